What follows belongs to an exercise in optimizing a design on an open flow for small area, a short achievable clock period and few clock cycles per item; a production flow would make more cautious choices. Where RTL was checked, it was by simulation tests only, not by an equivalence proof against the original. Runs are listed by start time; runs that overlapped did not see each other's results, and the first one shown may already differ from the original design. Some runs may be left out. An edit can pass the tests and still lose a function that they never use. For runs 22 and 23, only the layout was checked, not whether the RTL still works. The clock input has no modelled driver; a real chip could not lean on it and would need a root buffer or a full tree. Power is estimated from default activity; no workload was simulated.

==> flow/design.v <==
`default_nettype none
package psd_pkg;
	localparam int SLOT_COUNT_DEF = 16;
	localparam int PAGE_W   = 32;
	localparam int STATUS_W = 3;
	localparam int SLOT_W   = 4;
	typedef enum logic {
		OP_GET    = 1'b0,
		OP_REMOVE = 1'b1
	} op_t;
	typedef enum logic [STATUS_W-1:0] {
		ST_HIT     = 3'd0,
		ST_LOAD    = 3'd1,
		ST_FULL    = 3'd2,
		ST_REMOVED = 3'd3,
		ST_ABSENT  = 3'd4
	} status_t;
	typedef enum logic {
		S_IDLE    = 1'b0,
		S_RESOLVE = 1'b1
	} state_t;
	typedef struct packed {
		logic capture;
		logic resolve;
	} psd_cmd_t;
endpackage
`default_nettype wire
`default_nettype none
module psd_ctrl (
	input  wire logic              clk,
	input  wire logic              arst_n,
	input  wire logic              start,
	output logic                   busy,
	output psd_pkg::psd_cmd_t      cmd
);
	psd_pkg::state_t state_q;
	psd_pkg::state_t state_next;
	always_ff @(posedge clk or negedge arst_n) begin
		if (!arst_n) begin
			state_q <= psd_pkg::S_IDLE;
		end else begin
			state_q <= state_next;
		end
	end
	always_comb begin
		state_next = state_q;
		case (state_q)
			psd_pkg::S_IDLE: begin
				if (start) begin
					state_next = psd_pkg::S_RESOLVE;
				end
			end
			psd_pkg::S_RESOLVE: begin
				state_next = psd_pkg::S_IDLE;
			end
			default: begin
				state_next = psd_pkg::S_IDLE;
			end
		endcase
	end
	always_comb begin
		busy        = 1'b0;
		cmd.capture = 1'b0;
		cmd.resolve = 1'b0;
		case (state_q)
			psd_pkg::S_IDLE: begin
				cmd.capture = start;
			end
			psd_pkg::S_RESOLVE: begin
				busy        = 1'b1;
				cmd.resolve = 1'b1;
			end
			default: begin
				busy = 1'b0;
			end
		endcase
	end
endmodule
`default_nettype wire
`default_nettype none
module psd_datapath #(
	parameter int SLOT_COUNT = psd_pkg::SLOT_COUNT_DEF
) (
	input  wire logic                          clk,
	input  wire logic                          arst_n,
	input  wire psd_pkg::psd_cmd_t             cmd,
	input  wire logic                          operation,
	input  wire logic [psd_pkg::PAGE_W-1:0]    page_id,
	output logic                               done,
	output logic [psd_pkg::STATUS_W-1:0]       status,
	output logic [psd_pkg::SLOT_W-1:0]         slot
);
	localparam int IDX_W = (SLOT_COUNT > 1) ? $clog2(SLOT_COUNT) : 1;
	logic [SLOT_COUNT-1:0]  valid_q;
	logic [psd_pkg::PAGE_W-1:0]      page_q [SLOT_COUNT];
	logic                   op_s1;
	logic [psd_pkg::PAGE_W-1:0]      page_s1;
	logic [SLOT_COUNT-1:0]  match_s1;
	logic [SLOT_COUNT-1:0]  free_s1;
	logic                   hit_any;
	logic [IDX_W-1:0]       hit_idx;
	logic                   free_any;
	logic [IDX_W-1:0]       free_idx;
	logic                   alloc;
	logic                   drop;
	psd_pkg::status_t                status_d;
	logic [IDX_W-1:0]       slot_idx_d;
	logic                   slot_none_d;
	logic                   done_q;
	logic [psd_pkg::STATUS_W-1:0]    status_q;
	logic [psd_pkg::SLOT_W-1:0]      slot_q;
	always_ff @(posedge clk) begin
		if (cmd.capture) begin
			op_s1   <= operation;
			page_s1 <= page_id;
			for (int k = 0; k < SLOT_COUNT; k++) begin
				match_s1[k] <= valid_q[k] && (page_q[k] == page_id);
				free_s1[k]  <= !valid_q[k];
			end
		end
	end
	always_comb begin
		hit_any  = 1'b0;
		hit_idx  = '0;
		free_any = 1'b0;
		free_idx = '0;
		for (int k = SLOT_COUNT - 1; k >= 0; k--) begin
			if (match_s1[k]) begin
				hit_any = 1'b1;
				hit_idx = IDX_W'(k);
			end
			if (free_s1[k]) begin
				free_any = 1'b1;
				free_idx = IDX_W'(k);
			end
		end
	end
	always_comb begin
		alloc       = 1'b0;
		drop        = 1'b0;
		status_d    = psd_pkg::ST_ABSENT;
		slot_idx_d  = '0;
		slot_none_d = 1'b1;
		if (op_s1 == psd_pkg::OP_GET) begin
			if (hit_any) begin
				status_d    = psd_pkg::ST_HIT;
				slot_idx_d  = hit_idx;
				slot_none_d = 1'b0;
			end else if (free_any) begin
				alloc       = 1'b1;
				status_d    = psd_pkg::ST_LOAD;
				slot_idx_d  = free_idx;
				slot_none_d = 1'b0;
			end else begin
				status_d = psd_pkg::ST_FULL;
			end
		end else begin
			if (hit_any) begin
				drop        = 1'b1;
				status_d    = psd_pkg::ST_REMOVED;
				slot_idx_d  = hit_idx;
				slot_none_d = 1'b0;
			end else begin
				status_d = psd_pkg::ST_ABSENT;
			end
		end
	end
	always_ff @(posedge clk or negedge arst_n) begin
		if (!arst_n) begin
			valid_q <= '0;
		end else if (cmd.resolve) begin
			if (alloc) begin
				valid_q[free_idx] <= 1'b1;
			end else if (drop) begin
				valid_q[hit_idx] <= 1'b0;
			end
		end
	end
	always_ff @(posedge clk) begin
		if (cmd.resolve && alloc) begin
			page_q[free_idx] <= page_s1;
		end
	end
	always_ff @(posedge clk or negedge arst_n) begin
		if (!arst_n) begin
			done_q <= 1'b0;
		end else begin
			done_q <= cmd.resolve;
		end
	end
	always_ff @(posedge clk) begin
		if (cmd.resolve) begin
			status_q <= status_d;
			slot_q   <= slot_none_d ? '0 : psd_pkg::SLOT_W'(slot_idx_d);
		end
	end
	assign done   = done_q;
	assign status = status_q;
	assign slot   = slot_q;
endmodule
`default_nettype wire
`default_nettype none
module page_slot_directory_top #(
	parameter int SLOT_COUNT = psd_pkg::SLOT_COUNT_DEF
) (
	input  wire logic                          clk,
	input  wire logic                          arst_n,
	input  wire logic                          start,
	output logic                               busy,
	input  wire logic                          operation,
	input  wire logic [psd_pkg::PAGE_W-1:0]    page_id,
	output logic                               done,
	output logic [psd_pkg::STATUS_W-1:0]       status,
	output logic [psd_pkg::SLOT_W-1:0]         slot
);
	psd_pkg::psd_cmd_t cmd;
	psd_ctrl u_ctrl (
		.clk    (clk),
		.arst_n (arst_n),
		.start  (start),
		.busy   (busy),
		.cmd    (cmd)
	);
	psd_datapath #(
		.SLOT_COUNT (SLOT_COUNT)
	) u_datapath (
		.clk       (clk),
		.arst_n    (arst_n),
		.cmd       (cmd),
		.operation (operation),
		.page_id   (page_id),
		.done      (done),
		.status    (status),
		.slot      (slot)
	);
endmodule
`default_nettype wire
==> flow/run.sh <==
#!/bin/bash
# synth_recipe.tcl (not shown) runs the flow's synth.tcl, then flattens the netlist and writes it again
# the make line also repeats each setting of config.mk as NAME=value (left out here)
make -C /OpenROAD-flow-scripts/flow DESIGN_CONFIG=/design/flow/config.mk WORK_HOME=/design/flow/orfs CLKGATE_MAP_FILE= SYNTH_SCRIPT=/design/flow/synth_recipe.tcl finish
==> flow/config.mk <==
export PLATFORM = sky130hd
export DESIGN_NAME = page_slot_directory_top
export DESIGN_NICKNAME = page_slot_directory_top
export VERILOG_FILES = /design/flow/design.v
export SDC_FILE = /design/flow/constraint.sdc
export NUM_CORES = 4
export LEC_CHECK = 0
export CAP_MARGIN = 20
export CORE_MARGIN = 2
export CORE_UTILIZATION = 40
export SLEW_MARGIN = 20
==> flow/constraint.sdc <==
create_clock -name core_clock -period 5.0 [get_ports {clk}]
set_input_delay 1.0000 -clock core_clock [delete_from_list [all_inputs] [get_ports {clk}]]
set_output_delay 1.0000 -clock core_clock [all_outputs]
set_load 0.01 [all_outputs]
==> results of run 1 <==
-- cells by family (layout without fill, tap and decap cells) --
kind of cell	count (synthesis)	in the layout	synth area share [%]
and+or+nand+nor	288	288	6.82
buffers and inverters	95	264	1.48
muxes	2	2	0.0848
xor gates and xnor gates	514	514	17.9
AOI/OAI and AO/OA	64	64	1.71
adders and majority gates	5	5	0.249
DFF	602	602	71.7
other	0	1	0
-- Yosys cell counts (2+ instances only) --
library cell	n	area share, %
edfxtp_1	584	70
xnor2_1	424	15
nand4_1	111	2.8
xor2_1	90	3.1
nor4_1	67	1.7
clkbuf_1	62	0.93
nor2_1	39	0.58
inv_1	28	0.42
nand3_1	19	0.38
dfrtp_1	18	1.8
nand2_1	17	0.25
a21oi_1	14	0.28
nor3_1	11	0.22
o21ai_0	11	0.22
o22ai_1	7	0.17
o31ai_1	6	0.18
a31oi_1	5	0.12
ha_1	5	0.25
or4_4	5	0.22
nor2b_1	3	0.075
or4_1	3	0.090
a211oi_1	2	0.060
a21o_1	2	0.060
a221o_1	2	0.080
and3_1	2	0.050
buf_1	2	0.030
buf_6	2	0.090
nand4_2	2	0.10
o41ai_1	2	0.070
or3_1	2	0.050
-- power breakdown --
| group | internal [uW] | switching, uW |
|---|---|---|
| sequential | 5560 | 115 |
| combinational | 204 | 344 |
| clock | 2440 | 1960 |
| total | 8210 | 2420 |
-- worst paths after layout --
| path | slack [ns] | to |
|---|---|---|
| min in group asynchronous | 0.89 | u_datapath.valid_q[11] |
| max in group asynchronous | 3.52 | u_datapath.valid_q[6] |
| worst max-delay path | 0.86 | u_datapath.match_s1[6] |
| worst max register to register | 1.24 | u_datapath.page_q[8][11] |
| worst min-delay path | 0.59 | u_datapath.free_s1[10] |
| worst min register to register | 0.59 | u_datapath.free_s1[10] |
-- stage by stage --
stage,instances,utilization (%)
5_1_grt,2576,46.9
6_report,2577,46.9
2_1_floorplan,1570,-
3_5_place_dp,2463,43.8
3_3_place_gp,2460,43.7
4_1_cts,2576,46.9
-- state kept, by name, indices dropped and copies added, names as in the netlist --
name and count:
u_datapath.page_q 512, u_datapath.valid_q 16, u_ctrl.state_q 1, u_datapath.status_q 3, u_datapath.slot_q 4, u_datapath.op_s1 1
u_datapath.match_s1 16, u_datapath.done_q 1, u_datapath.page_s1 32, u_datapath.free_s1 16
-- cell usage in the layout (no fill, tap or decap), types with 16 or more instances in the layout --
| cell | netlist | layout |
|---|---|---|
| nor2_4 | 1 | 16 |
| clkbuf_16 | 0 | 61 |
| xor2_1 | 90 | 90 |
| clkinv_2 | 0 | 16 |
| buf_4 | 0 | 73 |
| nand2_1 | 17 | 17 |
| nor4_1 | 67 | 67 |
| nor2_1 | 39 | 24 |
| clkdlybuf4s50_1 | 0 | 44 |
| dfrtp_1 | 18 | 18 |
| xnor2_1 | 424 | 424 |
| inv_1 | 28 | 28 |
| nand4_1 | 111 | 111 |
| edfxtp_1 | 584 | 584 |
| nand3_1 | 19 | 19 |
-- worst max-delay path, delay by kind of cell --
kind	cells	cell delay, ns
xor+xnor	1	0.37
buf+inv	2	1.45
simple gates	4	1.65
-- metal layers --
metal  part of all wire (%)  global-route usage, %
met4                    3.8                   9.13
met2                     47                   39.9
met5                      0                      0
met1                     41                   34.0
met3                    8.2                   3.94
-- final cells by class --
type                            instances  area [um^2]
Fill cell                            5335        32800
Sequential cell                       602        18000
Multi-Input combinational cell        873         6850
Clock buffer                           76         1610
Timing Repair Buffer                  122         1080
Tap cell                              837         1050
Clock inverter                         37          305
Inverter                               29          109
Antenna cell                            1         2.50
==> results.cfg, run 1 <==
[route]
drc_errors = 0
drt_iter0_drc = 1650
vias_per_cell = 5.54
vias = 14300
finalWirelength_um = 78800
avgRoutedWirePerCell_um = 30.6
ant_nets = 0
dr.pass1.iters = 5

[logic_synthesis]
syn_avg_cell_area_um2 = 16.0
syn_nets = 1611
synthesis.area_um2 = 25100
yosysSeqAreaShare_pct = 71.7
synthFlopType = edfxtp_1
synth_edf_count = 584
postSynthCellCount = 1570
ys_ff_latch = 602
synth_cell_type_count = 53
yosysWarnings = 2
synthArstFlopShare_pct = 2.99

[placement]
gp_congestion = 0.888
io_buffer_count = 44
dp_slack_ns = 0.378
postPlaceCellArea_um2 = 27100
dpl.hpwl_um = 51900

[critical_path]
worstSetupStartpointType = input pin
crit_path_end_kind = flop
required_ns = 5.34
cp_cell_sequence = clkdlybuf4s50_1 > buf_4 > xnor2_1 > nand4_1 > nor4_1 > nand4_1 > nor4_1
r2r_start = u_datapath.free_s1[10]
startpoint = page_id[13]
crit_arrival_ns = 4.48
cpPeakStageDelay_ns = 0.98
crit_type = in -> reg
slowest_stage = clkdlybuf4s50_1
crit_fanout = 10
rr_worst_depth = 9

[grt]
grt_max_degree = 34
grt_pass1_vias = 13900
antenna_found_initial = 3
grt_pass1_wl_um = 110000
groute.usage.overall_pct = 24.8
gr-total-overflow = 0

[clock_network]
cts_resized = 0
tritoncts = built
htreeDepth = 2
cts_setup_buffers = 0
clkLatencyLatePin_ns = 0.66
clk_pin_slew_ns = 0.06
cts_made_buffers = 60
clock-sinks = 602
hold_buffers = 0
ctsRootBufferMaster = clkbuf_16
clockBufferDepth = 3

[die]
core_um2 = 61800
io_pins = 45
dieHeight_um = 254
die_w_um = 254
die-area_um2 = 64700
initial_core_util_pct = 40.6
rows = 91

[final_layout]
fin_nets = 1729
fin_area_um2 = 29000
final_layout_size_suffix_gt1_share_pct = 11.4
area_growth_pct = 15.6

[timing]
period_needed_ns = 4.14
rsz0062_at_grt = false
fmax_ghz = 0.242
worst_slew_pin_slew_ns = 1.24
slew_headroom_pct = 17.5
hold_slack_ns = 0.594
finClkSkew_ns = 0.0527
tns_ns = 0
finalCritPeriodShare_pct = 82.7
setup_slack_ns = 0.863
setup_violations = 0
hold_viol_final = 0
timing.final.max_slew_violations = 0

[power]
leakage_uw = 0.00877
powerDensity_nw_per_um2 = 367
power_uw = 10600
vdd_drop_max_v = 0.000300

[min_path]
hold_class = reg -> reg
min-delay-start = u_datapath.valid_q[10]
hold_depth = 1

[status]
outcome = no timing/DRC/antenna violations

[run]
maxCapViolCount = 0
Testbench counts, summed over its fixed seeds: cycles 32,008, items 16,000.
==> run 2, diff against run 1 <==
==> flow/design.v (replaced) <==
`default_nettype none
package psd_pkg;
	localparam int SLOT_COUNT_DEF = 16;
	localparam int PAGE_W   = 32;
	localparam int STATUS_W = 3;
	localparam int SLOT_W   = 4;
	typedef enum logic {
		OP_GET    = 1'b0,
		OP_REMOVE = 1'b1
	} op_t;
	typedef enum logic [STATUS_W-1:0] {
		ST_HIT     = 3'd0,
		ST_LOAD    = 3'd1,
		ST_FULL    = 3'd2,
		ST_REMOVED = 3'd3,
		ST_ABSENT  = 3'd4
	} status_t;
	typedef enum logic {
		S_IDLE    = 1'b0,
		S_RESOLVE = 1'b1
	} state_t;
	typedef struct packed {
		logic capture;
		logic resolve;
	} psd_cmd_t;
endpackage
`default_nettype wire
`default_nettype none
module psd_ctrl (
	input  wire logic              clk,
	input  wire logic              arst_n,
	input  wire logic              start,
	output logic                   busy,
	output psd_pkg::psd_cmd_t      cmd
);
	logic cmp_q;
	logic res_q;
	always_ff @(posedge clk or negedge arst_n) begin
		if (!arst_n) begin
			cmp_q <= 1'b0;
			res_q <= 1'b0;
		end else begin
			cmp_q <= start;
			res_q <= cmp_q;
		end
	end
	assign busy        = 1'b0;
	assign cmd.capture = start;
	assign cmd.resolve = res_q;
endmodule
`default_nettype wire
`default_nettype none
module psd_datapath #(
	parameter int SLOT_COUNT = psd_pkg::SLOT_COUNT_DEF
) (
	input  wire logic                          clk,
	input  wire logic                          arst_n,
	input  wire psd_pkg::psd_cmd_t             cmd,
	input  wire logic                          operation,
	input  wire logic [psd_pkg::PAGE_W-1:0]    page_id,
	output logic                               done,
	output logic [psd_pkg::STATUS_W-1:0]       status,
	output logic [psd_pkg::SLOT_W-1:0]         slot
);
	localparam int IDX_W = (SLOT_COUNT > 1) ? $clog2(SLOT_COUNT) : 1;
	logic [SLOT_COUNT-1:0]           valid_q;
	logic [psd_pkg::PAGE_W-1:0]      page_q [SLOT_COUNT];
	logic                            op_s1;
	logic [psd_pkg::PAGE_W-1:0]      page_s1;
	logic                            op_s2;
	logic [psd_pkg::PAGE_W-1:0]      page_s2;
	logic [SLOT_COUNT-1:0]           raw_s2;    
	logic                            same_s2;   
	logic [SLOT_COUNT-1:0]           claim_q;   
	logic [SLOT_COUNT-1:0]           match;
	logic [SLOT_COUNT-1:0]           first_free;
	logic [SLOT_COUNT-1:0]           claim;
	logic [SLOT_COUNT-1:0]           clear;
	logic                            hit_any;
	logic                            free_any;
	logic                            below_full;
	logic [IDX_W-1:0]                hit_idx;
	logic [IDX_W-1:0]                free_idx;
	logic [psd_pkg::STATUS_W-1:0]    status_d;
	logic [psd_pkg::SLOT_W-1:0]      slot_d;
	logic                            done_q;
	logic [psd_pkg::STATUS_W-1:0]    status_q;
	logic [psd_pkg::SLOT_W-1:0]      slot_q;
	always_ff @(posedge clk) begin
		if (cmd.capture) begin
			op_s1   <= operation;
			page_s1 <= page_id;
		end
	end
	always_ff @(posedge clk) begin
		op_s2   <= op_s1;
		page_s2 <= page_s1;
		same_s2 <= (page_s1 == page_s2);
		for (int k = 0; k < SLOT_COUNT; k++) begin
			raw_s2[k] <= (page_q[k] == page_s1);
		end
	end
	always_comb begin
		hit_idx  = '0;
		free_idx = '0;
		for (int k = 0; k < SLOT_COUNT; k++) begin
			match[k] = valid_q[k] && (claim_q[k] ? same_s2 : raw_s2[k]);
		end
		for (int k = 0; k < SLOT_COUNT; k++) begin
			if (match[k]) begin
				hit_idx = hit_idx | IDX_W'(k);
			end
		end
		for (int k = SLOT_COUNT - 1; k >= 0; k--) begin
			if (!valid_q[k]) begin
				free_idx = IDX_W'(k);
			end
		end
		below_full = 1'b1;
		for (int k = 0; k < SLOT_COUNT; k++) begin
			first_free[k] = !valid_q[k] && below_full;
			below_full    = below_full && valid_q[k];
		end
		hit_any  = |match;
		free_any = !(&valid_q);
	end
	always_comb begin
		claim    = '0;
		clear    = '0;
		status_d = psd_pkg::ST_ABSENT;
		slot_d   = '0;
		if (op_s2 == psd_pkg::OP_GET) begin
			if (hit_any) begin
				status_d = psd_pkg::ST_HIT;
				slot_d   = psd_pkg::SLOT_W'(hit_idx);
			end else if (free_any) begin
				claim    = cmd.resolve ? first_free : '0;
				status_d = psd_pkg::ST_LOAD;
				slot_d   = psd_pkg::SLOT_W'(free_idx);
			end else begin
				status_d = psd_pkg::ST_FULL;
			end
		end else begin
			if (hit_any) begin
				clear    = cmd.resolve ? match : '0;
				status_d = psd_pkg::ST_REMOVED;
				slot_d   = psd_pkg::SLOT_W'(hit_idx);
			end
		end
	end
	always_ff @(posedge clk or negedge arst_n) begin
		if (!arst_n) begin
			valid_q <= '0;
		end else begin
			valid_q <= (valid_q & ~clear) | claim;
		end
	end
	always_ff @(posedge clk) begin
		claim_q <= claim;
		for (int k = 0; k < SLOT_COUNT; k++) begin
			if (claim[k]) begin
				page_q[k] <= page_s2;
			end
		end
	end
	always_ff @(posedge clk or negedge arst_n) begin
		if (!arst_n) begin
			done_q <= 1'b0;
		end else begin
			done_q <= cmd.resolve;
		end
	end
	always_ff @(posedge clk) begin
		status_q <= status_d;
		slot_q   <= slot_d;
	end
	assign done   = done_q;
	assign status = status_q;
	assign slot   = slot_q;
endmodule
`default_nettype wire
`default_nettype none
module page_slot_directory_top #(
	parameter int SLOT_COUNT = psd_pkg::SLOT_COUNT_DEF
) (
	input  wire logic                          clk,
	input  wire logic                          arst_n,
	input  wire logic                          start,
	output logic                               busy,
	input  wire logic                          operation,
	input  wire logic [psd_pkg::PAGE_W-1:0]    page_id,
	output logic                               done,
	output logic [psd_pkg::STATUS_W-1:0]       status,
	output logic [psd_pkg::SLOT_W-1:0]         slot
);
	psd_pkg::psd_cmd_t cmd;
	psd_ctrl u_ctrl (
		.clk    (clk),
		.arst_n (arst_n),
		.start  (start),
		.busy   (busy),
		.cmd    (cmd)
	);
	psd_datapath #(
		.SLOT_COUNT (SLOT_COUNT)
	) u_datapath (
		.clk       (clk),
		.arst_n    (arst_n),
		.cmd       (cmd),
		.operation (operation),
		.page_id   (page_id),
		.done      (done),
		.status    (status),
		.slot      (slot)
	);
endmodule
`default_nettype wire
==> run 2 against run 1 <==
Compared with the run above: highest routed layer is now met5; total power rose by 18%; via count up 0.79%; hold slack worse by 0.25 ns; still clean; sequential cell count grew 35; non-clock buffer count fell by 3; fmax is 12% higher; global-route usage decreased by 0.76 points; combinational power grew 120%; wire length grew 1.2%; core utilization hardly changed; first-iteration DRC count shrank 0.55%.
==> results.cfg, run 2 <==
[status]
outcome = no timing/DRC/antenna violations

[die]
rows = 92
die-area_um2 = 66000
io_pins = 45
dieHeight_um = 257
core_um2 = 63200
initial_core_util_pct = 40.5
die_w_um = 257

[logic_synthesis]
synthFlopType = edfxtp_1
synth_area_leaders = edfxtp_1 (64%), xor2_1 (19%), dfxtp_1 (5.7%)
synth_most_common_cell = edfxtp_1
synthArstFlopShare_pct = 2.98
ys_ff_latch = 637
yosys.area_share.simple_pct = 6.58
postSynthCellCount = 1611
synth_compound_area_share_pct = 1.12
yosysSeqAreaShare_pct = 71.5
synth_cell_type_count = 45
synthXorXnorAreaFrac_pct = 18.6
syn_nets = 1647
yosys.area_share.adder_pct = 0
muxShareOfSynthArea_pct = 0.704
synthTopCellsByCount = edfxtp_1 (545), xor2_1 (544), nor4_1 (137)
yosysTopAreaCellShare_pct = 63.9
synth_comb_area_leader = XOR/XNOR gates
synthesis.area_um2 = 25600
synth_edf_count = 545
yosysWarnings = 3
yosys.area.top_type = edfxtp_1
syn_avg_cell_area_um2 = 15.9

[timing]
tns_ns = 0
fmax_ghz = 0.272
hold_slack_ns = 0.347
period_needed_ns = 3.68
hold_viol_final = 0
slew_headroom_pct = 27.7
finClkSkew_ns = 0.0220
timing.final.max_slew_violations = 0
worst_slew_pin_slew_ns = 1.08
finalCritPeriodShare_pct = 73.6
setup_slack_ns = 1.32
setup_violations = 0
rsz0062_at_grt = false

[clock_network]
cts_made_buffers = 69
htreeDepth = 3
hold_buffers = 0
cts_setup_buffers = 0
tritoncts = built
cts_resized = 0
ctsRootBufferMaster = clkbuf_16
clockBufferDepth = 3
clkLatencyLatePin_ns = 0.60
clock-sinks = 637
clk_pin_slew_ns = 0.06

[final_layout]
largest_register_ffs = 512
layout_commonest_cell = edfxtp_1
area_growth_pct = 15.8
antenna_cells = 0
fin_nets = 1760
reg_top3 = u_datapath.page_q: 512 flops, u_datapath.page_s1: 32 flops, u_datapath.page_s2: 32 flops
final_cell_mix = edfxtp_1 (545), xor2_1 (544), nor4_1 (136)
num-fill-cells = 5416
final_layout_size_suffix_gt1_share_pct = 12.5
top_register = u_datapath.page_q

[route]
finalWirelength_um = 79700
avgRoutedWirePerCell_um = 30.4
ant_nets = 0
dr.pass1.iters = 5
drt_iter0_drc = 1641
drc_errors = 0
vias = 14400
vias_per_cell = 5.49

[grt]
gr-total-overflow = 0
groute.usage.overall_pct = 24.0
grt_max_degree = 35
antenna_found_initial = 5
grt_pass1_vias = 14000
grt_pass1_wl_um = 109000

[critical_path]
required_ns = 5.23
crit_type = reg -> reg
reg2reg_slack_ns = 1.32
crit_path_end_kind = flop
worstSetupStartpointType = flop
crit_fanout = 33
crit_arrival_ns = 3.92

[placement]
io_buffer_count = 43
dp_slack_ns = 1.30
dpl.hpwl_um = 45200
gp_congestion = 0.954

[power]
power_uw = 12600
leakage_uw = 0.0102
vdd_drop_max_v = 0.000225
powerDensity_nw_per_um2 = 424

[min_path]
hold_class = reg -> reg

[run]
maxCapViolCount = 0
-- run 2: changes by cell type in the layout (fill, tap and decap cells not counted), moves of 39 or more --
cell | before | now
dfxtp_1 | 0 | 66
edfxtp_1 | 584 | 545
nand4_1 | 111 | 42
nor4_1 | 67 | 136
xnor2_1 | 424 | 0
xor2_1 | 90 | 544
-- run 2: metrics by stage --
stage | cell area, um^2 | cells | util, %
after floorplan | 25600 | 1611 | -
after global routing | 29600 | 2621 | 46.9
after detailed placement | 27400 | 2499 | 43.4
final | 29600 | 2621 | 46.9
after CTS | 29600 | 2621 | 46.9
after global placement | 27400 | 2499 | 43.4
-- run 2: worst max-delay path, stage by stage, from the launching register on --
cell	delay [ns]
dfxtp_1	0.51
mux2_2	0.38
a22oi_1	0.39
nand4_2	0.26
nor3_4	0.45
nand3b_2	0.56
nor3_4	0.32
buf_4	0.43
-- run 2: kinds of logic after synthesis --
logic type / after synthesis
AND/OR/NAND/NOR: 288
AO/OA/AOI/OAI: 43
flip-flops: 637
XOR/XNOR: 544
other: 1
buffers and inverters: 82
multiplexers: 16
-- run 2: layout make-up --
| class | instances | area (um^2) | share of cell area [%] |
|---|---|---|---|
| Tap cell | 846 | 1060 | 3.57 |
| Timing Repair Buffer | 119 | 996 | 3.36 |
| Inverter | 5 | 18.8 | 0.0633 |
| Sequential cell | 637 | 18300 | 61.8 |
| Clock inverter | 20 | 209 | 0.705 |
| Multi-Input combinational cell | 892 | 7030 | 23.7 |
| Clock buffer | 102 | 2020 | 6.83 |
-- run 2: final timing paths --
check,depth (start not counted),to,start
worst min register to register,0,u_ctrl.res_q,u_ctrl.cmp_q
worst max register to register,7,u_datapath.page_q[11][10],u_datapath.same_s2
max in group asynchronous,2,u_datapath.valid_q[12],arst_n
worst min-delay path,0,u_ctrl.res_q,u_ctrl.cmp_q
min in group asynchronous,2,u_ctrl.res_q,arst_n
worst max-delay path,7,u_datapath.page_q[11][10],u_datapath.same_s2
-- run 2: report_power, final --
group / internal [uW] / total [uW] / switching (uW)
Sequential: 6050 / 6290 / 231
Clock: 3010 / 5070 / 2060
Combinational: 376 / 1220 / 845
Total: 9440 / 12600 / 3130
-- run 2: layer usage --
metal	part of all wire, %	up-vias	wire (um)	track usage, %
li1	-	6106	-	-
met1	42	7564	33700	32.7
met2	48	582	38500	39.6
met3	6.9	127	5490	3.72
met4	2.6	2	2110	7.43
met5	0.016	-	13	0
Testbench counts for the RTL of run 2, summed over its fixed seeds: cycles 16,024, items 16,000.
==> run 3, diff against run 2 <==
--- a/flow/design.v
+++ b/flow/design.v
@@ -70,14 +70,17 @@
 	logic                            op_s2;
 	logic [psd_pkg::PAGE_W-1:0]      page_s2;
-	logic [SLOT_COUNT-1:0]           raw_s2;    
+	logic [SLOT_COUNT-1:0]           match_s2;  
 	logic                            same_s2;   
-	logic [SLOT_COUNT-1:0]           claim_q;   
+	logic                            prev_present;
+	logic [SLOT_COUNT-1:0]           prev_onehot;
 	logic [SLOT_COUNT-1:0]           match;
 	logic [SLOT_COUNT-1:0]           first_free;
 	logic [SLOT_COUNT-1:0]           claim;
 	logic [SLOT_COUNT-1:0]           clear;
+	logic                            below_full;
 	logic                            hit_any;
 	logic                            free_any;
-	logic                            below_full;
+	logic                            alloc;
+	logic [IDX_W-1:0]                cmp_idx;
 	logic [IDX_W-1:0]                hit_idx;
 	logic [IDX_W-1:0]                free_idx;
@@ -88,28 +91,32 @@
 	logic [psd_pkg::SLOT_W-1:0]      slot_q;
 	always_ff @(posedge clk) begin
-		if (cmd.capture) begin
-			op_s1   <= operation;
-			page_s1 <= page_id;
-		end
+		op_s1   <= operation;
+		page_s1 <= page_id;
 	end
 	always_ff @(posedge clk) begin
 		op_s2   <= op_s1;
 		page_s2 <= page_s1;
-		same_s2 <= (page_s1 == page_s2);
-		for (int k = 0; k < SLOT_COUNT; k++) begin
-			raw_s2[k] <= (page_q[k] == page_s1);
+		same_s2 <= cmd.resolve && (page_s1 == page_s2);
+		for (int k = 0; k < SLOT_COUNT; k++) begin
+			match_s2[k] <= valid_q[k] && (page_q[k] == page_s1);
 		end
 	end
 	always_comb begin
-		hit_idx  = '0;
+		prev_present = (status_q == psd_pkg::ST_HIT) || (status_q == psd_pkg::ST_LOAD);
+		for (int k = 0; k < SLOT_COUNT; k++) begin
+			prev_onehot[k] = prev_present && (slot_q == psd_pkg::SLOT_W'(k));
+		end
+	end
+	always_comb begin
+		match   = same_s2 ? prev_onehot : match_s2;
+		hit_any = same_s2 ? prev_present : |match_s2;
+		cmp_idx = '0;
+		for (int k = 0; k < SLOT_COUNT; k++) begin
+			if (match_s2[k]) begin
+				cmp_idx = cmp_idx | IDX_W'(k);
+			end
+		end
+		hit_idx  = same_s2 ? IDX_W'(slot_q) : cmp_idx;
 		free_idx = '0;
-		for (int k = 0; k < SLOT_COUNT; k++) begin
-			match[k] = valid_q[k] && (claim_q[k] ? same_s2 : raw_s2[k]);
-		end
-		for (int k = 0; k < SLOT_COUNT; k++) begin
-			if (match[k]) begin
-				hit_idx = hit_idx | IDX_W'(k);
-			end
-		end
 		for (int k = SLOT_COUNT - 1; k >= 0; k--) begin
 			if (!valid_q[k]) begin
@@ -122,10 +129,10 @@
 			below_full    = below_full && valid_q[k];
 		end
-		hit_any  = |match;
 		free_any = !(&valid_q);
 	end
 	always_comb begin
-		claim    = '0;
-		clear    = '0;
+		alloc    = cmd.resolve && (op_s2 == psd_pkg::OP_GET) && !hit_any && free_any;
+		claim    = alloc ? first_free : '0;
+		clear    = (cmd.resolve && (op_s2 == psd_pkg::OP_REMOVE)) ? match : '0;
 		status_d = psd_pkg::ST_ABSENT;
 		slot_d   = '0;
@@ -135,5 +142,4 @@
 				slot_d   = psd_pkg::SLOT_W'(hit_idx);
 			end else if (free_any) begin
-				claim    = cmd.resolve ? first_free : '0;
 				status_d = psd_pkg::ST_LOAD;
 				slot_d   = psd_pkg::SLOT_W'(free_idx);
@@ -143,5 +149,4 @@
 		end else begin
 			if (hit_any) begin
-				clear    = cmd.resolve ? match : '0;
 				status_d = psd_pkg::ST_REMOVED;
 				slot_d   = psd_pkg::SLOT_W'(hit_idx);
@@ -157,7 +162,6 @@
 	end
 	always_ff @(posedge clk) begin
-		claim_q <= claim;
-		for (int k = 0; k < SLOT_COUNT; k++) begin
-			if (claim[k]) begin
+		for (int k = 0; k < SLOT_COUNT; k++) begin
+			if (!valid_q[k]) begin
 				page_q[k] <= page_s2;
 			end
==> run 3 against run 2 <==
Compared with the run above: clock power is 3% lower; first-iteration DRC count is 12% higher; fmax is 30% higher; cell count is 0.65% lower; die area is 2.8% lower; synthesized cell count is 0.50% lower; total power is 7.4% higher; clock skew is 0.0075 ns higher; register-to-register slack better by 0.84 ns; final area is 2.8% lower; synthesized area is 2.8% lower; sequential cell count is 16 lower; largest power group unchanged; highest routed layer unchanged.
==> results.cfg, run 3 <==
[status]
outcome = no timing/DRC/antenna violations

[critical_path]
crit_path_end = u_datapath.match_s2[9]
worstSetupPathDepth = 5
crit_fanout = 10
crit_arrival_ns = 3.29
rr_endpoint = u_datapath.match_s2[9]
required_ns = 5.45
startpoint = u_datapath.page_s1[0]
crit_type = reg -> reg
rr_worst_depth = 5
r2r_start = u_datapath.page_s1[0]
crit_path_end_kind = flop
reg2reg_slack_ns = 2.16
cp_top_family = simple AND/OR/NAND/NOR gates
path_buf_inv = 1
worstSetupStartpointType = flop
cpPeakStageDelay_ns = 0.81
slowest_stage = dfxtp_1
cp_cell_sequence = buf_4 > xor2_1 > nor4_1 > nand4_1 > nor3_1

[die]
io_pins = 45
die_w_um = 253
core_um2 = 61600
die-area_um2 = 64200
initial_core_util_pct = 40.4
dieHeight_um = 253
rows = 91

[clock_network]
clk_pin_slew_ns = 0.06
cts_setup_buffers = 0
cts_resized = 0
clockBufferDepth = 3
clock-sinks = 621
cts_made_buffers = 68
clkLatencyLatePin_ns = 0.61
tritoncts = built
hold_buffers = 0
htreeDepth = 3
ctsRootBufferMaster = clkbuf_16

[logic_synthesis]
yosys.area_share.simple_pct = 6.34
syn_avg_cell_area_um2 = 15.5
synthFlopType = edfxtp_1
synth_edf_count = 512
ys_ff_latch = 621
synth_area_leaders = edfxtp_1 (62%), xor2_1 (19%), dfxtp_1 (7.2%)
synthesis.area_um2 = 24900
postSynthCellCount = 1603
synth_most_common_cell = xor2_1
yosysTopAreaCellShare_pct = 61.8
yosysWarnings = 3
yosys.area_share.adder_pct = 0
syn_nets = 1639
synthTopCellsByCount = xor2_1 (527), edfxtp_1 (512), nor4_1 (124)
synthArstFlopShare_pct = 3.06
synthXorXnorAreaFrac_pct = 19.1
synth_compound_area_share_pct = 1.95
muxShareOfSynthArea_pct = 0.121
synth_cell_type_count = 43
yosysSeqAreaShare_pct = 70.9
synth_comb_area_leader = XOR/XNOR gates
yosys.area.top_type = edfxtp_1

[route]
vias_per_cell = 5.58
met3_length_um = 8130
dr.pass1.iters = 5
wl_met2_um = 37500
avgRoutedWirePerCell_um = 31.7
vias = 14500
drt_iter0_drc = 1845
top_layer_used = met5
ant_nets = 0
finalWirelength_um = 82500
wirelength_met1_um = 34000
drc_errors = 0

[final_layout]
fin_area_um2 = 28800
top_register = u_datapath.page_q
antenna_cells = 0
fin_nets = 1750
largest_register_ffs = 512
num-fill-cells = 5286
final_layout_size_suffix_gt1_share_pct = 10.6
layout_commonest_cell = xor2_1
area_growth_pct = 15.8
reg_top3 = u_datapath.page_q: 512 flops, u_datapath.page_s1: 32 flops, u_datapath.page_s2: 32 flops
final_cell_mix = xor2_1 (527), edfxtp_1 (512), nor4_1 (120)

[timing]
finClkSkew_ns = 0.0294
tns_ns = 0
setup_violations = 0
timing.final.max_slew_violations = 0
hold_viol_final = 0
fmax_ghz = 0.352
finalCritPeriodShare_pct = 56.8
rsz0062_at_grt = false
slew_headroom_pct = 21.4
worst_slew_pin_slew_ns = 1.18
period_needed_ns = 2.84

[grt]
grt_max_degree = 37
antenna_found_initial = 6
gr-total-overflow = 0
grt_pass1_wl_um = 113000
grt_pass1_vias = 14000
groute.usage.overall_pct = 25.9

[run]
maxCapViolCount = 0

[power]
swShare_pct = 27.1
p_int_uw = 9850
power_switching_uw = 3660
pwr-share-seq_pct = 51.3
leakage_uw = 0.0104
clkPwrFrac_pct = 36.3
powerDensity_nw_per_um2 = 469
vdd_drop_max_v = 0.000248
p_comb_share_pct = 12.4

[placement]
postPlaceCellArea_um2 = 26600
dpl.hpwl_um = 52700
gp_congestion = 0.892
io_buffer_count = 43

[min_path]
hold_class = reg -> reg
## run 3: changes by cell type in the layout (fill, tap and decap cells not counted), sizes merged, moves of 16 or more
| cell | previous run | this run |
|---|---|---|
| nor3 | 14 | 41 |
| xnor2 | 0 | 17 |
| xor2 | 544 | 527 |
| a32oi | 0 | 16 |
| dfxtp | 73 | 90 |
| nor2 | 40 | 8 |
| mux2 | 16 | 0 |
| edfxtp | 545 | 512 |
| nand2 | 32 | 13 |
| nand3 | 4 | 40 |
## run 3: layout make-up
class                           count  area (um^2)  share of cell area, %
Clock buffer                       97         1970                   6.82
Clock inverter                     26          211                  0.734
Inverter                           20         75.1                  0.261
Multi-Input combinational cell    888         6890                   23.9
Sequential cell                   621        17700                   61.3
Tap cell                          837         1050                   3.64
Timing Repair Buffer              115          971                   3.37
## run 3: how the worst min path moves through the flow
stage / start / end / depth (start not counted)
after global placement: u_datapath.op_s1 / u_datapath.op_s2 / 0
final: u_datapath.op_s1 / u_datapath.op_s2 / 0
after floorplan: u_datapath.op_s1 / u_datapath.op_s2 / 0
after detailed placement: u_datapath.op_s1 / u_datapath.op_s2 / 0
after CTS: u_datapath.op_s1 / u_datapath.op_s2 / 0
after global routing: u_datapath.op_s1 / u_datapath.op_s2 / 0
## run 3: through the flow
stage | total power (uW) | worst slack (ns) | util (%) | hold WS, ns | cells
after floorplan | 7830 | 2.97 | - | 0.310 | 1603
after global placement | 8650 | 1.94 | 43.2 | 0.323 | 2481
after detailed placement | 8670 | 2.05 | 43.2 | 0.318 | 2481
after CTS | 13500 | 2.05 | 46.7 | 0.339 | 2604
after global routing | 13900 | 2.21 | 46.8 | 0.347 | 2604
final | 13500 | 2.16 | 46.8 | 0.339 | 2604
## run 3: cell families (layout without fill, tap and decap cells)
family | count (synthesis) | after routing
other | 1 | 1
muxes | 3 | 3
and+or+nand+nor | 273 | 273
xor gates and xnor gates | 544 | 544
buffers and inverters | 94 | 258
DFF | 621 | 621
AOI/OAI and AO/OA | 67 | 67
## run 3: per-layer routing
metal / GRT usage (%) / vias to the layer above
met1: 35.6 / 7516
met5: 0 / -
met3: 6.78 / 127
li1: - / 6082
met2: 39.9 / 808
met4: 8.83 / 6
## run 3: power groups by stage
stage | combinational (uW) | sequential [uW] | clock [uW]
after floorplan | 957 | 6870 | 0
after global placement | 1650 | 7000 | 0
after detailed placement | 1640 | 7030 | 0
after CTS | 1660 | 6920 | 4970
after global routing | 1770 | 6990 | 5180
final | 1670 | 6930 | 4900
Testbench counts for the RTL of run 3, summed over its fixed seeds: cycles 16,024, items 16,000.
==> run 4, diff against run 3 <==
--- a/flow/config.mk
+++ b/flow/config.mk
@@ -9,3 +9,4 @@
 export CORE_MARGIN = 2
 export CORE_UTILIZATION = 40
+export SETUP_SLACK_MARGIN = 2.8
 export SLEW_MARGIN = 20
==> run 4 against run 3 <==
Compared with the run above: cell count is 0.27% higher; non-clock buffer count increased by 6; critical path depth unchanged; final area is 0.83% higher; synthesized area unchanged; via count is 0.52% higher; setup slack improved by 0.53 ns; highest routed layer unchanged; sequential share of layout area shrank 0.30 points; clock power is essentially flat.
==> results.cfg, run 4 <==
[timing]
worst_slew_pin_slew_ns = 1.07
finalCritPeriodShare_pct = 46.2
setup_violations = 0
hold_viol_final = 0
fmax_ghz = 0.433
tns_ns = 0
setup_slack_ns = 2.69
rsz0062_at_grt = true
hold_slack_ns = 0.335
period_needed_ns = 2.31
finClkSkew_ns = 0.0283
slew_headroom_pct = 29.0
timing.final.max_slew_violations = 0

[grt]
grt_pass1_vias = 14100
grt_max_degree = 37
antenna_found_initial = 3
gr-total-overflow = 0
groute.usage.overall_pct = 26.0
grt_pass1_wl_um = 114000

[power]
swShare_pct = 27.2
power_switching_uw = 3690
power_uw = 13600
clkPwrFrac_pct = 36.2
p_int_uw = 9860
leakage_uw = 0.0105
pwr-share-seq_pct = 51.1
p_comb_share_pct = 12.6
powerDensity_nw_per_um2 = 467
vdd_drop_max_v = 0.000249

[logic_synthesis]
synthesis.area_um2 = 24900
synthTopCellsByCount = xor2_1 (527), edfxtp_1 (512), nor4_1 (124)
yosys.area.top_type = edfxtp_1
synth_area_leaders = edfxtp_1 (62%), xor2_1 (19%), dfxtp_1 (7.2%)
yosysWarnings = 3
synth_cell_type_count = 43
synthArstFlopShare_pct = 3.06
synthFlopType = edfxtp_1
postSynthCellCount = 1603
yosysSeqAreaShare_pct = 70.9
yosysTopAreaCellShare_pct = 61.8
ys_ff_latch = 621
synth_most_common_cell = xor2_1
syn_nets = 1639
synth_edf_count = 512
syn_avg_cell_area_um2 = 15.5

[route]
dr.pass1.iters = 5
finalWirelength_um = 82800
vias_per_cell = 5.60
drt_iter0_drc = 1975
ant_nets = 0
drc_errors = 0
avgRoutedWirePerCell_um = 31.7
vias = 14600

[run]
maxCapViolCount = 0

[final_layout]
finish.utilization_pct = 47.2
num-fill-cells = 5266
largest_register_ffs = 512
area_growth_pct = 16.7
top_register = u_datapath.page_q
layout_commonest_cell = xor2_1
final_layout_size_suffix_gt1_share_pct = 13.9
fin_nets = 1757
reg_top3 = u_datapath.page_q: 512 flops, u_datapath.page_s1: 32 flops, u_datapath.page_s2: 32 flops
antenna_cells = 0
final_cell_mix = xor2_1 (527), edfxtp_1 (512), nor4_1 (114)

[clock_network]
cts_made_buffers = 68
hold_buffers = 0
htreeDepth = 3
clkLatencyLatePin_ns = 0.61
clockBufferDepth = 3
clk_pin_slew_ns = 0.06
tritoncts = built
clock-sinks = 621
ctsRootBufferMaster = clkbuf_16

[die]
die-area_um2 = 64200
dieHeight_um = 253
core_um2 = 61600
die_w_um = 253
io_pins = 45
initial_core_util_pct = 40.4
rows = 91

[critical_path]
crit_path_end_kind = flop
crit_type = reg -> reg
worstSetupStartpointType = flop
crit_fanout = 10
crit_arrival_ns = 2.83
required_ns = 5.52

[placement]
gp_congestion = 0.892
dpl.hpwl_um = 52700
dp_slack_ns = 2.05
io_buffer_count = 43

[min_path]
hold_class = reg -> reg

[status]
outcome = no timing/DRC/antenna violations
run 4: final timing paths:
kind | endpoint | cells past startpoint | start | slack, ns
max | u_datapath.match_s2[10] | 5 | u_datapath.page_s1[20] | 2.69
min | u_datapath.op_s2 | 0 | u_datapath.op_s1 | 0.34
max reg2reg | u_datapath.match_s2[10] | 5 | u_datapath.page_s1[20] | 2.69
min reg2reg | u_datapath.op_s2 | 0 | u_datapath.op_s1 | 0.34
max in group asynchronous | u_datapath.valid_q[10] | 1 | arst_n | 3.49
min in group asynchronous | u_datapath.valid_q[6] | 1 | arst_n | 0.93
run 4: kinds of logic after synthesis:
group	after synthesis	share of synthesized area [%]
DFF	621	70.9
xor gates and xnor gates	544	19.1
and+or+nand+nor	273	6.34
buffers and inverters	94	1.49
AOI/OAI and AO/OA	67	1.95
muxes	3	0.121
other	1	0.0151
run 4: critical path, cell delays in order, from the launching register on:
cell and delay [ns]:
dfxtp_2 0.54, buf_4 0.37, xor2_1 0.11, nor4_1 0.39
nand4_1 0.46, nor3_1 0.32
run 4: cell type report:
cell class              instances  area [um^2]  share of cell area [%]
well taps                     837         1050                    3.60
repair buffers                121         1010                    3.48
inverters                      20         80.1                   0.276
flip-flops and latches        621        17700                    61.0
clock inverters                26          211                   0.728
clock buffers                  97         1970                    6.77
multi-input cells             889         7020                    24.2
run 4: power groups by stage:
stage | Combinational, uW | Sequential, uW | Clock, uW
floorplan | 957 | 6870 | 0
CTS | 1670 | 6920 | 4970
detailed placement | 1640 | 7030 | 0
global route | 1810 | 6990 | 5180
global placement | 1650 | 7000 | 0
finish | 1710 | 6930 | 4910
run 4: per-layer routing:
layer  GRT usage, %  share of wire (%)  vias to the layer above
met4           7.17                2.7                        2
met1           37.1                 42                     7556
met3           4.76                9.7                      120
li1               -                  -                     6096
met5              0              0.011                        -
met2           40.8                 46                      841
run 4: timing repair:
action,in CTS,in global routing
setup buffers,2,4
endpoints found under the hold margin,0,0
gates cloned,1,0
setup endpoints to repair,29,19
gates resized for setup,69,25
pin swaps,0,2
run 4: through the flow:
| stage | instance area, um^2 | instances |
|---|---|---|
| after floorplan | 24900 | 1603 |
| after global placement | 26600 | 2481 |
| after detailed placement | 26600 | 2481 |
| after CTS | 28900 | 2607 |
| after global routing | 29100 | 2611 |
| final | 29100 | 2611 |
==> run 5, diff against run 4 <==
--- a/flow/config.mk
+++ b/flow/config.mk
@@ -6,4 +6,5 @@
 export NUM_CORES = 4
 export LEC_CHECK = 0
+export ABC_CLOCK_PERIOD_IN_PS = 1800
 export CAP_MARGIN = 20
 export CORE_MARGIN = 2
==> run 5 against run 4 <==
Compared with the run above: cell count unchanged; largest power group unchanged; still clean on timing, DRC and antenna; critical path depth stayed put; wire length stayed put; combinational power is essentially flat; via count is the same; critical path type unchanged.
==> results.cfg, run 5 <==
[critical_path]
crit_path_end_kind = flop
cp_top_family = simple AND/OR/NAND/NOR gates
crit_fanout = 10
reg2reg_slack_ns = 2.69
startpoint = u_datapath.page_s1[20]
r2r_start = u_datapath.page_s1[20]
cp_cell_sequence = buf_4 > xor2_1 > nor4_1 > nand4_1 > nor3_1
rr_worst_depth = 5
worstSetupPathDepth = 5
crit_type = reg -> reg
worstSetupStartpointType = flop
slowest_stage = dfxtp_2
required_ns = 5.52
crit_arrival_ns = 2.83
path_buf_inv = 1
cpPeakStageDelay_ns = 0.54
crit_path_end = u_datapath.match_s2[10]
rr_endpoint = u_datapath.match_s2[10]

[final_layout]
antenna_cells = 0
fin_nets = 1757
layout_commonest_cell = xor2_1
stdcell_count = 2611
top_register = u_datapath.page_q
largest_register_ffs = 512
reg_top3 = u_datapath.page_q: 512 flops, u_datapath.page_s1: 32 flops, u_datapath.page_s2: 32 flops
final_cell_mix = xor2_1 (527), edfxtp_1 (512), nor4_1 (114)
area_growth_pct = 16.7
num-fill-cells = 5266
final_layout_size_suffix_gt1_share_pct = 13.9

[timing]
hold_viol_final = 0
tns_ns = 0
finalCritPeriodShare_pct = 46.2
period_needed_ns = 2.31
setup_violations = 0
finClkSkew_ns = 0.0283
slew_headroom_pct = 29.0
timing.final.max_slew_violations = 0
rsz0062_at_grt = true
fmax_ghz = 0.433
worst_slew_pin_slew_ns = 1.07

[route]
drt_iter0_drc = 1975
vias = 14600
dr.pass1.iters = 5
ant_nets = 0
finalWirelength_um = 82800
drc_errors = 0
avgRoutedWirePerCell_um = 31.7
vias_per_cell = 5.60

[die]
die-area_um2 = 64200
die_w_um = 253
dieHeight_um = 253
rows = 91
initial_core_util_pct = 40.4
core_um2 = 61600
io_pins = 45

[grt]
grt_pass1_vias = 14100
grt_max_degree = 37
gr-total-overflow = 0
grt_pass1_wl_um = 114000
groute.usage.overall_pct = 26.0
antenna_found_initial = 3

[power]
powerDensity_nw_per_um2 = 467
leakage_uw = 0.0105
vdd_drop_max_v = 0.000249
power_uw = 13600

[logic_synthesis]
synth_area_leaders = edfxtp_1 (62%), xor2_1 (19%), dfxtp_1 (7.2%)
yosysWarnings = 3
syn_nets = 1639
synth_cell_type_count = 43
synth_most_common_cell = xor2_1
yosys.area.top_type = edfxtp_1
synthArstFlopShare_pct = 3.06
syn_avg_cell_area_um2 = 15.5
synthFlopType = edfxtp_1
synthTopCellsByCount = xor2_1 (527), edfxtp_1 (512), nor4_1 (124)
ys_ff_latch = 621
synth_edf_count = 512
yosysSeqAreaShare_pct = 70.9
yosysTopAreaCellShare_pct = 61.8
postSynthCellCount = 1603
synthesis.area_um2 = 24900

[placement]
placed_cells = 2481
io_buffer_count = 43
gp_congestion = 0.892
dpl.hpwl_um = 52700

[clock_network]
clock-sinks = 621
ctsRootBufferMaster = clkbuf_16
clk_pin_slew_ns = 0.06
cts_made_buffers = 68
tritoncts = built
clkLatencyLatePin_ns = 0.61
clockBufferDepth = 3
htreeDepth = 3
hold_buffers = 0

[min_path]
hold_class = reg -> reg

[status]
outcome = no timing/DRC/antenna violations

[run]
maxCapViolCount = 0
[run 5: kinds of logic after synthesis]
group           after synthesis  synth area share, %
other cells                   1               0.0151
xor+xnor                    544                 19.1
mux                           3                0.121
flops                       621                 70.9
compound gates               67                 1.95
buf+inv                      94                 1.49
simple gates                273                 6.34
[run 5: per-layer routing]
metal / share of wire, % / GRT usage (%) / wire length [um]
met2: 46 / 40.8 / 38100
met4: 2.7 / 7.17 / 2250
met3: 9.7 / 4.76 / 8010
met5: 0.011 / 0 / 9
met1: 42 / 37.1 / 34400
[run 5: power by group]
part	switching, uW	internal (uW)	leakage [uW]
clock network	2060	2850	0.00106
registers	447	6480	0.00615
logic	1190	523	0.00324
[run 5: repair_timing]
action                     in CTS  in global routing
pin swaps                       0                  2
setup buffers                   2                  4
gates cloned                    1                  0
hold endpoints to repair        0                  0
gates resized for setup        69                 25
setup endpoints to repair      29                 19
[run 5: layout make-up]
type,instances,area [um^2],area share (%)
Inverter,20,80.1,0.276
Tap cell,837,1050,3.60
Timing Repair Buffer,121,1010,3.48
Clock buffer,97,1970,6.77
Sequential cell,621,17700,61.0
Clock inverter,26,211,0.728
Multi-Input combinational cell,889,7020,24.2
[run 5: worst min path at each step]
stage,from,to,slack [ns],depth (start not counted)
4_1_cts,u_datapath.op_s1,u_datapath.op_s2,0.34,0
5_1_grt,u_datapath.op_s1,u_datapath.op_s2,0.35,0
2_1_floorplan,u_datapath.op_s1,u_datapath.op_s2,0.31,0
3_3_place_gp,u_datapath.op_s1,u_datapath.op_s2,0.32,0
6_report,u_datapath.op_s1,u_datapath.op_s2,0.34,0
3_5_place_dp,u_datapath.op_s1,u_datapath.op_s2,0.32,0
[run 5: metrics by stage]
step                      cell area, um^2  hold slack [ns]  util, %  setup WS (ns)
after floorplan                     24900            0.310        -           2.97
after global placement              26600            0.323     43.2           1.94
after detailed placement            26600            0.318     43.2           2.05
after CTS                           28900            0.339     47.0           2.63
after global routing                29100            0.348     47.2           2.67
final                               29100            0.335     47.2           2.69
==> run 6, diff against run 5 <==
--- a/flow/config.mk
+++ b/flow/config.mk
@@ -6,8 +6,9 @@
 export NUM_CORES = 4
 export LEC_CHECK = 0
-export ABC_CLOCK_PERIOD_IN_PS = 1800
 export CAP_MARGIN = 20
 export CORE_MARGIN = 2
 export CORE_UTILIZATION = 40
+export CTS_CLUSTER_DIAMETER = 100
+export CTS_CLUSTER_SIZE = 30
 export SETUP_SLACK_MARGIN = 2.8
 export SLEW_MARGIN = 20
==> run 6 against run 5 <==
Compared with the run above: sequential cell count is the same; non-clock buffer count increased by 4; clock-buffer cell count decreased by 57; combinational power barely moved; final area decreased by 4.7%; via count decreased by 2.1%; total power down 17%; critical path type unchanged; first-iteration DRC count grew 0.76%.
==> results.cfg, run 6 <==
[clock_network]
clkLatencyLatePin_ns = 0.62
tritoncts = built
hold_buffers = 0
ctsRootBufferMaster = clkbuf_16
clock-sinks = 621
clk_pin_slew_ns = 0.12
htreeDepth = 1
clockBufferDepth = 3
cts_made_buffers = 25

[die]
rows = 91
die_w_um = 253
die-area_um2 = 64200
core_um2 = 61600
io_pins = 45
initial_core_util_pct = 40.4
dieHeight_um = 253

[logic_synthesis]
synthesis.area_um2 = 24900
yosys.area.top_type = edfxtp_1
synth_cell_type_count = 43
yosysWarnings = 3
synthTopCellsByCount = xor2_1 (527), edfxtp_1 (512), nor4_1 (124)
ys_ff_latch = 621
synthFlopType = edfxtp_1
synth_edf_count = 512
yosysTopAreaCellShare_pct = 61.8
syn_avg_cell_area_um2 = 15.5
syn_nets = 1639
synthArstFlopShare_pct = 3.06
synth_most_common_cell = xor2_1
yosysSeqAreaShare_pct = 70.9
postSynthCellCount = 1603
synth_area_leaders = edfxtp_1 (62%), xor2_1 (19%), dfxtp_1 (7.2%)

[final_layout]
top_register = u_datapath.page_q
layout_commonest_cell = xor2_1
largest_register_ffs = 512
final_cell_mix = xor2_1 (527), edfxtp_1 (512), nor4_1 (112)
reg_top3 = u_datapath.page_q: 512 flops, u_datapath.page_s1: 32 flops, u_datapath.page_s2: 32 flops
final_layout_size_suffix_gt1_share_pct = 11.2
finish.utilization_pct = 44.9
area_growth_pct = 11.3
antenna_cells = 0
fin_nets = 1718

[timing]
timing.final.max_slew_violations = 0
fmax_ghz = 0.441
period_needed_ns = 2.27
hold_viol_final = 0
worst_slew_pin_slew_ns = 1.05
slew_headroom_pct = 30.3
setup_violations = 0
finalCritPeriodShare_pct = 45.4
setup_slack_ns = 2.73
tns_ns = 0
finClkSkew_ns = 0.0249
rsz0062_at_grt = true

[critical_path]
cpPeakStageDelay_ns = 0.47
crit_arrival_ns = 2.79
crit_type = reg -> reg
crit_fanout = 18
required_ns = 5.52
worstSetupStartpointType = flop
cp_cell_sequence = buf_4 > xor2_1 > nor4_4 > nand4_1 > nor3_1
crit_path_end_kind = flop
slowest_stage = nand4_1

[power]
leakage_uw = 0.00979
powerDensity_nw_per_um2 = 407
vdd_drop_max_v = 0.000247

[route]
vias = 14300
finalWirelength_um = 81800
avgRoutedWirePerCell_um = 32.2
drc_errors = 0
drt_iter0_drc = 1990
dr.pass1.iters = 5
vias_per_cell = 5.64
ant_nets = 0

[placement]
io_buffer_count = 43
dp_slack_ns = 2.05
dpl.hpwl_um = 52700
gp_congestion = 0.892

[grt]
antenna_found_initial = 3
grt_max_degree = 37
grt_pass1_vias = 13700
groute.usage.overall_pct = 25.5
grt_pass1_wl_um = 112000
gr-total-overflow = 0

[run]
maxCapViolCount = 0

[status]
outcome = no timing/DRC/antenna violations

[min_path]
hold_class = reg -> reg
-- run 6: changes by cell type in the layout (fill, tap and decap cells not counted), sizes merged --
cell           before  now
buf                80   89
bufinv              2    1
clkbuf             99   40
clkdlybuf4s15       3    1
clkinv             25    8
clkinvlp            4    0
dlygate4sd2         1    0
inv                15   16
-- run 6: what timing repair did --
action / 4_1_cts / 5_1_grt
pin swaps: 2 / 3
setup buffers: 9 / 1
gates resized for setup: 87 / 24
endpoints found under the hold margin: 0 / 0
endpoints found under the setup margin: 30 / 17
gates cloned: 1 / 0
-- run 6: worst paths after layout --
kind                                             from                       to  slack, ns  cells past startpoint
max in group asynchronous                      arst_n    u_datapath.valid_q[7]       3.45                      1
worst min register to register       u_datapath.op_s1         u_datapath.op_s2       0.35                      0
worst max register to register  u_datapath.page_s1[7]  u_datapath.match_s2[10]       2.73                      5
min in group asynchronous                      arst_n    u_datapath.valid_q[8]       0.91                      1
worst min-delay path                 u_datapath.op_s1         u_datapath.op_s2       0.35                      0
worst max-delay path            u_datapath.page_s1[7]  u_datapath.match_s2[10]       2.73                      5
-- run 6: per-stage QoR --
stage               hold slack (ns)  total power, uW  std cells  cell area [um^2]
finish                        0.345            11300       2537             27700
global route                  0.355            11600       2537             27700
CTS                           0.351            11300       2536             27600
detailed placement            0.318             8670       2481             26600
global placement              0.323             8650       2481             26600
floorplan                     0.310             7830       1603             24900
-- run 6: cells by family after synthesis --
| logic type | after synthesis | share of synthesized area [%] |
|---|---|---|
| AOI/OAI and AO/OA | 67 | 1.95 |
| xor gates and xnor gates | 544 | 19.1 |
| buffers and inverters | 94 | 1.49 |
| DFF | 621 | 70.9 |
| muxes | 3 | 0.121 |
| other | 1 | 0.0151 |
| and+or+nand+nor | 273 | 6.34 |
-- run 6: power by group --
group | internal, uW | switching, uW
clock | 1040 | 1620
sequential | 6470 | 440
combinational | 526 | 1190
-- run 6: worst max-delay path: cells and delay by family (launching register included) --
family | cells | cell delay (ns)
and+or+nand+nor | 3 | 1.29
buffers and inverters | 1 | 0.37
DFF | 1 | 0.33
xor gates and xnor gates | 1 | 0.17
-- run 6: per-layer routing --
metal	global-route usage [%]	up-vias	share of wire, %
met5	0	-	0
met4	5.78	0	2.6
met3	3.02	95	8.6
met2	40.8	783	46
met1	37.1	7462	42
li1	-	5970	-
-- run 6: cell type report --
cell class / count / area (um^2)
Tap cell: 837 / 1050
Fill cell: 5371 / 33900
Inverter: 20 / 80.1
Clock buffer: 40 / 692
Timing Repair Buffer: 125 / 1030
Sequential cell: 621 / 17700
Clock inverter: 5 / 78.8
Multi-Input combinational cell: 889 / 7030
==> run 7, diff against run 6 <==
--- a/flow/config.mk
+++ b/flow/config.mk
@@ -9,6 +9,6 @@
 export CORE_MARGIN = 2
 export CORE_UTILIZATION = 40
-export CTS_CLUSTER_DIAMETER = 100
-export CTS_CLUSTER_SIZE = 30
+export CTS_CLUSTER_DIAMETER = 80
+export CTS_CLUSTER_SIZE = 24
 export SETUP_SLACK_MARGIN = 2.8
 export SLEW_MARGIN = 20
==> run 7 against run 6 <==
Compared with the run above: setup slack gained 0.038 ns; combinational power about the same; register-to-register slack better by 0.04 ns; total power increased by 2.8%; cell count is 0.55% higher; core utilization increased by 0.38 points; synthesized cell count is the same; die area is the same; non-clock buffer count rose by 1; critical path type unchanged; critical endpoint is now u_datapath.match_s2[13].
==> results.cfg, run 7 <==
[route]
finalWirelength_um = 82000
ant_nets = 0
top_layer_used = met5
dr.pass1.iters = 5
wirelength_met1_um = 33400
wl_met2_um = 37900
avgRoutedWirePerCell_um = 32.2
vias_per_cell = 5.62
drt_iter0_drc = 1898
vias = 14300
drc_errors = 0
met3_length_um = 8440

[timing]
rsz0062_at_grt = true
setup_violations = 0
finalCritPeriodShare_pct = 44.6
worst_slew_pin_slew_ns = 1.07
hold_viol_final = 0
finClkSkew_ns = 0.0340
fmax_ghz = 0.448
period_needed_ns = 2.23
tns_ns = 0
timing.final.max_slew_violations = 0
slew_headroom_pct = 28.9

[final_layout]
largest_register_ffs = 512
regArea_um2 = 17700
fin_nets = 1725
area_growth_pct = 12.2
final_layout_size_suffix_gt1_share_pct = 11.7
reg_top3 = u_datapath.page_q: 512 flops, u_datapath.page_s1: 32 flops, u_datapath.page_s2: 32 flops
top_register = u_datapath.page_q
num-fill-cells = 5385
antenna_cells = 0
layout_commonest_cell = xor2_1
multi_input_comb_area_um2 = 7050
final_cell_mix = xor2_1 (527), edfxtp_1 (512), nor4_1 (111)

[logic_synthesis]
synth_cell_type_count = 43
syn_avg_cell_area_um2 = 15.5
yosysWarnings = 3
synth_area_leaders = edfxtp_1 (62%), xor2_1 (19%), dfxtp_1 (7.2%)
syn_nets = 1639
synth_most_common_cell = xor2_1
postSynthCellCount = 1603
ys_ff_latch = 621
synth_edf_count = 512
synthFlopType = edfxtp_1
yosysTopAreaCellShare_pct = 61.8
yosysSeqAreaShare_pct = 70.9
synthArstFlopShare_pct = 3.06
synthTopCellsByCount = xor2_1 (527), edfxtp_1 (512), nor4_1 (124)
yosys.area.top_type = edfxtp_1
synthesis.area_um2 = 24900

[grt]
grt_pass1_vias = 13700
gr-total-overflow = 0
grt_pass1_wl_um = 112000
met1_usage_pct = 35.7
antenna_found_initial = 8
grt_max_degree = 37
use_met2_pct = 40.5
busiest_layer = met2
groute.usage.overall_pct = 25.4
use_met3_pct = 4.92

[die]
core_um2 = 61600
rows = 91
io_pins = 45
die_w_um = 253
dieHeight_um = 253
die-area_um2 = 64200
initial_core_util_pct = 40.4

[clock_network]
hold_buffers = 0
clk_pin_slew_ns = 0.10
clkLatencyLatePin_ns = 0.63
clockBufferDepth = 3
clock-sinks = 621
tritoncts = built
ctsRootBufferMaster = clkbuf_16
cts_made_buffers = 31
htreeDepth = 1

[power]
power_switching_uw = 3320
swShare_pct = 28.6
p_comb_share_pct = 14.9
p_int_uw = 8280
power_uw = 11600
powerDensity_nw_per_um2 = 415
pwr-share-seq_pct = 59.6
clkPwrFrac_pct = 25.5
leakage_uw = 0.00989
vdd_drop_max_v = 0.000347

[placement]
io_buffer_count = 43
gp_congestion = 0.892
dpl.hpwl_um = 52700

[critical_path]
worstSetupStartpointType = flop
crit_type = reg -> reg
crit_path_end_kind = flop
crit_arrival_ns = 2.77
required_ns = 5.54
crit_fanout = 11

[status]
outcome = no timing/DRC/antenna violations

[run]
maxCapViolCount = 0

[min_path]
hold_class = reg -> reg
==> run 7: changes by cell type in the layout (fill, tap and decap cells not counted), moves of 2 or more <==
cell,delta
buf_4,+2
clkbuf_1,+4
clkbuf_16,+6
dfxtp_2,-4
dfxtp_4,+3
inv_4,+2
o31ai_1,-2
o31ai_2,+2
==> run 7: path summary, 6_finish.rpt <==
| check | from | to | slack (ns) | cells after the start |
|---|---|---|---|---|
| setup / recovery | u_datapath.page_s1[27] | u_datapath.match_s2[13] | 2.77 | 5 |
| hold / removal | u_datapath.op_s1 | u_datapath.op_s2 | 0.34 | 0 |
| setup reg to reg | u_datapath.page_s1[27] | u_datapath.match_s2[13] | 2.77 | 5 |
| hold reg to reg | u_datapath.op_s1 | u_datapath.op_s2 | 0.34 | 0 |
| max in group asynchronous | arst_n | u_datapath.valid_q[7] | 3.44 | 1 |
| min in group asynchronous | arst_n | u_datapath.valid_q[8] | 0.91 | 1 |
==> run 7: worst max-delay path: stages, from the launching register on <==
cell     delay, ns
dfxtp_2       0.53
buf_4         0.37
xor2_1        0.17
nor4_2        0.40
nand4_1       0.40
nor3_1        0.27
==> run 7: logic make-up (layout without fill, tap and decap cells) <==
logic type,Yosys count,after routing,share of synthesized area [%]
flops,621,621,70.9
simple gates,273,273,6.34
compound gates,67,68,1.95
other cells,1,1,0.0151
mux,3,3,0.121
buf+inv,94,204,1.49
xor+xnor,544,544,19.1
==> run 7: timing repair <==
action / in CTS / in global routing
pin swaps: 1 / 4
setup buffers: 8 / 3
cloned: 1 / 0
resized for setup: 78 / 37
setup endpoints to repair: 30 / 20
==> run 7: through the flow <==
stage / hold WS, ns / std cells / worst slack [ns] / cell area (um^2) / utilization (%)
floorplan: 0.310 / 1603 / 2.97 / 24900 / -
global placement: 0.323 / 2481 / 1.94 / 26600 / 43.2
detailed placement: 0.318 / 2481 / 2.05 / 26600 / 43.2
CTS: 0.347 / 2548 / 2.61 / 27800 / 45.1
global route: 0.352 / 2551 / 2.62 / 27900 / 45.3
finish: 0.341 / 2551 / 2.77 / 27900 / 45.3
==> run 7: area by class of cell <==
class	instances	area share (%)
clock buffer	50	3.07
clock inverter	8	0.394
inverter	20	0.287
multi-input combinational	889	25.2
sequential	621	63.5
tap	837	3.75
timing repair buffer	126	3.74
==> run 7: power groups by stage <==
stage / registers (uW) / logic, uW / clock network, uW
global route: 6970 / 1820 / 3150
CTS: 6900 / 1680 / 2980
floorplan: 6870 / 957 / 0
detailed placement: 7030 / 1640 / 0
global placement: 7000 / 1650 / 0
finish: 6910 / 1730 / 2960
==> run 8, diff against run 7 <==
--- a/flow/design.v
+++ b/flow/design.v
@@ -34,13 +34,10 @@
 	output psd_pkg::psd_cmd_t      cmd
 );
-	logic cmp_q;
 	logic res_q;
 	always_ff @(posedge clk or negedge arst_n) begin
 		if (!arst_n) begin
-			cmp_q <= 1'b0;
 			res_q <= 1'b0;
 		end else begin
-			cmp_q <= start;
-			res_q <= cmp_q;
+			res_q <= start;
 		end
 	end
@@ -66,20 +63,17 @@
 	logic [SLOT_COUNT-1:0]           valid_q;
 	logic [psd_pkg::PAGE_W-1:0]      page_q [SLOT_COUNT];
-	logic                            op_s1;
-	logic [psd_pkg::PAGE_W-1:0]      page_s1;
-	logic                            op_s2;
-	logic [psd_pkg::PAGE_W-1:0]      page_s2;
-	logic [SLOT_COUNT-1:0]           match_s2;  
-	logic                            same_s2;   
+	logic                            op_r;
+	logic [psd_pkg::PAGE_W-1:0]      page_r;
+	logic [SLOT_COUNT-1:0]           match_r;   
+	logic                            same_r;    
 	logic                            prev_present;
 	logic [SLOT_COUNT-1:0]           prev_onehot;
 	logic [SLOT_COUNT-1:0]           match;
 	logic [SLOT_COUNT-1:0]           first_free;
-	logic [SLOT_COUNT-1:0]           claim;
-	logic [SLOT_COUNT-1:0]           clear;
+	logic [SLOT_COUNT-1:0]           valid_hit;
+	logic [SLOT_COUNT-1:0]           valid_miss;
 	logic                            below_full;
 	logic                            hit_any;
 	logic                            free_any;
-	logic                            alloc;
 	logic [IDX_W-1:0]                cmp_idx;
 	logic [IDX_W-1:0]                hit_idx;
@@ -91,13 +85,9 @@
 	logic [psd_pkg::SLOT_W-1:0]      slot_q;
 	always_ff @(posedge clk) begin
-		op_s1   <= operation;
-		page_s1 <= page_id;
-	end
-	always_ff @(posedge clk) begin
-		op_s2   <= op_s1;
-		page_s2 <= page_s1;
-		same_s2 <= cmd.resolve && (page_s1 == page_s2);
-		for (int k = 0; k < SLOT_COUNT; k++) begin
-			match_s2[k] <= valid_q[k] && (page_q[k] == page_s1);
+		op_r   <= operation;
+		page_r <= page_id;
+		same_r <= cmd.resolve && (page_id == page_r);
+		for (int k = 0; k < SLOT_COUNT; k++) begin
+			match_r[k] <= valid_q[k] && (page_q[k] == page_id);
 		end
 	end
@@ -109,13 +99,13 @@
 	end
 	always_comb begin
-		match   = same_s2 ? prev_onehot : match_s2;
-		hit_any = same_s2 ? prev_present : |match_s2;
+		match   = same_r ? prev_onehot : match_r;
+		hit_any = same_r ? prev_present : |match_r;
 		cmp_idx = '0;
 		for (int k = 0; k < SLOT_COUNT; k++) begin
-			if (match_s2[k]) begin
+			if (match_r[k]) begin
 				cmp_idx = cmp_idx | IDX_W'(k);
 			end
 		end
-		hit_idx  = same_s2 ? IDX_W'(slot_q) : cmp_idx;
+		hit_idx  = same_r ? IDX_W'(slot_q) : cmp_idx;
 		free_idx = '0;
 		for (int k = SLOT_COUNT - 1; k >= 0; k--) begin
@@ -132,10 +122,7 @@
 	end
 	always_comb begin
-		alloc    = cmd.resolve && (op_s2 == psd_pkg::OP_GET) && !hit_any && free_any;
-		claim    = alloc ? first_free : '0;
-		clear    = (cmd.resolve && (op_s2 == psd_pkg::OP_REMOVE)) ? match : '0;
 		status_d = psd_pkg::ST_ABSENT;
 		slot_d   = '0;
-		if (op_s2 == psd_pkg::OP_GET) begin
+		if (op_r == psd_pkg::OP_GET) begin
 			if (hit_any) begin
 				status_d = psd_pkg::ST_HIT;
@@ -154,9 +141,15 @@
 		end
 	end
+	always_comb begin
+		for (int k = 0; k < SLOT_COUNT; k++) begin
+			valid_hit[k]  = valid_q[k] && !(cmd.resolve && (op_r == psd_pkg::OP_REMOVE) && match[k]);
+			valid_miss[k] = valid_q[k] || (cmd.resolve && (op_r == psd_pkg::OP_GET) && first_free[k]);
+		end
+	end
 	always_ff @(posedge clk or negedge arst_n) begin
 		if (!arst_n) begin
 			valid_q <= '0;
 		end else begin
-			valid_q <= (valid_q & ~clear) | claim;
+			valid_q <= hit_any ? valid_hit : valid_miss;
 		end
 	end
@@ -164,5 +157,5 @@
 		for (int k = 0; k < SLOT_COUNT; k++) begin
 			if (!valid_q[k]) begin
-				page_q[k] <= page_s2;
+				page_q[k] <= page_r;
 			end
 		end
==> run 8 against run 7 <==
Compared with the run above: still clean on timing, DRC and antenna; critical path depth increased by 1; register-to-register slack gained 0.13 ns; setup slack gained 0.0028 ns; via count is 3.0% lower; cell count decreased by 1.8%; clock skew rose by 0.022 ns; final area decreased by 0.27%; combinational power down 27%; sequential share of layout area is 2.5 points lower; hold slack gained 0.11 ns; clock-buffer cell count fell by 3; sequential cell count down 34; critical endpoint is now u_datapath.match_r[13]; largest power group unchanged.
==> results.cfg, run 8 <==
[route]
finalWirelength_um = 78000
dr.pass1.iters = 5
vias = 13900
drt_iter0_drc = 1549
ant_nets = 0
avgRoutedWirePerCell_um = 31.2
drc_errors = 0
vias_per_cell = 5.55

[timing]
tns_ns = 0
timing.final.max_slew_violations = 0
worst_slew_pin_slew_ns = 1.16
slew_headroom_pct = 22.9
finClkSkew_ns = 0.0557
period_needed_ns = 2.23
finalCritPeriodShare_pct = 44.6
hold_viol_final = 0
rsz0062_at_grt = true
fmax_ghz = 0.449
setup_violations = 0

[clock_network]
cts_made_buffers = 31
tritoncts = built
ctsRootBufferMaster = clkbuf_16
clk_pin_slew_ns = 0.09
clockBufferDepth = 3
htreeDepth = 1
clkLatencyLatePin_ns = 0.66
clock-sinks = 587

[min_path]
hold_class = reg -> reg

[critical_path]
crit_fanout = 10
path_buf_inv = 2
required_ns = 5.55
cp_cell_sequence = buf_2 > buf_4 > xor2_1 > nor4_1 > nand4_1 > nor3_2
worstSetupStartpointType = input pin
slowest_stage = nand4_1
cpPeakStageDelay_ns = 0.38
crit_path_end_kind = flop
crit_arrival_ns = 2.78
cp_top_family = simple AND/OR/NAND/NOR gates
crit_type = in -> reg

[grt]
antenna_found_initial = 1
grt_pass1_wl_um = 107000
groute.usage.overall_pct = 24.7
gr-total-overflow = 0
grt_pass1_vias = 13600
grt_max_degree = 38

[final_layout]
reg_top3 = u_datapath.page_q: 512 flops, u_datapath.page_r: 32 flops
fin_area_um2 = 27800
final_layout_size_suffix_gt1_share_pct = 15.6
largest_register_ffs = 512
final_cell_mix = edfxtp_1 (512), xor2_1 (496), buf_4 (103)
area_growth_pct = 14.4
fin_nets = 1732
num-fill-cells = 5223
layout_commonest_cell = edfxtp_1
top_register = u_datapath.page_q

[logic_synthesis]
synthesis.area_um2 = 24300
yosysWarnings = 3
synthTopCellsByCount = edfxtp_1 (512), xor2_1 (496), nor4_1 (117)
syn_avg_cell_area_um2 = 15.5
yosysSeqAreaShare_pct = 69.7
synthFlopType = edfxtp_1
yosysTopAreaCellShare_pct = 63.2
synthArstFlopShare_pct = 3.07
syn_nets = 1603
synth_cell_type_count = 57
synth_most_common_cell = edfxtp_1
synth_area_leaders = edfxtp_1 (63%), xor2_1 (18%), dfxtp_1 (4.7%)
synth_edf_count = 512
ys_ff_latch = 587
yosys.area.top_type = edfxtp_1
postSynthCellCount = 1567

[power]
pwr-share-seq_pct = 57.9
p_comb_share_pct = 12.5
leakage_uw = 0.00962
p_int_uw = 7480
clkPwrFrac_pct = 29.6
vdd_drop_max_v = 0.000288
power_switching_uw = 2700
swShare_pct = 26.5
powerDensity_nw_per_um2 = 366

[placement]
gp_congestion = 0.878
io_buffer_count = 43
dpl.hpwl_um = 49800
postPlaceCellArea_um2 = 26100

[die]
core_um2 = 60200
rows = 90
initial_core_util_pct = 40.4
die-area_um2 = 62800
io_pins = 45
die_w_um = 251
dieHeight_um = 251

[run]
maxCapViolCount = 0

[status]
outcome = no timing/DRC/antenna violations
[run 8: per-stage QoR]
step / utilization (%) / cells / power, uW / setup WS, ns / hold WS, ns
4_1_cts: 46.0 / 2499 / 10200 / 2.76 / 0.448
3_5_place_dp: 43.3 / 2415 / 7170 / 1.09 / 0.427
3_3_place_gp: 43.3 / 2415 / 7160 / 0.878 / 0.416
6_report: 46.2 / 2505 / 10200 / 2.77 / 0.447
5_1_grt: 46.2 / 2503 / 10500 / 2.76 / 0.461
2_1_floorplan: - / 1567 / 6620 / 2.86 / 0.449
[run 8: power by group through the flow]
stage | sequential (uW) | clock, uW | combinational, uW
after floorplan | 5990 | 0 | 621
after global placement | 6010 | 0 | 1150
after detailed placement | 6020 | 0 | 1150
after CTS | 5900 | 3050 | 1250
after global routing | 5930 | 3180 | 1340
final | 5900 | 3020 | 1270
[run 8: timing repair]
action | in CTS | in global routing
resized for setup | 214 | 29
cloned | 1 | 0
pin swaps | 12 | 11
endpoints found under the setup margin | 32 | 23
setup buffers | 25 | 4
hold buffers | 0 | 0
[run 8: cell type report]
| cell class | instances | area [um^2] | share of cell area, % |
|---|---|---|---|
| well taps | 782 | 978 | 3.51 |
| flip-flops and latches | 587 | 17000 | 61.0 |
| repair buffers | 166 | 1440 | 5.18 |
| inverters | 27 | 105 | 0.377 |
| clock inverters | 11 | 206 | 0.742 |
| clock buffers | 47 | 836 | 3.00 |
| diodes | 2 | 5.00 | 0.0180 |
| multi-input cells | 883 | 7280 | 26.1 |
[run 8: final timing paths]
kind                                       start                  endpoint  slack, ns  cells past startpoint
min in group asynchronous                 arst_n     u_datapath.valid_q[6]       0.87                      1
setup reg to reg           u_datapath.page_r[28]         u_datapath.same_r       2.90                      4
setup / recovery                     page_id[20]    u_datapath.match_r[13]       2.77                      6
hold reg to reg            u_datapath.page_r[14]  u_datapath.page_q[6][14]       0.45                      0
hold / removal             u_datapath.page_r[14]  u_datapath.page_q[6][14]       0.45                      0
max in group asynchronous                 arst_n     u_datapath.valid_q[3]       3.60                      1
[run 8: per-layer routing]
| layer | global-route usage [%] | vias up | share of wire, % |
|---|---|---|---|
| li1 | - | 5973 | - |
| met1 | 33.4 | 7223 | 41 |
| met2 | 41.4 | 597 | 48 |
| met3 | 3.35 | 110 | 7.2 |
| met4 | 7.80 | 0 | 3.6 |
| met5 | 0 | - | 0 |
[run 8: cells by family after synthesis]
family / Yosys count / share of synthesized area (%)
compound gates: 77 / 2.29
xor+xnor: 539 / 19.4
buf+inv: 97 / 1.93
flops: 587 / 69.7
mux: 2 / 0.0874
other cells: 1 / 0.0154
simple gates: 264 / 6.53
Testbench counts for the RTL of run 8, summed over its fixed seeds: cycles 16,016, items 16,000.
==> run 9, diff against run 8 <==
--- a/flow/config.mk
+++ b/flow/config.mk
@@ -9,6 +9,6 @@
 export CORE_MARGIN = 2
 export CORE_UTILIZATION = 40
-export CTS_CLUSTER_DIAMETER = 80
-export CTS_CLUSTER_SIZE = 24
-export SETUP_SLACK_MARGIN = 2.8
+export CTS_CLUSTER_DIAMETER = 60
+export CTS_CLUSTER_SIZE = 20
+export SETUP_SLACK_MARGIN = 3.1
 export SLEW_MARGIN = 20
==> run 9 against run 8 <==
Compared with the run above: clock-buffer cell count grew 10; critical endpoint is now done; hold slack gained 0.11 ns; largest power group unchanged; clock power grew 27%; core utilization grew 2.3 points; die area is the same; total power grew 9.2%; first-iteration DRC count grew 13%; critical path depth shrank 5; non-clock buffer count grew 36.
==> results.cfg, run 9 <==
[logic_synthesis]
synth_cell_type_count = 57
syn_avg_cell_area_um2 = 15.5
synth_edf_count = 512
synthArstFlopShare_pct = 3.07
yosysTopAreaCellShare_pct = 63.2
yosys.area.top_type = edfxtp_1
synthFlopType = edfxtp_1
syn_nets = 1603
synthTopCellsByCount = edfxtp_1 (512), xor2_1 (496), nor4_1 (117)
postSynthCellCount = 1567
yosysWarnings = 3
ys_ff_latch = 587
yosysSeqAreaShare_pct = 69.7
synth_area_leaders = edfxtp_1 (63%), xor2_1 (18%), dfxtp_1 (4.7%)
synth_most_common_cell = edfxtp_1
synthesis.area_um2 = 24300

[final_layout]
reg_top3 = u_datapath.page_q: 512 flops, u_datapath.page_r: 32 flops
num-fill-cells = 5049
stdcell_count = 2564
antenna_cells = 0
layout_commonest_cell = edfxtp_1
area_growth_pct = 20.2
fin_nets = 1782
largest_register_ffs = 512
fin_area_um2 = 29300
final_layout_size_suffix_gt1_share_pct = 21.7
top_register = u_datapath.page_q
final_cell_mix = edfxtp_1 (512), xor2_1 (492), buf_4 (126)

[timing]
worst_slew_pin_slew_ns = 0.929
setup_violations = 0
setup_slack_ns = 2.91
timing.final.max_slew_violations = 0
finalCritPeriodShare_pct = 41.9
fmax_ghz = 0.478
tns_ns = 0
finClkSkew_ns = 0.0384
period_needed_ns = 2.09
rsz0062_at_grt = true
hold_viol_final = 0
slew_headroom_pct = 37.8

[grt]
antenna_found_initial = 2
grt_pass1_wl_um = 111000
grt_pass1_vias = 14200
groute.usage.overall_pct = 25.6
gr-total-overflow = 0
grt_max_degree = 38

[clock_network]
clockBufferDepth = 3
clkLatencyLatePin_ns = 0.62
clock-sinks = 587
cts_made_buffers = 45
tritoncts = built
htreeDepth = 2
clk_pin_slew_ns = 0.09
ctsRootBufferMaster = clkbuf_16

[critical_path]
cp_cell_sequence = buf_2
crit_type = reg -> out
cp_top_family = flip-flops
crit_arrival_ns = 1.09
cpPeakStageDelay_ns = 0.36
slowest_stage = dfrtp_1
crit_fanout = 1
path_buf_inv = 1
reg2reg_slack_ns = 3.15
crit_path_end_kind = output port
worstSetupStartpointType = flop
required_ns = 4.00

[die]
die-area_um2 = 62800
core_um2 = 60200
rows = 90
die_w_um = 251
dieHeight_um = 251
initial_core_util_pct = 40.4
io_pins = 45

[route]
avgRoutedWirePerCell_um = 31.3
top_layer_used = met4
met3_length_um = 5830
vias_per_cell = 5.63
drt_iter0_drc = 1748
dr.pass1.iters = 5
wl_met2_um = 38200
finalWirelength_um = 80300
drc_errors = 0
wirelength_met1_um = 32600
ant_nets = 0
vias = 14400

[power]
vdd_drop_max_v = 0.000345
leakage_uw = 0.0102
powerDensity_nw_per_um2 = 380

[placement]
placed_cells = 2411
postPlaceCellArea_um2 = 26000
gp_congestion = 0.882
io_buffer_count = 43
dpl.hpwl_um = 48600
dp_slack_ns = 1.09

[min_path]
hold_class = reg -> reg

[status]
outcome = no timing/DRC/antenna violations

[run]
maxCapViolCount = 0
run 9: cell types whose count changed in the layout (fill, tap and decap cells not counted), sizes merged:
cell	before	now
buf	144	190
clkbuf	48	62
inv	26	38
clkdlybuf4s15	10	0
clkdlybuf4s50	7	3
clkinv	6	10
bufbuf	1	4
dlygate4sd2	3	0
diode	2	0
bufinv	3	2
run 9: cell families after synthesis:
family	after synthesis	synth area share [%]
DFF	587	69.7
xor gates and xnor gates	539	19.4
and+or+nand+nor	264	6.53
buffers and inverters	97	1.93
AOI/OAI and AO/OA	77	2.29
muxes	2	0.0874
other	1	0.0154
run 9: area by class of cell:
class / instances / area (um^2) / share of cell area, %
Clock inverter: 26 / 328 / 1.12
Inverter: 27 / 121 / 0.415
Sequential cell: 587 / 17000 / 58.1
Tap cell: 782 / 978 / 3.35
Clock buffer: 57 / 1190 / 4.08
Multi-Input combinational cell: 883 / 7530 / 25.7
Timing Repair Buffer: 202 / 2100 / 7.16
run 9: report_power, final:
| group | internal (uW) | switching (uW) | total [uW] |
|---|---|---|---|
| clock | 1890 | 1930 | 3830 |
| combinational | 472 | 912 | 1380 |
| sequential | 5730 | 181 | 5910 |
| total | 8090 | 3020 | 11100 |
run 9: path summary, 6_finish.rpt:
kind	startpoint	endpoint	cells after the start
worst max-delay path	u_datapath.done_q	done	1
worst min-delay path	u_datapath.page_r[11]	u_datapath.page_q[7][11]	0
worst max register to register	u_datapath.page_r[26]	u_datapath.same_r	5
worst min register to register	u_datapath.page_r[11]	u_datapath.page_q[7][11]	0
max in group asynchronous	arst_n	u_datapath.valid_q[8]	1
min in group asynchronous	arst_n	u_datapath.valid_q[1]	1
run 9: repair_timing:
action	4_1_cts	5_1_grt
hold endpoints to repair	0	0
resized for setup	336	66
setup endpoints to repair	42	55
gates cloned	5	1
hold buffers	0	0
setup buffers	46	18
pin swaps	37	32
run 9: routing by layer:
layer / global-route usage [%] / vias to the layer above
met1: 34.0 / 7532
met4: 11.0 / 0
met3: 3.57 / 147
met2: 42.1 / 658
li1: - / 6098
met5: 0 / -
run 9: through the flow:
step / hold slack, ns / util, % / total power [uW]
floorplan: 0.449 / - / 6680
global placement: 0.551 / 43.2 / 7140
detailed placement: 0.550 / 43.2 / 7160
CTS: 0.555 / 47.9 / 11100
global route: 0.578 / 48.6 / 11400
finish: 0.554 / 48.6 / 11100
==> run 10, diff against run 9 <==
==> flow/flow/run.sh (new file) <==
#!/bin/bash
set -euo pipefail
export BUFFER_PORTS_ARGS="-buffer_cell sky130_fd_sc_hd__buf_4"
export MATCH_CELL_FOOTPRINT=0
bash standard.sh "BUFFER_PORTS_ARGS=-buffer_cell sky130_fd_sc_hd__buf_4" "MATCH_CELL_FOOTPRINT=0" finish > flow_make.log 2>&1
==> flow/standard.sh (new file) <==
#!/bin/bash
# synth_recipe.tcl (not shown) runs the flow's synth.tcl, then flattens the netlist and writes it again
# the make line also repeats each setting of config.mk as NAME=value (left out here)
make -C /OpenROAD-flow-scripts/flow DESIGN_CONFIG=/design/flow/config.mk WORK_HOME=/design/flow/orfs CLKGATE_MAP_FILE= SYNTH_SCRIPT=/design/flow/synth_recipe.tcl "${@:-finish}"
--- a/flow/config.mk
+++ b/flow/config.mk
@@ -9,6 +9,6 @@
 export CORE_MARGIN = 2
 export CORE_UTILIZATION = 40
-export CTS_CLUSTER_DIAMETER = 60
-export CTS_CLUSTER_SIZE = 20
-export SETUP_SLACK_MARGIN = 3.1
+export CTS_CLUSTER_DIAMETER = 80
+export CTS_CLUSTER_SIZE = 24
+export SETUP_SLACK_MARGIN = 2.8
 export SLEW_MARGIN = 20
removed: flow/run.sh
==> run 10 against run 9 <==
Compared with the run above: largest cell class unchanged; critical path type is now in -> reg; largest power group unchanged; total power decreased by 10%; core utilization decreased by 4.1 points; clock-buffer cell count decreased by 8; hold slack got worse by 0.33 ns.
==> results.cfg, run 10 <==
[final_layout]
num-fill-cells = 5264
reg_top3 = u_datapath.page_q: 512 flops, u_datapath.page_r: 32 flops
area_growth_pct = 10.1
antenna_cells = 0
largest_register_ffs = 512
final_layout_size_suffix_gt1_share_pct = 10.6
layout_commonest_cell = edfxtp_1
multi_input_comb_area_um2 = 7020
regArea_um2 = 17000
finish.utilization_pct = 44.5
top_register = u_datapath.page_q
final_cell_mix = edfxtp_1 (512), xor2_1 (496), nor4_1 (98)
stdcell_count = 2428
fin_nets = 1657

[critical_path]
crit_arrival_ns = 2.87
required_ns = 5.57
path_buf_inv = 1
worstSetupStartpointType = input pin
cp_top_family = simple AND/OR/NAND/NOR gates
slowest_stage = nor4_1
crit_type = in -> reg
cp_cell_sequence = buf_4 > xor2_1 > nor4_1 > nand4_1 > nor3_1
cpPeakStageDelay_ns = 0.86
crit_fanout = 18
crit_path_end_kind = flop

[timing]
hold_viol_final = 0
tns_ns = 0
worst_slew_pin_slew_ns = 1.11
period_needed_ns = 2.30
finalCritPeriodShare_pct = 46.1
timing.final.max_slew_violations = 0
setup_slack_ns = 2.70
finClkSkew_ns = 0.0395
slew_headroom_pct = 24.9
fmax_ghz = 0.434
setup_violations = 0
rsz0062_at_grt = false

[logic_synthesis]
ys_ff_latch = 587
synth_most_common_cell = edfxtp_1
postSynthCellCount = 1567
synth_cell_type_count = 57
synthesis.area_um2 = 24300
synthFlopType = edfxtp_1
yosys.area.top_type = edfxtp_1
synth_edf_count = 512
yosysWarnings = 3
yosysSeqAreaShare_pct = 69.7
syn_nets = 1603
syn_avg_cell_area_um2 = 15.5
synthTopCellsByCount = edfxtp_1 (512), xor2_1 (496), nor4_1 (117)
yosysTopAreaCellShare_pct = 63.2
synthArstFlopShare_pct = 3.07
synth_area_leaders = edfxtp_1 (63%), xor2_1 (18%), dfxtp_1 (4.7%)

[route]
finalWirelength_um = 77200
drc_errors = 0
dr.pass1.iters = 6
vias = 13700
vias_per_cell = 5.62
ant_nets = 0
drt_iter0_drc = 1751
avgRoutedWirePerCell_um = 31.8

[power]
vdd_drop_max_v = 0.000292
powerDensity_nw_per_um2 = 374
leakage_uw = 0.00915
power_uw = 10000

[grt]
grt_pass1_wl_um = 106000
antenna_found_initial = 0
groute.usage.overall_pct = 24.4
gr-total-overflow = 0
grt_max_degree = 38
grt_pass1_vias = 13300

[die]
io_pins = 45
die_w_um = 251
die-area_um2 = 62800
rows = 90
core_um2 = 60200
dieHeight_um = 251
initial_core_util_pct = 40.4

[clock_network]
cts_made_buffers = 31
clock-sinks = 587
clk_pin_slew_ns = 0.10
clockBufferDepth = 3
ctsRootBufferMaster = clkbuf_16
hold_buffers = 0
clkLatencyLatePin_ns = 0.65
tritoncts = built
htreeDepth = 1

[run]
maxCapViolCount = 0

[status]
outcome = no timing/DRC/antenna violations

[min_path]
hold_class = in -> async

[placement]
io_buffer_count = 43
dpl.hpwl_um = 47300
dp_slack_ns = 1.82
placed_cells = 2369
gp_congestion = 0.899
==> run 10: path summary, 6_finish.rpt <==
check	endpoint	slack, ns	from	cells after the start
setup / recovery	u_datapath.match_r[6]	2.70	page_id[26]	5
hold / removal	u_datapath.valid_q[12]	0.23	arst_n	1
setup reg to reg	u_datapath.slot_q[0]	2.93	u_datapath.valid_q[12]	4
hold reg to reg	u_datapath.match_r[4]	0.58	u_datapath.page_q[4][6]	3
max in group asynchronous	u_datapath.valid_q[5]	4.56	arst_n	1
min in group core_clock	u_datapath.op_r	0.47	operation	1
==> run 10: cell type report <==
cell class	instances	area share [%]
clock buffers	49	3.15
clock inverters	9	0.565
inverters	27	0.411
multi-input cells	883	26.2
flip-flops and latches	587	63.4
well taps	782	3.65
repair buffers	91	2.60
==> run 10: cell families after synthesis <==
logic type / after synthesis / synth area share (%)
compound gates: 77 / 2.29
flops: 587 / 69.7
other cells: 1 / 0.0154
simple gates: 264 / 6.53
mux: 2 / 0.0874
buf+inv: 97 / 1.93
xor+xnor: 539 / 19.4
==> run 10: what timing repair did <==
action / 4_1_cts / 5_1_grt
setup buffers: 1 / 0
endpoints found under the setup margin: 22 / 15
resized for setup: 23 / 14
pin swaps: 1 / 3
==> run 10: through the flow <==
step           hold slack [ns]  cell area [um^2]
2_1_floorplan            0.449             24300
3_3_place_gp             0.560             25600
3_5_place_dp             0.565             25600
4_1_cts                  0.221             26700
5_1_grt                  0.239             26800
6_report                 0.227             26800
==> run 10: worst register-to-register path: cells and delay by family (launching register included) <==
kind / cells / cell delay [ns]
compound gates: 3 / 1.07
buf+inv: 1 / 0.30
flops: 1 / 0.59
==> run 10: report_power, final <==
group | internal [uW] | leakage, uW | switching (uW) | total (uW)
Sequential | 5730 | 0.00545 | 184 | 5910
Clock | 1270 | 0.000472 | 1660 | 2930
Combinational | 332 | 0.00323 | 837 | 1170
==> run 10: per-layer routing <==
metal / vias up / global-route usage (%) / wire, um
met4: 0 / 9.26 / 3510
met1: 7070 / 33.0 / 31500
met5: - / 0 / 0
li1: 5807 / - / -
met3: 135 / 2.90 / 5420
met2: 641 / 40.3 / 36700
==> run 11, diff against run 10 <==
--- a/flow/config.mk
+++ b/flow/config.mk
@@ -11,4 +11,4 @@
 export CTS_CLUSTER_DIAMETER = 80
 export CTS_CLUSTER_SIZE = 24
-export SETUP_SLACK_MARGIN = 2.8
+export SETUP_SLACK_MARGIN = 3.2
 export SLEW_MARGIN = 20
==> run 11 against run 10 <==
Compared with the run above: still clean on timing, DRC and antenna; synthesized cell count unchanged; register-to-register slack better by 0.23 ns; core utilization up 3.3 points; critical endpoint is now done.
==> results.cfg, run 11 <==
[clock_network]
clk_pin_slew_ns = 0.10
clockBufferDepth = 3
clock-sinks = 587
cts_made_buffers = 30
clkLatencyLatePin_ns = 0.67
tritoncts = built
ctsRootBufferMaster = clkbuf_16
hold_buffers = 0
htreeDepth = 1

[critical_path]
required_ns = 4.00
crit_path_end_kind = output port
crit_fanout = 1
worstSetupStartpointType = flop
cpPeakStageDelay_ns = 0.38
cp_cell_sequence = buf_6
path_buf_inv = 1
crit_type = reg -> out
cp_top_family = flip-flops
slowest_stage = dfrtp_1
crit_arrival_ns = 1.09

[route]
vias = 14200
dr.pass1.iters = 5
finalWirelength_um = 79000
vias_per_cell = 5.68
avgRoutedWirePerCell_um = 31.6
drt_iter0_drc = 1825
drc_errors = 0
ant_nets = 0

[logic_synthesis]
ys_ff_latch = 587
synthTopCellsByCount = edfxtp_1 (512), xor2_1 (496), nor4_1 (117)
synthArstFlopShare_pct = 3.07
synthesis.area_um2 = 24300
synthFlopType = edfxtp_1
yosys.area.top_type = edfxtp_1
synth_area_leaders = edfxtp_1 (63%), xor2_1 (18%), dfxtp_1 (4.7%)
syn_avg_cell_area_um2 = 15.5
postSynthCellCount = 1567
synth_most_common_cell = edfxtp_1
synth_edf_count = 512
yosysWarnings = 3
synth_cell_type_count = 57
syn_nets = 1603
yosysTopAreaCellShare_pct = 63.2
yosysSeqAreaShare_pct = 69.7

[timing]
fmax_ghz = 0.478
period_needed_ns = 2.09
worst_slew_pin_slew_ns = 0.751
finalCritPeriodShare_pct = 41.8
tns_ns = 0
finClkSkew_ns = 0.0764
setup_violations = 0
timing.final.max_slew_violations = 0
rsz0062_at_grt = true
hold_viol_final = 0
slew_headroom_pct = 49.6

[final_layout]
multi_input_comb_area_um2 = 7660
final_cell_mix = edfxtp_1 (512), xor2_1 (488), buf_4 (106)
stdcell_count = 2505
fin_nets = 1735
area_growth_pct = 18.2
reg_top3 = u_datapath.page_q: 512 flops, u_datapath.page_r: 32 flops
finish.utilization_pct = 47.7
largest_register_ffs = 512
top_register = u_datapath.page_q
num-fill-cells = 5081
regArea_um2 = 17000
fin_area_um2 = 28800
layout_commonest_cell = edfxtp_1
final_layout_size_suffix_gt1_share_pct = 20.7
antenna_cells = 0

[grt]
antenna_found_initial = 1
grt_pass1_vias = 13600
grt_pass1_wl_um = 109000
groute.usage.overall_pct = 24.9
gr-total-overflow = 0
grt_max_degree = 38

[placement]
placed_cells = 2363
postPlaceCellArea_um2 = 25600
dpl.hpwl_um = 46000
gp_congestion = 0.868
io_buffer_count = 43

[min_path]
hold_class = in -> async

[die]
die_w_um = 251
io_pins = 45
dieHeight_um = 251
rows = 90
initial_core_util_pct = 40.4
die-area_um2 = 62800
core_um2 = 60200

[run]
maxCapViolCount = 0

[power]
vdd_drop_max_v = 0.000330
leakage_uw = 0.00994
powerDensity_nw_per_um2 = 353

[status]
outcome = no timing/DRC/antenna violations
-- run 11: cell count changes in the layout (fill, tap and decap cells not counted), sizes merged --
cell,previous run,this run
inv,27,25
clkbuf,49,51
buf,91,167
clkinv,6,5
clkinvlp,2,4
-- run 11: power by group --
group / leakage [uW] / switching, uW / internal, uW / total, uW
combinational: 0.00403 / 897 / 478 / 1370
sequential: 0.00545 / 185 / 5730 / 5910
clock: 0.000454 / 1620 / 1230 / 2860
total: 0.00994 / 2710 / 7440 / 10100
-- run 11: logic make-up (layout without fill, tap and decap cells) --
family,Yosys count,count (layout),synth area share (%)
compound gates,77,77,2.29
buf+inv,97,253,1.93
mux,2,2,0.0874
simple gates,264,264,6.53
other cells,1,1,0.0154
xor+xnor,539,539,19.4
flops,587,587,69.7
-- run 11: worst paths after layout --
check / depth (start not counted) / slack [ns] / from / end
setup / recovery: 1 / 2.91 / u_datapath.done_q / done
hold / removal: 1 / 0.26 / arst_n / u_datapath.valid_q[15]
setup reg to reg: 4 / 3.16 / u_datapath.page_q[4][12] / u_datapath.match_r[4]
hold reg to reg: 3 / 0.57 / u_datapath.page_q[12][5] / u_datapath.match_r[12]
max in group asynchronous: 1 / 4.51 / arst_n / u_datapath.valid_q[0]
min in group core_clock: 1 / 0.50 / page_id[7] / u_datapath.page_r[7]
-- run 11: repair_timing --
item                       4_1_cts  5_1_grt
pin swaps                       34       29
cloned                           2        1
resized for setup              232       68
setup buffers                   68       15
setup endpoints to repair       92       39
-- run 11: routing by layer --
layer | GRT usage (%) | wire length [um] | vias up
met5 | 0 | 0 | -
met4 | 5.87 | 2260 | 0
met3 | 3.03 | 6230 | 112
met2 | 42.5 | 38900 | 701
met1 | 34.0 | 31700 | 7451
li1 | - | - | 5973
-- run 11: through the flow --
| step | hold WS, ns | power, uW | setup slack, ns |
|---|---|---|---|
| 2_1_floorplan | 0.449 | 6690 | 3.02 |
| 3_3_place_gp | 0.568 | 7110 | 1.75 |
| 3_5_place_dp | 0.567 | 7140 | 1.82 |
| 4_1_cts | 0.249 | 10100 | 2.88 |
| 5_1_grt | 0.256 | 10400 | 2.86 |
| 6_report | 0.258 | 10100 | 2.91 |
-- run 11: cell type report --
| class | instances | area share (%) |
|---|---|---|
| clock buffer | 49 | 2.89 |
| clock inverter | 7 | 0.435 |
| inverter | 27 | 0.444 |
| multi-input combinational | 883 | 26.6 |
| sequential | 587 | 59.2 |
| tap | 782 | 3.40 |
| timing repair buffer | 169 | 6.92 |
| timing repair inverter | 1 | 0.0261 |
==> run 12, diff against run 11 <==
--- a/flow/config.mk
+++ b/flow/config.mk
@@ -11,4 +11,5 @@
 export CTS_CLUSTER_DIAMETER = 80
 export CTS_CLUSTER_SIZE = 24
+export PLACE_DENSITY = 0.75
 export SETUP_SLACK_MARGIN = 3.2
 export SLEW_MARGIN = 20
==> run 12 against run 11 <==
Compared with the run above: still clean; critical path depth is the same; non-clock buffer count shrank 32; core utilization shrank 0.92 points; final area shrank 1.9%; register-to-register slack gained 0.02 ns; wire length shrank 4.4%; combinational power is essentially flat; via count is essentially flat; hold slack lost 0.011 ns; clock skew shrank 0.039 ns; setup slack lost 0.020 ns; sequential cell count is the same; critical endpoint unchanged; largest cell class unchanged; largest power group unchanged; highest routed layer is now met5.
==> results.cfg, run 12 <==
[status]
outcome = no timing/DRC/antenna violations

[placement]
postPlaceCellArea_um2 = 25600
dpl.hpwl_um = 45200
io_buffer_count = 43
placed_cells = 2363
gp_congestion = 0.899

[logic_synthesis]
synthTopCellsByCount = edfxtp_1 (512), xor2_1 (496), nor4_1 (117)
synth_edf_count = 512
postSynthCellCount = 1567
synthesis.area_um2 = 24300
synth_most_common_cell = edfxtp_1
syn_avg_cell_area_um2 = 15.5
synth_area_leaders = edfxtp_1 (63%), xor2_1 (18%), dfxtp_1 (4.7%)
yosysTopAreaCellShare_pct = 63.2
syn_nets = 1603
synthArstFlopShare_pct = 3.07
yosys.area.top_type = edfxtp_1
synthFlopType = edfxtp_1
ys_ff_latch = 587
synth_cell_type_count = 57
yosysSeqAreaShare_pct = 69.7
yosysWarnings = 3

[final_layout]
area_growth_pct = 15.9
fin_nets = 1703
final_layout_size_suffix_gt1_share_pct = 17.7
num-fill-cells = 5025
top_register = u_datapath.page_q
fin_area_um2 = 28200
layout_commonest_cell = edfxtp_1
largest_register_ffs = 512
final_cell_mix = edfxtp_1 (512), xor2_1 (489), buf_4 (87)
reg_top3 = u_datapath.page_q: 512 flops, u_datapath.page_r: 32 flops
finish.utilization_pct = 46.8
stdcell_count = 2474

[power]
pwr-share-seq_pct = 58.9
p_comb_share_pct = 13.6
vdd_drop_max_v = 0.000331
leakage_uw = 0.00965
powerDensity_nw_per_um2 = 356
power_switching_uw = 2660
clkPwrFrac_pct = 27.6
p_int_uw = 7390
swShare_pct = 26.5

[timing]
setup_violations = 0
hold_viol_final = 0
timing.final.max_slew_violations = 0
finClkSkew_ns = 0.0372
period_needed_ns = 2.11
finalCritPeriodShare_pct = 42.2
tns_ns = 0
worst_slew_pin_slew_ns = 0.641
hold_slack_ns = 0.246
fmax_ghz = 0.474
slew_headroom_pct = 57.3
rsz0062_at_grt = true

[critical_path]
slowest_stage = dfrtp_1
crit_path_end_kind = output port
cp_cell_sequence = buf_6
r2r_start = u_datapath.page_r[12]
cpPeakStageDelay_ns = 0.38
crit_arrival_ns = 1.11
worstSetupStartpointType = flop
path_buf_inv = 1
worstSetupPathDepth = 1
cp_top_family = flip-flops
crit_fanout = 1
required_ns = 4.00
crit_type = reg -> out
reg2reg_slack_ns = 3.18
startpoint = u_datapath.done_q
rr_worst_depth = 5
rr_endpoint = u_datapath.same_r
crit_path_end = done

[route]
finalWirelength_um = 75500
avgRoutedWirePerCell_um = 30.5
dr.pass1.iters = 5
drc_errors = 0
vias_per_cell = 5.75
drt_iter0_drc = 1978
vias = 14200
ant_nets = 0

[clock_network]
cts_made_buffers = 30
clock-sinks = 587
tritoncts = built
clockBufferDepth = 3
hold_buffers = 0
htreeDepth = 1
ctsRootBufferMaster = clkbuf_16
clk_pin_slew_ns = 0.10
clkLatencyLatePin_ns = 0.62

[run]
maxCapViolCount = 0

[grt]
gr-total-overflow = 0
grt_max_degree = 38
groute.usage.overall_pct = 23.4
grt_pass1_vias = 13800
grt_pass1_wl_um = 104000
antenna_found_initial = 2

[min_path]
hold_class = in -> async

[die]
die-area_um2 = 62800
initial_core_util_pct = 40.4
die_w_um = 251
io_pins = 45
rows = 90
core_um2 = 60200
dieHeight_um = 251
run 12: cell count changes in the layout (fill, tap and decap cells not counted), moves of 5 or more:
| cell | change |
|---|---|
| buf_8 | +6 |
| buf_4 | -19 |
| buf_12 | -7 |
| dfxtp_4 | -5 |
| nor4_1 | +5 |
| nor4_2 | -18 |
| buf_16 | -11 |
| dfxtp_1 | +5 |
| xor2_2 | -5 |
| nor4_4 | +13 |
run 12: worst min path at each step:
stage	start	end	slack, ns	cells after the start
after floorplan	u_ctrl.res_q	u_datapath.done_q	0.45	0
after global placement	u_datapath.page_q[14][2]	u_datapath.match_r[14]	0.55	3
after detailed placement	u_datapath.page_r[7]	u_datapath.page_q[0][7]	0.54	0
after CTS	arst_n	u_datapath.valid_q[14]	0.24	1
after global routing	arst_n	u_datapath.valid_q[11]	0.24	1
final	arst_n	u_datapath.valid_q[10]	0.25	1
run 12: metal layers:
layer | vias to the layer above | global-route usage (%) | wire, um | part of all wire, %
met5 | - | 0 | 13 | 0.017
met4 | 2 | 12.3 | 4680 | 6.2
met3 | 191 | 3.41 | 6810 | 9.0
met2 | 848 | 37.9 | 35100 | 47
met1 | 7296 | 30.6 | 28900 | 38
li1 | 5897 | - | - | -
run 12: logic make-up after synthesis:
group,count (synthesis),share of synthesized area (%)
flops,587,69.7
other cells,1,0.0154
simple gates,264,6.53
buf+inv,97,1.93
xor+xnor,539,19.4
mux,2,0.0874
compound gates,77,2.29
run 12: per-stage QoR:
step	worst slack, ns	power, uW
floorplan	3.02	6690
finish	2.89	10100
detailed placement	1.86	7130
global placement	1.85	7090
CTS	2.87	9950
global route	2.85	10300
run 12: repair_timing:
action	CTS	global route
gates cloned	1	1
endpoints found under the setup margin	78	40
setup buffers	9	43
gates resized for setup	161	75
pin swaps	13	24
run 12: power groups by stage:
stage,Sequential [uW],Combinational (uW),Clock [uW]
after global placement,6020,1080,0
after detailed placement,6030,1100,0
after floorplan,6000,691,0
after global routing,5940,1420,2950
final,5920,1360,2770
after CTS,5910,1250,2790
run 12: area by class of cell:
type                    count  area, um^2  share of cell area, %
inverters                  27         113                  0.399
diodes                      1        2.50                0.00887
clock inverters             6        76.3                  0.271
multi-input cells         883        7680                   27.2
repair inverters            1        7.51                 0.0266
well taps                 782         978                   3.47
flip-flops and latches    587       17000                   60.3
clock buffers              50         857                   3.04
repair buffers            137        1470                   5.21
==> run 13, diff against run 12 <==
--- a/flow/config.mk
+++ b/flow/config.mk
@@ -8,5 +8,5 @@
 export CAP_MARGIN = 20
 export CORE_MARGIN = 2
-export CORE_UTILIZATION = 40
+export CORE_UTILIZATION = 65
 export CTS_CLUSTER_DIAMETER = 80
 export CTS_CLUSTER_SIZE = 24
==> run 13 against run 12 <==
Compared with the run above: largest power group unchanged; hold slack gained 0.016 ns; combinational power shrank 11%; sequential share of layout area grew 2.7 points; non-clock buffer count shrank 40; fmax grew 0.77%; critical path type unchanged; final area shrank 4.4%; register-to-register slack is essentially flat.
==> results.cfg, run 13 <==
[clock_network]
clock-sinks = 587
clk_pin_slew_ns = 0.10
htreeDepth = 1
cts_made_buffers = 29
tritoncts = built
ctsRootBufferMaster = clkbuf_16
clkLatencyLatePin_ns = 0.60
clockBufferDepth = 3

[critical_path]
path_buf_inv = 1
crit_path_end_kind = output port
reg2reg_slack_ns = 3.19
cpPeakStageDelay_ns = 0.38
required_ns = 4.00
cp_cell_sequence = buf_6
cp_top_family = flip-flops
crit_type = reg -> out
crit_fanout = 1
crit_arrival_ns = 1.10
worstSetupStartpointType = flop
slowest_stage = dfrtp_1

[timing]
hold_slack_ns = 0.262
setup_slack_ns = 2.90
hold_viol_final = 0
finalCritPeriodShare_pct = 41.9
worst_slew_pin_slew_ns = 0.672
finClkSkew_ns = 0.0202
tns_ns = 0
timing.final.max_slew_violations = 0
rsz0062_at_grt = true
fmax_ghz = 0.477
setup_violations = 0
period_needed_ns = 2.10
slew_headroom_pct = 55.1

[power]
vdd_drop_max_v = 0.000313
power_uw = 9860
leakage_uw = 0.00928
powerDensity_nw_per_um2 = 366

[route]
avgRoutedWirePerCell_um = 33.5
drc_errors = 0
ant_nets = 0
vias_per_cell = 6.68
dr.pass1.iters = 5
finalWirelength_um = 70900
drt_iter0_drc = 1725
vias = 14200

[status]
outcome = no timing/DRC/antenna violations

[placement]
postPlaceCellArea_um2 = 25300
io_buffer_count = 43
gp_congestion = 0.900
dp_slack_ns = 2.03
dpl.hpwl_um = 42600

[logic_synthesis]
yosys.area.top_type = edfxtp_1
yosysTopAreaCellShare_pct = 63.2
synth_cell_type_count = 57
synthTopCellsByCount = edfxtp_1 (512), xor2_1 (496), nor4_1 (117)
syn_nets = 1603
ys_ff_latch = 587
synthesis.area_um2 = 24300
syn_avg_cell_area_um2 = 15.5
synthArstFlopShare_pct = 3.07
synth_edf_count = 512
synth_most_common_cell = edfxtp_1
yosysSeqAreaShare_pct = 69.7
postSynthCellCount = 1567
synth_area_leaders = edfxtp_1 (63%), xor2_1 (18%), dfxtp_1 (4.7%)
yosysWarnings = 3
synthFlopType = edfxtp_1

[die]
initial_core_util_pct = 66.3
die-area_um2 = 39000
die_w_um = 197
rows = 70
core_um2 = 36700
dieHeight_um = 197
io_pins = 45

[final_layout]
final_cell_mix = edfxtp_1 (512), xor2_1 (496), nor4_1 (73)
num-fill-cells = 2312
area_growth_pct = 10.9
reg_top3 = u_datapath.page_q: 512 flops, u_datapath.page_r: 32 flops
final_layout_size_suffix_gt1_share_pct = 13.9
largest_register_ffs = 512
layout_commonest_cell = edfxtp_1
fin_area_um2 = 27000
fin_nets = 1663
top_register = u_datapath.page_q

[grt]
grt_pass1_vias = 13700
gr-total-overflow = 0
groute.usage.overall_pct = 36.9
grt_pass1_wl_um = 98800
antenna_found_initial = 3
grt_max_degree = 38

[run]
maxCapViolCount = 0

[min_path]
hold_class = in -> async
[run 13: cell count changes in the layout (fill, tap and decap cells not counted), moves of 4 or more]
| cell | previous run | this run |
|---|---|---|
| nor4_1 | 68 | 73 |
| buf_12 | 11 | 1 |
| dfrtp_1 | 11 | 15 |
| dfxtp_1 | 41 | 46 |
| buf_6 | 20 | 27 |
| nor4_2 | 26 | 34 |
| nor4_4 | 26 | 13 |
| xor2_1 | 489 | 496 |
| buf_4 | 87 | 56 |
| xor2_4 | 4 | 0 |
| dfrtp_2 | 7 | 3 |
| buf_16 | 6 | 0 |
[run 13: kinds of logic (layout without fill, tap and decap cells)]
kind of cell	after synthesis	in the layout	synth area share (%)
AND/OR/NAND/NOR	264	264	6.53
other	1	2	0.0154
flip-flops	587	587	69.7
buffers and inverters	97	179	1.93
multiplexers	2	2	0.0874
XOR/XNOR	539	539	19.4
AO/OA/AOI/OAI	77	78	2.29
[run 13: final timing paths]
kind,from,end,cells after the start
setup / recovery,u_datapath.done_q,done,1
hold / removal,arst_n,u_datapath.valid_q[10],1
setup reg to reg,u_datapath.valid_q[2],u_datapath.slot_q[0],5
hold reg to reg,u_datapath.page_r[15],u_datapath.page_q[11][15],0
max in group asynchronous,arst_n,u_datapath.valid_q[3],1
min in group core_clock,u_datapath.page_r[15],u_datapath.page_q[11][15],0
[run 13: what timing repair did]
action	in CTS	in global routing
pin swaps	2	10
endpoints found under the setup margin	97	51
gates resized for setup	110	46
hold buffers	0	0
setup buffers	10	0
cloned	1	1
[run 13: final cells by class]
| type | count | area [um^2] | share of cell area, % |
|---|---|---|---|
| Sequential cell | 587 | 17000 | 63.0 |
| Timing Repair inverter | 1 | 7.51 | 0.0278 |
| Clock inverter | 6 | 103 | 0.380 |
| Antenna cell | 1 | 2.50 | 0.00928 |
| Clock buffer | 48 | 797 | 2.95 |
| Inverter | 27 | 123 | 0.455 |
| Timing Repair Buffer | 97 | 940 | 3.48 |
| Tap cell | 468 | 586 | 2.17 |
| Multi-Input combinational cell | 884 | 7420 | 27.5 |
[run 13: where the power goes]
part / internal (uW) / switching, uW / total [uW] / leakage [uW]
logic: 387 / 828 / 1210 / 0.00340
registers: 5730 / 178 / 5910 / 0.00545
clock network: 1220 / 1520 / 2740 / 0.000430
total: 7330 / 2530 / 9860 / 0.00928
[run 13: through the flow]
stage | utilization [%] | cells
after CTS | 72.9 | 2117
after global routing | 73.5 | 2118
after floorplan | - | 1567
after detailed placement | 68.8 | 2052
after global placement | 68.8 | 2052
final | 73.5 | 2119
[run 13: per-layer routing]
layer / wire, um / global-route usage (%) / share of wire [%]
met3: 6980 / 4.08 / 9.8
met5: 11 / 0 / 0.016
met4: 3780 / 16.8 / 5.3
met1: 26200 / 51.1 / 37
met2: 34000 / 60.0 / 48
==> run 14, diff against run 13 <==
--- a/flow/config.mk
+++ b/flow/config.mk
@@ -8,8 +8,8 @@
 export CAP_MARGIN = 20
 export CORE_MARGIN = 2
-export CORE_UTILIZATION = 65
-export CTS_CLUSTER_DIAMETER = 80
+export CORE_UTILIZATION = 55
+export CTS_CLUSTER_DIAMETER = 60
 export CTS_CLUSTER_SIZE = 24
-export PLACE_DENSITY = 0.75
+export PLACE_DENSITY = 0.7
 export SETUP_SLACK_MARGIN = 3.2
 export SLEW_MARGIN = 20
==> run 14 against run 13 <==
Compared with the run above: synthesized cell count unchanged; clock-buffer cell count is 4 lower; largest cell class unchanged; hold slack better by 0.027 ns; cell count rose by 10%.
==> results.cfg, run 14 <==
[final_layout]
final_cell_mix = edfxtp_1 (512), xor2_1 (481), buf_4 (122)
largest_register_ffs = 512
area_growth_pct = 18.2
reg_top3 = u_datapath.page_q: 512 flops, u_datapath.page_r: 32 flops
fin_area_um2 = 28700
final_layout_size_suffix_gt1_share_pct = 21.1
stdcell_count = 2330
top_register = u_datapath.page_q
antenna_cells = 0
layout_commonest_cell = edfxtp_1
num-fill-cells = 3155
fin_nets = 1745

[critical_path]
crit_type = reg -> out
crit_path_end_kind = output port
cpPeakStageDelay_ns = 0.37
crit_fanout = 1
required_ns = 4.00
slowest_stage = dfrtp_1
worstSetupStartpointType = flop
path_buf_inv = 1
cp_top_family = flip-flops
cp_cell_sequence = buf_6
crit_arrival_ns = 1.07

[logic_synthesis]
yosysTopAreaCellShare_pct = 63.2
synth_most_common_cell = edfxtp_1
syn_avg_cell_area_um2 = 15.5
synthTopCellsByCount = edfxtp_1 (512), xor2_1 (496), nor4_1 (117)
synth_edf_count = 512
synthesis.area_um2 = 24300
synth_area_leaders = edfxtp_1 (63%), xor2_1 (18%), dfxtp_1 (4.7%)
yosysSeqAreaShare_pct = 69.7
synthArstFlopShare_pct = 3.07
yosys.area.top_type = edfxtp_1
synth_cell_type_count = 57
ys_ff_latch = 587
postSynthCellCount = 1567
synthFlopType = edfxtp_1
syn_nets = 1603
yosysWarnings = 3

[clock_network]
clockBufferDepth = 3
clock-sinks = 587
clk_pin_slew_ns = 0.08
hold_buffers = 0
tritoncts = built
ctsRootBufferMaster = clkbuf_16
clkLatencyLatePin_ns = 0.60
cts_made_buffers = 38
htreeDepth = 2

[timing]
hold_viol_final = 0
period_needed_ns = 2.07
worst_slew_pin_slew_ns = 0.643
timing.final.max_slew_violations = 0
fmax_ghz = 0.483
hold_slack_ns = 0.290
slew_headroom_pct = 57.1
finClkSkew_ns = 0.0238
rsz0062_at_grt = true
finalCritPeriodShare_pct = 41.4
setup_slack_ns = 2.93
tns_ns = 0
setup_violations = 0

[status]
outcome = no timing/DRC/antenna violations

[route]
finalWirelength_um = 76100
drc_errors = 0
vias_per_cell = 6.23
avgRoutedWirePerCell_um = 32.6
vias = 14500
ant_nets = 0
drt_iter0_drc = 2290
dr.pass1.iters = 5

[grt]
use_met3_pct = 5.36
use_met2_pct = 52.3
gr-total-overflow = 0
grt_max_degree = 38
grt_pass1_vias = 13800
groute.usage.overall_pct = 32.4
busiest_layer = met2
grt_pass1_wl_um = 104000
antenna_found_initial = 3
met1_usage_pct = 44.9

[placement]
dp_slack_ns = 1.88
gp_congestion = 0.919
dpl.hpwl_um = 43900
postPlaceCellArea_um2 = 25400
placed_cells = 2178
io_buffer_count = 43

[die]
io_pins = 45
die-area_um2 = 45900
initial_core_util_pct = 55.4
rows = 77
die_w_um = 214
dieHeight_um = 214
core_um2 = 43900

[power]
vdd_drop_max_v = 0.000238
leakage_uw = 0.0101
powerDensity_nw_per_um2 = 373

[min_path]
hold_class = in -> async

[run]
maxCapViolCount = 0
## run 14: cell counts after synthesis
Identical to the previous run, type by type.
## run 14: area by class of cell
class | instances | area [um^2] | area share, %
timing repair buffer | 171 | 1810 | 6.31
sequential | 587 | 17000 | 59.2
clock inverter | 25 | 305 | 1.06
inverter | 27 | 115 | 0.400
tap | 592 | 741 | 2.58
multi-input combinational | 884 | 7770 | 27.0
clock buffer | 44 | 995 | 3.46
## run 14: report_power, final
part | total, uW | leakage [uW] | internal [uW] | switching (uW)
logic | 1380 | 0.00398 | 462 | 916
registers | 5920 | 0.00545 | 5730 | 186
clock network | 3440 | 0.000632 | 1660 | 1780
total | 10700 | 0.0101 | 7850 | 2880
## run 14: logic make-up (layout without fill, tap and decap cells)
family | count (synthesis) | in the layout | synth area share (%)
flip-flops | 587 | 587 | 69.7
XOR/XNOR | 539 | 539 | 19.4
AND/OR/NAND/NOR | 264 | 264 | 6.53
buffers and inverters | 97 | 267 | 1.93
AO/OA/AOI/OAI | 77 | 78 | 2.29
multiplexers | 2 | 2 | 0.0874
other | 1 | 1 | 0.0154
## run 14: worst paths after layout
path,start,endpoint,slack [ns],cells after the start
min in group core_clock,u_datapath.page_r[23],u_datapath.page_q[14][23],0.50,0
max reg2reg,u_datapath.page_q[12][1],u_datapath.match_r[12],3.19,4
max in group asynchronous,arst_n,u_datapath.valid_q[10],4.47,1
min reg2reg,u_datapath.page_r[23],u_datapath.page_q[14][23],0.50,0
min,arst_n,u_datapath.valid_q[3],0.29,1
max,u_datapath.done_q,done,2.93,1
## run 14: timing repair
action,in CTS,in global routing
setup buffers,19,59
pin swaps,18,35
gates resized for setup,176,77
cloned,0,5
endpoints found under the setup margin,48,36
## run 14: through the flow
step | util, % | total power [uW]
3_3_place_gp | 57.9 | 7120
4_1_cts | 63.1 | 10600
3_5_place_dp | 57.9 | 7130
2_1_floorplan | - | 6690
6_report | 65.4 | 10700
5_1_grt | 65.4 | 11000
## run 14: per-layer routing
metal | up-vias | share of wire, % | routed length (um)
li1 | 6000 | - | -
met1 | 7456 | 38 | 29000
met2 | 889 | 47 | 36000
met3 | 160 | 10 | 7860
met4 | 2 | 4.3 | 3230
met5 | - | 0.017 | 13
==> run 15, diff against run 14 <==
==> flow/flow/run.sh (replaced) <==
#!/bin/bash
set -euo pipefail
here=$(cd "$(dirname "$0")" && pwd)
args=("BUFFER_PORTS_ARGS=-buffer_cell sky130_fd_sc_hd__buf_4" "MATCH_CELL_FOOTPRINT=0")
export BUFFER_PORTS_ARGS="-buffer_cell sky130_fd_sc_hd__buf_4"
export MATCH_CELL_FOOTPRINT=0
if [[ -f "$here/cts_args" ]]; then
  export CTS_ARGS="$(tr '\n' ' ' < "$here/cts_args")"
  args+=("CTS_ARGS=$CTS_ARGS")
fi
bash standard.sh "${args[@]}" finish > flow_make.log 2>&1
==> flow/flow/cts_args (new file) <==
-sink_clustering_enable -repair_clock_nets -sink_clustering_size 24 -sink_clustering_max_diameter 80 -dont_use_dummy_load
--- a/flow/config.mk
+++ b/flow/config.mk
@@ -8,8 +8,6 @@
 export CAP_MARGIN = 20
 export CORE_MARGIN = 2
-export CORE_UTILIZATION = 55
-export CTS_CLUSTER_DIAMETER = 60
-export CTS_CLUSTER_SIZE = 24
-export PLACE_DENSITY = 0.7
+export CORE_UTILIZATION = 65
+export PLACE_DENSITY = 0.75
 export SETUP_SLACK_MARGIN = 3.2
 export SLEW_MARGIN = 20
==> run 15 against run 14 <==
Compared with the run above: sequential power hardly changed; critical path type unchanged; first-iteration DRC count is 20% lower; cell count is 9.7% lower; critical path depth stayed put; synthesized cell count stayed put; total power is 11% lower; final area is 6.3% lower; register-to-register slack hardly changed; clock-buffer cell count is 15 lower; hold slack worse by 0.014 ns; setup slack worse by 0.011 ns; largest power group unchanged.
==> results.cfg, run 15 <==
[timing]
slew_headroom_pct = 54.5
finalCritPeriodShare_pct = 41.6
setup_violations = 0
finClkSkew_ns = 0.0511
hold_viol_final = 0
rsz0062_at_grt = true
tns_ns = 0
period_needed_ns = 2.08
fmax_ghz = 0.481
timing.final.max_slew_violations = 0
hold_slack_ns = 0.276
worst_slew_pin_slew_ns = 0.676
setup_slack_ns = 2.92

[die]
io_pins = 45
dieHeight_um = 197
die_w_um = 197
initial_core_util_pct = 66.3
die-area_um2 = 39000
core_um2 = 36700
rows = 70

[critical_path]
crit_type = reg -> out
reg2reg_slack_ns = 3.19
cpPeakStageDelay_ns = 0.38
crit_arrival_ns = 1.08
worstSetupStartpointType = flop
cp_cell_sequence = buf_6
crit_fanout = 1
crit_path_end_kind = output port
slowest_stage = dfrtp_1
path_buf_inv = 1
required_ns = 4.00
cp_top_family = flip-flops

[grt]
grt_pass1_wl_um = 98900
antenna_found_initial = 2
grt_pass1_vias = 13700
grt_max_degree = 38
gr-total-overflow = 0
groute.usage.overall_pct = 37.0

[status]
outcome = no timing/DRC/antenna violations

[power]
powerDensity_nw_per_um2 = 356
leakage_uw = 0.00927
vdd_drop_max_v = 0.000356

[clock_network]
clk_pin_slew_ns = 0.10
ctsRootBufferMaster = clkbuf_16
cts_made_buffers = 29
clock-sinks = 587
clkLatencyLatePin_ns = 0.60
tritoncts = built
clockBufferDepth = 3
htreeDepth = 1

[route]
ant_nets = 0
finalWirelength_um = 70900
drt_iter0_drc = 1829
avgRoutedWirePerCell_um = 33.7
vias_per_cell = 6.71
dr.pass1.iters = 5
drc_errors = 0
vias = 14100

[run]
maxCapViolCount = 0

[logic_synthesis]
synthFlopType = edfxtp_1
syn_avg_cell_area_um2 = 15.5
synthesis.area_um2 = 24300
synth_most_common_cell = edfxtp_1
yosys.area.top_type = edfxtp_1
synth_area_leaders = edfxtp_1 (63%), xor2_1 (18%), dfxtp_1 (4.7%)
synth_cell_type_count = 57
syn_nets = 1603
synthArstFlopShare_pct = 3.07
postSynthCellCount = 1567
synthTopCellsByCount = edfxtp_1 (512), xor2_1 (496), nor4_1 (117)
yosysWarnings = 3
yosysSeqAreaShare_pct = 69.7
synth_edf_count = 512
yosysTopAreaCellShare_pct = 63.2
ys_ff_latch = 587

[final_layout]
multi_input_comb_area_um2 = 7430
largest_register_ffs = 512
top_register = u_datapath.page_q
area_growth_pct = 10.7
final_layout_size_suffix_gt1_share_pct = 14.6
num-fill-cells = 2313
final_cell_mix = edfxtp_1 (512), xor2_1 (496), nor4_1 (72)
reg_top3 = u_datapath.page_q: 512 flops, u_datapath.page_r: 32 flops
fin_nets = 1673
regArea_um2 = 17000
layout_commonest_cell = edfxtp_1
fin_area_um2 = 26900

[placement]
postPlaceCellArea_um2 = 25300
dpl.hpwl_um = 42600
dp_slack_ns = 2.03
io_buffer_count = 43
gp_congestion = 0.900

[min_path]
hold_class = in -> async
run 15: what timing repair did:
item                       4_1_cts  5_1_grt
setup endpoints to repair       98       49
setup buffers                   13        8
cloned                           1        0
hold endpoints to repair         0        0
pin swaps                        7       13
resized for setup              116       51
hold buffers                     0        0
run 15: cell families (layout without fill, tap and decap cells):
family	Yosys count	in the layout	share of synthesized area [%]
buffers and inverters	97	165	1.93
AOI/OAI and AO/OA	77	77	2.29
muxes	2	2	0.0874
DFF	587	587	69.7
and+or+nand+nor	264	264	6.53
xor gates and xnor gates	539	539	19.4
other	1	3	0.0154
run 15: final cells by class:
type                       count  area share, %
sequential                   587           63.1
multi-input combinational    883           27.6
timing repair buffer         108           3.91
clock buffer                  29           2.69
tap                          468           2.17
inverter                      27          0.446
timing repair inverter         1         0.0279
antenna                        2         0.0186
run 15: layer usage:
| metal | vias up | share of wire [%] | GRT usage, % |
|---|---|---|---|
| met3 | 171 | 9.9 | 3.77 |
| met5 | - | 0 | 0 |
| met1 | 7222 | 37 | 50.9 |
| met4 | 0 | 5.7 | 16.8 |
| met2 | 914 | 48 | 60.7 |
| li1 | 5825 | - | - |
run 15: power breakdown:
group,total (uW),internal (uW),switching (uW)
Sequential,5900,5730,176
Combinational,1220,395,829
Clock,2460,1030,1430
run 15: final timing paths:
path | to | cells after the start | startpoint
setup / recovery | done | 1 | u_datapath.done_q
hold / removal | u_datapath.valid_q[10] | 1 | arst_n
setup reg to reg | u_datapath.valid_q[15] | 5 | u_datapath.match_r[6]
hold reg to reg | u_datapath.page_q[11][15] | 0 | u_datapath.page_r[15]
max in group asynchronous | u_datapath.valid_q[8] | 1 | arst_n
min in group core_clock | u_datapath.page_q[11][15] | 0 | u_datapath.page_r[15]
run 15: stage by stage:
| step | power, uW | std cells | util [%] |
|---|---|---|---|
| global route | 9820 | 2103 | 73.4 |
| finish | 9580 | 2105 | 73.4 |
| CTS | 9520 | 2095 | 72.5 |
| global placement | 7050 | 2052 | 68.8 |
| floorplan | 6690 | 1567 | - |
| detailed placement | 7080 | 2052 | 68.8 |
==> run 16, diff against run 15 <==
==> flow/flow/cts_args (replaced) <==
-sink_clustering_enable -repair_clock_nets -sink_clustering_size 44 -sink_clustering_max_diameter 60 -dont_use_dummy_load
==> run 16 against run 15 <==
Compared with the run above: sequential cell count unchanged; first-iteration DRC count decreased by 0.33%; synthesized area unchanged; total power increased by 3.8%; sequential power about the same; setup slack improved by 0.047 ns; non-clock buffer count decreased by 3; register-to-register slack about the same.
==> results.cfg, run 16 <==
[run]
maxCapViolCount = 0

[critical_path]
rr_worst_depth = 6
crit_fanout = 1
cp_cell_sequence = buf_6
cpPeakStageDelay_ns = 0.38
path_buf_inv = 1
required_ns = 4.00
slowest_stage = dfrtp_1
r2r_start = u_datapath.match_r[7]
crit_path_end = done
worstSetupStartpointType = flop
crit_path_end_kind = output port
rr_endpoint = u_datapath.valid_q[8]
crit_arrival_ns = 1.03
crit_type = reg -> out
worstSetupPathDepth = 1
startpoint = u_datapath.done_q
reg2reg_slack_ns = 3.20
cp_top_family = flip-flops

[logic_synthesis]
synthesis.area_um2 = 24300
synth_edf_count = 512
yosysSeqAreaShare_pct = 69.7
synth_area_leaders = edfxtp_1 (63%), xor2_1 (18%), dfxtp_1 (4.7%)
syn_nets = 1603
yosysWarnings = 3
synth_cell_type_count = 57
yosysTopAreaCellShare_pct = 63.2
synthArstFlopShare_pct = 3.07
yosys.area.top_type = edfxtp_1
synth_most_common_cell = edfxtp_1
syn_avg_cell_area_um2 = 15.5
synthTopCellsByCount = edfxtp_1 (512), xor2_1 (496), nor4_1 (117)
synthFlopType = edfxtp_1
ys_ff_latch = 587
postSynthCellCount = 1567

[power]
swShare_pct = 25.1
pwr-share-seq_pct = 59.4
clkPwrFrac_pct = 28.1
p_int_uw = 7450
leakage_uw = 0.00939
powerDensity_nw_per_um2 = 365
power_uw = 9950
vdd_drop_max_v = 0.000395
p_comb_share_pct = 12.5
power_switching_uw = 2500

[placement]
dpl.hpwl_um = 42600
io_buffer_count = 43
gp_congestion = 0.900
postPlaceCellArea_um2 = 25300
placed_cells = 2052

[final_layout]
fin_nets = 1678
finish.utilization_pct = 74.2
largest_register_ffs = 512
num-fill-cells = 2263
final_cell_mix = edfxtp_1 (512), xor2_1 (494), nor4_1 (67)
fin_area_um2 = 27200
top_register = u_datapath.page_q
reg_top3 = u_datapath.page_q: 512 flops, u_datapath.page_r: 32 flops
area_growth_pct = 11.9
final_layout_size_suffix_gt1_share_pct = 15.2
multi_input_comb_area_um2 = 7490
layout_commonest_cell = edfxtp_1
stdcell_count = 2109
regArea_um2 = 17000

[timing]
worst_slew_pin_slew_ns = 0.664
finalCritPeriodShare_pct = 40.7
setup_violations = 0
slew_headroom_pct = 55.7
finClkSkew_ns = 0.0459
timing.final.max_slew_violations = 0
rsz0062_at_grt = true
period_needed_ns = 2.03
tns_ns = 0
fmax_ghz = 0.492
hold_viol_final = 0

[grt]
use_met3_pct = 5.48
use_met2_pct = 60.0
grt_pass1_wl_um = 99800
grt_max_degree = 38
met1_usage_pct = 50.9
groute.usage.overall_pct = 37.5
grt_pass1_vias = 13900
busiest_layer = met2
antenna_found_initial = 2
gr-total-overflow = 0

[route]
drc_errors = 0
dr.pass1.iters = 5
finalWirelength_um = 71600
ant_nets = 0
vias = 14200
drt_iter0_drc = 1823
avgRoutedWirePerCell_um = 33.9
vias_per_cell = 6.73

[die]
io_pins = 45
rows = 70
core_um2 = 36700
die-area_um2 = 39000
dieHeight_um = 197
die_w_um = 197
initial_core_util_pct = 66.3

[status]
outcome = no timing/DRC/antenna violations

[clock_network]
htreeDepth = 2
clk_pin_slew_ns = 0.08
ctsRootBufferMaster = clkbuf_16
clockBufferDepth = 3
hold_buffers = 0
clock-sinks = 587
clkLatencyLatePin_ns = 0.55
cts_made_buffers = 37
tritoncts = built

[min_path]
hold_class = in -> async
[run 16: timing repair]
item                                    CTS  global route
gates resized for setup                 134            58
gates cloned                              1             0
pin swaps                                12            19
endpoints found under the setup margin   98            41
setup buffers                            11             7
[run 16: cell type report]
| class | count | area share (%) |
|---|---|---|
| sequential | 587 | 62.4 |
| multi-input combinational | 883 | 27.5 |
| timing repair buffer | 105 | 4.01 |
| clock buffer | 37 | 3.40 |
| tap | 468 | 2.15 |
| inverter | 27 | 0.450 |
| timing repair inverter | 1 | 0.0276 |
| antenna | 1 | 0.00919 |
[run 16: metrics by stage]
stage,setup WS (ns),hold slack (ns)
6_report,2.97,0.321
5_1_grt,2.94,0.323
4_1_cts,2.95,0.310
3_5_place_dp,2.03,0.464
3_3_place_gp,2.02,0.451
2_1_floorplan,3.02,0.449
[run 16: how the worst min path moves through the flow]
stage | from | endpoint | slack [ns] | cells past startpoint
floorplan | u_ctrl.res_q | u_datapath.done_q | 0.45 | 0
global placement | u_datapath.page_r[15] | u_datapath.page_q[11][15] | 0.45 | 0
detailed placement | u_datapath.page_r[15] | u_datapath.page_q[11][15] | 0.46 | 0
CTS | arst_n | u_datapath.valid_q[6] | 0.31 | 1
global route | arst_n | u_datapath.valid_q[10] | 0.32 | 1
finish | arst_n | u_datapath.valid_q[10] | 0.32 | 1
[run 16: logic make-up (layout without fill, tap and decap cells)]
family	count (synthesis)	count (layout)	synth area share (%)
AND/OR/NAND/NOR	264	264	6.53
flip-flops	587	587	69.7
AO/OA/AOI/OAI	77	77	2.29
XOR/XNOR	539	539	19.4
other	1	2	0.0154
multiplexers	2	2	0.0874
buffers and inverters	97	170	1.93
[run 16: power by group through the flow]
stage          logic [uW]  registers [uW]  clock network (uW)
3_5_place_dp         1060            6020                   0
5_1_grt              1310            5930                2960
2_1_floorplan         691            6000                   0
6_report             1250            5910                2790
3_3_place_gp         1050            6000                   0
4_1_cts              1180            5900                2800
[run 16: routing by layer]
metal	part of all wire [%]	up-vias
li1	-	5848
met1	37	7225
met2	47	945
met3	9.7	179
met4	5.7	0
met5	0	-
==> run 17, diff against run 16 <==
--- a/flow/design.v
+++ b/flow/design.v
@@ -34,10 +34,13 @@
 	output psd_pkg::psd_cmd_t      cmd
 );
+	logic cmp_q;
 	logic res_q;
 	always_ff @(posedge clk or negedge arst_n) begin
 		if (!arst_n) begin
+			cmp_q <= 1'b0;
 			res_q <= 1'b0;
 		end else begin
-			res_q <= start;
+			cmp_q <= start;
+			res_q <= cmp_q;
 		end
 	end
@@ -63,4 +66,6 @@
 	logic [SLOT_COUNT-1:0]           valid_q;
 	logic [psd_pkg::PAGE_W-1:0]      page_q [SLOT_COUNT];
+	logic                            op_c;
+	logic [psd_pkg::PAGE_W-1:0]      page_c;
 	logic                            op_r;
 	logic [psd_pkg::PAGE_W-1:0]      page_r;
@@ -85,9 +90,13 @@
 	logic [psd_pkg::SLOT_W-1:0]      slot_q;
 	always_ff @(posedge clk) begin
-		op_r   <= operation;
-		page_r <= page_id;
-		same_r <= cmd.resolve && (page_id == page_r);
-		for (int k = 0; k < SLOT_COUNT; k++) begin
-			match_r[k] <= valid_q[k] && (page_q[k] == page_id);
+		op_c   <= operation;
+		page_c <= page_id;
+	end
+	always_ff @(posedge clk) begin
+		op_r   <= op_c;
+		page_r <= page_c;
+		same_r <= cmd.resolve && (page_c == page_r);
+		for (int k = 0; k < SLOT_COUNT; k++) begin
+			match_r[k] <= valid_q[k] && (page_q[k] == page_c);
 		end
 	end
==> run 17 against run 16 <==
Compared with the run above: still clean; sequential cell count grew 34; critical path depth stayed put; sequential share of layout area grew 1.5 points; synthesized cell count grew 2.1%; non-clock buffer count up 25; register-to-register slack lost 0.02 ns; clock-buffer cell count fell by 1; final area increased by 2.1%; die area increased by 2.8%; global-route usage shrank 1.1 points; cell count grew 4.7%; critical path type unchanged; critical endpoint is now status[2].
==> results.cfg, run 17 <==
[status]
outcome = no timing/DRC/antenna violations

[die]
io_pins = 45
die_w_um = 200
rows = 71
core_um2 = 37800
die-area_um2 = 40100
dieHeight_um = 200
initial_core_util_pct = 66.3

[grt]
antenna_found_initial = 2
grt_pass1_vias = 14100
grt_pass1_wl_um = 102000
grt_max_degree = 38
gr-total-overflow = 0
groute.usage.overall_pct = 36.4

[logic_synthesis]
synth_cell_type_count = 54
synthArstFlopShare_pct = 3.06
ys_ff_latch = 621
yosysWarnings = 3
synthFlopType = edfxtp_1
synthesis.area_um2 = 25000
synth_edf_count = 512
yosys.area.top_type = edfxtp_1
synthTopCellsByCount = edfxtp_1 (512), xor2_1 (511), nor4_1 (121)
synth_most_common_cell = edfxtp_1
postSynthCellCount = 1600
synth_area_leaders = edfxtp_1 (61%), xor2_1 (18%), dfxtp_1 (7.2%)
syn_nets = 1636
yosysSeqAreaShare_pct = 70.6
yosysTopAreaCellShare_pct = 61.5
syn_avg_cell_area_um2 = 15.6

[clock_network]
clockBufferDepth = 3
clock-sinks = 621
ctsRootBufferMaster = clkbuf_16
tritoncts = built
clkLatencyLatePin_ns = 0.58
htreeDepth = 2
clk_pin_slew_ns = 0.08
cts_made_buffers = 36

[critical_path]
cp_top_family = flip-flops
rr_endpoint = u_datapath.match_r[12]
crit_arrival_ns = 1.02
reg2reg_slack_ns = 3.18
r2r_start = u_datapath.page_c[30]
rr_worst_depth = 5
worstSetupStartpointType = flop
required_ns = 4.00
cp_cell_sequence = buf_6
cpPeakStageDelay_ns = 0.35
crit_path_end = status[2]
crit_fanout = 2
path_buf_inv = 1
crit_type = reg -> out
crit_path_end_kind = output port
worstSetupPathDepth = 1
startpoint = u_datapath.status_q[2]
slowest_stage = dfxtp_4

[timing]
hold_viol_final = 0
timing.final.max_slew_violations = 0
fmax_ghz = 0.496
tns_ns = 0
worst_slew_pin_slew_ns = 1.02
rsz0062_at_grt = true
finClkSkew_ns = 0.0498
finalCritPeriodShare_pct = 40.4
setup_violations = 0
slew_headroom_pct = 31.7
period_needed_ns = 2.02

[power]
p_int_uw = 7690
powerDensity_nw_per_um2 = 369
leakage_uw = 0.00980
clkPwrFrac_pct = 27.7
swShare_pct = 25.0
p_comb_share_pct = 11.4
vdd_drop_max_v = 0.000348
power_switching_uw = 2560
pwr-share-seq_pct = 60.9

[placement]
io_buffer_count = 43
dpl.hpwl_um = 44600
postPlaceCellArea_um2 = 26100
gp_congestion = 0.929

[route]
finalWirelength_um = 72800
dr.pass1.iters = 5
vias_per_cell = 6.53
wl_met2_um = 34400
met3_length_um = 8110
wirelength_met1_um = 26600
vias = 14400
top_layer_used = met4
ant_nets = 0
drc_errors = 0
drt_iter0_drc = 2008
avgRoutedWirePerCell_um = 33.0

[final_layout]
fin_area_um2 = 27800
top_register = u_datapath.page_q
reg_top3 = u_datapath.page_q: 512 flops, u_datapath.page_c: 32 flops, u_datapath.page_r: 32 flops
area_growth_pct = 11.1
largest_register_ffs = 512
fin_nets = 1735
layout_commonest_cell = edfxtp_1
final_cell_mix = edfxtp_1 (512), xor2_1 (511), nor4_1 (104)
num-fill-cells = 2399
final_layout_size_suffix_gt1_share_pct = 15.4

[min_path]
hold_class = in -> async

[run]
maxCapViolCount = 0
[run 17: cell count changes after synthesis, moves of 2 or more]
cell	previous run	this run
nor3_1	37	34
dfxtp_1	57	90
buf_2	60	56
xor2_1	496	511
nand3_1	38	35
o22ai_1	2	0
xnor2_1	43	27
o21ai_0	4	6
buf_4	6	10
a21oi_1	7	9
nand4_1	28	26
nor4_1	117	121
[run 17: cell type report]
class | instances | area, um^2 | share of cell area (%)
multi-input cells | 884 | 7170 | 25.8
repair buffers | 130 | 1190 | 4.29
well taps | 511 | 639 | 2.30
flip-flops and latches | 621 | 17800 | 63.9
clock buffers | 36 | 901 | 3.24
diodes | 1 | 2.50 | 0.00900
inverters | 26 | 121 | 0.437
[run 17: power by group through the flow]
stage                     registers (uW)  logic (uW)  clock network (uW)
after floorplan                     6280         621                   0
after global placement              6340        1030                   0
after detailed placement            6360        1040                   0
after CTS                           6240        1120                2840
after global routing                6270        1230                3020
final                               6240        1170                2840
[run 17: repair_timing]
| item | in CTS | in global routing |
|---|---|---|
| cloned | 0 | 1 |
| pin swaps | 5 | 7 |
| setup endpoints to repair | 47 | 38 |
| setup buffers | 13 | 5 |
| gates resized for setup | 105 | 62 |
| hold buffers | 0 | 0 |
[run 17: worst min path at each step]
| stage | to | slack, ns | cells past startpoint |
|---|---|---|---|
| 6_report | u_datapath.valid_q[0] | 0.31 | 1 |
| 5_1_grt | u_datapath.valid_q[2] | 0.32 | 1 |
| 4_1_cts | u_datapath.valid_q[0] | 0.32 | 1 |
| 3_5_place_dp | u_datapath.op_r | 0.31 | 0 |
| 3_3_place_gp | u_datapath.op_r | 0.31 | 0 |
| 2_1_floorplan | u_datapath.op_r | 0.31 | 0 |
[run 17: through the flow]
step / util (%) / hold WS (ns) / total power, uW / worst slack [ns] / cells
4_1_cts: 72.8 / 0.315 / 10200 / 2.97 / 2202
6_report: 73.6 / 0.309 / 10200 / 2.98 / 2209
3_3_place_gp: 69.2 / 0.313 / 7370 / 2.54 / 2153
3_5_place_dp: 69.2 / 0.312 / 7400 / 2.51 / 2153
5_1_grt: 73.6 / 0.319 / 10500 / 2.96 / 2208
2_1_floorplan: - / 0.310 / 6900 / 3.24 / 1600
[run 17: cells by family (layout without fill, tap and decap cells)]
group	after synthesis	count (layout)	synth area share [%]
XOR/XNOR	538	538	18.8
AND/OR/NAND/NOR	261	261	6.26
multiplexers	2	2	0.0850
flip-flops	621	621	70.6
other	1	2	0.0150
AO/OA/AOI/OAI	81	82	2.34
buffers and inverters	96	192	1.90
[run 17: metal layers]
layer,global-route usage (%),vias to the layer above
met3,6.35,183
li1,-,5976
met4,16.5,0
met5,0,-
met2,57.9,979
met1,49.9,7293
Testbench counts for the RTL of run 17, summed over its fixed seeds: cycles 16,024, items 16,000.
==> run 18, diff against run 17 <==
--- a/flow/design.v
+++ b/flow/design.v
@@ -34,13 +34,10 @@
 	output psd_pkg::psd_cmd_t      cmd
 );
-	logic cmp_q;
 	logic res_q;
 	always_ff @(posedge clk or negedge arst_n) begin
 		if (!arst_n) begin
-			cmp_q <= 1'b0;
 			res_q <= 1'b0;
 		end else begin
-			cmp_q <= start;
-			res_q <= cmp_q;
+			res_q <= start;
 		end
 	end
@@ -66,6 +63,4 @@
 	logic [SLOT_COUNT-1:0]           valid_q;
 	logic [psd_pkg::PAGE_W-1:0]      page_q [SLOT_COUNT];
-	logic                            op_c;
-	logic [psd_pkg::PAGE_W-1:0]      page_c;
 	logic                            op_r;
 	logic [psd_pkg::PAGE_W-1:0]      page_r;
@@ -90,13 +85,9 @@
 	logic [psd_pkg::SLOT_W-1:0]      slot_q;
 	always_ff @(posedge clk) begin
-		op_c   <= operation;
-		page_c <= page_id;
-	end
-	always_ff @(posedge clk) begin
-		op_r   <= op_c;
-		page_r <= page_c;
-		same_r <= cmd.resolve && (page_c == page_r);
-		for (int k = 0; k < SLOT_COUNT; k++) begin
-			match_r[k] <= valid_q[k] && (page_q[k] == page_c);
+		op_r   <= operation;
+		page_r <= page_id;
+		same_r <= cmd.resolve && (page_id == page_r);
+		for (int k = 0; k < SLOT_COUNT; k++) begin
+			match_r[k] <= valid_q[k] && (page_q[k] == page_id);
 		end
 	end
--- a/flow/config.mk
+++ b/flow/config.mk
@@ -10,4 +10,4 @@
 export CORE_UTILIZATION = 65
 export PLACE_DENSITY = 0.75
-export SETUP_SLACK_MARGIN = 3.2
+export SETUP_SLACK_MARGIN = 3.0
 export SLEW_MARGIN = 20
==> run 18 against run 17 <==
Compared with the run above: still clean on timing, DRC and antenna; via count fell by 1.7%; sequential power shrank 5.3%; combinational power grew 5%; sequential share of layout area fell by 0.30 points; fmax fell by 1.1%; clock power barely moved; critical path depth stayed put; first-iteration DRC count grew 3.2%; wire length fell by 1.4%; global-route usage is 1.3 points higher; clock-buffer cell count is 1 higher.
==> results.cfg, run 18 <==
[logic_synthesis]
synthesis.area_um2 = 24300
yosysTopAreaCellShare_pct = 63.2
yosys.area_share.adder_pct = 0
yosysWarnings = 3
yosys.area_share.simple_pct = 6.53
synth_cell_type_count = 57
synthFlopType = edfxtp_1
synth_compound_area_share_pct = 2.29
yosysSeqAreaShare_pct = 69.7
synth_area_leaders = edfxtp_1 (63%), xor2_1 (18%), dfxtp_1 (4.7%)
synth_edf_count = 512
synth_comb_area_leader = XOR/XNOR gates
muxShareOfSynthArea_pct = 0.0874
syn_nets = 1603
synth_most_common_cell = edfxtp_1
yosys.area.top_type = edfxtp_1
syn_avg_cell_area_um2 = 15.5
synthTopCellsByCount = edfxtp_1 (512), xor2_1 (496), nor4_1 (117)
ys_ff_latch = 587
synthArstFlopShare_pct = 3.07
postSynthCellCount = 1567
synthXorXnorAreaFrac_pct = 19.4

[clock_network]
hold_buffers = 0
cts_made_buffers = 37
clk_pin_slew_ns = 0.06
tritoncts = built
clockBufferDepth = 3
htreeDepth = 2
clkLatencyLatePin_ns = 0.60
clock-sinks = 587
ctsRootBufferMaster = clkbuf_16

[placement]
placed_cells = 2050
dp_slack_ns = 2.05
gp_congestion = 0.914
dpl.hpwl_um = 43300
io_buffer_count = 43

[final_layout]
stdcell_count = 2098
fin_nets = 1667
reg_top3 = u_datapath.page_q: 512 flops, u_datapath.page_r: 32 flops
num-fill-cells = 2314
area_growth_pct = 9.85
final_cell_mix = edfxtp_1 (512), xor2_1 (496), nor4_1 (81)
top_register = u_datapath.page_q
layout_commonest_cell = edfxtp_1
final_layout_size_suffix_gt1_share_pct = 12.5
largest_register_ffs = 512

[grt]
busiest_layer = met2
use_met3_pct = 6.23
grt_max_degree = 38
antenna_found_initial = 2
met1_usage_pct = 53.0
use_met2_pct = 58.5
grt_pass1_wl_um = 99900
gr-total-overflow = 0
grt_pass1_vias = 13500
groute.usage.overall_pct = 37.8

[critical_path]
worstSetupPathDepth = 1
cpPeakStageDelay_ns = 0.37
slowest_stage = dfrtp_1
crit_type = reg -> out
cp_top_family = flip-flops
crit_path_end = done
worstSetupStartpointType = flop
rr_worst_depth = 5
required_ns = 4.00
path_buf_inv = 1
crit_fanout = 1
reg2reg_slack_ns = 3.12
rr_endpoint = u_datapath.valid_q[3]
crit_path_end_kind = output port
r2r_start = u_datapath.status_q[2]
cp_cell_sequence = buf_6
startpoint = u_datapath.done_q
crit_arrival_ns = 1.04

[die]
die-area_um2 = 39000
dieHeight_um = 197
rows = 70
io_pins = 45
initial_core_util_pct = 66.3
core_um2 = 36700
die_w_um = 197

[timing]
period_needed_ns = 2.04
rsz0062_at_grt = true
fmax_ghz = 0.490
setup_violations = 0
timing.final.max_slew_violations = 0
hold_viol_final = 0
hold_slack_ns = 0.308
tns_ns = 0
slew_headroom_pct = 35.4
finalCritPeriodShare_pct = 40.8
finClkSkew_ns = 0.0603
setup_slack_ns = 2.96
worst_slew_pin_slew_ns = 0.968

[route]
dr.pass1.iters = 5
ant_nets = 0
finalWirelength_um = 71700
avgRoutedWirePerCell_um = 34.2
vias_per_cell = 6.76
vias = 14200
drc_errors = 0
drt_iter0_drc = 2072

[power]
power_uw = 9970
vdd_drop_max_v = 0.000349
leakage_uw = 0.00924
powerDensity_nw_per_um2 = 373

[run]
maxCapViolCount = 0

[min_path]
hold_class = in -> async

[status]
outcome = no timing/DRC/antenna violations
## run 18: worst min path at each step
stage                           from                         to  slack (ns)  cells past startpoint
5_1_grt                       arst_n               u_ctrl.res_q        0.32                      1
2_1_floorplan           u_ctrl.res_q          u_datapath.done_q        0.45                      0
3_3_place_gp   u_datapath.page_r[27]  u_datapath.page_q[13][27]        0.42                      0
6_report                      arst_n               u_ctrl.res_q        0.31                      1
4_1_cts                       arst_n               u_ctrl.res_q        0.30                      1
3_5_place_dp   u_datapath.page_r[27]  u_datapath.page_q[13][27]        0.42                      0
## run 18: worst register-to-register path, cell delays in order (launching register included)
cell      delay [ns]
dfxtp_4         0.34
buf_4           0.15
nor4bb_1        0.67
a31oi_1         0.27
o21ai_1         0.21
o41ai_1         0.09
## run 18: kinds of logic after synthesis
| family | count (synthesis) |
|---|---|
| xor+xnor | 539 |
| buf+inv | 97 |
| mux | 2 |
| compound gates | 77 |
| other cells | 1 |
| flops | 587 |
| simple gates | 264 |
## run 18: where the power goes
group	internal (uW)	switching, uW
sequential	5730	179
clock	1320	1510
combinational	368	859
## run 18: through the flow
step	cell area [um^2]	util, %
after detailed placement	25200	68.7
after global placement	25200	68.6
after CTS	26600	72.4
after floorplan	24800	-
after global routing	26700	72.8
final	26700	72.8
## run 18: layer usage
| layer | share of wire, % | routed length, um |
|---|---|---|
| met1 | 37 | 26700 |
| met2 | 47 | 33400 |
| met3 | 11 | 7840 |
| met4 | 5.3 | 3810 |
| met5 | 0 | 0 |
## run 18: layout make-up
| class | count | area, um^2 | share of cell area [%] |
|---|---|---|---|
| clock buffers | 37 | 926 | 3.46 |
| well taps | 468 | 586 | 2.19 |
| diodes | 1 | 2.50 | 0.00936 |
| flip-flops and latches | 587 | 17000 | 63.6 |
| multi-input cells | 883 | 7250 | 27.1 |
| repair inverters | 1 | 7.51 | 0.0281 |
| inverters | 27 | 110 | 0.412 |
| repair buffers | 94 | 848 | 3.17 |
## run 18: repair_timing
item,4_1_cts,5_1_grt
resized for setup,82,32
setup endpoints to repair,30,30
gates cloned,1,0
pin swaps,0,4
setup buffers,8,1
Testbench counts for the RTL of run 18, summed over its fixed seeds: cycles 16,016, items 16,000.
==> run 19, diff against run 18 <==
==> flow/flow/run.sh (replaced) <==
#!/bin/bash
set -euo pipefail
here=$(cd "$(dirname "$0")" && pwd)
export BUFFER_PORTS_ARGS="-buffer_cell sky130_fd_sc_hd__buf_4"
export MATCH_CELL_FOOTPRINT=0
export POST_CTS_TCL="$here/collapse_cts.tcl"
args=("BUFFER_PORTS_ARGS=$BUFFER_PORTS_ARGS" "MATCH_CELL_FOOTPRINT=0" "POST_CTS_TCL=$POST_CTS_TCL")
if [[ -f "$here/cts_args" ]]; then
  export CTS_ARGS="$(tr '\n' ' ' < "$here/cts_args")"
  args+=("CTS_ARGS=$CTS_ARGS")
fi
bash standard.sh "${args[@]}" finish > flow_make.log 2>&1
==> flow/flow/collapse_cts.tcl (new file) <==
# POST_CTS hook: take out the clock tree's middle level. Every buffer the
# H-tree put between the root buffer and the leaf buffers is removed and its
# loads (leaf buffers) are moved onto the root buffer's net, so each register
# is two clock buffers from the clock port instead of three. All registers
# keep the same number of buffers on their clock path.
set block [ord::get_db_block]
set root [$block findInst clkbuf_0_clk]
if {$root eq "NULL"} { puts "collapse_cts: no root buffer, nothing done"; return }
set root_net ""
foreach it [$root getITerms] {
  if {[$it isOutputSignal]} { set root_net [[$it getNet] getName] }
}
set changed 1
while {$changed} {
  set changed 0
  foreach inst [$block getInsts] {
    set name [$inst getName]
    if {![string match "clkbuf_*__f_clk" $name]} continue
    set in_net ""; set out_net ""
    foreach it [$inst getITerms] {
      set n [$it getNet]
      if {$n eq "NULL"} continue
      if {[$it isOutputSignal]} { set out_net [$n getName] } elseif {[$it isInputSignal]} { set in_net [$n getName] }
    }
    if {$in_net ne $root_net} continue
    set loads {}
    foreach it [[$block findNet $out_net] getITerms] {
      if {[$it getInst] eq $inst} continue
      lappend loads "[[$it getInst] getName]/[[$it getMTerm] getName]"
    }
    foreach p $loads {
      disconnect_pin $out_net $p
      connect_pin $root_net $p
    }
    puts "collapse_cts: removed $name, moved [llength $loads] loads to $root_net"
    delete_instance $name
    delete_net $out_net
    set changed 1
    break
  }
}
estimate_parasitics -placement
report_clock_min_period
--- a/flow/config.mk
+++ b/flow/config.mk
@@ -10,4 +10,4 @@
 export CORE_UTILIZATION = 65
 export PLACE_DENSITY = 0.75
-export SETUP_SLACK_MARGIN = 3.0
+export SETUP_SLACK_MARGIN = 3.2
 export SLEW_MARGIN = 20
==> run 19 against run 18 <==
Compared with the run above: still clean; non-clock buffer count is 9 higher; synthesized area did not move; setup slack worse by 0.12 ns; synthesized cell count did not move; final area grew 0.60%; clock skew increased by 0.0025 ns; first-iteration DRC count is 11% lower; fmax decreased by 5.7%; hold slack got worse by 0.12 ns; sequential cell count is the same; cell count is 0.19% higher; sequential share of layout area decreased by 0.37 points; largest cell class unchanged.
==> results.cfg, run 19 <==
[status]
outcome = no timing/DRC/antenna violations

[final_layout]
largest_register_ffs = 512
final_layout_size_suffix_gt1_share_pct = 13.8
reg_top3 = u_datapath.page_q: 512 flops, u_datapath.page_r: 32 flops
antenna_cells = 0
area_growth_pct = 10.5
fin_nets = 1672
num-fill-cells = 2308
top_register = u_datapath.page_q
layout_commonest_cell = edfxtp_1
fin_area_um2 = 26900
final_cell_mix = edfxtp_1 (512), xor2_1 (496), nor4_1 (78)

[timing]
tns_ns = 0
hold_viol_final = 0
period_needed_ns = 2.16
finClkSkew_ns = 0.0628
rsz0062_at_grt = true
fmax_ghz = 0.462
setup_violations = 0
worst_slew_pin_slew_ns = 0.690
finalCritPeriodShare_pct = 43.3
slew_headroom_pct = 53.9
timing.final.max_slew_violations = 0

[logic_synthesis]
synthTopCellsByCount = edfxtp_1 (512), xor2_1 (496), nor4_1 (117)
synth_edf_count = 512
yosys.area.top_type = edfxtp_1
synth_most_common_cell = edfxtp_1
ys_ff_latch = 587
synth_cell_type_count = 57
synth_area_leaders = edfxtp_1 (63%), xor2_1 (18%), dfxtp_1 (4.7%)
yosysWarnings = 3
syn_avg_cell_area_um2 = 15.5
syn_nets = 1603
synthFlopType = edfxtp_1
yosysTopAreaCellShare_pct = 63.2
synthesis.area_um2 = 24300
yosysSeqAreaShare_pct = 69.7
synthArstFlopShare_pct = 3.07
postSynthCellCount = 1567

[power]
powerDensity_nw_per_um2 = 361
clkPwrFrac_pct = 26.6
leakage_uw = 0.00928
power_switching_uw = 2450
pwr-share-seq_pct = 60.9
p_comb_share_pct = 12.5
power_uw = 9710
vdd_drop_max_v = 0.000483
swShare_pct = 25.2
p_int_uw = 7260

[clock_network]
clock-sinks = 587
clkLatencyLatePin_ns = 0.68
clk_pin_slew_ns = 0.08

[critical_path]
crit_type = reg -> out
slowest_stage = dfrtp_1
cpPeakStageDelay_ns = 0.38
cp_top_family = flip-flops
cp_cell_sequence = buf_6
worstSetupStartpointType = flop
path_buf_inv = 1
crit_fanout = 1
crit_path_end_kind = output port
crit_arrival_ns = 1.16
required_ns = 4.00

[grt]
grt_pass1_wl_um = 99700
grt_pass1_vias = 13800
antenna_found_initial = 2
grt_max_degree = 38
groute.usage.overall_pct = 38.2
gr-total-overflow = 0

[die]
io_pins = 45
dieHeight_um = 197
initial_core_util_pct = 66.3
rows = 70
die_w_um = 197
die-area_um2 = 39000
core_um2 = 36700

[placement]
dpl.hpwl_um = 42600
postPlaceCellArea_um2 = 25300
gp_congestion = 0.900
io_buffer_count = 43

[min_path]
hold_class = in -> async

[route]
avgRoutedWirePerCell_um = 33.9
vias = 14100
drc_errors = 0
ant_nets = 0
dr.pass1.iters = 6
vias_per_cell = 6.72
finalWirelength_um = 71300
drt_iter0_drc = 1841

[run]
maxCapViolCount = 0
run 19: cell counts after synthesis:
No cell type changed its count.
run 19: cells by family after synthesis:
logic type / share of synthesized area [%]
flip-flops: 69.7
XOR/XNOR: 19.4
AND/OR/NAND/NOR: 6.53
buffers and inverters: 1.93
AO/OA/AOI/OAI: 2.29
multiplexers: 0.0874
other: 0.0154
run 19: final cells by class:
cell class	count	area (um^2)	share of cell area, %
sequential	587	17000	63.2
multi-input combinational	883	7340	27.3
timing repair buffer	103	1000	3.73
clock buffer	33	826	3.07
tap	468	586	2.18
inverter	27	123	0.456
timing repair inverter	1	7.51	0.0279
run 19: stage by stage:
stage                     setup WS [ns]  hold slack [ns]  utilization (%)  instances
final                              2.84            0.186             73.3       2102
after global routing               2.82            0.196             73.3       2102
after detailed placement           2.03            0.464             68.8       2052
after global placement             2.02            0.451             68.8       2052
after floorplan                    3.02            0.449                -       1567
run 19: routing by layer:
layer	part of all wire (%)	vias up	GRT usage, %
met4	5.4	0	20.0
li1	-	5820	-
met5	0	-	0
met1	36	7170	51.0
met3	11	177	7.84
met2	47	964	60.0
run 19: worst paths after layout:
| path | slack (ns) | end | cells after the start | from |
|---|---|---|---|---|
| max in group asynchronous | 4.55 | u_datapath.valid_q[8] | 1 | arst_n |
| setup / recovery | 2.84 | done | 1 | u_datapath.done_q |
| setup reg to reg | 3.14 | u_datapath.valid_q[8] | 6 | u_datapath.match_r[4] |
| min in group core_clock | 0.43 | u_datapath.op_r | 1 | operation |
| hold / removal | 0.19 | u_datapath.valid_q[10] | 1 | arst_n |
| hold reg to reg | 0.50 | u_datapath.page_q[11][15] | 0 | u_datapath.page_r[15] |
run 19: power by group through the flow:
stage,Sequential (uW),Clock [uW],Combinational [uW]
finish,5910,2590,1210
global route,5930,2740,1280
detailed placement,6020,0,1060
global placement,6000,0,1050
floorplan,6000,0,691
==> run 20, diff against run 19 <==
==> flow/flow/run.sh (replaced) <==
#!/bin/bash
set -euo pipefail
here=$(cd "$(dirname "$0")" && pwd)
args=("BUFFER_PORTS_ARGS=-buffer_cell sky130_fd_sc_hd__buf_4" "MATCH_CELL_FOOTPRINT=0")
export BUFFER_PORTS_ARGS="-buffer_cell sky130_fd_sc_hd__buf_4"
export MATCH_CELL_FOOTPRINT=0
if [[ -f "$here/cts_args" ]]; then
  export CTS_ARGS="$(tr '\n' ' ' < "$here/cts_args")"
  args+=("CTS_ARGS=$CTS_ARGS")
fi
bash standard.sh "${args[@]}" finish > flow_make.log 2>&1
==> flow/flow/cts_args (replaced) <==
-sink_clustering_enable -repair_clock_nets -sink_clustering_size 30 -sink_clustering_max_diameter 50 -dont_use_dummy_load
--- a/flow/config.mk
+++ b/flow/config.mk
@@ -8,6 +8,6 @@
 export CAP_MARGIN = 20
 export CORE_MARGIN = 2
-export CORE_UTILIZATION = 65
-export PLACE_DENSITY = 0.75
+export CORE_UTILIZATION = 72
+export PLACE_DENSITY = 0.8
 export SETUP_SLACK_MARGIN = 3.2
 export SLEW_MARGIN = 20
removed: flow/flow/collapse_cts.tcl
==> run 20 against run 19 <==
Compared with the run above: sequential cell count did not move; largest power group unchanged; critical endpoint is now u_datapath.match_r[10]; total power rose by 6.1%; combinational power rose by 7%.
==> results.cfg, run 20 <==
[status]
outcome = no timing/DRC/antenna violations

[logic_synthesis]
synthFlopType = edfxtp_1
syn_nets = 1603
ys_ff_latch = 587
yosysWarnings = 3
postSynthCellCount = 1567
synthesis.area_um2 = 24300
synth_area_leaders = edfxtp_1 (63%), xor2_1 (18%), dfxtp_1 (4.7%)
synth_cell_type_count = 57
yosysTopAreaCellShare_pct = 63.2
synthTopCellsByCount = edfxtp_1 (512), xor2_1 (496), nor4_1 (117)
synth_most_common_cell = edfxtp_1
synthArstFlopShare_pct = 3.07
yosys.area.top_type = edfxtp_1
yosysSeqAreaShare_pct = 69.7
syn_avg_cell_area_um2 = 15.5
synth_edf_count = 512

[timing]
worst_slew_pin_slew_ns = 0.628
setup_violations = 0
hold_viol_final = 0
slew_headroom_pct = 58.0
finClkSkew_ns = 0.0525
timing.final.max_slew_violations = 0
rsz0062_at_grt = true
tns_ns = 0
setup_slack_ns = 2.95
finalCritPeriodShare_pct = 41.0
period_needed_ns = 2.05
fmax_ghz = 0.488

[power]
powerDensity_nw_per_um2 = 377
vdd_drop_max_v = 0.000380
leakage_uw = 0.00949

[final_layout]
multi_input_comb_area_um2 = 7460
layout_commonest_cell = edfxtp_1
final_cell_mix = edfxtp_1 (512), xor2_1 (495), nor4_1 (68)
largest_register_ffs = 512
fin_area_um2 = 27400
fin_nets = 1685
top_register = u_datapath.page_q
area_growth_pct = 12.4
reg_top3 = u_datapath.page_q: 512 flops, u_datapath.page_r: 32 flops
num-fill-cells = 1733
final_layout_size_suffix_gt1_share_pct = 16.1
regArea_um2 = 17000

[route]
vias_per_cell = 6.91
drc_errors = 0
vias = 14500
dr.pass1.iters = 5
ant_nets = 0
drt_iter0_drc = 2154
finalWirelength_um = 71700
avgRoutedWirePerCell_um = 34.2

[die]
die_w_um = 188
io_pins = 45
initial_core_util_pct = 72.9
rows = 67
dieHeight_um = 188
core_um2 = 33400
die-area_um2 = 35300

[critical_path]
worstSetupStartpointType = input pin
required_ns = 5.45
crit_path_end_kind = flop
path_buf_inv = 1
cpPeakStageDelay_ns = 0.56
r2r_start = u_datapath.match_r[5]
crit_path_end = u_datapath.match_r[10]
crit_fanout = 18
cp_cell_sequence = buf_8 > xor2_1 > nor4_2 > nand4_1 > nor3_1
slowest_stage = nor4_2
cp_top_family = simple AND/OR/NAND/NOR gates
reg2reg_slack_ns = 3.21
worstSetupPathDepth = 5
rr_worst_depth = 5
crit_arrival_ns = 2.50
crit_type = in -> reg
startpoint = page_id[25]
rr_endpoint = u_datapath.valid_q[3]

[grt]
antenna_found_initial = 4
grt_pass1_vias = 14300
grt_max_degree = 38
gr-total-overflow = 0
grt_pass1_wl_um = 101000
groute.usage.overall_pct = 41.3

[clock_network]
clk_pin_slew_ns = 0.08
clockBufferDepth = 3
tritoncts = built
cts_made_buffers = 44
clkLatencyLatePin_ns = 0.56
clock-sinks = 587
ctsRootBufferMaster = clkbuf_16
htreeDepth = 2

[run]
maxCapViolCount = 0

[placement]
dpl.hpwl_um = 41600
postPlaceCellArea_um2 = 25200
dp_slack_ns = 1.81
gp_congestion = 0.907
io_buffer_count = 43

[min_path]
hold_class = in -> async
==> run 20: cell type report <==
type,count,area share (%)
Sequential cell,587,62.2
Timing Repair inverter,1,0.0274
Tap cell,448,2.05
Antenna cell,1,0.00915
Clock buffer,44,4.03
Multi-Input combinational cell,883,27.3
Timing Repair Buffer,105,3.98
Inverter,27,0.439
==> run 20: layer usage <==
metal  routed length, um  share of wire [%]  track usage (%)
met3                9070                 13             7.80
met2               32600                 45             63.4
met4                5090                7.1             24.0
met1               25000                 35             56.2
met5                   0                  0                0
==> run 20: repair_timing <==
item	4_1_cts	5_1_grt
gates cloned	1	0
hold buffers	0	0
endpoints found under the setup margin	64	53
pin swaps	15	16
setup buffers	10	8
gates resized for setup	142	52
==> run 20: worst reg2reg max path: stages, from the launching register on <==
cell	delay, ns
dfxtp_4	0.39
nor4_4	0.36
nand3_4	0.16
o22a_4	0.28
buf_4	0.16
o41ai_1	0.30
==> run 20: cells by family after synthesis <==
kind of cell	synth area share (%)
AO/OA/AOI/OAI	2.29
XOR/XNOR	19.4
buffers and inverters	1.93
flip-flops	69.7
multiplexers	0.0874
other	0.0154
AND/OR/NAND/NOR	6.53
==> run 20: per-stage QoR <==
stage | power, uW | util, % | std cells | hold slack, ns
2_1_floorplan | 6690 | - | 1567 | 0.449
3_3_place_gp | 7070 | 75.6 | 2031 | 0.550
3_5_place_dp | 7100 | 75.6 | 2032 | 0.553
4_1_cts | 10200 | 81.0 | 2087 | 0.320
5_1_grt | 10500 | 82.0 | 2095 | 0.330
6_report | 10300 | 82.0 | 2096 | 0.318
==> run 20: worst min path at each step <==
| stage | cells past startpoint | start | end |
|---|---|---|---|
| 6_report | 1 | arst_n | u_datapath.valid_q[13] |
| 5_1_grt | 1 | arst_n | u_datapath.valid_q[13] |
| 3_3_place_gp | 3 | u_datapath.page_q[2][3] | u_datapath.match_r[2] |
| 4_1_cts | 1 | arst_n | u_datapath.valid_q[13] |
| 3_5_place_dp | 3 | u_datapath.page_q[2][3] | u_datapath.match_r[2] |
| 2_1_floorplan | 0 | u_ctrl.res_q | u_datapath.done_q |
==> run 20: where the power goes <==
part | internal [uW] | switching [uW] | total (uW)
Clock | 1550 | 1530 | 3080
Combinational | 406 | 887 | 1290
Sequential | 5730 | 189 | 5920
Total | 7690 | 2610 | 10300
==> run 21, diff against run 20 <==
==> flow/flow/cts_args (replaced) <==
-sink_clustering_enable -repair_clock_nets -sink_clustering_size 44 -sink_clustering_max_diameter 60 -dont_use_dummy_load
--- a/flow/config.mk
+++ b/flow/config.mk
@@ -8,6 +8,6 @@
 export CAP_MARGIN = 20
 export CORE_MARGIN = 2
-export CORE_UTILIZATION = 72
-export PLACE_DENSITY = 0.8
+export CORE_UTILIZATION = 78
+export PLACE_DENSITY = 0.86
 export SETUP_SLACK_MARGIN = 3.2
 export SLEW_MARGIN = 20
==> run 21 against run 20 <==
Compared with the run above: the run now fails in 5_1_grt; synthesized area is the same; synthesized cell count is the same.
==> results.cfg, run 21 <==
[status]
outcome = did not finish
lastStage = 5_1_grt
firstError = [ERROR GRT-0232] Routing congestion too high. Check the congestion heatmap in the GUI.

[die]
io_pins = 45
initial_core_util_pct = 79.3
die_w_um = 181
dieHeight_um = 181
rows = 64

[grt]
groute.usage.overall_pct = 82.0
gr-total-overflow = 60
antenna_found_initial = 12
grt_max_degree = 38

[placement]
gp_congestion = 0.916
dpl.hpwl_um = 44100
io_buffer_count = 43
dp_slack_ns = 2.03
postPlaceCellArea_um2 = 25200

[logic_synthesis]
syn_nets = 1603
synthArstFlopShare_pct = 3.07
postSynthCellCount = 1567
synthTopCellsByCount = edfxtp_1 (512), xor2_1 (496), nor4_1 (117)
synthFlopType = edfxtp_1
synth_area_leaders = edfxtp_1 (63%), xor2_1 (18%), dfxtp_1 (4.7%)
yosysTopAreaCellShare_pct = 63.2
syn_avg_cell_area_um2 = 15.5
synthesis.area_um2 = 24300
synth_most_common_cell = edfxtp_1
yosysWarnings = 3
synth_edf_count = 512
yosys.area.top_type = edfxtp_1
yosysSeqAreaShare_pct = 69.7
synth_cell_type_count = 57
ys_ff_latch = 587

[timing]
worstEndpointGrtRepair = u_datapath.match_r[1]$_DFF_P_/D
worstEpCategory = register input

[clock_network]
cts_made_buffers = 34
clock-sinks = 587
clockBufferDepth = 3
htreeDepth = 2
ctsRootBufferMaster = clkbuf_16
run 21: cell counts after synthesis:
Identical to the previous run, type by type.
run 21: worst max path at each step:
stage	cells past startpoint	endpoint	slack, ns
after global placement	5	u_datapath.match_r[9]	1.88
after detailed placement	5	u_datapath.match_r[9]	2.03
after CTS	1	done	3.01
after floorplan	6	u_datapath.same_r	3.02
run 21: through the flow:
step	total power (uW)	util, %	instances
after floorplan	6690	-	1567
after global placement	7040	82.0	1977
after detailed placement	7100	82.0	1977
after CTS	9860	90.3	2063
run 21: routing by layer:
layer	track usage, %	overflow
met1	84.6	0
met2	93.2	20
met3	72.4	1
met4	79.2	38
met5	31.3	1
run 21: cell families after synthesis:
family | after synthesis | share of synthesized area, %
xor+xnor | 539 | 19.4
other cells | 1 | 0.0154
mux | 2 | 0.0874
simple gates | 264 | 6.53
buf+inv | 97 | 1.93
compound gates | 77 | 2.29
flops | 587 | 69.7
run 21: power by group through the flow:
| stage | registers, uW | logic [uW] | clock network [uW] |
|---|---|---|---|
| 3_5_place_dp | 6030 | 1070 | 0 |
| 3_3_place_gp | 6010 | 1040 | 0 |
| 2_1_floorplan | 6000 | 691 | 0 |
| 4_1_cts | 5920 | 1280 | 2650 |
run 21: repair_timing:
action,4_1_cts
pin swaps,42
hold buffers,0
gates cloned,6
setup buffers,46
endpoints found under the setup margin,43
resized for setup,220
==> run 22, diff against run 21 <==
--- a/flow/design.v
+++ b/flow/design.v
@@ -62,4 +62,5 @@
 	localparam int IDX_W = (SLOT_COUNT > 1) ? $clog2(SLOT_COUNT) : 1;
 	logic [SLOT_COUNT-1:0]           valid_q;
+	logic [SLOT_COUNT-1:0]           free_q;    
 	logic [psd_pkg::PAGE_W-1:0]      page_q [SLOT_COUNT];
 	logic                            op_r;
@@ -155,8 +156,10 @@
 	end
 	always_ff @(posedge clk) begin
-		for (int k = 0; k < SLOT_COUNT; k++) begin
-			if (!valid_q[k]) begin
-				page_q[k] <= page_r;
-			end
+		free_q <= ~(hit_any ? valid_hit : valid_miss);
+	end
+	always_ff @(posedge clk) begin
+		for (int k = 0; k < SLOT_COUNT; k++) begin
+			page_q[k] <= (page_q[k] & {psd_pkg::PAGE_W{valid_q[k]}})
+			           | (page_r & {psd_pkg::PAGE_W{free_q[k]}});
 		end
 	end
--- a/flow/config.mk
+++ b/flow/config.mk
@@ -8,6 +8,6 @@
 export CAP_MARGIN = 20
 export CORE_MARGIN = 2
-export CORE_UTILIZATION = 78
-export PLACE_DENSITY = 0.86
+export CORE_UTILIZATION = 65
+export PLACE_DENSITY = 0.75
 export SETUP_SLACK_MARGIN = 3.2
 export SLEW_MARGIN = 20
==> run 22 against run 21 <==
Compared with the run above: now clean on timing, DRC and antenna; synthesized cell count is 44% higher; synthesized area is 2.6% higher.
==> results.cfg, run 22 <==
[route]
ant_nets = 0
drt_iter0_drc = 3129
avgRoutedWirePerCell_um = 31.2
finalWirelength_um = 86300
vias = 19500
vias_per_cell = 7.04
dr.pass1.iters = 6
drc_errors = 0

[placement]
placed_cells = 2628
gp_congestion = 0.922
dpl.hpwl_um = 46200
dp_slack_ns = 2.00
postPlaceCellArea_um2 = 25200
io_buffer_count = 43

[grt]
grt_pass1_vias = 18300
antenna_found_initial = 1
grt_max_degree = 41
gr-total-overflow = 0
groute.usage.overall_pct = 42.0
grt_pass1_wl_um = 122000

[logic_synthesis]
ys_ff_latch = 603
yosysWarnings = 3
synthesis.area_um2 = 24900
yosysTopAreaCellShare_pct = 46.9
synthXorXnorAreaFrac_pct = 19.3
synth_most_common_cell = dfxtp_1
muxShareOfSynthArea_pct = 0
postSynthCellCount = 2262
synth_comb_area_leader = compound AO/OA/AOI/OAI gates
synth_compound_area_share_pct = 20.2
synthFlopType = dfxtp_1
yosys.area.top_type = dfxtp_1
synthTopCellsByCount = dfxtp_1 (585), a22o_1 (511), xnor2_1 (440)
synth_cell_type_count = 53
syn_avg_cell_area_um2 = 11.0
synth_edf_count = 0
yosysSeqAreaShare_pct = 48.7
synth_area_leaders = dfxtp_1 (47%), a22o_1 (18%), xnor2_1 (15%)
yosys.area_share.simple_pct = 6.45
syn_nets = 2298
yosys.area_share.adder_pct = 0
synthArstFlopShare_pct = 2.99

[timing]
finClkSkew_ns = 0.0390
setup_violations = 0
finalCritPeriodShare_pct = 40.9
rsz0062_at_grt = true
tns_ns = 0
fmax_ghz = 0.489
slew_headroom_pct = 47.6
setup_slack_ns = 2.95
period_needed_ns = 2.05
timing.final.max_slew_violations = 0
worst_slew_pin_slew_ns = 0.785
hold_viol_final = 0

[critical_path]
r2r_start = u_datapath.match_r[5]
crit_type = reg -> out
worstSetupStartpointType = flop
startpoint = u_datapath.done_q
rr_endpoint = u_datapath.free_q[4]
reg2reg_slack_ns = 3.07
path_buf_inv = 1
crit_path_end = done
crit_fanout = 1
slowest_stage = dfrtp_1
rr_worst_depth = 6
cp_top_family = flip-flops
cp_cell_sequence = buf_6
required_ns = 4.00
crit_path_end_kind = output port
cpPeakStageDelay_ns = 0.37
worstSetupPathDepth = 1
crit_arrival_ns = 1.05

[power]
power_switching_uw = 4960
powerDensity_nw_per_um2 = 551
leakage_uw = 0.0113
swShare_pct = 31.7
p_int_uw = 10700
vdd_drop_max_v = 0.000407
p_comb_share_pct = 29.4
pwr-share-seq_pct = 51.7
clkPwrFrac_pct = 18.8

[clock_network]
clockBufferDepth = 3
tritoncts = built
clkLatencyLatePin_ns = 0.57
clock-sinks = 603
ctsRootBufferMaster = clkbuf_16
clk_pin_slew_ns = 0.07
cts_made_buffers = 38
htreeDepth = 2

[die]
die_w_um = 200
core_um2 = 37800
initial_core_util_pct = 66.1
dieHeight_um = 200
die-area_um2 = 40000
rows = 71
io_pins = 45

[final_layout]
largest_register_ffs = 512
num-fill-cells = 2543
area_growth_pct = 13.6
final_cell_mix = dfxtp_1 (563), a22o_1 (511), xnor2_1 (400)
stdcell_count = 2764
finish.utilization_pct = 75.0
reg_top3 = u_datapath.page_q: 512 flops, u_datapath.page_r: 32 flops
layout_commonest_cell = dfxtp_1
top_register = u_datapath.page_q
fin_nets = 2290
final_layout_size_suffix_gt1_share_pct = 16.6
fin_area_um2 = 28300

[status]
outcome = no timing/DRC/antenna violations

[min_path]
hold_class = in -> async

[run]
maxCapViolCount = 0
## run 22: cell count changes after synthesis, moves of 87 or more
cell      previous run  this run
dfxtp_1             57       585
edfxtp_1           512         0
a22o_1               1       511
xor2_1             496        90
xnor2_1             43       440
clkbuf_1             3       122
nand4_1             28       115
## run 22: cells by family after synthesis
logic type / after synthesis
other: 1
XOR/XNOR: 540
AO/OA/AOI/OAI: 596
flip-flops: 603
AND/OR/NAND/NOR: 263
buffers and inverters: 259
## run 22: through the flow
step                      hold slack, ns  total power [uW]
after CTS                          0.301             15300
final                              0.303             15600
after global routing               0.320             16200
after detailed placement           0.473             12200
after global placement             0.472             12100
after floorplan                    0.352             11200
## run 22: what timing repair did
action	4_1_cts	5_1_grt
pin swaps	8	30
endpoints found under the setup margin	63	52
gates resized for setup	194	91
hold buffers	0	0
setup buffers	39	52
cloned	4	2
## run 22: worst min path at each step
stage | startpoint | endpoint | slack [ns] | depth (start not counted)
2_1_floorplan | u_ctrl.res_q | u_datapath.done_q | 0.35 | 0
3_3_place_gp | u_datapath.page_q[14][18] | u_datapath.page_q[14][18] | 0.47 | 1
3_5_place_dp | u_datapath.page_q[9][19] | u_datapath.page_q[9][19] | 0.47 | 1
4_1_cts | arst_n | u_datapath.done_q | 0.30 | 1
5_1_grt | arst_n | u_datapath.valid_q[0] | 0.32 | 1
6_report | arst_n | u_datapath.done_q | 0.30 | 1
## run 22: final cells by class
type / instances / area, um^2 / area share (%)
sequential: 603 / 12200 / 43.1
multi-input combinational: 1400 / 12100 / 42.7
timing repair buffer: 198 / 2350 / 8.31
clock buffer: 38 / 951 / 3.36
tap: 511 / 639 / 2.26
inverter: 13 / 52.6 / 0.185
antenna: 1 / 2.50 / 0.00883
## run 22: power groups by stage
stage                     Sequential, uW  Combinational [uW]  Clock [uW]
after floorplan                     7700                3530           0
final                               8080                4600        2940
after global placement              8010                4080           0
after global routing                8200                4920        3100
after detailed placement            8050                4180           0
after CTS                           7980                4390        2930
## run 22: routing by layer
layer  track usage (%)  routed length (um)
met1              56.2               32600
met2              62.6               36900
met3              9.64               10900
met4              24.4                5960
met5                 0                   0
==> run 23, diff against run 22 <==
--- a/flow/config.mk
+++ b/flow/config.mk
@@ -10,4 +10,4 @@
 export CORE_UTILIZATION = 65
 export PLACE_DENSITY = 0.75
-export SETUP_SLACK_MARGIN = 3.2
+export SETUP_SLACK_MARGIN = 3.0
 export SLEW_MARGIN = 20
==> run 23 against run 22 <==
Compared with the run above: core utilization decreased by 4.1 points; non-clock buffer count decreased by 76; highest routed layer unchanged; global-route usage decreased by 0.66 points; synthesized cell count unchanged; largest power group unchanged; synthesized area unchanged; still clean; clock skew increased by 0.041 ns; first-iteration DRC count decreased by 18%; register-to-register slack got worse by 0.03 ns; final area decreased by 5.4%; fmax decreased by 2.3%; wire length decreased by 3.8%.
==> results.cfg, run 23 <==
[power]
clkPwrFrac_pct = 18.8
p_int_uw = 10500
p_comb_share_pct = 28.8
pwr-share-seq_pct = 52.4
leakage_uw = 0.0106
power_switching_uw = 4840
swShare_pct = 31.6
power_uw = 15300
vdd_drop_max_v = 0.000461
powerDensity_nw_per_um2 = 571

[clock_network]
htreeDepth = 2
clk_pin_slew_ns = 0.08
cts_made_buffers = 36
tritoncts = built
ctsRootBufferMaster = clkbuf_16
hold_buffers = 0
clockBufferDepth = 3
clock-sinks = 603
clkLatencyLatePin_ns = 0.61

[critical_path]
crit_type = reg -> out
worstSetupStartpointType = flop
cp_cell_sequence = buf_6
path_buf_inv = 1
startpoint = u_datapath.slot_q[3]
reg2reg_slack_ns = 3.04
slowest_stage = dfxtp_4
cpPeakStageDelay_ns = 0.38
worstSetupPathDepth = 1
crit_arrival_ns = 1.10
rr_worst_depth = 5
crit_path_end = slot[3]
rr_endpoint = u_datapath.free_q[0]
crit_fanout = 2
required_ns = 4.00
r2r_start = u_datapath.status_q[2]
crit_path_end_kind = output port
cp_top_family = flip-flops

[final_layout]
fin_nets = 2212
reg_top3 = u_datapath.page_q: 512 flops, u_datapath.page_r: 32 flops
final_layout_size_suffix_gt1_share_pct = 10.9
final_cell_mix = dfxtp_1 (570), a22o_1 (511), xnor2_1 (416)
area_growth_pct = 7.39
layout_commonest_cell = dfxtp_1
top_register = u_datapath.page_q
stdcell_count = 2687
largest_register_ffs = 512

[logic_synthesis]
synthArstFlopShare_pct = 2.99
synth_cell_type_count = 53
synth_edf_count = 0
yosys.area.top_type = dfxtp_1
yosysTopAreaCellShare_pct = 46.9
synthTopCellsByCount = dfxtp_1 (585), a22o_1 (511), xnor2_1 (440)
ys_ff_latch = 603
postSynthCellCount = 2262
yosysWarnings = 3
synth_area_leaders = dfxtp_1 (47%), a22o_1 (18%), xnor2_1 (15%)
synthesis.area_um2 = 24900
synthFlopType = dfxtp_1
syn_nets = 2298
synth_most_common_cell = dfxtp_1
syn_avg_cell_area_um2 = 11.0
yosysSeqAreaShare_pct = 48.7

[grt]
gr-total-overflow = 0
grt_pass1_vias = 17600
groute.usage.overall_pct = 41.4
antenna_found_initial = 2
grt_max_degree = 41
grt_pass1_wl_um = 120000

[die]
die-area_um2 = 40000
initial_core_util_pct = 66.1
rows = 71
dieHeight_um = 200
core_um2 = 37800
die_w_um = 200
io_pins = 45

[placement]
dp_slack_ns = 2.08
dpl.hpwl_um = 47200
gp_congestion = 0.885
placed_cells = 2630
io_buffer_count = 43

[route]
drc_errors = 0
finalWirelength_um = 83000
dr.pass1.iters = 6
ant_nets = 0
avgRoutedWirePerCell_um = 30.9
vias_per_cell = 7.04
drt_iter0_drc = 2558
vias = 18900

[run]
maxCapViolCount = 0

[timing]
slew_headroom_pct = 45.6
finClkSkew_ns = 0.0797
hold_viol_final = 0
fmax_ghz = 0.477
finalCritPeriodShare_pct = 41.9
tns_ns = 0
setup_violations = 0
rsz0062_at_grt = true
worst_slew_pin_slew_ns = 0.816
timing.final.max_slew_violations = 0
period_needed_ns = 2.10
hold_slack_ns = 0.268
setup_slack_ns = 2.90

[min_path]
hold_class = in -> async

[status]
outcome = no timing/DRC/antenna violations
==> run 23: cell counts after synthesis <==
Identical to the previous run, type by type.
==> run 23: power groups by stage <==
stage	combinational, uW	sequential [uW]	clock, uW
after floorplan	3530	7700	0
after global placement	4100	7980	0
after detailed placement	4210	8030	0
final	4410	8030	2870
after CTS	4300	7950	2880
after global routing	4740	8150	3030
==> run 23: cell type report <==
| cell class | count | area, um^2 |
|---|---|---|
| multi-input cells | 1400 | 11700 |
| fillers | 2741 | 11000 |
| clock buffers | 36 | 901 |
| repair buffers | 122 | 1270 |
| flip-flops and latches | 603 | 12200 |
| inverters | 13 | 52.6 |
| well taps | 511 | 639 |
| diodes | 2 | 5.00 |
==> run 23: worst min-delay path by stage <==
stage | start | endpoint | slack [ns] | cells past startpoint
final | arst_n | u_datapath.valid_q[3] | 0.27 | 1
after global routing | arst_n | u_datapath.valid_q[3] | 0.28 | 1
after CTS | arst_n | u_datapath.valid_q[3] | 0.26 | 1
after detailed placement | u_datapath.page_q[14][9] | u_datapath.page_q[14][9] | 0.47 | 1
after global placement | u_datapath.page_r[3] | u_datapath.page_q[14][3] | 0.47 | 1
after floorplan | u_ctrl.res_q | u_datapath.done_q | 0.35 | 0
==> run 23: logic make-up (layout without fill, tap and decap cells) <==
kind of cell / count (synthesis) / in the layout / synth area share, %
AO/OA/AOI/OAI: 596 / 596 / 20.2
XOR/XNOR: 540 / 540 / 19.3
buffers and inverters: 259 / 171 / 5.37
flip-flops: 603 / 603 / 48.7
other: 1 / 3 / 0.0150
AND/OR/NAND/NOR: 263 / 263 / 6.45
==> run 23: timing repair <==
| item | in CTS | in global routing |
|---|---|---|
| resized for setup | 55 | 73 |
| endpoints found under the hold margin | 0 | 0 |
| setup endpoints to repair | 44 | 40 |
| setup buffers | 9 | 10 |
| pin swaps | 1 | 5 |
==> run 23: per-stage QoR <==
stage	cell area, um^2	util (%)
after global placement	25200	66.9
final	26800	71.0
after CTS	26400	70.0
after detailed placement	25200	66.9
after global routing	26800	71.0
after floorplan	25400	-
==> run 23: per-layer routing <==
metal,part of all wire (%),global-route usage [%],vias up,routed length (um)
li1,-,-,7988,-
met1,39,55.2,9398,32200
met2,44,61.1,1272,36100
met3,12,11.1,270,9950
met4,5.7,23.0,0,4700
met5,0,0,-,0
==> run 24, diff against run 23 <==
--- a/flow/design.v
+++ b/flow/design.v
@@ -62,5 +62,4 @@
 	localparam int IDX_W = (SLOT_COUNT > 1) ? $clog2(SLOT_COUNT) : 1;
 	logic [SLOT_COUNT-1:0]           valid_q;
-	logic [SLOT_COUNT-1:0]           free_q;    
 	logic [psd_pkg::PAGE_W-1:0]      page_q [SLOT_COUNT];
 	logic                            op_r;
@@ -156,10 +155,8 @@
 	end
 	always_ff @(posedge clk) begin
-		free_q <= ~(hit_any ? valid_hit : valid_miss);
-	end
-	always_ff @(posedge clk) begin
-		for (int k = 0; k < SLOT_COUNT; k++) begin
-			page_q[k] <= (page_q[k] & {psd_pkg::PAGE_W{valid_q[k]}})
-			           | (page_r & {psd_pkg::PAGE_W{free_q[k]}});
+		for (int k = 0; k < SLOT_COUNT; k++) begin
+			if (!valid_q[k]) begin
+				page_q[k] <= page_r;
+			end
 		end
 	end
--- a/flow/config.mk
+++ b/flow/config.mk
@@ -7,7 +7,9 @@
 export LEC_CHECK = 0
 export CAP_MARGIN = 20
+export CELL_PAD_IN_SITES_DETAIL_PLACEMENT = 0
+export CELL_PAD_IN_SITES_GLOBAL_PLACEMENT = 0
 export CORE_MARGIN = 2
 export CORE_UTILIZATION = 65
 export PLACE_DENSITY = 0.75
-export SETUP_SLACK_MARGIN = 3.0
+export SETUP_SLACK_MARGIN = 3.2
 export SLEW_MARGIN = 20
==> run 24 against run 23 <==
Compared with the run above: fmax up 3.0%; wire length down 14%; largest power group unchanged; cell count down 22%.
==> results.cfg, run 24 <==
[clock_network]
clockBufferDepth = 3
cts_made_buffers = 37
ctsRootBufferMaster = clkbuf_16
clk_pin_slew_ns = 0.08
tritoncts = built
htreeDepth = 2
clock-sinks = 587
clkLatencyLatePin_ns = 0.55

[min_path]
hold_class = in -> async

[critical_path]
cp_top_family = flip-flops
rr_worst_depth = 6
required_ns = 4.00
worstSetupPathDepth = 1
crit_arrival_ns = 1.03
reg2reg_slack_ns = 3.20
crit_fanout = 1
slowest_stage = dfrtp_1
crit_path_end_kind = output port
cp_cell_sequence = buf_6
cpPeakStageDelay_ns = 0.38
crit_type = reg -> out
path_buf_inv = 1
worstSetupStartpointType = flop

[logic_synthesis]
synth_area_leaders = edfxtp_1 (63%), xor2_1 (18%), dfxtp_1 (4.7%)
synthFlopType = edfxtp_1
yosysTopAreaCellShare_pct = 63.2
ys_ff_latch = 587
postSynthCellCount = 1567
synth_most_common_cell = edfxtp_1
synthArstFlopShare_pct = 3.07
synthesis.area_um2 = 24300
yosysWarnings = 3
syn_nets = 1603
synth_edf_count = 512
yosys.area.top_type = edfxtp_1
synth_cell_type_count = 57
yosysSeqAreaShare_pct = 69.7
syn_avg_cell_area_um2 = 15.5
synthTopCellsByCount = edfxtp_1 (512), xor2_1 (496), nor4_1 (117)

[placement]
io_buffer_count = 43
postPlaceCellArea_um2 = 25300
dpl.hpwl_um = 42600
gp_congestion = 0.900

[final_layout]
area_growth_pct = 11.9
final_cell_mix = edfxtp_1 (512), xor2_1 (494), nor4_1 (67)
reg_top3 = u_datapath.page_q: 512 flops, u_datapath.page_r: 32 flops
fin_nets = 1678
final_layout_size_suffix_gt1_share_pct = 15.2
largest_register_ffs = 512
fin_area_um2 = 27200
top_register = u_datapath.page_q
layout_commonest_cell = edfxtp_1

[route]
avgRoutedWirePerCell_um = 33.9
drc_errors = 0
dr.pass1.iters = 5
ant_nets = 0
finalWirelength_um = 71600
vias_per_cell = 6.73
vias = 14200
drt_iter0_drc = 1823

[grt]
antenna_found_initial = 2
groute.usage.overall_pct = 37.5
grt_max_degree = 38
grt_pass1_vias = 13900
gr-total-overflow = 0
grt_pass1_wl_um = 99800

[power]
leakage_uw = 0.00939
vdd_drop_max_v = 0.000395
powerDensity_nw_per_um2 = 365

[die]
dieHeight_um = 197
io_pins = 45
rows = 70
core_um2 = 36700
initial_core_util_pct = 66.3
die_w_um = 197
die-area_um2 = 39000

[timing]
worst_slew_pin_slew_ns = 0.664
tns_ns = 0
period_needed_ns = 2.03
finalCritPeriodShare_pct = 40.7
hold_viol_final = 0
timing.final.max_slew_violations = 0
setup_violations = 0
rsz0062_at_grt = true
slew_headroom_pct = 55.7
fmax_ghz = 0.492
finClkSkew_ns = 0.0459

[status]
outcome = no timing/DRC/antenna violations

[run]
maxCapViolCount = 0
-- run 24: path summary, 6_finish.rpt --
| path | startpoint | to |
|---|---|---|
| setup / recovery | u_datapath.done_q | done |
| min in group core_clock | u_datapath.page_r[15] | u_datapath.page_q[11][15] |
| setup reg to reg | u_datapath.match_r[7] | u_datapath.valid_q[8] |
| max in group asynchronous | arst_n | u_datapath.valid_q[5] |
| hold reg to reg | u_datapath.page_r[15] | u_datapath.page_q[11][15] |
| hold / removal | arst_n | u_datapath.valid_q[10] |
-- run 24: layer usage --
layer,part of all wire [%],GRT usage (%)
met5,0,0
met4,5.7,19.2
met3,9.7,5.48
met2,47,60.0
met1,37,50.9
-- run 24: stage by stage --
| step | std cells | setup WS [ns] | power [uW] | util [%] | hold WS, ns |
|---|---|---|---|---|---|
| finish | 2109 | 2.97 | 9950 | 74.2 | 0.321 |
| global route | 2108 | 2.94 | 10200 | 74.2 | 0.323 |
| CTS | 2101 | 2.95 | 9880 | 73.2 | 0.310 |
| detailed placement | 2052 | 2.03 | 7080 | 68.8 | 0.464 |
| global placement | 2052 | 2.02 | 7050 | 68.8 | 0.451 |
| floorplan | 1567 | 3.02 | 6690 | - | 0.449 |
-- run 24: final cells by class --
cell class / instances / area [um^2]
Sequential cell: 587 / 17000
Multi-Input combinational cell: 883 / 7490
Tap cell: 468 / 586
Clock buffer: 37 / 926
Fill cell: 2263 / 9470
Antenna cell: 1 / 2.50
Inverter: 27 / 123
Timing Repair Buffer: 105 / 1090
Timing Repair inverter: 1 / 7.51
-- run 24: logic make-up (layout without fill, tap and decap cells) --
family	count (synthesis)	in the layout	share of synthesized area [%]
and+or+nand+nor	264	264	6.53
DFF	587	587	69.7
AOI/OAI and AO/OA	77	77	2.29
other	1	2	0.0154
muxes	2	2	0.0874
buffers and inverters	97	170	1.93
xor gates and xnor gates	539	539	19.4
-- run 24: power breakdown --
part | internal (uW) | switching (uW)
clock | 1320 | 1480
combinational | 401 | 845
sequential | 5730 | 180
total | 7450 | 2500
-- run 24: repair_timing --
item / in CTS / in global routing
pin swaps: 12 / 19
setup buffers: 11 / 7
hold buffers: 0 / 0
resized for setup: 134 / 58
gates cloned: 1 / 0
endpoints found under the setup margin: 98 / 41
Testbench counts for the RTL of run 24, summed over its fixed seeds: cycles 16,016, items 16,000.
==> run 25, diff against run 24 <==
==> flow/flow/cts_args (replaced) <==
-sink_clustering_enable -repair_clock_nets -sink_clustering_size 36 -sink_clustering_max_diameter 50 -dont_use_dummy_load
==> flow/config.mk (replaced) <==
export PLATFORM = sky130hd
export DESIGN_NAME = page_slot_directory_top
export DESIGN_NICKNAME = page_slot_directory_top
export VERILOG_FILES = /design/flow/design.v
export SDC_FILE = /design/flow/constraint.sdc
export NUM_CORES = 4
export LEC_CHECK = 0
export CAP_MARGIN = 20
export CORE_MARGIN = 2
export CORE_UTILIZATION = 68
export PLACE_DENSITY = 0.78
export SETUP_SLACK_MARGIN = 3.3
export SLEW_MARGIN = 20
==> run 25 against run 24 <==
Compared with the run above: non-clock buffer count is 100 higher; core utilization is 9.7 points higher; setup slack better by 0.0055 ns; critical path depth stayed put; synthesized cell count stayed put; first-iteration DRC count is 28% higher; final area is 9.0% higher; highest routed layer is now met5; synthesized area stayed put; hold slack better by 0.010 ns; wire length is 14% higher; clock power is 11% higher.
==> results.cfg, run 25 <==
[placement]
io_buffer_count = 43
gp_congestion = 0.915
dpl.hpwl_um = 42700
placed_cells = 2042

[timing]
fmax_ghz = 0.493
tns_ns = 0
setup_violations = 0
rsz0062_at_grt = true
timing.final.max_slew_violations = 0
finClkSkew_ns = 0.0355
finalCritPeriodShare_pct = 40.6
hold_viol_final = 0
slew_headroom_pct = 59.7
period_needed_ns = 2.03
worst_slew_pin_slew_ns = 0.602

[logic_synthesis]
yosysWarnings = 3
muxShareOfSynthArea_pct = 0.0874
synthFlopType = edfxtp_1
yosys.area.top_type = edfxtp_1
synth_compound_area_share_pct = 2.29
syn_nets = 1603
synth_edf_count = 512
synthesis.area_um2 = 24300
synthArstFlopShare_pct = 3.07
syn_avg_cell_area_um2 = 15.5
yosysTopAreaCellShare_pct = 63.2
yosysSeqAreaShare_pct = 69.7
synthTopCellsByCount = edfxtp_1 (512), xor2_1 (496), nor4_1 (117)
yosys.area_share.adder_pct = 0
synth_area_leaders = edfxtp_1 (63%), xor2_1 (18%), dfxtp_1 (4.7%)
synth_cell_type_count = 57
ys_ff_latch = 587
synthXorXnorAreaFrac_pct = 19.4
synth_comb_area_leader = XOR/XNOR gates
postSynthCellCount = 1567
yosys.area_share.simple_pct = 6.53
synth_most_common_cell = edfxtp_1

[route]
finalWirelength_um = 81700
vias = 15600
drt_iter0_drc = 2339
dr.pass1.iters = 5
ant_nets = 0
drc_errors = 0
vias_per_cell = 7.06
avgRoutedWirePerCell_um = 37.0

[final_layout]
area_growth_pct = 22.0
final_cell_mix = edfxtp_1 (512), xor2_1 (469), buf_4 (127)
multi_input_comb_area_um2 = 8370
stdcell_count = 2209
largest_register_ffs = 512
reg_top3 = u_datapath.page_q: 512 flops, u_datapath.page_r: 32 flops
top_register = u_datapath.page_q
num-fill-cells = 1683
final_layout_size_suffix_gt1_share_pct = 26.4
fin_nets = 1786
regArea_um2 = 17000
antenna_cells = 0
layout_commonest_cell = edfxtp_1

[critical_path]
cp_cell_sequence = buf_6
crit_type = reg -> out
required_ns = 4.00
path_buf_inv = 1
cpPeakStageDelay_ns = 0.37
slowest_stage = dfrtp_1
crit_path_end_kind = output port
rr_endpoint = u_datapath.same_r
crit_arrival_ns = 1.03
reg2reg_slack_ns = 3.27
cp_top_family = flip-flops
worstSetupStartpointType = flop
r2r_start = u_datapath.page_r[8]
rr_worst_depth = 5
crit_fanout = 1

[grt]
use_met2_pct = 65.6
grt_pass1_vias = 14600
groute.usage.overall_pct = 42.8
gr-total-overflow = 0
antenna_found_initial = 3
grt_max_degree = 38
use_met3_pct = 10.9
met1_usage_pct = 56.4
grt_pass1_wl_um = 108000
busiest_layer = met2

[clock_network]
ctsRootBufferMaster = clkbuf_16
clockBufferDepth = 3
cts_made_buffers = 43
clkLatencyLatePin_ns = 0.56
htreeDepth = 2
clock-sinks = 587
hold_buffers = 0
clk_pin_slew_ns = 0.06
tritoncts = built

[power]
p_comb_share_pct = 15.3
powerDensity_nw_per_um2 = 359
swShare_pct = 26.5
power_switching_uw = 2820
leakage_uw = 0.0104
clkPwrFrac_pct = 28.9
pwr-share-seq_pct = 55.8
p_int_uw = 7840
vdd_drop_max_v = 0.000312

[status]
outcome = no timing/DRC/antenna violations

[die]
die_w_um = 193
initial_core_util_pct = 68.7
core_um2 = 35400
rows = 69
dieHeight_um = 193
io_pins = 45
die-area_um2 = 37300

[run]
maxCapViolCount = 0

[min_path]
hold_class = in -> async
==> run 25: worst max-delay path by stage <==
stage | start | endpoint | cells past startpoint
after floorplan | page_id[7] | u_datapath.same_r | 6
after global placement | page_id[3] | u_datapath.match_r[11] | 5
after detailed placement | page_id[3] | u_datapath.match_r[11] | 5
after CTS | u_datapath.done_q | done | 1
after global routing | u_datapath.done_q | done | 1
final | u_datapath.done_q | done | 1
==> run 25: kinds of logic after synthesis <==
logic type,Yosys count
AO/OA/AOI/OAI,77
XOR/XNOR,539
buffers and inverters,97
flip-flops,587
multiplexers,2
other,1
AND/OR/NAND/NOR,264
==> run 25: worst register-to-register path: cells and delay by family, from the launching register on <==
kind	cells	cell delay (ns)
flops	1	0.31
buf+inv	1	0.35
xor+xnor	1	0.14
simple gates	3	0.86
==> run 25: power groups by stage <==
stage               combinational, uW  sequential, uW  clock (uW)
finish                           1630            5950        3090
global route                     1660            5970        3210
CTS                              1370            5920        3050
detailed placement               1090            6030           0
global placement                 1070            6000           0
floorplan                         695            6000           0
==> run 25: what timing repair did <==
item / in CTS / in global routing
endpoints found under the setup margin: 132 / 44
gates cloned: 10 / 4
endpoints found under the hold margin: 0 / 0
pin swaps: 70 / 79
setup buffers: 70 / 40
resized for setup: 272 / 127
==> run 25: cell type report <==
type | instances | share of cell area [%]
Sequential cell | 587 | 57.4
Multi-Input combinational cell | 884 | 28.2
Timing Repair Buffer | 205 | 8.38
Clock buffer | 43 | 3.63
Tap cell | 461 | 1.94
Inverter | 27 | 0.426
Timing Repair inverter | 2 | 0.0506
==> run 25: through the flow <==
stage / hold WS [ns] / utilization, % / area [um^2] / total power [uW] / setup WS [ns]
floorplan: 0.449 / - / 25100 / 6690 / 3.02
global placement: 0.527 / 71.3 / 25200 / 7080 / 1.92
detailed placement: 0.538 / 71.3 / 25200 / 7120 / 1.95
CTS: 0.336 / 80.7 / 28500 / 10300 / 2.96
global route: 0.345 / 83.8 / 29700 / 10800 / 2.95
finish: 0.331 / 83.8 / 29700 / 10700 / 2.97
==> run 25: layer usage <==
metal  wire length (um)  vias up
met5                 12        -
met3              11700      335
met2              37300     1489
met1              26400     7744
met4               6270        2
li1                   -     6030
==> run 26, diff against run 25 <==
--- a/flow/design.v
+++ b/flow/design.v
@@ -34,10 +34,13 @@
 	output psd_pkg::psd_cmd_t      cmd
 );
+	logic cmp_q;
 	logic res_q;
 	always_ff @(posedge clk or negedge arst_n) begin
 		if (!arst_n) begin
+			cmp_q <= 1'b0;
 			res_q <= 1'b0;
 		end else begin
-			res_q <= start;
+			cmp_q <= start;
+			res_q <= cmp_q;
 		end
 	end
@@ -63,4 +66,6 @@
 	logic [SLOT_COUNT-1:0]           valid_q;
 	logic [psd_pkg::PAGE_W-1:0]      page_q [SLOT_COUNT];
+	logic                            op_c;
+	logic [psd_pkg::PAGE_W-1:0]      page_c;
 	logic                            op_r;
 	logic [psd_pkg::PAGE_W-1:0]      page_r;
@@ -85,9 +90,13 @@
 	logic [psd_pkg::SLOT_W-1:0]      slot_q;
 	always_ff @(posedge clk) begin
-		op_r   <= operation;
-		page_r <= page_id;
-		same_r <= cmd.resolve && (page_id == page_r);
-		for (int k = 0; k < SLOT_COUNT; k++) begin
-			match_r[k] <= valid_q[k] && (page_q[k] == page_id);
+		op_c   <= operation;
+		page_c <= page_id;
+	end
+	always_ff @(posedge clk) begin
+		op_r   <= op_c;
+		page_r <= page_c;
+		same_r <= cmd.resolve && (page_c == page_r);
+		for (int k = 0; k < SLOT_COUNT; k++) begin
+			match_r[k] <= valid_q[k] && (page_q[k] == page_c);
 		end
 	end
==> flow/flow/cts_args (replaced) <==
-sink_clustering_enable -repair_clock_nets -sink_clustering_size 44 -sink_clustering_max_diameter 60 -dont_use_dummy_load
--- a/flow/config.mk
+++ b/flow/config.mk
@@ -8,6 +8,6 @@
 export CAP_MARGIN = 20
 export CORE_MARGIN = 2
-export CORE_UTILIZATION = 68
-export PLACE_DENSITY = 0.78
-export SETUP_SLACK_MARGIN = 3.3
+export CORE_UTILIZATION = 65
+export PLACE_DENSITY = 0.75
+export SETUP_SLACK_MARGIN = 3.05
 export SLEW_MARGIN = 20
==> run 26 against run 25 <==
Compared with the run above: wire length shrank 12%; clock-buffer cell count fell by 7; synthesized cell count rose by 2.1%; synthesized area grew 2.8%; critical endpoint is now status[2]; still clean on timing, DRC and antenna; largest power group unchanged; total power shrank 4.4%; die area is 7.4% higher; clock power decreased by 8.4%.
==> results.cfg, run 26 <==
[status]
outcome = no timing/DRC/antenna violations

[timing]
fmax_ghz = 0.496
hold_viol_final = 0
worst_slew_pin_slew_ns = 1.10
rsz0062_at_grt = true
period_needed_ns = 2.01
finClkSkew_ns = 0.0500
slew_headroom_pct = 26.7
finalCritPeriodShare_pct = 40.3
setup_violations = 0
timing.final.max_slew_violations = 0
tns_ns = 0

[placement]
postPlaceCellArea_um2 = 26100
placed_cells = 2153
io_buffer_count = 43
gp_congestion = 0.929
dpl.hpwl_um = 44600

[route]
vias_per_cell = 6.50
ant_nets = 0
finalWirelength_um = 72200
drt_iter0_drc = 1833
dr.pass1.iters = 8
avgRoutedWirePerCell_um = 32.9
drc_errors = 0
vias = 14300

[final_layout]
finish.utilization_pct = 72.4
fin_area_um2 = 27300
area_growth_pct = 9.31
stdcell_count = 2195
num-fill-cells = 2443
largest_register_ffs = 512
reg_top3 = u_datapath.page_q: 512 flops, u_datapath.page_c: 32 flops, u_datapath.page_r: 32 flops
antenna_cells = 0
top_register = u_datapath.page_q
final_layout_size_suffix_gt1_share_pct = 12.8
final_cell_mix = edfxtp_1 (512), xor2_1 (511), nor4_1 (110)
fin_nets = 1722
layout_commonest_cell = edfxtp_1

[power]
powerDensity_nw_per_um2 = 373
swShare_pct = 24.8
vdd_drop_max_v = 0.000348
p_int_uw = 7660
pwr-share-seq_pct = 61.3
p_comb_share_pct = 10.9
clkPwrFrac_pct = 27.8
power_switching_uw = 2530
leakage_uw = 0.00964

[critical_path]
cpPeakStageDelay_ns = 0.35
slowest_stage = dfxtp_4
crit_path_end_kind = output port
crit_fanout = 2
path_buf_inv = 1
cp_cell_sequence = buf_6
crit_arrival_ns = 1.01
cp_top_family = flip-flops
required_ns = 4.00
worstSetupStartpointType = flop
crit_type = reg -> out

[logic_synthesis]
yosysTopAreaCellShare_pct = 61.5
synth_most_common_cell = edfxtp_1
synth_cell_type_count = 54
yosys.area.top_type = edfxtp_1
yosysSeqAreaShare_pct = 70.6
ys_ff_latch = 621
synthArstFlopShare_pct = 3.06
synthTopCellsByCount = edfxtp_1 (512), xor2_1 (511), nor4_1 (121)
syn_avg_cell_area_um2 = 15.6
synthesis.area_um2 = 25000
yosysWarnings = 3
synth_edf_count = 512
syn_nets = 1636
postSynthCellCount = 1600
synthFlopType = edfxtp_1
synth_area_leaders = edfxtp_1 (61%), xor2_1 (18%), dfxtp_1 (7.2%)

[die]
initial_core_util_pct = 66.3
io_pins = 45
die_w_um = 200
dieHeight_um = 200
die-area_um2 = 40100
rows = 71
core_um2 = 37800

[clock_network]
hold_buffers = 0
cts_made_buffers = 36
clk_pin_slew_ns = 0.08
tritoncts = built
clock-sinks = 621
clockBufferDepth = 3
htreeDepth = 2
ctsRootBufferMaster = clkbuf_16
clkLatencyLatePin_ns = 0.58

[grt]
groute.usage.overall_pct = 36.3
grt_max_degree = 38
gr-total-overflow = 0
antenna_found_initial = 0
grt_pass1_vias = 13900
grt_pass1_wl_um = 102000

[run]
maxCapViolCount = 0

[min_path]
hold_class = in -> async
-- run 26: cell types whose count changed in the layout (fill, tap and decap cells not counted), moves of 18 or more --
| cell | previous run | this run |
|---|---|---|
| buf_4 | 127 | 98 |
| dfxtp_1 | 41 | 62 |
| buf_12 | 23 | 2 |
| clkbuf_16 | 54 | 36 |
| nor4_2 | 57 | 11 |
| nor4_4 | 27 | 3 |
| xor2_1 | 469 | 511 |
| nor4_1 | 36 | 110 |
-- run 26: worst paths after layout --
check	slack (ns)	to	from	depth (start not counted)
min in group core_clock	0.35	u_datapath.op_r	u_datapath.op_c	0
max in group asynchronous	4.43	u_datapath.done_q	arst_n	1
worst max register to register	3.05	u_datapath.match_r[4]	u_datapath.page_c[21]	5
worst min-delay path	0.31	u_datapath.valid_q[0]	arst_n	1
worst min register to register	0.35	u_datapath.op_r	u_datapath.op_c	0
worst max-delay path	2.99	status[2]	u_datapath.status_q[2]	1
-- run 26: cell type report --
class | count | area [um^2] | share of cell area (%)
Multi-Input combinational cell | 883 | 6990 | 25.6
Clock buffer | 36 | 901 | 3.29
Tap cell | 511 | 639 | 2.34
Timing Repair Buffer | 118 | 982 | 3.59
Sequential cell | 621 | 17700 | 64.8
Inverter | 26 | 108 | 0.394
-- run 26: through the flow --
step                setup slack [ns]  hold WS (ns)  total power (uW)
floorplan                       3.24         0.310              6900
global placement                2.54         0.313              7370
detailed placement              2.51         0.312              7400
CTS                             2.97         0.315             10200
global route                    2.96         0.320             10500
finish                          2.99         0.308             10200
-- run 26: cell families after synthesis --
kind of cell	synth area share (%)
compound gates	2.34
flops	70.6
mux	0.0850
other cells	0.0150
simple gates	6.26
buf+inv	1.90
xor+xnor	18.8
-- run 26: what timing repair did --
| item | 4_1_cts | 5_1_grt |
|---|---|---|
| endpoints found under the setup margin | 45 | 31 |
| setup buffers | 6 | 0 |
| resized for setup | 56 | 29 |
| pin swaps | 0 | 0 |
-- run 26: per-layer routing --
layer	part of all wire [%]	up-vias	track usage, %
met2	47	988	57.5
li1	-	5946	-
met5	0	-	0
met4	5.0	0	16.6
met1	36	7157	49.9
met3	12	177	6.17
-- run 26: power groups by stage --
| stage | logic, uW | clock network, uW | registers, uW |
|---|---|---|---|
| after global placement | 1030 | 0 | 6340 |
| after detailed placement | 1040 | 0 | 6360 |
| after global routing | 1180 | 3020 | 6270 |
| after CTS | 1090 | 2840 | 6240 |
| after floorplan | 621 | 0 | 6280 |
| final | 1110 | 2830 | 6240 |
Testbench counts for the RTL of run 26, summed over its fixed seeds: cycles 16,024, items 16,000.
==> run 27, diff against run 26 <==
--- a/flow/config.mk
+++ b/flow/config.mk
@@ -10,4 +10,4 @@
 export CORE_UTILIZATION = 65
 export PLACE_DENSITY = 0.75
-export SETUP_SLACK_MARGIN = 3.05
+export SETUP_SLACK_MARGIN = 2.95
 export SLEW_MARGIN = 20
==> run 27 against run 26 <==
Compared with the run above: combinational power barely moved; first-iteration DRC count is 3.4% higher; largest cell class unchanged; clock-buffer cell count stayed put; non-clock buffer count increased by 1; global-route usage hardly changed; largest power group unchanged; hold slack gained 0.0025 ns; sequential power barely moved; still clean; wire length barely moved; critical path type unchanged.
==> results.cfg, run 27 <==
[clock_network]
clock-sinks = 621
tritoncts = built
htreeDepth = 2
ctsRootBufferMaster = clkbuf_16
clk_pin_slew_ns = 0.08
cts_made_buffers = 36
clockBufferDepth = 3
clkLatencyLatePin_ns = 0.58

[critical_path]
worstSetupStartpointType = flop
slowest_stage = dfxtp_4
required_ns = 4.00
crit_type = reg -> out
cp_top_family = flip-flops
crit_arrival_ns = 1.03
crit_path_end_kind = output port
cp_cell_sequence = buf_4
cpPeakStageDelay_ns = 0.35
path_buf_inv = 1
crit_fanout = 2

[timing]
finalCritPeriodShare_pct = 40.7
finClkSkew_ns = 0.0515
slew_headroom_pct = 20.9
fmax_ghz = 0.492
timing.final.max_slew_violations = 0
worst_slew_pin_slew_ns = 1.19
tns_ns = 0
period_needed_ns = 2.03
hold_viol_final = 0
rsz0062_at_grt = false
setup_violations = 0

[route]
avgRoutedWirePerCell_um = 32.9
vias = 14300
finalWirelength_um = 72200
ant_nets = 0
vias_per_cell = 6.52
drc_errors = 0
dr.pass1.iters = 5
drt_iter0_drc = 1896

[power]
pwr-share-seq_pct = 61.3
vdd_drop_max_v = 0.000347
power_uw = 10200
clkPwrFrac_pct = 27.8
power_switching_uw = 2530
powerDensity_nw_per_um2 = 374
p_comb_share_pct = 10.8
swShare_pct = 24.9
leakage_uw = 0.00962
p_int_uw = 7650

[final_layout]
area_growth_pct = 8.88
final_cell_mix = edfxtp_1 (512), xor2_1 (511), buf_4 (114)
top_register = u_datapath.page_q
fin_area_um2 = 27200
largest_register_ffs = 512
reg_top3 = u_datapath.page_q: 512 flops, u_datapath.page_c: 32 flops, u_datapath.page_r: 32 flops
finish.utilization_pct = 72.1
layout_commonest_cell = edfxtp_1
fin_nets = 1723
antenna_cells = 0
final_layout_size_suffix_gt1_share_pct = 12.0

[die]
rows = 71
initial_core_util_pct = 66.3
die_w_um = 200
dieHeight_um = 200
die-area_um2 = 40100
core_um2 = 37800
io_pins = 45

[logic_synthesis]
synthTopCellsByCount = edfxtp_1 (512), xor2_1 (511), nor4_1 (121)
synth_comb_area_leader = XOR/XNOR gates
syn_avg_cell_area_um2 = 15.6
muxShareOfSynthArea_pct = 0.0850
synthXorXnorAreaFrac_pct = 18.8
postSynthCellCount = 1600
yosys.area_share.adder_pct = 0
yosysSeqAreaShare_pct = 70.6
synth_edf_count = 512
synthesis.area_um2 = 25000
yosys.area_share.simple_pct = 6.26
yosysWarnings = 3
synth_area_leaders = edfxtp_1 (61%), xor2_1 (18%), dfxtp_1 (7.2%)
yosys.area.top_type = edfxtp_1
synth_cell_type_count = 54
synthArstFlopShare_pct = 3.06
synthFlopType = edfxtp_1
synth_compound_area_share_pct = 2.34
synth_most_common_cell = edfxtp_1
ys_ff_latch = 621
syn_nets = 1636
yosysTopAreaCellShare_pct = 61.5

[min_path]
hold_class = in -> async

[placement]
io_buffer_count = 43
postPlaceCellArea_um2 = 26100
dpl.hpwl_um = 44600
gp_congestion = 0.929

[grt]
gr-total-overflow = 0
grt_max_degree = 38
grt_pass1_wl_um = 101000
groute.usage.overall_pct = 36.3
grt_pass1_vias = 14000
antenna_found_initial = 0

[run]
maxCapViolCount = 0

[status]
outcome = no timing/DRC/antenna violations
## run 27: power by group through the flow
stage	combinational (uW)	sequential (uW)	clock, uW
global route	1160	6270	3020
CTS	1060	6240	2840
finish	1100	6250	2840
detailed placement	1040	6360	0
global placement	1030	6340	0
floorplan	621	6280	0
## run 27: timing repair
| action | in CTS | in global routing |
|---|---|---|
| setup buffers | 4 | 3 |
| endpoints found under the setup margin | 34 | 17 |
| resized for setup | 36 | 14 |
| hold buffers | 0 | 0 |
## run 27: cell type report
type / count / area [um^2]
Clock buffer: 36 / 901
Fill cell: 2451 / 10500
Inverter: 26 / 105
Multi-Input combinational cell: 883 / 6960
Sequential cell: 621 / 17700
Tap cell: 511 / 639
Timing Repair Buffer: 119 / 930
## run 27: path summary, 6_finish.rpt
path                                        start                     end  slack (ns)  cells after the start
max                        u_datapath.status_q[2]               status[2]        2.97                      1
max reg2reg                 u_datapath.page_c[30]  u_datapath.match_r[12]        2.99                      5
min                                        arst_n   u_datapath.valid_q[1]        0.31                      1
min reg2reg                       u_datapath.op_c         u_datapath.op_r        0.35                      0
max in group asynchronous                  arst_n       u_datapath.done_q        4.44                      1
min in group core_clock           u_datapath.op_c         u_datapath.op_r        0.35                      0
## run 27: cells by family (layout without fill, tap and decap cells)
logic type	after synthesis	after routing
flops	621	621
xor+xnor	538	538
simple gates	261	261
buf+inv	96	181
compound gates	81	81
mux	2	2
other cells	1	1
## run 27: metal layers
metal  wire length [um]  global-route usage [%]  vias up
met4               3720                    17.0        0
met5                  0                       0        -
li1                   -                       -     5950
met3               8000                    6.46      177
met1              26700                    49.6     7213
met2              33800                    57.3      985
## run 27: per-stage QoR
stage | worst slack (ns) | instances | hold WS [ns]
after floorplan | 3.24 | 1600 | 0.310
after global placement | 2.54 | 2153 | 0.313
final | 2.97 | 2196 | 0.311
after CTS | 2.95 | 2193 | 0.315
after global routing | 2.95 | 2196 | 0.320
after detailed placement | 2.51 | 2153 | 0.312
==> run 28, diff against run 27 <==
--- a/flow/design.v
+++ b/flow/design.v
@@ -34,13 +34,10 @@
 	output psd_pkg::psd_cmd_t      cmd
 );
-	logic cmp_q;
 	logic res_q;
 	always_ff @(posedge clk or negedge arst_n) begin
 		if (!arst_n) begin
-			cmp_q <= 1'b0;
 			res_q <= 1'b0;
 		end else begin
-			cmp_q <= start;
-			res_q <= cmp_q;
+			res_q <= start;
 		end
 	end
@@ -66,6 +63,4 @@
 	logic [SLOT_COUNT-1:0]           valid_q;
 	logic [psd_pkg::PAGE_W-1:0]      page_q [SLOT_COUNT];
-	logic                            op_c;
-	logic [psd_pkg::PAGE_W-1:0]      page_c;
 	logic                            op_r;
 	logic [psd_pkg::PAGE_W-1:0]      page_r;
@@ -90,13 +85,9 @@
 	logic [psd_pkg::SLOT_W-1:0]      slot_q;
 	always_ff @(posedge clk) begin
-		op_c   <= operation;
-		page_c <= page_id;
-	end
-	always_ff @(posedge clk) begin
-		op_r   <= op_c;
-		page_r <= page_c;
-		same_r <= cmd.resolve && (page_c == page_r);
-		for (int k = 0; k < SLOT_COUNT; k++) begin
-			match_r[k] <= valid_q[k] && (page_q[k] == page_c);
+		op_r   <= operation;
+		page_r <= page_id;
+		same_r <= cmd.resolve && (page_id == page_r);
+		for (int k = 0; k < SLOT_COUNT; k++) begin
+			match_r[k] <= valid_q[k] && (page_q[k] == page_id);
 		end
 	end
--- a/flow/config.mk
+++ b/flow/config.mk
@@ -10,4 +10,4 @@
 export CORE_UTILIZATION = 65
 export PLACE_DENSITY = 0.75
-export SETUP_SLACK_MARGIN = 2.95
+export SETUP_SLACK_MARGIN = 3.15
 export SLEW_MARGIN = 20
==> run 28 against run 27 <==
Compared with the run above: still clean; die area is 2.7% lower; cell count is 4.1% lower; sequential share of layout area is 1.9 points lower; total power is 2.2% lower; largest cell class unchanged; largest power group unchanged.
==> results.cfg, run 28 <==
[logic_synthesis]
yosys.area.top_type = edfxtp_1
synthFlopType = edfxtp_1
synth_most_common_cell = edfxtp_1
synth_edf_count = 512
synth_area_leaders = edfxtp_1 (63%), xor2_1 (18%), dfxtp_1 (4.7%)
yosysTopAreaCellShare_pct = 63.2
synth_cell_type_count = 57
yosysSeqAreaShare_pct = 69.7
synthesis.area_um2 = 24300
syn_nets = 1603
ys_ff_latch = 587
yosysWarnings = 3
synthTopCellsByCount = edfxtp_1 (512), xor2_1 (496), nor4_1 (117)
syn_avg_cell_area_um2 = 15.5
synthArstFlopShare_pct = 3.07
postSynthCellCount = 1567

[die]
initial_core_util_pct = 66.3
dieHeight_um = 197
core_um2 = 36700
die_w_um = 197
die-area_um2 = 39000
io_pins = 45
rows = 70

[clock_network]
tritoncts = built
htreeDepth = 2
cts_made_buffers = 37
ctsRootBufferMaster = clkbuf_16
hold_buffers = 0
clockBufferDepth = 3
clkLatencyLatePin_ns = 0.59
clock-sinks = 587
clk_pin_slew_ns = 0.07

[power]
power_uw = 9960
p_int_uw = 7430
vdd_drop_max_v = 0.000377
powerDensity_nw_per_um2 = 370
swShare_pct = 25.4
clkPwrFrac_pct = 28.4
leakage_uw = 0.00930
p_comb_share_pct = 12.1
power_switching_uw = 2530
pwr-share-seq_pct = 59.4

[critical_path]
crit_arrival_ns = 1.05
crit_fanout = 1
cpPeakStageDelay_ns = 0.37
worstSetupStartpointType = flop
cp_top_family = flip-flops
crit_type = reg -> out
crit_path_end_kind = output port
required_ns = 4.00
path_buf_inv = 1
slowest_stage = dfrtp_1
cp_cell_sequence = buf_6

[timing]
finClkSkew_ns = 0.0684
setup_violations = 0
rsz0062_at_grt = true
timing.final.max_slew_violations = 0
fmax_ghz = 0.488
finalCritPeriodShare_pct = 41.0
period_needed_ns = 2.05
worst_slew_pin_slew_ns = 0.604
tns_ns = 0
slew_headroom_pct = 59.2
hold_viol_final = 0
hold_slack_ns = 0.299

[route]
ant_nets = 0
drc_errors = 0
finalWirelength_um = 71600
vias_per_cell = 6.74
avgRoutedWirePerCell_um = 34.0
dr.pass1.iters = 6
drt_iter0_drc = 1984
vias = 14200

[placement]
io_buffer_count = 43
dpl.hpwl_um = 43600
placed_cells = 2051
gp_congestion = 0.950

[final_layout]
final_layout_size_suffix_gt1_share_pct = 14.3
top_register = u_datapath.page_q
finish.utilization_pct = 73.4
final_cell_mix = edfxtp_1 (512), xor2_1 (496), nor4_1 (78)
largest_register_ffs = 512
fin_nets = 1676
stdcell_count = 2107
num-fill-cells = 2323
reg_top3 = u_datapath.page_q: 512 flops, u_datapath.page_r: 32 flops
layout_commonest_cell = edfxtp_1
area_growth_pct = 10.8

[grt]
gr-total-overflow = 0
groute.usage.overall_pct = 37.7
grt_max_degree = 38
grt_pass1_wl_um = 100000
antenna_found_initial = 3
grt_pass1_vias = 13700

[min_path]
hold_class = in -> async

[status]
outcome = no timing/DRC/antenna violations

[run]
maxCapViolCount = 0
run 28: changes by cell type after synthesis, moves of 3 or more:
| cell | delta |
|---|---|
| dfxtp_1 | -33 |
| xnor2_1 | +16 |
| xor2_1 | -15 |
| buf_2 | +4 |
| buf_4 | -4 |
| nor4_1 | -4 |
| nand3_1 | +3 |
| nor3_1 | +3 |
run 28: metal layers:
| layer | global-route usage [%] | share of wire, % | wire, um | vias to the layer above |
|---|---|---|---|---|
| li1 | - | - | - | 5822 |
| met1 | 51.6 | 36 | 25900 | 7250 |
| met2 | 60.8 | 47 | 33900 | 963 |
| met3 | 6.20 | 12 | 8380 | 172 |
| met4 | 15.7 | 4.8 | 3400 | 2 |
| met5 | 0 | 0.018 | 13 | - |
run 28: what timing repair did:
action / 4_1_cts / 5_1_grt
setup endpoints to repair: 42 / 33
setup buffers: 11 / 6
resized for setup: 118 / 37
gates cloned: 1 / 0
pin swaps: 3 / 10
run 28: cell type report:
cell class                 count  area [um^2]  share of cell area [%]
antenna                        1         2.50                 0.00929
clock buffer                  37          926                    3.44
inverter                      27          119                   0.441
multi-input combinational    883         7330                    27.2
sequential                   587        17000                    63.1
tap                          468          586                    2.17
timing repair buffer         103          973                    3.61
timing repair inverter         1         7.51                  0.0279
run 28: worst paths after layout:
kind / startpoint / endpoint / slack, ns / cells after the start
setup / recovery: u_datapath.done_q / done / 2.95 / 1
hold / removal: arst_n / u_datapath.valid_q[1] / 0.30 / 1
setup reg to reg: u_datapath.page_r[22] / u_datapath.same_r / 3.12 / 5
hold reg to reg: u_datapath.page_r[13] / u_datapath.page_q[5][13] / 0.55 / 0
max in group asynchronous: arst_n / u_datapath.valid_q[9] / 4.46 / 1
min in group core_clock: operation / u_datapath.op_r / 0.54 / 1
run 28: stage by stage:
step	worst slack [ns]	instance area [um^2]
final	2.95	27000
after global placement	2.01	25200
after floorplan	2.98	25000
after detailed placement	2.11	25200
after CTS	2.93	26700
after global routing	2.92	26900
run 28: power by group through the flow:
stage | logic [uW] | clock network (uW) | registers (uW)
2_1_floorplan | 685 | 0 | 6000
3_3_place_gp | 1060 | 0 | 6010
3_5_place_dp | 1060 | 0 | 6030
4_1_cts | 1180 | 2840 | 5910
5_1_grt | 1270 | 2980 | 5950
6_report | 1210 | 2830 | 5920
run 28: cell families (layout without fill, tap and decap cells):
logic type             count (synthesis)  count (layout)  synth area share, %
AO/OA/AOI/OAI                         77              77                 2.29
XOR/XNOR                             539             539                 19.4
buffers and inverters                 97             168                 1.93
flip-flops                           587             587                 69.7
multiplexers                           2               2               0.0874
other                                  1               2               0.0154
AND/OR/NAND/NOR                      264             264                 6.53
Testbench counts for the RTL of run 28, summed over its fixed seeds: cycles 16,016, items 16,000.
==> run 29, diff against run 28 <==
--- a/flow/config.mk
+++ b/flow/config.mk
@@ -10,4 +10,4 @@
 export CORE_UTILIZATION = 65
 export PLACE_DENSITY = 0.75
-export SETUP_SLACK_MARGIN = 3.15
+export SETUP_SLACK_MARGIN = 3.1
 export SLEW_MARGIN = 20
==> run 29 against run 28 <==
Compared with the run above: still clean; critical path depth stayed put; wire length is 0.89% lower; clock-buffer cell count stayed put; final area is 0.19% lower; clock power hardly changed; global-route usage is 0.34 points lower; synthesized cell count stayed put; via count is 1.6% lower; synthesized area stayed put; critical path type unchanged; largest cell class unchanged.
==> results.cfg, run 29 <==
[die]
core_um2 = 36700
dieHeight_um = 197
initial_core_util_pct = 66.3
rows = 70
die-area_um2 = 39000
die_w_um = 197
io_pins = 45

[min_path]
hold_class = in -> async

[final_layout]
final_layout_size_suffix_gt1_share_pct = 12.7
layout_commonest_cell = edfxtp_1
final_cell_mix = edfxtp_1 (512), xor2_1 (496), nor4_1 (75)
finish.utilization_pct = 73.3
fin_nets = 1664
reg_top3 = u_datapath.page_q: 512 flops, u_datapath.page_r: 32 flops
antenna_cells = 0
largest_register_ffs = 512
area_growth_pct = 10.6
top_register = u_datapath.page_q
num-fill-cells = 2325

[grt]
busiest_layer = met2
met1_usage_pct = 52.0
use_met3_pct = 5.55
grt_pass1_wl_um = 98900
groute.usage.overall_pct = 37.3
use_met2_pct = 57.9
grt_max_degree = 38
antenna_found_initial = 1
grt_pass1_vias = 13500
gr-total-overflow = 0

[timing]
setup_violations = 0
worst_slew_pin_slew_ns = 1.03
fmax_ghz = 0.491
tns_ns = 0
finClkSkew_ns = 0.0410
finalCritPeriodShare_pct = 40.7
timing.final.max_slew_violations = 0
slew_headroom_pct = 31.5
rsz0062_at_grt = true
hold_viol_final = 0
period_needed_ns = 2.04

[critical_path]
worstSetupStartpointType = flop
required_ns = 4.00
rr_endpoint = u_datapath.valid_q[10]
crit_arrival_ns = 1.04
crit_fanout = 1
rr_worst_depth = 4
crit_type = reg -> out
reg2reg_slack_ns = 3.06
path_buf_inv = 1
slowest_stage = dfrtp_1
crit_path_end_kind = output port
cp_top_family = flip-flops
cpPeakStageDelay_ns = 0.37
cp_cell_sequence = buf_6
r2r_start = u_datapath.valid_q[2]

[route]
ant_nets = 0
drc_errors = 0
vias_per_cell = 6.68
dr.pass1.iters = 6
finalWirelength_um = 71000
avgRoutedWirePerCell_um = 33.9
drt_iter0_drc = 1918
vias = 14000

[power]
clkPwrFrac_pct = 28.3
leakage_uw = 0.00927
powerDensity_nw_per_um2 = 368
pwr-share-seq_pct = 59.7
swShare_pct = 25.1
p_comb_share_pct = 12.0
vdd_drop_max_v = 0.000418
power_switching_uw = 2480
p_int_uw = 7420

[logic_synthesis]
synth_edf_count = 512
postSynthCellCount = 1567
ys_ff_latch = 587
yosysWarnings = 3
yosysTopAreaCellShare_pct = 63.2
synth_cell_type_count = 57
syn_nets = 1603
synthArstFlopShare_pct = 3.07
yosys.area.top_type = edfxtp_1
synthTopCellsByCount = edfxtp_1 (512), xor2_1 (496), nor4_1 (117)
synth_area_leaders = edfxtp_1 (63%), xor2_1 (18%), dfxtp_1 (4.7%)
yosysSeqAreaShare_pct = 69.7
synthesis.area_um2 = 24300
synthFlopType = edfxtp_1
synth_most_common_cell = edfxtp_1
syn_avg_cell_area_um2 = 15.5

[clock_network]
tritoncts = built
clk_pin_slew_ns = 0.09
clock-sinks = 587
hold_buffers = 0
clkLatencyLatePin_ns = 0.57
htreeDepth = 2
cts_made_buffers = 37
clockBufferDepth = 3
ctsRootBufferMaster = clkbuf_16

[run]
maxCapViolCount = 0

[placement]
gp_congestion = 0.948
io_buffer_count = 43
dpl.hpwl_um = 42400

[status]
outcome = no timing/DRC/antenna violations
-- run 29: final cells by class --
class | count | area [um^2] | area share, %
sequential | 587 | 17000 | 63.2
multi-input combinational | 883 | 7350 | 27.3
clock buffer | 37 | 926 | 3.44
timing repair buffer | 91 | 918 | 3.41
tap | 468 | 586 | 2.18
inverter | 27 | 115 | 0.428
timing repair inverter | 1 | 7.51 | 0.0279
-- run 29: power by group through the flow --
stage               registers (uW)  logic (uW)  clock network [uW]
global placement              6010        1030                   0
detailed placement            6030        1050                   0
global route                  5940        1250                2950
finish                        5920        1180                2800
floorplan                     6000         684                   0
CTS                           5910        1140                2820
-- run 29: what timing repair did --
action | in CTS | in global routing
hold endpoints to repair | 0 | 0
pin swaps | 4 | 7
cloned | 1 | 0
setup endpoints to repair | 38 | 52
setup buffers | 8 | 0
gates resized for setup | 108 | 50
-- run 29: metrics by stage --
step	setup WS [ns]	power, uW	hold slack [ns]	area, um^2	std cells
floorplan	2.98	6680	0.449	25000	1567
global placement	1.92	7040	0.535	25200	2048
detailed placement	1.83	7070	0.532	25200	2048
CTS	2.95	9870	0.291	26700	2094
global route	2.95	10100	0.307	26900	2094
finish	2.96	9900	0.289	26900	2094
-- run 29: worst register-to-register path: cells and delay by family (launching register included) --
kind,cells,cell delay (ns)
flops,1,0.64
compound gates,1,0.33
simple gates,2,0.62
buf+inv,1,0.20
-- run 29: layer usage --
layer  vias to the layer above  share of wire (%)  wire (um)
li1                       5797                  -          -
met1                      7010                 37      26000
met4                         0                6.0       4280
met2                       991                 46      32500
met5                         -                  0          0
met3                       190                 12       8190
-- run 29: how the worst max path moves through the flow --
stage / start / depth (start not counted) / to / slack, ns
final: u_datapath.done_q / 1 / done / 2.96
after global routing: u_datapath.done_q / 1 / done / 2.95
after floorplan: page_id[17] / 6 / u_datapath.same_r / 2.98
after detailed placement: page_id[7] / 5 / u_datapath.match_r[2] / 1.83
after CTS: u_datapath.done_q / 1 / done / 2.95
after global placement: page_id[7] / 5 / u_datapath.match_r[2] / 1.92
-- run 29: cell families (layout without fill, tap and decap cells) --
family | Yosys count | count (layout) | synth area share (%)
xor gates and xnor gates | 539 | 539 | 19.4
muxes | 2 | 2 | 0.0874
other | 1 | 1 | 0.0154
DFF | 587 | 587 | 69.7
and+or+nand+nor | 264 | 264 | 6.53
buffers and inverters | 97 | 156 | 1.93
AOI/OAI and AO/OA | 77 | 77 | 2.29
==> run 30, diff against run 29 <==
--- a/flow/config.mk
+++ b/flow/config.mk
@@ -6,8 +6,8 @@
 export NUM_CORES = 4
 export LEC_CHECK = 0
-export CAP_MARGIN = 20
+export CAP_MARGIN = 5
 export CORE_MARGIN = 2
 export CORE_UTILIZATION = 65
 export PLACE_DENSITY = 0.75
 export SETUP_SLACK_MARGIN = 3.1
-export SLEW_MARGIN = 20
+export SLEW_MARGIN = 5
==> run 30 against run 29 <==
Compared with the run above: still clean; final area is the same; synthesized area is the same; first-iteration DRC count is the same; die area is the same; critical path depth is the same; total power is the same; sequential share of layout area is the same; via count is the same; register-to-register slack is essentially flat; clock power is essentially flat; sequential cell count is the same; core utilization is the same; critical path type unchanged.
==> results.cfg, run 30 <==
[final_layout]
finish.utilization_pct = 73.3
antenna_cells = 0
reg_top3 = u_datapath.page_q: 512 flops, u_datapath.page_r: 32 flops
final_layout_size_suffix_gt1_share_pct = 12.7
layout_commonest_cell = edfxtp_1
fin_nets = 1664
largest_register_ffs = 512
final_cell_mix = edfxtp_1 (512), xor2_1 (496), nor4_1 (75)
area_growth_pct = 10.6
top_register = u_datapath.page_q

[logic_synthesis]
synth_most_common_cell = edfxtp_1
synth_cell_type_count = 57
synth_area_leaders = edfxtp_1 (63%), xor2_1 (18%), dfxtp_1 (4.7%)
synth_edf_count = 512
syn_nets = 1603
synthArstFlopShare_pct = 3.07
yosys.area.top_type = edfxtp_1
synthesis.area_um2 = 24300
ys_ff_latch = 587
yosysTopAreaCellShare_pct = 63.2
synthTopCellsByCount = edfxtp_1 (512), xor2_1 (496), nor4_1 (117)
yosysWarnings = 3
syn_avg_cell_area_um2 = 15.5
yosysSeqAreaShare_pct = 69.7
synthFlopType = edfxtp_1
postSynthCellCount = 1567

[critical_path]
cp_top_family = flip-flops
crit_fanout = 1
rr_worst_depth = 4
cp_cell_sequence = buf_6
required_ns = 4.00
slowest_stage = dfrtp_1
path_buf_inv = 1
crit_type = reg -> out
startpoint = u_datapath.done_q
crit_path_end = done
r2r_start = u_datapath.valid_q[2]
cpPeakStageDelay_ns = 0.37
worstSetupStartpointType = flop
reg2reg_slack_ns = 3.06
rr_endpoint = u_datapath.valid_q[10]
worstSetupPathDepth = 1
crit_arrival_ns = 1.04
crit_path_end_kind = output port

[grt]
grt_pass1_vias = 13500
antenna_found_initial = 1
grt_pass1_wl_um = 98900
grt_max_degree = 38
groute.usage.overall_pct = 37.3
gr-total-overflow = 0

[status]
outcome = no timing/DRC/antenna violations

[clock_network]
clockBufferDepth = 3
cts_made_buffers = 37
clk_pin_slew_ns = 0.09
ctsRootBufferMaster = clkbuf_16
htreeDepth = 2
hold_buffers = 0
clkLatencyLatePin_ns = 0.57
clock-sinks = 587
tritoncts = built

[die]
initial_core_util_pct = 66.3
core_um2 = 36700
dieHeight_um = 197
io_pins = 45
die_w_um = 197
rows = 70
die-area_um2 = 39000

[placement]
dpl.hpwl_um = 42400
io_buffer_count = 43
gp_congestion = 0.948

[route]
avgRoutedWirePerCell_um = 33.9
dr.pass1.iters = 6
drt_iter0_drc = 1918
vias = 14000
finalWirelength_um = 71000
vias_per_cell = 6.68
drc_errors = 0
ant_nets = 0

[timing]
slew_headroom_pct = 31.5
finClkSkew_ns = 0.0410
hold_viol_final = 0
tns_ns = 0
setup_violations = 0
timing.final.max_slew_violations = 0
finalCritPeriodShare_pct = 40.7
period_needed_ns = 2.04
worst_slew_pin_slew_ns = 1.03
fmax_ghz = 0.491
rsz0062_at_grt = true

[min_path]
hold_class = in -> async

[power]
leakage_uw = 0.00927
vdd_drop_max_v = 0.000418
powerDensity_nw_per_um2 = 368

[run]
maxCapViolCount = 0
run 30: cell counts after synthesis:
No cell type changed its count.
run 30: how the worst min path moves through the flow:
stage	endpoint	startpoint
after CTS	u_datapath.valid_q[15]	arst_n
after global routing	u_datapath.valid_q[15]	arst_n
final	u_datapath.valid_q[14]	arst_n
after global placement	u_datapath.page_q[1][18]	u_datapath.page_r[18]
after floorplan	u_datapath.done_q	u_ctrl.res_q
after detailed placement	u_datapath.page_q[1][18]	u_datapath.page_r[18]
run 30: layout make-up:
cell class,count,area [um^2]
flip-flops and latches,587,17000
fillers,2325,9800
multi-input cells,883,7350
clock buffers,37,926
repair buffers,91,918
well taps,468,586
inverters,27,115
repair inverters,1,7.51
run 30: kinds of logic (layout without fill, tap and decap cells):
logic type             Yosys count  count (layout)  share of synthesized area, %
AO/OA/AOI/OAI                   77              77                          2.29
buffers and inverters           97             156                          1.93
multiplexers                     2               2                        0.0874
AND/OR/NAND/NOR                264             264                          6.53
flip-flops                     587             587                          69.7
other                            1               1                        0.0154
XOR/XNOR                       539             539                          19.4
run 30: stage by stage:
step | hold slack [ns] | setup WS (ns) | total power (uW) | instance area (um^2) | cells
detailed placement | 0.532 | 1.83 | 7070 | 25200 | 2048
finish | 0.289 | 2.96 | 9900 | 26900 | 2094
global route | 0.307 | 2.95 | 10100 | 26900 | 2094
global placement | 0.535 | 1.92 | 7040 | 25200 | 2048
floorplan | 0.449 | 2.98 | 6680 | 25000 | 1567
CTS | 0.291 | 2.95 | 9870 | 26700 | 2094
run 30: layer usage:
metal	track usage, %	wire length (um)	share of wire (%)
met5	0	0	0
met4	19.5	4280	6.0
met3	5.55	8190	12
met2	57.9	32500	46
met1	52.0	26000	37
run 30: power breakdown:
part / internal [uW] / switching (uW)
registers: 5730 / 188
clock network: 1320 / 1490
logic: 376 / 808
total: 7420 / 2480
run 30: timing repair:
item	4_1_cts	5_1_grt
setup buffers	8	0
pin swaps	4	7
resized for setup	108	50
cloned	1	0
endpoints found under the setup margin	38	52
==> run 31, diff against run 30 <==
--- a/flow/config.mk
+++ b/flow/config.mk
@@ -9,4 +9,5 @@
 export CORE_MARGIN = 2
 export CORE_UTILIZATION = 65
+export GPL_TIMING_DRIVEN = 0
 export PLACE_DENSITY = 0.75
 export SETUP_SLACK_MARGIN = 3.1
==> run 31 against run 30 <==
Compared with the run above: sequential share of layout area fell by 6.4 points; still clean; clock skew rose by 0.020 ns; highest routed layer unchanged; hold slack improved by 0.036 ns; cell count rose by 7.7%; clock-buffer cell count rose by 1; setup slack got worse by 0.42 ns; total power rose by 5.3%; final area rose by 11%; synthesized area did not move; sequential power rose by 2%.
==> results.cfg, run 31 <==
[status]
outcome = no timing/DRC/antenna violations

[power]
vdd_drop_max_v = 0.000399
p_comb_share_pct = 14.0
power_switching_uw = 2750
powerDensity_nw_per_um2 = 348
p_int_uw = 7680
pwr-share-seq_pct = 58.1
leakage_uw = 0.0106
swShare_pct = 26.4
clkPwrFrac_pct = 27.8

[die]
dieHeight_um = 197
core_um2 = 36700
die-area_um2 = 39000
io_pins = 45
die_w_um = 197
rows = 70
initial_core_util_pct = 66.3

[logic_synthesis]
synthesis.area_um2 = 24300
synth_most_common_cell = edfxtp_1
synth_comb_area_leader = XOR/XNOR gates
yosysSeqAreaShare_pct = 69.7
synthXorXnorAreaFrac_pct = 19.4
yosysWarnings = 3
ys_ff_latch = 587
synth_edf_count = 512
synthArstFlopShare_pct = 3.07
synth_area_leaders = edfxtp_1 (63%), xor2_1 (18%), dfxtp_1 (4.7%)
yosys.area.top_type = edfxtp_1
synth_cell_type_count = 57
synthFlopType = edfxtp_1
yosysTopAreaCellShare_pct = 63.2
syn_avg_cell_area_um2 = 15.5
syn_nets = 1603
postSynthCellCount = 1567
synthTopCellsByCount = edfxtp_1 (512), xor2_1 (496), nor4_1 (117)
yosys.area_share.adder_pct = 0
muxShareOfSynthArea_pct = 0.0874
yosys.area_share.simple_pct = 6.53
synth_compound_area_share_pct = 2.29

[route]
drt_iter0_drc = 2553
ant_nets = 0
finalWirelength_um = 82900
avgRoutedWirePerCell_um = 36.8
dr.pass1.iters = 5
vias = 15400
vias_per_cell = 6.82
drc_errors = 0

[clock_network]
tritoncts = built
clockBufferDepth = 3
htreeDepth = 2
clkLatencyLatePin_ns = 0.57
clk_pin_slew_ns = 0.07
hold_buffers = 0
clock-sinks = 587
ctsRootBufferMaster = clkbuf_16
cts_made_buffers = 38

[final_layout]
layout_commonest_cell = edfxtp_1
largest_register_ffs = 512
antenna_cells = 0
final_layout_size_suffix_gt1_share_pct = 26.5
fin_nets = 1825
final_cell_mix = edfxtp_1 (512), xor2_1 (467), buf_4 (120)
area_growth_pct = 23.3
finish.utilization_pct = 81.7
reg_top3 = u_datapath.page_q: 512 flops, u_datapath.page_r: 32 flops
top_register = u_datapath.page_q

[grt]
gr-total-overflow = 0
antenna_found_initial = 1
grt_pass1_wl_um = 110000
grt_max_degree = 38
grt_pass1_vias = 14600
groute.usage.overall_pct = 42.0

[timing]
slew_headroom_pct = 16.2
rsz0062_at_grt = true
worst_slew_pin_slew_ns = 1.26
timing.final.max_slew_violations = 0
finalCritPeriodShare_pct = 49.1
setup_violations = 0
fmax_ghz = 0.408
hold_viol_final = 0
period_needed_ns = 2.45
tns_ns = 0
finClkSkew_ns = 0.0610

[placement]
dpl.hpwl_um = 46000
io_buffer_count = 43
gp_congestion = 0.904

[critical_path]
worstSetupStartpointType = input pin
crit_path_end_kind = flop
required_ns = 5.46
rr_worst_depth = 4
crit_arrival_ns = 2.91
crit_fanout = 6
crit_type = in -> reg
r2r_start = u_datapath.page_q[1][22]
rr_endpoint = u_datapath.match_r[1]
reg2reg_slack_ns = 2.95

[run]
maxCapViolCount = 0

[min_path]
hold_class = in -> async
==> run 31: changes by cell type in the layout (fill, tap and decap cells not counted), sizes merged <==
cell and change:
clkinvlp +3, inv -1, clkbuf +7, buf +153
clkinv -1
==> run 31: area by class of cell <==
type                            count  area [um^2]
Sequential cell                   587        17000
Multi-Input combinational cell    883         8100
Fill cell                        1774         6710
Timing Repair Buffer              180         1880
Buffer                             70         1310
Clock buffer                       38          951
Tap cell                          468          586
Inverter                           27          130
Timing Repair inverter              2         15.0
==> run 31: stage by stage <==
step	cells	hold slack (ns)	total power [uW]	area (um^2)	worst slack (ns)
after floorplan	1567	0.449	6680	25000	2.98
after global placement	2078	0.542	7130	25900	1.65
after detailed placement	2082	0.547	7180	26000	1.68
after CTS	2210	0.322	10200	29000	2.94
after global routing	2255	0.336	10600	30000	2.62
final	2255	0.325	10400	30000	2.55
==> run 31: power by group through the flow <==
stage | clock network, uW | logic (uW) | registers [uW]
floorplan | 0 | 684 | 6000
global placement | 0 | 1010 | 6110
detailed placement | 0 | 1050 | 6130
CTS | 2850 | 1320 | 6040
global route | 3030 | 1520 | 6080
finish | 2910 | 1470 | 6060
==> run 31: what timing repair did <==
item	in CTS	in global routing
gates cloned	3	3
pin swaps	83	56
gates resized for setup	237	91
setup buffers	87	41
setup endpoints to repair	116	66
==> run 31: worst max path at each step <==
stage	startpoint	to	slack, ns	cells past startpoint
2_1_floorplan	page_id[17]	u_datapath.same_r	2.98	6
3_3_place_gp	page_id[21]	u_datapath.match_r[2]	1.65	7
3_5_place_dp	page_id[21]	u_datapath.match_r[2]	1.68	7
4_1_cts	page_id[12]	u_datapath.match_r[10]	2.94	7
5_1_grt	page_id[16]	u_datapath.match_r[1]	2.62	7
6_report	page_id[16]	u_datapath.match_r[1]	2.55	7
==> run 31: logic make-up after synthesis <==
logic type      count (synthesis)
mux                             2
xor+xnor                      539
other cells                     1
buf+inv                        97
simple gates                  264
compound gates                 77
flops                         587
==> run 31: critical path, stage by stage <==
cell and delay [ns]:
buf_4 0.13, buf_12 0.14, buf_16 0.16, xor2_1 0.15, nor4_1 0.47, nand4_1 0.55, nor3_2 0.30
==> run 31: per-layer routing <==
metal / routed length, um / track usage [%] / up-vias
li1: - / - / 6111
met1: 27900 / 56.0 / 7622
met2: 37600 / 65.4 / 1362
met3: 11600 / 8.66 / 277
met4: 5780 / 23.7 / 0
met5: 0 / 0 / -
==> run 32, diff against run 31 <==
--- a/flow/config.mk
+++ b/flow/config.mk
@@ -6,5 +6,5 @@
 export NUM_CORES = 4
 export LEC_CHECK = 0
-export CAP_MARGIN = 5
+export CAP_MARGIN = 20
 export CORE_MARGIN = 2
 export CORE_UTILIZATION = 65
@@ -12,3 +12,3 @@
 export PLACE_DENSITY = 0.75
 export SETUP_SLACK_MARGIN = 3.1
-export SLEW_MARGIN = 5
+export SLEW_MARGIN = 20
==> run 32 against run 31 <==
Compared with the run above: wire length fell by 1.7%; core utilization decreased by 0.66 points; sequential share of layout area grew 0.48 points; hold slack lost 0.018 ns; sequential power about the same; combinational power decreased by 3%; fmax grew 16%; critical endpoint is now u_datapath.match_r[5]; largest cell class unchanged.
==> results.cfg, run 32 <==
[final_layout]
num-fill-cells = 1805
area_growth_pct = 22.3
final_cell_mix = edfxtp_1 (512), xor2_1 (473), buf_4 (109)
largest_register_ffs = 512
fin_area_um2 = 29800
stdcell_count = 2244
multi_input_comb_area_um2 = 7950
regArea_um2 = 17000
reg_top3 = u_datapath.page_q: 512 flops, u_datapath.page_r: 32 flops
layout_commonest_cell = edfxtp_1
fin_nets = 1813
final_layout_size_suffix_gt1_share_pct = 25.7
top_register = u_datapath.page_q
finish.utilization_pct = 81.1

[placement]
postPlaceCellArea_um2 = 26100
dpl.hpwl_um = 46300
placed_cells = 2086
io_buffer_count = 43
gp_congestion = 0.904

[critical_path]
worstSetupPathDepth = 7
crit_type = in -> reg
required_ns = 5.47
crit_fanout = 6
cpPeakStageDelay_ns = 0.38
cp_top_family = simple AND/OR/NAND/NOR gates
crit_path_end_kind = flop
rr_worst_depth = 4
cp_cell_sequence = buf_4 > buf_12 > buf_16 > xor2_1 > nor4_4 > nand4_1 > nor3_2
worstSetupStartpointType = input pin
path_buf_inv = 3
slowest_stage = nor4_4
crit_arrival_ns = 2.58

[clock_network]
clockBufferDepth = 3
clock-sinks = 587
ctsRootBufferMaster = clkbuf_16
cts_made_buffers = 38
clkLatencyLatePin_ns = 0.59
tritoncts = built
clk_pin_slew_ns = 0.08
htreeDepth = 2

[die]
die-area_um2 = 39000
core_um2 = 36700
rows = 70
die_w_um = 197
dieHeight_um = 197
initial_core_util_pct = 66.3
io_pins = 45

[timing]
timing.final.max_slew_violations = 0
period_needed_ns = 2.11
rsz0062_at_grt = true
tns_ns = 0
setup_violations = 0
hold_viol_final = 0
worst_slew_pin_slew_ns = 1.20
fmax_ghz = 0.473
finalCritPeriodShare_pct = 42.2
slew_headroom_pct = 20.2
finClkSkew_ns = 0.0556

[logic_synthesis]
yosysWarnings = 3
synthFlopType = edfxtp_1
syn_avg_cell_area_um2 = 15.5
postSynthCellCount = 1567
syn_nets = 1603
synth_most_common_cell = edfxtp_1
synthArstFlopShare_pct = 3.07
yosysSeqAreaShare_pct = 69.7
synth_area_leaders = edfxtp_1 (63%), xor2_1 (18%), dfxtp_1 (4.7%)
ys_ff_latch = 587
synthTopCellsByCount = edfxtp_1 (512), xor2_1 (496), nor4_1 (117)
synth_cell_type_count = 57
synthesis.area_um2 = 24300
yosys.area.top_type = edfxtp_1
yosysTopAreaCellShare_pct = 63.2
synth_edf_count = 512

[route]
ant_nets = 0
drc_errors = 0
drt_iter0_drc = 2705
dr.pass1.iters = 6
finalWirelength_um = 81500
vias_per_cell = 6.82
avgRoutedWirePerCell_um = 36.3
vias = 15300

[grt]
grt_pass1_wl_um = 104000
gr-total-overflow = 0
antenna_found_initial = 3
groute.usage.overall_pct = 40.0
grt_max_degree = 38
grt_pass1_vias = 13800

[power]
vdd_drop_max_v = 0.000298
powerDensity_nw_per_um2 = 349
leakage_uw = 0.0105

[min_path]
hold_class = in -> async

[run]
maxCapViolCount = 0

[status]
outcome = no timing/DRC/antenna violations
[run 32: layout make-up]
cell class	instances	share of cell area [%]
diodes	1	0.00841
inverters	27	0.400
repair buffers	169	6.11
plain buffers	70	4.34
repair inverters	1	0.0252
multi-input cells	883	26.7
well taps	468	1.97
flip-flops and latches	587	57.2
clock buffers	38	3.20
[run 32: kinds of logic (layout without fill, tap and decap cells)]
| group | Yosys count | in the layout | share of synthesized area (%) |
|---|---|---|---|
| flops | 587 | 587 | 69.7 |
| simple gates | 264 | 264 | 6.53 |
| compound gates | 77 | 77 | 2.29 |
| xor+xnor | 539 | 539 | 19.4 |
| other cells | 1 | 2 | 0.0154 |
| mux | 2 | 2 | 0.0874 |
| buf+inv | 97 | 305 | 1.93 |
[run 32: path summary, 6_finish.rpt]
path	to	startpoint	slack [ns]
max	u_datapath.match_r[5]	page_id[10]	2.89
min	u_datapath.valid_q[15]	arst_n	0.31
max reg2reg	u_datapath.same_r	u_datapath.page_r[0]	3.11
min reg2reg	u_datapath.match_r[1]	u_datapath.page_q[1][4]	0.57
max in group asynchronous	u_datapath.valid_q[12]	arst_n	4.44
min in group core_clock	u_datapath.page_r[14]	page_id[14]	0.52
[run 32: routing by layer]
layer / up-vias / wire [um] / GRT usage, %
met5: - / 0 / 0
met2: 1312 / 37500 / 62.9
li1: 6095 / - / -
met3: 310 / 11100 / 7.65
met4: 0 / 5850 / 19.7
met1: 7586 / 27000 / 54.4
[run 32: through the flow]
stage	hold slack, ns	setup WS, ns	power [uW]
5_1_grt	0.309	2.93	10600
4_1_cts	0.298	2.54	10100
3_5_place_dp	0.547	1.65	7190
2_1_floorplan	0.449	2.98	6680
6_report	0.306	2.89	10400
3_3_place_gp	0.542	1.65	7130
[run 32: power breakdown]
group | switching (uW) | internal (uW) | total (uW) | leakage (uW)
clock network | 1550 | 1350 | 2910 | 0.000468
registers | 320 | 5730 | 6050 | 0.00545
logic | 854 | 568 | 1420 | 0.00459
total | 2730 | 7660 | 10400 | 0.0105
[run 32: repair_timing]
| action | 4_1_cts | 5_1_grt |
|---|---|---|
| hold endpoints to repair | 0 | 0 |
| hold buffers | 0 | 0 |
| resized for setup | 152 | 150 |
| gates cloned | 1 | 3 |
| pin swaps | 50 | 83 |
| setup buffers | 36 | 79 |
| endpoints found under the setup margin | 95 | 38 |
==> run 33, diff against run 32 <==
--- a/flow/config.mk
+++ b/flow/config.mk
@@ -9,6 +9,5 @@
 export CORE_MARGIN = 2
 export CORE_UTILIZATION = 65
-export GPL_TIMING_DRIVEN = 0
-export PLACE_DENSITY = 0.75
+export PLACE_DENSITY = 0.7
 export SETUP_SLACK_MARGIN = 3.1
 export SLEW_MARGIN = 20
==> run 33 against run 32 <==
Compared with the run above: die area stayed put; first-iteration DRC count is 27% lower; critical path depth is 6 lower; sequential power is 2% lower; core utilization is 6.6 points lower; sequential share of layout area is 5.0 points higher; hold slack better by 0.0087 ns; cell count is 5.2% lower; wire length is 9.2% lower; critical endpoint is now done.
==> results.cfg, run 33 <==
[timing]
worst_slew_pin_slew_ns = 0.980
finalCritPeriodShare_pct = 40.7
timing.final.max_slew_violations = 0
setup_violations = 0
period_needed_ns = 2.04
fmax_ghz = 0.491
slew_headroom_pct = 34.6
hold_viol_final = 0
setup_slack_ns = 2.96
tns_ns = 0
rsz0062_at_grt = true
finClkSkew_ns = 0.0477

[final_layout]
top_register = u_datapath.page_q
layout_commonest_cell = edfxtp_1
multi_input_comb_area_um2 = 7350
fin_nets = 1697
final_cell_mix = edfxtp_1 (512), xor2_1 (494), buf_4 (78)
regArea_um2 = 17000
final_layout_size_suffix_gt1_share_pct = 15.2
num-fill-cells = 2257
antenna_cells = 0
area_growth_pct = 12.3
reg_top3 = u_datapath.page_q: 512 flops, u_datapath.page_r: 32 flops
largest_register_ffs = 512

[logic_synthesis]
synth_area_leaders = edfxtp_1 (63%), xor2_1 (18%), dfxtp_1 (4.7%)
synth_most_common_cell = edfxtp_1
synthFlopType = edfxtp_1
ys_ff_latch = 587
synth_edf_count = 512
yosysSeqAreaShare_pct = 69.7
postSynthCellCount = 1567
yosys.area_share.simple_pct = 6.53
synth_comb_area_leader = XOR/XNOR gates
synthesis.area_um2 = 24300
yosysWarnings = 3
yosys.area.top_type = edfxtp_1
syn_avg_cell_area_um2 = 15.5
syn_nets = 1603
yosysTopAreaCellShare_pct = 63.2
yosys.area_share.adder_pct = 0
synth_cell_type_count = 57
muxShareOfSynthArea_pct = 0.0874
synthArstFlopShare_pct = 3.07
synthXorXnorAreaFrac_pct = 19.4
synthTopCellsByCount = edfxtp_1 (512), xor2_1 (496), nor4_1 (117)
synth_compound_area_share_pct = 2.29

[critical_path]
worstSetupPathDepth = 1
slowest_stage = dfrtp_1
path_buf_inv = 1
crit_fanout = 1
r2r_start = u_datapath.page_r[31]
cpPeakStageDelay_ns = 0.38
startpoint = u_datapath.done_q
worstSetupStartpointType = flop
reg2reg_slack_ns = 3.03
crit_type = reg -> out
cp_cell_sequence = buf_6
crit_path_end = done
rr_endpoint = u_datapath.same_r
cp_top_family = flip-flops
crit_path_end_kind = output port
crit_arrival_ns = 1.04
required_ns = 4.00
rr_worst_depth = 4

[grt]
grt_max_degree = 38
antenna_found_initial = 2
grt_pass1_wl_um = 101000
grt_pass1_vias = 13500
groute.usage.overall_pct = 38.3
gr-total-overflow = 0

[power]
powerDensity_nw_per_um2 = 368
vdd_drop_max_v = 0.000469
leakage_uw = 0.00947

[route]
finalWirelength_um = 74000
ant_nets = 0
vias_per_cell = 6.70
vias = 14200
drt_iter0_drc = 1984
drc_errors = 0
avgRoutedWirePerCell_um = 34.8
dr.pass1.iters = 5

[clock_network]
htreeDepth = 2
cts_made_buffers = 38
clkLatencyLatePin_ns = 0.57
clk_pin_slew_ns = 0.07
clockBufferDepth = 3
ctsRootBufferMaster = clkbuf_16
tritoncts = built
clock-sinks = 587
hold_buffers = 0

[die]
die_w_um = 197
die-area_um2 = 39000
core_um2 = 36700
io_pins = 45
initial_core_util_pct = 66.3
rows = 70
dieHeight_um = 197

[placement]
io_buffer_count = 43
gp_congestion = 0.943
dpl.hpwl_um = 43700
dp_slack_ns = 1.97

[run]
maxCapViolCount = 0

[status]
outcome = no timing/DRC/antenna violations

[min_path]
hold_class = in -> async
-- run 33: stage by stage --
step / hold slack (ns) / utilization [%] / std cells / area, um^2 / power, uW
2_1_floorplan: 0.449 / - / 1567 / 25000 / 6680
4_1_cts: 0.311 / 72.9 / 2094 / 26700 / 9960
6_report: 0.315 / 74.4 / 2127 / 27300 / 10000
3_5_place_dp: 0.445 / 68.6 / 2047 / 25200 / 7110
5_1_grt: 0.323 / 74.4 / 2127 / 27300 / 10300
3_3_place_gp: 0.446 / 68.6 / 2047 / 25200 / 7080
-- run 33: cell families (layout without fill, tap and decap cells) --
group           count (synthesis)  count (layout)
mux                             2               2
flops                         587             587
xor+xnor                      539             539
other cells                     1               1
compound gates                 77              77
simple gates                  264             264
buf+inv                        97             189
-- run 33: layer usage --
metal  GRT usage [%]  vias up  share of wire, %
met5               0        -                 0
met1            53.4     7183                37
met3            7.05      176                12
met4            15.4        0               4.8
li1                -     5864                 -
met2            60.3     1018                46
-- run 33: report_power, final --
part	switching [uW]	total, uW	internal, uW	leakage, uW
sequential	193	5920	5730	0.00545
clock	1510	2860	1350	0.000468
combinational	854	1260	405	0.00355
total	2550	10000	7490	0.00947
-- run 33: layout make-up --
| cell class | count | area share (%) |
|---|---|---|
| clock buffer | 38 | 3.48 |
| inverter | 27 | 0.440 |
| multi-input combinational | 883 | 26.9 |
| sequential | 587 | 62.3 |
| tap | 468 | 2.14 |
| timing repair buffer | 123 | 4.75 |
| timing repair inverter | 1 | 0.0275 |
-- run 33: worst min-delay path by stage --
stage | startpoint | end | slack (ns) | cells past startpoint
final | arst_n | u_ctrl.res_q | 0.32 | 1
after global routing | arst_n | u_datapath.done_q | 0.32 | 1
after CTS | arst_n | u_ctrl.res_q | 0.31 | 1
after detailed placement | u_datapath.page_r[17] | u_datapath.page_q[13][17] | 0.45 | 0
after global placement | u_datapath.page_r[17] | u_datapath.page_q[13][17] | 0.45 | 0
after floorplan | u_ctrl.res_q | u_datapath.done_q | 0.45 | 0
-- run 33: what timing repair did --
item                       CTS  global route
gates cloned                 1             2
setup endpoints to repair   55            36
resized for setup          119            57
pin swaps                    5            12
setup buffers                8            31
==> run 34, diff against run 33 <==
==> flow/flow/cts_args (replaced) <==
-sink_clustering_enable -repair_clock_nets -sink_clustering_size 40 -sink_clustering_max_diameter 70 -dont_use_dummy_load
--- a/flow/config.mk
+++ b/flow/config.mk
@@ -9,5 +9,5 @@
 export CORE_MARGIN = 2
 export CORE_UTILIZATION = 65
-export PLACE_DENSITY = 0.7
+export PLACE_DENSITY = 0.8
 export SETUP_SLACK_MARGIN = 3.1
 export SLEW_MARGIN = 20
==> run 34 against run 33 <==
Compared with the run above: still clean on timing, DRC and antenna; via count fell by 0.42%; final area fell by 2.2%; hold slack got worse by 0.042 ns; core utilization fell by 1.6 points; largest power group unchanged; fmax fell by 2.1%; clock-buffer cell count fell by 8; global-route usage fell by 1.6 points; highest routed layer unchanged; total power fell by 4.2%.
==> results.cfg, run 34 <==
[critical_path]
crit_fanout = 1
path_buf_inv = 1
cpPeakStageDelay_ns = 0.38
required_ns = 4.00
cp_top_family = flip-flops
slowest_stage = dfrtp_1
cp_cell_sequence = buf_6
crit_arrival_ns = 1.08
crit_path_end_kind = output port
crit_type = reg -> out
worstSetupStartpointType = flop

[logic_synthesis]
synthFlopType = edfxtp_1
synth_edf_count = 512
synth_most_common_cell = edfxtp_1
synthArstFlopShare_pct = 3.07
postSynthCellCount = 1567
yosysWarnings = 3
syn_nets = 1603
synth_cell_type_count = 57
syn_avg_cell_area_um2 = 15.5
synthTopCellsByCount = edfxtp_1 (512), xor2_1 (496), nor4_1 (117)
yosys.area.top_type = edfxtp_1
yosysSeqAreaShare_pct = 69.7
synth_area_leaders = edfxtp_1 (63%), xor2_1 (18%), dfxtp_1 (4.7%)
ys_ff_latch = 587
synthesis.area_um2 = 24300
yosysTopAreaCellShare_pct = 63.2

[placement]
io_buffer_count = 43
placed_cells = 2050
gp_congestion = 0.926
dpl.hpwl_um = 41500

[final_layout]
largest_register_ffs = 512
area_growth_pct = 9.81
reg_top3 = u_datapath.page_q: 512 flops, u_datapath.page_r: 32 flops
antenna_cells = 0
fin_nets = 1666
stdcell_count = 2096
final_cell_mix = edfxtp_1 (512), xor2_1 (494), nor4_1 (80)
final_layout_size_suffix_gt1_share_pct = 12.7
top_register = u_datapath.page_q
layout_commonest_cell = edfxtp_1

[die]
io_pins = 45
die-area_um2 = 39000
initial_core_util_pct = 66.3
dieHeight_um = 197
core_um2 = 36700
rows = 70
die_w_um = 197

[clock_network]
clock-sinks = 587
clkLatencyLatePin_ns = 0.64
hold_buffers = 0
clockBufferDepth = 3
cts_made_buffers = 30
tritoncts = built
clk_pin_slew_ns = 0.09
ctsRootBufferMaster = clkbuf_16
htreeDepth = 1

[power]
pwr-share-seq_pct = 61.5
power_uw = 9620
p_int_uw = 7180
leakage_uw = 0.00923
powerDensity_nw_per_um2 = 360
p_comb_share_pct = 12.7
swShare_pct = 25.4
clkPwrFrac_pct = 25.8
power_switching_uw = 2440
vdd_drop_max_v = 0.000394

[route]
drc_errors = 0
finalWirelength_um = 70200
dr.pass1.iters = 7
vias_per_cell = 6.77
avgRoutedWirePerCell_um = 33.5
vias = 14200
drt_iter0_drc = 1937
ant_nets = 0

[timing]
setup_violations = 0
period_needed_ns = 2.08
finClkSkew_ns = 0.0925
worst_slew_pin_slew_ns = 0.621
hold_viol_final = 0
slew_headroom_pct = 58.0
finalCritPeriodShare_pct = 41.6
fmax_ghz = 0.480
tns_ns = 0
timing.final.max_slew_violations = 0
rsz0062_at_grt = true

[grt]
grt_pass1_wl_um = 98300
antenna_found_initial = 1
grt_max_degree = 38
gr-total-overflow = 0
groute.usage.overall_pct = 36.7
grt_pass1_vias = 13900

[run]
maxCapViolCount = 0

[min_path]
hold_class = in -> async

[status]
outcome = no timing/DRC/antenna violations
-- run 34: cell count changes in the layout (fill, tap and decap cells not counted), sizes merged --
| cell | change |
|---|---|
| clkinvlp | -2 |
| clkinv | -3 |
| buf | -21 |
| inv | +5 |
| clkbuf | -10 |
-- run 34: layer usage --
metal	part of all wire [%]	vias to the layer above	track usage [%]
met5	0	-	0
met1	35	7160	48.5
met4	6.4	0	20.2
li1	-	5798	-
met2	47	1014	58.7
met3	11	209	6.21
-- run 34: power by group through the flow --
stage	registers, uW	logic (uW)	clock network [uW]
after floorplan	6000	684	0
after global placement	6010	1030	0
after detailed placement	6030	1050	0
after CTS	5910	1170	2490
after global routing	5940	1280	2630
final	5920	1220	2480
-- run 34: final timing paths --
path | depth (start not counted) | to | from | slack [ns]
max in group asynchronous | 1 | u_datapath.valid_q[6] | arst_n | 4.50
setup reg to reg | 4 | u_datapath.valid_q[15] | u_datapath.match_r[6] | 3.14
hold / removal | 1 | u_datapath.valid_q[1] | arst_n | 0.27
setup / recovery | 1 | done | u_datapath.done_q | 2.92
min in group core_clock | 0 | u_datapath.page_q[13][22] | u_datapath.page_r[22] | 0.49
hold reg to reg | 0 | u_datapath.page_q[13][22] | u_datapath.page_r[22] | 0.49
-- run 34: final cells by class --
cell class / instances / area [um^2]
tap: 468 / 586
multi-input combinational: 883 / 7260
fill: 2255 / 9980
clock buffer: 30 / 751
timing repair buffer: 100 / 996
timing repair inverter: 1 / 7.51
inverter: 27 / 110
sequential: 587 / 17000
-- run 34: per-stage QoR --
step / worst slack [ns] / hold WS (ns) / utilization (%) / area (um^2)
CTS: 2.91 / 0.269 / 72.2 / 26500
global placement: 1.99 / 0.439 / 68.6 / 25200
finish: 2.92 / 0.274 / 72.8 / 26700
floorplan: 2.98 / 0.449 / - / 25000
detailed placement: 1.98 / 0.450 / 68.6 / 25200
global route: 2.90 / 0.286 / 72.8 / 26700
-- run 34: repair_timing --
| item | in CTS | in global routing |
|---|---|---|
| setup buffers | 11 | 4 |
| resized for setup | 112 | 34 |
| endpoints found under the setup margin | 38 | 29 |
| gates cloned | 1 | 0 |
| pin swaps | 7 | 7 |
-- run 34: cells by family (layout without fill, tap and decap cells) --
group                  count (synthesis)  in the layout  share of synthesized area, %
AO/OA/AOI/OAI                         77             77                          2.29
buffers and inverters                 97            158                          1.93
multiplexers                           2              2                        0.0874
other                                  1              1                        0.0154
AND/OR/NAND/NOR                      264            264                          6.53
XOR/XNOR                             539            539                          19.4
flip-flops                           587            587                          69.7
==> run 35, diff against run 34 <==
--- a/flow/design.v
+++ b/flow/design.v
@@ -34,10 +34,13 @@
 	output psd_pkg::psd_cmd_t      cmd
 );
+	logic cmp_q;
 	logic res_q;
 	always_ff @(posedge clk or negedge arst_n) begin
 		if (!arst_n) begin
+			cmp_q <= 1'b0;
 			res_q <= 1'b0;
 		end else begin
-			res_q <= start;
+			cmp_q <= start;
+			res_q <= cmp_q;
 		end
 	end
@@ -63,4 +66,6 @@
 	logic [SLOT_COUNT-1:0]           valid_q;
 	logic [psd_pkg::PAGE_W-1:0]      page_q [SLOT_COUNT];
+	logic                            op_c;
+	logic [psd_pkg::PAGE_W-1:0]      page_c;
 	logic                            op_r;
 	logic [psd_pkg::PAGE_W-1:0]      page_r;
@@ -85,9 +90,13 @@
 	logic [psd_pkg::SLOT_W-1:0]      slot_q;
 	always_ff @(posedge clk) begin
-		op_r   <= operation;
-		page_r <= page_id;
-		same_r <= cmd.resolve && (page_id == page_r);
-		for (int k = 0; k < SLOT_COUNT; k++) begin
-			match_r[k] <= valid_q[k] && (page_q[k] == page_id);
+		op_c   <= operation;
+		page_c <= page_id;
+	end
+	always_ff @(posedge clk) begin
+		op_r   <= op_c;
+		page_r <= page_c;
+		same_r <= cmd.resolve && (page_c == page_r);
+		for (int k = 0; k < SLOT_COUNT; k++) begin
+			match_r[k] <= valid_q[k] && (page_q[k] == page_c);
 		end
 	end
==> flow/flow/cts_args (replaced) <==
-sink_clustering_enable -repair_clock_nets -sink_clustering_size 44 -sink_clustering_max_diameter 60 -dont_use_dummy_load
--- a/flow/config.mk
+++ b/flow/config.mk
@@ -9,5 +9,5 @@
 export CORE_MARGIN = 2
 export CORE_UTILIZATION = 65
-export PLACE_DENSITY = 0.8
-export SETUP_SLACK_MARGIN = 3.1
+export PLACE_DENSITY = 0.75
+export SETUP_SLACK_MARGIN = 3.15
 export SLEW_MARGIN = 20
==> run 35 against run 34 <==
Compared with the run above: sequential power increased by 5.4%; fmax increased by 3.4%; largest power group unchanged; clock skew decreased by 0.038 ns; sequential cell count increased by 34; critical endpoint unchanged.
==> results.cfg, run 35 <==
[clock_network]
hold_buffers = 0
tritoncts = built
clkLatencyLatePin_ns = 0.58
cts_made_buffers = 36
clock-sinks = 621
clk_pin_slew_ns = 0.08
htreeDepth = 2
ctsRootBufferMaster = clkbuf_16
clockBufferDepth = 3

[route]
dr.pass1.iters = 5
drt_iter0_drc = 1951
wl_met2_um = 33900
avgRoutedWirePerCell_um = 33.0
vias_per_cell = 6.55
vias = 14400
top_layer_used = met4
ant_nets = 0
finalWirelength_um = 72600
drc_errors = 0
wirelength_met1_um = 26900
met3_length_um = 7830

[timing]
finClkSkew_ns = 0.0546
worst_slew_pin_slew_ns = 0.993
slew_headroom_pct = 33.7
hold_viol_final = 0
fmax_ghz = 0.497
tns_ns = 0
setup_violations = 0
finalCritPeriodShare_pct = 40.3
rsz0062_at_grt = true
period_needed_ns = 2.01
timing.final.max_slew_violations = 0

[die]
core_um2 = 37800
initial_core_util_pct = 66.3
die-area_um2 = 40100
rows = 71
dieHeight_um = 200
die_w_um = 200
io_pins = 45

[logic_synthesis]
muxShareOfSynthArea_pct = 0.0850
ys_ff_latch = 621
yosysSeqAreaShare_pct = 70.6
yosysWarnings = 3
synthFlopType = edfxtp_1
synthesis.area_um2 = 25000
synthXorXnorAreaFrac_pct = 18.8
synth_area_leaders = edfxtp_1 (61%), xor2_1 (18%), dfxtp_1 (7.2%)
yosysTopAreaCellShare_pct = 61.5
synth_edf_count = 512
synth_compound_area_share_pct = 2.34
syn_nets = 1636
synth_most_common_cell = edfxtp_1
synth_cell_type_count = 54
yosys.area_share.simple_pct = 6.26
synth_comb_area_leader = XOR/XNOR gates
synthTopCellsByCount = edfxtp_1 (512), xor2_1 (511), nor4_1 (121)
yosys.area_share.adder_pct = 0
synthArstFlopShare_pct = 3.06
postSynthCellCount = 1600
yosys.area.top_type = edfxtp_1
syn_avg_cell_area_um2 = 15.6

[power]
vdd_drop_max_v = 0.000349
powerDensity_nw_per_um2 = 370
leakage_uw = 0.00972

[final_layout]
largest_register_ffs = 512
final_cell_mix = edfxtp_1 (512), xor2_1 (511), nor4_1 (107)
reg_top3 = u_datapath.page_q: 512 flops, u_datapath.page_c: 32 flops, u_datapath.page_r: 32 flops
layout_commonest_cell = edfxtp_1
area_growth_pct = 10.4
fin_nets = 1730
top_register = u_datapath.page_q
finish.utilization_pct = 73.1
antenna_cells = 0
final_layout_size_suffix_gt1_share_pct = 14.3

[critical_path]
crit_path_end_kind = output port
worstSetupPathDepth = 1
crit_type = reg -> out
reg2reg_slack_ns = 3.17
required_ns = 4.00
r2r_start = u_datapath.page_c[23]
cp_cell_sequence = buf_6
rr_worst_depth = 5
cpPeakStageDelay_ns = 0.37
path_buf_inv = 1
crit_fanout = 1
startpoint = u_datapath.done_q
crit_path_end = done
worstSetupStartpointType = flop
rr_endpoint = u_datapath.match_r[9]
cp_top_family = flip-flops
crit_arrival_ns = 1.01
slowest_stage = dfrtp_1

[placement]
io_buffer_count = 43
dpl.hpwl_um = 44600
gp_congestion = 0.929

[grt]
grt_max_degree = 38
grt_pass1_vias = 14000
groute.usage.overall_pct = 36.4
antenna_found_initial = 0
gr-total-overflow = 0
grt_pass1_wl_um = 102000

[run]
maxCapViolCount = 0

[min_path]
hold_class = in -> async

[status]
outcome = no timing/DRC/antenna violations
run 35: cell type report:
class	count	area [um^2]
inverter	26	113
fill	2420	10100
clock buffer	36	901
sequential	621	17700
multi-input combinational	884	7080
timing repair buffer	125	1130
tap	511	639
run 35: metrics by stage:
stage               power, uW  setup WS (ns)  hold WS [ns]  instances  area [um^2]
floorplan                6900           3.24         0.310       1600        25000
global placement         7370           2.54         0.313       2153        26100
detailed placement       7400           2.51         0.312       2153        26100
CTS                     10200           2.97         0.315       2199        27400
global route            10500           2.96         0.319       2203        27600
finish                  10200           2.99         0.310       2203        27600
run 35: cell families (layout without fill, tap and decap cells):
group	count (synthesis)	count (layout)
AOI/OAI and AO/OA	81	82
xor gates and xnor gates	538	538
buffers and inverters	96	187
DFF	621	621
muxes	2	2
other	1	1
and+or+nand+nor	261	261
run 35: report_power, final:
group          switching, uW  internal (uW)
combinational            765            379
clock                   1550           1290
sequential               233           6010
total                   2550           7670
run 35: worst min path at each step:
stage | start | cells past startpoint | end
floorplan | u_datapath.op_c | 0 | u_datapath.op_r
global placement | u_datapath.op_c | 0 | u_datapath.op_r
detailed placement | u_datapath.op_c | 0 | u_datapath.op_r
CTS | arst_n | 1 | u_datapath.valid_q[1]
global route | arst_n | 1 | u_datapath.valid_q[2]
finish | arst_n | 1 | u_datapath.valid_q[0]
run 35: worst reg2reg max path: cells and delay by family, from the launching register on:
family        cells  cell delay, ns
buf+inv           1            0.26
xor+xnor          1            0.10
simple gates      3            0.87
flops             1            0.49
run 35: per-layer routing:
metal / vias to the layer above / track usage [%]
met2: 984 / 57.5
met5: - / 0
met1: 7288 / 49.8
li1: 5972 / -
met4: 0 / 17.2
met3: 186 / 6.61
run 35: timing repair:
item,CTS,global route
cloned,0,1
gates resized for setup,83,52
endpoints found under the setup margin,47,32
setup buffers,10,3
pin swaps,1,4
Testbench counts for the RTL of run 35, summed over its fixed seeds: cycles 16,024, items 16,000.
==> run 36, diff against run 35 <==
--- a/flow/config.mk
+++ b/flow/config.mk
@@ -10,4 +10,4 @@
 export CORE_UTILIZATION = 65
 export PLACE_DENSITY = 0.75
-export SETUP_SLACK_MARGIN = 3.15
+export SETUP_SLACK_MARGIN = 3.1
 export SLEW_MARGIN = 20
==> run 36 against run 35 <==
Compared with the run above: synthesized area did not move; core utilization fell by 0.24 points; clock skew fell by 0.0017 ns; synthesized cell count did not move; critical endpoint is now status[2]; combinational power barely moved; still clean; critical path type unchanged; critical path depth did not move; setup slack got worse by 0.0034 ns; cell count rose by 0.14%; wire length fell by 0.54%; first-iteration DRC count fell by 0.97%; final area fell by 0.32%.
==> results.cfg, run 36 <==
[final_layout]
antenna_cells = 0
final_cell_mix = edfxtp_1 (512), xor2_1 (511), nor4_1 (108)
fin_area_um2 = 27500
largest_register_ffs = 512
top_register = u_datapath.page_q
final_layout_size_suffix_gt1_share_pct = 13.4
layout_commonest_cell = edfxtp_1
area_growth_pct = 10.0
fin_nets = 1733
reg_top3 = u_datapath.page_q: 512 flops, u_datapath.page_c: 32 flops, u_datapath.page_r: 32 flops

[logic_synthesis]
synth_area_leaders = edfxtp_1 (61%), xor2_1 (18%), dfxtp_1 (7.2%)
synthArstFlopShare_pct = 3.06
yosysWarnings = 3
syn_nets = 1636
synthTopCellsByCount = edfxtp_1 (512), xor2_1 (511), nor4_1 (121)
synth_most_common_cell = edfxtp_1
yosys.area.top_type = edfxtp_1
synth_edf_count = 512
postSynthCellCount = 1600
yosysTopAreaCellShare_pct = 61.5
ys_ff_latch = 621
yosysSeqAreaShare_pct = 70.6
synthFlopType = edfxtp_1
synthesis.area_um2 = 25000
synth_cell_type_count = 54
syn_avg_cell_area_um2 = 15.6

[timing]
tns_ns = 0
hold_viol_final = 0
slew_headroom_pct = 21.2
fmax_ghz = 0.496
period_needed_ns = 2.02
finClkSkew_ns = 0.0528
worst_slew_pin_slew_ns = 1.18
setup_violations = 0
finalCritPeriodShare_pct = 40.3
rsz0062_at_grt = true
timing.final.max_slew_violations = 0

[placement]
dpl.hpwl_um = 44600
postPlaceCellArea_um2 = 26100
gp_congestion = 0.929
io_buffer_count = 43

[grt]
grt_pass1_vias = 14000
gr-total-overflow = 0
grt_pass1_wl_um = 102000
antenna_found_initial = 0
grt_max_degree = 38
groute.usage.overall_pct = 36.3

[status]
outcome = no timing/DRC/antenna violations

[die]
die_w_um = 200
rows = 71
die-area_um2 = 40100
initial_core_util_pct = 66.3
dieHeight_um = 200
core_um2 = 37800
io_pins = 45

[critical_path]
worstSetupStartpointType = flop
crit_path_end_kind = output port
slowest_stage = dfxtp_4
crit_type = reg -> out
reg2reg_slack_ns = 3.09
rr_endpoint = u_datapath.same_r
cp_top_family = flip-flops
rr_worst_depth = 4
crit_fanout = 2
r2r_start = u_datapath.page_r[12]
required_ns = 4.00
cpPeakStageDelay_ns = 0.35
cp_cell_sequence = buf_6
path_buf_inv = 1
crit_arrival_ns = 1.02

[power]
vdd_drop_max_v = 0.000348
p_int_uw = 7670
pwr-share-seq_pct = 61.1
swShare_pct = 24.9
leakage_uw = 0.00972
p_comb_share_pct = 11.1
clkPwrFrac_pct = 27.8
power_uw = 10200
powerDensity_nw_per_um2 = 371
power_switching_uw = 2540

[route]
dr.pass1.iters = 5
met3_length_um = 7690
vias = 14300
wl_met2_um = 33800
avgRoutedWirePerCell_um = 32.7
wirelength_met1_um = 27000
vias_per_cell = 6.46
drc_errors = 0
finalWirelength_um = 72200
ant_nets = 0
top_layer_used = met4
drt_iter0_drc = 1932

[clock_network]
ctsRootBufferMaster = clkbuf_16
clockBufferDepth = 3
clkLatencyLatePin_ns = 0.58
cts_made_buffers = 36
htreeDepth = 2
tritoncts = built
clk_pin_slew_ns = 0.08
clock-sinks = 621

[min_path]
hold_class = in -> async

[run]
maxCapViolCount = 0
-- run 36: layout make-up --
| class | instances | area [um^2] |
|---|---|---|
| Inverter | 26 | 110 |
| Fill cell | 2417 | 10200 |
| Tap cell | 511 | 639 |
| Sequential cell | 621 | 17700 |
| Clock buffer | 36 | 901 |
| Multi-Input combinational cell | 883 | 7020 |
| Timing Repair Buffer | 129 | 1130 |
-- run 36: layer usage --
| layer | vias up | track usage, % |
|---|---|---|
| met3 | 188 | 6.80 |
| met5 | - | 0 |
| li1 | 5974 | - |
| met1 | 7174 | 49.6 |
| met2 | 921 | 57.1 |
| met4 | 0 | 17.0 |
-- run 36: how the worst max path moves through the flow --
stage,from,to,slack [ns],depth (start not counted)
global placement,u_datapath.page_c[30],u_datapath.match_r[12],2.54,5
floorplan,u_datapath.valid_q[2],u_datapath.slot_q[0],3.24,4
detailed placement,u_datapath.page_c[30],u_datapath.match_r[12],2.51,5
CTS,u_datapath.status_q[2],status[2],2.97,1
global route,u_datapath.done_q,done,2.96,1
finish,u_datapath.status_q[2],status[2],2.98,1
-- run 36: power groups by stage --
stage / sequential, uW / clock, uW / combinational (uW)
final: 6240 / 2840 / 1130
after global routing: 6270 / 3020 / 1200
after CTS: 6240 / 2840 / 1100
after detailed placement: 6360 / 0 / 1040
after global placement: 6340 / 0 / 1030
after floorplan: 6280 / 0 / 621
-- run 36: kinds of logic after synthesis --
family	count (synthesis)	synth area share, %
AO/OA/AOI/OAI	81	2.34
XOR/XNOR	538	18.8
buffers and inverters	96	1.90
flip-flops	621	70.6
multiplexers	2	0.0850
other	1	0.0150
AND/OR/NAND/NOR	261	6.26
-- run 36: timing repair --
action                                  in CTS  in global routing
gates resized for setup                     65                 33
pin swaps                                    0                  3
endpoints found under the setup margin      46                 30
setup buffers                                6                 11
hold buffers                                 0                  0
-- run 36: through the flow --
stage	setup WS [ns]	util [%]	std cells	hold WS, ns
2_1_floorplan	3.24	-	1600	0.310
5_1_grt	2.96	72.9	2206	0.320
6_report	2.98	72.9	2206	0.309
4_1_cts	2.97	72.3	2195	0.315
3_3_place_gp	2.54	69.2	2153	0.313
3_5_place_dp	2.51	69.2	2153	0.312
==> run 37, diff against run 36 <==
--- a/flow/design.v
+++ b/flow/design.v
@@ -34,13 +34,10 @@
 	output psd_pkg::psd_cmd_t      cmd
 );
-	logic cmp_q;
 	logic res_q;
 	always_ff @(posedge clk or negedge arst_n) begin
 		if (!arst_n) begin
-			cmp_q <= 1'b0;
 			res_q <= 1'b0;
 		end else begin
-			cmp_q <= start;
-			res_q <= cmp_q;
+			res_q <= start;
 		end
 	end
@@ -66,6 +63,4 @@
 	logic [SLOT_COUNT-1:0]           valid_q;
 	logic [psd_pkg::PAGE_W-1:0]      page_q [SLOT_COUNT];
-	logic                            op_c;
-	logic [psd_pkg::PAGE_W-1:0]      page_c;
 	logic                            op_r;
 	logic [psd_pkg::PAGE_W-1:0]      page_r;
@@ -90,13 +85,9 @@
 	logic [psd_pkg::SLOT_W-1:0]      slot_q;
 	always_ff @(posedge clk) begin
-		op_c   <= operation;
-		page_c <= page_id;
-	end
-	always_ff @(posedge clk) begin
-		op_r   <= op_c;
-		page_r <= page_c;
-		same_r <= cmd.resolve && (page_c == page_r);
-		for (int k = 0; k < SLOT_COUNT; k++) begin
-			match_r[k] <= valid_q[k] && (page_q[k] == page_c);
+		op_r   <= operation;
+		page_r <= page_id;
+		same_r <= cmd.resolve && (page_id == page_r);
+		for (int k = 0; k < SLOT_COUNT; k++) begin
+			match_r[k] <= valid_q[k] && (page_q[k] == page_id);
 		end
 	end
--- a/flow/config.mk
+++ b/flow/config.mk
@@ -12,2 +12,3 @@
 export SETUP_SLACK_MARGIN = 3.1
 export SLEW_MARGIN = 20
+export TNS_END_PERCENT = 20
==> run 37 against run 36 <==
Compared with the run above: largest cell class unchanged; register-to-register slack got worse by 0.11 ns; largest power group unchanged; first-iteration DRC count fell by 8.5%; clock power barely moved; cell count fell by 5.3%; clock-buffer cell count rose by 1; sequential share of layout area fell by 0.18 points; synthesized cell count fell by 2.1%; sequential cell count fell by 34; critical path depth rose by 4; synthesized area fell by 2.7%; still clean.
==> results.cfg, run 37 <==
[timing]
rsz0062_at_grt = true
setup_violations = 0
finClkSkew_ns = 0.0602
fmax_ghz = 0.471
timing.final.max_slew_violations = 0
hold_viol_final = 0
hold_slack_ns = 0.307
period_needed_ns = 2.12
finalCritPeriodShare_pct = 42.4
slew_headroom_pct = 29.4
tns_ns = 0
setup_slack_ns = 2.88
worst_slew_pin_slew_ns = 1.06

[logic_synthesis]
synth_cell_type_count = 57
synth_most_common_cell = edfxtp_1
yosysSeqAreaShare_pct = 69.7
synthArstFlopShare_pct = 3.07
synth_area_leaders = edfxtp_1 (63%), xor2_1 (18%), dfxtp_1 (4.7%)
synthTopCellsByCount = edfxtp_1 (512), xor2_1 (496), nor4_1 (117)
yosysTopAreaCellShare_pct = 63.2
postSynthCellCount = 1567
synth_edf_count = 512
yosys.area.top_type = edfxtp_1
ys_ff_latch = 587
synthFlopType = edfxtp_1
syn_avg_cell_area_um2 = 15.5
synthesis.area_um2 = 24300
yosysWarnings = 3
syn_nets = 1603

[run]
maxCapViolCount = 0

[power]
powerDensity_nw_per_um2 = 375
leakage_uw = 0.00917
vdd_drop_max_v = 0.000326

[route]
drc_errors = 0
finalWirelength_um = 71000
drt_iter0_drc = 1768
dr.pass1.iters = 5
ant_nets = 0
vias = 13900
vias_per_cell = 6.67
avgRoutedWirePerCell_um = 34.0

[final_layout]
regArea_um2 = 17000
antenna_cells = 0
fin_area_um2 = 26400
fin_nets = 1660
reg_top3 = u_datapath.page_q: 512 flops, u_datapath.page_r: 32 flops
final_cell_mix = edfxtp_1 (512), xor2_1 (496), nor4_1 (103)
area_growth_pct = 8.69
largest_register_ffs = 512
num-fill-cells = 2304
layout_commonest_cell = edfxtp_1
stdcell_count = 2090
top_register = u_datapath.page_q
multi_input_comb_area_um2 = 7030
final_layout_size_suffix_gt1_share_pct = 10.3

[critical_path]
cp_top_family = simple AND/OR/NAND/NOR gates
slowest_stage = nor4_1
worstSetupStartpointType = input pin
reg2reg_slack_ns = 2.98
crit_path_end_kind = flop
r2r_start = u_datapath.page_r[20]
cpPeakStageDelay_ns = 0.75
cp_cell_sequence = buf_4 > xor2_1 > nor4_1 > nand4_1 > nor3_1
required_ns = 5.47
crit_fanout = 18
rr_worst_depth = 4
crit_type = in -> reg
path_buf_inv = 1
crit_arrival_ns = 2.59
rr_endpoint = u_datapath.same_r

[clock_network]
cts_made_buffers = 37
clockBufferDepth = 3
hold_buffers = 0
clk_pin_slew_ns = 0.07
tritoncts = built
ctsRootBufferMaster = clkbuf_16
clock-sinks = 587
htreeDepth = 2
clkLatencyLatePin_ns = 0.58

[die]
io_pins = 45
initial_core_util_pct = 66.3
rows = 70
die_w_um = 197
core_um2 = 36700
dieHeight_um = 197
die-area_um2 = 39000

[grt]
antenna_found_initial = 0
gr-total-overflow = 0
groute.usage.overall_pct = 37.4
grt_pass1_vias = 13600
grt_pass1_wl_um = 98800
grt_max_degree = 38

[min_path]
hold_class = in -> async

[placement]
io_buffer_count = 43
dp_slack_ns = 1.91
gp_congestion = 0.908
placed_cells = 2047
dpl.hpwl_um = 41700
postPlaceCellArea_um2 = 25200

[status]
outcome = no timing/DRC/antenna violations
==> run 37: worst max path at each step <==
| stage | from | end | cells past startpoint |
|---|---|---|---|
| 3_5_place_dp | page_id[19] | u_datapath.match_r[9] | 5 |
| 2_1_floorplan | page_id[16] | u_datapath.match_r[11] | 6 |
| 6_report | page_id[20] | u_datapath.match_r[0] | 5 |
| 4_1_cts | u_datapath.status_q[2] | status[2] | 1 |
| 3_3_place_gp | page_id[19] | u_datapath.match_r[9] | 5 |
| 5_1_grt | u_datapath.status_q[2] | status[2] | 1 |
==> run 37: cell families after synthesis <==
kind of cell / count (synthesis) / share of synthesized area (%)
simple gates: 264 / 6.53
flops: 587 / 69.7
other cells: 1 / 0.0154
mux: 2 / 0.0874
buf+inv: 97 / 1.93
xor+xnor: 539 / 19.4
compound gates: 77 / 2.29
==> run 37: worst register-to-register path: cells and delay by family (launching register included) <==
| kind | cells | cell delay [ns] |
|---|---|---|
| DFF | 1 | 0.87 |
| and+or+nand+nor | 3 | 0.91 |
| xor gates and xnor gates | 1 | 0.16 |
==> run 37: layout make-up <==
| type | instances | share of cell area [%] |
|---|---|---|
| Inverter | 27 | 0.431 |
| Timing Repair Buffer | 87 | 3.02 |
| Clock buffer | 37 | 3.50 |
| Tap cell | 468 | 2.21 |
| Timing Repair inverter | 1 | 0.0284 |
| Multi-Input combinational cell | 883 | 26.6 |
| Sequential cell | 587 | 64.2 |
==> run 37: repair_timing <==
action,4_1_cts,5_1_grt
pin swaps,3,0
setup buffers,3,2
gates resized for setup,73,3
cloned,1,0
endpoints found under the hold margin,0,0
endpoints found under the setup margin,56,54
==> run 37: layer usage <==
layer	GRT usage, %	routed length, um	part of all wire (%)
met1	50.1	25700	36
met2	57.7	32500	46
met3	7.05	8060	11
met4	22.4	4770	6.7
met5	0	0	0
==> run 37: stage by stage <==
step	utilization, %	total power, uW
finish	72.0	9910
global route	72.0	10200
CTS	72.0	9880
detailed placement	68.6	7100
global placement	68.6	7070
floorplan	-	6660
==> run 37: report_power, final <==
part	total, uW	switching [uW]	internal [uW]
Clock	2830	1510	1320
Sequential	5920	194	5730
Combinational	1170	811	356
Total	9910	2510	7400
Testbench counts for the RTL of run 37, summed over its fixed seeds: cycles 16,016, items 16,000.
==> run 38, diff against run 37 <==
--- a/flow/config.mk
+++ b/flow/config.mk
@@ -8,7 +8,6 @@
 export CAP_MARGIN = 20
 export CORE_MARGIN = 2
-export CORE_UTILIZATION = 65
-export PLACE_DENSITY = 0.75
+export CORE_UTILIZATION = 60
+export PLACE_DENSITY = 0.72
 export SETUP_SLACK_MARGIN = 3.1
 export SLEW_MARGIN = 20
-export TNS_END_PERCENT = 20
==> run 38 against run 37 <==
Compared with the run above: register-to-register slack improved by 0.14 ns; die area rose by 8.2%; still clean; final area rose by 4.8%; critical path type is now reg -> out; critical endpoint is now done; clock-buffer cell count rose by 1; largest power group unchanged.
==> results.cfg, run 38 <==
[status]
outcome = no timing/DRC/antenna violations

[clock_network]
cts_made_buffers = 38
clkLatencyLatePin_ns = 0.60
hold_buffers = 0
htreeDepth = 2
clockBufferDepth = 3
clock-sinks = 587
ctsRootBufferMaster = clkbuf_16
clk_pin_slew_ns = 0.07
tritoncts = built

[route]
vias_per_cell = 6.45
drt_iter0_drc = 1954
ant_nets = 0
vias = 14300
finalWirelength_um = 73600
avgRoutedWirePerCell_um = 33.1
dr.pass1.iters = 6
drc_errors = 0

[critical_path]
required_ns = 4.00
cp_top_family = flip-flops
crit_arrival_ns = 1.01
slowest_stage = dfrtp_1
worstSetupStartpointType = flop
crit_fanout = 1
cpPeakStageDelay_ns = 0.37
crit_path_end_kind = output port
crit_type = reg -> out
path_buf_inv = 1
cp_cell_sequence = buf_6

[die]
dieHeight_um = 205
die_w_um = 205
die-area_um2 = 42200
rows = 73
io_pins = 45
initial_core_util_pct = 60.9
core_um2 = 39900

[logic_synthesis]
postSynthCellCount = 1567
synth_cell_type_count = 57
yosysSeqAreaShare_pct = 69.7
synth_area_leaders = edfxtp_1 (63%), xor2_1 (18%), dfxtp_1 (4.7%)
yosysWarnings = 3
yosysTopAreaCellShare_pct = 63.2
synth_edf_count = 512
yosys.area.top_type = edfxtp_1
synthesis.area_um2 = 24300
synthFlopType = edfxtp_1
syn_nets = 1603
ys_ff_latch = 587
synth_most_common_cell = edfxtp_1
synthTopCellsByCount = edfxtp_1 (512), xor2_1 (496), nor4_1 (117)
syn_avg_cell_area_um2 = 15.5
synthArstFlopShare_pct = 3.07

[timing]
setup_violations = 0
finClkSkew_ns = 0.0719
worst_slew_pin_slew_ns = 0.778
hold_viol_final = 0
finalCritPeriodShare_pct = 40.3
rsz0062_at_grt = true
tns_ns = 0
timing.final.max_slew_violations = 0
slew_headroom_pct = 47.8
hold_slack_ns = 0.323
fmax_ghz = 0.497
period_needed_ns = 2.01

[run]
maxCapViolCount = 0

[grt]
grt_max_degree = 38
groute.usage.overall_pct = 35.6
grt_pass1_wl_um = 101000
antenna_found_initial = 1
grt_pass1_vias = 13600
gr-total-overflow = 0

[final_layout]
largest_register_ffs = 512
fin_nets = 1738
top_register = u_datapath.page_q
area_growth_pct = 13.9
reg_top3 = u_datapath.page_q: 512 flops, u_datapath.page_r: 32 flops
final_layout_size_suffix_gt1_share_pct = 16.8
final_cell_mix = edfxtp_1 (512), xor2_1 (488), buf_4 (119)
layout_commonest_cell = edfxtp_1
finish.utilization_pct = 69.4

[placement]
io_buffer_count = 43
gp_congestion = 0.867
dpl.hpwl_um = 43000

[min_path]
hold_class = in -> async

[power]
vdd_drop_max_v = 0.000269
leakage_uw = 0.00971
powerDensity_nw_per_um2 = 362
-- run 38: cell counts after synthesis --
No cell type changed its count.
-- run 38: area by class of cell --
type / count / area [um^2]
Sequential cell: 587 / 17000
Fill cell: 2648 / 12200
Multi-Input combinational cell: 883 / 7290
Timing Repair Buffer: 164 / 1670
Clock buffer: 38 / 951
Tap cell: 525 / 657
Inverter: 27 / 119
Timing Repair inverter: 1 / 7.51
Antenna cell: 1 / 2.50
-- run 38: logic make-up after synthesis --
group	Yosys count	synth area share [%]
multiplexers	2	0.0874
other	1	0.0154
XOR/XNOR	539	19.4
AND/OR/NAND/NOR	264	6.53
buffers and inverters	97	1.93
flip-flops	587	69.7
AO/OA/AOI/OAI	77	2.29
-- run 38: what timing repair did --
action	4_1_cts	5_1_grt
setup buffers	21	53
endpoints found under the setup margin	67	32
pin swaps	6	10
gates resized for setup	118	55
cloned	1	2
-- run 38: worst paths after layout --
kind,slack [ns],startpoint,depth (start not counted),end
worst max-delay path,2.99,u_datapath.done_q,1,done
worst min-delay path,0.32,arst_n,1,u_datapath.valid_q[1]
worst max register to register,3.12,u_datapath.status_q[2],5,u_datapath.valid_q[3]
worst min register to register,0.53,u_datapath.page_r[15],0,u_datapath.page_q[1][15]
max in group asynchronous,4.45,arst_n,1,u_datapath.valid_q[8]
min in group core_clock,0.53,u_datapath.page_r[15],0,u_datapath.page_q[1][15]
-- run 38: layer usage --
metal | global-route usage, % | routed length [um]
met1 | 48.7 | 26700
met2 | 56.9 | 35000
met3 | 5.16 | 7870
met4 | 16.6 | 4050
met5 | 0 | 0
-- run 38: power breakdown --
part           leakage (uW)  switching, uW  internal (uW)
combinational       0.00378            832            427
clock              0.000468           1520           1350
sequential          0.00545            180           5730
-- run 38: metrics by stage --
step           power (uW)  instances  instance area, um^2  setup slack [ns]
6_report            10000       2226                27700              2.99
5_1_grt             10300       2225                27700              2.97
4_1_cts              9960       2170                26900              2.96
3_5_place_dp         7090       2110                25300              1.92
3_3_place_gp         7060       2110                25300              1.96
2_1_floorplan        6680       1567                25000              2.98
==> run 39, diff against run 38 <==
==> flow/flow/cts_args (replaced) <==
-sink_clustering_enable -repair_clock_nets -sink_clustering_size 44 -sink_clustering_max_diameter 60 -dont_use_dummy_load -balance_levels
--- a/flow/config.mk
+++ b/flow/config.mk
@@ -8,6 +8,6 @@
 export CAP_MARGIN = 20
 export CORE_MARGIN = 2
-export CORE_UTILIZATION = 60
-export PLACE_DENSITY = 0.72
+export CORE_UTILIZATION = 65
+export PLACE_DENSITY = 0.75
 export SETUP_SLACK_MARGIN = 3.1
 export SLEW_MARGIN = 20
==> run 39 against run 38 <==
Compared with the run above: critical path type unchanged; sequential cell count unchanged; clock skew decreased by 0.031 ns; sequential power about the same; via count decreased by 2.5%; setup slack got worse by 0.023 ns; critical endpoint unchanged.
==> results.cfg, run 39 <==
[power]
leakage_uw = 0.00927
vdd_drop_max_v = 0.000418
powerDensity_nw_per_um2 = 368

[timing]
worst_slew_pin_slew_ns = 1.03
setup_violations = 0
fmax_ghz = 0.491
setup_slack_ns = 2.96
finalCritPeriodShare_pct = 40.7
period_needed_ns = 2.04
tns_ns = 0
hold_viol_final = 0
rsz0062_at_grt = true
slew_headroom_pct = 31.5
timing.final.max_slew_violations = 0
finClkSkew_ns = 0.0410

[route]
drc_errors = 0
vias = 14000
dr.pass1.iters = 6
finalWirelength_um = 71000
ant_nets = 0
avgRoutedWirePerCell_um = 33.9
vias_per_cell = 6.68
drt_iter0_drc = 1918

[logic_synthesis]
synth_most_common_cell = edfxtp_1
synth_cell_type_count = 57
yosysWarnings = 3
ys_ff_latch = 587
synthFlopType = edfxtp_1
syn_nets = 1603
synthArstFlopShare_pct = 3.07
synth_edf_count = 512
synth_area_leaders = edfxtp_1 (63%), xor2_1 (18%), dfxtp_1 (4.7%)
postSynthCellCount = 1567
yosysTopAreaCellShare_pct = 63.2
yosysSeqAreaShare_pct = 69.7
yosys.area.top_type = edfxtp_1
syn_avg_cell_area_um2 = 15.5
synthTopCellsByCount = edfxtp_1 (512), xor2_1 (496), nor4_1 (117)
synthesis.area_um2 = 24300

[placement]
dp_slack_ns = 1.83
dpl.hpwl_um = 42400
io_buffer_count = 43
placed_cells = 2048
postPlaceCellArea_um2 = 25200
gp_congestion = 0.948

[critical_path]
cpPeakStageDelay_ns = 0.37
crit_path_end_kind = output port
crit_type = reg -> out
cp_top_family = flip-flops
required_ns = 4.00
worstSetupStartpointType = flop
crit_fanout = 1
cp_cell_sequence = buf_6
crit_arrival_ns = 1.04
path_buf_inv = 1
slowest_stage = dfrtp_1

[clock_network]
tritoncts = built
ctsRootBufferMaster = clkbuf_16
clkLatencyLatePin_ns = 0.57
cts_made_buffers = 37
clk_pin_slew_ns = 0.09
clockBufferDepth = 3
hold_buffers = 0
htreeDepth = 2
clock-sinks = 587

[status]
outcome = no timing/DRC/antenna violations

[run]
maxCapViolCount = 0

[die]
initial_core_util_pct = 66.3
die_w_um = 197
core_um2 = 36700
io_pins = 45
dieHeight_um = 197
rows = 70
die-area_um2 = 39000

[final_layout]
reg_top3 = u_datapath.page_q: 512 flops, u_datapath.page_r: 32 flops
stdcell_count = 2094
antenna_cells = 0
final_layout_size_suffix_gt1_share_pct = 12.7
fin_nets = 1664
top_register = u_datapath.page_q
fin_area_um2 = 26900
finish.utilization_pct = 73.3
largest_register_ffs = 512
layout_commonest_cell = edfxtp_1
final_cell_mix = edfxtp_1 (512), xor2_1 (496), nor4_1 (75)
area_growth_pct = 10.6

[grt]
grt_pass1_vias = 13500
antenna_found_initial = 1
gr-total-overflow = 0
grt_max_degree = 38
grt_pass1_wl_um = 98900
groute.usage.overall_pct = 37.3

[min_path]
hold_class = in -> async
run 39: cell counts after synthesis:
Identical to the previous run, type by type.
run 39: timing repair:
item | in CTS | in global routing
gates cloned | 1 | 0
resized for setup | 108 | 50
setup endpoints to repair | 38 | 52
setup buffers | 8 | 0
pin swaps | 4 | 7
run 39: routing by layer:
layer / vias up / track usage (%) / routed length [um]
met5: - / 0 / 0
li1: 5797 / - / -
met2: 991 / 57.9 / 32500
met4: 0 / 19.5 / 4280
met1: 7010 / 52.0 / 26000
met3: 190 / 5.55 / 8190
run 39: kinds of logic after synthesis:
logic type | after synthesis | share of synthesized area, %
xor gates and xnor gates | 539 | 19.4
buffers and inverters | 97 | 1.93
DFF | 587 | 69.7
AOI/OAI and AO/OA | 77 | 2.29
and+or+nand+nor | 264 | 6.53
other | 1 | 0.0154
muxes | 2 | 0.0874
run 39: final timing paths:
check                                 startpoint                   endpoint  slack, ns  cells past startpoint
max in group asynchronous                 arst_n     u_datapath.valid_q[11]       4.46                      1
max                            u_datapath.done_q                       done       2.96                      1
min in group core_clock    u_datapath.page_r[18]  u_datapath.page_q[15][18]       0.51                      0
min                                       arst_n     u_datapath.valid_q[14]       0.29                      1
max reg2reg                u_datapath.valid_q[2]     u_datapath.valid_q[10]       3.06                      4
min reg2reg                u_datapath.page_r[18]  u_datapath.page_q[15][18]       0.51                      0
run 39: worst reg2reg max path, cell delays in order, from the launching register on:
cell and delay [ns]:
dfrtp_1 0.64, nand4_4 0.25, nor3_2 0.37, inv_1 0.20, o41ai_1 0.33
run 39: final cells by class:
class	instances	area, um^2
inverters	27	115
repair buffers	91	918
fillers	2325	9800
well taps	468	586
multi-input cells	883	7350
clock buffers	37	926
repair inverters	1	7.51
flip-flops and latches	587	17000
run 39: power by group:
group          total (uW)  internal, uW  leakage (uW)  switching [uW]
registers            5920          5730       0.00545             188
clock network        2800          1320      0.000456            1490
logic                1180           376       0.00336             808
run 39: through the flow:
step	power, uW	hold slack, ns
after CTS	9870	0.291
final	9900	0.289
after global routing	10100	0.307
after detailed placement	7070	0.532
after global placement	7040	0.535
after floorplan	6680	0.449
==> run 40, diff against run 39 <==
==> flow/flow/cts_args (replaced) <==
-sink_clustering_enable -repair_clock_nets -sink_clustering_size 30 -sink_clustering_max_diameter 45 -dont_use_dummy_load
==> run 40 against run 39 <==
Compared with the run above: non-clock buffer count grew 1; sequential share of layout area shrank 0.54 points; cell count grew 0.67%; total power grew 5.1%; wire length grew 0.97%; combinational power is essentially flat; synthesized area is the same; final area grew 0.87%; critical path type unchanged.
==> results.cfg, run 40 <==
[logic_synthesis]
yosys.area.top_type = edfxtp_1
synth_area_leaders = edfxtp_1 (63%), xor2_1 (18%), dfxtp_1 (4.7%)
synth_most_common_cell = edfxtp_1
yosysSeqAreaShare_pct = 69.7
yosysWarnings = 3
synthFlopType = edfxtp_1
postSynthCellCount = 1567
synth_edf_count = 512
synthesis.area_um2 = 24300
syn_nets = 1603
synthTopCellsByCount = edfxtp_1 (512), xor2_1 (496), nor4_1 (117)
ys_ff_latch = 587
syn_avg_cell_area_um2 = 15.5
synthArstFlopShare_pct = 3.07
yosysTopAreaCellShare_pct = 63.2
synth_cell_type_count = 57

[power]
p_comb_share_pct = 11.3
pwr-share-seq_pct = 56.9
p_int_uw = 7820
clkPwrFrac_pct = 31.8
powerDensity_nw_per_um2 = 384
leakage_uw = 0.00940
power_switching_uw = 2590
vdd_drop_max_v = 0.000322
swShare_pct = 24.8

[die]
core_um2 = 36700
initial_core_util_pct = 66.3
io_pins = 45
die_w_um = 197
die-area_um2 = 39000
dieHeight_um = 197
rows = 70

[route]
finalWirelength_um = 71700
vias = 14100
ant_nets = 0
drt_iter0_drc = 2146
vias_per_cell = 6.71
drc_errors = 0
dr.pass1.iters = 5
avgRoutedWirePerCell_um = 34.0

[timing]
setup_violations = 0
worst_slew_pin_slew_ns = 0.992
period_needed_ns = 2.03
tns_ns = 0
hold_slack_ns = 0.303
timing.final.max_slew_violations = 0
finalCritPeriodShare_pct = 40.6
rsz0062_at_grt = true
finClkSkew_ns = 0.0808
slew_headroom_pct = 33.8
fmax_ghz = 0.493
hold_viol_final = 0

[final_layout]
final_layout_size_suffix_gt1_share_pct = 13.5
num-fill-cells = 2279
finish.utilization_pct = 73.9
fin_nets = 1677
layout_commonest_cell = edfxtp_1
stdcell_count = 2108
regArea_um2 = 17000
top_register = u_datapath.page_q
area_growth_pct = 11.5
final_cell_mix = edfxtp_1 (512), xor2_1 (496), nor4_1 (75)
largest_register_ffs = 512
multi_input_comb_area_um2 = 7320
reg_top3 = u_datapath.page_q: 512 flops, u_datapath.page_r: 32 flops

[clock_network]
cts_made_buffers = 49
htreeDepth = 2
ctsRootBufferMaster = clkbuf_16
clkLatencyLatePin_ns = 0.61
clk_pin_slew_ns = 0.06
clockBufferDepth = 3
clock-sinks = 587
hold_buffers = 0
tritoncts = built

[grt]
gr-total-overflow = 0
antenna_found_initial = 0
grt_max_degree = 38
groute.usage.overall_pct = 37.6
grt_pass1_vias = 13600
grt_pass1_wl_um = 99400

[placement]
io_buffer_count = 43
gp_congestion = 0.948
dpl.hpwl_um = 42400
placed_cells = 2048

[critical_path]
reg2reg_slack_ns = 3.11
crit_path_end_kind = output port
cp_top_family = flip-flops
worstSetupStartpointType = flop
r2r_start = u_datapath.valid_q[2]
crit_type = reg -> out
crit_fanout = 1
required_ns = 4.00
slowest_stage = dfrtp_1
crit_arrival_ns = 1.03
cp_cell_sequence = buf_6
startpoint = u_datapath.done_q
cpPeakStageDelay_ns = 0.37
path_buf_inv = 1

[status]
outcome = no timing/DRC/antenna violations

[run]
maxCapViolCount = 0

[min_path]
hold_class = in -> async
run 40: layer usage:
| metal | GRT usage, % | wire length (um) |
|---|---|---|
| met1 | 51.9 | 26600 |
| met2 | 58.6 | 33200 |
| met3 | 6.54 | 8170 |
| met4 | 18.3 | 3730 |
| met5 | 0 | 0 |
run 40: stage by stage:
stage               cell area [um^2]  worst slack (ns)  power [uW]
global route                   27100              2.94       10600
detailed placement             25200              1.83        7070
global placement               25200              1.92        7040
CTS                            26900              2.95       10400
floorplan                      25000              2.98        6680
finish                         27100              2.97       10400
run 40: area by class of cell:
type                       instances  share of cell area, %
multi-input combinational        883                   27.0
timing repair inverter             1                 0.0184
sequential                       587                   62.7
clock buffer                      49                   4.52
timing repair buffer              92                   3.26
antenna                            1                0.00922
inverter                          27                  0.406
tap                              468                   2.16
run 40: cell families (layout without fill, tap and decap cells):
group | after synthesis | after routing | share of synthesized area [%]
AOI/OAI and AO/OA | 77 | 77 | 2.29
xor gates and xnor gates | 539 | 539 | 19.4
buffers and inverters | 97 | 169 | 1.93
DFF | 587 | 587 | 69.7
muxes | 2 | 2 | 0.0874
other | 1 | 2 | 0.0154
and+or+nand+nor | 264 | 264 | 6.53
run 40: worst paths after layout:
kind | end | cells after the start
worst min register to register | u_datapath.page_q[13][18] | 0
worst max-delay path | done | 1
min in group core_clock | u_datapath.page_q[13][18] | 0
max in group asynchronous | u_datapath.valid_q[3] | 1
worst min-delay path | u_datapath.valid_q[14] | 1
worst max register to register | u_datapath.slot_q[0] | 5
run 40: power groups by stage:
| stage | registers (uW) | logic (uW) | clock network [uW] |
|---|---|---|---|
| after CTS | 5920 | 1140 | 3310 |
| after detailed placement | 6030 | 1050 | 0 |
| after floorplan | 6000 | 684 | 0 |
| after global routing | 5950 | 1240 | 3460 |
| after global placement | 6010 | 1030 | 0 |
| final | 5920 | 1180 | 3310 |
run 40: timing repair:
item / CTS / global route
resized for setup: 100 / 42
setup endpoints to repair: 40 / 34
setup buffers: 9 / 0
cloned: 1 / 0
pin swaps: 3 / 6
==> run 41, diff against run 40 <==
--- a/flow/design.v
+++ b/flow/design.v
@@ -34,10 +34,13 @@
 	output psd_pkg::psd_cmd_t      cmd
 );
+	logic cmp_q;
 	logic res_q;
 	always_ff @(posedge clk or negedge arst_n) begin
 		if (!arst_n) begin
+			cmp_q <= 1'b0;
 			res_q <= 1'b0;
 		end else begin
-			res_q <= start;
+			cmp_q <= start;
+			res_q <= cmp_q;
 		end
 	end
@@ -63,4 +66,6 @@
 	logic [SLOT_COUNT-1:0]           valid_q;
 	logic [psd_pkg::PAGE_W-1:0]      page_q [SLOT_COUNT];
+	logic                            op_c;
+	logic [psd_pkg::PAGE_W-1:0]      page_c;
 	logic                            op_r;
 	logic [psd_pkg::PAGE_W-1:0]      page_r;
@@ -85,9 +90,13 @@
 	logic [psd_pkg::SLOT_W-1:0]      slot_q;
 	always_ff @(posedge clk) begin
-		op_r   <= operation;
-		page_r <= page_id;
-		same_r <= cmd.resolve && (page_id == page_r);
-		for (int k = 0; k < SLOT_COUNT; k++) begin
-			match_r[k] <= valid_q[k] && (page_q[k] == page_id);
+		op_c   <= operation;
+		page_c <= page_id;
+	end
+	always_ff @(posedge clk) begin
+		op_r   <= op_c;
+		page_r <= page_c;
+		same_r <= cmd.resolve && (page_c == page_r);
+		for (int k = 0; k < SLOT_COUNT; k++) begin
+			match_r[k] <= valid_q[k] && (page_q[k] == page_c);
 		end
 	end
==> flow/flow/run.sh (replaced) <==
#!/bin/bash
set -euo pipefail
here=$(cd "$(dirname "$0")" && pwd)
export BUFFER_PORTS_ARGS="-buffer_cell sky130_fd_sc_hd__buf_4"
export MATCH_CELL_FOOTPRINT=0
export POST_CTS_TCL="$here/split_root.tcl"
args=("BUFFER_PORTS_ARGS=$BUFFER_PORTS_ARGS" "MATCH_CELL_FOOTPRINT=0" "POST_CTS_TCL=$POST_CTS_TCL")
if [[ -f "$here/cts_args" ]]; then
  export CTS_ARGS="$(tr '\n' ' ' < "$here/cts_args")"
  args+=("CTS_ARGS=$CTS_ARGS")
fi
bash standard.sh "${args[@]}" finish > flow_make.log 2>&1
==> flow/flow/cts_args (replaced) <==
-sink_clustering_enable -repair_clock_nets -sink_clustering_size 44 -sink_clustering_max_diameter 60 -dont_use_dummy_load
==> flow/flow/split_root.tcl (new file) <==
# POST_CTS hook: replace the clock tree's root buffer and the H-tree level
# below it by two root buffers, each driving the leaf buffers of one half of
# the core (split at the median x of the leaf buffers). The clock port then
# feeds these two buffers directly. Every register stays behind exactly two
# clock buffers (a root and a leaf), so the tree stays balanced.
set block [ord::get_db_block]
proc sr_out_net {inst} {
  foreach it [$inst getITerms] {
    if {[$it isOutputSignal] && [$it getNet] ne "NULL"} { return [$it getNet] }
  }
  return "NULL"
}
proc sr_in_net {inst} {
  foreach it [$inst getITerms] {
    if {[$it isInputSignal] && [$it getNet] ne "NULL"} { return [$it getNet] }
  }
  return "NULL"
}
proc sr_split {block} {
  set root [$block findInst clkbuf_0_clk]
  if {$root eq "NULL"} { puts "split_root: no root buffer, nothing done"; return }
  set clk_name [[sr_in_net $root] getName]
  set root_name [[sr_out_net $root] getName]
  set levels {}
  foreach it [[sr_out_net $root] getITerms] {
    set i [$it getInst]
    if {$i eq $root} continue
    if {![string match "clkbuf_*__f_clk" [$i getName]]} {
      puts "split_root: root drives [$i getName], nothing done"; return
    }
    lappend levels $i
  }
  if {[llength $levels] < 2} { puts "split_root: fewer than two level buffers, nothing done"; return }
  set leaves {}
  foreach l $levels {
    foreach it [[sr_out_net $l] getITerms] {
      set i [$it getInst]
      if {$i eq $l} continue
      if {![string match "clkbuf_leaf_*" [$i getName]] || [[$it getMTerm] getName] ne "A"} {
        puts "split_root: [$l getName] drives [$i getName], nothing done"; return
      }
      lappend leaves [list [$i getName] [lindex [$i getLocation] 0] [lindex [$i getLocation] 1] [[sr_out_net $l] getName]]
    }
  }
  set leaves [lsort -integer -index 1 $leaves]
  set half [expr {[llength $leaves] / 2}]
  set groupA [lrange $leaves 0 [expr {$half - 1}]]
  set groupB [lrange $leaves $half end]
  set rootB [lindex $levels 0]
  set rootB_name [$rootB getName]
  set rootB_net [[sr_out_net $rootB] getName]
  # detach every leaf buffer from its level buffer
  foreach lf $leaves {
    disconnect_pin [lindex $lf 3] [lindex $lf 0]/A
  }
  # the first level buffer becomes root B, fed by the clock port
  disconnect_pin $root_name $rootB_name/A
  connect_pin $clk_name $rootB_name/A
  # the other level buffers go
  foreach l [lrange $levels 1 end] {
    set n [[sr_out_net $l] getName]
    set ln [$l getName]
    disconnect_pin $root_name $ln/A
    delete_instance $ln
    delete_net $n
  }
  foreach lf $groupA { connect_pin $root_name [lindex $lf 0]/A }
  foreach lf $groupB { connect_pin $rootB_net [lindex $lf 0]/A }
  # put each root at the middle of its leaves
  foreach {inst grp} [list $root $groupA $rootB $groupB] {
    set sx 0; set sy 0
    foreach lf $grp { incr sx [lindex $lf 1]; incr sy [lindex $lf 2] }
    set n [llength $grp]
    $inst setLocation [expr {$sx / $n}] [expr {$sy / $n}]
    $inst setPlacementStatus PLACED
  }
  puts "split_root: [llength $groupA] leaf buffers on [$root getName], [llength $groupB] on $rootB_name, [expr {[llength $levels] - 1}] level buffers removed"
}
sr_split $block
detailed_placement
check_placement -verbose
estimate_parasitics -placement
report_clock_skew
--- a/flow/config.mk
+++ b/flow/config.mk
@@ -10,4 +10,4 @@
 export CORE_UTILIZATION = 65
 export PLACE_DENSITY = 0.75
-export SETUP_SLACK_MARGIN = 3.1
+export SETUP_SLACK_MARGIN = 3.2
 export SLEW_MARGIN = 20
==> run 41 against run 40 <==
Compared with the run above: synthesized area up 2.8%; hold slack better by 0.043 ns; core utilization down 0.64 points; sequential share of layout area up 1.5 points; fmax up 4.4%; critical path type unchanged.
==> results.cfg, run 41 <==
[route]
drt_iter0_drc = 2128
drc_errors = 0
vias = 14400
avgRoutedWirePerCell_um = 32.9
ant_nets = 0
vias_per_cell = 6.53
dr.pass1.iters = 5
finalWirelength_um = 72500

[timing]
period_needed_ns = 1.94
finClkSkew_ns = 0.0508
tns_ns = 0
hold_viol_final = 0
rsz0062_at_grt = true
fmax_ghz = 0.514
finalCritPeriodShare_pct = 38.9
timing.final.max_slew_violations = 0
worst_slew_pin_slew_ns = 1.00
setup_violations = 0
slew_headroom_pct = 33.2

[logic_synthesis]
postSynthCellCount = 1600
synth_area_leaders = edfxtp_1 (61%), xor2_1 (18%), dfxtp_1 (7.2%)
yosys.area.top_type = edfxtp_1
synth_edf_count = 512
yosysSeqAreaShare_pct = 70.6
syn_nets = 1636
yosysTopAreaCellShare_pct = 61.5
yosysWarnings = 3
synthArstFlopShare_pct = 3.06
synth_cell_type_count = 54
synthFlopType = edfxtp_1
ys_ff_latch = 621
syn_avg_cell_area_um2 = 15.6
synth_most_common_cell = edfxtp_1
synthesis.area_um2 = 25000
synthTopCellsByCount = edfxtp_1 (512), xor2_1 (511), nor4_1 (121)

[critical_path]
crit_path_end_kind = output port
rr_worst_depth = 5
path_buf_inv = 1
reg2reg_slack_ns = 3.20
cp_top_family = flip-flops
crit_fanout = 2
crit_arrival_ns = 0.94
required_ns = 4.00
worstSetupStartpointType = flop
crit_type = reg -> out
cp_cell_sequence = buf_6
worstSetupPathDepth = 1
cpPeakStageDelay_ns = 0.35
slowest_stage = dfxtp_4

[die]
die-area_um2 = 40100
core_um2 = 37800
die_w_um = 200
dieHeight_um = 200
rows = 71
initial_core_util_pct = 66.3
io_pins = 45

[final_layout]
regArea_um2 = 17800
multi_input_comb_area_um2 = 7150
final_cell_mix = edfxtp_1 (512), xor2_1 (511), nor4_1 (103)
top_register = u_datapath.page_q
antenna_cells = 0
area_growth_pct = 10.6
fin_area_um2 = 27700
stdcell_count = 2204
final_layout_size_suffix_gt1_share_pct = 15.2
finish.utilization_pct = 73.3
layout_commonest_cell = edfxtp_1
largest_register_ffs = 512
fin_nets = 1731
reg_top3 = u_datapath.page_q: 512 flops, u_datapath.page_c: 32 flops, u_datapath.page_r: 32 flops
num-fill-cells = 2410

[power]
powerDensity_nw_per_um2 = 364
leakage_uw = 0.00973
vdd_drop_max_v = 0.000347

[min_path]
hold_class = reg -> reg
hold_depth = 0

[clock_network]
clkLatencyLatePin_ns = 0.49
clk_pin_slew_ns = 0.07
clock-sinks = 621

[grt]
grt_max_degree = 38
gr-total-overflow = 0
grt_pass1_vias = 14100
antenna_found_initial = 0
groute.usage.overall_pct = 36.6
grt_pass1_wl_um = 102000

[placement]
postPlaceCellArea_um2 = 26100
io_buffer_count = 43
placed_cells = 2153
gp_congestion = 0.929
dpl.hpwl_um = 44600

[status]
outcome = no timing/DRC/antenna violations

[run]
maxCapViolCount = 0
## run 41: cell types whose count changed after synthesis, moves of 4 or more
cell / delta
dfxtp_1: +33
xnor2_1: -16
xor2_1: +15
buf_2: -4
buf_4: +4
nor4_1: +4
## run 41: kinds of logic after synthesis
| group | count (synthesis) | synth area share (%) |
|---|---|---|
| multiplexers | 2 | 0.0850 |
| flip-flops | 621 | 70.6 |
| XOR/XNOR | 538 | 18.8 |
| AND/OR/NAND/NOR | 261 | 6.26 |
| other | 1 | 0.0150 |
| buffers and inverters | 96 | 1.90 |
| AO/OA/AOI/OAI | 81 | 2.34 |
## run 41: per-stage QoR
stage	worst slack, ns	power (uW)	hold slack, ns
after floorplan	3.24	6900	0.310
after global placement	2.54	7370	0.313
after detailed placement	2.51	7400	0.312
after global routing	3.03	10300	0.363
final	3.06	10100	0.347
## run 41: where the power goes
group | internal (uW) | switching [uW] | total (uW)
logic | 393 | 776 | 1170
registers | 6010 | 232 | 6240
clock network | 1160 | 1490 | 2660
## run 41: worst paths after layout
check | from | end
hold reg to reg | u_datapath.op_c | u_datapath.op_r
max in group asynchronous | arst_n | u_datapath.valid_q[12]
hold / removal | u_datapath.op_c | u_datapath.op_r
setup reg to reg | u_datapath.page_c[30] | u_datapath.match_r[12]
setup / recovery | u_datapath.status_q[2] | status[2]
min in group asynchronous | arst_n | u_datapath.valid_q[0]
## run 41: final cells by class
cell class | instances | area share [%]
well taps | 511 | 2.31
repair buffers | 129 | 4.26
clock buffers | 33 | 2.98
flip-flops and latches | 621 | 64.2
inverters | 26 | 0.439
multi-input cells | 884 | 25.8
## run 41: per-layer routing
layer  wire [um]  GRT usage, %  vias to the layer above
li1            -             -                     5976
met1       26700          49.7                     7241
met2       34100          57.6                      984
met3        7970          7.39                      182
met4        3680          17.0                        0
met5           0             0                        -
Testbench counts for the RTL of run 41, summed over its fixed seeds: cycles 16,024, items 16,000.
==> run 42, diff against run 41 <==
--- a/flow/design.v
+++ b/flow/design.v
@@ -34,13 +34,10 @@
 	output psd_pkg::psd_cmd_t      cmd
 );
-	logic cmp_q;
 	logic res_q;
 	always_ff @(posedge clk or negedge arst_n) begin
 		if (!arst_n) begin
-			cmp_q <= 1'b0;
 			res_q <= 1'b0;
 		end else begin
-			cmp_q <= start;
-			res_q <= cmp_q;
+			res_q <= start;
 		end
 	end
@@ -66,6 +63,4 @@
 	logic [SLOT_COUNT-1:0]           valid_q;
 	logic [psd_pkg::PAGE_W-1:0]      page_q [SLOT_COUNT];
-	logic                            op_c;
-	logic [psd_pkg::PAGE_W-1:0]      page_c;
 	logic                            op_r;
 	logic [psd_pkg::PAGE_W-1:0]      page_r;
@@ -90,13 +85,9 @@
 	logic [psd_pkg::SLOT_W-1:0]      slot_q;
 	always_ff @(posedge clk) begin
-		op_c   <= operation;
-		page_c <= page_id;
-	end
-	always_ff @(posedge clk) begin
-		op_r   <= op_c;
-		page_r <= page_c;
-		same_r <= cmd.resolve && (page_c == page_r);
-		for (int k = 0; k < SLOT_COUNT; k++) begin
-			match_r[k] <= valid_q[k] && (page_q[k] == page_c);
+		op_r   <= operation;
+		page_r <= page_id;
+		same_r <= cmd.resolve && (page_id == page_r);
+		for (int k = 0; k < SLOT_COUNT; k++) begin
+			match_r[k] <= valid_q[k] && (page_q[k] == page_id);
 		end
 	end
--- a/flow/config.mk
+++ b/flow/config.mk
@@ -10,4 +10,4 @@
 export CORE_UTILIZATION = 65
 export PLACE_DENSITY = 0.75
-export SETUP_SLACK_MARGIN = 3.2
+export SETUP_SLACK_MARGIN = 3.1
 export SLEW_MARGIN = 20
==> run 42 against run 41 <==
Compared with the run above: synthesized area shrank 2.7%; sequential cell count decreased by 34; final area is 0.70% lower; clock power about the same; setup slack lost 0.093 ns; critical path depth rose by 5; global-route usage up 0.96 points; largest power group unchanged; sequential share of layout area down 2.3 points; die area is 2.7% lower; total power fell by 2.6%; core utilization is 1.6 points higher; wire length is 1.1% lower; highest routed layer is now met5.
==> results.cfg, run 42 <==
[status]
outcome = no timing/DRC/antenna violations

[timing]
rsz0062_at_grt = true
timing.final.max_slew_violations = 0
worst_slew_pin_slew_ns = 1.04
period_needed_ns = 2.04
slew_headroom_pct = 30.5
tns_ns = 0
finClkSkew_ns = 0.0450
finalCritPeriodShare_pct = 40.8
setup_violations = 0
fmax_ghz = 0.491
hold_viol_final = 0
hold_slack_ns = 0.367

[critical_path]
crit_arrival_ns = 2.41
reg2reg_slack_ns = 3.11
required_ns = 5.37
worst_path_most_repeated_cell = buf_6
startpoint = page_id[26]
crit_fanout = 11
cpPeakStageDelay_ns = 0.40
crit_path_end_kind = flop
rr_worst_depth = 5
rr_endpoint = u_datapath.same_r
crit_path_end = u_datapath.match_r[2]
cp_cell_sequence = buf_6 > buf_6 > xor2_1 > nor4_1 > nand4_1 > nor3_1
slowest_stage = nor4_1
worstSetupStartpointType = input pin
crit_type = in -> reg
r2r_start = u_datapath.page_r[17]

[die]
rows = 70
core_um2 = 36700
initial_core_util_pct = 66.3
io_pins = 45
dieHeight_um = 197
die_w_um = 197
die-area_um2 = 39000

[grt]
grt_pass1_vias = 13400
grt_max_degree = 38
gr-total-overflow = 0
groute.usage.overall_pct = 37.6
grt_pass1_wl_um = 99000
antenna_found_initial = 2

[min_path]
hold_class = in -> async

[logic_synthesis]
synthTopCellsByCount = edfxtp_1 (512), xor2_1 (496), nor4_1 (117)
synthXorXnorAreaFrac_pct = 19.4
synth_comb_area_leader = XOR/XNOR gates
synth_area_leaders = edfxtp_1 (63%), xor2_1 (18%), dfxtp_1 (4.7%)
postSynthCellCount = 1567
yosysWarnings = 3
synth_most_common_cell = edfxtp_1
yosysSeqAreaShare_pct = 69.7
synthArstFlopShare_pct = 3.07
synthFlopType = edfxtp_1
syn_nets = 1603
syn_avg_cell_area_um2 = 15.5
synth_compound_area_share_pct = 2.29
yosys.area_share.adder_pct = 0
muxShareOfSynthArea_pct = 0.0874
yosysTopAreaCellShare_pct = 63.2
synth_edf_count = 512
yosys.area_share.simple_pct = 6.53
synthesis.area_um2 = 24300
ys_ff_latch = 587
synth_cell_type_count = 57
yosys.area.top_type = edfxtp_1

[placement]
dpl.hpwl_um = 42400
gp_congestion = 0.948
io_buffer_count = 43
postPlaceCellArea_um2 = 25200

[final_layout]
area_growth_pct = 13.0
final_layout_size_suffix_gt1_share_pct = 16.0
largest_register_ffs = 512
fin_nets = 1702
fin_area_um2 = 27500
top_register = u_datapath.page_q
reg_top3 = u_datapath.page_q: 512 flops, u_datapath.page_r: 32 flops
num-fill-cells = 2260
layout_commonest_cell = edfxtp_1
final_cell_mix = edfxtp_1 (512), xor2_1 (489), buf_4 (89)

[clock_network]
clk_pin_slew_ns = 0.09
clkLatencyLatePin_ns = 0.49
clock-sinks = 587

[route]
drt_iter0_drc = 1992
finalWirelength_um = 71700
drc_errors = 0
dr.pass1.iters = 5
vias = 14400
vias_per_cell = 6.73
ant_nets = 0
avgRoutedWirePerCell_um = 33.6

[run]
maxCapViolCount = 0

[power]
leakage_uw = 0.00951
powerDensity_nw_per_um2 = 357
vdd_drop_max_v = 0.000417
==> run 42: cell families after synthesis <==
group                  Yosys count
other                            1
XOR/XNOR                       539
flip-flops                     587
buffers and inverters           97
AO/OA/AOI/OAI                   77
AND/OR/NAND/NOR                264
multiplexers                     2
==> run 42: final cells by class <==
cell class	instances	area (um^2)	area share, %
flip-flops and latches	587	17000	61.9
repair inverters	1	7.51	0.0273
repair buffers	132	1380	5.01
multi-input cells	883	7540	27.4
diodes	2	5.00	0.0182
inverters	27	115	0.419
well taps	468	586	2.13
clock buffers	34	851	3.10
==> run 42: worst min-delay path by stage <==
stage,start,endpoint,slack [ns],depth (start not counted)
finish,arst_n,u_datapath.valid_q[13],0.37,1
floorplan,u_ctrl.res_q,u_datapath.done_q,0.45,0
detailed placement,u_datapath.page_r[18],u_datapath.page_q[1][18],0.53,0
global placement,u_datapath.page_r[18],u_datapath.page_q[1][18],0.54,0
global route,arst_n,u_datapath.valid_q[15],0.38,1
==> run 42: critical path, delay by kind of cell <==
family        cells  cell delay, ns
xor+xnor          1            0.09
buf+inv           2            0.45
simple gates      3            0.86
==> run 42: through the flow <==
stage          power, uW  worst slack, ns  std cells  util (%)
6_report            9800             2.96       2134      74.9
3_3_place_gp        7040             1.92       2048      68.6
5_1_grt            10000             3.02       2132      74.9
2_1_floorplan       6680             2.98       1567         -
3_5_place_dp        7070             1.83       2048      68.6
==> run 42: power by group <==
part | internal (uW) | total (uW) | switching (uW) | leakage, uW
registers | 5730 | 5920 | 191 | 0.00545
clock network | 1190 | 2630 | 1430 | 0.000419
logic | 418 | 1260 | 839 | 0.00364
total | 7340 | 9800 | 2460 | 0.00951
==> run 42: metal layers <==
layer | vias to the layer above | routed length (um) | track usage, %
li1 | 5872 | - | -
met1 | 7252 | 26700 | 52.1
met2 | 1060 | 33400 | 59.0
met3 | 176 | 8120 | 6.42
met4 | 2 | 3420 | 17.3
met5 | - | 11 | 0
Testbench counts for the RTL of run 42, summed over its fixed seeds: cycles 16,016, items 16,000.
==> run 43, diff against run 42 <==
--- a/flow/design.v
+++ b/flow/design.v
@@ -34,10 +34,13 @@
 	output psd_pkg::psd_cmd_t      cmd
 );
+	logic cmp_q;
 	logic res_q;
 	always_ff @(posedge clk or negedge arst_n) begin
 		if (!arst_n) begin
+			cmp_q <= 1'b0;
 			res_q <= 1'b0;
 		end else begin
-			res_q <= start;
+			cmp_q <= start;
+			res_q <= cmp_q;
 		end
 	end
@@ -63,4 +66,6 @@
 	logic [SLOT_COUNT-1:0]           valid_q;
 	logic [psd_pkg::PAGE_W-1:0]      page_q [SLOT_COUNT];
+	logic                            op_c;
+	logic [psd_pkg::PAGE_W-1:0]      page_c;
 	logic                            op_r;
 	logic [psd_pkg::PAGE_W-1:0]      page_r;
@@ -85,9 +90,13 @@
 	logic [psd_pkg::SLOT_W-1:0]      slot_q;
 	always_ff @(posedge clk) begin
-		op_r   <= operation;
-		page_r <= page_id;
-		same_r <= cmd.resolve && (page_id == page_r);
-		for (int k = 0; k < SLOT_COUNT; k++) begin
-			match_r[k] <= valid_q[k] && (page_q[k] == page_id);
+		op_c   <= operation;
+		page_c <= page_id;
+	end
+	always_ff @(posedge clk) begin
+		op_r   <= op_c;
+		page_r <= page_c;
+		same_r <= cmd.resolve && (page_c == page_r);
+		for (int k = 0; k < SLOT_COUNT; k++) begin
+			match_r[k] <= valid_q[k] && (page_q[k] == page_c);
 		end
 	end
--- a/flow/config.mk
+++ b/flow/config.mk
@@ -10,4 +10,4 @@
 export CORE_UTILIZATION = 65
 export PLACE_DENSITY = 0.75
-export SETUP_SLACK_MARGIN = 3.1
+export SETUP_SLACK_MARGIN = 3.3
 export SLEW_MARGIN = 20
==> run 43 against run 42 <==
Compared with the run above: hold slack worse by 0.032 ns; synthesized area up 2.8%; combinational power up 12%; sequential share of layout area down 1.9 points; critical path depth down 5; register-to-register slack better by 0.08 ns; fmax up 3.8%; global-route usage up 0.75 points; via count up 5.6%; wire length up 7.9%; largest cell class unchanged; highest routed layer is now met4.
==> results.cfg, run 43 <==
[status]
outcome = no timing/DRC/antenna violations

[final_layout]
regArea_um2 = 17800
reg_top3 = u_datapath.page_q: 512 flops, u_datapath.page_c: 32 flops, u_datapath.page_r: 32 flops
num-fill-cells = 2143
top_register = u_datapath.page_q
layout_commonest_cell = edfxtp_1
final_cell_mix = edfxtp_1 (512), xor2_1 (506), buf_4 (177)
antenna_cells = 0
largest_register_ffs = 512
multi_input_comb_area_um2 = 7740
area_growth_pct = 18.6
fin_nets = 1855
final_layout_size_suffix_gt1_share_pct = 25.0

[timing]
fmax_ghz = 0.509
finClkSkew_ns = 0.0441
setup_violations = 0
slew_headroom_pct = 57.4
period_needed_ns = 1.96
worst_slew_pin_slew_ns = 0.638
tns_ns = 0
rsz0062_at_grt = true
timing.final.max_slew_violations = 0
finalCritPeriodShare_pct = 39.3
hold_viol_final = 0

[critical_path]
cp_cell_sequence = buf_6
crit_arrival_ns = 0.96
cp_top_family = flip-flops
crit_path_end_kind = output port
crit_type = reg -> out
crit_fanout = 1
path_buf_inv = 1
worstSetupStartpointType = flop
required_ns = 4.00
cpPeakStageDelay_ns = 0.37
slowest_stage = dfrtp_1

[clock_network]
clk_pin_slew_ns = 0.06
clock-sinks = 621
clkLatencyLatePin_ns = 0.50

[logic_synthesis]
synthArstFlopShare_pct = 3.06
syn_nets = 1636
synthTopCellsByCount = edfxtp_1 (512), xor2_1 (511), nor4_1 (121)
synthFlopType = edfxtp_1
yosysWarnings = 3
synth_edf_count = 512
yosysTopAreaCellShare_pct = 61.5
synth_cell_type_count = 54
synthesis.area_um2 = 25000
synth_most_common_cell = edfxtp_1
synth_area_leaders = edfxtp_1 (61%), xor2_1 (18%), dfxtp_1 (7.2%)
yosys.area.top_type = edfxtp_1
postSynthCellCount = 1600
syn_avg_cell_area_um2 = 15.6
ys_ff_latch = 621
yosysSeqAreaShare_pct = 70.6

[die]
rows = 71
core_um2 = 37800
dieHeight_um = 200
io_pins = 45
initial_core_util_pct = 66.3
die-area_um2 = 40100
die_w_um = 200

[route]
drc_errors = 0
dr.pass1.iters = 7
vias = 15200
vias_per_cell = 6.51
ant_nets = 0
drt_iter0_drc = 2169
finalWirelength_um = 77400
avgRoutedWirePerCell_um = 33.2

[placement]
io_buffer_count = 43
gp_congestion = 0.948
dpl.hpwl_um = 45500

[run]
maxCapViolCount = 0

[power]
powerDensity_nw_per_um2 = 350
power_uw = 10400
vdd_drop_max_v = 0.000310
leakage_uw = 0.0105

[grt]
grt_pass1_vias = 14800
grt_pass1_wl_um = 106000
grt_max_degree = 38
gr-total-overflow = 0
antenna_found_initial = 1
groute.usage.overall_pct = 38.3

[min_path]
hold_class = reg -> reg
[run 43: changes by cell type in the layout (fill, tap and decap cells not counted), sizes merged, moves of 3 or more]
cell / before / now
clkbuf: 34 / 37
xor2: 496 / 511
nor4: 120 / 124
xnor2: 43 / 27
buf: 132 / 249
dfxtp: 57 / 90
nor3: 37 / 34
nand3: 39 / 36
[run 43: routing by layer]
metal,track usage [%],wire length [um],up-vias
met2,60.4,37000,1084
met5,0,0,-
met4,19.4,3990,0
met3,7.76,9110,186
met1,51.3,27300,7670
li1,-,-,6222
[run 43: per-stage QoR]
step | area, um^2 | hold WS [ns] | utilization [%] | std cells | worst slack (ns)
2_1_floorplan | 25000 | 0.310 | - | 1600 | 3.31
3_3_place_gp | 26200 | 0.312 | 69.3 | 2157 | 2.32
3_5_place_dp | 26200 | 0.314 | 69.3 | 2157 | 2.51
5_1_grt | 29700 | 0.352 | 78.6 | 2328 | 3.02
6_report | 29700 | 0.335 | 78.6 | 2328 | 3.04
[run 43: final timing paths]
check / slack [ns] / depth (start not counted) / startpoint / end
max: 3.04 / 1 / u_datapath.done_q / done
min: 0.34 / 0 / u_datapath.op_c / u_datapath.op_r
max reg2reg: 3.19 / 6 / u_datapath.match_r[3] / u_datapath.valid_q[9]
min reg2reg: 0.34 / 0 / u_datapath.op_c / u_datapath.op_r
max in group asynchronous: 4.34 / 1 / arst_n / u_datapath.valid_q[7]
min in group asynchronous: 0.38 / 1 / arst_n / u_datapath.valid_q[14]
[run 43: layout make-up]
type	count	share of cell area (%)
Clock buffer	35	2.95
Inverter	26	0.401
Multi-Input combinational cell	883	26.1
Sequential cell	621	60.0
Tap cell	511	2.16
Timing Repair Buffer	251	8.37
Timing Repair inverter	1	0.0253
[run 43: power breakdown]
| part | internal (uW) | total, uW | switching [uW] |
|---|---|---|---|
| registers | 6000 | 6210 | 210 |
| clock network | 1230 | 2760 | 1530 |
| logic | 510 | 1410 | 900 |
[run 43: cells by family (layout without fill, tap and decap cells)]
group           count (synthesis)  count (layout)  synth area share, %
other cells                     1               1               0.0150
compound gates                 81              81                 2.34
simple gates                  261             261                 6.26
xor+xnor                      538             538                 18.8
buf+inv                        96             313                 1.90
flops                         621             621                 70.6
mux                             2               2               0.0850
Testbench counts for the RTL of run 43, summed over its fixed seeds: cycles 16,024, items 16,000.
==> run 44, diff against run 43 <==
--- a/flow/config.mk
+++ b/flow/config.mk
@@ -10,4 +10,4 @@
 export CORE_UTILIZATION = 65
 export PLACE_DENSITY = 0.75
-export SETUP_SLACK_MARGIN = 3.3
+export SETUP_SLACK_MARGIN = 3.1
 export SLEW_MARGIN = 20
==> run 44 against run 43 <==
Compared with the run above: sequential cell count stayed put; final area shrank 7.5%; via count fell by 5.2%; largest cell class unchanged; register-to-register slack lost 0.08 ns; largest power group unchanged.
==> results.cfg, run 44 <==
[grt]
grt_pass1_wl_um = 101000
gr-total-overflow = 0
antenna_found_initial = 0
grt_max_degree = 38
groute.usage.overall_pct = 36.5
grt_pass1_vias = 14000

[logic_synthesis]
synth_edf_count = 512
yosysSeqAreaShare_pct = 70.6
synthesis.area_um2 = 25000
synthTopCellsByCount = edfxtp_1 (512), xor2_1 (511), nor4_1 (121)
synthFlopType = edfxtp_1
yosys.area.top_type = edfxtp_1
syn_nets = 1636
ys_ff_latch = 621
synth_cell_type_count = 54
postSynthCellCount = 1600
syn_avg_cell_area_um2 = 15.6
synthArstFlopShare_pct = 3.06
synth_area_leaders = edfxtp_1 (61%), xor2_1 (18%), dfxtp_1 (7.2%)
synth_most_common_cell = edfxtp_1
yosysTopAreaCellShare_pct = 61.5
yosysWarnings = 3

[placement]
dpl.hpwl_um = 44600
postPlaceCellArea_um2 = 26100
dp_slack_ns = 2.51
io_buffer_count = 43
gp_congestion = 0.929

[timing]
worst_slew_pin_slew_ns = 1.02
fmax_ghz = 0.515
tns_ns = 0
finClkSkew_ns = 0.0494
setup_slack_ns = 3.06
timing.final.max_slew_violations = 0
finalCritPeriodShare_pct = 38.8
setup_violations = 0
hold_viol_final = 0
slew_headroom_pct = 31.9
period_needed_ns = 1.94
rsz0062_at_grt = true

[final_layout]
reg_top3 = u_datapath.page_q: 512 flops, u_datapath.page_c: 32 flops, u_datapath.page_r: 32 flops
largest_register_ffs = 512
top_register = u_datapath.page_q
layout_commonest_cell = edfxtp_1
fin_nets = 1728
area_growth_pct = 9.64
antenna_cells = 0
final_cell_mix = edfxtp_1 (512), xor2_1 (511), nor4_1 (109)
final_layout_size_suffix_gt1_share_pct = 13.3
fin_area_um2 = 27400

[die]
rows = 71
core_um2 = 37800
die-area_um2 = 40100
die_w_um = 200
initial_core_util_pct = 66.3
io_pins = 45
dieHeight_um = 200

[critical_path]
crit_type = reg -> out
cp_cell_sequence = buf_6
crit_fanout = 2
path_buf_inv = 1
crit_path_end_kind = output port
required_ns = 4.00
cpPeakStageDelay_ns = 0.35
crit_arrival_ns = 0.94
cp_top_family = flip-flops
worstSetupStartpointType = flop
slowest_stage = dfxtp_4

[clock_network]
clock-sinks = 621
clk_pin_slew_ns = 0.07
clkLatencyLatePin_ns = 0.49

[route]
vias_per_cell = 6.53
avgRoutedWirePerCell_um = 32.8
ant_nets = 0
finalWirelength_um = 72100
drt_iter0_drc = 2024
vias = 14400
drc_errors = 0
dr.pass1.iters = 6

[power]
vdd_drop_max_v = 0.000348
powerDensity_nw_per_um2 = 366
leakage_uw = 0.00967

[status]
outcome = no timing/DRC/antenna violations

[run]
maxCapViolCount = 0

[min_path]
hold_class = reg -> reg
==> run 44: changes by cell type in the layout (fill, tap and decap cells not counted), moves of 12 or more <==
cell / before / now
nor4_1: 62 / 109
nor4_2: 43 / 11
nor4_4: 19 / 4
dfxtp_1: 49 / 61
dfxtp_4: 30 / 15
buf_12: 32 / 6
buf_6: 34 / 21
buf_4: 177 / 99
==> run 44: per-stage QoR <==
step	hold slack [ns]	cells	utilization (%)	power, uW
3_5_place_dp	0.312	2153	69.2	7400
3_3_place_gp	0.313	2153	69.2	7370
6_report	0.349	2201	72.6	10000
2_1_floorplan	0.310	1600	-	6900
5_1_grt	0.361	2201	72.6	10300
==> run 44: report_power, final <==
group | leakage [uW] | internal (uW) | switching (uW)
clock | 0.000407 | 1160 | 1500
combinational | 0.00350 | 375 | 759
sequential | 0.00576 | 6010 | 233
==> run 44: logic make-up after synthesis <==
group	Yosys count	share of synthesized area, %
XOR/XNOR	538	18.8
buffers and inverters	96	1.90
flip-flops	621	70.6
AND/OR/NAND/NOR	261	6.26
multiplexers	2	0.0850
AO/OA/AOI/OAI	81	2.34
other	1	0.0150
==> run 44: layer usage <==
layer | track usage [%] | wire length, um | part of all wire [%] | up-vias
li1 | - | - | - | 5959
met1 | 49.5 | 26400 | 37 | 7252
met2 | 57.1 | 34200 | 47 | 985
met3 | 6.98 | 7900 | 11 | 174
met4 | 18.1 | 3670 | 5.1 | 0
met5 | 0 | 0 | 0 | -
==> run 44: worst paths after layout <==
check	from	endpoint	slack (ns)	depth (start not counted)
setup / recovery	u_datapath.status_q[2]	status[2]	3.06	1
hold / removal	u_datapath.op_c	u_datapath.op_r	0.35	0
setup reg to reg	u_datapath.page_c[20]	u_datapath.match_r[11]	3.11	5
hold reg to reg	u_datapath.op_c	u_datapath.op_r	0.35	0
max in group asynchronous	arst_n	u_datapath.done_q	4.36	1
min in group asynchronous	arst_n	u_datapath.valid_q[2]	0.38	1
==> run 44: area by class of cell <==
cell class | instances | area, um^2
sequential | 621 | 17700
fill | 2424 | 10300
multi-input combinational | 883 | 7010
timing repair buffer | 127 | 1110
clock buffer | 33 | 826
tap | 511 | 639
inverter | 26 | 108
==> run 45, diff against run 44 <==
--- a/flow/config.mk
+++ b/flow/config.mk
@@ -10,4 +10,4 @@
 export CORE_UTILIZATION = 65
 export PLACE_DENSITY = 0.75
-export SETUP_SLACK_MARGIN = 3.1
+export SETUP_SLACK_MARGIN = 3.02
 export SLEW_MARGIN = 20
==> run 45 against run 44 <==
Compared with the run above: critical path depth unchanged; global-route usage about the same; first-iteration DRC count up 2.0%; largest cell class unchanged; final area down 0.73%; critical endpoint is now done; sequential power about the same; setup slack worse by 0.0023 ns; critical path type unchanged; highest routed layer unchanged; still clean on timing, DRC and antenna; total power down 0.21%.
==> results.cfg, run 45 <==
[status]
outcome = no timing/DRC/antenna violations

[timing]
timing.final.max_slew_violations = 0
tns_ns = 0
slew_headroom_pct = 20.6
period_needed_ns = 1.94
setup_slack_ns = 3.06
hold_viol_final = 0
worst_slew_pin_slew_ns = 1.19
finalCritPeriodShare_pct = 38.9
setup_violations = 0
finClkSkew_ns = 0.0510
fmax_ghz = 0.514
rsz0062_at_grt = true

[critical_path]
r2r_start = u_datapath.page_c[29]
rr_endpoint = u_datapath.match_r[3]
reg2reg_slack_ns = 3.08
crit_arrival_ns = 0.94
cp_top_family = flip-flops
path_buf_inv = 1
required_ns = 4.00
slowest_stage = dfrtp_1
rr_worst_depth = 5
worstSetupStartpointType = flop
cp_cell_sequence = buf_6
crit_path_end_kind = output port
startpoint = u_datapath.done_q
crit_type = reg -> out
cpPeakStageDelay_ns = 0.37
crit_fanout = 1

[final_layout]
fin_nets = 1719
num-fill-cells = 2452
stdcell_count = 2192
final_cell_mix = edfxtp_1 (512), xor2_1 (511), nor4_1 (110)
layout_commonest_cell = edfxtp_1
largest_register_ffs = 512
final_layout_size_suffix_gt1_share_pct = 12.3
area_growth_pct = 8.84
top_register = u_datapath.page_q
antenna_cells = 0
reg_top3 = u_datapath.page_q: 512 flops, u_datapath.page_c: 32 flops, u_datapath.page_r: 32 flops

[die]
dieHeight_um = 200
die_w_um = 200
io_pins = 45
die-area_um2 = 40100
core_um2 = 37800
initial_core_util_pct = 66.3
rows = 71

[power]
clkPwrFrac_pct = 26.5
power_switching_uw = 2480
vdd_drop_max_v = 0.000347
swShare_pct = 24.8
leakage_uw = 0.00959
p_comb_share_pct = 11.1
pwr-share-seq_pct = 62.3
power_uw = 10000
p_int_uw = 7530
powerDensity_nw_per_um2 = 368

[route]
dr.pass1.iters = 5
vias_per_cell = 6.49
ant_nets = 0
drt_iter0_drc = 2064
finalWirelength_um = 71900
drc_errors = 0
vias = 14200
avgRoutedWirePerCell_um = 32.8

[placement]
dpl.hpwl_um = 44600
placed_cells = 2153
dp_slack_ns = 2.51
gp_congestion = 0.929
io_buffer_count = 43

[grt]
grt_pass1_wl_um = 101000
grt_pass1_vias = 14000
antenna_found_initial = 0
groute.usage.overall_pct = 36.4
gr-total-overflow = 0
grt_max_degree = 38

[min_path]
min-delay-start = u_datapath.op_c
hold_end = u_datapath.op_r
hold_class = reg -> reg
hold_depth = 0

[logic_synthesis]
yosysWarnings = 3
synth_area_leaders = edfxtp_1 (61%), xor2_1 (18%), dfxtp_1 (7.2%)
synthArstFlopShare_pct = 3.06
synth_edf_count = 512
syn_nets = 1636
yosysTopAreaCellShare_pct = 61.5
yosys.area_share.adder_pct = 0
postSynthCellCount = 1600
yosys.area_share.simple_pct = 6.26
yosysSeqAreaShare_pct = 70.6
synthTopCellsByCount = edfxtp_1 (512), xor2_1 (511), nor4_1 (121)
synthXorXnorAreaFrac_pct = 18.8
ys_ff_latch = 621
muxShareOfSynthArea_pct = 0.0850
synth_comb_area_leader = XOR/XNOR gates
synth_compound_area_share_pct = 2.34
yosys.area.top_type = edfxtp_1
synthesis.area_um2 = 25000
synthFlopType = edfxtp_1
synth_cell_type_count = 54
synth_most_common_cell = edfxtp_1
syn_avg_cell_area_um2 = 15.6

[run]
maxCapViolCount = 0

[clock_network]
clk_pin_slew_ns = 0.07
clock-sinks = 621
clkLatencyLatePin_ns = 0.50
[run 45: cell families after synthesis]
kind of cell,count (synthesis)
DFF,621
xor gates and xnor gates,538
and+or+nand+nor,261
buffers and inverters,96
AOI/OAI and AO/OA,81
muxes,2
other,1
[run 45: power by group through the flow]
stage               clock, uW  combinational (uW)  sequential, uW
floorplan                   0                 621            6280
global placement            0                1030            6340
detailed placement          0                1040            6360
global route             2830                1180            6270
finish                   2660                1110            6240
[run 45: cell type report]
cell class / instances / area [um^2] / share of cell area, %
Timing Repair Buffer: 118 / 960 / 3.52
Tap cell: 511 / 639 / 2.35
Inverter: 26 / 105 / 0.386
Multi-Input combinational cell: 883 / 6980 / 25.7
Sequential cell: 621 / 17700 / 65.1
Clock buffer: 33 / 826 / 3.03
[run 45: worst max-delay path by stage]
stage,to,slack (ns),cells after the start
after detailed placement,u_datapath.match_r[12],2.51,5
after floorplan,u_datapath.slot_q[0],3.24,4
after global placement,u_datapath.match_r[12],2.54,5
final,done,3.06,1
after global routing,u_datapath.valid_q[15],3.00,4
[run 45: metal layers]
layer | GRT usage (%) | share of wire, % | vias up
met2 | 57.2 | 47 | 980
met4 | 18.2 | 5.4 | 0
li1 | - | - | 5939
met1 | 49.4 | 37 | 7133
met3 | 6.96 | 11 | 184
met5 | 0 | 0 | -
[run 45: metrics by stage]
stage          util (%)  hold slack [ns]  instance area (um^2)
6_report           72.1            0.350                 27200
5_1_grt            72.1            0.361                 27200
3_5_place_dp       69.2            0.312                 26100
3_3_place_gp       69.2            0.313                 26100
2_1_floorplan         -            0.310                 25000
==> run 46, diff against run 45 <==
==> flow/flow/cts_args (replaced) <==
-sink_clustering_enable -repair_clock_nets -sink_clustering_size 30 -sink_clustering_max_diameter 45 -dont_use_dummy_load
--- a/flow/config.mk
+++ b/flow/config.mk
@@ -10,4 +10,4 @@
 export CORE_UTILIZATION = 65
 export PLACE_DENSITY = 0.75
-export SETUP_SLACK_MARGIN = 3.02
+export SETUP_SLACK_MARGIN = 3.1
 export SLEW_MARGIN = 20
==> run 46 against run 45 <==
Compared with the run above: wire length grew 0.99%; sequential power barely moved; cell count grew 0.91%; largest cell class unchanged; combinational power about the same; core utilization rose by 1.4 points; still clean.
==> results.cfg, run 46 <==
[status]
outcome = no timing/DRC/antenna violations

[critical_path]
crit_fanout = 1
reg2reg_slack_ns = 3.11
crit_type = reg -> out
crit_path_end_kind = output port
cp_cell_sequence = buf_6
cpPeakStageDelay_ns = 0.37
worstSetupStartpointType = flop
rr_worst_depth = 4
slowest_stage = dfrtp_1
required_ns = 4.00
r2r_start = u_datapath.valid_q[12]
crit_arrival_ns = 1.01
path_buf_inv = 1
cp_top_family = flip-flops
rr_endpoint = u_datapath.slot_q[0]

[route]
vias_per_cell = 6.57
dr.pass1.iters = 5
vias = 14500
drc_errors = 0
drt_iter0_drc = 2068
finalWirelength_um = 72600
ant_nets = 0
avgRoutedWirePerCell_um = 32.8

[placement]
gp_congestion = 0.929
dpl.hpwl_um = 44600
io_buffer_count = 43

[power]
powerDensity_nw_per_um2 = 382
leakage_uw = 0.00982
vdd_drop_max_v = 0.000391

[logic_synthesis]
ys_ff_latch = 621
yosysWarnings = 3
synthArstFlopShare_pct = 3.06
yosys.area.top_type = edfxtp_1
synth_area_leaders = edfxtp_1 (61%), xor2_1 (18%), dfxtp_1 (7.2%)
synth_most_common_cell = edfxtp_1
yosysSeqAreaShare_pct = 70.6
synth_cell_type_count = 54
synthesis.area_um2 = 25000
postSynthCellCount = 1600
synthFlopType = edfxtp_1
syn_nets = 1636
syn_avg_cell_area_um2 = 15.6
synthTopCellsByCount = edfxtp_1 (512), xor2_1 (511), nor4_1 (121)
yosysTopAreaCellShare_pct = 61.5
synth_edf_count = 512

[final_layout]
top_register = u_datapath.page_q
final_layout_size_suffix_gt1_share_pct = 13.8
area_growth_pct = 10.9
fin_nets = 1739
largest_register_ffs = 512
antenna_cells = 0
final_cell_mix = edfxtp_1 (512), xor2_1 (511), nor4_1 (108)
layout_commonest_cell = edfxtp_1
finish.utilization_pct = 73.5
reg_top3 = u_datapath.page_q: 512 flops, u_datapath.page_c: 32 flops, u_datapath.page_r: 32 flops

[die]
core_um2 = 37800
initial_core_util_pct = 66.3
rows = 71
dieHeight_um = 200
io_pins = 45
die-area_um2 = 40100
die_w_um = 200

[timing]
fmax_ghz = 0.497
hold_viol_final = 0
slew_headroom_pct = 21.8
period_needed_ns = 2.01
finalCritPeriodShare_pct = 40.3
finClkSkew_ns = 0.0478
timing.final.max_slew_violations = 0
worst_slew_pin_slew_ns = 1.17
setup_violations = 0
rsz0062_at_grt = true
tns_ns = 0

[grt]
grt_max_degree = 38
gr-total-overflow = 0
antenna_found_initial = 1
grt_pass1_wl_um = 102000
groute.usage.overall_pct = 36.7
grt_pass1_vias = 14200

[clock_network]
clkLatencyLatePin_ns = 0.55
clock-sinks = 621
clk_pin_slew_ns = 0.07

[run]
maxCapViolCount = 0

[min_path]
hold_class = in -> async
-- run 46: metrics by stage --
stage               hold WS [ns]  area, um^2  cells  setup slack (ns)  power [uW]
global placement           0.313       26100   2153              2.54        7370
global route               0.340       27700   2212              2.96       10900
detailed placement         0.312       26100   2153              2.51        7400
finish                     0.325       27700   2212              2.99       10600
floorplan                  0.310       25000   1600              3.24        6900
-- run 46: power breakdown --
part           internal, uW  switching, uW  total, uW  leakage (uW)
clock                  1620           1580       3200      0.000579
combinational           371            764       1130       0.00349
sequential             6010            234       6250       0.00576
-- run 46: layout make-up --
type	count	area, um^2
Timing Repair Buffer	124	1080
Multi-Input combinational cell	883	7020
Tap cell	511	639
Inverter	26	105
Fill cell	2374	10000
Sequential cell	621	17700
Clock buffer	47	1180
-- run 46: kinds of logic (layout without fill, tap and decap cells) --
family,Yosys count,in the layout,synth area share [%]
compound gates,81,81,2.34
xor+xnor,538,538,18.8
buf+inv,96,197,1.90
flops,621,621,70.6
mux,2,2,0.0850
other cells,1,1,0.0150
simple gates,261,261,6.26
-- run 46: worst max-delay path by stage --
stage	startpoint	endpoint	slack (ns)	cells past startpoint
final	u_datapath.done_q	done	2.99	1
after global routing	u_datapath.done_q	done	2.96	1
after detailed placement	u_datapath.page_c[30]	u_datapath.match_r[12]	2.51	5
after global placement	u_datapath.page_c[30]	u_datapath.match_r[12]	2.54	5
after floorplan	u_datapath.valid_q[2]	u_datapath.slot_q[0]	3.24	4
-- run 46: layer usage --
metal	share of wire, %	GRT usage (%)	routed length [um]
met1	36	49.8	26400
met2	47	57.3	34000
met3	12	7.48	8620
met4	5.0	18.3	3660
met5	0	0	0
==> run 47, diff against run 46 <==
==> flow/flow/cts_args (replaced) <==
-sink_clustering_enable -repair_clock_nets -sink_clustering_size 44 -sink_clustering_max_diameter 60 -dont_use_dummy_load
--- a/flow/config.mk
+++ b/flow/config.mk
@@ -8,6 +8,6 @@
 export CAP_MARGIN = 20
 export CORE_MARGIN = 2
-export CORE_UTILIZATION = 65
-export PLACE_DENSITY = 0.75
-export SETUP_SLACK_MARGIN = 3.1
+export CORE_UTILIZATION = 68
+export PLACE_DENSITY = 0.76
+export SETUP_SLACK_MARGIN = 3.15
 export SLEW_MARGIN = 20
==> run 47 against run 46 <==
Compared with the run above: highest routed layer unchanged; fmax is 2.7% higher; first-iteration DRC count is 6.8% lower; total power is 5.1% lower; critical path depth stayed put; sequential power hardly changed; via count is 1.7% lower; synthesized cell count stayed put.
==> results.cfg, run 47 <==
[final_layout]
final_layout_size_suffix_gt1_share_pct = 15.0
final_cell_mix = edfxtp_1 (512), xor2_1 (511), buf_4 (101)
layout_commonest_cell = edfxtp_1
fin_nets = 1737
top_register = u_datapath.page_q
reg_top3 = u_datapath.page_q: 512 flops, u_datapath.page_c: 32 flops, u_datapath.page_r: 32 flops
area_growth_pct = 10.2
largest_register_ffs = 512
num-fill-cells = 2234
antenna_cells = 0

[critical_path]
rr_worst_depth = 5
rr_endpoint = u_datapath.match_r[8]
worstSetupStartpointType = flop
slowest_stage = dfxtp_4
path_buf_inv = 1
crit_path_end = slot[3]
crit_arrival_ns = 0.96
crit_fanout = 8
r2r_start = u_datapath.page_c[18]
cp_top_family = flip-flops
startpoint = u_datapath.slot_q[3]
cpPeakStageDelay_ns = 0.39
crit_path_end_kind = output port
worstSetupPathDepth = 1
reg2reg_slack_ns = 3.17
crit_type = reg -> out
cp_cell_sequence = buf_6
required_ns = 4.00

[status]
outcome = no timing/DRC/antenna violations

[logic_synthesis]
synth_cell_type_count = 54
synth_compound_area_share_pct = 2.34
syn_nets = 1636
yosys.area_share.simple_pct = 6.26
synth_edf_count = 512
yosysSeqAreaShare_pct = 70.6
synthXorXnorAreaFrac_pct = 18.8
synthArstFlopShare_pct = 3.06
syn_avg_cell_area_um2 = 15.6
ys_ff_latch = 621
yosys.area_share.adder_pct = 0
yosysTopAreaCellShare_pct = 61.5
synthesis.area_um2 = 25000
synth_most_common_cell = edfxtp_1
postSynthCellCount = 1600
yosysWarnings = 3
synthFlopType = edfxtp_1
synth_area_leaders = edfxtp_1 (61%), xor2_1 (18%), dfxtp_1 (7.2%)
synthTopCellsByCount = edfxtp_1 (512), xor2_1 (511), nor4_1 (121)
synth_comb_area_leader = XOR/XNOR gates
yosys.area.top_type = edfxtp_1
muxShareOfSynthArea_pct = 0.0850

[grt]
grt_pass1_wl_um = 100000
gr-total-overflow = 0
grt_max_degree = 38
antenna_found_initial = 3
groute.usage.overall_pct = 38.4
grt_pass1_vias = 13600

[timing]
finClkSkew_ns = 0.0369
hold_slack_ns = 0.326
period_needed_ns = 1.96
tns_ns = 0
rsz0062_at_grt = true
finalCritPeriodShare_pct = 39.2
setup_violations = 0
timing.final.max_slew_violations = 0
slew_headroom_pct = 48.0
worst_slew_pin_slew_ns = 0.779
fmax_ghz = 0.510
hold_viol_final = 0

[route]
avgRoutedWirePerCell_um = 33.0
vias = 14300
ant_nets = 0
dr.pass1.iters = 5
drt_iter0_drc = 1928
finalWirelength_um = 71600
vias_per_cell = 6.59
drc_errors = 0

[clock_network]
clock-sinks = 621
clk_pin_slew_ns = 0.06
clkLatencyLatePin_ns = 0.49

[placement]
gp_congestion = 0.927
io_buffer_count = 43
dpl.hpwl_um = 44200

[power]
powerDensity_nw_per_um2 = 364
leakage_uw = 0.00972
power_uw = 10000
vdd_drop_max_v = 0.000421

[die]
dieHeight_um = 196
io_pins = 45
initial_core_util_pct = 68.7
core_um2 = 36400
die_w_um = 196
rows = 70
die-area_um2 = 38300

[run]
maxCapViolCount = 0

[min_path]
hold_class = reg -> reg
[run 47: where the power goes]
| group | total (uW) | switching [uW] | leakage [uW] | internal [uW] |
|---|---|---|---|---|
| registers | 6230 | 226 | 0.00576 | 6010 |
| logic | 1160 | 771 | 0.00355 | 387 |
| clock network | 2650 | 1490 | 0.000407 | 1160 |
| total | 10000 | 2490 | 0.00972 | 7560 |
[run 47: routing by layer]
metal	up-vias	global-route usage [%]	wire (um)
li1	5987	-	-
met4	0	18.2	4020
met1	7237	52.8	27300
met5	-	0	0
met3	171	6.81	6690
met2	878	60.8	33600
[run 47: final cells by class]
class,instances,area (um^2),area share [%]
clock buffer,33,826,3.00
sequential,621,17700,64.3
inverter,26,110,0.399
tap,468,586,2.12
multi-input combinational,883,7110,25.8
timing repair buffer,136,1190,4.33
[run 47: per-stage QoR]
stage / util (%) / cell area [um^2] / std cells / setup WS [ns]
final: 75.7 / 27600 / 2167 / 3.04
after global routing: 75.7 / 27600 / 2167 / 3.02
after detailed placement: 71.6 / 26100 / 2112 / 2.63
after global placement: 71.6 / 26100 / 2112 / 2.65
after floorplan: - / 25000 / 1600 / 3.24
[run 47: how the worst min path moves through the flow]
stage / start / to / cells after the start
after floorplan: u_datapath.op_c / u_datapath.op_r / 0
after global routing: u_datapath.op_c / u_datapath.op_r / 0
after global placement: u_datapath.op_c / u_datapath.op_r / 0
after detailed placement: u_datapath.op_c / u_datapath.op_r / 0
final: u_datapath.op_c / u_datapath.op_r / 0
[run 47: cell families after synthesis]
| family | count (synthesis) |
|---|---|
| compound gates | 81 |
| other cells | 1 |
| xor+xnor | 538 |
| flops | 621 |
| buf+inv | 96 |
| simple gates | 261 |
| mux | 2 |
==> run 48, diff against run 47 <==
--- a/flow/config.mk
+++ b/flow/config.mk
@@ -8,6 +8,6 @@
 export CAP_MARGIN = 20
 export CORE_MARGIN = 2
-export CORE_UTILIZATION = 68
-export PLACE_DENSITY = 0.76
-export SETUP_SLACK_MARGIN = 3.15
+export CORE_UTILIZATION = 65
+export PLACE_DENSITY = 0.72
+export SETUP_SLACK_MARGIN = 3.1
 export SLEW_MARGIN = 20
==> run 48 against run 47 <==
Compared with the run above: clock skew increased by 0.0085 ns; wire length up 2.3%; fmax shrank 0.16%; sequential share of layout area increased by 0.23 points; critical path depth grew 4; synthesized cell count stayed put; synthesized area did not move; critical endpoint is now u_datapath.match_r[4].
==> results.cfg, run 48 <==
[status]
outcome = no timing/DRC/antenna violations

[placement]
io_buffer_count = 43
gp_congestion = 0.913
dpl.hpwl_um = 45100

[power]
vdd_drop_max_v = 0.000327
powerDensity_nw_per_um2 = 366
leakage_uw = 0.00965
p_comb_share_pct = 11.4
power_uw = 10100
power_switching_uw = 2510
p_int_uw = 7550
swShare_pct = 25.0
clkPwrFrac_pct = 26.6
pwr-share-seq_pct = 62.0

[route]
dr.pass1.iters = 6
drc_errors = 0
ant_nets = 0
avgRoutedWirePerCell_um = 33.3
vias = 14400
finalWirelength_um = 73200
vias_per_cell = 6.56
drt_iter0_drc = 2027

[grt]
antenna_found_initial = 1
groute.usage.overall_pct = 37.0
grt_pass1_wl_um = 102000
grt_pass1_vias = 13900
grt_max_degree = 38
gr-total-overflow = 0

[timing]
worst_slew_pin_slew_ns = 0.939
setup_violations = 0
timing.final.max_slew_violations = 0
finClkSkew_ns = 0.0454
fmax_ghz = 0.509
finalCritPeriodShare_pct = 39.3
slew_headroom_pct = 37.3
hold_viol_final = 0
tns_ns = 0
rsz0062_at_grt = true
period_needed_ns = 1.97

[logic_synthesis]
synth_cell_type_count = 54
yosysWarnings = 3
synthTopCellsByCount = edfxtp_1 (512), xor2_1 (511), nor4_1 (121)
syn_avg_cell_area_um2 = 15.6
postSynthCellCount = 1600
synthesis.area_um2 = 25000
synth_edf_count = 512
synth_area_leaders = edfxtp_1 (61%), xor2_1 (18%), dfxtp_1 (7.2%)
synth_most_common_cell = edfxtp_1
synthArstFlopShare_pct = 3.06
yosysTopAreaCellShare_pct = 61.5
yosys.area.top_type = edfxtp_1
synthFlopType = edfxtp_1
syn_nets = 1636
yosysSeqAreaShare_pct = 70.6
ys_ff_latch = 621

[final_layout]
finish.utilization_pct = 72.7
final_layout_size_suffix_gt1_share_pct = 13.7
fin_nets = 1728
reg_top3 = u_datapath.page_q: 512 flops, u_datapath.page_c: 32 flops, u_datapath.page_r: 32 flops
area_growth_pct = 9.73
antenna_cells = 0
top_register = u_datapath.page_q
final_cell_mix = edfxtp_1 (512), xor2_1 (511), nor4_1 (104)
largest_register_ffs = 512
layout_commonest_cell = edfxtp_1

[critical_path]
cp_cell_sequence = buf_4 > xor2_1 > nor4_4 > nand4_1 > nor3_1
slowest_stage = dfxtp_1
crit_fanout = 8
crit_path_end_kind = flop
r2r_start = u_datapath.page_c[24]
required_ns = 5.40
cpPeakStageDelay_ns = 0.47
crit_arrival_ns = 2.36
worstSetupPathDepth = 5
crit_type = reg -> reg
worstSetupStartpointType = flop
startpoint = u_datapath.page_c[24]
reg2reg_slack_ns = 3.03
rr_worst_depth = 5
path_buf_inv = 1
crit_path_end = u_datapath.match_r[4]
cp_top_family = simple AND/OR/NAND/NOR gates
rr_endpoint = u_datapath.match_r[4]

[min_path]
hold_class = reg -> reg

[die]
initial_core_util_pct = 66.3
die_w_um = 200
io_pins = 45
die-area_um2 = 40100
core_um2 = 37800
dieHeight_um = 200
rows = 71

[clock_network]
clkLatencyLatePin_ns = 0.49
clock-sinks = 621
clk_pin_slew_ns = 0.09

[run]
maxCapViolCount = 0
==> run 48: power by group through the flow <==
stage	Sequential (uW)	Clock, uW	Combinational [uW]
after floorplan	6280	0	621
after global routing	6260	2850	1200
after detailed placement	6350	0	1050
final	6230	2680	1150
after global placement	6330	0	1040
==> run 48: how the worst min path moves through the flow <==
stage	startpoint	end	depth (start not counted)
after global placement	u_datapath.op_c	u_datapath.op_r	0
after detailed placement	u_datapath.op_c	u_datapath.op_r	0
after floorplan	u_datapath.op_c	u_datapath.op_r	0
after global routing	u_datapath.op_c	u_datapath.op_r	0
final	u_datapath.op_c	u_datapath.op_r	0
==> run 48: final cells by class <==
class | instances | area, um^2
multi-input cells | 883 | 7060
inverters | 26 | 114
well taps | 511 | 639
flip-flops and latches | 621 | 17700
fillers | 2469 | 10300
repair buffers | 127 | 1090
clock buffers | 33 | 826
==> run 48: through the flow <==
step	instances	instance area [um^2]	hold slack, ns	setup slack (ns)
finish	2201	27400	0.336	3.03
global route	2201	27400	0.322	3.01
detailed placement	2159	26200	0.340	2.41
global placement	2159	26200	0.311	2.44
floorplan	1600	25000	0.310	3.24
==> run 48: metal layers <==
metal	share of wire (%)	GRT usage [%]	up-vias	wire, um
li1	-	-	5957	-
met1	38	50.3	7382	27800
met2	47	57.9	943	34200
met3	10	7.21	162	7400
met4	5.2	18.1	0	3820
met5	0	0	-	0
==> run 48: worst reg2reg max path, delay by kind of cell (launching register included) <==
family,cells,cell delay (ns)
buffers and inverters,1,0.31
and+or+nand+nor,3,0.97
DFF,1,0.47
xor gates and xnor gates,1,0.14
==> run 48: logic make-up (layout without fill, tap and decap cells) <==
kind of cell	count (synthesis)	after routing	synth area share, %
compound gates	81	81	2.34
buf+inv	96	186	1.90
flops	621	621	70.6
other cells	1	1	0.0150
simple gates	261	261	6.26
mux	2	2	0.0850
xor+xnor	538	538	18.8

## static timing again, ports no longer ideal
No port has a modelled driver above. Below, the same layouts with a new extraction and two added sets of constraints.
Step 1 (the two cells are an assumption about what drives the block):
set clk [get_ports {clk}]
set_driving_cell -lib_cell sky130_fd_sc_hd__clkbuf_16 $clk
set_driving_cell -lib_cell sky130_fd_sc_hd__buf_2 [delete_from_list [all_inputs] $clk]
Step 2 adds t to the input delays and takes it off the output delays; t is the mean of the earliest and latest rising clock arrival at the registers after step 1. Input paths then give back, and output paths get back, about the clock's delay inside the block.
a / b / c = ideal / step 1 / step 2; a / b = the first two.
run | shift t [ns] | setup WS [ns] | hold WS [ns] | latest minus earliest clock arrival (ns) | worst data-port slew with drivers (ns)
run 1 | 0.696 | 0.863 / 0.900 / 0.204 | 0.594 / 0.594 / 0.594 | 0.053 / 0.053 | 0.04
run 2 | 0.651 | 1.318 / 1.318 / 1.318 | 0.347 / 0.347 / 0.347 | 0.023 / 0.024 | 0.04
run 3 | 0.652 | 2.161 / 2.161 / 2.161 | 0.339 / 0.339 / 0.339 | 0.029 / 0.030 | 0.07
run 4 | 0.655 | 2.689 / 2.689 / 2.689 | 0.335 / 0.335 / 0.335 | 0.029 / 0.029 | 0.07
run 5 | 0.655 | 2.689 / 2.689 / 2.689 | 0.335 / 0.335 / 0.335 | 0.029 / 0.029 | 0.07
run 6 | 0.667 | 2.731 / 2.731 / 2.731 | 0.345 / 0.345 / 0.345 | 0.026 / 0.026 | 0.08
run 7 | 0.676 | 2.769 / 2.769 / 2.769 | 0.341 / 0.341 / 0.341 | 0.034 / 0.034 | 0.07
run 8 | 0.697 | 2.771 / 2.791 / 2.112 | 0.447 / 0.447 / 0.447 | 0.056 / 0.056 | 0.05
run 9 | 0.661 | 2.906 / 2.847 / 2.454 | 0.554 / 0.554 / 0.554 | 0.041 / 0.041 | 0.06
run 10 | 0.697 | 2.696 / 2.735 / 2.039 | 0.227 / 0.193 / 0.577 | 0.040 / 0.039 | 0.04
run 11 | 0.692 | 2.908 / 2.845 / 2.365 | 0.258 / 0.222 / 0.574 | 0.080 / 0.080 | 0.22
run 12 | 0.661 | 2.889 / 2.830 / 2.463 | 0.246 / 0.225 / 0.554 | 0.039 / 0.039 | 0.18
run 13 | 0.652 | 2.905 / 2.848 / 2.563 | 0.262 / 0.237 / 0.489 | 0.021 / 0.020 | 0.06
run 14 | 0.646 | 2.930 / 2.871 / 2.459 | 0.290 / 0.259 / 0.502 | 0.025 / 0.026 | 0.20
run 15 | 0.631 | 2.919 / 2.864 / 2.523 | 0.276 / 0.252 / 0.486 | 0.051 / 0.051 | 0.06
run 16 | 0.589 | 2.967 / 2.910 / 2.555 | 0.321 / 0.295 / 0.484 | 0.047 / 0.047 | 0.08
run 17 | 0.614 | 2.982 / 2.926 / 3.180 | 0.309 / 0.280 / 0.346 | 0.050 / 0.050 | 0.05
run 18 | 0.625 | 2.960 / 2.904 / 2.385 | 0.308 / 0.277 / 0.457 | 0.061 / 0.061 | 0.06
run 19 | 0.708 | 2.836 / 2.779 / 2.540 | 0.186 / 0.161 / 0.498 | 0.064 / 0.065 | 0.08
run 20 | 0.600 | 2.949 / 2.920 / 2.365 | 0.318 / 0.288 / 0.569 | 0.061 / 0.060 | 0.08
run 22 | 0.609 | 2.953 / 2.900 / 2.521 | 0.303 / 0.323 / 0.492 | 0.041 / 0.041 | 0.11
run 23 | 0.622 | 2.905 / 2.849 / 2.370 | 0.268 / 0.289 / 0.495 | 0.079 / 0.080 | 0.09
run 24 | 0.589 | 2.967 / 2.910 / 2.555 | 0.321 / 0.295 / 0.484 | 0.047 / 0.047 | 0.08
run 25 | 0.600 | 2.972 / 2.916 / 2.481 | 0.331 / 0.301 / 0.557 | 0.037 / 0.038 | 0.23
run 26 | 0.611 | 2.986 / 2.929 / 3.055 | 0.308 / 0.280 / 0.349 | 0.050 / 0.051 | 0.04
run 27 | 0.611 | 2.967 / 2.911 / 2.994 | 0.311 / 0.283 / 0.349 | 0.052 / 0.051 | 0.04
run 28 | 0.615 | 2.952 / 2.895 / 2.520 | 0.299 / 0.267 / 0.548 | 0.069 / 0.069 | 0.06
run 29 | 0.609 | 2.964 / 2.907 / 2.476 | 0.289 / 0.256 / 0.512 | 0.044 / 0.045 | 0.06
run 30 | 0.609 | 2.964 / 2.907 / 2.476 | 0.289 / 0.256 / 0.512 | 0.044 / 0.045 | 0.06
run 31 | 0.611 | 2.547 / 2.583 / 1.972 | 0.325 / 0.291 / 0.568 | 0.082 / 0.082 | 0.07
run 32 | 0.619 | 2.888 / 2.902 / 2.294 | 0.306 / 0.276 / 0.571 | 0.068 / 0.068 | 0.05
run 33 | 0.603 | 2.963 / 2.904 / 2.451 | 0.315 / 0.280 / 0.466 | 0.048 / 0.047 | 0.20
run 34 | 0.655 | 2.919 / 2.858 / 2.415 | 0.274 / 0.240 / 0.487 | 0.104 / 0.104 | 0.09
run 35 | 0.613 | 2.986 / 2.930 / 3.169 | 0.310 / 0.282 / 0.348 | 0.054 / 0.055 | 0.05
run 36 | 0.613 | 2.983 / 2.926 / 3.088 | 0.309 / 0.281 / 0.349 | 0.052 / 0.053 | 0.04
run 37 | 0.613 | 2.878 / 2.845 / 2.298 | 0.307 / 0.277 / 0.572 | 0.062 / 0.063 | 0.08
run 38 | 0.624 | 2.987 / 2.927 / 2.419 | 0.323 / 0.287 / 0.531 | 0.073 / 0.072 | 0.18
run 39 | 0.609 | 2.964 / 2.907 / 2.476 | 0.289 / 0.256 / 0.512 | 0.044 / 0.045 | 0.06
run 40 | 0.625 | 2.970 / 2.914 / 2.456 | 0.303 / 0.272 / 0.504 | 0.082 / 0.081 | 0.07
run 41 | 0.546 | 3.056 / 2.978 / 3.201 | 0.347 / 0.333 / 0.347 | 0.050 / 0.051 | 0.05
run 42 | 0.542 | 2.962 / 2.974 / 2.453 | 0.367 / 0.322 / 0.516 | 0.045 / 0.046 | 0.09
run 43 | 0.557 | 3.037 / 2.961 / 3.186 | 0.335 / 0.333 / 0.335 | 0.056 / 0.056 | 0.07
run 44 | 0.545 | 3.058 / 2.980 / 3.109 | 0.349 / 0.333 / 0.349 | 0.050 / 0.050 | 0.04
run 45 | 0.549 | 3.055 / 2.978 / 3.084 | 0.350 / 0.331 / 0.350 | 0.053 / 0.052 | 0.04
run 46 | 0.605 | 2.986 / 2.911 / 3.107 | 0.325 / 0.278 / 0.331 | 0.050 / 0.051 | 0.05
run 47 | 0.546 | 3.038 / 2.959 / 3.171 | 0.326 / 0.326 / 0.326 | 0.038 / 0.037 | 0.04
run 48 | 0.549 | 3.035 / 2.957 / 3.035 | 0.336 / 0.334 / 0.336 | 0.055 / 0.054 | 0.04
After both steps every run listed still meets setup and hold.
